What follows belongs to an exercise in optimizing a design on an open flow for small area and a short achievable clock period; a production flow would make more cautious choices. The RTL was checked by simulation tests, not by an equivalence proof against the original design. Order is by start time. A run may have started before the one above it ended, and the first run may already hold edits. The series may have gaps, and a smaller design here may also do less where the tests do not look. Power is estimated from default activity; no workload was simulated.

### design/flow/config.mk
export PLATFORM = sky130hd
export DESIGN_NAME = fir_filter
export DESIGN_NICKNAME = fir_filter
export VERILOG_FILES = /design/flow/design.v
export SDC_FILE = /design/flow/constraint.sdc
export NUM_CORES = 4
export LEC_CHECK = 0
export CAP_MARGIN = 20
export CORE_MARGIN = 2
export CORE_UTILIZATION = 40
export SLEW_MARGIN = 20
### design/flow/constraint.sdc
create_clock -name core_clock -period 12.5 [get_ports {clk}]
set_input_delay 2.5000 -clock core_clock [delete_from_list [all_inputs] [get_ports {clk}]]
set_output_delay 2.5000 -clock core_clock [all_outputs]
set_load 0.01 [all_outputs]
### design/flow/design.v
package fir_pkg;
    localparam int WD_IN   = 24;
    localparam int WD_OUT  = 24;
    localparam int WD_COEF = 16;
    localparam int N_TAPS  = 16;
    localparam int FRAC    = 15;
    localparam int WD_ACC  = 44;
    typedef logic signed [WD_IN-1:0]   sample_t;
    typedef logic signed [WD_COEF-1:0] coef_t;
    typedef logic signed [WD_ACC-1:0]  acc_t;
    localparam logic [N_TAPS*WD_COEF-1:0] COEFS = {
        -16'sd64,   -16'sd128,  16'sd0,     16'sd512,
        16'sd1536,  16'sd3072,  16'sd4608,  16'sd6848,
        16'sd6848,  16'sd4608,  16'sd3072,  16'sd1536,
        16'sd512,   16'sd0,     -16'sd128,  -16'sd64
    };
endpackage
module fir_mac
(
    input  logic [fir_pkg::N_TAPS*fir_pkg::WD_IN-1:0] taps,
    output logic [fir_pkg::WD_OUT-1:0]       y
);
    localparam fir_pkg::acc_t RND     = fir_pkg::acc_t'(2 ** (fir_pkg::FRAC - 1));
    localparam fir_pkg::acc_t SAT_MAX = fir_pkg::acc_t'(2 ** (fir_pkg::WD_OUT - 1) - 1);
    localparam fir_pkg::acc_t SAT_MIN = fir_pkg::acc_t'(-(2 ** (fir_pkg::WD_OUT - 1)));
    fir_pkg::acc_t    acc;
    fir_pkg::acc_t    rnd;
    fir_pkg::acc_t    shr;
    fir_pkg::sample_t xk;
    always_comb begin
        acc = '0;
        xk  = '0;
        for (int k = 0; k < fir_pkg::N_TAPS; k++) begin
            xk  = fir_pkg::sample_t'(taps[k*fir_pkg::WD_IN +: fir_pkg::WD_IN]);
            acc = acc + fir_pkg::acc_t'(xk) * fir_pkg::acc_t'($signed(fir_pkg::COEFS[k*fir_pkg::WD_COEF +: fir_pkg::WD_COEF]));
        end
        rnd = acc + RND;
        shr = rnd >>> fir_pkg::FRAC;
        if (shr > SAT_MAX) begin
            y = {1'b0, {(fir_pkg::WD_OUT-1){1'b1}}};
        end else if (shr < SAT_MIN) begin
            y = {1'b1, {(fir_pkg::WD_OUT-1){1'b0}}};
        end else begin
            y = shr[fir_pkg::WD_OUT-1:0];
        end
    end
endmodule
module fir_filter
(
    input  logic              clk,
    input  logic              rst_n,
    input  logic [fir_pkg::WD_IN-1:0]  data_in,
    output logic [fir_pkg::WD_OUT-1:0] data_out
);
    fir_pkg::sample_t                 x_q [fir_pkg::N_TAPS];
    fir_pkg::sample_t                 x_d [fir_pkg::N_TAPS];
    logic [fir_pkg::N_TAPS*fir_pkg::WD_IN-1:0] taps;
    logic [fir_pkg::WD_OUT-1:0]       mac_y;
    logic [fir_pkg::WD_OUT-1:0]       data_out_d;
    logic [fir_pkg::WD_OUT-1:0]       data_out_q;
    always_comb begin
        x_d[0] = fir_pkg::sample_t'(data_in);
        for (int k = 1; k < fir_pkg::N_TAPS; k++) begin
            x_d[k] = x_q[k-1];
        end
    end
    always_comb begin
        taps = '0;
        for (int k = 0; k < fir_pkg::N_TAPS; k++) begin
            taps[k*fir_pkg::WD_IN +: fir_pkg::WD_IN] = x_q[k];
        end
    end
    fir_mac u_mac (
        .taps (taps),
        .y    (mac_y)
    );
    assign data_out_d = mac_y;
    always_ff @(posedge clk or posedge rst_n) begin
        if (rst_n) begin
            for (int k = 0; k < fir_pkg::N_TAPS; k++) begin
                x_q[k] <= '0;
            end
            data_out_q <= '0;
        end else begin
            for (int k = 0; k < fir_pkg::N_TAPS; k++) begin
                x_q[k] <= x_d[k];
            end
            data_out_q <= data_out_d;
        end
    end
    assign data_out = data_out_q;
endmodule
### design/flow/run.sh
#!/bin/bash
# synth_recipe.tcl (not shown) runs the flow's synth.tcl, then flattens the netlist and writes it again
# the make line also repeats each setting of config.mk as NAME=value (left out here)
make -C /OpenROAD-flow-scripts/flow DESIGN_CONFIG=/design/flow/config.mk WORK_HOME=/design/flow/orfs CLKGATE_MAP_FILE= SYNTH_SCRIPT=/design/flow/synth_recipe.tcl finish
==> results of run 1 <==
## cells by family (layout without fill, tap and decap cells)
| kind of cell | Yosys count | after routing | synth area share |
|---|---|---|---|
| buf+inv | 824 | 948 | 0.0806 |
| flops | 408 | 408 | 0.262 |
| simple gates | 558 | 558 | 0.0704 |
| xor+xnor | 295 | 295 | 0.0667 |
| compound gates | 536 | 536 | 0.0911 |
| fa+ha+maj | 1010 | 1010 | 0.428 |
| mux | 4 | 4 | 0.00106 |
## layout make-up
class | instances | share of cell area
clock buffer | 61 | 0.0299
clock inverter | 21 | 0.00663
inverter | 803 | 0.0708
multi-input combinational | 2403 | 0.601
sequential | 408 | 0.239
tap | 1276 | 0.0374
timing repair buffer | 63 | 0.0148
## worst max path at each step
stage          startpoint             end
6_report        x_q[8][0]  data_out_q[12]
5_1_grt         x_q[7][5]  data_out_q[11]
4_1_cts         x_q[8][0]  data_out_q[11]
3_5_place_dp    x_q[8][0]  data_out_q[11]
3_3_place_gp    x_q[8][3]  data_out_q[11]
2_1_floorplan   x_q[7][5]  data_out_q[10]
## timing repair
action | 4_1_cts | 5_1_grt
setup endpoints to repair | 0 | 1
resized for setup | 0 | 1
setup buffers | 0 | 0
## registers in the layout, summed over array words and instances, names as in the netlist
name and cells:
data_out_q 24, x_q 384
## per-stage QoR
step                setup slack (ps)  instances  area [um^2]  hold slack (ps)
floorplan                       1890       3635        39000              331
global route                     140       5035        42600              326
finish                           660       5035        42600              337
CTS                              530       5035        42600              323
detailed placement               601       4953        41100              335
global placement                 698       4953        41100              332
## cell usage after synthesis, drive strengths merged, types with 30 or more instances
| cell type | n |
|---|---|
| or3 | 30 |
| nand2 | 126 |
| a21oi | 162 |
| inv | 803 |
| o21ai | 105 |
| nor3 | 65 |
| dfrtp | 408 |
| fa | 537 |
| xor2 | 112 |
| nand3 | 43 |
| xnor2 | 182 |
| nor2 | 149 |
| o31ai | 30 |
| a21o | 74 |
| ha | 473 |
## routing by layer
layer  vias up  GRT usage
met2       420      0.318
li1      11900          -
met1     12400      0.257
met5         -          0
met3        95     0.0181
met4         0     0.0523
==> results.txt, run 1 <==
status no timing/DRC/antenna violations; WL/cell 17.7 um; synth-to-layout area growth 9.46%; Post-Syn Area 38900 um^2; placer congestion estimate 0.886; min cycle time layout 11840 ps; EDFF count, synth 0; fraction of layout cells with a size suffix above 1 0.0370; clk root buf clkbuf_16; synthesized instance count 3635; drt first pass iters 5; n_diodes 0; Register-to-Register Path Depth 38; core area 96600 um^2; Critical Path End Type register; routed wl met3 2.90 mm; post-synth top area share 0.276; CP Depth 38; period utilisation layout 0.947; Fill cells 9094; DRC viols 0; utilization after layout 0.442; kind of critical path register to register; register area 10200 um^2; final count of hold timing violations 0; WHS Path Cells 0; crit path DAT 12330 ps; RSZ-0062 raised after global routing false; clk latency of the worst-skew pair 600 ps; most common cell after layout, fill and taps aside inv_1; FF-to-FF setup slack 660 ps; relative slew slack 0.308; ys flop type dfrtp_1; Die X 316 um; #FFs+latches synth 408; # clock sinks 408; Setup TNS 0 ps; WL met2 43.9 mm; largest net degree at the start of global routing 161; Starting Density 0.403; Total Wirelength 89.3 mm; most used cell, CP fa_1; Synth area leaders fa_1, dfrtp_1, ha_1; Final Setup Violations 0; GRT Resource Usage Total 0.188; post-detail-place hpwl 75.5 mm; Avg Vias per Cell 4.93; Total Nets Final 4760; largest area contributor in the netlist fa_1; area of the multi-input gates 25600 um^2; H-tree depth 2; clk buf depth 3; IO buf count 49; Critical Path Slowest Stage Cell a2111oi_1; CP max stage delay 690 ps; CP Max Fanout 23; Post-Syn Nets 4671; Crit Reg-Reg Endpoint data_out_q[12]; library cells used by synthesis 75; number of placement rows 114; Post-CTS Hold Buffers 0; # IOs 50; Peak Freq 84.5 MHz; Clk pin slew, worst setup/hold paths 60 ps; wire length on met1 40.0 mm; worst slew pin tran 1030 ps; Worst Path Required 12990 ps; Max Cap Viol 0; GRT overflow 0; hold path start x_q[13][15]; Final ANT Viol Nets 0; CP bufs+invs 8; Vert. Die Dim 316 um; syn_area_per_cell 10.7 um^2; initial antenna violation count 0; synth warn 4; CTS tree done; cts bufs inserted 45; drt first-iter violations 1546; clock skew 19.5 ps; crit start category register; top layer in use met4; worst hold endpoint x_q[14][15]; first-pass GRT wire length 144 mm; most frequent cells in the layout inv_1, fa_1, ha_1; Async SR Flop Fraction 1.00; register area share after synthesis 0.262; die area 99900 um^2; Hold Crit Class register to register; fin. max-slew vios 0; RR Startpoint x_q[8][0]; critical path's top delay family adder cells; vias 24800; vias in the first global route 25700
Power of run 1 is left out: the tool's default activity adds up to more than one toggle a clock period on the data nets, which glitch-free logic cannot reach.
==> run 2, diff against run 1 <==
==> design/flow/design.v (replaced) <==
package fir_pkg;
    localparam int WD_IN   = 24;
    localparam int WD_OUT  = 24;
    localparam int N_TAPS  = 16;
    localparam int WD_SUM  = 34;    
endpackage
module fir_mac
(
    input  logic [23:0]  x_in,
    input  logic [359:0] d,
    output logic [33:0]  s,
    output logic [33:0]  c
);
    logic w1;
    logic w2;
    logic w3;
    logic w4;
    logic w5;
    logic w6;
    logic w7;
    logic w8;
    logic w9;
    logic w10;
    logic w11;
    logic w12;
    logic w13;
    logic w14;
    logic w15;
    logic w16;
    logic w17;
    logic w18;
    logic w19;
    logic w20;
    logic w21;
    logic w22;
    logic w23;
    logic w24;
    logic w25;
    logic w26;
    logic w27;
    logic w28;
    logic w29;
    logic w30;
    logic w31;
    logic w32;
    logic w33;
    logic w34;
    logic w35;
    logic w36;
    logic w37;
    logic w38;
    logic w39;
    logic w40;
    logic w41;
    logic w42;
    logic w43;
    logic w44;
    logic w45;
    logic w46;
    logic w47;
    logic w48;
    logic w49;
    logic w50;
    logic w51;
    logic w52;
    logic w53;
    logic w54;
    logic w55;
    logic w56;
    logic w57;
    logic w58;
    logic w59;
    logic w60;
    logic w61;
    logic w62;
    logic w63;
    logic w64;
    logic w65;
    logic w66;
    logic w67;
    logic w68;
    logic w69;
    logic w70;
    logic w71;
    logic w72;
    logic w73;
    logic w74;
    logic w75;
    logic w76;
    logic w77;
    logic w78;
    logic w79;
    logic w80;
    logic w81;
    logic w82;
    logic w83;
    logic w84;
    logic w85;
    logic w86;
    logic w87;
    logic w88;
    logic w89;
    logic w90;
    logic w91;
    logic w92;
    logic w93;
    logic w94;
    logic w95;
    logic w96;
    logic w97;
    logic w98;
    logic w99;
    logic w100;
    logic w101;
    logic w102;
    logic w103;
    logic w104;
    logic w105;
    logic w106;
    logic w107;
    logic w108;
    logic w109;
    logic w110;
    logic w111;
    logic w112;
    logic w113;
    logic w114;
    logic w115;
    logic w116;
    logic w117;
    logic w118;
    logic w119;
    logic w120;
    logic w121;
    logic w122;
    logic w123;
    logic w124;
    logic w125;
    logic w126;
    logic w127;
    logic w128;
    logic w129;
    logic w130;
    logic w131;
    logic w132;
    logic w133;
    logic w134;
    logic w135;
    logic w136;
    logic w137;
    logic w138;
    logic w139;
    logic w140;
    logic w141;
    logic w142;
    logic w143;
    logic w144;
    logic w145;
    logic w146;
    logic w147;
    logic w148;
    logic w149;
    logic w150;
    logic w151;
    logic w152;
    logic w153;
    logic w154;
    logic w155;
    logic w156;
    logic w157;
    logic w158;
    logic w159;
    logic w160;
    logic w161;
    logic w162;
    logic w163;
    logic w164;
    logic w165;
    logic w166;
    logic w167;
    logic w168;
    logic w169;
    logic w170;
    logic w171;
    logic w172;
    logic w173;
    logic w174;
    logic w175;
    logic w176;
    logic w177;
    logic w178;
    logic w179;
    logic w180;
    logic w181;
    logic w182;
    logic w183;
    logic w184;
    logic w185;
    logic w186;
    logic w187;
    logic w188;
    logic w189;
    logic w190;
    logic w191;
    logic w192;
    logic w193;
    logic w194;
    logic w195;
    logic w196;
    logic w197;
    logic w198;
    logic w199;
    logic w200;
    logic w201;
    logic w202;
    logic w203;
    logic w204;
    logic w205;
    logic w206;
    logic w207;
    logic w208;
    logic w209;
    logic w210;
    logic w211;
    logic w212;
    logic w213;
    logic w214;
    logic w215;
    logic w216;
    logic w217;
    logic w218;
    logic w219;
    logic w220;
    logic w221;
    logic w222;
    logic w223;
    logic w224;
    logic w225;
    logic w226;
    logic w227;
    logic w228;
    logic w229;
    logic w230;
    logic w231;
    logic w232;
    logic w233;
    logic w234;
    logic w235;
    logic w236;
    logic w237;
    logic w238;
    logic w239;
    logic w240;
    logic w241;
    logic w242;
    logic w243;
    logic w244;
    logic w245;
    logic w246;
    logic w247;
    logic w248;
    logic w249;
    logic w250;
    logic w251;
    logic w252;
    logic w253;
    logic w254;
    logic w255;
    logic w256;
    logic w257;
    logic w258;
    logic w259;
    logic w260;
    logic w261;
    logic w262;
    logic w263;
    logic w264;
    logic w265;
    logic w266;
    logic w267;
    logic w268;
    logic w269;
    logic w270;
    logic w271;
    logic w272;
    logic w273;
    logic w274;
    logic w275;
    logic w276;
    logic w277;
    logic w278;
    logic w279;
    logic w280;
    logic w281;
    logic w282;
    logic w283;
    logic w284;
    logic w285;
    logic w286;
    logic w287;
    logic w288;
    logic w289;
    logic w290;
    logic w291;
    logic w292;
    logic w293;
    logic w294;
    logic w295;
    logic w296;
    logic w297;
    logic w298;
    logic w299;
    logic w300;
    logic w301;
    logic w302;
    logic w303;
    logic w304;
    logic w305;
    logic w306;
    logic w307;
    logic w308;
    logic w309;
    logic w310;
    logic w311;
    logic w312;
    logic w313;
    logic w314;
    logic w315;
    logic w316;
    logic w317;
    logic w318;
    logic w319;
    logic w320;
    logic w321;
    logic w322;
    logic w323;
    logic w324;
    logic w325;
    logic w326;
    logic w327;
    logic w328;
    logic w329;
    logic w330;
    logic w331;
    logic w332;
    logic w333;
    logic w334;
    logic w335;
    logic w336;
    logic w337;
    logic w338;
    logic w339;
    logic w340;
    logic w341;
    logic w342;
    logic w343;
    logic w344;
    logic w345;
    logic w346;
    logic w347;
    logic w348;
    logic w349;
    logic w350;
    logic w351;
    logic w352;
    logic w353;
    logic w354;
    logic w355;
    logic w356;
    logic w357;
    logic w358;
    logic w359;
    logic w360;
    logic w361;
    logic w362;
    logic w363;
    logic w364;
    logic w365;
    logic w366;
    logic w367;
    logic w368;
    logic w369;
    logic w370;
    logic w371;
    logic w372;
    logic w373;
    logic w374;
    logic w375;
    logic w376;
    logic w377;
    logic w378;
    logic w379;
    logic w380;
    logic w381;
    logic w382;
    logic w383;
    logic w384;
    logic w385;
    logic w386;
    logic w387;
    logic w388;
    logic w389;
    logic w390;
    logic w391;
    logic w392;
    logic w393;
    logic w394;
    logic w395;
    logic w396;
    logic w397;
    logic w398;
    logic w399;
    logic w400;
    logic w401;
    logic w402;
    logic w403;
    logic w404;
    logic w405;
    logic w406;
    logic w407;
    logic w408;
    logic w409;
    logic w410;
    logic w411;
    logic w412;
    logic w413;
    logic w414;
    logic w415;
    logic w416;
    logic w417;
    logic w418;
    logic w419;
    logic w420;
    logic w421;
    logic w422;
    logic w423;
    logic w424;
    logic w425;
    logic w426;
    logic w427;
    logic w428;
    logic w429;
    logic w430;
    logic w431;
    logic w432;
    logic w433;
    logic w434;
    logic w435;
    logic w436;
    logic w437;
    logic w438;
    logic w439;
    logic w440;
    logic w441;
    logic w442;
    logic w443;
    logic w444;
    logic w445;
    logic w446;
    logic w447;
    logic w448;
    logic w449;
    logic w450;
    logic w451;
    logic w452;
    logic w453;
    logic w454;
    logic w455;
    logic w456;
    logic w457;
    logic w458;
    logic w459;
    logic w460;
    logic w461;
    logic w462;
    logic w463;
    logic w464;
    logic w465;
    logic w466;
    logic w467;
    logic w468;
    logic w469;
    logic w470;
    logic w471;
    logic w472;
    logic w473;
    logic w474;
    logic w475;
    logic w476;
    logic w477;
    logic w478;
    logic w479;
    logic w480;
    logic w481;
    logic w482;
    logic w483;
    logic w484;
    logic w485;
    logic w486;
    logic w487;
    logic w488;
    logic w489;
    logic w490;
    logic w491;
    logic w492;
    logic w493;
    logic w494;
    logic w495;
    logic w496;
    logic w497;
    logic w498;
    logic w499;
    logic w500;
    logic w501;
    logic w502;
    logic w503;
    logic w504;
    logic w505;
    logic w506;
    logic w507;
    logic w508;
    logic w509;
    logic w510;
    logic w511;
    logic w512;
    logic w513;
    logic w514;
    logic w515;
    logic w516;
    logic w517;
    logic w518;
    logic w519;
    logic w520;
    logic w521;
    logic w522;
    logic w523;
    logic w524;
    logic w525;
    logic w526;
    logic w527;
    logic w528;
    logic w529;
    logic w530;
    logic w531;
    logic w532;
    logic w533;
    logic w534;
    logic w535;
    logic w536;
    logic w537;
    logic w538;
    logic w539;
    logic w540;
    logic w541;
    logic w542;
    logic w543;
    logic w544;
    logic w545;
    logic w546;
    logic w547;
    logic w548;
    logic w549;
    logic w550;
    logic w551;
    logic w552;
    logic w553;
    logic w554;
    logic w555;
    logic w556;
    logic w557;
    logic w558;
    logic w559;
    logic w560;
    logic w561;
    logic w562;
    logic w563;
    logic w564;
    logic w565;
    logic w566;
    logic w567;
    logic w568;
    logic w569;
    logic w570;
    logic w571;
    logic w572;
    logic w573;
    logic w574;
    logic w575;
    logic w576;
    logic w577;
    logic w578;
    logic w579;
    logic w580;
    logic w581;
    logic w582;
    logic w583;
    logic w584;
    logic w585;
    logic w586;
    logic w587;
    logic w588;
    logic w589;
    logic w590;
    logic w591;
    logic w592;
    logic w593;
    logic w594;
    logic w595;
    logic w596;
    logic w597;
    logic w598;
    logic w599;
    logic w600;
    logic w601;
    logic w602;
    logic w603;
    logic w604;
    logic w605;
    logic w606;
    logic w607;
    logic w608;
    logic w609;
    logic w610;
    logic w611;
    logic w612;
    logic w613;
    logic w614;
    logic w615;
    logic w616;
    logic w617;
    logic w618;
    logic w619;
    logic w620;
    logic w621;
    logic w622;
    logic w623;
    logic w624;
    logic w625;
    logic w626;
    logic w627;
    logic w628;
    logic w629;
    logic w630;
    logic w631;
    logic w632;
    logic w633;
    logic w634;
    logic w635;
    logic w636;
    logic w637;
    logic w638;
    logic w639;
    logic w640;
    logic w641;
    logic w642;
    logic w643;
    logic w644;
    logic w645;
    logic w646;
    logic w647;
    logic w648;
    logic w649;
    logic w650;
    logic w651;
    logic w652;
    logic w653;
    logic w654;
    logic w655;
    logic w656;
    logic w657;
    logic w658;
    logic w659;
    logic w660;
    logic w661;
    logic w662;
    logic w663;
    logic w664;
    logic w665;
    logic w666;
    logic w667;
    logic w668;
    logic w669;
    logic w670;
    logic w671;
    logic w672;
    logic w673;
    logic w674;
    logic w675;
    logic w676;
    logic w677;
    logic w678;
    logic w679;
    logic w680;
    logic w681;
    logic w682;
    logic w683;
    logic w684;
    logic w685;
    logic w686;
    logic w687;
    logic w688;
    logic w689;
    logic w690;
    logic w691;
    logic w692;
    logic w693;
    logic w694;
    logic w695;
    logic w696;
    logic w697;
    logic w698;
    logic w699;
    logic w700;
    logic w701;
    logic w702;
    logic w703;
    logic w704;
    logic w705;
    logic w706;
    logic w707;
    logic w708;
    logic w709;
    logic w710;
    logic w711;
    logic w712;
    logic w713;
    logic w714;
    logic w715;
    logic w716;
    logic w717;
    logic w718;
    logic w719;
    logic w720;
    logic w721;
    logic w722;
    logic w723;
    logic w724;
    logic w725;
    logic w726;
    logic w727;
    logic w728;
    logic w729;
    logic w730;
    logic w731;
    logic w732;
    logic w733;
    logic w734;
    logic w735;
    logic w736;
    logic w737;
    logic w738;
    logic w739;
    logic w740;
    logic w741;
    logic w742;
    logic w743;
    logic w744;
    logic w745;
    logic w746;
    logic w747;
    logic w748;
    logic w749;
    logic w750;
    logic w751;
    logic w752;
    logic w753;
    logic w754;
    logic w755;
    logic w756;
    logic w757;
    logic w758;
    logic w759;
    logic w760;
    logic w761;
    logic w762;
    logic w763;
    logic w764;
    logic w765;
    logic w766;
    logic w767;
    logic w768;
    logic w769;
    logic w770;
    logic w771;
    logic w772;
    logic w773;
    logic w774;
    logic w775;
    logic w776;
    logic w777;
    logic w778;
    logic w779;
    logic w780;
    logic w781;
    logic w782;
    logic w783;
    logic w784;
    logic w785;
    logic w786;
    logic w787;
    logic w788;
    logic w789;
    logic w790;
    logic w791;
    logic w792;
    logic w793;
    logic w794;
    logic w795;
    logic w796;
    logic w797;
    logic w798;
    logic w799;
    logic w800;
    logic w801;
    logic w802;
    logic w803;
    logic w804;
    logic w805;
    logic w806;
    logic w807;
    logic w808;
    logic w809;
    logic w810;
    logic w811;
    logic w812;
    logic w813;
    logic w814;
    logic w815;
    logic w816;
    logic w817;
    logic w818;
    logic w819;
    logic w820;
    logic w821;
    logic w822;
    logic w823;
    logic w824;
    logic w825;
    logic w826;
    logic w827;
    logic w828;
    logic w829;
    logic w830;
    logic w831;
    logic w832;
    logic w833;
    logic w834;
    logic w835;
    logic w836;
    logic w837;
    logic w838;
    logic w839;
    logic w840;
    logic w841;
    logic w842;
    logic w843;
    logic w844;
    logic w845;
    logic w846;
    logic w847;
    logic w848;
    logic w849;
    logic w850;
    logic w851;
    logic w852;
    logic w853;
    logic w854;
    logic w855;
    logic w856;
    logic w857;
    logic w858;
    logic w859;
    logic w860;
    logic w861;
    logic w862;
    logic w863;
    logic w864;
    logic w865;
    logic w866;
    logic w867;
    logic w868;
    logic w869;
    logic w870;
    logic w871;
    logic w872;
    logic w873;
    logic w874;
    logic w875;
    logic w876;
    logic w877;
    logic w878;
    logic w879;
    logic w880;
    logic w881;
    logic w882;
    logic w883;
    logic w884;
    logic w885;
    logic w886;
    logic w887;
    logic w888;
    logic w889;
    logic w890;
    logic w891;
    logic w892;
    logic w893;
    logic w894;
    logic w895;
    logic w896;
    logic w897;
    logic w898;
    logic w899;
    logic w900;
    logic w901;
    logic w902;
    logic w903;
    logic w904;
    logic w905;
    logic w906;
    logic w907;
    logic w908;
    logic w909;
    logic w910;
    logic w911;
    logic w912;
    logic w913;
    logic w914;
    logic w915;
    logic w916;
    logic w917;
    logic w918;
    logic w919;
    logic w920;
    logic w921;
    logic w922;
    logic w923;
    logic w924;
    logic w925;
    logic w926;
    logic w927;
    logic w928;
    logic w929;
    logic w930;
    logic w931;
    logic w932;
    logic w933;
    logic w934;
    logic w935;
    logic w936;
    logic w937;
    logic w938;
    logic w939;
    logic w940;
    logic w941;
    logic w942;
    logic w943;
    logic w944;
    logic w945;
    logic w946;
    logic w947;
    logic w948;
    logic w949;
    logic w950;
    logic w951;
    logic w952;
    logic w953;
    logic w954;
    logic w955;
    logic w956;
    logic w957;
    logic w958;
    logic w959;
    logic w960;
    logic w961;
    logic w962;
    logic w963;
    logic w964;
    logic w965;
    logic w966;
    logic w967;
    logic w968;
    logic w969;
    logic w970;
    logic w971;
    logic w972;
    logic w973;
    logic w974;
    logic w975;
    logic w976;
    logic w977;
    logic w978;
    logic w979;
    logic w980;
    logic w981;
    logic w982;
    logic w983;
    logic w984;
    logic w985;
    logic w986;
    logic w987;
    logic w988;
    logic w989;
    logic w990;
    logic w991;
    logic w992;
    logic w993;
    logic w994;
    logic w995;
    logic w996;
    logic w997;
    logic w998;
    logic w999;
    logic w1000;
    logic w1001;
    logic w1002;
    logic w1003;
    logic w1004;
    logic w1005;
    logic w1006;
    logic w1007;
    logic w1008;
    logic w1009;
    logic w1010;
    logic w1011;
    logic w1012;
    logic w1013;
    logic w1014;
    logic w1015;
    logic w1016;
    logic w1017;
    logic w1018;
    logic w1019;
    logic w1020;
    logic w1021;
    logic w1022;
    logic w1023;
    logic w1024;
    logic w1025;
    logic w1026;
    logic w1027;
    logic w1028;
    logic w1029;
    logic w1030;
    logic w1031;
    logic w1032;
    logic w1033;
    logic w1034;
    logic w1035;
    logic w1036;
    logic w1037;
    logic w1038;
    logic w1039;
    logic w1040;
    logic w1041;
    logic w1042;
    logic w1043;
    logic w1044;
    logic w1045;
    logic w1046;
    logic w1047;
    logic w1048;
    logic w1049;
    logic w1050;
    logic w1051;
    logic w1052;
    logic w1053;
    logic w1054;
    logic w1055;
    logic w1056;
    logic w1057;
    logic w1058;
    logic w1059;
    logic w1060;
    logic w1061;
    logic w1062;
    logic w1063;
    logic w1064;
    logic w1065;
    logic w1066;
    logic w1067;
    logic w1068;
    logic w1069;
    logic w1070;
    logic w1071;
    logic w1072;
    logic w1073;
    logic w1074;
    logic w1075;
    logic w1076;
    logic w1077;
    logic w1078;
    logic w1079;
    logic w1080;
    logic w1081;
    logic w1082;
    logic w1083;
    logic w1084;
    logic w1085;
    logic w1086;
    logic w1087;
    logic w1088;
    logic w1089;
    logic w1090;
    logic w1091;
    logic w1092;
    logic w1093;
    logic w1094;
    logic w1095;
    logic w1096;
    logic w1097;
    logic w1098;
    logic w1099;
    logic w1100;
    logic w1101;
    logic w1102;
    logic w1103;
    logic w1104;
    logic w1105;
    logic w1106;
    logic w1107;
    logic w1108;
    logic w1109;
    logic w1110;
    logic w1111;
    logic w1112;
    logic w1113;
    logic w1114;
    logic w1115;
    logic w1116;
    logic w1117;
    logic w1118;
    logic w1119;
    logic w1120;
    logic w1121;
    logic w1122;
    logic w1123;
    logic w1124;
    logic w1125;
    logic w1126;
    logic w1127;
    logic w1128;
    logic w1129;
    logic w1130;
    logic w1131;
    logic w1132;
    logic w1133;
    logic w1134;
    logic w1135;
    logic w1136;
    logic w1137;
    logic w1138;
    logic w1139;
    logic w1140;
    logic w1141;
    logic w1142;
    logic w1143;
    logic w1144;
    logic w1145;
    logic w1146;
    logic w1147;
    logic w1148;
    logic w1149;
    logic w1150;
    logic w1151;
    logic w1152;
    logic w1153;
    logic w1154;
    logic w1155;
    logic w1156;
    logic w1157;
    logic w1158;
    assign w1 = ~(d[49] ^ d[72]);
    assign w2 = d[49] | d[72];
    assign w3 = ~(d[50] ^ d[73]);
    assign w4 = d[50] | d[73];
    assign w5 = d[74] ^ d[96] ^ d[97];
    assign w6 = (d[74] & d[96]) | (d[74] & d[97]) | (d[96] & d[97]);
    assign w7 = d[122] ^ d[194];
    assign w8 = d[122] & d[194];
    assign w9 = d[51] ^ d[74] ^ d[75];
    assign w10 = (d[51] & d[74]) | (d[51] & d[75]) | (d[74] & d[75]);
    assign w11 = d[97] ^ d[98] ^ d[120];
    assign w12 = (d[97] & d[98]) | (d[97] & d[120]) | (d[98] & d[120]);
    assign w13 = d[123] ^ d[192] ^ d[195];
    assign w14 = (d[123] & d[192]) | (d[123] & d[195]) | (d[192] & d[195]);
    assign w15 = d[217] ^ d[218] ^ d[242];
    assign w16 = (d[217] & d[218]) | (d[217] & d[242]) | (d[218] & d[242]);
    assign w17 = d[52] ^ d[75] ^ d[76];
    assign w18 = (d[52] & d[75]) | (d[52] & d[76]) | (d[75] & d[76]);
    assign w19 = d[98] ^ d[99] ^ d[121];
    assign w20 = (d[98] & d[99]) | (d[98] & d[121]) | (d[99] & d[121]);
    assign w21 = d[124] ^ d[144] ^ d[168];
    assign w22 = (d[124] & d[144]) | (d[124] & d[168]) | (d[144] & d[168]);
    assign w23 = d[193] ^ d[196] ^ d[218];
    assign w24 = (d[193] & d[196]) | (d[193] & d[218]) | (d[196] & d[218]);
    assign w25 = d[219] ^ d[243] ^ d[244];
    assign w26 = (d[219] & d[243]) | (d[219] & d[244]) | (d[243] & d[244]);
    assign w27 = d[268] ^ ~d[6];
    assign w28 = d[268] & ~d[6];
    assign w29 = ~(d[53] ^ d[76]);
    assign w30 = d[53] | d[76];
    assign w31 = d[77] ^ d[99] ^ d[100];
    assign w32 = (d[77] & d[99]) | (d[77] & d[100]) | (d[99] & d[100]);
    assign w33 = d[122] ^ d[125] ^ d[145];
    assign w34 = (d[122] & d[125]) | (d[122] & d[145]) | (d[125] & d[145]);
    assign w35 = d[169] ^ d[194] ^ d[197];
    assign w36 = (d[169] & d[194]) | (d[169] & d[197]) | (d[194] & d[197]);
    assign w37 = d[219] ^ d[220] ^ d[244];
    assign w38 = (d[219] & d[220]) | (d[219] & d[244]) | (d[220] & d[244]);
    assign w39 = d[245] ^ d[269] ^ ~d[7];
    assign w40 = (d[245] & d[269]) | (d[245] & ~d[7]) | (d[269] & ~d[7]);
    assign w41 = ~d[148] ^ ~d[150] ^ ~d[152];
    assign w42 = (~d[148] & ~d[150]) | (~d[148] & ~d[152]) | (~d[150] & ~d[152]);
    assign w43 = d[54] ^ d[77] ^ d[78];
    assign w44 = (d[54] & d[77]) | (d[54] & d[78]) | (d[77] & d[78]);
    assign w45 = d[100] ^ d[101] ^ d[123];
    assign w46 = (d[100] & d[101]) | (d[100] & d[123]) | (d[101] & d[123]);
    assign w47 = d[126] ^ d[146] ^ d[170];
    assign w48 = (d[126] & d[146]) | (d[126] & d[170]) | (d[146] & d[170]);
    assign w49 = d[195] ^ d[198] ^ d[220];
    assign w50 = (d[195] & d[198]) | (d[195] & d[220]) | (d[198] & d[220]);
    assign w51 = d[221] ^ d[245] ^ d[246];
    assign w52 = (d[221] & d[245]) | (d[221] & d[246]) | (d[245] & d[246]);
    assign w53 = d[270] ^ ~d[8] ^ ~d[149];
    assign w54 = (d[270] & ~d[8]) | (d[270] & ~d[149]) | (~d[8] & ~d[149]);
    assign w55 = ~d[151] ^ ~d[153] ^ ~d[173];
    assign w56 = (~d[151] & ~d[153]) | (~d[151] & ~d[173]) | (~d[153] & ~d[173]);
    assign w57 = d[55] ^ d[78] ^ d[79];
    assign w58 = (d[55] & d[78]) | (d[55] & d[79]) | (d[78] & d[79]);
    assign w59 = d[101] ^ d[102] ^ d[124];
    assign w60 = (d[101] & d[102]) | (d[101] & d[124]) | (d[102] & d[124]);
    assign w61 = d[127] ^ d[147] ^ d[171];
    assign w62 = (d[127] & d[147]) | (d[127] & d[171]) | (d[147] & d[171]);
    assign w63 = d[196] ^ d[199] ^ d[221];
    assign w64 = (d[196] & d[199]) | (d[196] & d[221]) | (d[199] & d[221]);
    assign w65 = d[222] ^ d[246] ^ d[247];
    assign w66 = (d[222] & d[246]) | (d[222] & d[247]) | (d[246] & d[247]);
    assign w67 = d[271] ^ ~d[9] ^ ~d[150];
    assign w68 = (d[271] & ~d[9]) | (d[271] & ~d[150]) | (~d[9] & ~d[150]);
    assign w69 = ~d[152] ^ ~d[154] ^ ~d[174];
    assign w70 = (~d[152] & ~d[154]) | (~d[152] & ~d[174]) | (~d[154] & ~d[174]);
    assign w71 = d[56] ^ d[79] ^ d[80];
    assign w72 = (d[56] & d[79]) | (d[56] & d[80]) | (d[79] & d[80]);
    assign w73 = d[102] ^ d[103] ^ d[125];
    assign w74 = (d[102] & d[103]) | (d[102] & d[125]) | (d[103] & d[125]);
    assign w75 = d[128] ^ d[148] ^ d[172];
    assign w76 = (d[128] & d[148]) | (d[128] & d[172]) | (d[148] & d[172]);
    assign w77 = d[197] ^ d[200] ^ d[222];
    assign w78 = (d[197] & d[200]) | (d[197] & d[222]) | (d[200] & d[222]);
    assign w79 = d[223] ^ d[247] ^ d[248];
    assign w80 = (d[223] & d[247]) | (d[223] & d[248]) | (d[247] & d[248]);
    assign w81 = d[272] ^ ~d[10] ^ ~d[151];
    assign w82 = (d[272] & ~d[10]) | (d[272] & ~d[151]) | (~d[10] & ~d[151]);
    assign w83 = ~d[153] ^ ~d[155] ^ ~d[175];
    assign w84 = (~d[153] & ~d[155]) | (~d[153] & ~d[175]) | (~d[155] & ~d[175]);
    assign w85 = d[57] ^ d[80] ^ d[81];
    assign w86 = (d[57] & d[80]) | (d[57] & d[81]) | (d[80] & d[81]);
    assign w87 = d[103] ^ d[104] ^ d[126];
    assign w88 = (d[103] & d[104]) | (d[103] & d[126]) | (d[104] & d[126]);
    assign w89 = d[129] ^ d[149] ^ d[173];
    assign w90 = (d[129] & d[149]) | (d[129] & d[173]) | (d[149] & d[173]);
    assign w91 = d[198] ^ d[201] ^ d[223];
    assign w92 = (d[198] & d[201]) | (d[198] & d[223]) | (d[201] & d[223]);
    assign w93 = d[224] ^ d[248] ^ d[249];
    assign w94 = (d[224] & d[248]) | (d[224] & d[249]) | (d[248] & d[249]);
    assign w95 = d[273] ^ ~d[11] ^ ~d[152];
    assign w96 = (d[273] & ~d[11]) | (d[273] & ~d[152]) | (~d[11] & ~d[152]);
    assign w97 = ~d[154] ^ ~d[156] ^ ~d[176];
    assign w98 = (~d[154] & ~d[156]) | (~d[154] & ~d[176]) | (~d[156] & ~d[176]);
    assign w99 = d[58] ^ d[81] ^ d[82];
    assign w100 = (d[58] & d[81]) | (d[58] & d[82]) | (d[81] & d[82]);
    assign w101 = d[104] ^ d[105] ^ d[127];
    assign w102 = (d[104] & d[105]) | (d[104] & d[127]) | (d[105] & d[127]);
    assign w103 = d[130] ^ d[150] ^ d[174];
    assign w104 = (d[130] & d[150]) | (d[130] & d[174]) | (d[150] & d[174]);
    assign w105 = d[199] ^ d[202] ^ d[224];
    assign w106 = (d[199] & d[202]) | (d[199] & d[224]) | (d[202] & d[224]);
    assign w107 = d[225] ^ d[249] ^ d[250];
    assign w108 = (d[225] & d[249]) | (d[225] & d[250]) | (d[249] & d[250]);
    assign w109 = d[274] ^ ~d[12] ^ ~d[153];
    assign w110 = (d[274] & ~d[12]) | (d[274] & ~d[153]) | (~d[12] & ~d[153]);
    assign w111 = ~d[155] ^ ~d[157] ^ ~d[177];
    assign w112 = (~d[155] & ~d[157]) | (~d[155] & ~d[177]) | (~d[157] & ~d[177]);
    assign w113 = d[59] ^ d[82] ^ d[83];
    assign w114 = (d[59] & d[82]) | (d[59] & d[83]) | (d[82] & d[83]);
    assign w115 = d[105] ^ d[106] ^ d[128];
    assign w116 = (d[105] & d[106]) | (d[105] & d[128]) | (d[106] & d[128]);
    assign w117 = d[131] ^ d[151] ^ d[175];
    assign w118 = (d[131] & d[151]) | (d[131] & d[175]) | (d[151] & d[175]);
    assign w119 = d[200] ^ d[203] ^ d[225];
    assign w120 = (d[200] & d[203]) | (d[200] & d[225]) | (d[203] & d[225]);
    assign w121 = d[226] ^ d[250] ^ d[251];
    assign w122 = (d[226] & d[250]) | (d[226] & d[251]) | (d[250] & d[251]);
    assign w123 = d[275] ^ ~d[13] ^ ~d[154];
    assign w124 = (d[275] & ~d[13]) | (d[275] & ~d[154]) | (~d[13] & ~d[154]);
    assign w125 = ~d[156] ^ ~d[158] ^ ~d[178];
    assign w126 = (~d[156] & ~d[158]) | (~d[156] & ~d[178]) | (~d[158] & ~d[178]);
    assign w127 = d[60] ^ d[83] ^ d[84];
    assign w128 = (d[60] & d[83]) | (d[60] & d[84]) | (d[83] & d[84]);
    assign w129 = d[106] ^ d[107] ^ d[129];
    assign w130 = (d[106] & d[107]) | (d[106] & d[129]) | (d[107] & d[129]);
    assign w131 = d[132] ^ d[152] ^ d[176];
    assign w132 = (d[132] & d[152]) | (d[132] & d[176]) | (d[152] & d[176]);
    assign w133 = d[201] ^ d[204] ^ d[226];
    assign w134 = (d[201] & d[204]) | (d[201] & d[226]) | (d[204] & d[226]);
    assign w135 = d[227] ^ d[251] ^ d[252];
    assign w136 = (d[227] & d[251]) | (d[227] & d[252]) | (d[251] & d[252]);
    assign w137 = d[276] ^ ~d[14] ^ ~d[155];
    assign w138 = (d[276] & ~d[14]) | (d[276] & ~d[155]) | (~d[14] & ~d[155]);
    assign w139 = ~d[157] ^ ~d[159] ^ ~d[179];
    assign w140 = (~d[157] & ~d[159]) | (~d[157] & ~d[179]) | (~d[159] & ~d[179]);
    assign w141 = d[61] ^ d[84] ^ d[85];
    assign w142 = (d[61] & d[84]) | (d[61] & d[85]) | (d[84] & d[85]);
    assign w143 = d[107] ^ d[108] ^ d[130];
    assign w144 = (d[107] & d[108]) | (d[107] & d[130]) | (d[108] & d[130]);
    assign w145 = d[133] ^ d[153] ^ d[177];
    assign w146 = (d[133] & d[153]) | (d[133] & d[177]) | (d[153] & d[177]);
    assign w147 = d[202] ^ d[205] ^ d[227];
    assign w148 = (d[202] & d[205]) | (d[202] & d[227]) | (d[205] & d[227]);
    assign w149 = d[228] ^ d[252] ^ d[253];
    assign w150 = (d[228] & d[252]) | (d[228] & d[253]) | (d[252] & d[253]);
    assign w151 = d[277] ^ ~d[15] ^ ~d[156];
    assign w152 = (d[277] & ~d[15]) | (d[277] & ~d[156]) | (~d[15] & ~d[156]);
    assign w153 = ~d[158] ^ ~d[160] ^ ~d[180];
    assign w154 = (~d[158] & ~d[160]) | (~d[158] & ~d[180]) | (~d[160] & ~d[180]);
    assign w155 = d[62] ^ d[85] ^ d[86];
    assign w156 = (d[62] & d[85]) | (d[62] & d[86]) | (d[85] & d[86]);
    assign w157 = d[108] ^ d[109] ^ d[131];
    assign w158 = (d[108] & d[109]) | (d[108] & d[131]) | (d[109] & d[131]);
    assign w159 = d[134] ^ d[154] ^ d[178];
    assign w160 = (d[134] & d[154]) | (d[134] & d[178]) | (d[154] & d[178]);
    assign w161 = d[203] ^ d[206] ^ d[228];
    assign w162 = (d[203] & d[206]) | (d[203] & d[228]) | (d[206] & d[228]);
    assign w163 = d[229] ^ d[253] ^ d[254];
    assign w164 = (d[229] & d[253]) | (d[229] & d[254]) | (d[253] & d[254]);
    assign w165 = d[278] ^ ~d[16] ^ ~d[157];
    assign w166 = (d[278] & ~d[16]) | (d[278] & ~d[157]) | (~d[16] & ~d[157]);
    assign w167 = ~d[159] ^ ~d[161] ^ ~d[181];
    assign w168 = (~d[159] & ~d[161]) | (~d[159] & ~d[181]) | (~d[161] & ~d[181]);
    assign w169 = d[63] ^ d[86] ^ d[87];
    assign w170 = (d[63] & d[86]) | (d[63] & d[87]) | (d[86] & d[87]);
    assign w171 = d[109] ^ d[110] ^ d[132];
    assign w172 = (d[109] & d[110]) | (d[109] & d[132]) | (d[110] & d[132]);
    assign w173 = d[135] ^ d[155] ^ d[179];
    assign w174 = (d[135] & d[155]) | (d[135] & d[179]) | (d[155] & d[179]);
    assign w175 = d[204] ^ d[207] ^ d[229];
    assign w176 = (d[204] & d[207]) | (d[204] & d[229]) | (d[207] & d[229]);
    assign w177 = d[230] ^ d[254] ^ d[255];
    assign w178 = (d[230] & d[254]) | (d[230] & d[255]) | (d[254] & d[255]);
    assign w179 = d[279] ^ ~d[17] ^ ~d[158];
    assign w180 = (d[279] & ~d[17]) | (d[279] & ~d[158]) | (~d[17] & ~d[158]);
    assign w181 = ~d[160] ^ ~d[162] ^ ~d[182];
    assign w182 = (~d[160] & ~d[162]) | (~d[160] & ~d[182]) | (~d[162] & ~d[182]);
    assign w183 = d[64] ^ d[87] ^ d[88];
    assign w184 = (d[64] & d[87]) | (d[64] & d[88]) | (d[87] & d[88]);
    assign w185 = d[110] ^ d[111] ^ d[133];
    assign w186 = (d[110] & d[111]) | (d[110] & d[133]) | (d[111] & d[133]);
    assign w187 = d[136] ^ d[156] ^ d[180];
    assign w188 = (d[136] & d[156]) | (d[136] & d[180]) | (d[156] & d[180]);
    assign w189 = d[205] ^ d[208] ^ d[230];
    assign w190 = (d[205] & d[208]) | (d[205] & d[230]) | (d[208] & d[230]);
    assign w191 = d[231] ^ d[255] ^ d[256];
    assign w192 = (d[231] & d[255]) | (d[231] & d[256]) | (d[255] & d[256]);
    assign w193 = d[280] ^ ~d[18] ^ ~d[159];
    assign w194 = (d[280] & ~d[18]) | (d[280] & ~d[159]) | (~d[18] & ~d[159]);
    assign w195 = ~d[161] ^ ~d[163] ^ ~d[183];
    assign w196 = (~d[161] & ~d[163]) | (~d[161] & ~d[183]) | (~d[163] & ~d[183]);
    assign w197 = d[65] ^ d[88] ^ d[89];
    assign w198 = (d[65] & d[88]) | (d[65] & d[89]) | (d[88] & d[89]);
    assign w199 = d[111] ^ d[112] ^ d[134];
    assign w200 = (d[111] & d[112]) | (d[111] & d[134]) | (d[112] & d[134]);
    assign w201 = d[137] ^ d[157] ^ d[181];
    assign w202 = (d[137] & d[157]) | (d[137] & d[181]) | (d[157] & d[181]);
    assign w203 = d[206] ^ d[209] ^ d[231];
    assign w204 = (d[206] & d[209]) | (d[206] & d[231]) | (d[209] & d[231]);
    assign w205 = d[232] ^ d[256] ^ d[257];
    assign w206 = (d[232] & d[256]) | (d[232] & d[257]) | (d[256] & d[257]);
    assign w207 = d[281] ^ ~d[19] ^ ~d[160];
    assign w208 = (d[281] & ~d[19]) | (d[281] & ~d[160]) | (~d[19] & ~d[160]);
    assign w209 = ~d[162] ^ ~d[164] ^ ~d[184];
    assign w210 = (~d[162] & ~d[164]) | (~d[162] & ~d[184]) | (~d[164] & ~d[184]);
    assign w211 = d[66] ^ d[89] ^ d[90];
    assign w212 = (d[66] & d[89]) | (d[66] & d[90]) | (d[89] & d[90]);
    assign w213 = d[112] ^ d[113] ^ d[135];
    assign w214 = (d[112] & d[113]) | (d[112] & d[135]) | (d[113] & d[135]);
    assign w215 = d[138] ^ d[158] ^ d[182];
    assign w216 = (d[138] & d[158]) | (d[138] & d[182]) | (d[158] & d[182]);
    assign w217 = d[207] ^ d[210] ^ d[232];
    assign w218 = (d[207] & d[210]) | (d[207] & d[232]) | (d[210] & d[232]);
    assign w219 = d[233] ^ d[257] ^ d[258];
    assign w220 = (d[233] & d[257]) | (d[233] & d[258]) | (d[257] & d[258]);
    assign w221 = d[282] ^ ~d[20] ^ ~d[161];
    assign w222 = (d[282] & ~d[20]) | (d[282] & ~d[161]) | (~d[20] & ~d[161]);
    assign w223 = ~d[163] ^ ~d[165] ^ ~d[185];
    assign w224 = (~d[163] & ~d[165]) | (~d[163] & ~d[185]) | (~d[165] & ~d[185]);
    assign w225 = d[67] ^ d[90] ^ d[91];
    assign w226 = (d[67] & d[90]) | (d[67] & d[91]) | (d[90] & d[91]);
    assign w227 = d[113] ^ d[114] ^ d[136];
    assign w228 = (d[113] & d[114]) | (d[113] & d[136]) | (d[114] & d[136]);
    assign w229 = d[139] ^ d[159] ^ d[183];
    assign w230 = (d[139] & d[159]) | (d[139] & d[183]) | (d[159] & d[183]);
    assign w231 = d[208] ^ d[211] ^ d[233];
    assign w232 = (d[208] & d[211]) | (d[208] & d[233]) | (d[211] & d[233]);
    assign w233 = d[234] ^ d[258] ^ d[259];
    assign w234 = (d[234] & d[258]) | (d[234] & d[259]) | (d[258] & d[259]);
    assign w235 = d[283] ^ ~d[21] ^ ~d[162];
    assign w236 = (d[283] & ~d[21]) | (d[283] & ~d[162]) | (~d[21] & ~d[162]);
    assign w237 = ~d[164] ^ ~d[166] ^ ~d[186];
    assign w238 = (~d[164] & ~d[166]) | (~d[164] & ~d[186]) | (~d[166] & ~d[186]);
    assign w239 = d[68] ^ d[91] ^ d[92];
    assign w240 = (d[68] & d[91]) | (d[68] & d[92]) | (d[91] & d[92]);
    assign w241 = d[114] ^ d[115] ^ d[137];
    assign w242 = (d[114] & d[115]) | (d[114] & d[137]) | (d[115] & d[137]);
    assign w243 = d[140] ^ d[160] ^ d[167];
    assign w244 = (d[140] & d[160]) | (d[140] & d[167]) | (d[160] & d[167]);
    assign w245 = d[184] ^ d[191] ^ d[209];
    assign w246 = (d[184] & d[191]) | (d[184] & d[209]) | (d[191] & d[209]);
    assign w247 = d[212] ^ d[234] ^ d[235];
    assign w248 = (d[212] & d[234]) | (d[212] & d[235]) | (d[234] & d[235]);
    assign w249 = d[259] ^ d[260] ^ d[284];
    assign w250 = (d[259] & d[260]) | (d[259] & d[284]) | (d[260] & d[284]);
    assign w251 = d[359] ^ ~d[22] ^ ~d[163];
    assign w252 = (d[359] & ~d[22]) | (d[359] & ~d[163]) | (~d[22] & ~d[163]);
    assign w253 = d[23] ^ d[69] ^ d[92];
    assign w254 = (d[23] & d[69]) | (d[23] & d[92]) | (d[69] & d[92]);
    assign w255 = d[93] ^ d[115] ^ d[116];
    assign w256 = (d[93] & d[115]) | (d[93] & d[116]) | (d[115] & d[116]);
    assign w257 = d[138] ^ d[141] ^ d[161];
    assign w258 = (d[138] & d[141]) | (d[138] & d[161]) | (d[141] & d[161]);
    assign w259 = d[185] ^ d[210] ^ d[213];
    assign w260 = (d[185] & d[210]) | (d[185] & d[213]) | (d[210] & d[213]);
    assign w261 = d[235] ^ d[236] ^ d[260];
    assign w262 = (d[235] & d[236]) | (d[235] & d[260]) | (d[236] & d[260]);
    assign w263 = d[70] ^ d[93] ^ d[94];
    assign w264 = (d[70] & d[93]) | (d[70] & d[94]) | (d[93] & d[94]);
    assign w265 = d[116] ^ d[117] ^ d[139];
    assign w266 = (d[116] & d[117]) | (d[116] & d[139]) | (d[117] & d[139]);
    assign w267 = d[142] ^ d[162] ^ d[167];
    assign w268 = (d[142] & d[162]) | (d[142] & d[167]) | (d[162] & d[167]);
    assign w269 = d[94] ^ d[117] ^ d[118];
    assign w270 = (d[94] & d[117]) | (d[94] & d[118]) | (d[117] & d[118]);
    assign w271 = d[48] ^ d[72];
    assign w272 = d[48] & d[72];
    assign w273 = d[73] ^ d[96] ^ d[121];
    assign w274 = (d[73] & d[96]) | (d[73] & d[121]) | (d[96] & d[121]);
    assign w275 = d[193] ^ d[216] ^ d[240];
    assign w276 = (d[193] & d[216]) | (d[193] & d[240]) | (d[216] & d[240]);
    assign w277 = d[241] ^ d[265] ^ ~d[3];
    assign w278 = (d[241] & d[265]) | (d[241] & ~d[3]) | (d[265] & ~d[3]);
    assign w279 = ~d[144] ^ ~d[146];
    assign w280 = ~d[144] & ~d[146];
    assign w281 = d[216] ^ d[217] ^ d[241];
    assign w282 = (d[216] & d[217]) | (d[216] & d[241]) | (d[217] & d[241]);
    assign w283 = d[242] ^ d[266] ^ ~d[4];
    assign w284 = (d[242] & d[266]) | (d[242] & ~d[4]) | (d[266] & ~d[4]);
    assign w285 = ~d[145] ^ ~d[147] ^ ~d[149];
    assign w286 = (~d[145] & ~d[147]) | (~d[145] & ~d[149]) | (~d[147] & ~d[149]);
    assign w287 = ~d[169] ^ ~d[171] ^ ~d[173];
    assign w288 = (~d[169] & ~d[171]) | (~d[169] & ~d[173]) | (~d[171] & ~d[173]);
    assign w289 = ~d[316] ^ ~d[341] ^ w2;
    assign w290 = (~d[316] & ~d[341]) | (~d[316] & w2) | (~d[341] & w2);
    assign w291 = d[243] ^ d[267] ^ ~d[5];
    assign w292 = (d[243] & d[267]) | (d[243] & ~d[5]) | (d[267] & ~d[5]);
    assign w293 = ~d[146] ^ ~d[148] ^ ~d[150];
    assign w294 = (~d[146] & ~d[148]) | (~d[146] & ~d[150]) | (~d[148] & ~d[150]);
    assign w295 = ~d[170] ^ ~d[172] ^ ~d[174];
    assign w296 = (~d[170] & ~d[172]) | (~d[170] & ~d[174]) | (~d[172] & ~d[174]);
    assign w297 = ~d[317] ^ ~d[342] ^ w4;
    assign w298 = (~d[317] & ~d[342]) | (~d[317] & w4) | (~d[342] & w4);
    assign w299 = w6 ^ w8 ^ w9;
    assign w300 = (w6 & w8) | (w6 & w9) | (w8 & w9);
    assign w301 = w11 ^ w13;
    assign w302 = w11 & w13;
    assign w303 = ~d[147] ^ ~d[149] ^ ~d[151];
    assign w304 = (~d[147] & ~d[149]) | (~d[147] & ~d[151]) | (~d[149] & ~d[151]);
    assign w305 = ~d[171] ^ ~d[173] ^ ~d[175];
    assign w306 = (~d[171] & ~d[173]) | (~d[171] & ~d[175]) | (~d[173] & ~d[175]);
    assign w307 = ~d[318] ^ ~d[343] ^ w10;
    assign w308 = (~d[318] & ~d[343]) | (~d[318] & w10) | (~d[343] & w10);
    assign w309 = w12 ^ w14 ^ w16;
    assign w310 = (w12 & w14) | (w12 & w16) | (w14 & w16);
    assign w311 = w17 ^ w19 ^ w21;
    assign w312 = (w17 & w19) | (w17 & w21) | (w19 & w21);
    assign w313 = w23 ^ w25 ^ w27;
    assign w314 = (w23 & w25) | (w23 & w27) | (w25 & w27);
    assign w315 = ~d[172] ^ ~d[174] ^ ~d[176];
    assign w316 = (~d[172] & ~d[174]) | (~d[172] & ~d[176]) | (~d[174] & ~d[176]);
    assign w317 = ~d[319] ^ ~d[344] ^ w18;
    assign w318 = (~d[319] & ~d[344]) | (~d[319] & w18) | (~d[344] & w18);
    assign w319 = w20 ^ w22 ^ w24;
    assign w320 = (w20 & w22) | (w20 & w24) | (w22 & w24);
    assign w321 = w26 ^ w29 ^ w31;
    assign w322 = (w26 & w29) | (w26 & w31) | (w29 & w31);
    assign w323 = w33 ^ w35 ^ w37;
    assign w324 = (w33 & w35) | (w33 & w37) | (w35 & w37);
    assign w325 = w28 ^ w39 ^ w41;
    assign w326 = (w28 & w39) | (w28 & w41) | (w39 & w41);
    assign w327 = ~d[175] ^ ~d[177] ^ ~d[320];
    assign w328 = (~d[175] & ~d[177]) | (~d[175] & ~d[320]) | (~d[177] & ~d[320]);
    assign w329 = ~d[345] ^ w30 ^ w32;
    assign w330 = (~d[345] & w30) | (~d[345] & w32) | (w30 & w32);
    assign w331 = w34 ^ w36 ^ w38;
    assign w332 = (w34 & w36) | (w34 & w38) | (w36 & w38);
    assign w333 = w43 ^ w45 ^ w47;
    assign w334 = (w43 & w45) | (w43 & w47) | (w45 & w47);
    assign w335 = w49 ^ w51 ^ w40;
    assign w336 = (w49 & w51) | (w49 & w40) | (w51 & w40);
    assign w337 = w42 ^ w53 ^ w55;
    assign w338 = (w42 & w53) | (w42 & w55) | (w53 & w55);
    assign w339 = ~d[176] ^ ~d[178] ^ ~d[321];
    assign w340 = (~d[176] & ~d[178]) | (~d[176] & ~d[321]) | (~d[178] & ~d[321]);
    assign w341 = ~d[346] ^ w44 ^ w46;
    assign w342 = (~d[346] & w44) | (~d[346] & w46) | (w44 & w46);
    assign w343 = w48 ^ w50 ^ w52;
    assign w344 = (w48 & w50) | (w48 & w52) | (w50 & w52);
    assign w345 = w57 ^ w59 ^ w61;
    assign w346 = (w57 & w59) | (w57 & w61) | (w59 & w61);
    assign w347 = w63 ^ w65 ^ w54;
    assign w348 = (w63 & w65) | (w63 & w54) | (w65 & w54);
    assign w349 = w56 ^ w67 ^ w69;
    assign w350 = (w56 & w67) | (w56 & w69) | (w67 & w69);
    assign w351 = ~d[177] ^ ~d[179] ^ ~d[322];
    assign w352 = (~d[177] & ~d[179]) | (~d[177] & ~d[322]) | (~d[179] & ~d[322]);
    assign w353 = ~d[347] ^ w58 ^ w60;
    assign w354 = (~d[347] & w58) | (~d[347] & w60) | (w58 & w60);
    assign w355 = w62 ^ w64 ^ w66;
    assign w356 = (w62 & w64) | (w62 & w66) | (w64 & w66);
    assign w357 = w71 ^ w73 ^ w75;
    assign w358 = (w71 & w73) | (w71 & w75) | (w73 & w75);
    assign w359 = w77 ^ w79 ^ w68;
    assign w360 = (w77 & w79) | (w77 & w68) | (w79 & w68);
    assign w361 = w70 ^ w81 ^ w83;
    assign w362 = (w70 & w81) | (w70 & w83) | (w81 & w83);
    assign w363 = ~d[178] ^ ~d[180] ^ ~d[323];
    assign w364 = (~d[178] & ~d[180]) | (~d[178] & ~d[323]) | (~d[180] & ~d[323]);
    assign w365 = ~d[348] ^ w72 ^ w74;
    assign w366 = (~d[348] & w72) | (~d[348] & w74) | (w72 & w74);
    assign w367 = w76 ^ w78 ^ w80;
    assign w368 = (w76 & w78) | (w76 & w80) | (w78 & w80);
    assign w369 = w85 ^ w87 ^ w89;
    assign w370 = (w85 & w87) | (w85 & w89) | (w87 & w89);
    assign w371 = w91 ^ w93 ^ w82;
    assign w372 = (w91 & w93) | (w91 & w82) | (w93 & w82);
    assign w373 = w84 ^ w95 ^ w97;
    assign w374 = (w84 & w95) | (w84 & w97) | (w95 & w97);
    assign w375 = ~d[179] ^ ~d[181] ^ ~d[324];
    assign w376 = (~d[179] & ~d[181]) | (~d[179] & ~d[324]) | (~d[181] & ~d[324]);
    assign w377 = ~d[349] ^ w86 ^ w88;
    assign w378 = (~d[349] & w86) | (~d[349] & w88) | (w86 & w88);
    assign w379 = w90 ^ w92 ^ w94;
    assign w380 = (w90 & w92) | (w90 & w94) | (w92 & w94);
    assign w381 = w99 ^ w101 ^ w103;
    assign w382 = (w99 & w101) | (w99 & w103) | (w101 & w103);
    assign w383 = w105 ^ w107 ^ w96;
    assign w384 = (w105 & w107) | (w105 & w96) | (w107 & w96);
    assign w385 = w98 ^ w109 ^ w111;
    assign w386 = (w98 & w109) | (w98 & w111) | (w109 & w111);
    assign w387 = ~d[180] ^ ~d[182] ^ ~d[325];
    assign w388 = (~d[180] & ~d[182]) | (~d[180] & ~d[325]) | (~d[182] & ~d[325]);
    assign w389 = ~d[350] ^ w100 ^ w102;
    assign w390 = (~d[350] & w100) | (~d[350] & w102) | (w100 & w102);
    assign w391 = w104 ^ w106 ^ w108;
    assign w392 = (w104 & w106) | (w104 & w108) | (w106 & w108);
    assign w393 = w113 ^ w115 ^ w117;
    assign w394 = (w113 & w115) | (w113 & w117) | (w115 & w117);
    assign w395 = w119 ^ w121 ^ w110;
    assign w396 = (w119 & w121) | (w119 & w110) | (w121 & w110);
    assign w397 = w112 ^ w123 ^ w125;
    assign w398 = (w112 & w123) | (w112 & w125) | (w123 & w125);
    assign w399 = ~d[181] ^ ~d[183] ^ ~d[326];
    assign w400 = (~d[181] & ~d[183]) | (~d[181] & ~d[326]) | (~d[183] & ~d[326]);
    assign w401 = ~d[351] ^ w114 ^ w116;
    assign w402 = (~d[351] & w114) | (~d[351] & w116) | (w114 & w116);
    assign w403 = w118 ^ w120 ^ w122;
    assign w404 = (w118 & w120) | (w118 & w122) | (w120 & w122);
    assign w405 = w127 ^ w129 ^ w131;
    assign w406 = (w127 & w129) | (w127 & w131) | (w129 & w131);
    assign w407 = w133 ^ w135 ^ w124;
    assign w408 = (w133 & w135) | (w133 & w124) | (w135 & w124);
    assign w409 = w126 ^ w137 ^ w139;
    assign w410 = (w126 & w137) | (w126 & w139) | (w137 & w139);
    assign w411 = ~d[182] ^ ~d[184] ^ ~d[327];
    assign w412 = (~d[182] & ~d[184]) | (~d[182] & ~d[327]) | (~d[184] & ~d[327]);
    assign w413 = ~d[352] ^ w128 ^ w130;
    assign w414 = (~d[352] & w128) | (~d[352] & w130) | (w128 & w130);
    assign w415 = w132 ^ w134 ^ w136;
    assign w416 = (w132 & w134) | (w132 & w136) | (w134 & w136);
    assign w417 = w141 ^ w143 ^ w145;
    assign w418 = (w141 & w143) | (w141 & w145) | (w143 & w145);
    assign w419 = w147 ^ w149 ^ w138;
    assign w420 = (w147 & w149) | (w147 & w138) | (w149 & w138);
    assign w421 = w140 ^ w151 ^ w153;
    assign w422 = (w140 & w151) | (w140 & w153) | (w151 & w153);
    assign w423 = ~d[183] ^ ~d[185] ^ ~d[328];
    assign w424 = (~d[183] & ~d[185]) | (~d[183] & ~d[328]) | (~d[185] & ~d[328]);
    assign w425 = ~d[353] ^ w142 ^ w144;
    assign w426 = (~d[353] & w142) | (~d[353] & w144) | (w142 & w144);
    assign w427 = w146 ^ w148 ^ w150;
    assign w428 = (w146 & w148) | (w146 & w150) | (w148 & w150);
    assign w429 = w155 ^ w157 ^ w159;
    assign w430 = (w155 & w157) | (w155 & w159) | (w157 & w159);
    assign w431 = w161 ^ w163 ^ w152;
    assign w432 = (w161 & w163) | (w161 & w152) | (w163 & w152);
    assign w433 = w154 ^ w165 ^ w167;
    assign w434 = (w154 & w165) | (w154 & w167) | (w165 & w167);
    assign w435 = ~d[184] ^ ~d[186] ^ ~d[329];
    assign w436 = (~d[184] & ~d[186]) | (~d[184] & ~d[329]) | (~d[186] & ~d[329]);
    assign w437 = ~d[354] ^ w156 ^ w158;
    assign w438 = (~d[354] & w156) | (~d[354] & w158) | (w156 & w158);
    assign w439 = w160 ^ w162 ^ w164;
    assign w440 = (w160 & w162) | (w160 & w164) | (w162 & w164);
    assign w441 = w169 ^ w171 ^ w173;
    assign w442 = (w169 & w171) | (w169 & w173) | (w171 & w173);
    assign w443 = w175 ^ w177 ^ w166;
    assign w444 = (w175 & w177) | (w175 & w166) | (w177 & w166);
    assign w445 = w168 ^ w179 ^ w181;
    assign w446 = (w168 & w179) | (w168 & w181) | (w179 & w181);
    assign w447 = ~d[185] ^ ~d[187] ^ ~d[330];
    assign w448 = (~d[185] & ~d[187]) | (~d[185] & ~d[330]) | (~d[187] & ~d[330]);
    assign w449 = ~d[355] ^ w170 ^ w172;
    assign w450 = (~d[355] & w170) | (~d[355] & w172) | (w170 & w172);
    assign w451 = w174 ^ w176 ^ w178;
    assign w452 = (w174 & w176) | (w174 & w178) | (w176 & w178);
    assign w453 = w183 ^ w185 ^ w187;
    assign w454 = (w183 & w185) | (w183 & w187) | (w185 & w187);
    assign w455 = w189 ^ w191 ^ w180;
    assign w456 = (w189 & w191) | (w189 & w180) | (w191 & w180);
    assign w457 = w182 ^ w193 ^ w195;
    assign w458 = (w182 & w193) | (w182 & w195) | (w193 & w195);
    assign w459 = ~d[186] ^ ~d[188] ^ ~d[331];
    assign w460 = (~d[186] & ~d[188]) | (~d[186] & ~d[331]) | (~d[188] & ~d[331]);
    assign w461 = ~d[356] ^ w184 ^ w186;
    assign w462 = (~d[356] & w184) | (~d[356] & w186) | (w184 & w186);
    assign w463 = w188 ^ w190 ^ w192;
    assign w464 = (w188 & w190) | (w188 & w192) | (w190 & w192);
    assign w465 = w197 ^ w199 ^ w201;
    assign w466 = (w197 & w199) | (w197 & w201) | (w199 & w201);
    assign w467 = w203 ^ w205 ^ w194;
    assign w468 = (w203 & w205) | (w203 & w194) | (w205 & w194);
    assign w469 = w196 ^ w207 ^ w209;
    assign w470 = (w196 & w207) | (w196 & w209) | (w207 & w209);
    assign w471 = ~d[187] ^ ~d[189] ^ ~d[332];
    assign w472 = (~d[187] & ~d[189]) | (~d[187] & ~d[332]) | (~d[189] & ~d[332]);
    assign w473 = ~d[357] ^ w198 ^ w200;
    assign w474 = (~d[357] & w198) | (~d[357] & w200) | (w198 & w200);
    assign w475 = w202 ^ w204 ^ w206;
    assign w476 = (w202 & w204) | (w202 & w206) | (w204 & w206);
    assign w477 = w211 ^ w213 ^ w215;
    assign w478 = (w211 & w213) | (w211 & w215) | (w213 & w215);
    assign w479 = w217 ^ w219 ^ w208;
    assign w480 = (w217 & w219) | (w217 & w208) | (w219 & w208);
    assign w481 = w210 ^ w221 ^ w223;
    assign w482 = (w210 & w221) | (w210 & w223) | (w221 & w223);
    assign w483 = ~d[188] ^ ~d[190] ^ ~d[333];
    assign w484 = (~d[188] & ~d[190]) | (~d[188] & ~d[333]) | (~d[190] & ~d[333]);
    assign w485 = ~d[358] ^ w212 ^ w214;
    assign w486 = (~d[358] & w212) | (~d[358] & w214) | (w212 & w214);
    assign w487 = w216 ^ w218 ^ w220;
    assign w488 = (w216 & w218) | (w216 & w220) | (w218 & w220);
    assign w489 = w225 ^ w227 ^ w229;
    assign w490 = (w225 & w227) | (w225 & w229) | (w227 & w229);
    assign w491 = w231 ^ w233 ^ w222;
    assign w492 = (w231 & w233) | (w231 & w222) | (w233 & w222);
    assign w493 = w224 ^ w235 ^ w237;
    assign w494 = (w224 & w235) | (w224 & w237) | (w235 & w237);
    assign w495 = ~d[165] ^ ~d[187] ^ ~d[189];
    assign w496 = (~d[165] & ~d[187]) | (~d[165] & ~d[189]) | (~d[187] & ~d[189]);
    assign w497 = ~d[334] ^ w226 ^ w228;
    assign w498 = (~d[334] & w226) | (~d[334] & w228) | (w226 & w228);
    assign w499 = w230 ^ w232 ^ w234;
    assign w500 = (w230 & w232) | (w230 & w234) | (w232 & w234);
    assign w501 = w239 ^ w241 ^ w243;
    assign w502 = (w239 & w241) | (w239 & w243) | (w241 & w243);
    assign w503 = w245 ^ w247 ^ w249;
    assign w504 = (w245 & w247) | (w245 & w249) | (w247 & w249);
    assign w505 = w236 ^ w238 ^ w251;
    assign w506 = (w236 & w238) | (w236 & w251) | (w238 & w251);
    assign w507 = d[261] ^ d[285] ^ d[335];
    assign w508 = (d[261] & d[285]) | (d[261] & d[335]) | (d[285] & d[335]);
    assign w509 = ~d[164] ^ ~d[166] ^ ~d[188];
    assign w510 = (~d[164] & ~d[166]) | (~d[164] & ~d[188]) | (~d[166] & ~d[188]);
    assign w511 = ~d[190] ^ w240 ^ w242;
    assign w512 = (~d[190] & w240) | (~d[190] & w242) | (w240 & w242);
    assign w513 = w244 ^ w246 ^ w248;
    assign w514 = (w244 & w246) | (w244 & w248) | (w246 & w248);
    assign w515 = w250 ^ w253 ^ w255;
    assign w516 = (w250 & w253) | (w250 & w255) | (w253 & w255);
    assign w517 = w257 ^ w259 ^ w261;
    assign w518 = (w257 & w259) | (w257 & w261) | (w259 & w261);
    assign w519 = d[186] ^ d[191] ^ d[211];
    assign w520 = (d[186] & d[191]) | (d[186] & d[211]) | (d[191] & d[211]);
    assign w521 = d[214] ^ d[236] ^ d[237];
    assign w522 = (d[214] & d[236]) | (d[214] & d[237]) | (d[236] & d[237]);
    assign w523 = d[261] ^ d[262] ^ d[286];
    assign w524 = (d[261] & d[262]) | (d[261] & d[286]) | (d[262] & d[286]);
    assign w525 = ~d[165] ^ ~d[189] ^ w254;
    assign w526 = (~d[165] & ~d[189]) | (~d[165] & w254) | (~d[189] & w254);
    assign w527 = w256 ^ w258 ^ w260;
    assign w528 = (w256 & w258) | (w256 & w260) | (w258 & w260);
    assign w529 = w262 ^ w263 ^ w265;
    assign w530 = (w262 & w263) | (w262 & w265) | (w263 & w265);
    assign w531 = d[140] ^ d[163] ^ d[187];
    assign w532 = (d[140] & d[163]) | (d[140] & d[187]) | (d[163] & d[187]);
    assign w533 = d[212] ^ d[237] ^ d[238];
    assign w534 = (d[212] & d[237]) | (d[212] & d[238]) | (d[237] & d[238]);
    assign w535 = d[262] ^ ~d[71] ^ ~d[95];
    assign w536 = (d[262] & ~d[71]) | (d[262] & ~d[95]) | (~d[71] & ~d[95]);
    assign w537 = ~d[143] ^ ~d[166] ^ ~d[190];
    assign w538 = (~d[143] & ~d[166]) | (~d[143] & ~d[190]) | (~d[166] & ~d[190]);
    assign w539 = ~d[215] ^ ~d[263] ^ ~d[287];
    assign w540 = (~d[215] & ~d[263]) | (~d[215] & ~d[287]) | (~d[263] & ~d[287]);
    assign w541 = w264 ^ w266 ^ w268;
    assign w542 = (w264 & w266) | (w264 & w268) | (w266 & w268);
    assign w543 = d[118] ^ d[141] ^ d[164];
    assign w544 = (d[118] & d[141]) | (d[118] & d[164]) | (d[141] & d[164]);
    assign w545 = d[167] ^ d[188] ^ d[191];
    assign w546 = (d[167] & d[188]) | (d[167] & d[191]) | (d[188] & d[191]);
    assign w547 = d[213] ^ d[238] ^ ~d[95];
    assign w548 = (d[213] & d[238]) | (d[213] & ~d[95]) | (d[238] & ~d[95]);
    assign w549 = d[120] ^ d[192] ^ d[240];
    assign w550 = (d[120] & d[192]) | (d[120] & d[240]) | (d[192] & d[240]);
    assign w551 = d[264] ^ ~d[2] ^ ~d[145];
    assign w552 = (d[264] & ~d[2]) | (d[264] & ~d[145]) | (~d[2] & ~d[145]);
    assign w553 = ~d[148] ^ ~d[168] ^ ~d[170];
    assign w554 = (~d[148] & ~d[168]) | (~d[148] & ~d[170]) | (~d[168] & ~d[170]);
    assign w555 = ~d[172] ^ ~d[315] ^ ~d[340];
    assign w556 = (~d[172] & ~d[315]) | (~d[172] & ~d[340]) | (~d[315] & ~d[340]);
    assign w557 = w272 ^ w273 ^ w275;
    assign w558 = (w272 & w273) | (w272 & w275) | (w273 & w275);
    assign w559 = w274 ^ w276 ^ w281;
    assign w560 = (w274 & w276) | (w274 & w281) | (w276 & w281);
    assign w561 = w3 ^ w5 ^ w7;
    assign w562 = (w3 & w5) | (w3 & w7) | (w5 & w7);
    assign w563 = w278 ^ w280 ^ w283;
    assign w564 = (w278 & w280) | (w278 & w283) | (w280 & w283);
    assign w565 = w285 ^ w287;
    assign w566 = w285 & w287;
    assign w567 = w282 ^ w15 ^ w284;
    assign w568 = (w282 & w15) | (w282 & w284) | (w15 & w284);
    assign w569 = w286 ^ w288 ^ w291;
    assign w570 = (w286 & w288) | (w286 & w291) | (w288 & w291);
    assign w571 = w293 ^ w295 ^ w290;
    assign w572 = (w293 & w295) | (w293 & w290) | (w295 & w290);
    assign w573 = w297 ^ w299 ^ w301;
    assign w574 = (w297 & w299) | (w297 & w301) | (w299 & w301);
    assign w575 = w292 ^ w294 ^ w296;
    assign w576 = (w292 & w294) | (w292 & w296) | (w294 & w296);
    assign w577 = w303 ^ w305 ^ w298;
    assign w578 = (w303 & w305) | (w303 & w298) | (w305 & w298);
    assign w579 = w300 ^ w302 ^ w307;
    assign w580 = (w300 & w302) | (w300 & w307) | (w302 & w307);
    assign w581 = w309 ^ w311 ^ w313;
    assign w582 = (w309 & w311) | (w309 & w313) | (w311 & w313);
    assign w583 = w304 ^ w306 ^ w315;
    assign w584 = (w304 & w306) | (w304 & w315) | (w306 & w315);
    assign w585 = w308 ^ w310 ^ w312;
    assign w586 = (w308 & w310) | (w308 & w312) | (w310 & w312);
    assign w587 = w317 ^ w319 ^ w321;
    assign w588 = (w317 & w319) | (w317 & w321) | (w319 & w321);
    assign w589 = w323 ^ w314 ^ w325;
    assign w590 = (w323 & w314) | (w323 & w325) | (w314 & w325);
    assign w591 = w316 ^ w327 ^ w318;
    assign w592 = (w316 & w327) | (w316 & w318) | (w327 & w318);
    assign w593 = w320 ^ w322 ^ w324;
    assign w594 = (w320 & w322) | (w320 & w324) | (w322 & w324);
    assign w595 = w329 ^ w331 ^ w333;
    assign w596 = (w329 & w331) | (w329 & w333) | (w331 & w333);
    assign w597 = w326 ^ w335 ^ w337;
    assign w598 = (w326 & w335) | (w326 & w337) | (w335 & w337);
    assign w599 = w328 ^ w339 ^ w330;
    assign w600 = (w328 & w339) | (w328 & w330) | (w339 & w330);
    assign w601 = w332 ^ w334 ^ w341;
    assign w602 = (w332 & w334) | (w332 & w341) | (w334 & w341);
    assign w603 = w343 ^ w345 ^ w336;
    assign w604 = (w343 & w345) | (w343 & w336) | (w345 & w336);
    assign w605 = w338 ^ w347 ^ w349;
    assign w606 = (w338 & w347) | (w338 & w349) | (w347 & w349);
    assign w607 = w340 ^ w351 ^ w342;
    assign w608 = (w340 & w351) | (w340 & w342) | (w351 & w342);
    assign w609 = w344 ^ w346 ^ w353;
    assign w610 = (w344 & w346) | (w344 & w353) | (w346 & w353);
    assign w611 = w355 ^ w357 ^ w348;
    assign w612 = (w355 & w357) | (w355 & w348) | (w357 & w348);
    assign w613 = w350 ^ w359 ^ w361;
    assign w614 = (w350 & w359) | (w350 & w361) | (w359 & w361);
    assign w615 = w352 ^ w363 ^ w354;
    assign w616 = (w352 & w363) | (w352 & w354) | (w363 & w354);
    assign w617 = w356 ^ w358 ^ w365;
    assign w618 = (w356 & w358) | (w356 & w365) | (w358 & w365);
    assign w619 = w367 ^ w369 ^ w360;
    assign w620 = (w367 & w369) | (w367 & w360) | (w369 & w360);
    assign w621 = w362 ^ w371 ^ w373;
    assign w622 = (w362 & w371) | (w362 & w373) | (w371 & w373);
    assign w623 = w364 ^ w375 ^ w366;
    assign w624 = (w364 & w375) | (w364 & w366) | (w375 & w366);
    assign w625 = w368 ^ w370 ^ w377;
    assign w626 = (w368 & w370) | (w368 & w377) | (w370 & w377);
    assign w627 = w379 ^ w381 ^ w372;
    assign w628 = (w379 & w381) | (w379 & w372) | (w381 & w372);
    assign w629 = w374 ^ w383 ^ w385;
    assign w630 = (w374 & w383) | (w374 & w385) | (w383 & w385);
    assign w631 = w376 ^ w387 ^ w378;
    assign w632 = (w376 & w387) | (w376 & w378) | (w387 & w378);
    assign w633 = w380 ^ w382 ^ w389;
    assign w634 = (w380 & w382) | (w380 & w389) | (w382 & w389);
    assign w635 = w391 ^ w393 ^ w384;
    assign w636 = (w391 & w393) | (w391 & w384) | (w393 & w384);
    assign w637 = w386 ^ w395 ^ w397;
    assign w638 = (w386 & w395) | (w386 & w397) | (w395 & w397);
    assign w639 = w388 ^ w399 ^ w390;
    assign w640 = (w388 & w399) | (w388 & w390) | (w399 & w390);
    assign w641 = w392 ^ w394 ^ w401;
    assign w642 = (w392 & w394) | (w392 & w401) | (w394 & w401);
    assign w643 = w403 ^ w405 ^ w396;
    assign w644 = (w403 & w405) | (w403 & w396) | (w405 & w396);
    assign w645 = w398 ^ w407 ^ w409;
    assign w646 = (w398 & w407) | (w398 & w409) | (w407 & w409);
    assign w647 = w400 ^ w411 ^ w402;
    assign w648 = (w400 & w411) | (w400 & w402) | (w411 & w402);
    assign w649 = w404 ^ w406 ^ w413;
    assign w650 = (w404 & w406) | (w404 & w413) | (w406 & w413);
    assign w651 = w415 ^ w417 ^ w408;
    assign w652 = (w415 & w417) | (w415 & w408) | (w417 & w408);
    assign w653 = w410 ^ w419 ^ w421;
    assign w654 = (w410 & w419) | (w410 & w421) | (w419 & w421);
    assign w655 = w412 ^ w423 ^ w414;
    assign w656 = (w412 & w423) | (w412 & w414) | (w423 & w414);
    assign w657 = w416 ^ w418 ^ w425;
    assign w658 = (w416 & w418) | (w416 & w425) | (w418 & w425);
    assign w659 = w427 ^ w429 ^ w420;
    assign w660 = (w427 & w429) | (w427 & w420) | (w429 & w420);
    assign w661 = w422 ^ w431 ^ w433;
    assign w662 = (w422 & w431) | (w422 & w433) | (w431 & w433);
    assign w663 = w424 ^ w435 ^ w426;
    assign w664 = (w424 & w435) | (w424 & w426) | (w435 & w426);
    assign w665 = w428 ^ w430 ^ w437;
    assign w666 = (w428 & w430) | (w428 & w437) | (w430 & w437);
    assign w667 = w439 ^ w441 ^ w432;
    assign w668 = (w439 & w441) | (w439 & w432) | (w441 & w432);
    assign w669 = w434 ^ w443 ^ w445;
    assign w670 = (w434 & w443) | (w434 & w445) | (w443 & w445);
    assign w671 = w436 ^ w447 ^ w438;
    assign w672 = (w436 & w447) | (w436 & w438) | (w447 & w438);
    assign w673 = w440 ^ w442 ^ w449;
    assign w674 = (w440 & w442) | (w440 & w449) | (w442 & w449);
    assign w675 = w451 ^ w453 ^ w444;
    assign w676 = (w451 & w453) | (w451 & w444) | (w453 & w444);
    assign w677 = w446 ^ w455 ^ w457;
    assign w678 = (w446 & w455) | (w446 & w457) | (w455 & w457);
    assign w679 = w448 ^ w459 ^ w450;
    assign w680 = (w448 & w459) | (w448 & w450) | (w459 & w450);
    assign w681 = w452 ^ w454 ^ w461;
    assign w682 = (w452 & w454) | (w452 & w461) | (w454 & w461);
    assign w683 = w463 ^ w465 ^ w456;
    assign w684 = (w463 & w465) | (w463 & w456) | (w465 & w456);
    assign w685 = w458 ^ w467 ^ w469;
    assign w686 = (w458 & w467) | (w458 & w469) | (w467 & w469);
    assign w687 = w460 ^ w471 ^ w462;
    assign w688 = (w460 & w471) | (w460 & w462) | (w471 & w462);
    assign w689 = w464 ^ w466 ^ w473;
    assign w690 = (w464 & w466) | (w464 & w473) | (w466 & w473);
    assign w691 = w475 ^ w477 ^ w468;
    assign w692 = (w475 & w477) | (w475 & w468) | (w477 & w468);
    assign w693 = w470 ^ w479 ^ w481;
    assign w694 = (w470 & w479) | (w470 & w481) | (w479 & w481);
    assign w695 = w472 ^ w483 ^ w474;
    assign w696 = (w472 & w483) | (w472 & w474) | (w483 & w474);
    assign w697 = w476 ^ w478 ^ w485;
    assign w698 = (w476 & w478) | (w476 & w485) | (w478 & w485);
    assign w699 = w487 ^ w489 ^ w480;
    assign w700 = (w487 & w489) | (w487 & w480) | (w489 & w480);
    assign w701 = w482 ^ w491 ^ w493;
    assign w702 = (w482 & w491) | (w482 & w493) | (w491 & w493);
    assign w703 = w484 ^ w495 ^ w486;
    assign w704 = (w484 & w495) | (w484 & w486) | (w495 & w486);
    assign w705 = w488 ^ w490 ^ w497;
    assign w706 = (w488 & w490) | (w488 & w497) | (w490 & w497);
    assign w707 = w499 ^ w501 ^ w503;
    assign w708 = (w499 & w501) | (w499 & w503) | (w501 & w503);
    assign w709 = w492 ^ w494 ^ w505;
    assign w710 = (w492 & w494) | (w492 & w505) | (w494 & w505);
    assign w711 = w507 ^ w496 ^ w509;
    assign w712 = (w507 & w496) | (w507 & w509) | (w496 & w509);
    assign w713 = w252 ^ w498 ^ w500;
    assign w714 = (w252 & w498) | (w252 & w500) | (w498 & w500);
    assign w715 = w502 ^ w504 ^ w511;
    assign w716 = (w502 & w504) | (w502 & w511) | (w504 & w511);
    assign w717 = w513 ^ w515 ^ w517;
    assign w718 = (w513 & w515) | (w513 & w517) | (w515 & w517);
    assign w719 = w508 ^ w519 ^ w521;
    assign w720 = (w508 & w519) | (w508 & w521) | (w519 & w521);
    assign w721 = w523 ^ w267 ^ w510;
    assign w722 = (w523 & w267) | (w523 & w510) | (w267 & w510);
    assign w723 = w512 ^ w514 ^ w516;
    assign w724 = (w512 & w514) | (w512 & w516) | (w514 & w516);
    assign w725 = w518 ^ w525 ^ w527;
    assign w726 = (w518 & w525) | (w518 & w527) | (w525 & w527);
    assign w727 = w520 ^ w522 ^ w524;
    assign w728 = (w520 & w522) | (w520 & w524) | (w522 & w524);
    assign w729 = w531 ^ w533 ^ w269;
    assign w730 = (w531 & w533) | (w531 & w269) | (w533 & w269);
    assign w731 = w535 ^ w537 ^ w539;
    assign w732 = (w535 & w537) | (w535 & w539) | (w537 & w539);
    assign w733 = w526 ^ w528 ^ w530;
    assign w734 = (w526 & w528) | (w526 & w530) | (w528 & w530);
    assign w735 = ~d[119] ^ ~d[239] ^ ~d[263];
    assign w736 = (~d[119] & ~d[239]) | (~d[119] & ~d[263]) | (~d[239] & ~d[263]);
    assign w737 = w532 ^ w534 ^ w543;
    assign w738 = (w532 & w534) | (w532 & w543) | (w534 & w543);
    assign w739 = w545 ^ w270 ^ w536;
    assign w740 = (w545 & w270) | (w545 & w536) | (w270 & w536);
    assign w741 = w538 ^ w540 ^ w547;
    assign w742 = (w538 & w540) | (w538 & w547) | (w540 & w547);
    assign w743 = ~(d[142] ^ d[165]);
    assign w744 = d[142] | d[165];
    assign w745 = d[189] ^ d[214] ^ ~d[119];
    assign w746 = (d[189] & d[214]) | (d[189] & ~d[119]) | (d[214] & ~d[119]);
    assign w747 = ~d[239] ^ w544;
    assign w748 = ~d[239] & w544;
    assign w749 = ~d[1] ^ ~d[144] ^ ~d[146];
    assign w750 = (~d[1] & ~d[144]) | (~d[1] & ~d[146]) | (~d[144] & ~d[146]);
    assign w751 = ~d[147] ^ ~d[169] ^ ~d[171];
    assign w752 = (~d[147] & ~d[169]) | (~d[147] & ~d[171]) | (~d[169] & ~d[171]);
    assign w753 = ~d[314] ^ ~d[339] ^ w549;
    assign w754 = (~d[314] & ~d[339]) | (~d[314] & w549) | (~d[339] & w549);
    assign w755 = w550 ^ w1 ^ w552;
    assign w756 = (w550 & w1) | (w550 & w552) | (w1 & w552);
    assign w757 = w553 ^ w555 ^ w277;
    assign w758 = (w553 & w555) | (w553 & w277) | (w555 & w277);
    assign w759 = w279 ^ w557;
    assign w760 = w279 & w557;
    assign w761 = w554 ^ w556 ^ w558;
    assign w762 = (w554 & w556) | (w554 & w558) | (w556 & w558);
    assign w763 = w559 ^ w561 ^ w289;
    assign w764 = (w559 & w561) | (w559 & w289) | (w561 & w289);
    assign w765 = w563 ^ w565 ^ ~x_in[5];
    assign w766 = (w563 & w565) | (w563 & ~x_in[5]) | (w565 & ~x_in[5]);
    assign w767 = w560 ^ w562 ^ w564;
    assign w768 = (w560 & w562) | (w560 & w564) | (w562 & w564);
    assign w769 = w566 ^ w567 ^ w569;
    assign w770 = (w566 & w567) | (w566 & w569) | (w567 & w569);
    assign w771 = w571 ^ w573 ^ ~x_in[6];
    assign w772 = (w571 & w573) | (w571 & ~x_in[6]) | (w573 & ~x_in[6]);
    assign w773 = w568 ^ w570 ^ w575;
    assign w774 = (w568 & w570) | (w568 & w575) | (w570 & w575);
    assign w775 = w572 ^ w574 ^ w577;
    assign w776 = (w572 & w574) | (w572 & w577) | (w574 & w577);
    assign w777 = w579 ^ w581 ^ ~x_in[7];
    assign w778 = (w579 & w581) | (w579 & ~x_in[7]) | (w581 & ~x_in[7]);
    assign w779 = w576 ^ w583 ^ w578;
    assign w780 = (w576 & w583) | (w576 & w578) | (w583 & w578);
    assign w781 = w580 ^ w585 ^ w587;
    assign w782 = (w580 & w585) | (w580 & w587) | (w585 & w587);
    assign w783 = w582 ^ w589 ^ ~x_in[8];
    assign w784 = (w582 & w589) | (w582 & ~x_in[8]) | (w589 & ~x_in[8]);
    assign w785 = w584 ^ w586 ^ w588;
    assign w786 = (w584 & w586) | (w584 & w588) | (w586 & w588);
    assign w787 = w591 ^ w593 ^ w595;
    assign w788 = (w591 & w593) | (w591 & w595) | (w593 & w595);
    assign w789 = w590 ^ w597 ^ ~x_in[9];
    assign w790 = (w590 & w597) | (w590 & ~x_in[9]) | (w597 & ~x_in[9]);
    assign w791 = w592 ^ w594 ^ w596;
    assign w792 = (w592 & w594) | (w592 & w596) | (w594 & w596);
    assign w793 = w599 ^ w601 ^ w598;
    assign w794 = (w599 & w601) | (w599 & w598) | (w601 & w598);
    assign w795 = w603 ^ w605 ^ ~x_in[10];
    assign w796 = (w603 & w605) | (w603 & ~x_in[10]) | (w605 & ~x_in[10]);
    assign w797 = w600 ^ w602 ^ w607;
    assign w798 = (w600 & w602) | (w600 & w607) | (w602 & w607);
    assign w799 = w609 ^ w604 ^ w606;
    assign w800 = (w609 & w604) | (w609 & w606) | (w604 & w606);
    assign w801 = w611 ^ w613 ^ ~x_in[11];
    assign w802 = (w611 & w613) | (w611 & ~x_in[11]) | (w613 & ~x_in[11]);
    assign w803 = w608 ^ w610 ^ w615;
    assign w804 = (w608 & w610) | (w608 & w615) | (w610 & w615);
    assign w805 = w617 ^ w612 ^ w614;
    assign w806 = (w617 & w612) | (w617 & w614) | (w612 & w614);
    assign w807 = w619 ^ w621 ^ ~x_in[12];
    assign w808 = (w619 & w621) | (w619 & ~x_in[12]) | (w621 & ~x_in[12]);
    assign w809 = w616 ^ w618 ^ w623;
    assign w810 = (w616 & w618) | (w616 & w623) | (w618 & w623);
    assign w811 = w625 ^ w620 ^ w622;
    assign w812 = (w625 & w620) | (w625 & w622) | (w620 & w622);
    assign w813 = w627 ^ w629 ^ ~x_in[13];
    assign w814 = (w627 & w629) | (w627 & ~x_in[13]) | (w629 & ~x_in[13]);
    assign w815 = w624 ^ w626 ^ w631;
    assign w816 = (w624 & w626) | (w624 & w631) | (w626 & w631);
    assign w817 = w633 ^ w628 ^ w630;
    assign w818 = (w633 & w628) | (w633 & w630) | (w628 & w630);
    assign w819 = w635 ^ w637 ^ ~x_in[14];
    assign w820 = (w635 & w637) | (w635 & ~x_in[14]) | (w637 & ~x_in[14]);
    assign w821 = w632 ^ w634 ^ w639;
    assign w822 = (w632 & w634) | (w632 & w639) | (w634 & w639);
    assign w823 = w641 ^ w636 ^ w638;
    assign w824 = (w641 & w636) | (w641 & w638) | (w636 & w638);
    assign w825 = w643 ^ w645 ^ ~x_in[15];
    assign w826 = (w643 & w645) | (w643 & ~x_in[15]) | (w645 & ~x_in[15]);
    assign w827 = w640 ^ w642 ^ w647;
    assign w828 = (w640 & w642) | (w640 & w647) | (w642 & w647);
    assign w829 = w649 ^ w644 ^ w646;
    assign w830 = (w649 & w644) | (w649 & w646) | (w644 & w646);
    assign w831 = w651 ^ w653 ^ ~x_in[16];
    assign w832 = (w651 & w653) | (w651 & ~x_in[16]) | (w653 & ~x_in[16]);
    assign w833 = w648 ^ w650 ^ w655;
    assign w834 = (w648 & w650) | (w648 & w655) | (w650 & w655);
    assign w835 = w657 ^ w652 ^ w654;
    assign w836 = (w657 & w652) | (w657 & w654) | (w652 & w654);
    assign w837 = w659 ^ w661 ^ ~x_in[17];
    assign w838 = (w659 & w661) | (w659 & ~x_in[17]) | (w661 & ~x_in[17]);
    assign w839 = w656 ^ w658 ^ w663;
    assign w840 = (w656 & w658) | (w656 & w663) | (w658 & w663);
    assign w841 = w665 ^ w660 ^ w662;
    assign w842 = (w665 & w660) | (w665 & w662) | (w660 & w662);
    assign w843 = w667 ^ w669 ^ ~x_in[18];
    assign w844 = (w667 & w669) | (w667 & ~x_in[18]) | (w669 & ~x_in[18]);
    assign w845 = w664 ^ w666 ^ w671;
    assign w846 = (w664 & w666) | (w664 & w671) | (w666 & w671);
    assign w847 = w673 ^ w668 ^ w670;
    assign w848 = (w673 & w668) | (w673 & w670) | (w668 & w670);
    assign w849 = w675 ^ w677 ^ ~x_in[19];
    assign w850 = (w675 & w677) | (w675 & ~x_in[19]) | (w677 & ~x_in[19]);
    assign w851 = w672 ^ w674 ^ w679;
    assign w852 = (w672 & w674) | (w672 & w679) | (w674 & w679);
    assign w853 = w681 ^ w676 ^ w678;
    assign w854 = (w681 & w676) | (w681 & w678) | (w676 & w678);
    assign w855 = w683 ^ w685 ^ ~x_in[20];
    assign w856 = (w683 & w685) | (w683 & ~x_in[20]) | (w685 & ~x_in[20]);
    assign w857 = w680 ^ w682 ^ w687;
    assign w858 = (w680 & w682) | (w680 & w687) | (w682 & w687);
    assign w859 = w689 ^ w684 ^ w686;
    assign w860 = (w689 & w684) | (w689 & w686) | (w684 & w686);
    assign w861 = w691 ^ w693 ^ ~x_in[21];
    assign w862 = (w691 & w693) | (w691 & ~x_in[21]) | (w693 & ~x_in[21]);
    assign w863 = w688 ^ w690 ^ w695;
    assign w864 = (w688 & w690) | (w688 & w695) | (w690 & w695);
    assign w865 = w697 ^ w692 ^ w694;
    assign w866 = (w697 & w692) | (w697 & w694) | (w692 & w694);
    assign w867 = w699 ^ w701 ^ ~x_in[22];
    assign w868 = (w699 & w701) | (w699 & ~x_in[22]) | (w701 & ~x_in[22]);
    assign w869 = w696 ^ w698 ^ w703;
    assign w870 = (w696 & w698) | (w696 & w703) | (w698 & w703);
    assign w871 = w705 ^ w707 ^ w700;
    assign w872 = (w705 & w707) | (w705 & w700) | (w707 & w700);
    assign w873 = w702 ^ w709 ^ x_in[23];
    assign w874 = (w702 & w709) | (w702 & x_in[23]) | (w709 & x_in[23]);
    assign w875 = w711 ^ w506 ^ w704;
    assign w876 = (w711 & w506) | (w711 & w704) | (w506 & w704);
    assign w877 = w706 ^ w708 ^ w713;
    assign w878 = (w706 & w708) | (w706 & w713) | (w708 & w713);
    assign w879 = w715 ^ w717 ^ w710;
    assign w880 = (w715 & w717) | (w715 & w710) | (w717 & w710);
    assign w881 = w719 ^ w529 ^ w712;
    assign w882 = (w719 & w529) | (w719 & w712) | (w529 & w712);
    assign w883 = w721 ^ w714 ^ w716;
    assign w884 = (w721 & w714) | (w721 & w716) | (w714 & w716);
    assign w885 = w718 ^ w723 ^ w725;
    assign w886 = (w718 & w723) | (w718 & w725) | (w723 & w725);
    assign w887 = w720 ^ w727 ^ w729;
    assign w888 = (w720 & w727) | (w720 & w729) | (w727 & w729);
    assign w889 = w541 ^ w722 ^ w731;
    assign w890 = (w541 & w722) | (w541 & w731) | (w722 & w731);
    assign w891 = w724 ^ w726 ^ w733;
    assign w892 = (w724 & w726) | (w724 & w733) | (w726 & w733);
    assign w893 = w735 ^ w728 ^ w730;
    assign w894 = (w735 & w728) | (w735 & w730) | (w728 & w730);
    assign w895 = w737 ^ w542 ^ w732;
    assign w896 = (w737 & w542) | (w737 & w732) | (w542 & w732);
    assign w897 = w739 ^ w741 ^ w734;
    assign w898 = (w739 & w741) | (w739 & w734) | (w741 & w734);
    assign w899 = w743 ^ w546 ^ w736;
    assign w900 = (w743 & w546) | (w743 & w736) | (w546 & w736);
    assign w901 = w745 ^ w548 ^ w738;
    assign w902 = (w745 & w548) | (w745 & w738) | (w548 & w738);
    assign w903 = w747 ^ w740 ^ w742;
    assign w904 = (w747 & w740) | (w747 & w742) | (w740 & w742);
    assign w905 = d[166] ^ d[190] ^ ~d[143];
    assign w906 = (d[166] & d[190]) | (d[166] & ~d[143]) | (d[190] & ~d[143]);
    assign w907 = ~d[215] ^ w744 ^ w746;
    assign w908 = (~d[215] & w744) | (~d[215] & w746) | (w744 & w746);
    assign w909 = ~d[0] ^ ~d[145] ^ ~d[169];
    assign w910 = (~d[0] & ~d[145]) | (~d[0] & ~d[169]) | (~d[145] & ~d[169]);
    assign w911 = ~d[168] ^ ~d[170] ^ ~d[313];
    assign w912 = (~d[168] & ~d[170]) | (~d[168] & ~d[313]) | (~d[170] & ~d[313]);
    assign w913 = ~d[338] ^ w749;
    assign w914 = ~d[338] & w749;
    assign w915 = w271 ^ w750 ^ w751;
    assign w916 = (w271 & w750) | (w271 & w751) | (w750 & w751);
    assign w917 = w551 ^ w753 ^ ~x_in[3];
    assign w918 = (w551 & w753) | (w551 & ~x_in[3]) | (w753 & ~x_in[3]);
    assign w919 = w752 ^ w754 ^ w755;
    assign w920 = (w752 & w754) | (w752 & w755) | (w754 & w755);
    assign w921 = w757 ^ w759 ^ ~x_in[4];
    assign w922 = (w757 & w759) | (w757 & ~x_in[4]) | (w759 & ~x_in[4]);
    assign w923 = w756 ^ w758 ^ w760;
    assign w924 = (w756 & w758) | (w756 & w760) | (w758 & w760);
    assign w925 = w761 ^ w763 ^ w765;
    assign w926 = (w761 & w763) | (w761 & w765) | (w763 & w765);
    assign w927 = w762 ^ w764 ^ w767;
    assign w928 = (w762 & w764) | (w762 & w767) | (w764 & w767);
    assign w929 = w769 ^ w766 ^ w771;
    assign w930 = (w769 & w766) | (w769 & w771) | (w766 & w771);
    assign w931 = w768 ^ w770 ^ w773;
    assign w932 = (w768 & w770) | (w768 & w773) | (w770 & w773);
    assign w933 = w775 ^ w772 ^ w777;
    assign w934 = (w775 & w772) | (w775 & w777) | (w772 & w777);
    assign w935 = w774 ^ w776 ^ w779;
    assign w936 = (w774 & w776) | (w774 & w779) | (w776 & w779);
    assign w937 = w781 ^ w778 ^ w783;
    assign w938 = (w781 & w778) | (w781 & w783) | (w778 & w783);
    assign w939 = w780 ^ w782 ^ w785;
    assign w940 = (w780 & w782) | (w780 & w785) | (w782 & w785);
    assign w941 = w787 ^ w784 ^ w789;
    assign w942 = (w787 & w784) | (w787 & w789) | (w784 & w789);
    assign w943 = w786 ^ w788 ^ w791;
    assign w944 = (w786 & w788) | (w786 & w791) | (w788 & w791);
    assign w945 = w793 ^ w790 ^ w795;
    assign w946 = (w793 & w790) | (w793 & w795) | (w790 & w795);
    assign w947 = w792 ^ w797 ^ w794;
    assign w948 = (w792 & w797) | (w792 & w794) | (w797 & w794);
    assign w949 = w799 ^ w796 ^ w801;
    assign w950 = (w799 & w796) | (w799 & w801) | (w796 & w801);
    assign w951 = w798 ^ w803 ^ w800;
    assign w952 = (w798 & w803) | (w798 & w800) | (w803 & w800);
    assign w953 = w805 ^ w802 ^ w807;
    assign w954 = (w805 & w802) | (w805 & w807) | (w802 & w807);
    assign w955 = w804 ^ w809 ^ w806;
    assign w956 = (w804 & w809) | (w804 & w806) | (w809 & w806);
    assign w957 = w811 ^ w808 ^ w813;
    assign w958 = (w811 & w808) | (w811 & w813) | (w808 & w813);
    assign w959 = w810 ^ w815 ^ w812;
    assign w960 = (w810 & w815) | (w810 & w812) | (w815 & w812);
    assign w961 = w817 ^ w814 ^ w819;
    assign w962 = (w817 & w814) | (w817 & w819) | (w814 & w819);
    assign w963 = w816 ^ w821 ^ w818;
    assign w964 = (w816 & w821) | (w816 & w818) | (w821 & w818);
    assign w965 = w823 ^ w820 ^ w825;
    assign w966 = (w823 & w820) | (w823 & w825) | (w820 & w825);
    assign w967 = w822 ^ w827 ^ w824;
    assign w968 = (w822 & w827) | (w822 & w824) | (w827 & w824);
    assign w969 = w829 ^ w826 ^ w831;
    assign w970 = (w829 & w826) | (w829 & w831) | (w826 & w831);
    assign w971 = w828 ^ w833 ^ w830;
    assign w972 = (w828 & w833) | (w828 & w830) | (w833 & w830);
    assign w973 = w835 ^ w832 ^ w837;
    assign w974 = (w835 & w832) | (w835 & w837) | (w832 & w837);
    assign w975 = w834 ^ w839 ^ w836;
    assign w976 = (w834 & w839) | (w834 & w836) | (w839 & w836);
    assign w977 = w841 ^ w838 ^ w843;
    assign w978 = (w841 & w838) | (w841 & w843) | (w838 & w843);
    assign w979 = w840 ^ w845 ^ w842;
    assign w980 = (w840 & w845) | (w840 & w842) | (w845 & w842);
    assign w981 = w847 ^ w844 ^ w849;
    assign w982 = (w847 & w844) | (w847 & w849) | (w844 & w849);
    assign w983 = w846 ^ w851 ^ w848;
    assign w984 = (w846 & w851) | (w846 & w848) | (w851 & w848);
    assign w985 = w853 ^ w850 ^ w855;
    assign w986 = (w853 & w850) | (w853 & w855) | (w850 & w855);
    assign w987 = w852 ^ w857 ^ w854;
    assign w988 = (w852 & w857) | (w852 & w854) | (w857 & w854);
    assign w989 = w859 ^ w856 ^ w861;
    assign w990 = (w859 & w856) | (w859 & w861) | (w856 & w861);
    assign w991 = w858 ^ w863 ^ w860;
    assign w992 = (w858 & w863) | (w858 & w860) | (w863 & w860);
    assign w993 = w865 ^ w862 ^ w867;
    assign w994 = (w865 & w862) | (w865 & w867) | (w862 & w867);
    assign w995 = w864 ^ w869 ^ w866;
    assign w996 = (w864 & w869) | (w864 & w866) | (w869 & w866);
    assign w997 = w871 ^ w873 ^ w868;
    assign w998 = (w871 & w873) | (w871 & w868) | (w873 & w868);
    assign w999 = w870 ^ w875 ^ w877;
    assign w1000 = (w870 & w875) | (w870 & w877) | (w875 & w877);
    assign w1001 = w872 ^ w879 ^ w874;
    assign w1002 = (w872 & w879) | (w872 & w874) | (w879 & w874);
    assign w1003 = w881 ^ w876 ^ w878;
    assign w1004 = (w881 & w876) | (w881 & w878) | (w876 & w878);
    assign w1005 = w883 ^ w885 ^ w880;
    assign w1006 = (w883 & w885) | (w883 & w880) | (w885 & w880);
    assign w1007 = w887 ^ w882 ^ w889;
    assign w1008 = (w887 & w882) | (w887 & w889) | (w882 & w889);
    assign w1009 = w884 ^ w886 ^ w891;
    assign w1010 = (w884 & w886) | (w884 & w891) | (w886 & w891);
    assign w1011 = w888 ^ w893 ^ w890;
    assign w1012 = (w888 & w893) | (w888 & w890) | (w893 & w890);
    assign w1013 = w895 ^ w892 ^ w897;
    assign w1014 = (w895 & w892) | (w895 & w897) | (w892 & w897);
    assign w1015 = w899 ^ w894 ^ w901;
    assign w1016 = (w899 & w894) | (w899 & w901) | (w894 & w901);
    assign w1017 = w896 ^ w903 ^ w898;
    assign w1018 = (w896 & w903) | (w896 & w898) | (w903 & w898);
    assign w1019 = w905 ^ w748 ^ w900;
    assign w1020 = (w905 & w748) | (w905 & w900) | (w748 & w900);
    assign w1021 = w907 ^ w902 ^ w904;
    assign w1022 = (w907 & w902) | (w907 & w904) | (w902 & w904);
    assign w1023 = ~(~d[167] ^ ~d[191]);
    assign w1024 = ~d[167] | ~d[191];
    assign w1025 = w906 ^ w908;
    assign w1026 = w906 & w908;
    assign w1027 = ~d[144] ^ ~d[168];
    assign w1028 = ~d[144] & ~d[168];
    assign w1029 = ~d[312] ^ ~d[337] ^ w909;
    assign w1030 = (~d[312] & ~d[337]) | (~d[312] & w909) | (~d[337] & w909);
    assign w1031 = w910 ^ w911 ^ w913;
    assign w1032 = (w910 & w911) | (w910 & w913) | (w911 & w913);
    assign w1033 = w912 ^ w914 ^ w915;
    assign w1034 = (w912 & w914) | (w912 & w915) | (w914 & w915);
    assign w1035 = w916 ^ w919 ^ w918;
    assign w1036 = (w916 & w919) | (w916 & w918) | (w919 & w918);
    assign w1037 = w920 ^ w923 ^ w922;
    assign w1038 = (w920 & w923) | (w920 & w922) | (w923 & w922);
    assign w1039 = w924 ^ w927 ^ w926;
    assign w1040 = (w924 & w927) | (w924 & w926) | (w927 & w926);
    assign w1041 = w928 ^ w931 ^ w930;
    assign w1042 = (w928 & w931) | (w928 & w930) | (w931 & w930);
    assign w1043 = w932 ^ w935 ^ w934;
    assign w1044 = (w932 & w935) | (w932 & w934) | (w935 & w934);
    assign w1045 = w936 ^ w939 ^ w938;
    assign w1046 = (w936 & w939) | (w936 & w938) | (w939 & w938);
    assign w1047 = w940 ^ w943 ^ w942;
    assign w1048 = (w940 & w943) | (w940 & w942) | (w943 & w942);
    assign w1049 = w944 ^ w947 ^ w946;
    assign w1050 = (w944 & w947) | (w944 & w946) | (w947 & w946);
    assign w1051 = w948 ^ w951 ^ w950;
    assign w1052 = (w948 & w951) | (w948 & w950) | (w951 & w950);
    assign w1053 = w952 ^ w955 ^ w954;
    assign w1054 = (w952 & w955) | (w952 & w954) | (w955 & w954);
    assign w1055 = w956 ^ w959 ^ w958;
    assign w1056 = (w956 & w959) | (w956 & w958) | (w959 & w958);
    assign w1057 = w960 ^ w963 ^ w962;
    assign w1058 = (w960 & w963) | (w960 & w962) | (w963 & w962);
    assign w1059 = w964 ^ w967 ^ w966;
    assign w1060 = (w964 & w967) | (w964 & w966) | (w967 & w966);
    assign w1061 = w968 ^ w971 ^ w970;
    assign w1062 = (w968 & w971) | (w968 & w970) | (w971 & w970);
    assign w1063 = w972 ^ w975 ^ w974;
    assign w1064 = (w972 & w975) | (w972 & w974) | (w975 & w974);
    assign w1065 = w976 ^ w979 ^ w978;
    assign w1066 = (w976 & w979) | (w976 & w978) | (w979 & w978);
    assign w1067 = w980 ^ w983 ^ w982;
    assign w1068 = (w980 & w983) | (w980 & w982) | (w983 & w982);
    assign w1069 = w984 ^ w987 ^ w986;
    assign w1070 = (w984 & w987) | (w984 & w986) | (w987 & w986);
    assign w1071 = w988 ^ w991 ^ w990;
    assign w1072 = (w988 & w991) | (w988 & w990) | (w991 & w990);
    assign w1073 = w992 ^ w995 ^ w994;
    assign w1074 = (w992 & w995) | (w992 & w994) | (w995 & w994);
    assign w1075 = w999 ^ w996 ^ w1001;
    assign w1076 = (w999 & w996) | (w999 & w1001) | (w996 & w1001);
    assign w1077 = w1000 ^ w1003 ^ w1005;
    assign w1078 = (w1000 & w1003) | (w1000 & w1005) | (w1003 & w1005);
    assign w1079 = w1007 ^ w1004 ^ w1009;
    assign w1080 = (w1007 & w1004) | (w1007 & w1009) | (w1004 & w1009);
    assign w1081 = w1008 ^ w1011 ^ w1010;
    assign w1082 = (w1008 & w1011) | (w1008 & w1010) | (w1011 & w1010);
    assign w1083 = w1015 ^ w1012 ^ w1014;
    assign w1084 = (w1015 & w1012) | (w1015 & w1014) | (w1012 & w1014);
    assign w1085 = w1019 ^ w1016 ^ w1021;
    assign w1086 = (w1019 & w1016) | (w1019 & w1021) | (w1016 & w1021);
    assign w1087 = w1023 ^ w1020 ^ w1025;
    assign w1088 = (w1023 & w1020) | (w1023 & w1025) | (w1020 & w1025);
    assign w1089 = ~w1024;
    assign w1090 = w1024;
    assign w1091 = ~d[336] ^ w1027;
    assign w1092 = ~d[336] & w1027;
    assign w1093 = w1028 ^ w1029 ^ ~x_in[1];
    assign w1094 = (w1028 & w1029) | (w1028 & ~x_in[1]) | (w1029 & ~x_in[1]);
    assign w1095 = w1030 ^ w1031 ^ ~x_in[2];
    assign w1096 = (w1030 & w1031) | (w1030 & ~x_in[2]) | (w1031 & ~x_in[2]);
    assign w1097 = w1032 ^ w1033 ^ w917;
    assign w1098 = (w1032 & w1033) | (w1032 & w917) | (w1033 & w917);
    assign w1099 = w1034 ^ w921 ^ w1035;
    assign w1100 = (w1034 & w921) | (w1034 & w1035) | (w921 & w1035);
    assign w1101 = w1036 ^ w1037 ^ w925;
    assign w1102 = (w1036 & w1037) | (w1036 & w925) | (w1037 & w925);
    assign w1103 = w1038 ^ w929 ^ w1039;
    assign w1104 = (w1038 & w929) | (w1038 & w1039) | (w929 & w1039);
    assign w1105 = w933 ^ w1040 ^ w1041;
    assign w1106 = (w933 & w1040) | (w933 & w1041) | (w1040 & w1041);
    assign w1107 = w937 ^ w1042 ^ w1043;
    assign w1108 = (w937 & w1042) | (w937 & w1043) | (w1042 & w1043);
    assign w1109 = w941 ^ w1044 ^ w1045;
    assign w1110 = (w941 & w1044) | (w941 & w1045) | (w1044 & w1045);
    assign w1111 = w945 ^ w1046 ^ w1047;
    assign w1112 = (w945 & w1046) | (w945 & w1047) | (w1046 & w1047);
    assign w1113 = w949 ^ w1048 ^ w1049;
    assign w1114 = (w949 & w1048) | (w949 & w1049) | (w1048 & w1049);
    assign w1115 = w953 ^ w1050 ^ w1051;
    assign w1116 = (w953 & w1050) | (w953 & w1051) | (w1050 & w1051);
    assign w1117 = w957 ^ w1052 ^ w1053;
    assign w1118 = (w957 & w1052) | (w957 & w1053) | (w1052 & w1053);
    assign w1119 = w961 ^ w1054 ^ w1055;
    assign w1120 = (w961 & w1054) | (w961 & w1055) | (w1054 & w1055);
    assign w1121 = w965 ^ w1056 ^ w1057;
    assign w1122 = (w965 & w1056) | (w965 & w1057) | (w1056 & w1057);
    assign w1123 = w969 ^ w1058 ^ w1059;
    assign w1124 = (w969 & w1058) | (w969 & w1059) | (w1058 & w1059);
    assign w1125 = w973 ^ w1060 ^ w1061;
    assign w1126 = (w973 & w1060) | (w973 & w1061) | (w1060 & w1061);
    assign w1127 = w977 ^ w1062 ^ w1063;
    assign w1128 = (w977 & w1062) | (w977 & w1063) | (w1062 & w1063);
    assign w1129 = w981 ^ w1064 ^ w1065;
    assign w1130 = (w981 & w1064) | (w981 & w1065) | (w1064 & w1065);
    assign w1131 = w985 ^ w1066 ^ w1067;
    assign w1132 = (w985 & w1066) | (w985 & w1067) | (w1066 & w1067);
    assign w1133 = w989 ^ w1068 ^ w1069;
    assign w1134 = (w989 & w1068) | (w989 & w1069) | (w1068 & w1069);
    assign w1135 = w993 ^ w1070 ^ w1071;
    assign w1136 = (w993 & w1070) | (w993 & w1071) | (w1070 & w1071);
    assign w1137 = w997 ^ w1072 ^ w1073;
    assign w1138 = (w997 & w1072) | (w997 & w1073) | (w1072 & w1073);
    assign w1139 = w998 ^ w1075 ^ w1074;
    assign w1140 = (w998 & w1075) | (w998 & w1074) | (w1075 & w1074);
    assign w1141 = w1077 ^ w1002 ^ w1076;
    assign w1142 = (w1077 & w1002) | (w1077 & w1076) | (w1002 & w1076);
    assign w1143 = w1006 ^ w1079 ^ w1078;
    assign w1144 = (w1006 & w1079) | (w1006 & w1078) | (w1079 & w1078);
    assign w1145 = w1013 ^ w1080 ^ w1081;
    assign w1146 = (w1013 & w1080) | (w1013 & w1081) | (w1080 & w1081);
    assign w1147 = w1017 ^ w1082 ^ w1083;
    assign w1148 = (w1017 & w1082) | (w1017 & w1083) | (w1082 & w1083);
    assign w1149 = w1018 ^ w1085 ^ w1084;
    assign w1150 = (w1018 & w1085) | (w1018 & w1084) | (w1085 & w1084);
    assign w1151 = w1087 ^ w1022 ^ w1086;
    assign w1152 = (w1087 & w1022) | (w1087 & w1086) | (w1022 & w1086);
    assign w1153 = w1089 ^ w1026 ^ w1088;
    assign w1154 = (w1089 & w1026) | (w1089 & w1088) | (w1026 & w1088);
    assign w1155 = ~(w1090 ^ w1154);
    assign w1156 = w1090 | w1154;
    assign w1157 = ~w1155;
    assign w1158 = w1155;
    assign s[0] = w1091;
    assign c[0] = ~x_in[0];
    assign s[1] = w1092;
    assign c[1] = w1093;
    assign s[2] = w1094;
    assign c[2] = w1095;
    assign s[3] = w1096;
    assign c[3] = w1097;
    assign s[4] = w1098;
    assign c[4] = w1099;
    assign s[5] = w1100;
    assign c[5] = w1101;
    assign s[6] = w1102;
    assign c[6] = w1103;
    assign s[7] = w1104;
    assign c[7] = w1105;
    assign s[8] = w1106;
    assign c[8] = w1107;
    assign s[9] = w1108;
    assign c[9] = w1109;
    assign s[10] = w1110;
    assign c[10] = w1111;
    assign s[11] = w1112;
    assign c[11] = w1113;
    assign s[12] = w1114;
    assign c[12] = w1115;
    assign s[13] = w1116;
    assign c[13] = w1117;
    assign s[14] = w1118;
    assign c[14] = w1119;
    assign s[15] = w1120;
    assign c[15] = w1121;
    assign s[16] = w1122;
    assign c[16] = w1123;
    assign s[17] = w1124;
    assign c[17] = w1125;
    assign s[18] = w1126;
    assign c[18] = w1127;
    assign s[19] = w1128;
    assign c[19] = w1129;
    assign s[20] = w1130;
    assign c[20] = w1131;
    assign s[21] = w1132;
    assign c[21] = w1133;
    assign s[22] = w1134;
    assign c[22] = w1135;
    assign s[23] = w1136;
    assign c[23] = w1137;
    assign s[24] = w1138;
    assign c[24] = w1139;
    assign s[25] = w1140;
    assign c[25] = w1141;
    assign s[26] = w1142;
    assign c[26] = w1143;
    assign s[27] = w1144;
    assign c[27] = w1145;
    assign s[28] = w1146;
    assign c[28] = w1147;
    assign s[29] = w1148;
    assign c[29] = w1149;
    assign s[30] = w1150;
    assign c[30] = w1151;
    assign s[31] = w1152;
    assign c[31] = w1153;
    assign s[32] = w1157;
    assign c[32] = 1'b0;
    assign s[33] = w1156;
    assign c[33] = w1158;
endmodule
module fir_filter
(
    input  logic              clk,
    input  logic              rst_n,
    input  logic [fir_pkg::WD_IN-1:0]  data_in,
    output logic [fir_pkg::WD_OUT-1:0] data_out
);
    localparam int W = fir_pkg::WD_SUM;
    logic [15*fir_pkg::WD_IN-1:0] d_q;      
    logic [W-1:0]                 s_d, c_d;
    logic [W-1:0]                 s_q, c_q;
    logic [W-1:0]                 sum;
    logic [W-10:0]                r;        
    logic [fir_pkg::WD_OUT-1:0]   y;
    fir_mac u_mac (
        .x_in (data_in),
        .d    (d_q),
        .s    (s_d),
        .c    (c_d)
    );
    assign sum = s_q + c_q;
    assign r   = sum[W-1:9];
    assign y = (r[24] != r[23]) ? {r[24], {23{~r[24]}}} : r[23:0];
    always_ff @(posedge clk or posedge rst_n) begin
        if (rst_n) begin
            d_q      <= '0;
            s_q      <= '0;
            c_q      <= '0;
            data_out <= '0;
        end else begin
            d_q      <= {d_q[14*fir_pkg::WD_IN-1:0], data_in};
            s_q      <= s_d;
            c_q      <= c_d;
            data_out <= y;
        end
    end
endmodule
==> results.txt, run 2 <==
Critical Path End Type register (unchanged); biggest regs d_q: 360 flops, s_q: 34 flops, c_q: 33 flops (was x_q: 384 flops, data_out_q: 24 flops); Peak Freq 223 MHz (was 84.5 MHz); status no timing/DRC/antenna violations (unchanged); GRT Resource Usage Total 0.185 (was 0.188); CP max stage delay 580 ps (was 690 ps); largest area contributor in the netlist dfrtp_1 (was fa_1); synth warn 1 (was 4); post-synth top area share 0.416 (was 0.276); first-pass GRT wire length 96.9 mm (was 144 mm); period utilisation layout 0.359 (was 0.947); drt first-iter violations 683 (was 1546); H-tree depth 2 (unchanged); Starting Density 0.404 (was 0.403); WL/cell 19.5 um (was 17.7 um); clk buf depth 3 (unchanged); Clk pin slew, worst setup/hold paths 60 ps (about the same); RSZ-0062 raised after global routing false (unchanged); GRT overflow 0 (unchanged); count leader, synth inv_1 (unchanged); Async SR Flop Fraction 1.00 (unchanged); synthesized instance count 2004 (was 3635); top cells by count, synth inv_1, fa_1, dfrtp_1, ha_1, a21oi_1 (was inv_1, fa_1, ha_1, dfrtp_1, xnor2_1); Fill cells 5933 (was 9094); Post-Syn Area 27100 um^2 (was 38900 um^2); Total Nets Final 2739 (was 4760); clock skew 49.6 ps (was 19.5 ps); Hold Crit Class register to register (unchanged); Total Wirelength 58.7 mm (was 89.3 mm); Die X 264 um (was 316 um); DRC viols 0 (unchanged); register area share after synthesis 0.416 (was 0.262); crit path DAT 4980 ps (was 12330 ps); CP Max Fanout 2 (was 23); Avg Vias per Cell 4.43 (was 4.93); register area 11300 um^2 (was 10200 um^2); relative slew slack 0.360 (was 0.308); critical path's top delay family adder cells (unchanged); min cycle time layout 4490 ps (was 11840 ps); #FFs+latches synth 451 (was 408); Vert. Die Dim 264 um (was 316 um); Synth area leaders dfrtp_1, fa_1, inv_1 (was fa_1, dfrtp_1, ha_1); max reg flops 360 (was 384); post-CTS setup buffers 0 (unchanged); Final ANT Viol Nets 0 (unchanged); cts bufs inserted 52 (was 45); final count of hold timing violations 0 (unchanged); critical path cell sequence clkdlybuf4s50_1 > fa_1 > inv_1 > fa_1 > inv_1 > fa_1 > inv_1 > fa_1; die area 69900 um^2 (was 99900 um^2); vias in the first global route 16600 (was 25700); register bank with the most flops d_q (was x_q); most used cell, CP fa_1 (unchanged); EDFF count, synth 0 (unchanged); ys flop type dfrtp_1 (unchanged); Worst Path Required 12990 ps (about the same); # IOs 50 (unchanged); fraction of layout cells with a size suffix above 1 0.0471 (was 0.0370); Setup TNS 0 ps (unchanged); most common cell after layout, fill and taps aside inv_1 (unchanged); # clock sinks 451 (was 408); library cells used by synthesis 55 (was 75); initial antenna violation count 3 (was 0); CTS tree done (unchanged); CP bufs+invs 4 (was 8); post-detail-place hpwl 48.6 mm (was 75.5 mm); syn_area_per_cell 13.5 um^2 (was 10.7 um^2); Final Setup Violations 0 (unchanged); vias 13400 (was 24800); number of placement rows 95 (was 114); area of the multi-input gates 13000 um^2 (was 25600 um^2); crit start category input port (was register); Max Cap Viol 0 (unchanged); kind of critical path input port to register (was register to register); clk root buf clkbuf_16 (unchanged); core area 67200 um^2 (was 96600 um^2); worst slew pin tran 960 ps (was 1030 ps); fin. max-slew vios 0 (unchanged); post-cts resize count 0 (unchanged); Post-CTS Hold Buffers 0 (unchanged); largest net degree at the start of global routing 159 (was 161); most frequent cells in the layout inv_1, fa_1, dfrtp_1 (was inv_1, fa_1, ha_1); IO buf count 49 (unchanged); Critical Path Slowest Stage Cell fa_1 (was a2111oi_1); Post-Syn Nets 2638 (was 4671); drt first pass iters 7 (was 5); synth-to-layout area growth 12.2% (was 9.46%); clk latency of the worst-skew pair 630 ps (was 600 ps); placer congestion estimate 0.876 (was 0.886)
-- run 2: cell types whose count changed after synthesis, sizes merged, moves of 106 or more --
cell / previous run / this run
a21oi: 162 / 43
ha: 473 / 49
nand2: 126 / 16
nor2: 149 / 19
xnor2: 182 / 15
xor2: 112 / 6
-- run 2: per-layer routing --
| metal | vias up | global-route usage | routed length (um) |
|---|---|---|---|
| li1 | 5749 | - | - |
| met2 | 215 | 0.313 | 29600 |
| met3 | 84 | 0.0283 | 2340 |
| met5 | - | 0 | 0 |
| met4 | 0 | 0.0525 | 1550 |
| met1 | 7321 | 0.249 | 25300 |
-- run 2: logic make-up (layout without fill, tap and decap cells) --
group | count (synthesis) | in the layout | synth area share
buf+inv | 763 | 903 | 0.106
fa+ha+maj | 608 | 608 | 0.435
flops | 451 | 451 | 0.416
compound gates | 94 | 94 | 0.0231
simple gates | 64 | 64 | 0.0117
xor+xnor | 21 | 21 | 0.00678
mux | 3 | 3 | 0.00111
other cells | 0 | 1 | 0
-- run 2: path summary, 6_finish.rpt --
check	start	endpoint	slack (ps)	cells past startpoint
worst max-delay path	data_in[9]	c_q[10]	8010	8
worst min-delay path	d_q[47]	d_q[71]	340	0
worst max register to register	d_q[160]	c_q[25]	8040	11
worst min register to register	d_q[47]	d_q[71]	340	0
max in group asynchronous	rst_n	d_q[117]	8400	4
min in group asynchronous	rst_n	d_q[352]	2180	2
-- run 2: cell type report --
cell class	count	share of cell area
Tap cell	873	0.0359
Inverter	757	0.0934
Sequential cell	451	0.371
Antenna cell	1	0.0000822
Clock buffer	70	0.0482
Multi-Input combinational cell	790	0.426
Clock inverter	23	0.00818
Timing Repair Buffer	53	0.0179
-- run 2: worst register-to-register path, cell delays in order, from the launching register on --
cell     delay, ps
dfrtp_1        480
inv_1          190
fa_1           450
fa_1           550
inv_1           60
fa_1           450
fa_1           550
inv_1           60
fa_1           540
inv_1           70
fa_1           460
fa_1           480
-- run 2: per-stage QoR --
stage,std cells,hold slack [ps],setup slack (ps),area (um^2),util
final,3018,344,8010,30500,0.453
after CTS,3017,346,8020,30400,0.453
after global routing,3018,349,7900,30500,0.453
after global placement,2924,333,7360,28700,0.428
after floorplan,2004,331,3900,27100,-
after detailed placement,2924,335,7360,28700,0.428
Power of run 2 is not shown: the default activity estimate is doubtful for this run.
## Run 3: large edit since run 2, in outline
design/flow/design.v: 2435 -> 1866 lines; modules unchanged: 0
  fir_fa: new, 11 lines
  fir_filter: edited, 37 -> 1848 lines, shown in part
  removed: fir_mac
  code outside the modules changed too, not shown
==> module fir_fa as of run 3 <==
module fir_fa
(
    input  logic a,
    input  logic b,
    input  logic c,
    output logic s,
    output logic co
);
    assign s  = a ^ b ^ c;
    assign co = (a & b) | (a & c) | (b & c);
endmodule
==> module fir_filter, changes in run 3, first 92 of 1852 lines <==
@@ -8,28 +8,1839 @@
     localparam int W = fir_pkg::WD_SUM;
     logic [15*fir_pkg::WD_IN-1:0] d_q;      
-    logic [W-1:0]                 s_d, c_d;
+    logic [W-1:0]                 s, c;     
     logic [W-1:0]                 s_q, c_q;
     logic [W-1:0]                 sum;
     logic [W-10:0]                r;        
     logic [fir_pkg::WD_OUT-1:0]   y;
-    fir_mac u_mac (
-        .x_in (data_in),
-        .d    (d_q),
-        .s    (s_d),
-        .c    (c_d)
-    );
-    assign sum = s_q + c_q;
+    logic [23:0]                  x_in;
+    logic [359:0]                 d;
+    assign x_in = data_in;
+    assign d    = d_q;
+    logic w1;
+    logic w2;
+    logic w3;
+    logic w4;
+    logic w5;
+    logic w6;
+    logic w7;
+    logic w8;
+    logic w9;
+    logic w10;
+    logic w11;
+    logic w12;
+    logic w13;
+    logic w14;
+    logic w15;
+    logic w16;
+    logic w17;
+    logic w18;
+    logic w19;
+    logic w20;
+    logic w21;
+    logic w22;
+    logic w23;
+    logic w24;
+    logic w25;
+    logic w26;
+    logic w27;
+    logic w28;
+    logic w29;
+    logic w30;
+    logic w31;
+    logic w32;
+    logic w33;
+    logic w34;
+    logic w35;
+    logic w36;
+    logic w37;
+    logic w38;
+    logic w39;
+    logic w40;
+    logic w41;
+    logic w42;
+    logic w43;
+    logic w44;
+    logic w45;
+    logic w46;
+    logic w47;
+    logic w48;
+    logic w49;
+    logic w50;
+    logic w51;
+    logic w52;
+    logic w53;
+    logic w54;
+    logic w55;
+    logic w56;
+    logic w57;
+    logic w58;
+    logic w59;
+    logic w60;
+    logic w61;
+    logic w62;
+    logic w63;
+    logic w64;
+    logic w65;
+    logic w66;
+    logic w67;
+    logic w68;
+    logic w69;
+    logic w70;
+    logic w71;
+    logic w72;
--- a/design/flow/config.mk
+++ b/design/flow/config.mk
@@ -10,2 +10,4 @@
 export CORE_UTILIZATION = 40
 export SLEW_MARGIN = 20
+export SYNTH_HIERARCHICAL = 1
+export SYNTH_MINIMUM_KEEP_SIZE = 0
==> results.txt, run 3 <==
cts bufs inserted 50 (was 52); Clk pwr share 0.209; register bank with the most flops d_q (unchanged); Setup TNS 0 ps (unchanged); WHS Path Cells 0 (unchanged); GRT overflow 0 (unchanged); crit start category input port (unchanged); count leader, synth fa_1 (was inv_1); most common cell after layout, fill and taps aside fa_1 (was inv_1); DRC viols 0 (unchanged); fin. max-slew vios 0 (unchanged); critical path cell sequence clkdlybuf4s50_1 > clkinvlp_4 > buf_4 > buf_12 (was clkdlybuf4s50_1 > fa_1 > inv_1 > fa_1 > inv_1 > fa_1 > inv_1 > fa_1); switching power 3.11 mW; Internal Power 4.89 mW; Leak 12.2 nW; GRT Resource Usage Total 0.186 (was 0.185); drt first pass iters 5 (was 7); Net Sw Frac 0.389; fraction of layout cells with a size suffix above 1 0.0656 (was 0.0471); post-detail-place hpwl 45.1 mm (was 48.6 mm); Post-Syn Nets 2046 (was 2638); Pwr Density 282 nW/um^2; Async SR Flop Fraction 1.00 (unchanged); H-tree depth 2 (unchanged); CP Depth 4 (was 8); CP max stage delay 740 ps (was 580 ps); biggest regs d_q: 360 flops, c_q: 34 flops, s_q: 33 flops (was d_q: 360 flops, s_q: 34 flops, c_q: 33 flops); ys flop type dfrtp_1 (unchanged); largest net degree at the start of global routing 171 (was 159); post-cts resize count 0 (unchanged); status no timing/DRC/antenna violations (unchanged); WL/cell 22.9 um (was 19.5 um); Critical Path End Type asynchronous set/reset pin (was register); first-pass GRT wire length 87.2 mm (was 96.9 mm); drt first-iter violations 827 (was 683); Fill cells 5379 (was 5933); top cells by count, synth fa_1, dfrtp_1, inv_1, ha_1, a21oi_1 (was inv_1, fa_1, dfrtp_1, ha_1, a21oi_1); register area share after synthesis 0.452 (was 0.416); combinational power share 0.547; Die X 254 um (was 264 um); die area 64400 um^2 (was 69900 um^2); vias 11300 (was 13400); library cells used by synthesis 50 (was 55); IO buf count 49 (unchanged); Peak Freq 225 MHz (was 223 MHz); clock skew 26.5 ps (was 49.6 ps); Total Nets Final 2147 (was 2739); Synth area leaders dfrtp_1, fa_1, inv_1 (unchanged); vias in the first global route 14100 (was 16600); Clk pin slew, worst setup/hold paths 60 ps (about the same); n_diodes 0 (was 1); max reg flops 360 (unchanged); Post-CTS Hold Buffers 0 (unchanged); number of placement rows 91 (was 95); worst slew pin tran 1030 ps (was 960 ps); post-CTS setup buffers 0 (unchanged); Max Cap Viol 0 (unchanged); Starting Density 0.404 (about the same); core area 61700 um^2 (was 67200 um^2); period utilisation layout 0.356 (was 0.359); most frequent cells in the layout fa_1, dfrtp_1, inv_1 (was inv_1, fa_1, dfrtp_1); Final ANT Viol Nets 0 (unchanged); synth warn 7 (was 1); Avg Vias per Cell 4.71 (was 4.43); crit path DAT 5010 ps (was 4980 ps); # clock sinks 451 (unchanged); Register-to-Register Path Depth 7 (was 11); kind of critical path input port to asynchronous set/reset pin (was input port to register); initial antenna violation count 0 (was 3); EDFF count, synth 0 (unchanged); syn_area_per_cell 17.7 um^2 (was 13.5 um^2); clk root buf clkbuf_16 (unchanged); critical path's top delay family buffers and inverters (was adder cells); Worst Path Required 13060 ps (was 12990 ps); Seq pwr share 0.245; Power Total 8.00 mW; Max VDD drop 0.179 mV; synthesized instance count 1412 (was 2004); relative slew slack 0.313 (was 0.360); min cycle time layout 4450 ps (was 4490 ps); Hold Crit Class register to register (unchanged); clk latency of the worst-skew pair 610 ps (was 630 ps); CP bufs+invs 4 (unchanged); CTS tree done (unchanged); clk buf depth 3 (unchanged); Final Setup Violations 0 (unchanged); #FFs+latches synth 451 (unchanged); # IOs 50 (unchanged); Total Wirelength 54.7 mm (was 58.7 mm); CP Max Fanout 170 (was 2); Vert. Die Dim 254 um (was 264 um); largest area contributor in the netlist dfrtp_1 (unchanged); post-synth top area share 0.451 (was 0.416); final count of hold timing violations 0 (unchanged); placer congestion estimate 0.888 (was 0.876); RSZ-0062 raised after global routing false (unchanged); synth-to-layout area growth 13.8% (was 12.2%); Post-Syn Area 24900 um^2 (was 27100 um^2); Critical Path Slowest Stage Cell buf_4 (was fa_1)
## run 3: metal layers
metal,vias up,share of wire,GRT usage,wire (um)
met1,6411,0.42,0.253,23100
met5,-,0,0,0
met3,69,0.043,0.0341,2380
li1,4587,-,-,-
met2,200,0.51,0.314,28200
met4,0,0.019,0.0440,1060
## run 3: kinds of logic (layout without fill, tap and decap cells)
group	count (synthesis)	in the layout	synth area share
xor gates and xnor gates	23	23	0.00808
AOI/OAI and AO/OA	99	99	0.0270
DFF	451	451	0.452
muxes	1	1	0.000401
adders and majority gates	608	608	0.473
buffers and inverters	173	315	0.0270
and+or+nand+nor	57	57	0.0118
## run 3: final cells by class
cell class                 instances  area [um^2]  area share
tap                              837         1050      0.0369
clock buffer                      70         1460      0.0514
sequential                       451        11300       0.398
multi-input combinational        788        13000       0.458
clock inverter                    23          425      0.0150
timing repair buffer              54          541      0.0190
inverter                         168          634      0.0224
## run 3: per-module statistics from Yosys (local to each module, per instance)
module	flops+latches	cells	times used	area, um^2
fir_fa	0	1	559	20.0
fir_filter	451	853	1	13800
## run 3: final timing paths
check	slack (ps)	endpoint	startpoint
setup / recovery	8050	d_q[80]	rst_n
hold / removal	340	d_q[312]	d_q[288]
setup reg to reg	8250	c_q[24]	d_q[191]
hold reg to reg	340	d_q[312]	d_q[288]
max in group core_clock	8060	c_q[15]	data_in[14]
min in group asynchronous	2300	data_out[17]	rst_n
## run 3: power by group through the flow
stage,Clock (mW),Sequential (mW),Combinational (mW)
CTS,1.71,1.97,4.49
detailed placement,0,1.99,4.48
finish,1.67,1.96,4.37
global placement,0,1.99,4.23
floorplan,0,1.93,3.20
global route,1.77,1.98,5.10
## run 3: per-stage QoR
| stage | util | hold WS [ps] | std cells | setup WS, ps | instance area [um^2] |
|---|---|---|---|---|---|
| 2_1_floorplan | - | 331 | 1412 | 3900 | 25000 |
| 3_3_place_gp | 0.429 | 332 | 2298 | 7410 | 26500 |
| 3_5_place_dp | 0.429 | 335 | 2298 | 7350 | 26500 |
| 4_1_cts | 0.460 | 347 | 2391 | 7990 | 28400 |
| 5_1_grt | 0.460 | 353 | 2391 | 7680 | 28400 |
| 6_report | 0.460 | 343 | 2391 | 8050 | 28400 |
--- run 4: outline of the changes from run 3 ---
design/flow/design.v: 1866 -> 1808 lines; modules unchanged: 1
  fir_filter: edited, 1848 -> 1791 lines, shown in part
  code outside the modules changed too, not shown
==> module fir_filter, changes in run 4, first 44 of 888 lines <==
@@ -8,13 +8,11 @@
     localparam int W = fir_pkg::WD_SUM;
     logic [15*fir_pkg::WD_IN-1:0] d_q;      
-    logic [W-1:0]                 s, c;     
-    logic [W-1:0]                 s_q, c_q;
+    logic [W-1:0]                 t0, t0_q;
+    logic [W-1:0]                 t1, t1_q;
+    logic [W-1:0]                 t2, t2_q;
+    logic [W-1:0]                 u0, u1;   
     logic [W-1:0]                 sum;
     logic [W-10:0]                r;        
     logic [fir_pkg::WD_OUT-1:0]   y;
-    logic [23:0]                  x_in;
-    logic [359:0]                 d;
-    assign x_in = data_in;
-    assign d    = d_q;
     logic w1;
     logic w2;
@@ -1105,4 +1103,6 @@
     logic w1087;
     logic w1088;
+    logic w1089;
+    logic w1090;
     logic w1091;
     logic w1092;
@@ -1169,296 +1169,297 @@
     logic w1153;
     logic w1154;
-    assign w1 = d[49] ^ d[72];
-    assign w2 = d[49] | d[72];
-    assign w3 = d[50] ^ d[73];
-    assign w4 = d[50] | d[73];
-    fir_fa u_w5 (.a(d[74]), .b(d[96]), .c(d[97]), .s(w5), .co(w6));
-    assign w7 = d[122] ^ d[194];
-    assign w8 = d[122] & d[194];
-    fir_fa u_w9 (.a(d[51]), .b(d[74]), .c(d[75]), .s(w9), .co(w10));
-    fir_fa u_w11 (.a(d[97]), .b(d[98]), .c(d[120]), .s(w11), .co(w12));
-    fir_fa u_w13 (.a(d[123]), .b(d[192]), .c(d[195]), .s(w13), .co(w14));
-    fir_fa u_w15 (.a(d[217]), .b(d[218]), .c(d[242]), .s(w15), .co(w16));
-    fir_fa u_w17 (.a(d[52]), .b(d[75]), .c(d[76]), .s(w17), .co(w18));
-    fir_fa u_w19 (.a(d[98]), .b(d[99]), .c(d[121]), .s(w19), .co(w20));
-    fir_fa u_w21 (.a(d[124]), .b(d[144]), .c(d[168]), .s(w21), .co(w22));
-    fir_fa u_w23 (.a(d[193]), .b(d[196]), .c(d[218]), .s(w23), .co(w24));
-    fir_fa u_w25 (.a(d[219]), .b(d[243]), .c(d[244]), .s(w25), .co(w26));
removed: design/flow/run.sh
==> design/flow/flow/run.sh (new file) <==
#!/bin/bash
# Own layout flow: the standard ORFS flow (standard.sh, unchanged synthesis,
# floorplan, power grid and tap cells), with two changes to how the layout is made:
#  - port buffers are buf_4 cells instead of the delay-buffer cell buffer_ports
#    picks by default;
#  - ORFS's timing repair aims for setup slack of 8.75 ns at the design's 12.5 ns
#    clock, so it repairs the paths that set the achieved period.
# The SDC (clock period, I/O delays, load) is the standard flow's own, unchanged.
set -euo pipefail
bash standard.sh \
  "BUFFER_PORTS_ARGS=-buffer_cell sky130_fd_sc_hd__buf_4" \
  SETUP_SLACK_MARGIN=8.75 \
  finish > standard_flow.log 2>&1
==> design/flow/standard.sh (new file) <==
#!/bin/bash
# synth_recipe.tcl (not shown) runs the flow's synth.tcl, then flattens the netlist and writes it again
# the make line also repeats each setting of config.mk as NAME=value (left out here)
make -C /OpenROAD-flow-scripts/flow DESIGN_CONFIG=/design/flow/config.mk WORK_HOME=/design/flow/orfs CLKGATE_MAP_FILE= SYNTH_SCRIPT=/design/flow/synth_recipe.tcl "${@:-finish}"
==> results.txt, run 4 <==
Total Wirelength 53.5 mm (was 54.7 mm); period utilisation layout 0.297 (was 0.356); Peak Freq 270 MHz (was 225 MHz); CP Depth 1 (was 4); min cycle time layout 3710 ps (was 4450 ps); largest family of logic cells by synthesized area adder cells (unchanged); clk buf depth 3 (unchanged); Critical Path Slowest Stage Cell dfrtp_2 (was buf_4); biggest regs d_q: 360 flops, t0_q: 33 flops (was d_q: 360 flops, c_q: 34 flops, s_q: 33 flops); crit path DAT 1210 ps (was 5010 ps); Setup TNS 0 ps (unchanged); most frequent cells in the layout fa_1, dfrtp_1, inv_1 (unchanged); complex-gate fraction of the synthesized area 0.0205 (was 0.0270); GRT overflow 0 (unchanged); clk root buf clkbuf_16 (unchanged); ys flop type dfrtp_1 (unchanged); GR Layer Usage met2 0.298 (was 0.314); post-synth top area share 0.473 (was 0.451); count leader, synth fa_1 (unchanged); Avg Vias per Cell 4.62 (was 4.71); GRT Resource Usage Total 0.177 (was 0.186); status no timing/DRC/antenna violations (unchanged); met1 GRT Util 0.232 (was 0.253); initial antenna violation count 0 (unchanged); clock skew 35.6 ps (was 26.5 ps); Synth area leaders dfrtp_1, fa_1, inv_1 (unchanged); Starting Density 0.404 (about the same); H-tree depth 2 (unchanged); synth-to-layout area growth 14.3% (was 13.8%); Register-to-Register Path Depth 7 (unchanged); placer congestion estimate 0.846 (was 0.888); worst slew pin tran 991 ps (was 1030 ps); vias 11100 (was 11300); CP Launch Point data_out[11] (was rst_n); Final ANT Viol Nets 0 (unchanged); EDFF count, synth 0 (unchanged); drt first pass iters 4 (was 5); critical path's top delay family flip-flops (was buffers and inverters); Worst Path Required 10000 ps (was 13060 ps); Crit Reg-Reg Endpoint t2_q[9] (was c_q[24]); first-pass GRT wire length 85.5 mm (was 87.2 mm); grt peak-use layer met2 (unchanged); # clock sinks 481 (was 451); Clk pin slew, worst setup/hold paths 60 ps (about the same); worst setup path endpoint data_out[11] (was d_q[80]); fin. max-slew vios 0 (unchanged); n_diodes 0 (unchanged); simple-gate area share of the yosys netlist 0.00963 (was 0.0118); Async SR Flop Fraction 1.00 (unchanged); crit start category register (was input port); most common cell after layout, fill and taps aside fa_1 (unchanged); CP bufs+invs 1 (was 4); adder-cell share of the synthesized area 0.464 (was 0.473); # IOs 50 (unchanged); #FFs+latches synth 481 (was 451); XOR/XNOR Fraction of Synth Area 0.00688 (was 0.00808); vias in the first global route 14200 (was 14100); core area 63000 um^2 (was 61700 um^2); CP max stage delay 460 ps (was 740 ps); largest area contributor in the netlist dfrtp_1 (unchanged); kind of critical path register to primary output (was input port to asynchronous set/reset pin); mux cell area share after synthesis 0.000541 (was 0.000401); cts bufs inserted 51 (was 50); final count of hold timing violations 0 (unchanged); fraction of layout cells with a size suffix above 1 0.140 (was 0.0656); Vert. Die Dim 256 um (was 254 um); Fill cells 5382 (was 5379); syn_area_per_cell 18.0 um^2 (was 17.7 um^2); library cells used by synthesis 45 (was 50); RR Startpoint d_q[148] (was d_q[191]); Post-Syn Nets 2045 (was 2046); synthesized instance count 1411 (was 1412); critical path cell sequence buf_6 (was clkdlybuf4s50_1 > clkinvlp_4 > buf_4 > buf_12); Critical Path End Type primary output (was asynchronous set/reset pin); RSZ-0062 raised after global routing true (was false); Die X 256 um (was 254 um); IO buf count 49 (unchanged); die area 65700 um^2 (was 64400 um^2); register bank with the most flops d_q (unchanged); CP Max Fanout 1 (was 170); number of placement rows 92 (was 91); synth warn 7 (unchanged); FF-to-FF setup slack 8820 ps (was 8250 ps); Max Cap Viol 0 (unchanged); relative slew slack 0.339 (was 0.313); grt met3 use 0.0351 (was 0.0341); max reg flops 360 (unchanged); Total Nets Final 2153 (was 2147); post-detail-place hpwl 44.0 mm (was 45.1 mm); Hold Crit Class register to register (unchanged); drt first-iter violations 541 (was 827); largest net degree at the start of global routing 176 (was 171); DRC viols 0 (unchanged); CTS tree done (unchanged); register area share after synthesis 0.473 (was 0.452); Post-Syn Area 25500 um^2 (was 24900 um^2); WL/cell 22.3 um (was 22.9 um); clk latency of the worst-skew pair 600 ps (was 610 ps); Final Setup Violations 0 (unchanged); top cells by count, synth fa_1, dfrtp_1, inv_1, ha_1, a21oi_1 (unchanged)
-- run 4: cell count changes after synthesis, sizes merged, moves of 3 or more --
cell	delta
a21oi	+7
o21ai	-16
nor3	+3
a21o	-3
nand3	-6
xor2	-5
dfrtp	+31
-- run 4: what timing repair did --
item	CTS	global route
setup endpoints to repair	159	160
setup buffers	0	4
resized for setup	8	11
hold buffers	0	0
-- run 4: how the worst min path moves through the flow --
stage | startpoint | endpoint | slack [ps] | cells after the start
2_1_floorplan | d_q[288] | d_q[312] | 330 | 0
3_3_place_gp | d_q[26] | d_q[50] | 330 | 0
3_5_place_dp | d_q[301] | d_q[325] | 330 | 0
4_1_cts | d_q[311] | d_q[335] | 340 | 0
5_1_grt | d_q[311] | d_q[335] | 350 | 0
6_report | d_q[311] | d_q[335] | 340 | 0
-- run 4: layout make-up --
| cell class | instances | area (um^2) | area share |
|---|---|---|---|
| tap | 846 | 1060 | 0.0364 |
| clock inverter | 18 | 305 | 0.0105 |
| clock buffer | 75 | 1560 | 0.0536 |
| sequential | 481 | 12000 | 0.414 |
| inverter | 167 | 769 | 0.0265 |
| multi-input combinational | 759 | 12900 | 0.443 |
| timing repair buffer | 59 | 482 | 0.0166 |
-- run 4: layer usage --
metal | vias to the layer above | share of wire
li1 | 4538 | -
met1 | 6286 | 0.41
met2 | 203 | 0.51
met3 | 95 | 0.044
met4 | 0 | 0.032
met5 | - | 0
-- run 4: per-stage QoR --
step	util	setup slack, ps	cell area, um^2	cells	hold WS [ps]
after floorplan	-	3480	25700	1411	331
after global placement	0.431	7620	27100	2308	334
after detailed placement	0.431	7570	27100	2308	335
after CTS	0.461	8760	29000	2401	340
after global routing	0.462	8700	29100	2405	349
final	0.462	8790	29100	2405	343
-- run 4: logic make-up after synthesis --
| group | count (synthesis) |
|---|---|
| AOI/OAI and AO/OA | 80 |
| buffers and inverters | 171 |
| xor gates and xnor gates | 20 |
| DFF | 481 |
| muxes | 1 |
| adders and majority gates | 608 |
| and+or+nand+nor | 50 |
-- run 4: Yosys stat by module (local to each module, per instance) --
module | area (um^2) | flops+latches
fir_fa | 20.0 | 0
fir_filter | 14300 | 481
Power of run 4 is not shown: the default activity estimate is doubtful for this run.
==> run 5, diff against run 4 <==
==> design/flow/design.v (replaced) <==
package fir_pkg;
    localparam int WD_IN  = 24;
    localparam int WD_OUT = 24;
    localparam int WD_SUM = 34;    
    localparam int ROWS   = 3;     
endpackage
module fir_fa
(
    input  logic a,
    input  logic b,
    input  logic c,
    output logic s,
    output logic co
);
    assign s  = a ^ b ^ c;
    assign co = (a & b) | (a & c) | (b & c);
endmodule
module fir_filter
(
    input  logic              clk,
    input  logic              rst_n,
    input  logic [fir_pkg::WD_IN-1:0]  data_in,
    output logic [fir_pkg::WD_OUT-1:0] data_out
);
    localparam int W = fir_pkg::WD_SUM;
    logic [15*fir_pkg::WD_IN-1:0] d_q;      
    logic [W-1:0]                 t0, t0_q;
    logic [W-1:0]                 t1, t1_q;
    logic [W-1:0]                 t2, t2_q;
    logic [W-1:0]                 u0, u1;   
    logic [W-1:0]                 sum;
    logic [W-10:0]                r;        
    logic [fir_pkg::WD_OUT-1:0]   y;
    logic w1;
    logic w2;
    logic w3;
    logic w4;
    logic w5;
    logic w6;
    logic w7;
    logic w8;
    logic w9;
    logic w10;
    logic w11;
    logic w12;
    logic w13;
    logic w14;
    logic w15;
    logic w16;
    logic w17;
    logic w18;
    logic w19;
    logic w20;
    logic w21;
    logic w22;
    logic w23;
    logic w24;
    logic w25;
    logic w26;
    logic w27;
    logic w28;
    logic w29;
    logic w30;
    logic w31;
    logic w32;
    logic w33;
    logic w34;
    logic w35;
    logic w36;
    logic w37;
    logic w38;
    logic w39;
    logic w40;
    logic w41;
    logic w42;
    logic w43;
    logic w44;
    logic w45;
    logic w46;
    logic w47;
    logic w48;
    logic w49;
    logic w50;
    logic w51;
    logic w52;
    logic w53;
    logic w54;
    logic w55;
    logic w56;
    logic w57;
    logic w58;
    logic w59;
    logic w60;
    logic w61;
    logic w62;
    logic w63;
    logic w64;
    logic w65;
    logic w66;
    logic w67;
    logic w68;
    logic w69;
    logic w70;
    logic w71;
    logic w72;
    logic w73;
    logic w74;
    logic w75;
    logic w76;
    logic w77;
    logic w78;
    logic w79;
    logic w80;
    logic w81;
    logic w82;
    logic w83;
    logic w84;
    logic w85;
    logic w86;
    logic w87;
    logic w88;
    logic w89;
    logic w90;
    logic w91;
    logic w92;
    logic w93;
    logic w94;
    logic w95;
    logic w96;
    logic w97;
    logic w98;
    logic w99;
    logic w100;
    logic w101;
    logic w102;
    logic w103;
    logic w104;
    logic w105;
    logic w106;
    logic w107;
    logic w108;
    logic w109;
    logic w110;
    logic w111;
    logic w112;
    logic w113;
    logic w114;
    logic w115;
    logic w116;
    logic w117;
    logic w118;
    logic w119;
    logic w120;
    logic w121;
    logic w122;
    logic w123;
    logic w124;
    logic w125;
    logic w126;
    logic w127;
    logic w128;
    logic w129;
    logic w130;
    logic w131;
    logic w132;
    logic w133;
    logic w134;
    logic w135;
    logic w136;
    logic w137;
    logic w138;
    logic w139;
    logic w140;
    logic w141;
    logic w142;
    logic w143;
    logic w144;
    logic w145;
    logic w146;
    logic w147;
    logic w148;
    logic w149;
    logic w150;
    logic w151;
    logic w152;
    logic w153;
    logic w154;
    logic w155;
    logic w156;
    logic w157;
    logic w158;
    logic w159;
    logic w160;
    logic w161;
    logic w162;
    logic w163;
    logic w164;
    logic w165;
    logic w166;
    logic w167;
    logic w168;
    logic w169;
    logic w170;
    logic w171;
    logic w172;
    logic w173;
    logic w174;
    logic w175;
    logic w176;
    logic w177;
    logic w178;
    logic w179;
    logic w180;
    logic w181;
    logic w182;
    logic w183;
    logic w184;
    logic w185;
    logic w186;
    logic w187;
    logic w188;
    logic w189;
    logic w190;
    logic w191;
    logic w192;
    logic w193;
    logic w194;
    logic w195;
    logic w196;
    logic w197;
    logic w198;
    logic w199;
    logic w200;
    logic w201;
    logic w202;
    logic w203;
    logic w204;
    logic w205;
    logic w206;
    logic w207;
    logic w208;
    logic w209;
    logic w210;
    logic w211;
    logic w212;
    logic w213;
    logic w214;
    logic w215;
    logic w216;
    logic w217;
    logic w218;
    logic w219;
    logic w220;
    logic w221;
    logic w222;
    logic w223;
    logic w224;
    logic w225;
    logic w226;
    logic w227;
    logic w228;
    logic w229;
    logic w230;
    logic w231;
    logic w232;
    logic w233;
    logic w234;
    logic w235;
    logic w236;
    logic w237;
    logic w238;
    logic w239;
    logic w240;
    logic w241;
    logic w242;
    logic w243;
    logic w244;
    logic w245;
    logic w246;
    logic w247;
    logic w248;
    logic w249;
    logic w250;
    logic w251;
    logic w252;
    logic w253;
    logic w254;
    logic w255;
    logic w256;
    logic w257;
    logic w258;
    logic w259;
    logic w260;
    logic w261;
    logic w262;
    logic w263;
    logic w264;
    logic w265;
    logic w266;
    logic w267;
    logic w268;
    logic w269;
    logic w270;
    logic w271;
    logic w272;
    logic w273;
    logic w274;
    logic w275;
    logic w276;
    logic w277;
    logic w278;
    logic w279;
    logic w280;
    logic w281;
    logic w282;
    logic w283;
    logic w284;
    logic w285;
    logic w286;
    logic w287;
    logic w288;
    logic w289;
    logic w290;
    logic w291;
    logic w292;
    logic w293;
    logic w294;
    logic w295;
    logic w296;
    logic w297;
    logic w298;
    logic w299;
    logic w300;
    logic w301;
    logic w302;
    logic w303;
    logic w304;
    logic w305;
    logic w306;
    logic w307;
    logic w308;
    logic w309;
    logic w310;
    logic w311;
    logic w312;
    logic w313;
    logic w314;
    logic w315;
    logic w316;
    logic w317;
    logic w318;
    logic w319;
    logic w320;
    logic w321;
    logic w322;
    logic w323;
    logic w324;
    logic w325;
    logic w326;
    logic w327;
    logic w328;
    logic w329;
    logic w330;
    logic w331;
    logic w332;
    logic w333;
    logic w334;
    logic w335;
    logic w336;
    logic w337;
    logic w338;
    logic w339;
    logic w340;
    logic w341;
    logic w342;
    logic w343;
    logic w344;
    logic w345;
    logic w346;
    logic w347;
    logic w348;
    logic w349;
    logic w350;
    logic w351;
    logic w352;
    logic w353;
    logic w354;
    logic w355;
    logic w356;
    logic w357;
    logic w358;
    logic w359;
    logic w360;
    logic w361;
    logic w362;
    logic w363;
    logic w364;
    logic w365;
    logic w366;
    logic w367;
    logic w368;
    logic w369;
    logic w370;
    logic w371;
    logic w372;
    logic w373;
    logic w374;
    logic w375;
    logic w376;
    logic w377;
    logic w378;
    logic w379;
    logic w380;
    logic w381;
    logic w382;
    logic w383;
    logic w384;
    logic w385;
    logic w386;
    logic w387;
    logic w388;
    logic w389;
    logic w390;
    logic w391;
    logic w392;
    logic w393;
    logic w394;
    logic w395;
    logic w396;
    logic w397;
    logic w398;
    logic w399;
    logic w400;
    logic w401;
    logic w402;
    logic w403;
    logic w404;
    logic w405;
    logic w406;
    logic w407;
    logic w408;
    logic w409;
    logic w410;
    logic w411;
    logic w412;
    logic w413;
    logic w414;
    logic w415;
    logic w416;
    logic w417;
    logic w418;
    logic w419;
    logic w420;
    logic w421;
    logic w422;
    logic w423;
    logic w424;
    logic w425;
    logic w426;
    logic w427;
    logic w428;
    logic w429;
    logic w430;
    logic w431;
    logic w432;
    logic w433;
    logic w434;
    logic w435;
    logic w436;
    logic w437;
    logic w438;
    logic w439;
    logic w440;
    logic w441;
    logic w442;
    logic w443;
    logic w444;
    logic w445;
    logic w446;
    logic w447;
    logic w448;
    logic w449;
    logic w450;
    logic w451;
    logic w452;
    logic w453;
    logic w454;
    logic w455;
    logic w456;
    logic w457;
    logic w458;
    logic w459;
    logic w460;
    logic w461;
    logic w462;
    logic w463;
    logic w464;
    logic w465;
    logic w466;
    logic w467;
    logic w468;
    logic w469;
    logic w470;
    logic w471;
    logic w472;
    logic w473;
    logic w474;
    logic w475;
    logic w476;
    logic w477;
    logic w478;
    logic w479;
    logic w480;
    logic w481;
    logic w482;
    logic w483;
    logic w484;
    logic w485;
    logic w486;
    logic w487;
    logic w488;
    logic w489;
    logic w490;
    logic w491;
    logic w492;
    logic w493;
    logic w494;
    logic w495;
    logic w496;
    logic w497;
    logic w498;
    logic w499;
    logic w500;
    logic w501;
    logic w502;
    logic w503;
    logic w504;
    logic w505;
    logic w506;
    logic w507;
    logic w508;
    logic w509;
    logic w510;
    logic w511;
    logic w512;
    logic w513;
    logic w514;
    logic w515;
    logic w516;
    logic w517;
    logic w518;
    logic w519;
    logic w520;
    logic w521;
    logic w522;
    logic w523;
    logic w524;
    logic w525;
    logic w526;
    logic w527;
    logic w528;
    logic w529;
    logic w530;
    logic w531;
    logic w532;
    logic w533;
    logic w534;
    logic w535;
    logic w536;
    logic w537;
    logic w538;
    logic w539;
    logic w540;
    logic w541;
    logic w542;
    logic w543;
    logic w544;
    logic w545;
    logic w546;
    logic w547;
    logic w548;
    logic w549;
    logic w550;
    logic w551;
    logic w552;
    logic w553;
    logic w554;
    logic w555;
    logic w556;
    logic w557;
    logic w558;
    logic w559;
    logic w560;
    logic w561;
    logic w562;
    logic w563;
    logic w564;
    logic w565;
    logic w566;
    logic w567;
    logic w568;
    logic w569;
    logic w570;
    logic w571;
    logic w572;
    logic w573;
    logic w574;
    logic w575;
    logic w576;
    logic w577;
    logic w578;
    logic w579;
    logic w580;
    logic w581;
    logic w582;
    logic w583;
    logic w584;
    logic w585;
    logic w586;
    logic w587;
    logic w588;
    logic w589;
    logic w590;
    logic w591;
    logic w592;
    logic w593;
    logic w594;
    logic w595;
    logic w596;
    logic w597;
    logic w598;
    logic w599;
    logic w600;
    logic w601;
    logic w602;
    logic w603;
    logic w604;
    logic w605;
    logic w606;
    logic w607;
    logic w608;
    logic w609;
    logic w610;
    logic w611;
    logic w612;
    logic w613;
    logic w614;
    logic w615;
    logic w616;
    logic w617;
    logic w618;
    logic w619;
    logic w620;
    logic w621;
    logic w622;
    logic w623;
    logic w624;
    logic w625;
    logic w626;
    logic w627;
    logic w628;
    logic w629;
    logic w630;
    logic w631;
    logic w632;
    logic w633;
    logic w634;
    logic w635;
    logic w636;
    logic w637;
    logic w638;
    logic w639;
    logic w640;
    logic w641;
    logic w642;
    logic w643;
    logic w644;
    logic w645;
    logic w646;
    logic w647;
    logic w648;
    logic w649;
    logic w650;
    logic w651;
    logic w652;
    logic w653;
    logic w654;
    logic w655;
    logic w656;
    logic w657;
    logic w658;
    logic w659;
    logic w660;
    logic w661;
    logic w662;
    logic w663;
    logic w664;
    logic w665;
    logic w666;
    logic w667;
    logic w668;
    logic w669;
    logic w670;
    logic w671;
    logic w672;
    logic w673;
    logic w674;
    logic w675;
    logic w676;
    logic w677;
    logic w678;
    logic w679;
    logic w680;
    logic w681;
    logic w682;
    logic w683;
    logic w684;
    logic w685;
    logic w686;
    logic w687;
    logic w688;
    logic w689;
    logic w690;
    logic w691;
    logic w692;
    logic w693;
    logic w694;
    logic w695;
    logic w696;
    logic w697;
    logic w698;
    logic w699;
    logic w700;
    logic w701;
    logic w702;
    logic w703;
    logic w704;
    logic w705;
    logic w706;
    logic w707;
    logic w708;
    logic w709;
    logic w710;
    logic w711;
    logic w712;
    logic w713;
    logic w714;
    logic w715;
    logic w716;
    logic w717;
    logic w718;
    logic w719;
    logic w720;
    logic w721;
    logic w722;
    logic w723;
    logic w724;
    logic w725;
    logic w726;
    logic w727;
    logic w728;
    logic w729;
    logic w730;
    logic w731;
    logic w732;
    logic w733;
    logic w734;
    logic w735;
    logic w736;
    logic w737;
    logic w738;
    logic w739;
    logic w740;
    logic w741;
    logic w742;
    logic w743;
    logic w744;
    logic w745;
    logic w746;
    logic w747;
    logic w748;
    logic w749;
    logic w750;
    logic w751;
    logic w752;
    logic w753;
    logic w754;
    logic w755;
    logic w756;
    logic w757;
    logic w758;
    logic w759;
    logic w760;
    logic w761;
    logic w762;
    logic w763;
    logic w764;
    logic w765;
    logic w766;
    logic w767;
    logic w768;
    logic w769;
    logic w770;
    logic w771;
    logic w772;
    logic w773;
    logic w774;
    logic w775;
    logic w776;
    logic w777;
    logic w778;
    logic w779;
    logic w780;
    logic w781;
    logic w782;
    logic w783;
    logic w784;
    logic w785;
    logic w786;
    logic w787;
    logic w788;
    logic w789;
    logic w790;
    logic w791;
    logic w792;
    logic w793;
    logic w794;
    logic w795;
    logic w796;
    logic w797;
    logic w798;
    logic w799;
    logic w800;
    logic w801;
    logic w802;
    logic w803;
    logic w804;
    logic w805;
    logic w806;
    logic w807;
    logic w808;
    logic w809;
    logic w810;
    logic w811;
    logic w812;
    logic w813;
    logic w814;
    logic w815;
    logic w816;
    logic w817;
    logic w818;
    logic w819;
    logic w820;
    logic w821;
    logic w822;
    logic w823;
    logic w824;
    logic w825;
    logic w826;
    logic w827;
    logic w828;
    logic w829;
    logic w830;
    logic w831;
    logic w832;
    logic w833;
    logic w834;
    logic w835;
    logic w836;
    logic w837;
    logic w838;
    logic w839;
    logic w840;
    logic w841;
    logic w842;
    logic w843;
    logic w844;
    logic w845;
    logic w846;
    logic w847;
    logic w848;
    logic w849;
    logic w850;
    logic w851;
    logic w852;
    logic w853;
    logic w854;
    logic w855;
    logic w856;
    logic w857;
    logic w858;
    logic w859;
    logic w860;
    logic w861;
    logic w862;
    logic w863;
    logic w864;
    logic w865;
    logic w866;
    logic w867;
    logic w868;
    logic w869;
    logic w870;
    logic w871;
    logic w872;
    logic w873;
    logic w874;
    logic w875;
    logic w876;
    logic w877;
    logic w878;
    logic w879;
    logic w880;
    logic w881;
    logic w882;
    logic w883;
    logic w884;
    logic w885;
    logic w886;
    logic w887;
    logic w888;
    logic w889;
    logic w890;
    logic w891;
    logic w892;
    logic w893;
    logic w894;
    logic w895;
    logic w896;
    logic w897;
    logic w898;
    logic w899;
    logic w900;
    logic w901;
    logic w902;
    logic w903;
    logic w904;
    logic w905;
    logic w906;
    logic w907;
    logic w908;
    logic w909;
    logic w910;
    logic w911;
    logic w912;
    logic w913;
    logic w914;
    logic w915;
    logic w916;
    logic w917;
    logic w918;
    logic w919;
    logic w920;
    logic w921;
    logic w922;
    logic w923;
    logic w924;
    logic w925;
    logic w926;
    logic w927;
    logic w928;
    logic w929;
    logic w930;
    logic w931;
    logic w932;
    logic w933;
    logic w934;
    logic w935;
    logic w936;
    logic w937;
    logic w938;
    logic w939;
    logic w940;
    logic w941;
    logic w942;
    logic w943;
    logic w944;
    logic w945;
    logic w946;
    logic w947;
    logic w948;
    logic w949;
    logic w950;
    logic w951;
    logic w952;
    logic w953;
    logic w954;
    logic w955;
    logic w956;
    logic w957;
    logic w958;
    logic w959;
    logic w960;
    logic w961;
    logic w962;
    logic w963;
    logic w964;
    logic w965;
    logic w966;
    logic w967;
    logic w968;
    logic w969;
    logic w970;
    logic w971;
    logic w972;
    logic w973;
    logic w974;
    logic w975;
    logic w976;
    logic w977;
    logic w978;
    logic w979;
    logic w980;
    logic w981;
    logic w982;
    logic w983;
    logic w984;
    logic w985;
    logic w986;
    logic w987;
    logic w988;
    logic w989;
    logic w990;
    logic w991;
    logic w992;
    logic w993;
    logic w994;
    logic w995;
    logic w996;
    logic w997;
    logic w998;
    logic w999;
    logic w1000;
    logic w1001;
    logic w1002;
    logic w1003;
    logic w1004;
    logic w1005;
    logic w1006;
    logic w1007;
    logic w1008;
    logic w1009;
    logic w1010;
    logic w1011;
    logic w1012;
    logic w1013;
    logic w1014;
    logic w1015;
    logic w1016;
    logic w1017;
    logic w1018;
    logic w1019;
    logic w1020;
    logic w1021;
    logic w1022;
    logic w1023;
    logic w1024;
    logic w1025;
    logic w1026;
    logic w1027;
    logic w1028;
    logic w1029;
    logic w1030;
    logic w1031;
    logic w1032;
    logic w1033;
    logic w1034;
    logic w1035;
    logic w1036;
    logic w1037;
    logic w1038;
    logic w1039;
    logic w1040;
    logic w1041;
    logic w1042;
    logic w1043;
    logic w1044;
    logic w1045;
    logic w1046;
    logic w1047;
    logic w1048;
    logic w1049;
    logic w1050;
    logic w1051;
    logic w1052;
    logic w1053;
    logic w1054;
    logic w1055;
    logic w1056;
    logic w1057;
    logic w1058;
    logic w1059;
    fir_fa u_w1 (.a(d_q[73]), .b(d_q[96]), .c(d_q[216]), .s(w1), .co(w2));
    fir_fa u_w3 (.a(d_q[74]), .b(d_q[97]), .c(d_q[217]), .s(w3), .co(w4));
    assign w5 = d_q[242] ^ w2;
    assign w6 = d_q[242] & w2;
    fir_fa u_w7 (.a(d_q[75]), .b(d_q[98]), .c(d_q[218]), .s(w7), .co(w8));
    fir_fa u_w9 (.a(d_q[243]), .b(w4), .c(w7), .s(w9), .co(w10));
    fir_fa u_w11 (.a(d_q[76]), .b(d_q[99]), .c(d_q[219]), .s(w11), .co(w12));
    fir_fa u_w13 (.a(d_q[244]), .b(w8), .c(w11), .s(w13), .co(w14));
    fir_fa u_w15 (.a(d_q[77]), .b(d_q[100]), .c(d_q[220]), .s(w15), .co(w16));
    fir_fa u_w17 (.a(d_q[245]), .b(w12), .c(w15), .s(w17), .co(w18));
    fir_fa u_w19 (.a(d_q[78]), .b(d_q[101]), .c(d_q[221]), .s(w19), .co(w20));
    fir_fa u_w21 (.a(d_q[246]), .b(w16), .c(w19), .s(w21), .co(w22));
    fir_fa u_w23 (.a(d_q[79]), .b(d_q[102]), .c(d_q[222]), .s(w23), .co(w24));
    fir_fa u_w25 (.a(d_q[247]), .b(w20), .c(w23), .s(w25), .co(w26));
    fir_fa u_w27 (.a(d_q[80]), .b(d_q[103]), .c(d_q[223]), .s(w27), .co(w28));
    fir_fa u_w29 (.a(d_q[248]), .b(w24), .c(w27), .s(w29), .co(w30));
    fir_fa u_w31 (.a(d_q[81]), .b(d_q[104]), .c(d_q[224]), .s(w31), .co(w32));
    fir_fa u_w33 (.a(d_q[249]), .b(w28), .c(w31), .s(w33), .co(w34));
    fir_fa u_w35 (.a(d_q[82]), .b(d_q[105]), .c(d_q[225]), .s(w35), .co(w36));
    fir_fa u_w37 (.a(d_q[250]), .b(w32), .c(w35), .s(w37), .co(w38));
    fir_fa u_w39 (.a(d_q[83]), .b(d_q[106]), .c(d_q[226]), .s(w39), .co(w40));
    fir_fa u_w41 (.a(d_q[251]), .b(w36), .c(w39), .s(w41), .co(w42));
    fir_fa u_w43 (.a(d_q[84]), .b(d_q[107]), .c(d_q[227]), .s(w43), .co(w44));
    fir_fa u_w45 (.a(d_q[252]), .b(w40), .c(w43), .s(w45), .co(w46));
    fir_fa u_w47 (.a(d_q[85]), .b(d_q[108]), .c(d_q[228]), .s(w47), .co(w48));
    fir_fa u_w49 (.a(d_q[253]), .b(w44), .c(w47), .s(w49), .co(w50));
    fir_fa u_w51 (.a(d_q[86]), .b(d_q[109]), .c(d_q[229]), .s(w51), .co(w52));
    fir_fa u_w53 (.a(d_q[254]), .b(w48), .c(w51), .s(w53), .co(w54));
    fir_fa u_w55 (.a(d_q[87]), .b(d_q[110]), .c(d_q[230]), .s(w55), .co(w56));
    fir_fa u_w57 (.a(d_q[255]), .b(w52), .c(w55), .s(w57), .co(w58));
    fir_fa u_w59 (.a(d_q[88]), .b(d_q[111]), .c(d_q[231]), .s(w59), .co(w60));
    fir_fa u_w61 (.a(d_q[256]), .b(w56), .c(w59), .s(w61), .co(w62));
    fir_fa u_w63 (.a(d_q[89]), .b(d_q[112]), .c(d_q[232]), .s(w63), .co(w64));
    fir_fa u_w65 (.a(d_q[257]), .b(w60), .c(w63), .s(w65), .co(w66));
    fir_fa u_w67 (.a(d_q[90]), .b(d_q[113]), .c(d_q[233]), .s(w67), .co(w68));
    fir_fa u_w69 (.a(d_q[258]), .b(w64), .c(w67), .s(w69), .co(w70));
    fir_fa u_w71 (.a(d_q[91]), .b(d_q[114]), .c(d_q[234]), .s(w71), .co(w72));
    fir_fa u_w73 (.a(d_q[259]), .b(w68), .c(w71), .s(w73), .co(w74));
    fir_fa u_w75 (.a(d_q[92]), .b(d_q[115]), .c(d_q[235]), .s(w75), .co(w76));
    fir_fa u_w77 (.a(d_q[260]), .b(w72), .c(w75), .s(w77), .co(w78));
    fir_fa u_w79 (.a(d_q[93]), .b(d_q[116]), .c(d_q[236]), .s(w79), .co(w80));
    fir_fa u_w81 (.a(d_q[261]), .b(w76), .c(w79), .s(w81), .co(w82));
    fir_fa u_w83 (.a(d_q[94]), .b(d_q[117]), .c(d_q[237]), .s(w83), .co(w84));
    fir_fa u_w85 (.a(d_q[262]), .b(w80), .c(w83), .s(w85), .co(w86));
    fir_fa u_w87 (.a(d_q[118]), .b(d_q[238]), .c(~d_q[95]), .s(w87), .co(w88));
    fir_fa u_w89 (.a(~d_q[263]), .b(w84), .c(w87), .s(w89), .co(w90));
    fir_fa u_w91 (.a(~d_q[119]), .b(~d_q[239]), .c(w88), .s(w91), .co(w92));
    assign w93 = ~d_q[144] ^ ~d_q[168];
    assign w94 = ~d_q[144] & ~d_q[168];
    fir_fa u_w95 (.a(~d_q[0]), .b(~d_q[145]), .c(~d_q[169]), .s(w95), .co(w96));
    fir_fa u_w97 (.a(~d_q[312]), .b(~d_q[337]), .c(w94), .s(w97), .co(w98));
    fir_fa u_w99 (.a(~d_q[1]), .b(~d_q[146]), .c(~d_q[144]), .s(w99), .co(w100));
    fir_fa u_w101 (.a(~d_q[170]), .b(~d_q[168]), .c(~d_q[313]), .s(w101), .co(w102));
    fir_fa u_w103 (.a(~d_q[338]), .b(w96), .c(w99), .s(w103), .co(w104));
    assign w105 = w101 ^ w98;
    assign w106 = w101 & w98;
    fir_fa u_w107 (.a(d_q[72]), .b(d_q[240]), .c(d_q[48]), .s(w107), .co(w108));
    fir_fa u_w109 (.a(d_q[120]), .b(d_q[192]), .c(d_q[264]), .s(w109), .co(w110));
    fir_fa u_w111 (.a(~d_q[2]), .b(~d_q[147]), .c(~d_q[145]), .s(w111), .co(w112));
    fir_fa u_w113 (.a(~d_q[171]), .b(~d_q[169]), .c(~d_q[314]), .s(w113), .co(w114));
    fir_fa u_w115 (.a(~d_q[339]), .b(w107), .c(w109), .s(w115), .co(w116));
    fir_fa u_w117 (.a(w100), .b(w102), .c(w111), .s(w117), .co(w118));
    fir_fa u_w119 (.a(w113), .b(w115), .c(w104), .s(w119), .co(w120));
    assign w121 = w117 ^ w106;
    assign w122 = w117 & w106;
    assign w123 = ~(d_q[241] ^ d_q[72]);
    assign w124 = d_q[241] | d_q[72];
    fir_fa u_w125 (.a(d_q[240]), .b(d_q[49]), .c(d_q[121]), .s(w125), .co(w126));
    fir_fa u_w127 (.a(d_q[193]), .b(d_q[265]), .c(~d_q[3]), .s(w127), .co(w128));
    fir_fa u_w129 (.a(~d_q[148]), .b(~d_q[146]), .c(~d_q[144]), .s(w129), .co(w130));
    fir_fa u_w131 (.a(~d_q[172]), .b(~d_q[170]), .c(~d_q[168]), .s(w131), .co(w132));
    fir_fa u_w133 (.a(~d_q[315]), .b(~d_q[340]), .c(w1), .s(w133), .co(w134));
    fir_fa u_w135 (.a(w108), .b(w110), .c(w123), .s(w135), .co(w136));
    fir_fa u_w137 (.a(w125), .b(w112), .c(w114), .s(w137), .co(w138));
    fir_fa u_w139 (.a(w127), .b(w129), .c(w131), .s(w139), .co(w140));
    fir_fa u_w141 (.a(w116), .b(w133), .c(w135), .s(w141), .co(w142));
    fir_fa u_w143 (.a(w118), .b(w137), .c(w139), .s(w143), .co(w144));
    fir_fa u_w145 (.a(w141), .b(w120), .c(w143), .s(w145), .co(w146));
    assign w147 = ~(d_q[241] ^ d_q[50]);
    assign w148 = d_q[241] | d_q[50];
    fir_fa u_w149 (.a(d_q[122]), .b(d_q[194]), .c(d_q[266]), .s(w149), .co(w150));
    fir_fa u_w151 (.a(~d_q[4]), .b(~d_q[149]), .c(~d_q[147]), .s(w151), .co(w152));
    fir_fa u_w153 (.a(~d_q[145]), .b(~d_q[173]), .c(~d_q[171]), .s(w153), .co(w154));
    fir_fa u_w155 (.a(~d_q[169]), .b(~d_q[316]), .c(~d_q[341]), .s(w155), .co(w156));
    fir_fa u_w157 (.a(w3), .b(w1), .c(w124), .s(w157), .co(w158));
    fir_fa u_w159 (.a(w126), .b(w147), .c(w149), .s(w159), .co(w160));
    fir_fa u_w161 (.a(w128), .b(w130), .c(w132), .s(w161), .co(w162));
    fir_fa u_w163 (.a(w151), .b(w153), .c(w155), .s(w163), .co(w164));
    fir_fa u_w165 (.a(w5), .b(w134), .c(w136), .s(w165), .co(w166));
    fir_fa u_w167 (.a(w157), .b(w159), .c(w138), .s(w167), .co(w168));
    fir_fa u_w169 (.a(w140), .b(w161), .c(w163), .s(w169), .co(w170));
    fir_fa u_w171 (.a(w142), .b(w165), .c(w144), .s(w171), .co(w172));
    fir_fa u_w173 (.a(w167), .b(w169), .c(~data_in[5]), .s(w173), .co(w174));
    fir_fa u_w175 (.a(d_q[51]), .b(d_q[123]), .c(d_q[120]), .s(w175), .co(w176));
    fir_fa u_w177 (.a(d_q[195]), .b(d_q[192]), .c(d_q[267]), .s(w177), .co(w178));
    fir_fa u_w179 (.a(~d_q[5]), .b(~d_q[150]), .c(~d_q[148]), .s(w179), .co(w180));
    fir_fa u_w181 (.a(~d_q[146]), .b(~d_q[174]), .c(~d_q[172]), .s(w181), .co(w182));
    fir_fa u_w183 (.a(~d_q[170]), .b(~d_q[317]), .c(~d_q[342]), .s(w183), .co(w184));
    fir_fa u_w185 (.a(w3), .b(w148), .c(w150), .s(w185), .co(w186));
    fir_fa u_w187 (.a(w175), .b(w177), .c(w152), .s(w187), .co(w188));
    fir_fa u_w189 (.a(w154), .b(w156), .c(w179), .s(w189), .co(w190));
    fir_fa u_w191 (.a(w181), .b(w183), .c(w6), .s(w191), .co(w192));
    fir_fa u_w193 (.a(w9), .b(w5), .c(w158), .s(w193), .co(w194));
    fir_fa u_w195 (.a(w160), .b(w185), .c(w162), .s(w195), .co(w196));
    fir_fa u_w197 (.a(w164), .b(w187), .c(w189), .s(w197), .co(w198));
    fir_fa u_w199 (.a(w166), .b(w191), .c(w193), .s(w199), .co(w200));
    fir_fa u_w201 (.a(w168), .b(w170), .c(w195), .s(w201), .co(w202));
    fir_fa u_w203 (.a(w197), .b(~data_in[6]), .c(w199), .s(w203), .co(w204));
    assign w205 = w172 ^ w201;
    assign w206 = w172 & w201;
    fir_fa u_w207 (.a(d_q[52]), .b(d_q[124]), .c(d_q[121]), .s(w207), .co(w208));
    fir_fa u_w209 (.a(d_q[144]), .b(d_q[168]), .c(d_q[196]), .s(w209), .co(w210));
    fir_fa u_w211 (.a(d_q[193]), .b(d_q[268]), .c(~d_q[6]), .s(w211), .co(w212));
    fir_fa u_w213 (.a(~d_q[151]), .b(~d_q[149]), .c(~d_q[147]), .s(w213), .co(w214));
    fir_fa u_w215 (.a(~d_q[175]), .b(~d_q[173]), .c(~d_q[171]), .s(w215), .co(w216));
    fir_fa u_w217 (.a(~d_q[318]), .b(~d_q[343]), .c(w176), .s(w217), .co(w218));
    fir_fa u_w219 (.a(w178), .b(w207), .c(w209), .s(w219), .co(w220));
    fir_fa u_w221 (.a(w180), .b(w182), .c(w184), .s(w221), .co(w222));
    fir_fa u_w223 (.a(w211), .b(w213), .c(w215), .s(w223), .co(w224));
    fir_fa u_w225 (.a(w10), .b(w13), .c(w6), .s(w225), .co(w226));
    fir_fa u_w227 (.a(w9), .b(w186), .c(w217), .s(w227), .co(w228));
    fir_fa u_w229 (.a(w219), .b(w188), .c(w190), .s(w229), .co(w230));
    fir_fa u_w231 (.a(w221), .b(w223), .c(w192), .s(w231), .co(w232));
    fir_fa u_w233 (.a(w194), .b(w225), .c(w227), .s(w233), .co(w234));
    fir_fa u_w235 (.a(w196), .b(w198), .c(w229), .s(w235), .co(w236));
    fir_fa u_w237 (.a(~data_in[7]), .b(w200), .c(w231), .s(w237), .co(w238));
    fir_fa u_w239 (.a(w233), .b(w202), .c(w235), .s(w239), .co(w240));
    assign w241 = w204 ^ w237;
    assign w242 = w204 & w237;
    assign w243 = ~(d_q[53] ^ d_q[125]);
    assign w244 = d_q[53] | d_q[125];
    fir_fa u_w245 (.a(d_q[122]), .b(d_q[145]), .c(d_q[169]), .s(w245), .co(w246));
    fir_fa u_w247 (.a(d_q[197]), .b(d_q[194]), .c(d_q[269]), .s(w247), .co(w248));
    fir_fa u_w249 (.a(~d_q[7]), .b(~d_q[152]), .c(~d_q[150]), .s(w249), .co(w250));
    fir_fa u_w251 (.a(~d_q[148]), .b(~d_q[176]), .c(~d_q[174]), .s(w251), .co(w252));
    fir_fa u_w253 (.a(~d_q[172]), .b(~d_q[319]), .c(~d_q[344]), .s(w253), .co(w254));
    fir_fa u_w255 (.a(w208), .b(w210), .c(w243), .s(w255), .co(w256));
    fir_fa u_w257 (.a(w245), .b(w247), .c(w212), .s(w257), .co(w258));
    fir_fa u_w259 (.a(w214), .b(w216), .c(w249), .s(w259), .co(w260));
    fir_fa u_w261 (.a(w251), .b(w253), .c(w14), .s(w261), .co(w262));
    fir_fa u_w263 (.a(w17), .b(w10), .c(w13), .s(w263), .co(w264));
    fir_fa u_w265 (.a(w218), .b(w220), .c(w255), .s(w265), .co(w266));
    fir_fa u_w267 (.a(w222), .b(w224), .c(w257), .s(w267), .co(w268));
    fir_fa u_w269 (.a(w259), .b(w226), .c(w228), .s(w269), .co(w270));
    fir_fa u_w271 (.a(w261), .b(w263), .c(w265), .s(w271), .co(w272));
    fir_fa u_w273 (.a(w230), .b(w267), .c(~data_in[8]), .s(w273), .co(w274));
    fir_fa u_w275 (.a(w232), .b(w234), .c(w269), .s(w275), .co(w276));
    fir_fa u_w277 (.a(w271), .b(w236), .c(w273), .s(w277), .co(w278));
    fir_fa u_w279 (.a(w238), .b(w275), .c(w240), .s(w279), .co(w280));
    fir_fa u_w281 (.a(d_q[54]), .b(d_q[126]), .c(d_q[123]), .s(w281), .co(w282));
    fir_fa u_w283 (.a(d_q[146]), .b(d_q[170]), .c(d_q[198]), .s(w283), .co(w284));
    fir_fa u_w285 (.a(d_q[195]), .b(d_q[270]), .c(~d_q[8]), .s(w285), .co(w286));
    fir_fa u_w287 (.a(~d_q[153]), .b(~d_q[151]), .c(~d_q[149]), .s(w287), .co(w288));
    fir_fa u_w289 (.a(~d_q[177]), .b(~d_q[175]), .c(~d_q[173]), .s(w289), .co(w290));
    fir_fa u_w291 (.a(~d_q[320]), .b(~d_q[345]), .c(w244), .s(w291), .co(w292));
    fir_fa u_w293 (.a(w246), .b(w248), .c(w281), .s(w293), .co(w294));
    fir_fa u_w295 (.a(w283), .b(w250), .c(w252), .s(w295), .co(w296));
    fir_fa u_w297 (.a(w254), .b(w285), .c(w287), .s(w297), .co(w298));
    fir_fa u_w299 (.a(w289), .b(w18), .c(w21), .s(w299), .co(w300));
    fir_fa u_w301 (.a(w14), .b(w17), .c(w256), .s(w301), .co(w302));
    fir_fa u_w303 (.a(w291), .b(w293), .c(w258), .s(w303), .co(w304));
    fir_fa u_w305 (.a(w260), .b(w295), .c(w297), .s(w305), .co(w306));
    fir_fa u_w307 (.a(w262), .b(w264), .c(w266), .s(w307), .co(w308));
    fir_fa u_w309 (.a(w299), .b(w301), .c(w268), .s(w309), .co(w310));
    fir_fa u_w311 (.a(w303), .b(w305), .c(~data_in[9]), .s(w311), .co(w312));
    fir_fa u_w313 (.a(w270), .b(w272), .c(w307), .s(w313), .co(w314));
    fir_fa u_w315 (.a(w309), .b(w274), .c(w311), .s(w315), .co(w316));
    fir_fa u_w317 (.a(w276), .b(w313), .c(w278), .s(w317), .co(w318));
    fir_fa u_w319 (.a(d_q[55]), .b(d_q[127]), .c(d_q[124]), .s(w319), .co(w320));
    fir_fa u_w321 (.a(d_q[147]), .b(d_q[171]), .c(d_q[199]), .s(w321), .co(w322));
    fir_fa u_w323 (.a(d_q[196]), .b(d_q[271]), .c(~d_q[9]), .s(w323), .co(w324));
    fir_fa u_w325 (.a(~d_q[154]), .b(~d_q[152]), .c(~d_q[150]), .s(w325), .co(w326));
    fir_fa u_w327 (.a(~d_q[178]), .b(~d_q[176]), .c(~d_q[174]), .s(w327), .co(w328));
    fir_fa u_w329 (.a(~d_q[321]), .b(~d_q[346]), .c(w282), .s(w329), .co(w330));
    fir_fa u_w331 (.a(w284), .b(w319), .c(w321), .s(w331), .co(w332));
    fir_fa u_w333 (.a(w286), .b(w288), .c(w290), .s(w333), .co(w334));
    fir_fa u_w335 (.a(w323), .b(w325), .c(w327), .s(w335), .co(w336));
    fir_fa u_w337 (.a(w22), .b(w25), .c(w18), .s(w337), .co(w338));
    fir_fa u_w339 (.a(w21), .b(w292), .c(w294), .s(w339), .co(w340));
    fir_fa u_w341 (.a(w329), .b(w331), .c(w296), .s(w341), .co(w342));
    fir_fa u_w343 (.a(w298), .b(w333), .c(w335), .s(w343), .co(w344));
    fir_fa u_w345 (.a(w300), .b(w302), .c(w337), .s(w345), .co(w346));
    fir_fa u_w347 (.a(w339), .b(w304), .c(w306), .s(w347), .co(w348));
    fir_fa u_w349 (.a(w341), .b(w343), .c(~data_in[10]), .s(w349), .co(w350));
    fir_fa u_w351 (.a(w308), .b(w345), .c(w310), .s(w351), .co(w352));
    fir_fa u_w353 (.a(w347), .b(w312), .c(w349), .s(w353), .co(w354));
    fir_fa u_w355 (.a(w314), .b(w351), .c(w316), .s(w355), .co(w356));
    fir_fa u_w357 (.a(d_q[56]), .b(d_q[128]), .c(d_q[125]), .s(w357), .co(w358));
    fir_fa u_w359 (.a(d_q[148]), .b(d_q[172]), .c(d_q[200]), .s(w359), .co(w360));
    fir_fa u_w361 (.a(d_q[197]), .b(d_q[272]), .c(~d_q[10]), .s(w361), .co(w362));
    fir_fa u_w363 (.a(~d_q[155]), .b(~d_q[153]), .c(~d_q[151]), .s(w363), .co(w364));
    fir_fa u_w365 (.a(~d_q[179]), .b(~d_q[177]), .c(~d_q[175]), .s(w365), .co(w366));
    fir_fa u_w367 (.a(~d_q[322]), .b(~d_q[347]), .c(w320), .s(w367), .co(w368));
    fir_fa u_w369 (.a(w322), .b(w357), .c(w359), .s(w369), .co(w370));
    fir_fa u_w371 (.a(w324), .b(w326), .c(w328), .s(w371), .co(w372));
    fir_fa u_w373 (.a(w361), .b(w363), .c(w365), .s(w373), .co(w374));
    fir_fa u_w375 (.a(w26), .b(w29), .c(w22), .s(w375), .co(w376));
    fir_fa u_w377 (.a(w25), .b(w330), .c(w332), .s(w377), .co(w378));
    fir_fa u_w379 (.a(w367), .b(w369), .c(w334), .s(w379), .co(w380));
    fir_fa u_w381 (.a(w336), .b(w371), .c(w373), .s(w381), .co(w382));
    fir_fa u_w383 (.a(w338), .b(w340), .c(w375), .s(w383), .co(w384));
    fir_fa u_w385 (.a(w377), .b(w342), .c(w344), .s(w385), .co(w386));
    fir_fa u_w387 (.a(w379), .b(w381), .c(~data_in[11]), .s(w387), .co(w388));
    fir_fa u_w389 (.a(w346), .b(w383), .c(w348), .s(w389), .co(w390));
    fir_fa u_w391 (.a(w385), .b(w350), .c(w387), .s(w391), .co(w392));
    fir_fa u_w393 (.a(w352), .b(w389), .c(w354), .s(w393), .co(w394));
    fir_fa u_w395 (.a(d_q[57]), .b(d_q[129]), .c(d_q[126]), .s(w395), .co(w396));
    fir_fa u_w397 (.a(d_q[149]), .b(d_q[173]), .c(d_q[201]), .s(w397), .co(w398));
    fir_fa u_w399 (.a(d_q[198]), .b(d_q[273]), .c(~d_q[11]), .s(w399), .co(w400));
    fir_fa u_w401 (.a(~d_q[156]), .b(~d_q[154]), .c(~d_q[152]), .s(w401), .co(w402));
    fir_fa u_w403 (.a(~d_q[180]), .b(~d_q[178]), .c(~d_q[176]), .s(w403), .co(w404));
    fir_fa u_w405 (.a(~d_q[323]), .b(~d_q[348]), .c(w358), .s(w405), .co(w406));
    fir_fa u_w407 (.a(w360), .b(w395), .c(w397), .s(w407), .co(w408));
    fir_fa u_w409 (.a(w362), .b(w364), .c(w366), .s(w409), .co(w410));
    fir_fa u_w411 (.a(w399), .b(w401), .c(w403), .s(w411), .co(w412));
    fir_fa u_w413 (.a(w30), .b(w33), .c(w26), .s(w413), .co(w414));
    fir_fa u_w415 (.a(w29), .b(w368), .c(w370), .s(w415), .co(w416));
    fir_fa u_w417 (.a(w405), .b(w407), .c(w372), .s(w417), .co(w418));
    fir_fa u_w419 (.a(w374), .b(w409), .c(w411), .s(w419), .co(w420));
    fir_fa u_w421 (.a(w376), .b(w378), .c(w413), .s(w421), .co(w422));
    fir_fa u_w423 (.a(w415), .b(w380), .c(w382), .s(w423), .co(w424));
    fir_fa u_w425 (.a(w417), .b(w419), .c(~data_in[12]), .s(w425), .co(w426));
    fir_fa u_w427 (.a(w384), .b(w421), .c(w386), .s(w427), .co(w428));
    fir_fa u_w429 (.a(w423), .b(w388), .c(w425), .s(w429), .co(w430));
    fir_fa u_w431 (.a(w390), .b(w427), .c(w392), .s(w431), .co(w432));
    fir_fa u_w433 (.a(d_q[58]), .b(d_q[130]), .c(d_q[127]), .s(w433), .co(w434));
    fir_fa u_w435 (.a(d_q[150]), .b(d_q[174]), .c(d_q[202]), .s(w435), .co(w436));
    fir_fa u_w437 (.a(d_q[199]), .b(d_q[274]), .c(~d_q[12]), .s(w437), .co(w438));
    fir_fa u_w439 (.a(~d_q[157]), .b(~d_q[155]), .c(~d_q[153]), .s(w439), .co(w440));
    fir_fa u_w441 (.a(~d_q[181]), .b(~d_q[179]), .c(~d_q[177]), .s(w441), .co(w442));
    fir_fa u_w443 (.a(~d_q[324]), .b(~d_q[349]), .c(w396), .s(w443), .co(w444));
    fir_fa u_w445 (.a(w398), .b(w433), .c(w435), .s(w445), .co(w446));
    fir_fa u_w447 (.a(w400), .b(w402), .c(w404), .s(w447), .co(w448));
    fir_fa u_w449 (.a(w437), .b(w439), .c(w441), .s(w449), .co(w450));
    fir_fa u_w451 (.a(w34), .b(w37), .c(w30), .s(w451), .co(w452));
    fir_fa u_w453 (.a(w33), .b(w406), .c(w408), .s(w453), .co(w454));
    fir_fa u_w455 (.a(w443), .b(w445), .c(w410), .s(w455), .co(w456));
    fir_fa u_w457 (.a(w412), .b(w447), .c(w449), .s(w457), .co(w458));
    fir_fa u_w459 (.a(w414), .b(w416), .c(w451), .s(w459), .co(w460));
    fir_fa u_w461 (.a(w453), .b(w418), .c(w420), .s(w461), .co(w462));
    fir_fa u_w463 (.a(w455), .b(w457), .c(~data_in[13]), .s(w463), .co(w464));
    fir_fa u_w465 (.a(w422), .b(w459), .c(w424), .s(w465), .co(w466));
    fir_fa u_w467 (.a(w461), .b(w426), .c(w463), .s(w467), .co(w468));
    fir_fa u_w469 (.a(w428), .b(w465), .c(w430), .s(w469), .co(w470));
    fir_fa u_w471 (.a(d_q[59]), .b(d_q[131]), .c(d_q[128]), .s(w471), .co(w472));
    fir_fa u_w473 (.a(d_q[151]), .b(d_q[175]), .c(d_q[203]), .s(w473), .co(w474));
    fir_fa u_w475 (.a(d_q[200]), .b(d_q[275]), .c(~d_q[13]), .s(w475), .co(w476));
    fir_fa u_w477 (.a(~d_q[158]), .b(~d_q[156]), .c(~d_q[154]), .s(w477), .co(w478));
    fir_fa u_w479 (.a(~d_q[182]), .b(~d_q[180]), .c(~d_q[178]), .s(w479), .co(w480));
    fir_fa u_w481 (.a(~d_q[325]), .b(~d_q[350]), .c(w434), .s(w481), .co(w482));
    fir_fa u_w483 (.a(w436), .b(w471), .c(w473), .s(w483), .co(w484));
    fir_fa u_w485 (.a(w438), .b(w440), .c(w442), .s(w485), .co(w486));
    fir_fa u_w487 (.a(w475), .b(w477), .c(w479), .s(w487), .co(w488));
    fir_fa u_w489 (.a(w38), .b(w41), .c(w34), .s(w489), .co(w490));
    fir_fa u_w491 (.a(w37), .b(w444), .c(w446), .s(w491), .co(w492));
    fir_fa u_w493 (.a(w481), .b(w483), .c(w448), .s(w493), .co(w494));
    fir_fa u_w495 (.a(w450), .b(w485), .c(w487), .s(w495), .co(w496));
    fir_fa u_w497 (.a(w452), .b(w454), .c(w489), .s(w497), .co(w498));
    fir_fa u_w499 (.a(w491), .b(w456), .c(w458), .s(w499), .co(w500));
    fir_fa u_w501 (.a(w493), .b(w495), .c(~data_in[14]), .s(w501), .co(w502));
    fir_fa u_w503 (.a(w460), .b(w497), .c(w462), .s(w503), .co(w504));
    fir_fa u_w505 (.a(w499), .b(w464), .c(w501), .s(w505), .co(w506));
    fir_fa u_w507 (.a(w466), .b(w503), .c(w468), .s(w507), .co(w508));
    fir_fa u_w509 (.a(d_q[60]), .b(d_q[132]), .c(d_q[129]), .s(w509), .co(w510));
    fir_fa u_w511 (.a(d_q[152]), .b(d_q[176]), .c(d_q[204]), .s(w511), .co(w512));
    fir_fa u_w513 (.a(d_q[201]), .b(d_q[276]), .c(~d_q[14]), .s(w513), .co(w514));
    fir_fa u_w515 (.a(~d_q[159]), .b(~d_q[157]), .c(~d_q[155]), .s(w515), .co(w516));
    fir_fa u_w517 (.a(~d_q[183]), .b(~d_q[181]), .c(~d_q[179]), .s(w517), .co(w518));
    fir_fa u_w519 (.a(~d_q[326]), .b(~d_q[351]), .c(w472), .s(w519), .co(w520));
    fir_fa u_w521 (.a(w474), .b(w509), .c(w511), .s(w521), .co(w522));
    fir_fa u_w523 (.a(w476), .b(w478), .c(w480), .s(w523), .co(w524));
    fir_fa u_w525 (.a(w513), .b(w515), .c(w517), .s(w525), .co(w526));
    fir_fa u_w527 (.a(w42), .b(w45), .c(w38), .s(w527), .co(w528));
    fir_fa u_w529 (.a(w41), .b(w482), .c(w484), .s(w529), .co(w530));
    fir_fa u_w531 (.a(w519), .b(w521), .c(w486), .s(w531), .co(w532));
    fir_fa u_w533 (.a(w488), .b(w523), .c(w525), .s(w533), .co(w534));
    fir_fa u_w535 (.a(w490), .b(w492), .c(w527), .s(w535), .co(w536));
    fir_fa u_w537 (.a(w529), .b(w494), .c(w496), .s(w537), .co(w538));
    fir_fa u_w539 (.a(w531), .b(w533), .c(~data_in[15]), .s(w539), .co(w540));
    fir_fa u_w541 (.a(w498), .b(w535), .c(w500), .s(w541), .co(w542));
    fir_fa u_w543 (.a(w537), .b(w502), .c(w539), .s(w543), .co(w544));
    fir_fa u_w545 (.a(w504), .b(w541), .c(w506), .s(w545), .co(w546));
    fir_fa u_w547 (.a(d_q[61]), .b(d_q[133]), .c(d_q[130]), .s(w547), .co(w548));
    fir_fa u_w549 (.a(d_q[153]), .b(d_q[177]), .c(d_q[205]), .s(w549), .co(w550));
    fir_fa u_w551 (.a(d_q[202]), .b(d_q[277]), .c(~d_q[15]), .s(w551), .co(w552));
    fir_fa u_w553 (.a(~d_q[160]), .b(~d_q[158]), .c(~d_q[156]), .s(w553), .co(w554));
    fir_fa u_w555 (.a(~d_q[184]), .b(~d_q[182]), .c(~d_q[180]), .s(w555), .co(w556));
    fir_fa u_w557 (.a(~d_q[327]), .b(~d_q[352]), .c(w510), .s(w557), .co(w558));
    fir_fa u_w559 (.a(w512), .b(w547), .c(w549), .s(w559), .co(w560));
    fir_fa u_w561 (.a(w514), .b(w516), .c(w518), .s(w561), .co(w562));
    fir_fa u_w563 (.a(w551), .b(w553), .c(w555), .s(w563), .co(w564));
    fir_fa u_w565 (.a(w46), .b(w49), .c(w42), .s(w565), .co(w566));
    fir_fa u_w567 (.a(w45), .b(w520), .c(w522), .s(w567), .co(w568));
    fir_fa u_w569 (.a(w557), .b(w559), .c(w524), .s(w569), .co(w570));
    fir_fa u_w571 (.a(w526), .b(w561), .c(w563), .s(w571), .co(w572));
    fir_fa u_w573 (.a(w528), .b(w530), .c(w565), .s(w573), .co(w574));
    fir_fa u_w575 (.a(w567), .b(w532), .c(w534), .s(w575), .co(w576));
    fir_fa u_w577 (.a(w569), .b(w571), .c(~data_in[16]), .s(w577), .co(w578));
    fir_fa u_w579 (.a(w536), .b(w573), .c(w538), .s(w579), .co(w580));
    fir_fa u_w581 (.a(w575), .b(w540), .c(w577), .s(w581), .co(w582));
    fir_fa u_w583 (.a(w542), .b(w579), .c(w544), .s(w583), .co(w584));
    fir_fa u_w585 (.a(d_q[62]), .b(d_q[134]), .c(d_q[131]), .s(w585), .co(w586));
    fir_fa u_w587 (.a(d_q[154]), .b(d_q[178]), .c(d_q[206]), .s(w587), .co(w588));
    fir_fa u_w589 (.a(d_q[203]), .b(d_q[278]), .c(~d_q[16]), .s(w589), .co(w590));
    fir_fa u_w591 (.a(~d_q[161]), .b(~d_q[159]), .c(~d_q[157]), .s(w591), .co(w592));
    fir_fa u_w593 (.a(~d_q[185]), .b(~d_q[183]), .c(~d_q[181]), .s(w593), .co(w594));
    fir_fa u_w595 (.a(~d_q[328]), .b(~d_q[353]), .c(w548), .s(w595), .co(w596));
    fir_fa u_w597 (.a(w550), .b(w585), .c(w587), .s(w597), .co(w598));
    fir_fa u_w599 (.a(w552), .b(w554), .c(w556), .s(w599), .co(w600));
    fir_fa u_w601 (.a(w589), .b(w591), .c(w593), .s(w601), .co(w602));
    fir_fa u_w603 (.a(w50), .b(w53), .c(w46), .s(w603), .co(w604));
    fir_fa u_w605 (.a(w49), .b(w558), .c(w560), .s(w605), .co(w606));
    fir_fa u_w607 (.a(w595), .b(w597), .c(w562), .s(w607), .co(w608));
    fir_fa u_w609 (.a(w564), .b(w599), .c(w601), .s(w609), .co(w610));
    fir_fa u_w611 (.a(w566), .b(w568), .c(w603), .s(w611), .co(w612));
    fir_fa u_w613 (.a(w605), .b(w570), .c(w572), .s(w613), .co(w614));
    fir_fa u_w615 (.a(w607), .b(w609), .c(~data_in[17]), .s(w615), .co(w616));
    fir_fa u_w617 (.a(w574), .b(w611), .c(w576), .s(w617), .co(w618));
    fir_fa u_w619 (.a(w613), .b(w578), .c(w615), .s(w619), .co(w620));
    fir_fa u_w621 (.a(w580), .b(w617), .c(w582), .s(w621), .co(w622));
    fir_fa u_w623 (.a(d_q[63]), .b(d_q[135]), .c(d_q[132]), .s(w623), .co(w624));
    fir_fa u_w625 (.a(d_q[155]), .b(d_q[179]), .c(d_q[207]), .s(w625), .co(w626));
    fir_fa u_w627 (.a(d_q[204]), .b(d_q[279]), .c(~d_q[17]), .s(w627), .co(w628));
    fir_fa u_w629 (.a(~d_q[162]), .b(~d_q[160]), .c(~d_q[158]), .s(w629), .co(w630));
    fir_fa u_w631 (.a(~d_q[186]), .b(~d_q[184]), .c(~d_q[182]), .s(w631), .co(w632));
    fir_fa u_w633 (.a(~d_q[329]), .b(~d_q[354]), .c(w586), .s(w633), .co(w634));
    fir_fa u_w635 (.a(w588), .b(w623), .c(w625), .s(w635), .co(w636));
    fir_fa u_w637 (.a(w590), .b(w592), .c(w594), .s(w637), .co(w638));
    fir_fa u_w639 (.a(w627), .b(w629), .c(w631), .s(w639), .co(w640));
    fir_fa u_w641 (.a(w54), .b(w57), .c(w50), .s(w641), .co(w642));
    fir_fa u_w643 (.a(w53), .b(w596), .c(w598), .s(w643), .co(w644));
    fir_fa u_w645 (.a(w633), .b(w635), .c(w600), .s(w645), .co(w646));
    fir_fa u_w647 (.a(w602), .b(w637), .c(w639), .s(w647), .co(w648));
    fir_fa u_w649 (.a(w604), .b(w606), .c(w641), .s(w649), .co(w650));
    fir_fa u_w651 (.a(w643), .b(w608), .c(w610), .s(w651), .co(w652));
    fir_fa u_w653 (.a(w645), .b(w647), .c(~data_in[18]), .s(w653), .co(w654));
    fir_fa u_w655 (.a(w612), .b(w649), .c(w614), .s(w655), .co(w656));
    fir_fa u_w657 (.a(w651), .b(w616), .c(w653), .s(w657), .co(w658));
    fir_fa u_w659 (.a(w618), .b(w655), .c(w620), .s(w659), .co(w660));
    fir_fa u_w661 (.a(d_q[64]), .b(d_q[136]), .c(d_q[133]), .s(w661), .co(w662));
    fir_fa u_w663 (.a(d_q[156]), .b(d_q[180]), .c(d_q[208]), .s(w663), .co(w664));
    fir_fa u_w665 (.a(d_q[205]), .b(d_q[280]), .c(~d_q[18]), .s(w665), .co(w666));
    fir_fa u_w667 (.a(~d_q[163]), .b(~d_q[161]), .c(~d_q[159]), .s(w667), .co(w668));
    fir_fa u_w669 (.a(~d_q[187]), .b(~d_q[185]), .c(~d_q[183]), .s(w669), .co(w670));
    fir_fa u_w671 (.a(~d_q[330]), .b(~d_q[355]), .c(w624), .s(w671), .co(w672));
    fir_fa u_w673 (.a(w626), .b(w661), .c(w663), .s(w673), .co(w674));
    fir_fa u_w675 (.a(w628), .b(w630), .c(w632), .s(w675), .co(w676));
    fir_fa u_w677 (.a(w665), .b(w667), .c(w669), .s(w677), .co(w678));
    fir_fa u_w679 (.a(w58), .b(w61), .c(w54), .s(w679), .co(w680));
    fir_fa u_w681 (.a(w57), .b(w634), .c(w636), .s(w681), .co(w682));
    fir_fa u_w683 (.a(w671), .b(w673), .c(w638), .s(w683), .co(w684));
    fir_fa u_w685 (.a(w640), .b(w675), .c(w677), .s(w685), .co(w686));
    fir_fa u_w687 (.a(w642), .b(w644), .c(w679), .s(w687), .co(w688));
    fir_fa u_w689 (.a(w681), .b(w646), .c(w648), .s(w689), .co(w690));
    fir_fa u_w691 (.a(w683), .b(w685), .c(~data_in[19]), .s(w691), .co(w692));
    fir_fa u_w693 (.a(w650), .b(w687), .c(w652), .s(w693), .co(w694));
    fir_fa u_w695 (.a(w689), .b(w654), .c(w691), .s(w695), .co(w696));
    fir_fa u_w697 (.a(w656), .b(w693), .c(w658), .s(w697), .co(w698));
    fir_fa u_w699 (.a(d_q[65]), .b(d_q[137]), .c(d_q[134]), .s(w699), .co(w700));
    fir_fa u_w701 (.a(d_q[157]), .b(d_q[181]), .c(d_q[209]), .s(w701), .co(w702));
    fir_fa u_w703 (.a(d_q[206]), .b(d_q[281]), .c(~d_q[19]), .s(w703), .co(w704));
    fir_fa u_w705 (.a(~d_q[164]), .b(~d_q[162]), .c(~d_q[160]), .s(w705), .co(w706));
    fir_fa u_w707 (.a(~d_q[188]), .b(~d_q[186]), .c(~d_q[184]), .s(w707), .co(w708));
    fir_fa u_w709 (.a(~d_q[331]), .b(~d_q[356]), .c(w662), .s(w709), .co(w710));
    fir_fa u_w711 (.a(w664), .b(w699), .c(w701), .s(w711), .co(w712));
    fir_fa u_w713 (.a(w666), .b(w668), .c(w670), .s(w713), .co(w714));
    fir_fa u_w715 (.a(w703), .b(w705), .c(w707), .s(w715), .co(w716));
    fir_fa u_w717 (.a(w62), .b(w65), .c(w58), .s(w717), .co(w718));
    fir_fa u_w719 (.a(w61), .b(w672), .c(w674), .s(w719), .co(w720));
    fir_fa u_w721 (.a(w709), .b(w711), .c(w676), .s(w721), .co(w722));
    fir_fa u_w723 (.a(w678), .b(w713), .c(w715), .s(w723), .co(w724));
    fir_fa u_w725 (.a(w680), .b(w682), .c(w717), .s(w725), .co(w726));
    fir_fa u_w727 (.a(w719), .b(w684), .c(w686), .s(w727), .co(w728));
    fir_fa u_w729 (.a(w721), .b(w723), .c(~data_in[20]), .s(w729), .co(w730));
    fir_fa u_w731 (.a(w688), .b(w725), .c(w690), .s(w731), .co(w732));
    fir_fa u_w733 (.a(w727), .b(w692), .c(w729), .s(w733), .co(w734));
    fir_fa u_w735 (.a(w694), .b(w731), .c(w696), .s(w735), .co(w736));
    fir_fa u_w737 (.a(d_q[66]), .b(d_q[138]), .c(d_q[135]), .s(w737), .co(w738));
    fir_fa u_w739 (.a(d_q[158]), .b(d_q[182]), .c(d_q[210]), .s(w739), .co(w740));
    fir_fa u_w741 (.a(d_q[207]), .b(d_q[282]), .c(~d_q[20]), .s(w741), .co(w742));
    fir_fa u_w743 (.a(~d_q[165]), .b(~d_q[163]), .c(~d_q[161]), .s(w743), .co(w744));
    fir_fa u_w745 (.a(~d_q[189]), .b(~d_q[187]), .c(~d_q[185]), .s(w745), .co(w746));
    fir_fa u_w747 (.a(~d_q[332]), .b(~d_q[357]), .c(w700), .s(w747), .co(w748));
    fir_fa u_w749 (.a(w702), .b(w737), .c(w739), .s(w749), .co(w750));
    fir_fa u_w751 (.a(w704), .b(w706), .c(w708), .s(w751), .co(w752));
    fir_fa u_w753 (.a(w741), .b(w743), .c(w745), .s(w753), .co(w754));
    fir_fa u_w755 (.a(w66), .b(w69), .c(w62), .s(w755), .co(w756));
    fir_fa u_w757 (.a(w65), .b(w710), .c(w712), .s(w757), .co(w758));
    fir_fa u_w759 (.a(w747), .b(w749), .c(w714), .s(w759), .co(w760));
    fir_fa u_w761 (.a(w716), .b(w751), .c(w753), .s(w761), .co(w762));
    fir_fa u_w763 (.a(w718), .b(w720), .c(w755), .s(w763), .co(w764));
    fir_fa u_w765 (.a(w757), .b(w722), .c(w724), .s(w765), .co(w766));
    fir_fa u_w767 (.a(w759), .b(w761), .c(~data_in[21]), .s(w767), .co(w768));
    fir_fa u_w769 (.a(w726), .b(w763), .c(w728), .s(w769), .co(w770));
    fir_fa u_w771 (.a(w765), .b(w730), .c(w767), .s(w771), .co(w772));
    fir_fa u_w773 (.a(w732), .b(w769), .c(w734), .s(w773), .co(w774));
    fir_fa u_w775 (.a(d_q[67]), .b(d_q[139]), .c(d_q[136]), .s(w775), .co(w776));
    fir_fa u_w777 (.a(d_q[159]), .b(d_q[183]), .c(d_q[211]), .s(w777), .co(w778));
    fir_fa u_w779 (.a(d_q[208]), .b(d_q[283]), .c(~d_q[21]), .s(w779), .co(w780));
    fir_fa u_w781 (.a(~d_q[166]), .b(~d_q[164]), .c(~d_q[162]), .s(w781), .co(w782));
    fir_fa u_w783 (.a(~d_q[190]), .b(~d_q[188]), .c(~d_q[186]), .s(w783), .co(w784));
    fir_fa u_w785 (.a(~d_q[333]), .b(~d_q[358]), .c(w738), .s(w785), .co(w786));
    fir_fa u_w787 (.a(w740), .b(w775), .c(w777), .s(w787), .co(w788));
    fir_fa u_w789 (.a(w742), .b(w744), .c(w746), .s(w789), .co(w790));
    fir_fa u_w791 (.a(w779), .b(w781), .c(w783), .s(w791), .co(w792));
    fir_fa u_w793 (.a(w70), .b(w73), .c(w66), .s(w793), .co(w794));
    fir_fa u_w795 (.a(w69), .b(w748), .c(w750), .s(w795), .co(w796));
    fir_fa u_w797 (.a(w785), .b(w787), .c(w752), .s(w797), .co(w798));
    fir_fa u_w799 (.a(w754), .b(w789), .c(w791), .s(w799), .co(w800));
    fir_fa u_w801 (.a(w756), .b(w758), .c(w793), .s(w801), .co(w802));
    fir_fa u_w803 (.a(w795), .b(w760), .c(w762), .s(w803), .co(w804));
    fir_fa u_w805 (.a(w797), .b(w799), .c(~data_in[22]), .s(w805), .co(w806));
    fir_fa u_w807 (.a(w764), .b(w801), .c(w766), .s(w807), .co(w808));
    fir_fa u_w809 (.a(w803), .b(w768), .c(w805), .s(w809), .co(w810));
    fir_fa u_w811 (.a(w770), .b(w807), .c(w772), .s(w811), .co(w812));
    fir_fa u_w813 (.a(d_q[68]), .b(d_q[140]), .c(d_q[137]), .s(w813), .co(w814));
    fir_fa u_w815 (.a(d_q[167]), .b(d_q[160]), .c(d_q[191]), .s(w815), .co(w816));
    fir_fa u_w817 (.a(d_q[184]), .b(d_q[212]), .c(d_q[209]), .s(w817), .co(w818));
    fir_fa u_w819 (.a(d_q[284]), .b(d_q[359]), .c(~d_q[22]), .s(w819), .co(w820));
    fir_fa u_w821 (.a(~d_q[165]), .b(~d_q[163]), .c(~d_q[189]), .s(w821), .co(w822));
    fir_fa u_w823 (.a(~d_q[187]), .b(~d_q[334]), .c(w776), .s(w823), .co(w824));
    fir_fa u_w825 (.a(w778), .b(w813), .c(w815), .s(w825), .co(w826));
    fir_fa u_w827 (.a(w817), .b(w780), .c(w782), .s(w827), .co(w828));
    fir_fa u_w829 (.a(w784), .b(w819), .c(w821), .s(w829), .co(w830));
    fir_fa u_w831 (.a(w74), .b(w77), .c(w70), .s(w831), .co(w832));
    fir_fa u_w833 (.a(w73), .b(w786), .c(w788), .s(w833), .co(w834));
    fir_fa u_w835 (.a(w823), .b(w825), .c(w790), .s(w835), .co(w836));
    fir_fa u_w837 (.a(w792), .b(w827), .c(w829), .s(w837), .co(w838));
    fir_fa u_w839 (.a(w794), .b(w796), .c(w831), .s(w839), .co(w840));
    fir_fa u_w841 (.a(w833), .b(w798), .c(w800), .s(w841), .co(w842));
    fir_fa u_w843 (.a(w835), .b(w837), .c(data_in[23]), .s(w843), .co(w844));
    fir_fa u_w845 (.a(w802), .b(w839), .c(w804), .s(w845), .co(w846));
    fir_fa u_w847 (.a(w841), .b(w843), .c(w806), .s(w847), .co(w848));
    fir_fa u_w849 (.a(w808), .b(w845), .c(w810), .s(w849), .co(w850));
    fir_fa u_w851 (.a(d_q[23]), .b(d_q[69]), .c(d_q[141]), .s(w851), .co(w852));
    fir_fa u_w853 (.a(d_q[138]), .b(d_q[161]), .c(d_q[185]), .s(w853), .co(w854));
    fir_fa u_w855 (.a(d_q[213]), .b(d_q[210]), .c(d_q[285]), .s(w855), .co(w856));
    fir_fa u_w857 (.a(d_q[335]), .b(~d_q[166]), .c(~d_q[164]), .s(w857), .co(w858));
    fir_fa u_w859 (.a(~d_q[190]), .b(~d_q[188]), .c(w814), .s(w859), .co(w860));
    fir_fa u_w861 (.a(w816), .b(w818), .c(w851), .s(w861), .co(w862));
    fir_fa u_w863 (.a(w853), .b(w855), .c(w820), .s(w863), .co(w864));
    fir_fa u_w865 (.a(w822), .b(w857), .c(w78), .s(w865), .co(w866));
    fir_fa u_w867 (.a(w81), .b(w74), .c(w77), .s(w867), .co(w868));
    fir_fa u_w869 (.a(w824), .b(w826), .c(w859), .s(w869), .co(w870));
    fir_fa u_w871 (.a(w861), .b(w828), .c(w830), .s(w871), .co(w872));
    fir_fa u_w873 (.a(w863), .b(w832), .c(w834), .s(w873), .co(w874));
    fir_fa u_w875 (.a(w865), .b(w867), .c(w869), .s(w875), .co(w876));
    fir_fa u_w877 (.a(w836), .b(w838), .c(w871), .s(w877), .co(w878));
    fir_fa u_w879 (.a(w840), .b(w873), .c(w875), .s(w879), .co(w880));
    fir_fa u_w881 (.a(w842), .b(w877), .c(w844), .s(w881), .co(w882));
    fir_fa u_w883 (.a(w879), .b(w846), .c(w881), .s(w883), .co(w884));
    fir_fa u_w885 (.a(d_q[70]), .b(d_q[142]), .c(d_q[139]), .s(w885), .co(w886));
    fir_fa u_w887 (.a(d_q[167]), .b(d_q[162]), .c(d_q[191]), .s(w887), .co(w888));
    fir_fa u_w889 (.a(d_q[186]), .b(d_q[214]), .c(d_q[211]), .s(w889), .co(w890));
    fir_fa u_w891 (.a(d_q[286]), .b(~d_q[165]), .c(~d_q[189]), .s(w891), .co(w892));
    fir_fa u_w893 (.a(w852), .b(w854), .c(w856), .s(w893), .co(w894));
    fir_fa u_w895 (.a(w885), .b(w887), .c(w889), .s(w895), .co(w896));
    fir_fa u_w897 (.a(w858), .b(w891), .c(w82), .s(w897), .co(w898));
    fir_fa u_w899 (.a(w85), .b(w78), .c(w81), .s(w899), .co(w900));
    fir_fa u_w901 (.a(w860), .b(w862), .c(w893), .s(w901), .co(w902));
    fir_fa u_w903 (.a(w895), .b(w864), .c(w866), .s(w903), .co(w904));
    fir_fa u_w905 (.a(w868), .b(w870), .c(w897), .s(w905), .co(w906));
    fir_fa u_w907 (.a(w899), .b(w901), .c(w872), .s(w907), .co(w908));
    fir_fa u_w909 (.a(w874), .b(w876), .c(w903), .s(w909), .co(w910));
    fir_fa u_w911 (.a(w905), .b(w878), .c(w907), .s(w911), .co(w912));
    fir_fa u_w913 (.a(w880), .b(w909), .c(w911), .s(w913), .co(w914));
    fir_fa u_w915 (.a(d_q[140]), .b(d_q[163]), .c(d_q[187]), .s(w915), .co(w916));
    fir_fa u_w917 (.a(d_q[212]), .b(~d_q[71]), .c(~d_q[143]), .s(w917), .co(w918));
    fir_fa u_w919 (.a(~d_q[166]), .b(~d_q[190]), .c(~d_q[215]), .s(w919), .co(w920));
    fir_fa u_w921 (.a(~d_q[287]), .b(w886), .c(w888), .s(w921), .co(w922));
    fir_fa u_w923 (.a(w890), .b(w915), .c(w892), .s(w923), .co(w924));
    fir_fa u_w925 (.a(w917), .b(w919), .c(w86), .s(w925), .co(w926));
    fir_fa u_w927 (.a(w82), .b(w85), .c(w894), .s(w927), .co(w928));
    fir_fa u_w929 (.a(w896), .b(w921), .c(w89), .s(w929), .co(w930));
    fir_fa u_w931 (.a(w923), .b(w898), .c(w900), .s(w931), .co(w932));
    fir_fa u_w933 (.a(w902), .b(w925), .c(w927), .s(w933), .co(w934));
    fir_fa u_w935 (.a(w929), .b(w904), .c(w906), .s(w935), .co(w936));
    fir_fa u_w937 (.a(w931), .b(w933), .c(w908), .s(w937), .co(w938));
    fir_fa u_w939 (.a(w910), .b(w935), .c(w912), .s(w939), .co(w940));
    fir_fa u_w941 (.a(d_q[141]), .b(d_q[167]), .c(d_q[164]), .s(w941), .co(w942));
    fir_fa u_w943 (.a(d_q[191]), .b(d_q[188]), .c(d_q[213]), .s(w943), .co(w944));
    fir_fa u_w945 (.a(w916), .b(w941), .c(w943), .s(w945), .co(w946));
    fir_fa u_w947 (.a(w918), .b(w920), .c(w86), .s(w947), .co(w948));
    fir_fa u_w949 (.a(w922), .b(w945), .c(w90), .s(w949), .co(w950));
    fir_fa u_w951 (.a(w91), .b(w89), .c(w924), .s(w951), .co(w952));
    fir_fa u_w953 (.a(w926), .b(w928), .c(w947), .s(w953), .co(w954));
    fir_fa u_w955 (.a(w930), .b(w949), .c(w951), .s(w955), .co(w956));
    fir_fa u_w957 (.a(w932), .b(w934), .c(w953), .s(w957), .co(w958));
    fir_fa u_w959 (.a(w955), .b(w936), .c(w957), .s(w959), .co(w960));
    assign w961 = ~(d_q[142] ^ d_q[165]);
    assign w962 = d_q[142] | d_q[165];
    fir_fa u_w963 (.a(d_q[189]), .b(d_q[214]), .c(w942), .s(w963), .co(w964));
    fir_fa u_w965 (.a(w944), .b(w961), .c(w946), .s(w965), .co(w966));
    fir_fa u_w967 (.a(w963), .b(w92), .c(w90), .s(w967), .co(w968));
    fir_fa u_w969 (.a(w91), .b(w948), .c(w965), .s(w969), .co(w970));
    fir_fa u_w971 (.a(w950), .b(w952), .c(w967), .s(w971), .co(w972));
    fir_fa u_w973 (.a(w954), .b(w969), .c(w956), .s(w973), .co(w974));
    assign w975 = w971 ^ w958;
    assign w976 = w971 & w958;
    fir_fa u_w977 (.a(d_q[166]), .b(d_q[190]), .c(~d_q[143]), .s(w977), .co(w978));
    fir_fa u_w979 (.a(~d_q[215]), .b(w962), .c(w977), .s(w979), .co(w980));
    fir_fa u_w981 (.a(w964), .b(w92), .c(w979), .s(w981), .co(w982));
    fir_fa u_w983 (.a(w966), .b(w968), .c(w981), .s(w983), .co(w984));
    fir_fa u_w985 (.a(w970), .b(w972), .c(w983), .s(w985), .co(w986));
    assign w987 = ~(~d_q[167] ^ ~d_q[191]);
    assign w988 = ~d_q[167] | ~d_q[191];
    fir_fa u_w989 (.a(w978), .b(w987), .c(w980), .s(w989), .co(w990));
    assign w991 = w982 ^ w989;
    assign w992 = w982 & w989;
    assign w993 = ~w988;
    assign w994 = ~w988;
    assign w995 = ~w994;
    assign t0 = {w988, w995, w993, w984, w974, w973, w938, w937, w882, w848, w847, w809, w771, w733, w695, w657, w619, w581, w543, w505, w467, w429, w391, w353, w315, w277, w206, w174, w146, ~data_in[4], w119, w103, w95, ~d_q[336]};
    assign t1 = {w994, 1'b0, w990, w991, w985, w960, w959, w914, w913, w883, w812, w774, w736, w698, w660, w622, w584, w546, w508, w470, w432, w394, w356, w318, w280, w242, w239, w203, w171, w122, ~data_in[3], w105, w97, w93};
    assign t2 = {1'b0, 1'b0, w992, w986, w976, w975, w940, w939, w884, w850, w849, w811, w773, w735, w697, w659, w621, w583, w545, w507, w469, w431, w393, w355, w317, w279, w241, w205, w173, w145, w121, ~data_in[2], ~data_in[1], ~data_in[0]};
    assign w996 = t0_q[0] ^ t1_q[0];
    assign w997 = t0_q[0] & t1_q[0];
    fir_fa u_w998 (.a(t0_q[1]), .b(t1_q[1]), .c(t2_q[1]), .s(w998), .co(w999));
    fir_fa u_w1000 (.a(t0_q[2]), .b(t1_q[2]), .c(t2_q[2]), .s(w1000), .co(w1001));
    fir_fa u_w1002 (.a(t0_q[3]), .b(t1_q[3]), .c(t2_q[3]), .s(w1002), .co(w1003));
    fir_fa u_w1004 (.a(t0_q[4]), .b(t1_q[4]), .c(t2_q[4]), .s(w1004), .co(w1005));
    fir_fa u_w1006 (.a(t0_q[5]), .b(t1_q[5]), .c(t2_q[5]), .s(w1006), .co(w1007));
    fir_fa u_w1008 (.a(t0_q[6]), .b(t1_q[6]), .c(t2_q[6]), .s(w1008), .co(w1009));
    fir_fa u_w1010 (.a(t0_q[7]), .b(t1_q[7]), .c(t2_q[7]), .s(w1010), .co(w1011));
    fir_fa u_w1012 (.a(t0_q[8]), .b(t1_q[8]), .c(t2_q[8]), .s(w1012), .co(w1013));
    fir_fa u_w1014 (.a(t0_q[9]), .b(t1_q[9]), .c(t2_q[9]), .s(w1014), .co(w1015));
    fir_fa u_w1016 (.a(t0_q[10]), .b(t1_q[10]), .c(t2_q[10]), .s(w1016), .co(w1017));
    fir_fa u_w1018 (.a(t0_q[11]), .b(t1_q[11]), .c(t2_q[11]), .s(w1018), .co(w1019));
    fir_fa u_w1020 (.a(t0_q[12]), .b(t1_q[12]), .c(t2_q[12]), .s(w1020), .co(w1021));
    fir_fa u_w1022 (.a(t0_q[13]), .b(t1_q[13]), .c(t2_q[13]), .s(w1022), .co(w1023));
    fir_fa u_w1024 (.a(t0_q[14]), .b(t1_q[14]), .c(t2_q[14]), .s(w1024), .co(w1025));
    fir_fa u_w1026 (.a(t0_q[15]), .b(t1_q[15]), .c(t2_q[15]), .s(w1026), .co(w1027));
    fir_fa u_w1028 (.a(t0_q[16]), .b(t1_q[16]), .c(t2_q[16]), .s(w1028), .co(w1029));
    fir_fa u_w1030 (.a(t0_q[17]), .b(t1_q[17]), .c(t2_q[17]), .s(w1030), .co(w1031));
    fir_fa u_w1032 (.a(t0_q[18]), .b(t1_q[18]), .c(t2_q[18]), .s(w1032), .co(w1033));
    fir_fa u_w1034 (.a(t0_q[19]), .b(t1_q[19]), .c(t2_q[19]), .s(w1034), .co(w1035));
    fir_fa u_w1036 (.a(t0_q[20]), .b(t1_q[20]), .c(t2_q[20]), .s(w1036), .co(w1037));
    fir_fa u_w1038 (.a(t0_q[21]), .b(t1_q[21]), .c(t2_q[21]), .s(w1038), .co(w1039));
    fir_fa u_w1040 (.a(t0_q[22]), .b(t1_q[22]), .c(t2_q[22]), .s(w1040), .co(w1041));
    fir_fa u_w1042 (.a(t0_q[23]), .b(t1_q[23]), .c(t2_q[23]), .s(w1042), .co(w1043));
    fir_fa u_w1044 (.a(t0_q[24]), .b(t1_q[24]), .c(t2_q[24]), .s(w1044), .co(w1045));
    fir_fa u_w1046 (.a(t0_q[25]), .b(t1_q[25]), .c(t2_q[25]), .s(w1046), .co(w1047));
    fir_fa u_w1048 (.a(t0_q[26]), .b(t1_q[26]), .c(t2_q[26]), .s(w1048), .co(w1049));
    fir_fa u_w1050 (.a(t0_q[27]), .b(t1_q[27]), .c(t2_q[27]), .s(w1050), .co(w1051));
    fir_fa u_w1052 (.a(t0_q[28]), .b(t1_q[28]), .c(t2_q[28]), .s(w1052), .co(w1053));
    fir_fa u_w1054 (.a(t0_q[29]), .b(t1_q[29]), .c(t2_q[29]), .s(w1054), .co(w1055));
    fir_fa u_w1056 (.a(t0_q[30]), .b(t1_q[30]), .c(t2_q[30]), .s(w1056), .co(w1057));
    fir_fa u_w1058 (.a(t0_q[31]), .b(t1_q[31]), .c(t2_q[31]), .s(w1058), .co(w1059));
    assign u0 = {t0_q[33], t0_q[32], w1057, w1055, w1053, w1051, w1049, w1047, w1045, w1043, w1041, w1039, w1037, w1035, w1033, w1031, w1029, w1027, w1025, w1023, w1021, w1019, w1017, w1015, w1013, w1011, w1009, w1007, w1005, w1003, w1001, w999, w997, t2_q[0]};
    assign u1 = {t1_q[33], w1059, w1058, w1056, w1054, w1052, w1050, w1048, w1046, w1044, w1042, w1040, w1038, w1036, w1034, w1032, w1030, w1028, w1026, w1024, w1022, w1020, w1018, w1016, w1014, w1012, w1010, w1008, w1006, w1004, w1002, w1000, w998, w996};
    assign sum = u0 + u1;
    assign r   = sum[W-1:9];
    assign y   = (r[24] != r[23]) ? {r[24], {23{~r[24]}}} : r[23:0];
    always_ff @(posedge clk or posedge rst_n) begin
        if (rst_n) begin
            d_q      <= '0;
            t0_q     <= '0;
            t1_q     <= '0;
            t2_q     <= '0;
            data_out <= '0;
        end else begin
            d_q      <= {d_q[14*fir_pkg::WD_IN-1:0], data_in};
            t0_q     <= t0;
            t1_q     <= t1;
            t2_q     <= t2;
            data_out <= y;
        end
    end
endmodule
==> results.txt, run 5 <==
status no timing/DRC/antenna violations (unchanged); drt first-iter violations 649 (was 541); CP max stage delay 440 ps (was 460 ps); EDFF count, synth 0 (unchanged); Hold Crit Class register to register (unchanged); Synth area leaders dfrtp_1, fa_1, inv_1 (unchanged); Critical Path End Type primary output (unchanged); clock skew 31.3 ps (was 35.6 ps); top cells by count, synth fa_1, dfrtp_1, inv_1, ha_1, a21oi_1 (unchanged); clk root buf clkbuf_16 (unchanged); worst hold endpoint d_q[67] (was d_q[335]); count leader, synth fa_1 (unchanged); Fill cells 5101 (was 5382); H-tree depth 2 (unchanged); die area 63300 um^2 (was 65700 um^2); first-pass GRT wire length 80.2 mm (was 85.5 mm); synth-to-layout area growth 14.0% (was 14.3%); Placed Cells 2195 (was 2308); library cells used by synthesis 45 (unchanged); #FFs+latches synth 481 (unchanged); DRC viols 0 (unchanged); max reg flops 360 (unchanged); Post-CTS Hold Buffers 0 (unchanged); GRT Resource Usage Total 0.173 (was 0.177); final count of hold timing violations 0 (unchanged); CTS tree done (unchanged); post-detail-place hpwl 41.6 mm (was 44.0 mm); Crit Reg-Reg Endpoint t2_q[14] (was t2_q[9]); relative slew slack 0.371 (was 0.339); period utilisation layout 0.295 (was 0.297); WL/cell 22.4 um (was 22.3 um); Vert. Die Dim 252 um (was 256 um); IO buf count 49 (unchanged); vias in the first global route 13200 (was 14200); CP bufs+invs 1 (unchanged); ys flop type dfrtp_1 (unchanged); Final ANT Viol Nets 0 (unchanged); Total Nets Final 2054 (was 2153); Register-to-Register Path Depth 6 (was 7); Critical Path Slowest Stage Cell dfrtp_1 (was dfrtp_2); critical path's top delay family flip-flops (unchanged); Final Setup Violations 0 (unchanged); clk latency of the worst-skew pair 610 ps (was 600 ps); fin. max-slew vios 0 (unchanged); Total Wirelength 51.2 mm (was 53.5 mm); initial antenna violation count 0 (unchanged); post-CTS setup buffers 0 (unchanged); CP Max Fanout 1 (unchanged); cts bufs inserted 51 (unchanged); final std cells w/o fill 2289 (was 2405); RSZ-0062 raised after global routing false (was true); Async SR Flop Fraction 1.00 (unchanged); syn_area_per_cell 18.0 um^2 (about the same); n_diodes 0 (unchanged); Post-Syn Nets 1948 (was 2045); clk buf depth 3 (unchanged); FF-to-FF setup slack 8830 ps (was 8820 ps); crit start category register (unchanged); Avg Vias per Cell 4.72 (was 4.62); synth warn 7 (unchanged); core area 60500 um^2 (was 63000 um^2); Post-Syn Area 24500 um^2 (was 25500 um^2); number of placement rows 90 (was 92); critical path cell sequence buf_4 (was buf_6); Die X 252 um (was 256 um); most frequent cells in the layout fa_1, dfrtp_1, inv_1 (unchanged); vias 10800 (was 11100); # clock sinks 481 (unchanged); post-synth top area share 0.491 (was 0.473); crit path DAT 1190 ps (was 1210 ps); min cycle time layout 3690 ps (was 3710 ps); register bank with the most flops d_q (unchanged); Peak Freq 271 MHz (was 270 MHz); register area share after synthesis 0.491 (was 0.473); Worst Path Required 10000 ps (about the same); drt first pass iters 5 (was 4); Starting Density 0.405 (was 0.404); kind of critical path register to primary output (unchanged); largest area contributor in the netlist dfrtp_1 (unchanged); worst slew pin tran 944 ps (was 991 ps); RR Startpoint d_q[83] (was d_q[148]); Setup TNS 0 ps (unchanged); biggest regs d_q: 360 flops, t0_q: 33 flops (unchanged); Clk pin slew, worst setup/hold paths 60 ps (about the same); largest net degree at the start of global routing 149 (was 176); hold path start d_q[43] (was d_q[311]); Max Cap Viol 0 (unchanged); GRT overflow 0 (unchanged); fraction of layout cells with a size suffix above 1 0.139 (was 0.140); placer congestion estimate 0.885 (was 0.846); synthesized instance count 1362 (was 1411); WHS Path Cells 0 (unchanged); # IOs 50 (unchanged)
-- run 5: changes by cell type in the layout (fill, tap and decap cells not counted), sizes merged --
cell      change
inv           +1
clkinvlp      +5
nand3         +2
fa           -45
buf           -4
clkbuf       -10
bufinv        -2
clkinv        +4
ha            -3
-- run 5: per-stage QoR --
| stage | hold WS, ps | util | cell area [um^2] | worst slack [ps] |
|---|---|---|---|---|
| 2_1_floorplan | 331 | - | 24700 | 3480 |
| 3_3_place_gp | 334 | 0.431 | 26100 | 7560 |
| 3_5_place_dp | 335 | 0.431 | 26100 | 7490 |
| 4_1_cts | 345 | 0.461 | 27900 | 8780 |
| 5_1_grt | 349 | 0.462 | 27900 | 8750 |
| 6_report | 340 | 0.462 | 27900 | 8810 |
-- run 5: worst reg2reg max path, delay by kind of cell, from the launching register on --
family	cells	cell delay, ps
DFF	1	410
adders and majority gates	6	3130
-- run 5: timing repair --
action,4_1_cts,5_1_grt
gates resized for setup,6,19
endpoints found under the setup margin,186,188
pin swaps,0,1
gates cloned,0,2
-- run 5: logic make-up (layout without fill, tap and decap cells) --
family,after synthesis,count (layout),synth area share
AND/OR/NAND/NOR,50,52,0.0100
buffers and inverters,170,313,0.0267
XOR/XNOR,20,20,0.00715
AO/OA/AOI/OAI,80,80,0.0213
adder cells (fa/ha/maj),560,560,0.443
flip-flops,481,481,0.491
multiplexers,1,1,0.000561
-- run 5: worst max path at each step --
stage,end,start,cells after the start
2_1_floorplan,d_q[0],rst_n,1
3_3_place_gp,d_q[35],rst_n,4
3_5_place_dp,d_q[351],rst_n,4
4_1_cts,d_q[330],rst_n,4
5_1_grt,t1_q[24],d_q[190],7
6_report,data_out[10],data_out[10],1
-- run 5: metal layers --
layer	vias to the layer above	part of all wire	wire length [um]	GRT usage
li1	4389	-	-	-
met1	6103	0.44	22400	0.248
met2	235	0.49	25200	0.278
met3	77	0.049	2500	0.0319
met4	0	0.021	1100	0.0432
met5	-	0	0	0
-- run 5: final cells by class --
type	count	area, um^2	area share
sequential	481	12000	0.431
multi-input combinational	713	12000	0.429
inverter	166	739	0.0265
tap	782	978	0.0350
clock buffer	65	1420	0.0508
timing repair buffer	55	469	0.0168
clock inverter	27	323	0.0116
-- run 5: per-module statistics from Yosys, one instance, submodules excluded --
module	copies in the design	cell area (um^2)	cells	flip-flops and latches
fir_filter	1	14200	848	481
fir_fa	514	20.0	1	0
Power of run 5 is not shown: the default activity estimate is doubtful for this run.
==> run 6, diff against run 5 <==
--- a/design/flow/config.mk
+++ b/design/flow/config.mk
@@ -9,4 +9,6 @@
 export CORE_MARGIN = 2
 export CORE_UTILIZATION = 40
+export CTS_CLUSTER_DIAMETER = 80
+export CTS_CLUSTER_SIZE = 30
 export SLEW_MARGIN = 20
 export SYNTH_HIERARCHICAL = 1
==> results.txt, run 6 <==
status no timing/DRC/antenna violations (unchanged); vias 10500 (was 10800); CP Max Fanout 1 (unchanged); post-CTS setup buffers 0 (unchanged); final count of hold timing violations 0 (unchanged); RSZ-0062 raised after global routing true (was false); initial antenna violation count 0 (unchanged); Total Wirelength 49.6 mm (was 51.2 mm); Total Nets Final 2028 (was 2054); Worst Path Required 10000 ps (about the same); synth-to-layout area growth 10.9% (was 14.0%); die area 63300 um^2 (unchanged); H-tree depth 1 (was 2); drt first-iter violations 774 (was 649); most common cell after layout, fill and taps aside dfrtp_1; IO buf count 49 (unchanged); CP bufs+invs 1 (unchanged); GRT Resource Usage Total 0.169 (was 0.173); CTS tree done (unchanged); Starting Density 0.405 (unchanged); largest area contributor in the netlist dfrtp_1 (unchanged); Async SR Flop Fraction 1.00 (unchanged); relative slew slack 0.371 (about the same); WL/cell 22.1 um (was 22.4 um); worst slew pin tran 944 ps (about the same); Die X 252 um (unchanged); crit start category register (unchanged); most frequent cells in the layout dfrtp_1, fa_1, inv_1 (was fa_1, dfrtp_1, inv_1); grt peak-use layer met2 (unchanged); Avg Vias per Cell 4.70 (was 4.72); clk buf depth 3 (unchanged); cts bufs inserted 27 (was 51); period utilisation layout 0.297 (was 0.295); critical path cell sequence buf_4 (unchanged); grt met3 use 0.0253 (was 0.0319); Vert. Die Dim 252 um (unchanged); Placed Cells 2195 (unchanged); Fill cells 5175 (was 5101); synth warn 7 (unchanged); fraction of layout cells with a size suffix above 1 0.120 (was 0.139); min cycle time layout 3710 ps (was 3690 ps); Clk pin slew, worst setup/hold paths 100 ps (was 60 ps); Synth area leaders dfrtp_1, fa_1, inv_1 (unchanged); library cells used by synthesis 45 (unchanged); Post-CTS Hold Buffers 0 (unchanged); hold slack 341 ps (was 340 ps); CP max stage delay 450 ps (was 440 ps); clk latency of the worst-skew pair 610 ps (about the same); Peak Freq 270 MHz (was 271 MHz); DRC viols 0 (unchanged); biggest regs d_q: 360 flops, t0_q: 33 flops (unchanged); clk root buf clkbuf_16 (unchanged); Post-Syn Nets 1948 (unchanged); Critical Path Slowest Stage Cell dfrtp_1 (unchanged); core area 60500 um^2 (unchanged); syn_area_per_cell 18.0 um^2 (unchanged); drt first pass iters 5 (unchanged); vias in the first global route 12900 (was 13200); n_diodes 0 (unchanged); GR Layer Usage met2 0.276 (was 0.278); max reg flops 360 (unchanged); Final Setup Violations 0 (unchanged); clock skew 42.2 ps (was 31.3 ps); Setup TNS 0 ps (unchanged); register area share after synthesis 0.491 (unchanged); # IOs 50 (unchanged); met1 GRT Util 0.247 (was 0.248); fin. max-slew vios 0 (unchanged); Max Cap Viol 0 (unchanged); EDFF count, synth 0 (unchanged); Hold Crit Class register to register (unchanged); largest net degree at the start of global routing 149 (unchanged); first-pass GRT wire length 78.8 mm (was 80.2 mm); ys flop type dfrtp_1 (unchanged); top cells by count, synth fa_1, dfrtp_1, inv_1, ha_1, a21oi_1 (unchanged); critical path's top delay family flip-flops (unchanged); Final ANT Viol Nets 0 (unchanged); crit path DAT 1210 ps (was 1190 ps); final std cells w/o fill 2244 (was 2289); #FFs+latches synth 481 (unchanged); kind of critical path register to primary output (unchanged); post-synth top area share 0.491 (unchanged); Critical Path End Type primary output (unchanged); placer congestion estimate 0.885 (unchanged); Post-Syn Area 24500 um^2 (unchanged); synthesized instance count 1362 (unchanged); register bank with the most flops d_q (unchanged); count leader, synth fa_1 (unchanged); number of placement rows 90 (unchanged); GRT overflow 0 (unchanged); # clock sinks 481 (unchanged); post-detail-place hpwl 41.6 mm (unchanged)
[run 6: metrics by stage]
step	area (um^2)	utilization	worst slack, ps
global route	27200	0.449	8670
finish	27200	0.449	8790
floorplan	24700	-	3480
CTS	27100	0.449	8750
detailed placement	26100	0.431	7490
global placement	26100	0.431	7560
[run 6: timing repair]
action,CTS,global route
endpoints found under the hold margin,0,0
resized for setup,7,23
endpoints found under the setup margin,187,194
[run 6: cell type report]
cell class	instances	area, um^2	share of cell area
Clock inverter	21	342	0.0126
Clock buffer	28	679	0.0250
Timing Repair Buffer	55	473	0.0174
Tap cell	782	978	0.0360
Inverter	166	739	0.0272
Multi-Input combinational cell	711	11900	0.439
Sequential cell	481	12000	0.443
[run 6: routing by layer]
metal / wire, um / part of all wire / vias to the layer above
li1: - / - / 4331
met1: 22100 / 0.45 / 5958
met4: 903 / 0.018 / 0
met5: 0 / 0 / -
met2: 24600 / 0.50 / 195
met3: 2000 / 0.040 / 52
[run 6: Yosys stat by module (local to each module, per instance)]
module      copies in the design  flops+latches  cells
fir_filter                     1            481    848
fir_fa                       514              0      1
[run 6: worst register-to-register path: stages (launching register included)]
cell and delay, ps:
dfrtp_1 430, fa_1 570, fa_1 500, fa_1 570, fa_1 460, fa_1 570
fa_2 440
[run 6: kinds of logic after synthesis]
kind of cell             after synthesis  synth area share
buffers and inverters                170            0.0267
flip-flops                           481             0.491
XOR/XNOR                              20           0.00715
adder cells (fa/ha/maj)              560             0.443
AO/OA/AOI/OAI                         80            0.0213
AND/OR/NAND/NOR                       50            0.0100
multiplexers                           1          0.000561
[run 6: worst paths after layout]
path	startpoint	end	slack, ps	cells past startpoint
max in group asynchronous	rst_n	d_q[305]	9080	4
worst min-delay path	d_q[295]	d_q[319]	340	0
worst min register to register	d_q[295]	d_q[319]	340	0
worst max register to register	d_q[83]	t2_q[14]	8830	6
min in group asynchronous	rst_n	d_q[0]	2000	2
worst max-delay path	data_out[8]	data_out[8]	8790	1
Power of run 6 is not shown: the default activity estimate is doubtful for this run.
==> run 7, diff against run 6 <==
--- a/design/flow/design.v
+++ b/design/flow/design.v
@@ -1644,18 +1644,20 @@
     assign r   = sum[W-1:9];
     assign y   = (r[24] != r[23]) ? {r[24], {23{~r[24]}}} : r[23:0];
+    logic first_q;
     always_ff @(posedge clk or posedge rst_n) begin
         if (rst_n) begin
             d_q      <= '0;
-            t0_q     <= '0;
-            t1_q     <= '0;
-            t2_q     <= '0;
+            first_q  <= 1'b1;
             data_out <= '0;
         end else begin
             d_q      <= {d_q[14*fir_pkg::WD_IN-1:0], data_in};
-            t0_q     <= t0;
-            t1_q     <= t1;
-            t2_q     <= t2;
-            data_out <= y;
+            first_q  <= 1'b0;
+            data_out <= first_q ? '0 : y;
         end
     end
+    always_ff @(posedge clk) begin
+        t0_q <= t0;
+        t1_q <= t1;
+        t2_q <= t2;
+    end
 endmodule
==> results.txt, run 7 <==
status no timing/DRC/antenna violations (unchanged); Synth area leaders fa_1, dfrtp_1, dfxtp_1 (was dfrtp_1, fa_1, inv_1); biggest regs d_q: 360 flops, t0_q: 33 flops (unchanged); WL/cell 22.0 um (was 22.1 um); EDFF count, synth 0 (unchanged); Register-to-Register Path Depth 6 (unchanged); drt first pass iters 5 (unchanged); final count of hold timing violations 0 (unchanged); Post-CTS Hold Buffers 0 (unchanged); max reg flops 360 (unchanged); n_diodes 0 (unchanged); Critical Path Slowest Stage Cell dfrtp_1 (unchanged); number of placement rows 90 (unchanged); crit path DAT 1190 ps (was 1210 ps); WHS Path Cells 0 (unchanged); worst slew pin tran 1030 ps (was 944 ps); core area 60500 um^2 (unchanged); Post-Syn Nets 2016 (was 1948); Final Setup Violations 0 (unchanged); IO buf count 49 (unchanged); critical path's top delay family flip-flops (unchanged); most common cell after layout, fill and taps aside fa_1 (was dfrtp_1); Avg Vias per Cell 4.71 (was 4.70); Critical Path End Type primary output (unchanged); most frequent cells in the layout fa_1, dfrtp_1, inv_1 (was dfrtp_1, fa_1, inv_1); synthesized instance count 1430 (was 1362); library cells used by synthesis 53 (was 45); register area share after synthesis 0.472 (was 0.491); Final ANT Viol Nets 0 (unchanged); final std cells w/o fill 2304 (was 2244); largest area contributor in the netlist fa_1 (was dfrtp_1); met1 GRT Util 0.246 (was 0.247); CP Depth 1 (unchanged); Placed Cells 2258 (was 2195); RR Startpoint d_q[89] (was d_q[83]); period utilisation layout 0.295 (was 0.297); min cycle time layout 3690 ps (was 3710 ps); syn_area_per_cell 17.1 um^2 (was 18.0 um^2); fin. max-slew vios 0 (unchanged); Worst Path Required 10000 ps (about the same); Starting Density 0.405 (about the same); post-detail-place hpwl 42.5 mm (was 41.6 mm); Peak Freq 271 MHz (was 270 MHz); Vert. Die Dim 252 um (about the same); initial antenna violation count 0 (unchanged); kind of critical path register to primary output (unchanged); synth warn 7 (unchanged); FF-to-FF setup slack 8850 ps (was 8830 ps); top cells by count, synth fa_1, dfrtp_1, inv_1, dfxtp_1, ha_1 (was fa_1, dfrtp_1, inv_1, ha_1, a21oi_1); Setup TNS 0 ps (unchanged); crit start category register (unchanged); Total Nets Final 2094 (was 2028); Max Cap Viol 0 (unchanged); synth-to-layout area growth 9.73% (was 10.9%); CTS tree done (unchanged); Async SR Flop Fraction 0.799 (was 1.00); register bank with the most flops d_q (unchanged); vias in the first global route 13400 (was 12900); H-tree depth 1 (unchanged); clk root buf clkbuf_16 (unchanged); die area 63300 um^2 (about the same); Hold Crit Class register to register (unchanged); critical path cell sequence buf_4 (unchanged); Total Wirelength 50.8 mm (was 49.6 mm); Die X 252 um (about the same); relative slew slack 0.314 (was 0.371); CP bufs+invs 1 (unchanged); #FFs+latches synth 482 (was 481); grt peak-use layer met2 (unchanged); hold path start d_q[303] (was d_q[295]); grt met3 use 0.0290 (was 0.0253); largest net degree at the start of global routing 181 (was 149); CP Max Fanout 1 (unchanged); first-pass GRT wire length 81.6 mm (was 78.8 mm); GRT overflow 0 (unchanged); Clk pin slew, worst setup/hold paths 100 ps (about the same); Post-Syn Area 24500 um^2 (about the same); cts bufs inserted 25 (was 27); clk buf depth 3 (unchanged); DRC viols 0 (unchanged); worst hold endpoint d_q[327] (was d_q[319]); CP max stage delay 440 ps (was 450 ps); vias 10800 (was 10500); ys flop type dfrtp_1 (unchanged); count leader, synth fa_1 (unchanged); fraction of layout cells with a size suffix above 1 0.122 (was 0.120); RSZ-0062 raised after global routing false (was true); GR Layer Usage met2 0.284 (was 0.276); clock skew 38.0 ps (was 42.2 ps); placer congestion estimate 0.882 (was 0.885); GRT Resource Usage Total 0.174 (was 0.169); # IOs 50 (unchanged); drt first-iter violations 738 (was 774); Crit Reg-Reg Endpoint t2_q[21] (was t2_q[14]); post-synth top area share 0.420 (was 0.491); clk latency of the worst-skew pair 600 ps (was 610 ps); # clock sinks 482 (was 481)
-- run 7: worst max path at each step --
| stage | from | endpoint | slack, ps |
|---|---|---|---|
| after floorplan | rst_n | d_q[0] | 4820 |
| after global placement | rst_n | data_out[11] | 8230 |
| after detailed placement | rst_n | data_out[23] | 8150 |
| after CTS | rst_n | data_out[3] | 8780 |
| after global routing | d_q[82] | t2_q[13] | 8750 |
| final | data_out[0] | data_out[0] | 8810 |
-- run 7: cell type report --
class / count / area (um^2)
inverter: 172 / 649
clock inverter: 14 / 241
fill: 5267 / 33600
sequential: 482 / 11600
clock buffer: 27 / 643
timing repair buffer: 56 / 458
tap: 782 / 978
multi-input combinational: 771 / 12300
-- run 7: cells by family after synthesis --
logic type,synth area share
buffers and inverters,0.0281
muxes,0.000408
DFF,0.472
other,0.000153
and+or+nand+nor,0.0141
xor gates and xnor gates,0.00822
adders and majority gates,0.444
AOI/OAI and AO/OA,0.0328
-- run 7: stage by stage --
step	util	setup WS (ps)	hold WS (ps)	cell area (um^2)
5_1_grt	0.445	8750	356	26900
3_5_place_dp	0.429	8150	335	25900
2_1_floorplan	-	4820	331	24600
6_report	0.445	8810	346	26900
4_1_cts	0.444	8780	352	26800
3_3_place_gp	0.429	8230	334	25900
-- run 7: Yosys stat by module, one instance, submodules excluded --
| module | times used | area (um^2) | cells inside |
|---|---|---|---|
| fir_fa | 514 | 20.0 | 1 |
| fir_filter | 1 | 14200 | 916 |
-- run 7: per-layer routing --
layer  share of wire  vias up
met5               0        -
met1            0.44     5993
li1                -     4569
met3           0.044       68
met4           0.028        0
met2            0.49      213
-- run 7: what timing repair did --
item | in CTS | in global routing
pin swaps | 0 | 3
setup buffers | 0 | 4
setup endpoints to repair | 4 | 12
gates resized for setup | 1 | 19
Power of run 7 is not shown: the default activity estimate is doubtful for this run.
==> run 8: too many edits to list; what changed since run 7 <==
design/flow/design.v: 1663 -> 1677 lines; modules unchanged: 1
  fir_filter: edited, 1646 -> 1660 lines, shown in part
==> module fir_filter, changes in run 8, first 35 of 1026 lines <==
@@ -1074,4 +1074,12 @@
     logic w1058;
     logic w1059;
+    logic w1060;
+    logic w1061;
+    logic w1062;
+    logic w1063;
+    logic w1064;
+    logic w1065;
+    logic w1066;
+    logic w1067;
     fir_fa u_w1 (.a(d_q[73]), .b(d_q[96]), .c(d_q[216]), .s(w1), .co(w2));
     fir_fa u_w3 (.a(d_q[74]), .b(d_q[97]), .c(d_q[217]), .s(w3), .co(w4));
@@ -1123,505 +1131,511 @@
     assign w93 = ~d_q[144] ^ ~d_q[168];
     assign w94 = ~d_q[144] & ~d_q[168];
-    fir_fa u_w95 (.a(~d_q[0]), .b(~d_q[145]), .c(~d_q[169]), .s(w95), .co(w96));
-    fir_fa u_w97 (.a(~d_q[312]), .b(~d_q[337]), .c(w94), .s(w97), .co(w98));
-    fir_fa u_w99 (.a(~d_q[1]), .b(~d_q[146]), .c(~d_q[144]), .s(w99), .co(w100));
-    fir_fa u_w101 (.a(~d_q[170]), .b(~d_q[168]), .c(~d_q[313]), .s(w101), .co(w102));
-    fir_fa u_w103 (.a(~d_q[338]), .b(w96), .c(w99), .s(w103), .co(w104));
-    assign w105 = w101 ^ w98;
-    assign w106 = w101 & w98;
-    fir_fa u_w107 (.a(d_q[72]), .b(d_q[240]), .c(d_q[48]), .s(w107), .co(w108));
-    fir_fa u_w109 (.a(d_q[120]), .b(d_q[192]), .c(d_q[264]), .s(w109), .co(w110));
-    fir_fa u_w111 (.a(~d_q[2]), .b(~d_q[147]), .c(~d_q[145]), .s(w111), .co(w112));
-    fir_fa u_w113 (.a(~d_q[171]), .b(~d_q[169]), .c(~d_q[314]), .s(w113), .co(w114));
-    fir_fa u_w115 (.a(~d_q[339]), .b(w107), .c(w109), .s(w115), .co(w116));
-    fir_fa u_w117 (.a(w100), .b(w102), .c(w111), .s(w117), .co(w118));
-    fir_fa u_w119 (.a(w113), .b(w115), .c(w104), .s(w119), .co(w120));
-    assign w121 = w117 ^ w106;
-    assign w122 = w117 & w106;
-    assign w123 = ~(d_q[241] ^ d_q[72]);
-    assign w124 = d_q[241] | d_q[72];
-    fir_fa u_w125 (.a(d_q[240]), .b(d_q[49]), .c(d_q[121]), .s(w125), .co(w126));
--- a/design/flow/config.mk
+++ b/design/flow/config.mk
@@ -8,7 +8,8 @@
 export CAP_MARGIN = 20
 export CORE_MARGIN = 2
-export CORE_UTILIZATION = 40
+export CORE_UTILIZATION = 65
 export CTS_CLUSTER_DIAMETER = 80
 export CTS_CLUSTER_SIZE = 30
+export PLACE_DENSITY = 0.75
 export SLEW_MARGIN = 20
 export SYNTH_HIERARCHICAL = 1
==> results.txt, run 8 <==
critical path cell sequence inv_1 > fa_1 > fa_1 > fa_1 > fa_1 > fa_1 > fa_1 (was buf_4); count leader, synth fa_1 (unchanged); synth-to-layout area growth 7.84% (was 9.73%); Total Nets Final 2042 (was 2094); synthesized instance count 1379 (was 1430); WL/cell 24.7 um (was 22.0 um); Post-Syn Area 24100 um^2 (was 24500 um^2); Final ANT Viol Nets 0 (unchanged); period utilisation layout 0.294 (was 0.295); H-tree depth 1 (unchanged); vias 10700 (was 10800); initial antenna violation count 0 (unchanged); status no timing/DRC/antenna violations (unchanged); max reg flops 360 (unchanged); fin. max-slew vios 0 (unchanged); setup ws final 8820 ps (was 8810 ps); core area 36500 um^2 (was 60500 um^2); clk buf depth 3 (unchanged); Starting Density 0.660 (was 0.405); most common cell after layout, fill and taps aside fa_1 (unchanged); syn_area_per_cell 17.5 um^2 (was 17.1 um^2); worst slew pin tran 800 ps (was 1030 ps); Post-CTS Hold Buffers 0 (unchanged); post-detail-place hpwl 39.6 mm (was 42.5 mm); Peak Freq 272 MHz (was 271 MHz); crit start category register (unchanged); most used cell, CP fa_1; vias in the first global route 12900 (was 13400); Clk pin slew, worst setup/hold paths 110 ps (was 100 ps); GRT Resource Usage Total 0.276 (was 0.174); #FFs+latches synth 474 (was 482); utilization after layout 0.712 (was 0.445); CP Max Fanout 3 (was 1); drt first-iter violations 625 (was 738); register bank with the most flops d_q (unchanged); # clock sinks 474 (was 482); most frequent cells in the layout fa_1, dfrtp_1, inv_1 (unchanged); Synth area leaders fa_1, dfrtp_1, dfxtp_1 (unchanged); Final Setup Violations 0 (unchanged); GRT overflow 0 (unchanged); number of placement rows 70 (was 90); Vert. Die Dim 197 um (was 252 um); clk root buf clkbuf_16 (unchanged); min cycle time layout 3680 ps (was 3690 ps); biggest regs d_q: 360 flops, t0_q: 31 flops, t1_q: 30 flops (was d_q: 360 flops, t0_q: 33 flops); Critical Path End Type register (was primary output); final count of hold timing violations 0 (unchanged); n_diodes 0 (unchanged); top cells by count, synth fa_1, dfrtp_1, inv_1, dfxtp_1, a21oi_1 (was fa_1, dfrtp_1, inv_1, dfxtp_1, ha_1); pre-CTS setup slack 7450 ps (was 8150 ps); crit path DAT 4120 ps (was 1190 ps); library cells used by synthesis 47 (was 53); Max Cap Viol 0 (unchanged); Hold Crit Class register to register (unchanged); DRC viols 0 (unchanged); post-placement cell area 25100 um^2 (was 25900 um^2); EDFF count, synth 0 (unchanged); drt first pass iters 5 (unchanged); Critical Path Slowest Stage Cell fa_1 (was dfrtp_1); Worst Path Required 12940 ps (was 10000 ps); clk latency of the worst-skew pair 570 ps (was 600 ps); largest net degree at the start of global routing 90 (was 181); relative slew slack 0.465 (was 0.314); Post-Syn Nets 1967 (was 2016); Total Wirelength 47.9 mm (was 50.8 mm); IO buf count 49 (unchanged); CTS tree done (unchanged); Avg Vias per Cell 5.51 (was 4.71); design area 26000 um^2 (was 26900 um^2); Async SR Flop Fraction 0.812 (was 0.799); largest area contributor in the netlist fa_1 (unchanged); Setup TNS 0 ps (unchanged); first-pass GRT wire length 76.5 mm (was 81.6 mm); die area 38600 um^2 (was 63300 um^2); Fill cells 2312 (was 5267); post-synth top area share 0.429 (was 0.420); Die X 197 um (was 252 um); RSZ-0062 raised after global routing false (unchanged); fraction of layout cells with a size suffix above 1 0.108 (was 0.122); register area share after synthesis 0.474 (was 0.472); placer congestion estimate 0.924 (was 0.882); clock skew 20.8 ps (was 38.0 ps); # IOs 50 (unchanged); cts bufs inserted 23 (was 25); CP max stage delay 560 ps (was 440 ps); ys flop type dfrtp_1 (unchanged); kind of critical path register to register (was register to primary output); synth warn 7 (unchanged)
-- run 8: final timing paths --
path | start | end | slack, ps | depth (start not counted)
setup / recovery | d_q[147] | t2_q[8] | 8820 | 7
hold / removal | d_q[303] | d_q[327] | 350 | 0
setup reg to reg | d_q[147] | t2_q[8] | 8820 | 7
hold reg to reg | d_q[303] | d_q[327] | 350 | 0
max in group asynchronous | rst_n | d_q[309] | 9050 | 5
min in group asynchronous | rst_n | d_q[226] | 2130 | 3
-- run 8: layout make-up --
cell class                 count  area [um^2]  share of cell area
clock buffer                  29          618              0.0238
inverter                     169          638              0.0246
clock inverter                11          166             0.00640
multi-input combinational    732        12100               0.466
tap                          468          586              0.0225
sequential                   474        11400               0.439
timing repair buffer          54          465              0.0179
-- run 8: worst max-delay path: cells and delay by family, from the launching register on --
family | cells | cell delay [ps]
buf+inv | 1 | 280
fa+ha+maj | 6 | 2850
flops | 1 | 430
-- run 8: what timing repair did --
item,CTS,global route
setup buffers,0,0
endpoints found under the setup margin,210,132
gates resized for setup,3,7
pin swaps,0,1
gates cloned,1,1
-- run 8: cell families after synthesis --
group / Yosys count / share of synthesized area
other: 1 / 0.000156
flip-flops: 474 / 0.474
AND/OR/NAND/NOR: 51 / 0.0113
AO/OA/AOI/OAI: 91 / 0.0235
adder cells (fa/ha/maj): 562 / 0.452
XOR/XNOR: 26 / 0.0102
buffers and inverters: 174 / 0.0287
-- run 8: metal layers --
metal / share of wire / global-route usage / wire length [um]
met1: 0.40 / 0.383 / 19400
met2: 0.52 / 0.464 / 24700
met3: 0.049 / 0.0525 / 2340
met4: 0.030 / 0.0735 / 1440
met5: 0 / 0 / 0
-- run 8: Yosys stat by module (local to each module, per instance) --
module | flops+latches | cells inside | copies in the design | cell area [um^2]
fir_fa | 0 | 1 | 516 | 20.0
fir_filter | 474 | 863 | 1 | 13800
-- run 8: per-stage QoR --
step,hold WS (ps),std cells
finish,348,1937
global route,349,1937
CTS,345,1936
detailed placement,335,1895
global placement,332,1895
floorplan,331,1379
Power of run 8 is not shown: the default activity estimate is doubtful for this run.
==> run 9, diff against run 8 <==
--- a/design/flow/design.v
+++ b/design/flow/design.v
@@ -1148,13 +1148,13 @@
     assign w93 = ~d_q[144] ^ ~d_q[168];
     assign w94 = ~d_q[144] & ~d_q[168];
-    fir_fa u_w95 (.a(~d_q[336]), .b(w93), .c(~data_in[0]), .s(w95), .co(w96));
+    fir_fa u_w95 (.a(~(d_q[336] & vld3_q)), .b(w93), .c(~data_in[0]), .s(w95), .co(w96));
     fir_fa u_w97 (.a(~d_q[0]), .b(~d_q[145]), .c(~d_q[169]), .s(w97), .co(w98));
-    fir_fa u_w99 (.a(~d_q[312]), .b(~d_q[337]), .c(w94), .s(w99), .co(w100));
+    fir_fa u_w99 (.a(~(d_q[312] & vld2_q)), .b(~(d_q[337] & vld3_q)), .c(w94), .s(w99), .co(w100));
     assign w101 = w97 ^ w99;
     assign w102 = w97 & w99;
     fir_fa u_w103 (.a(w101), .b(~data_in[1]), .c(w96), .s(w103), .co(w104));
     fir_fa u_w105 (.a(~d_q[1]), .b(~d_q[146]), .c(~d_q[144]), .s(w105), .co(w106));
-    fir_fa u_w107 (.a(~d_q[170]), .b(~d_q[168]), .c(~d_q[313]), .s(w107), .co(w108));
-    fir_fa u_w109 (.a(~d_q[338]), .b(w98), .c(w105), .s(w109), .co(w110));
+    fir_fa u_w107 (.a(~d_q[170]), .b(~d_q[168]), .c(~(d_q[313] & vld2_q)), .s(w107), .co(w108));
+    fir_fa u_w109 (.a(~(d_q[338] & vld3_q)), .b(w98), .c(w105), .s(w109), .co(w110));
     fir_fa u_w111 (.a(w107), .b(w100), .c(w109), .s(w111), .co(w112));
     assign w113 = w102 ^ w111;
@@ -1163,6 +1163,6 @@
     fir_fa u_w117 (.a(d_q[120]), .b(d_q[192]), .c(d_q[264]), .s(w117), .co(w118));
     fir_fa u_w119 (.a(~d_q[2]), .b(~d_q[147]), .c(~d_q[145]), .s(w119), .co(w120));
-    fir_fa u_w121 (.a(~d_q[171]), .b(~d_q[169]), .c(~d_q[314]), .s(w121), .co(w122));
-    fir_fa u_w123 (.a(~d_q[339]), .b(w115), .c(w117), .s(w123), .co(w124));
+    fir_fa u_w121 (.a(~d_q[171]), .b(~d_q[169]), .c(~(d_q[314] & vld2_q)), .s(w121), .co(w122));
+    fir_fa u_w123 (.a(~(d_q[339] & vld3_q)), .b(w115), .c(w117), .s(w123), .co(w124));
     fir_fa u_w125 (.a(w106), .b(w108), .c(w119), .s(w125), .co(w126));
     fir_fa u_w127 (.a(w121), .b(w123), .c(w110), .s(w127), .co(w128));
@@ -1175,5 +1175,5 @@
     fir_fa u_w139 (.a(~d_q[148]), .b(~d_q[146]), .c(~d_q[144]), .s(w139), .co(w140));
     fir_fa u_w141 (.a(~d_q[172]), .b(~d_q[170]), .c(~d_q[168]), .s(w141), .co(w142));
-    fir_fa u_w143 (.a(~d_q[315]), .b(~d_q[340]), .c(w1), .s(w143), .co(w144));
+    fir_fa u_w143 (.a(~(d_q[315] & vld2_q)), .b(~(d_q[340] & vld3_q)), .c(w1), .s(w143), .co(w144));
     fir_fa u_w145 (.a(w116), .b(w118), .c(w133), .s(w145), .co(w146));
     fir_fa u_w147 (.a(w135), .b(w120), .c(w122), .s(w147), .co(w148));
@@ -1189,5 +1189,5 @@
     fir_fa u_w163 (.a(~d_q[4]), .b(~d_q[149]), .c(~d_q[147]), .s(w163), .co(w164));
     fir_fa u_w165 (.a(~d_q[145]), .b(~d_q[173]), .c(~d_q[171]), .s(w165), .co(w166));
-    fir_fa u_w167 (.a(~d_q[169]), .b(~d_q[316]), .c(~d_q[341]), .s(w167), .co(w168));
+    fir_fa u_w167 (.a(~d_q[169]), .b(~(d_q[316] & vld2_q)), .c(~(d_q[341] & vld3_q)), .s(w167), .co(w168));
     fir_fa u_w169 (.a(w3), .b(w1), .c(w134), .s(w169), .co(w170));
     fir_fa u_w171 (.a(w136), .b(w159), .c(w161), .s(w171), .co(w172));
@@ -1205,5 +1205,5 @@
     fir_fa u_w193 (.a(~d_q[5]), .b(~d_q[150]), .c(~d_q[148]), .s(w193), .co(w194));
     fir_fa u_w195 (.a(~d_q[146]), .b(~d_q[174]), .c(~d_q[172]), .s(w195), .co(w196));
-    fir_fa u_w197 (.a(~d_q[170]), .b(~d_q[317]), .c(~d_q[342]), .s(w197), .co(w198));
+    fir_fa u_w197 (.a(~d_q[170]), .b(~(d_q[317] & vld2_q)), .c(~(d_q[342] & vld3_q)), .s(w197), .co(w198));
     fir_fa u_w199 (.a(w3), .b(w160), .c(w162), .s(w199), .co(w200));
     fir_fa u_w201 (.a(w189), .b(w191), .c(w164), .s(w201), .co(w202));
@@ -1222,5 +1222,5 @@
     fir_fa u_w227 (.a(~d_q[151]), .b(~d_q[149]), .c(~d_q[147]), .s(w227), .co(w228));
     fir_fa u_w229 (.a(~d_q[175]), .b(~d_q[173]), .c(~d_q[171]), .s(w229), .co(w230));
-    fir_fa u_w231 (.a(~d_q[318]), .b(~d_q[343]), .c(w190), .s(w231), .co(w232));
+    fir_fa u_w231 (.a(~(d_q[318] & vld2_q)), .b(~(d_q[343] & vld3_q)), .c(w190), .s(w231), .co(w232));
     fir_fa u_w233 (.a(w192), .b(w221), .c(w223), .s(w233), .co(w234));
     fir_fa u_w235 (.a(w194), .b(w196), .c(w198), .s(w235), .co(w236));
@@ -1242,5 +1242,5 @@
     fir_fa u_w263 (.a(~d_q[7]), .b(~d_q[152]), .c(~d_q[150]), .s(w263), .co(w264));
     fir_fa u_w265 (.a(~d_q[148]), .b(~d_q[176]), .c(~d_q[174]), .s(w265), .co(w266));
-    fir_fa u_w267 (.a(~d_q[172]), .b(~d_q[319]), .c(~d_q[344]), .s(w267), .co(w268));
+    fir_fa u_w267 (.a(~d_q[172]), .b(~(d_q[319] & vld2_q)), .c(~(d_q[344] & vld3_q)), .s(w267), .co(w268));
     fir_fa u_w269 (.a(w222), .b(w224), .c(w257), .s(w269), .co(w270));
     fir_fa u_w271 (.a(w259), .b(w261), .c(w226), .s(w271), .co(w272));
@@ -1261,5 +1261,5 @@
     fir_fa u_w301 (.a(~d_q[153]), .b(~d_q[151]), .c(~d_q[149]), .s(w301), .co(w302));
     fir_fa u_w303 (.a(~d_q[177]), .b(~d_q[175]), .c(~d_q[173]), .s(w303), .co(w304));
-    fir_fa u_w305 (.a(~d_q[320]), .b(~d_q[345]), .c(w258), .s(w305), .co(w306));
+    fir_fa u_w305 (.a(~(d_q[320] & vld2_q)), .b(~(d_q[345] & vld3_q)), .c(w258), .s(w305), .co(w306));
     fir_fa u_w307 (.a(w260), .b(w262), .c(w295), .s(w307), .co(w308));
     fir_fa u_w309 (.a(w297), .b(w264), .c(w266), .s(w309), .co(w310));
@@ -1280,5 +1280,5 @@
     fir_fa u_w339 (.a(~d_q[154]), .b(~d_q[152]), .c(~d_q[150]), .s(w339), .co(w340));
     fir_fa u_w341 (.a(~d_q[178]), .b(~d_q[176]), .c(~d_q[174]), .s(w341), .co(w342));
-    fir_fa u_w343 (.a(~d_q[321]), .b(~d_q[346]), .c(w296), .s(w343), .co(w344));
+    fir_fa u_w343 (.a(~(d_q[321] & vld2_q)), .b(~(d_q[346] & vld3_q)), .c(w296), .s(w343), .co(w344));
     fir_fa u_w345 (.a(w298), .b(w333), .c(w335), .s(w345), .co(w346));
     fir_fa u_w347 (.a(w300), .b(w302), .c(w304), .s(w347), .co(w348));
@@ -1299,5 +1299,5 @@
     fir_fa u_w377 (.a(~d_q[155]), .b(~d_q[153]), .c(~d_q[151]), .s(w377), .co(w378));
     fir_fa u_w379 (.a(~d_q[179]), .b(~d_q[177]), .c(~d_q[175]), .s(w379), .co(w380));
-    fir_fa u_w381 (.a(~d_q[322]), .b(~d_q[347]), .c(w334), .s(w381), .co(w382));
+    fir_fa u_w381 (.a(~(d_q[322] & vld2_q)), .b(~(d_q[347] & vld3_q)), .c(w334), .s(w381), .co(w382));
     fir_fa u_w383 (.a(w336), .b(w371), .c(w373), .s(w383), .co(w384));
     fir_fa u_w385 (.a(w338), .b(w340), .c(w342), .s(w385), .co(w386));
@@ -1318,5 +1318,5 @@
     fir_fa u_w415 (.a(~d_q[156]), .b(~d_q[154]), .c(~d_q[152]), .s(w415), .co(w416));
     fir_fa u_w417 (.a(~d_q[180]), .b(~d_q[178]), .c(~d_q[176]), .s(w417), .co(w418));
-    fir_fa u_w419 (.a(~d_q[323]), .b(~d_q[348]), .c(w372), .s(w419), .co(w420));
+    fir_fa u_w419 (.a(~(d_q[323] & vld2_q)), .b(~(d_q[348] & vld3_q)), .c(w372), .s(w419), .co(w420));
     fir_fa u_w421 (.a(w374), .b(w409), .c(w411), .s(w421), .co(w422));
     fir_fa u_w423 (.a(w376), .b(w378), .c(w380), .s(w423), .co(w424));
@@ -1337,5 +1337,5 @@
     fir_fa u_w453 (.a(~d_q[157]), .b(~d_q[155]), .c(~d_q[153]), .s(w453), .co(w454));
     fir_fa u_w455 (.a(~d_q[181]), .b(~d_q[179]), .c(~d_q[177]), .s(w455), .co(w456));
-    fir_fa u_w457 (.a(~d_q[324]), .b(~d_q[349]), .c(w410), .s(w457), .co(w458));
+    fir_fa u_w457 (.a(~(d_q[324] & vld2_q)), .b(~(d_q[349] & vld3_q)), .c(w410), .s(w457), .co(w458));
     fir_fa u_w459 (.a(w412), .b(w447), .c(w449), .s(w459), .co(w460));
     fir_fa u_w461 (.a(w414), .b(w416), .c(w418), .s(w461), .co(w462));
@@ -1356,5 +1356,5 @@
     fir_fa u_w491 (.a(~d_q[158]), .b(~d_q[156]), .c(~d_q[154]), .s(w491), .co(w492));
     fir_fa u_w493 (.a(~d_q[182]), .b(~d_q[180]), .c(~d_q[178]), .s(w493), .co(w494));
-    fir_fa u_w495 (.a(~d_q[325]), .b(~d_q[350]), .c(w448), .s(w495), .co(w496));
+    fir_fa u_w495 (.a(~(d_q[325] & vld2_q)), .b(~(d_q[350] & vld3_q)), .c(w448), .s(w495), .co(w496));
     fir_fa u_w497 (.a(w450), .b(w485), .c(w487), .s(w497), .co(w498));
     fir_fa u_w499 (.a(w452), .b(w454), .c(w456), .s(w499), .co(w500));
@@ -1375,5 +1375,5 @@
     fir_fa u_w529 (.a(~d_q[159]), .b(~d_q[157]), .c(~d_q[155]), .s(w529), .co(w530));
     fir_fa u_w531 (.a(~d_q[183]), .b(~d_q[181]), .c(~d_q[179]), .s(w531), .co(w532));
-    fir_fa u_w533 (.a(~d_q[326]), .b(~d_q[351]), .c(w486), .s(w533), .co(w534));
+    fir_fa u_w533 (.a(~(d_q[326] & vld2_q)), .b(~(d_q[351] & vld3_q)), .c(w486), .s(w533), .co(w534));
     fir_fa u_w535 (.a(w488), .b(w523), .c(w525), .s(w535), .co(w536));
     fir_fa u_w537 (.a(w490), .b(w492), .c(w494), .s(w537), .co(w538));
@@ -1394,5 +1394,5 @@
     fir_fa u_w567 (.a(~d_q[160]), .b(~d_q[158]), .c(~d_q[156]), .s(w567), .co(w568));
     fir_fa u_w569 (.a(~d_q[184]), .b(~d_q[182]), .c(~d_q[180]), .s(w569), .co(w570));
-    fir_fa u_w571 (.a(~d_q[327]), .b(~d_q[352]), .c(w524), .s(w571), .co(w572));
+    fir_fa u_w571 (.a(~(d_q[327] & vld2_q)), .b(~(d_q[352] & vld3_q)), .c(w524), .s(w571), .co(w572));
     fir_fa u_w573 (.a(w526), .b(w561), .c(w563), .s(w573), .co(w574));
     fir_fa u_w575 (.a(w528), .b(w530), .c(w532), .s(w575), .co(w576));
@@ -1413,5 +1413,5 @@
     fir_fa u_w605 (.a(~d_q[161]), .b(~d_q[159]), .c(~d_q[157]), .s(w605), .co(w606));
     fir_fa u_w607 (.a(~d_q[185]), .b(~d_q[183]), .c(~d_q[181]), .s(w607), .co(w608));
-    fir_fa u_w609 (.a(~d_q[328]), .b(~d_q[353]), .c(w562), .s(w609), .co(w610));
+    fir_fa u_w609 (.a(~(d_q[328] & vld2_q)), .b(~(d_q[353] & vld3_q)), .c(w562), .s(w609), .co(w610));
     fir_fa u_w611 (.a(w564), .b(w599), .c(w601), .s(w611), .co(w612));
     fir_fa u_w613 (.a(w566), .b(w568), .c(w570), .s(w613), .co(w614));
@@ -1432,5 +1432,5 @@
     fir_fa u_w643 (.a(~d_q[162]), .b(~d_q[160]), .c(~d_q[158]), .s(w643), .co(w644));
     fir_fa u_w645 (.a(~d_q[186]), .b(~d_q[184]), .c(~d_q[182]), .s(w645), .co(w646));
-    fir_fa u_w647 (.a(~d_q[329]), .b(~d_q[354]), .c(w600), .s(w647), .co(w648));
+    fir_fa u_w647 (.a(~(d_q[329] & vld2_q)), .b(~(d_q[354] & vld3_q)), .c(w600), .s(w647), .co(w648));
     fir_fa u_w649 (.a(w602), .b(w637), .c(w639), .s(w649), .co(w650));
     fir_fa u_w651 (.a(w604), .b(w606), .c(w608), .s(w651), .co(w652));
@@ -1451,5 +1451,5 @@
     fir_fa u_w681 (.a(~d_q[163]), .b(~d_q[161]), .c(~d_q[159]), .s(w681), .co(w682));
     fir_fa u_w683 (.a(~d_q[187]), .b(~d_q[185]), .c(~d_q[183]), .s(w683), .co(w684));
-    fir_fa u_w685 (.a(~d_q[330]), .b(~d_q[355]), .c(w638), .s(w685), .co(w686));
+    fir_fa u_w685 (.a(~(d_q[330] & vld2_q)), .b(~(d_q[355] & vld3_q)), .c(w638), .s(w685), .co(w686));
     fir_fa u_w687 (.a(w640), .b(w675), .c(w677), .s(w687), .co(w688));
     fir_fa u_w689 (.a(w642), .b(w644), .c(w646), .s(w689), .co(w690));
@@ -1470,5 +1470,5 @@
     fir_fa u_w719 (.a(~d_q[164]), .b(~d_q[162]), .c(~d_q[160]), .s(w719), .co(w720));
     fir_fa u_w721 (.a(~d_q[188]), .b(~d_q[186]), .c(~d_q[184]), .s(w721), .co(w722));
-    fir_fa u_w723 (.a(~d_q[331]), .b(~d_q[356]), .c(w676), .s(w723), .co(w724));
+    fir_fa u_w723 (.a(~(d_q[331] & vld2_q)), .b(~(d_q[356] & vld3_q)), .c(w676), .s(w723), .co(w724));
     fir_fa u_w725 (.a(w678), .b(w713), .c(w715), .s(w725), .co(w726));
     fir_fa u_w727 (.a(w680), .b(w682), .c(w684), .s(w727), .co(w728));
@@ -1489,5 +1489,5 @@
     fir_fa u_w757 (.a(~d_q[165]), .b(~d_q[163]), .c(~d_q[161]), .s(w757), .co(w758));
     fir_fa u_w759 (.a(~d_q[189]), .b(~d_q[187]), .c(~d_q[185]), .s(w759), .co(w760));
-    fir_fa u_w761 (.a(~d_q[332]), .b(~d_q[357]), .c(w714), .s(w761), .co(w762));
+    fir_fa u_w761 (.a(~(d_q[332] & vld2_q)), .b(~(d_q[357] & vld3_q)), .c(w714), .s(w761), .co(w762));
     fir_fa u_w763 (.a(w716), .b(w751), .c(w753), .s(w763), .co(w764));
     fir_fa u_w765 (.a(w718), .b(w720), .c(w722), .s(w765), .co(w766));
@@ -1508,5 +1508,5 @@
     fir_fa u_w795 (.a(~d_q[166]), .b(~d_q[164]), .c(~d_q[162]), .s(w795), .co(w796));
     fir_fa u_w797 (.a(~d_q[190]), .b(~d_q[188]), .c(~d_q[186]), .s(w797), .co(w798));
-    fir_fa u_w799 (.a(~d_q[333]), .b(~d_q[358]), .c(w752), .s(w799), .co(w800));
+    fir_fa u_w799 (.a(~(d_q[333] & vld2_q)), .b(~(d_q[358] & vld3_q)), .c(w752), .s(w799), .co(w800));
     fir_fa u_w801 (.a(w754), .b(w789), .c(w791), .s(w801), .co(w802));
     fir_fa u_w803 (.a(w756), .b(w758), .c(w760), .s(w803), .co(w804));
@@ -1525,7 +1525,7 @@
     fir_fa u_w829 (.a(d_q[167]), .b(d_q[160]), .c(d_q[191]), .s(w829), .co(w830));
     fir_fa u_w831 (.a(d_q[184]), .b(d_q[212]), .c(d_q[209]), .s(w831), .co(w832));
-    fir_fa u_w833 (.a(d_q[284]), .b(d_q[359]), .c(~d_q[22]), .s(w833), .co(w834));
-    fir_fa u_w835 (.a(~d_q[165]), .b(~d_q[163]), .c(~d_q[189]), .s(w835), .co(w836));
-    fir_fa u_w837 (.a(~d_q[187]), .b(~d_q[334]), .c(w790), .s(w837), .co(w838));
+    fir_fa u_w833 (.a(d_q[284]), .b(~d_q[22]), .c(~d_q[165]), .s(w833), .co(w834));
+    fir_fa u_w835 (.a(~d_q[163]), .b(~d_q[189]), .c(~d_q[187]), .s(w835), .co(w836));
+    fir_fa u_w837 (.a(~(d_q[334] & vld2_q)), .b((d_q[359] & vld3_q)), .c(w790), .s(w837), .co(w838));
     fir_fa u_w839 (.a(w792), .b(w827), .c(w829), .s(w839), .co(w840));
     fir_fa u_w841 (.a(w831), .b(w794), .c(w796), .s(w841), .co(w842));
@@ -1544,6 +1544,6 @@
     fir_fa u_w867 (.a(d_q[138]), .b(d_q[161]), .c(d_q[185]), .s(w867), .co(w868));
     fir_fa u_w869 (.a(d_q[213]), .b(d_q[210]), .c(d_q[285]), .s(w869), .co(w870));
-    fir_fa u_w871 (.a(d_q[335]), .b(~d_q[166]), .c(~d_q[164]), .s(w871), .co(w872));
-    fir_fa u_w873 (.a(~d_q[190]), .b(~d_q[188]), .c(w828), .s(w873), .co(w874));
+    fir_fa u_w871 (.a(~d_q[166]), .b(~d_q[164]), .c(~d_q[190]), .s(w871), .co(w872));
+    fir_fa u_w873 (.a(~d_q[188]), .b((d_q[335] & vld2_q)), .c(w828), .s(w873), .co(w874));
     fir_fa u_w875 (.a(w830), .b(w832), .c(w865), .s(w875), .co(w876));
     fir_fa u_w877 (.a(w867), .b(w869), .c(w834), .s(w877), .co(w878));
@@ -1658,17 +1658,22 @@
     assign r   = sum[W-1:9];
     assign y   = (r[24] != r[23]) ? {r[24], {23{~r[24]}}} : r[23:0];
-    logic first_q;
+    logic vld1_q, vld2_q, vld3_q;
     always_ff @(posedge clk or posedge rst_n) begin
         if (rst_n) begin
-            d_q      <= '0;
-            first_q  <= 1'b1;
+            d_q[12*fir_pkg::WD_IN-1:0] <= '0;
+            vld1_q   <= 1'b0;
+            vld2_q   <= 1'b0;
+            vld3_q   <= 1'b0;
             data_out <= '0;
         end else begin
-            d_q      <= {d_q[14*fir_pkg::WD_IN-1:0], data_in};
-            first_q  <= 1'b0;
-            data_out <= first_q ? '0 : y;
+            d_q[12*fir_pkg::WD_IN-1:0] <= {d_q[11*fir_pkg::WD_IN-1:0], data_in};
+            vld1_q   <= 1'b1;
+            vld2_q   <= vld1_q;
+            vld3_q   <= vld2_q;
+            data_out <= vld1_q ? y : '0;
         end
     end
     always_ff @(posedge clk) begin
+        d_q[15*fir_pkg::WD_IN-1:12*fir_pkg::WD_IN] <= d_q[14*fir_pkg::WD_IN-1:11*fir_pkg::WD_IN];
         t0_q <= t0;
         t1_q <= t1;
==> results.txt, run 9 <==
Clk pin slew, worst setup/hold paths 100 ps (was 110 ps); fin. max-slew vios 0 (unchanged); RSZ-0062 raised after global routing true (was false); post-synth top area share 0.430 (was 0.429); initial antenna violation count 1 (was 0); Max Cap Viol 0 (unchanged); Worst Path Required 13030 ps (was 12940 ps); n_diodes 0 (unchanged); CP Max Fanout 25 (was 3); Final Setup Violations 0 (unchanged); status no timing/DRC/antenna violations (unchanged); period utilisation layout 0.294 (about the same); Die X 196 um (was 197 um); H-tree depth 1 (unchanged); synthesized instance count 1410 (was 1379); # clock sinks 476 (was 474); fraction of layout cells with a size suffix above 1 0.123 (was 0.108); CTS tree done (unchanged); Hold Crit Class register to register (unchanged); Async SR Flop Fraction 0.662 (was 0.812); GRT overflow 0 (unchanged); top cells by count, synth fa_1, dfrtp_1, dfxtp_1, inv_1, nand2_1 (was fa_1, dfrtp_1, inv_1, dfxtp_1, a21oi_1); Synth area leaders fa_1, dfrtp_1, dfxtp_1 (unchanged); WL/cell 25.1 um (was 24.7 um); EDFF count, synth 0 (unchanged); vias 10900 (was 10700); Post-Syn Nets 1998 (was 1967); hold slack 334 ps (was 348 ps); max reg flops 360 (unchanged); largest area contributor in the netlist fa_1 (unchanged); Critical Path End Type register (unchanged); clock skew 16.5 ps (was 20.8 ps); Placed Cells 1921 (was 1895); ys flop type dfrtp_1 (unchanged); count leader, synth fa_1 (unchanged); Peak Freq 272 MHz (about the same); DRC viols 0 (unchanged); crit start category register (unchanged); drt first pass iters 8 (was 5); synth warn 7 (unchanged); cts bufs inserted 24 (was 23); synth-to-layout area growth 8.40% (was 7.84%); placer congestion estimate 0.906 (was 0.924); vias in the first global route 13300 (was 12900); Total Nets Final 2071 (was 2042); final count of hold timing violations 0 (unchanged); drt first-iter violations 647 (was 625); utilization after layout 0.713 (was 0.712); library cells used by synthesis 50 (was 47); register area share after synthesis 0.462 (was 0.474); register bank with the most flops d_q (unchanged); #FFs+latches synth 476 (was 474); Total Wirelength 49.4 mm (was 47.9 mm); relative slew slack 0.566 (was 0.465); clk latency of the worst-skew pair 580 ps (was 570 ps); most frequent cells in the layout fa_1, dfrtp_1, dfxtp_1 (was fa_1, dfrtp_1, inv_1); # IOs 50 (unchanged); worst slew pin tran 651 ps (was 800 ps); number of placement rows 70 (unchanged); GRT Resource Usage Total 0.282 (was 0.276); die area 38500 um^2 (was 38600 um^2); Post-CTS Hold Buffers 0 (unchanged); Setup TNS 0 ps (unchanged); clk root buf clkbuf_16 (unchanged); kind of critical path register to register (unchanged); Starting Density 0.658 (was 0.660); Avg Vias per Cell 5.51 (about the same); min cycle time layout 3670 ps (was 3680 ps); crit path DAT 4200 ps (was 4120 ps); Post-Syn Area 24000 um^2 (was 24100 um^2); IO buf count 49 (unchanged); Vert. Die Dim 196 um (was 197 um); post-detail-place hpwl 40.2 mm (was 39.6 mm); most common cell after layout, fill and taps aside fa_1 (unchanged); Final ANT Viol Nets 0 (unchanged); biggest regs d_q: 360 flops, t0_q: 31 flops, t1_q: 30 flops (unchanged); core area 36500 um^2 (unchanged); syn_area_per_cell 17.0 um^2 (was 17.5 um^2); final std cells w/o fill 1969 (was 1937); largest net degree at the start of global routing 87 (was 90); first-pass GRT wire length 77.9 mm (was 76.5 mm); clk buf depth 3 (unchanged)
## run 9: modules after synthesis, one instance, submodules excluded
module / cells / flip-flops and latches / times used
fir_fa: 1 / 0 / 516
fir_filter: 894 / 476 / 1
## run 9: stage by stage
stage                     area, um^2  setup slack (ps)
after floorplan                24100              5800
after global placement         25000              7290
after detailed placement       25000              7220
after CTS                      26000              8750
after global routing           26000              8720
final                          26000              8830
## run 9: final cells by class
class | instances | area (um^2)
Multi-Input combinational cell | 803 | 12500
Sequential cell | 476 | 11100
Fill cell | 2319 | 10500
Clock buffer | 30 | 664
Tap cell | 468 | 586
Timing Repair Buffer | 58 | 538
Inverter | 120 | 454
Clock inverter | 14 | 189
## run 9: critical path, cell delays in order (launching register included)
cell	delay [ps]
dfrtp_1	350
clkbuf_8	300
nand2_1	120
fa_1	440
fa_1	570
fa_1	440
fa_1	510
fa_2	360
fa_2	510
## run 9: final timing paths
| kind | slack [ps] | depth (start not counted) | to | start |
|---|---|---|---|---|
| max | 8830 | 8 | t2_q[10] | vld2_q |
| min | 330 | 0 | d_q[334] | d_q[310] |
| max reg2reg | 8830 | 8 | t2_q[10] | vld2_q |
| min reg2reg | 330 | 0 | d_q[334] | d_q[310] |
| max in group asynchronous | 9060 | 5 | vld3_q | rst_n |
| min in group asynchronous | 2100 | 3 | d_q[2] | rst_n |
## run 9: logic make-up after synthesis
kind of cell | Yosys count | share of synthesized area
buf+inv | 132 | 0.0219
simple gates | 112 | 0.0207
flops | 476 | 0.462
fa+ha+maj | 562 | 0.454
compound gates | 102 | 0.0307
xor+xnor | 25 | 0.0105
other cells | 1 | 0.000156
## run 9: per-layer routing
metal  share of wire  wire (um)  track usage
met1            0.41      20100        0.387
met2            0.51      25400        0.477
met3           0.049       2440       0.0478
met4           0.030       1480       0.0825
met5               0          0            0
## run 9: repair_timing
| item | 4_1_cts | 5_1_grt |
|---|---|---|
| pin swaps | 1 | 2 |
| gates resized for setup | 7 | 9 |
| gates cloned | 2 | 0 |
| setup buffers | 0 | 2 |
| endpoints found under the setup margin | 118 | 102 |
Power of run 9 is not shown: the default activity estimate is doubtful for this run.
==> run 10, diff against run 9 <==
==> design/flow/flow/run.sh (replaced) <==
#!/bin/bash
# Own layout flow: the standard ORFS flow (standard.sh, unchanged synthesis,
# floorplan, power grid and tap cells), with two changes to how the layout is made:
#  - port buffers are buf_2 cells instead of the delay-buffer cell buffer_ports
#    picks by default;
#  - ORFS's timing repair aims for setup slack of 8.75 ns at the design's 12.5 ns
#    clock, so it repairs the paths that set the achieved period.
# The SDC (clock period, I/O delays, load) is the standard flow's own, unchanged.
set -euo pipefail
bash standard.sh \
  "BUFFER_PORTS_ARGS=-buffer_cell sky130_fd_sc_hd__buf_2" \
  SETUP_SLACK_MARGIN=8.75 \
  finish > standard_flow.log 2>&1
==> results.txt, run 10 <==
status no timing/DRC/antenna violations (unchanged); Synth area leaders fa_1, dfrtp_1, dfxtp_1 (unchanged); largest net degree at the start of global routing 167 (was 87); register area share after synthesis 0.462 (unchanged); RR Startpoint d_q[78] (was vld2_q); CP Max Fanout 2 (was 25); IO buf count 49 (unchanged); cts bufs inserted 23 (was 24); vias in the first global route 13400 (was 13300); post-detail-place hpwl 39.9 mm (was 40.2 mm); Total Wirelength 48.6 mm (was 49.4 mm); H-tree depth 1 (unchanged); Vert. Die Dim 196 um (unchanged); Final Setup Violations 0 (unchanged); most used cell, CP fa_1 (unchanged); biggest regs d_q: 360 flops, t0_q: 31 flops, t1_q: 30 flops (unchanged); Max Cap Viol 0 (unchanged); Starting Density 0.658 (unchanged); number of placement rows 70 (unchanged); WL met2 25.3 mm (was 25.4 mm); Die X 196 um (unchanged); Critical Path End Type register (unchanged); most common cell after layout, fill and taps aside fa_1 (unchanged); Hold Crit Class register to register (unchanged); Worst Path Required 12950 ps (was 13030 ps); synthesized instance count 1410 (unchanged); DRC viols 0 (unchanged); drt first-iter violations 698 (was 647); Post-Syn Nets 1998 (unchanged); period utilisation layout 0.294 (about the same); n_diodes 0 (unchanged); clk latency of the worst-skew pair 570 ps (was 580 ps); Async SR Flop Fraction 0.662 (unchanged); placer congestion estimate 0.930 (was 0.906); max reg flops 360 (unchanged); register bank with the most flops d_q (unchanged); clock skew 22.9 ps (was 16.5 ps); clk root buf clkbuf_16 (unchanged); Total Nets Final 2071 (unchanged); Avg Vias per Cell 5.56 (was 5.51); min cycle time layout 3670 ps (about the same); first-pass GRT wire length 77.0 mm (was 77.9 mm); #FFs+latches synth 476 (unchanged); top layer in use met4 (unchanged); most frequent cells in the layout fa_1, dfrtp_1, dfxtp_1 (unchanged); CTS tree done (unchanged); Peak Freq 272 MHz (about the same); RSZ-0062 raised after global routing false (was true); # clock sinks 476 (unchanged); initial antenna violation count 0 (was 1); relative slew slack 0.558 (was 0.566); count leader, synth fa_1 (unchanged); crit path DAT 4130 ps (was 4200 ps); vias 10900 (about the same); Setup TNS 0 ps (unchanged); GRT overflow 0 (unchanged); ys flop type dfrtp_1 (unchanged); Post-Syn Area 24000 um^2 (unchanged); hold path start d_q[290] (was d_q[310]); largest area contributor in the netlist fa_1 (unchanged); drt first pass iters 5 (was 8); worst slew pin tran 663 ps (was 651 ps); top cells by count, synth fa_1, dfrtp_1, dfxtp_1, inv_1, nand2_1 (unchanged); WL/cell 24.7 um (was 25.1 um); synth-to-layout area growth 7.46% (was 8.40%); synth warn 7 (unchanged); syn_area_per_cell 17.0 um^2 (unchanged); clk buf depth 3 (unchanged); critical path cell sequence fa_1 > fa_1 > fa_1 > fa_1 > fa_1 > fa_2 (was clkbuf_8 > nand2_1 > fa_1 > fa_1 > fa_1 > fa_1 > fa_2 > fa_2); Clk pin slew, worst setup/hold paths 110 ps (was 100 ps); wire length on met1 19.4 mm (was 20.1 mm); fin. max-slew vios 0 (unchanged); core area 36500 um^2 (unchanged); post-synth top area share 0.430 (unchanged); CP Launch Point d_q[78] (was vld2_q); # IOs 50 (unchanged); Critical Path Slowest Stage Cell fa_1 (unchanged); die area 38500 um^2 (unchanged); Final ANT Viol Nets 0 (unchanged); kind of critical path register to register (unchanged); crit start category register (unchanged); GRT Resource Usage Total 0.277 (was 0.282); library cells used by synthesis 50 (unchanged); Fill cells 2331 (was 2319); fraction of layout cells with a size suffix above 1 0.123 (about the same); EDFF count, synth 0 (unchanged); CP max stage delay 560 ps (was 570 ps); routed wl met3 2.33 mm (was 2.44 mm); final count of hold timing violations 0 (unchanged)
-- run 10: cell type report --
type | instances | area, um^2 | area share
multi-input combinational | 803 | 12500 | 0.485
sequential | 476 | 11100 | 0.430
clock buffer | 30 | 643 | 0.0249
tap | 468 | 586 | 0.0227
inverter | 120 | 454 | 0.0176
timing repair buffer | 59 | 373 | 0.0144
clock inverter | 11 | 145 | 0.00562
-- run 10: per-stage QoR --
stage / cell area (um^2) / hold WS, ps / worst slack, ps / utilization / std cells
2_1_floorplan: 24100 / 310 / 5800 / - / 1410
3_3_place_gp: 24900 / 311 / 7970 / 0.682 / 1921
3_5_place_dp: 24900 / 312 / 7900 / 0.682 / 1921
4_1_cts: 25800 / 332 / 8710 / 0.706 / 1965
5_1_grt: 25800 / 342 / 8760 / 0.707 / 1967
6_report: 25800 / 330 / 8830 / 0.707 / 1967
-- run 10: path summary, 6_finish.rpt --
kind	end	slack, ps	cells past startpoint
setup / recovery	t2_q[10]	8830	6
hold / removal	d_q[314]	330	0
setup reg to reg	t2_q[10]	8830	6
hold reg to reg	d_q[314]	330	0
max in group asynchronous	d_q[180]	9030	4
min in group asynchronous	data_out[7]	1920	2
-- run 10: cells by family after synthesis --
logic type | after synthesis | synth area share
AOI/OAI and AO/OA | 102 | 0.0307
xor gates and xnor gates | 25 | 0.0105
adders and majority gates | 562 | 0.454
buffers and inverters | 132 | 0.0219
DFF | 476 | 0.462
other | 1 | 0.000156
and+or+nand+nor | 112 | 0.0207
-- run 10: layer usage --
layer,up-vias,GRT usage
met2,300,0.471
met3,96,0.0404
met5,-,0
li1,4506,-
met1,6034,0.379
met4,0,0.0912
-- run 10: Yosys stat by module, one instance, submodules excluded --
module      times used  cells
fir_filter           1    894
fir_fa             516      1
-- run 10: critical path: cells and delay by family, from the launching register on --
family,cells,cell delay [ps]
adders and majority gates,6,3100
DFF,1,450
-- run 10: repair_timing --
action / 4_1_cts / 5_1_grt
gates cloned: 1 / 1
hold buffers: 0 / 0
pin swaps: 1 / 0
setup endpoints to repair: 273 / 134
resized for setup: 9 / 3
setup buffers: 2 / 1
Power of run 10 is not shown: the default activity estimate is doubtful for this run.
==> run 11, diff against run 10 <==
--- a/design/flow/config.mk
+++ b/design/flow/config.mk
@@ -9,6 +9,6 @@
 export CORE_MARGIN = 2
 export CORE_UTILIZATION = 65
-export CTS_CLUSTER_DIAMETER = 80
-export CTS_CLUSTER_SIZE = 30
+export CTS_CLUSTER_DIAMETER = 100
+export CTS_CLUSTER_SIZE = 20
 export PLACE_DENSITY = 0.75
 export SLEW_MARGIN = 20
==> results.txt, run 11 <==
Vert. Die Dim 196 um (unchanged); relative slew slack 0.560 (was 0.558); most frequent cells in the layout fa_1, dfrtp_1, dfxtp_1 (unchanged); synthesized instance count 1410 (unchanged); library cells used by synthesis 50 (unchanged); register bank with the most flops d_q (unchanged); post-synth top area share 0.430 (unchanged); crit start category register (unchanged); Clk pin slew, worst setup/hold paths 80 ps (was 110 ps); placer congestion estimate 0.930 (unchanged); largest family of logic cells by synthesized area adder cells (unchanged); Post-Syn Nets 1998 (unchanged); Placed Cells 1921 (unchanged); adder-cell share of the synthesized area 0.454 (unchanged); most common cell after layout, fill and taps aside fa_1 (unchanged); WL/cell 24.6 um (was 24.7 um); critical path's top delay family adder cells (unchanged); Post-Syn Area 24000 um^2 (unchanged); die area 38500 um^2 (unchanged); clk latency of the worst-skew pair 570 ps (about the same); final count of hold timing violations 0 (unchanged); simple-gate area share of the yosys netlist 0.0207 (unchanged); Total Wirelength 48.5 mm (was 48.6 mm); number of placement rows 70 (unchanged); first-pass GRT wire length 76.9 mm (was 77.0 mm); GRT overflow 0 (unchanged); CP bufs+invs 0 (unchanged); register area share after synthesis 0.462 (unchanged); biggest regs d_q: 360 flops, t0_q: 31 flops, t1_q: 30 flops (unchanged); Fill cells 2334 (was 2331); period utilisation layout 0.293 (was 0.294); drt first pass iters 5 (unchanged); kind of critical path register to register (unchanged); most used cell, CP fa_1 (unchanged); Final Setup Violations 0 (unchanged); max reg flops 360 (unchanged); Starting Density 0.658 (unchanged); drt first-iter violations 681 (was 698); CTS tree done (unchanged); critical path cell sequence fa_1 > fa_1 > fa_1 > fa_1 > fa_1 > fa_2 (unchanged); # IOs 50 (unchanged); RSZ-0062 raised after global routing false (unchanged); fraction of layout cells with a size suffix above 1 0.115 (was 0.123); count leader, synth fa_1 (unchanged); Post-CTS Hold Buffers 0 (unchanged); crit path DAT 4180 ps (was 4130 ps); Final ANT Viol Nets 0 (unchanged); clk buf depth 3 (unchanged); fin. max-slew vios 0 (unchanged); Die X 196 um (unchanged); status no timing/DRC/antenna violations (unchanged); XOR/XNOR Fraction of Synth Area 0.0105 (unchanged); Worst Path Required 13010 ps (was 12950 ps); mux cell area share after synthesis 0 (unchanged); Peak Freq 273 MHz (was 272 MHz); min cycle time layout 3670 ps (about the same); Total Nets Final 2075 (was 2071); Avg Vias per Cell 5.53 (was 5.56); clk root buf clkbuf_16 (unchanged); worst slew pin tran 659 ps (was 663 ps); complex-gate fraction of the synthesized area 0.0307 (unchanged); post-detail-place hpwl 39.9 mm (unchanged); final std cells w/o fill 1975 (was 1967); core area 36500 um^2 (unchanged); initial antenna violation count 0 (unchanged); H-tree depth 1 (unchanged); synth warn 7 (unchanged); top cells by count, synth fa_1, dfrtp_1, dfxtp_1, inv_1, nand2_1 (unchanged); largest area contributor in the netlist fa_1 (unchanged); vias in the first global route 13400 (about the same); synth-to-layout area growth 7.42% (was 7.46%); n_diodes 0 (unchanged); #FFs+latches synth 476 (unchanged); syn_area_per_cell 17.0 um^2 (unchanged); clock skew 23.5 ps (was 22.9 ps); CP Max Fanout 2 (unchanged); Setup TNS 0 ps (unchanged); DRC viols 0 (unchanged); Critical Path Slowest Stage Cell fa_1 (unchanged); GRT Resource Usage Total 0.276 (was 0.277); cts bufs inserted 27 (was 23); Async SR Flop Fraction 0.662 (unchanged); Synth area leaders fa_1, dfrtp_1, dfxtp_1 (unchanged); Critical Path End Type register (unchanged); vias 10900 (about the same); Hold Crit Class register to register (unchanged); Max Cap Viol 0 (unchanged); EDFF count, synth 0 (unchanged); # clock sinks 476 (unchanged); largest net degree at the start of global routing 167 (unchanged); ys flop type dfrtp_1 (unchanged); CP max stage delay 650 ps (was 560 ps); IO buf count 49 (unchanged)
run 11: worst reg2reg max path: cells and delay by family, from the launching register on:
kind | cells | cell delay [ps]
adders and majority gates | 6 | 3200
DFF | 1 | 410
run 11: metrics by stage:
step           setup WS [ps]  hold slack [ps]  instance area [um^2]   util
2_1_floorplan           5800              310                 24100      -
6_report                8830              328                 25800  0.707
4_1_cts                 8700              328                 25800  0.706
5_1_grt                 8750              331                 25800  0.707
3_3_place_gp            7970              311                 24900  0.682
3_5_place_dp            7900              312                 24900  0.682
run 11: per-module statistics from Yosys (local to each module, per instance):
module	area (um^2)	cells
fir_fa	20.0	1
fir_filter	13700	894
run 11: cell type report:
class	instances	area, um^2	share of cell area
multi-input cells	803	12500	0.485
repair buffers	59	377	0.0146
inverters	120	454	0.0176
well taps	468	586	0.0227
clock buffers	49	779	0.0302
flip-flops and latches	476	11100	0.430
run 11: logic make-up after synthesis:
family	Yosys count
buf+inv	132
simple gates	112
flops	476
compound gates	102
fa+ha+maj	562
xor+xnor	25
other cells	1
run 11: what timing repair did:
action	4_1_cts	5_1_grt
setup buffers	2	1
setup endpoints to repair	273	141
gates resized for setup	9	2
pin swaps	2	0
gates cloned	1	1
run 11: per-layer routing:
metal,share of wire,up-vias,wire length [um],track usage
met1,0.41,6060,19700,0.382
met2,0.52,275,25400,0.472
met5,0,-,0,0
li1,-,4517,-,-
met4,0.026,0,1270,0.0744
met3,0.045,77,2160,0.0406
run 11: worst paths after layout:
| check | start | end | slack [ps] | cells past startpoint |
|---|---|---|---|---|
| max | d_q[93] | t1_q[24] | 8830 | 6 |
| min | d_q[290] | d_q[314] | 330 | 0 |
| max reg2reg | d_q[93] | t1_q[24] | 8830 | 6 |
| min reg2reg | d_q[290] | d_q[314] | 330 | 0 |
| max in group asynchronous | rst_n | d_q[280] | 9020 | 4 |
| min in group asynchronous | rst_n | d_q[5] | 1910 | 2 |
Power of run 11 is not shown: the default activity estimate is doubtful for this run.

[static timing again, ports no longer ideal]
No port has a modelled driver above. Below, the same layouts with a new extraction and two added sets of constraints.
Step 1: set_driving_cell puts a clkbuf_16 on clk and a buf_2 on each other input, an assumption about the parent block.
Step 2 also shifts input and output timing later by t, the mid clock arrival at the registers, as if the neighbouring blocks saw the same clock.
Three values: ideal ports, drivers, drivers and shift; two values: the first two.
| run | t, ns | setup WS [ns] | hold WS [ns] | latest minus earliest clock arrival (ns) |
|---|---|---|---|---|
| run 1 | 0.657 | 0.660 / 0.660 / 0.660 | 0.337 / 0.337 / 0.337 | 0.023 / 0.023 |
| run 2 | 0.672 | 8.011 / 8.040 / 7.376 | 0.344 / 0.344 / 0.344 | 0.054 / 0.053 |
| run 3 | 0.654 | 8.047 / 8.081 / 7.427 | 0.343 / 0.343 / 0.343 | 0.032 / 0.032 |
| run 4 | 0.648 | 8.793 / 8.732 / 8.374 | 0.343 / 0.343 / 0.343 | 0.036 / 0.036 |
| run 5 | 0.646 | 8.809 / 8.753 / 8.357 | 0.340 / 0.340 / 0.340 | 0.032 / 0.032 |
| run 6 | 0.648 | 8.791 / 8.736 / 8.363 | 0.341 / 0.341 / 0.341 | 0.045 / 0.046 |
| run 7 | 0.635 | 8.811 / 8.755 / 8.405 | 0.346 / 0.346 / 0.346 | 0.038 / 0.038 |
| run 8 | 0.615 | 8.823 / 8.770 / 8.392 | 0.348 / 0.348 / 0.348 | 0.025 / 0.025 |
| run 9 | 0.623 | 8.828 / 8.785 / 8.407 | 0.334 / 0.334 / 0.334 | 0.020 / 0.019 |
| run 10 | 0.610 | 8.826 / 8.792 / 8.394 | 0.330 / 0.330 / 0.330 | 0.025 / 0.026 |
| run 11 | 0.613 | 8.832 / 8.809 / 8.383 | 0.328 / 0.328 / 0.328 | 0.025 / 0.025 |
After both steps setup and hold are still met in every run listed. For run 2, which loses most, drivers alone change the setup slack by +0.029 ns; drivers and shift together by -0.635 ns. Setup slack includes reset recovery checks.
